This is an optimization exercise on Yosys and OpenROAD, whose aim is small area, a short achievable clock period and few clock cycles per item, not a production implementation. At most, simulation tests tie the RTL to the original design; equivalence was not proved. Order is by start time. A run may have started before the one above it ended, and the first run may already hold edits. Not every run is shown, and edits may drop behaviour that the tests do not exercise. For runs 2 and 3, only the layout was checked, not whether the RTL still works. Power figures rest on the tool's default switching activity, not on a simulated workload.

<file path="flow/design.v">
module multi_dataflow_core #(
  parameter int DATA_W     = 32,
  parameter int FIFO_DEPTH = 4
) (
  input  logic                          ap_clk,
  input  logic                          ap_rst,
  input  logic [DATA_W-1:0]             in0_data,
  output logic                          in0_full_n,
  input  logic                          in0_write,
  input  logic [DATA_W-1:0]             in1_data,
  output logic                          in1_full_n,
  input  logic                          in1_write,
  output logic [DATA_W-1:0]             out0_data,
  input  logic                          out0_full_n,
  output logic                          out0_write,
  output logic [DATA_W-1:0]             out1_data,
  input  logic                          out1_full_n,
  output logic                          out1_write,
  input  logic [7:0]                    ID
);
  localparam int AW = (FIFO_DEPTH > 1) ? $clog2(FIFO_DEPTH) : 1;
  localparam int CW = AW + 1;
  localparam logic [CW-1:0] FULL_CNT = CW'(FIFO_DEPTH);
  logic [1:0]              wr_req;
  logic [1:0]              push;
  logic [1:0]              full_n;
  logic [1:0]              nonempty;
  logic [1:0]              out_ready;
  logic [1:0]              out_valid;
  logic [1:0]              slot_free;
  logic [1:0][DATA_W-1:0]  wr_data;
  logic [1:0][DATA_W-1:0]  head;
  logic [1:0][DATA_W-1:0]  res;
  logic [1:0][DATA_W-1:0]  out_data;
  logic                    id_ok;
  logic                    fire;
  assign wr_req     = {in1_write, in0_write};
  assign wr_data[0] = in0_data;
  assign wr_data[1] = in1_data;
  assign in0_full_n = full_n[0];
  assign in1_full_n = full_n[1];
  assign push = wr_req & full_n;
  assign out_ready = {out1_full_n, out0_full_n};
  assign slot_free = ~out_valid | out_ready;
  assign fire      = (&nonempty) & id_ok & (&slot_free);
  always_comb begin
    id_ok  = 1'b0;
    res[0] = '0;
    res[1] = '0;
    case (ID)
      8'd1: begin
        id_ok  = 1'b1;
        res[0] = head[0] + head[1];
        res[1] = head[0] - head[1];
      end
      8'd2: begin
        id_ok  = 1'b1;
        res[0] = head[0] * head[1];
        res[1] = head[0] ^ head[1];
      end
      default: ;
    endcase
  end
  for (genvar ch = 0; ch < 2; ch++) begin : g_fifo
    logic [DATA_W-1:0] mem [FIFO_DEPTH];
    logic [AW-1:0]     wr_ptr;
    logic [AW-1:0]     rd_ptr;
    logic [CW-1:0]     count;
    logic [CW-1:0]     count_nxt;
    logic              full_n_q;
    assign head[ch]     = mem[rd_ptr];
    assign nonempty[ch] = (count != '0);
    assign full_n[ch]   = full_n_q;
    always_comb begin
      count_nxt = count;
      if (push[ch] && !fire)
        count_nxt = count + 1'b1;
      else if (!push[ch] && fire)
        count_nxt = count - 1'b1;
    end
    always_ff @(posedge ap_clk or negedge ap_rst) begin
      if (!ap_rst) begin
        wr_ptr   <= '0;
        rd_ptr   <= '0;
        count    <= '0;
        full_n_q <= 1'b1;
      end else begin
        if (push[ch])
          wr_ptr <= wr_ptr + 1'b1;
        if (fire)
          rd_ptr <= rd_ptr + 1'b1;
        count    <= count_nxt;
        full_n_q <= (count_nxt != FULL_CNT);
      end
    end
    always_ff @(posedge ap_clk) begin
      if (push[ch])
        mem[wr_ptr] <= wr_data[ch];
    end
  end
  for (genvar ch = 0; ch < 2; ch++) begin : g_slot
    logic              valid_q;
    logic [DATA_W-1:0] data_q;
    assign out_valid[ch] = valid_q;
    assign out_data[ch]  = data_q;
    always_ff @(posedge ap_clk or negedge ap_rst) begin
      if (!ap_rst) begin
        valid_q <= 1'b0;
        data_q  <= '0;
      end else if (fire) begin
        valid_q <= 1'b1;
        data_q  <= res[ch];
      end else if (valid_q && out_ready[ch]) begin
        valid_q <= 1'b0;
      end
    end
  end
  assign out0_data  = out_data[0];
  assign out1_data  = out_data[1];
  assign out0_write = out_valid[0] & out0_full_n;
  assign out1_write = out_valid[1] & out1_full_n;
endmodule
</file>
<file path="flow/constraint.sdc">
create_clock -name core_clock -period 8.5 [get_ports {ap_clk}]
set_input_delay 1.7000 -clock core_clock [delete_from_list [all_inputs] [get_ports {ap_clk}]]
set_output_delay 1.7000 -clock core_clock [all_outputs]
set_load 0.01 [all_outputs]
</file>
<file path="flow/run.sh">
#!/bin/bash
# synth_recipe.tcl (not shown) runs the flow's synth.tcl, then flattens the netlist and writes it again
# the make line also repeats each setting of config.mk as NAME=value (left out here)
make -C /OpenROAD-flow-scripts/flow DESIGN_CONFIG=/design/flow/config.mk WORK_HOME=/design/flow/orfs CLKGATE_MAP_FILE= SYNTH_SCRIPT=/design/flow/synth_recipe.tcl finish
</file>
<file path="flow/config.mk">
export PLATFORM = sky130hd
export DESIGN_NAME = multi_dataflow_core
export DESIGN_NICKNAME = multi_dataflow_core
export VERILOG_FILES = /design/flow/design.v
export SDC_FILE = /design/flow/constraint.sdc
export NUM_CORES = 4
export LEC_CHECK = 0
export CAP_MARGIN = 20
export CORE_MARGIN = 2
export CORE_UTILIZATION = 40
export SLEW_MARGIN = 20
</file>
==> results of run 1 <==
-- worst register-to-register path, stage by stage (launching register included) --
cell and delay, ns:
dfrtp_4 0.58, buf_12 0.20, mux2i_1 0.13, mux2_2 0.31, inv_2 0.09, ha_1 0.37
inv_1 0.23, fa_1 0.42, inv_1 0.09, fa_1 0.45, fa_1 0.52, inv_1 0.06
fa_1 0.47, inv_1 0.05, fa_1 0.48, fa_1 0.57, fa_1 0.43, fa_1 0.47
ha_1 0.36, and3_1 0.22, a311oi_2 0.37, a21bo_2 0.22, nand2b_1 0.06, a21oi_1 0.17
xnor2_1 0.14, a221oi_1 0.42, buf_4 0.21, nor2_1 0.04
-- cell usage in the layout (no fill, tap or decap), types with 11 or more instances in the layout --
master,instances
a21o_1,37
a21oi_1,99
a221oi_1,12
a22o_1,15
and2_1,27
and3_1,17
buf_4,122
clkbuf_16,40
clkdlybuf4s50_1,144
clkinv_1,13
dfrtp_1,78
edfxtp_1,256
fa_1,410
ha_1,199
inv_1,453
inv_2,13
mux2_2,21
mux2i_1,86
mux4_2,22
nand2_1,346
nand2b_1,12
nand3_1,12
nor2_1,360
nor3_1,11
o21ai_0,71
xnor2_1,94
xor2_1,27
-- path summary, 6_finish.rpt --
check                                                       from                                to  slack, ns  depth (start not counted)
worst max-delay path             g_fifo[1].rd_ptr[1]$_DFFE_PN0P_  g_slot[0].data_q[25]$_DFFE_PN0P_       0.29                         27
worst min-delay path            g_slot[0].data_q[13]$_DFFE_PN0P_  g_slot[0].data_q[13]$_DFFE_PN0P_       0.47                          2
worst max register to register   g_fifo[1].rd_ptr[1]$_DFFE_PN0P_  g_slot[0].data_q[25]$_DFFE_PN0P_       0.29                         27
worst min register to register  g_slot[0].data_q[13]$_DFFE_PN0P_  g_slot[0].data_q[13]$_DFFE_PN0P_       0.47                          2
max in group asynchronous                                 ap_rst   g_fifo[1].rd_ptr[1]$_DFFE_PN0P_       6.19                          2
min in group asynchronous                                 ap_rst   g_slot[0].data_q[3]$_DFFE_PN0P_       1.08                          1
-- state kept, by name, indices dropped and copies added, names as in the netlist --
name	count
g_fifo.full_n_q	2
g_fifo.wr_ptr	4
g_fifo.count	6
g_fifo.rd_ptr	4
g_fifo.mem	256
g_slot.valid_q	2
g_slot.data_q	64
-- routing by layer --
layer	vias up	part of all wire (%)	global-route usage, %
met4	0	4.4	8.92
met1	11600	41	33.0
met3	226	9.0	4.77
met2	976	46	39.2
met5	-	0	0
li1	10100	-	-
-- metrics by stage --
step	util (%)	std cells	hold WS [ns]	TNS, ns	cell area (um2)
after detailed placement	44.7	4195	0.469	-0.0839	34600
after CTS	46.4	4265	0.483	0	36000
after global routing	46.6	4268	0.510	0	36100
final	46.6	4269	0.474	0	36100
after floorplan	-	3011	0.451	0	31300
after global placement	44.7	4195	0.463	-0.0475	34600
-- timing repair --
item,in CTS,in global routing
hold endpoints to repair,0,0
setup buffers,0,1
gates resized for setup,1,13
gates cloned,0,1
setup endpoints to repair,2,10
pin swaps,0,0
-- layout make-up --
class                      instances  area share, %
antenna                            2         0.0139
clock buffer                      50           2.93
clock inverter                    20          0.773
inverter                         478           4.98
multi-input combinational       2065           53.7
sequential                       338           27.0
tap                             1040           3.61
timing repair buffer             276           7.01
-- logic make-up after synthesis --
family	count (synthesis)	synth area share, %
and+or+nand+nor	834	11.0
adders and majority gates	613	34.3
buffers and inverters	608	7.34
AOI/OAI and AO/OA	365	7.73
DFF	338	31.1
muxes	132	5.19
xor gates and xnor gates	121	3.38
==> run_results.csv, run 1 <==
group,metric,value,unit
run_status,status,"finished clean",
clocking,clk_pin_slew,0.06,ns
final_layout,drive_above_1_share,8.61,%
floorplanning,fp.dieH,284,um
drt,drt_drc_violations_left,0,
clocking,clock_latency,0.59,ns
timing,fmax,122,MHz
global_route,grt_max_degree,61,
run,cap_violations,0,
logic_synthesis,synth.most_common_cell,"inv_1",
placement,port_buffers,145,
drt,wl,98100,um
logic_synthesis,synth_top_area_share,26.2,%
timing,clock_skew,0.0305,ns
drt,drt_iter0_drc,2211,
setup_path,crit_buf_inv,7,
logic_synthesis,synthCells,3011,
global_route,grt_pass1_wl,148000,um
timing,setup_violations,0,
global_route,track_usage,24.5,%
logic_synthesis,yosysWarnings,1,
timing,relSlewSlack,38.6,%
final_layout,regArea,9750,um2
clocking,cts_tree,"done",
logic_synthesis,synth.cells.most_frequent,"inv_1 (453), fa_1 (410), nor2_1 (360), nand2_1 (349), edfxtp_1 (256)",
drt,wl_per_cell,23.0,um
final_layout,synthToLayoutAreaGrowth,15.1,%
hold_path,hold_path_class,"register to register",
timing,finalHoldViolCount,0,
logic_synthesis,avgSynthCellArea,10.4,um2
timing,maxSlewViolCount,0,
timing,min_period,8.21,ns
setup_path,crit_slowest_cell,"dfrtp_4",
setup_path,cp.required,8.98,ns
timing,grt_setup_unrepaired,"false",
timing,fin_crit_sh,96.5,%
clocking,cts_root_buf,"clkbuf_16",
timing,tightest_slew,0.919,ns
setup_path,crit_path_end_kind,"register",
drt,ant_nets,0,
placement,routabilityCongestion,0.990,
floorplanning,ioPinCount,146,
placement,hpwlAfterDp,77500,um
setup_path,crit_family,"adder cells",
final_layout,nets,3885,
setup_path,start_kind,"register",
setup_path,critPathKind,"register to register",
floorplanning,rows,102,
clocking,clock-sinks,338,
setup_path,cpMostUsedCell,"fa_1",
logic_synthesis,yosysTopAreaCell,"fa_1",
floorplanning,initial_core_util,40.5,%
logic_synthesis,synth_cell_types,73,
logic_synthesis,synth_area_leaders,"fa_1 (26%), edfxtp_1 (25%), ha_1 (7.9%)",
drt,via_per_inst,5.36,
global_route,grt_pass1_vias,23800,
clocking,htreeDepth,2,
logic_synthesis,synth_fp_nets,3698,
setup_path,slowest_delay,0.58,ns
global_route,grt_antenna_before_repair,3,
clocking,cts_max_path_buffers,3,
placement,place_ws,-0.0586,ns
global_route,grt_overflow_total,0,
floorplanning,die_x,284,um
final_layout,multi_input_area,19400,um2
logic_synthesis,synth-edff-count,256,
clocking,cts_made_buffers,39,
clocking,holdBufCountCts,0,
logic_synthesis,async_reset_ff_share,24.3,%
floorplanning,die_area,80600,um2
setup_path,critical_path_arrival,8.68,ns
setup_path,path_max_fanout,16,
floorplanning,core,77500,um2
timing,setup_ws,0.295,ns
logic_synthesis,synth_area,31300,um2
logic_synthesis,synthFlopType,"edfxtp_1",
final_layout,n_fill_cell,7330,
drt,drtPass1Iterations,6,
logic_synthesis,ys_seq_area_share,31.1,%
logic_synthesis,ys_ff_latch,338,
drt,vias,22900,
Testbench counts, summed over its fixed seeds: cycles 8,256, items 8,192.
Power of run 1 is not shown: default switching activity piles up to over one toggle a cycle in this logic, so the estimate is an artifact.
==> inputs of run 2 (changes only) <==
==> flow/design.v (replaced) <==
module multi_dataflow_core (
  input  logic        ap_clk,
  input  logic        ap_rst,
  input  logic [31:0] in0_data,
  output logic        in0_full_n,
  input  logic        in0_write,
  input  logic [31:0] in1_data,
  output logic        in1_full_n,
  input  logic        in1_write,
  output logic [31:0] out0_data,
  input  logic        out0_full_n,
  output logic        out0_write,
  output logic [31:0] out1_data,
  input  logic        out1_full_n,
  output logic        out1_write,
  input  logic [7:0]  ID
);
  localparam int NS1 = 120;
  logic        hv_a, sv_a, hv_b, sv_b;
  logic        s1v, o0v, o1v;
  logic        id1_q, idok_q;
  logic        push_a, push_b, fire, adv0, s1_rdy, o1_rdy;
  logic [31:0] ha, hb, sa, sb;
  assign in0_full_n = ~sv_a;
  assign in1_full_n = ~sv_b;
  assign push_a = in0_write & ~sv_a;
  assign push_b = in1_write & ~sv_b;
  assign adv0   = ~o0v | out0_full_n;
  assign s1_rdy = ~s1v | adv0;
  assign o1_rdy = ~o1v | out1_full_n;
  assign fire   = hv_a & hv_b & idok_q & s1_rdy & o1_rdy;
  always_ff @(posedge ap_clk or negedge ap_rst) begin
    if (!ap_rst) begin
      hv_a   <= 1'b0;
      sv_a   <= 1'b0;
      hv_b   <= 1'b0;
      sv_b   <= 1'b0;
      s1v    <= 1'b0;
      o0v    <= 1'b0;
      o1v    <= 1'b0;
      idok_q <= 1'b0;
    end else begin
      hv_a   <= (hv_a & ~fire) | sv_a | push_a;
      sv_a   <= hv_a & ~fire & (sv_a | push_a);
      hv_b   <= (hv_b & ~fire) | sv_b | push_b;
      sv_b   <= hv_b & ~fire & (sv_b | push_b);
      if (s1_rdy) s1v <= fire;
      if (adv0)   o0v <= s1v;
      if (o1_rdy) o1v <= fire;
      idok_q <= (ID == 8'd1) || (ID == 8'd2);
    end
  end
  always_ff @(posedge ap_clk) begin
    id1_q <= (ID == 8'd1);
    if (!sv_a) sa <= in0_data;
    if (!sv_b) sb <= in1_data;
    if (!hv_a || fire) ha <= sv_a ? sa : in0_data;
    if (!hv_b || fire) hb <= sv_b ? sb : in1_data;
  end
  logic [31:0] res1, o1_q;
  assign res1 = id1_q ? (ha - hb) : (ha ^ hb);
  always_ff @(posedge ap_clk) begin
    if (o1_rdy) o1_q <= res1;
  end
  logic [15:0] bo, bt, bn;
  logic        bn0x, bi1;
  logic [NS1-1:0] s1_d, s1_q;
  for (genvar i = 0; i < 16; i++) begin : g_booth
    logic b2, b1, b0;
    assign b2 = hb[2*i+1];
    assign b1 = hb[2*i];
    if (i == 0) begin : g_lsb
      assign b0 = 1'b0;
    end else begin : g_msb
      assign b0 = hb[2*i-1];
    end
    if (i == 0) begin : g_one0
      assign bo[i] = id1_q | (b1 ^ b0);
    end else begin : g_onei
      assign bo[i] = ~id1_q & (b1 ^ b0);
    end
    assign bt[i] = ~id1_q & ((b2 & ~b1 & ~b0) | (~b2 & b1 & b0));
    assign bn[i] = ~id1_q & b2;
  end
  assign bn0x = id1_q ? hb[0] : bn[0];
  assign bi1  = id1_q & hb[1];
  logic pp_0_0;
  logic pp_0_1;
  logic pp_0_2;
  logic pp_0_3;
  logic pp_0_4;
  logic pp_0_5;
  logic pp_0_6;
  logic pp_0_7;
  logic pp_0_8;
  logic pp_0_9;
  logic pp_0_10;
  logic pp_0_11;
  logic pp_0_12;
  logic pp_0_13;
  logic pp_0_14;
  logic pp_0_15;
  logic pp_0_16;
  logic pp_0_17;
  logic pp_0_18;
  logic pp_0_19;
  logic pp_0_20;
  logic pp_0_21;
  logic pp_0_22;
  logic pp_0_23;
  logic pp_0_24;
  logic pp_0_25;
  logic pp_0_26;
  logic pp_0_27;
  logic pp_0_28;
  logic pp_0_29;
  logic pp_0_30;
  logic pp_0_31;
  logic pp_1_0;
  logic pp_1_1;
  logic pp_1_2;
  logic pp_1_3;
  logic pp_1_4;
  logic pp_1_5;
  logic pp_1_6;
  logic pp_1_7;
  logic pp_1_8;
  logic pp_1_9;
  logic pp_1_10;
  logic pp_1_11;
  logic pp_1_12;
  logic pp_1_13;
  logic pp_1_14;
  logic pp_1_15;
  logic pp_1_16;
  logic pp_1_17;
  logic pp_1_18;
  logic pp_1_19;
  logic pp_1_20;
  logic pp_1_21;
  logic pp_1_22;
  logic pp_1_23;
  logic pp_1_24;
  logic pp_1_25;
  logic pp_1_26;
  logic pp_1_27;
  logic pp_1_28;
  logic pp_1_29;
  logic pp_2_0;
  logic pp_2_1;
  logic pp_2_2;
  logic pp_2_3;
  logic pp_2_4;
  logic pp_2_5;
  logic pp_2_6;
  logic pp_2_7;
  logic pp_2_8;
  logic pp_2_9;
  logic pp_2_10;
  logic pp_2_11;
  logic pp_2_12;
  logic pp_2_13;
  logic pp_2_14;
  logic pp_2_15;
  logic pp_2_16;
  logic pp_2_17;
  logic pp_2_18;
  logic pp_2_19;
  logic pp_2_20;
  logic pp_2_21;
  logic pp_2_22;
  logic pp_2_23;
  logic pp_2_24;
  logic pp_2_25;
  logic pp_2_26;
  logic pp_2_27;
  logic pp_3_0;
  logic pp_3_1;
  logic pp_3_2;
  logic pp_3_3;
  logic pp_3_4;
  logic pp_3_5;
  logic pp_3_6;
  logic pp_3_7;
  logic pp_3_8;
  logic pp_3_9;
  logic pp_3_10;
  logic pp_3_11;
  logic pp_3_12;
  logic pp_3_13;
  logic pp_3_14;
  logic pp_3_15;
  logic pp_3_16;
  logic pp_3_17;
  logic pp_3_18;
  logic pp_3_19;
  logic pp_3_20;
  logic pp_3_21;
  logic pp_3_22;
  logic pp_3_23;
  logic pp_3_24;
  logic pp_3_25;
  logic pp_4_0;
  logic pp_4_1;
  logic pp_4_2;
  logic pp_4_3;
  logic pp_4_4;
  logic pp_4_5;
  logic pp_4_6;
  logic pp_4_7;
  logic pp_4_8;
  logic pp_4_9;
  logic pp_4_10;
  logic pp_4_11;
  logic pp_4_12;
  logic pp_4_13;
  logic pp_4_14;
  logic pp_4_15;
  logic pp_4_16;
  logic pp_4_17;
  logic pp_4_18;
  logic pp_4_19;
  logic pp_4_20;
  logic pp_4_21;
  logic pp_4_22;
  logic pp_4_23;
  logic pp_5_0;
  logic pp_5_1;
  logic pp_5_2;
  logic pp_5_3;
  logic pp_5_4;
  logic pp_5_5;
  logic pp_5_6;
  logic pp_5_7;
  logic pp_5_8;
  logic pp_5_9;
  logic pp_5_10;
  logic pp_5_11;
  logic pp_5_12;
  logic pp_5_13;
  logic pp_5_14;
  logic pp_5_15;
  logic pp_5_16;
  logic pp_5_17;
  logic pp_5_18;
  logic pp_5_19;
  logic pp_5_20;
  logic pp_5_21;
  logic pp_6_0;
  logic pp_6_1;
  logic pp_6_2;
  logic pp_6_3;
  logic pp_6_4;
  logic pp_6_5;
  logic pp_6_6;
  logic pp_6_7;
  logic pp_6_8;
  logic pp_6_9;
  logic pp_6_10;
  logic pp_6_11;
  logic pp_6_12;
  logic pp_6_13;
  logic pp_6_14;
  logic pp_6_15;
  logic pp_6_16;
  logic pp_6_17;
  logic pp_6_18;
  logic pp_6_19;
  logic pp_7_0;
  logic pp_7_1;
  logic pp_7_2;
  logic pp_7_3;
  logic pp_7_4;
  logic pp_7_5;
  logic pp_7_6;
  logic pp_7_7;
  logic pp_7_8;
  logic pp_7_9;
  logic pp_7_10;
  logic pp_7_11;
  logic pp_7_12;
  logic pp_7_13;
  logic pp_7_14;
  logic pp_7_15;
  logic pp_7_16;
  logic pp_7_17;
  logic pp_8_0;
  logic pp_8_1;
  logic pp_8_2;
  logic pp_8_3;
  logic pp_8_4;
  logic pp_8_5;
  logic pp_8_6;
  logic pp_8_7;
  logic pp_8_8;
  logic pp_8_9;
  logic pp_8_10;
  logic pp_8_11;
  logic pp_8_12;
  logic pp_8_13;
  logic pp_8_14;
  logic pp_8_15;
  logic pp_9_0;
  logic pp_9_1;
  logic pp_9_2;
  logic pp_9_3;
  logic pp_9_4;
  logic pp_9_5;
  logic pp_9_6;
  logic pp_9_7;
  logic pp_9_8;
  logic pp_9_9;
  logic pp_9_10;
  logic pp_9_11;
  logic pp_9_12;
  logic pp_9_13;
  logic pp_10_0;
  logic pp_10_1;
  logic pp_10_2;
  logic pp_10_3;
  logic pp_10_4;
  logic pp_10_5;
  logic pp_10_6;
  logic pp_10_7;
  logic pp_10_8;
  logic pp_10_9;
  logic pp_10_10;
  logic pp_10_11;
  logic pp_11_0;
  logic pp_11_1;
  logic pp_11_2;
  logic pp_11_3;
  logic pp_11_4;
  logic pp_11_5;
  logic pp_11_6;
  logic pp_11_7;
  logic pp_11_8;
  logic pp_11_9;
  logic pp_12_0;
  logic pp_12_1;
  logic pp_12_2;
  logic pp_12_3;
  logic pp_12_4;
  logic pp_12_5;
  logic pp_12_6;
  logic pp_12_7;
  logic pp_13_0;
  logic pp_13_1;
  logic pp_13_2;
  logic pp_13_3;
  logic pp_13_4;
  logic pp_13_5;
  logic pp_14_0;
  logic pp_14_1;
  logic pp_14_2;
  logic pp_14_3;
  logic pp_15_0;
  logic pp_15_1;
  logic s1;
  logic c2;
  logic s3;
  logic c4;
  logic s5;
  logic c6;
  logic s7;
  logic c8;
  logic s9;
  logic c10;
  logic s11;
  logic c12;
  logic s13;
  logic c14;
  logic s15;
  logic c16;
  logic s17;
  logic c18;
  logic s19;
  logic c20;
  logic s21;
  logic c22;
  logic s23;
  logic c24;
  logic s25;
  logic c26;
  logic s27;
  logic c28;
  logic s29;
  logic c30;
  logic s31;
  logic c32;
  logic s33;
  logic s34;
  logic s35;
  logic s36;
  logic s37;
  logic c38;
  logic s39;
  logic c40;
  logic s41;
  logic c42;
  logic s43;
  logic c44;
  logic s45;
  logic c46;
  logic s47;
  logic c48;
  logic s49;
  logic c50;
  logic s51;
  logic c52;
  logic s53;
  logic c54;
  logic s55;
  logic c56;
  logic s57;
  logic c58;
  logic s59;
  logic c60;
  logic s61;
  logic c62;
  logic s63;
  logic c64;
  logic s65;
  logic c66;
  logic s67;
  logic c68;
  logic s69;
  logic c70;
  logic s71;
  logic c72;
  logic s73;
  logic c74;
  logic s75;
  logic c76;
  logic s77;
  logic c78;
  logic s79;
  logic c80;
  logic s81;
  logic c82;
  logic s83;
  logic c84;
  logic s85;
  logic c86;
  logic s87;
  logic c88;
  logic s89;
  logic c90;
  logic s91;
  logic c92;
  logic s93;
  logic c94;
  logic s95;
  logic c96;
  logic s97;
  logic c98;
  logic s99;
  logic c100;
  logic s101;
  logic c102;
  logic s103;
  logic c104;
  logic s105;
  logic c106;
  logic s107;
  logic c108;
  logic s109;
  logic c110;
  logic s111;
  logic c112;
  logic s113;
  logic c114;
  logic s115;
  logic c116;
  logic s117;
  logic c118;
  logic s119;
  logic c120;
  logic s121;
  logic c122;
  logic s123;
  logic c124;
  logic s125;
  logic c126;
  logic s127;
  logic c128;
  logic s129;
  logic c130;
  logic s131;
  logic c132;
  logic s133;
  logic s134;
  logic s135;
  logic s136;
  logic s137;
  logic c138;
  logic s139;
  logic c140;
  logic s141;
  logic c142;
  logic s143;
  logic c144;
  logic s145;
  logic c146;
  logic s147;
  logic c148;
  logic s149;
  logic c150;
  logic s151;
  logic c152;
  logic s153;
  logic c154;
  logic s155;
  logic c156;
  logic s157;
  logic c158;
  logic s159;
  logic c160;
  logic s161;
  logic c162;
  logic s163;
  logic c164;
  logic s165;
  logic c166;
  logic s167;
  logic c168;
  logic s169;
  logic c170;
  logic s171;
  logic c172;
  logic s173;
  logic c174;
  logic s175;
  logic c176;
  logic s177;
  logic c178;
  logic s179;
  logic c180;
  logic s181;
  logic c182;
  logic s183;
  logic c184;
  logic s185;
  logic c186;
  logic s187;
  logic c188;
  logic s189;
  logic c190;
  logic s191;
  logic c192;
  logic s193;
  logic c194;
  logic s195;
  logic c196;
  logic s197;
  logic c198;
  logic s199;
  logic c200;
  logic s201;
  logic c202;
  logic s203;
  logic c204;
  logic s205;
  logic c206;
  logic s207;
  logic c208;
  logic s209;
  logic c210;
  logic s211;
  logic c212;
  logic s213;
  logic c214;
  logic s215;
  logic c216;
  logic s217;
  logic c218;
  logic s219;
  logic c220;
  logic s221;
  logic c222;
  logic s223;
  logic c224;
  logic s225;
  logic c226;
  logic s227;
  logic c228;
  logic s229;
  logic c230;
  logic s231;
  logic c232;
  logic s233;
  logic c234;
  logic s235;
  logic c236;
  logic s237;
  logic c238;
  logic s239;
  logic c240;
  logic s241;
  logic c242;
  logic s243;
  logic c244;
  logic s245;
  logic c246;
  logic s247;
  logic c248;
  logic s249;
  logic c250;
  logic s251;
  logic s252;
  logic s253;
  logic s254;
  logic c255;
  logic s256;
  logic c257;
  logic s258;
  logic c259;
  logic s260;
  logic c261;
  logic s262;
  logic c263;
  logic s264;
  logic c265;
  logic s266;
  logic c267;
  logic s268;
  logic c269;
  logic s270;
  logic c271;
  logic s272;
  logic c273;
  logic s274;
  logic c275;
  logic s276;
  logic c277;
  logic s278;
  logic c279;
  logic s280;
  logic c281;
  logic s282;
  logic c283;
  logic s284;
  logic c285;
  logic s286;
  logic c287;
  logic s288;
  logic c289;
  logic s290;
  logic c291;
  logic s292;
  logic c293;
  logic s294;
  logic c295;
  logic s296;
  logic c297;
  logic s298;
  logic c299;
  logic s300;
  logic c301;
  logic s302;
  logic c303;
  logic s304;
  logic c305;
  logic s306;
  logic c307;
  logic s308;
  logic c309;
  logic s310;
  logic c311;
  logic s312;
  logic c313;
  logic s314;
  logic c315;
  logic s316;
  logic c317;
  logic s318;
  logic c319;
  logic s320;
  logic c321;
  logic s322;
  logic c323;
  logic s324;
  logic c325;
  logic s326;
  logic c327;
  logic s328;
  logic c329;
  logic s330;
  logic c331;
  logic s332;
  logic c333;
  logic s334;
  logic c335;
  logic s336;
  logic c337;
  logic s338;
  logic c339;
  logic s340;
  logic c341;
  logic s342;
  logic c343;
  logic s344;
  logic c345;
  logic s346;
  logic c347;
  logic s348;
  logic c349;
  logic s350;
  logic s351;
  logic s352;
  logic c353;
  logic s354;
  logic c355;
  logic s356;
  logic c357;
  logic s358;
  logic c359;
  logic s360;
  logic c361;
  logic s362;
  logic c363;
  logic s364;
  logic c365;
  logic s366;
  logic c367;
  logic s368;
  logic c369;
  logic s370;
  logic c371;
  logic s372;
  logic c373;
  logic s374;
  logic c375;
  logic s376;
  logic c377;
  logic s378;
  logic c379;
  logic s380;
  logic c381;
  logic s382;
  logic c383;
  logic s384;
  logic c385;
  logic s386;
  logic c387;
  logic s388;
  logic c389;
  logic s390;
  logic c391;
  logic s392;
  logic c393;
  logic s394;
  logic c395;
  logic s396;
  logic c397;
  logic s398;
  logic c399;
  logic s400;
  logic c401;
  logic s402;
  logic c403;
  logic s404;
  logic c405;
  logic s406;
  logic s407;
  logic c408;
  logic s409;
  logic c410;
  logic s411;
  logic c412;
  logic s413;
  logic c414;
  logic s415;
  logic c416;
  logic s417;
  logic c418;
  logic s419;
  logic c420;
  logic s421;
  logic c422;
  logic s423;
  logic c424;
  logic s425;
  logic c426;
  logic s427;
  logic c428;
  logic s429;
  logic c430;
  logic s431;
  logic c432;
  logic s433;
  logic c434;
  logic s435;
  logic c436;
  logic s437;
  logic c438;
  logic s439;
  logic c440;
  logic s441;
  logic c442;
  logic s443;
  logic c444;
  logic s445;
  logic c446;
  logic s447;
  logic c448;
  logic s449;
  logic c450;
  logic s451;
  logic c452;
  logic s453;
  logic c454;
  logic s455;
  logic c456;
  logic s457;
  logic c458;
  logic s459;
  logic c460;
  logic s461;
  logic c462;
  logic s463;
  logic c464;
  logic s465;
  assign pp_0_0 = ((bo[0] & ha[0]) | (bt[0] & 1'b0)) ^ bn[0];
  assign pp_0_1 = ((bo[0] & ha[1]) | (bt[0] & ha[0])) ^ bn[0];
  assign pp_0_2 = ((bo[0] & ha[2]) | (bt[0] & ha[1])) ^ bn[0];
  assign pp_0_3 = ((bo[0] & ha[3]) | (bt[0] & ha[2])) ^ bn[0];
  assign pp_0_4 = ((bo[0] & ha[4]) | (bt[0] & ha[3])) ^ bn[0];
  assign pp_0_5 = ((bo[0] & ha[5]) | (bt[0] & ha[4])) ^ bn[0];
  assign pp_0_6 = ((bo[0] & ha[6]) | (bt[0] & ha[5])) ^ bn[0];
  assign pp_0_7 = ((bo[0] & ha[7]) | (bt[0] & ha[6])) ^ bn[0];
  assign pp_0_8 = ((bo[0] & ha[8]) | (bt[0] & ha[7])) ^ bn[0];
  assign pp_0_9 = ((bo[0] & ha[9]) | (bt[0] & ha[8])) ^ bn[0];
  assign pp_0_10 = ((bo[0] & ha[10]) | (bt[0] & ha[9])) ^ bn[0];
  assign pp_0_11 = ((bo[0] & ha[11]) | (bt[0] & ha[10])) ^ bn[0];
  assign pp_0_12 = ((bo[0] & ha[12]) | (bt[0] & ha[11])) ^ bn[0];
  assign pp_0_13 = ((bo[0] & ha[13]) | (bt[0] & ha[12])) ^ bn[0];
  assign pp_0_14 = ((bo[0] & ha[14]) | (bt[0] & ha[13])) ^ bn[0];
  assign pp_0_15 = ((bo[0] & ha[15]) | (bt[0] & ha[14])) ^ bn[0];
  assign pp_0_16 = ((bo[0] & ha[16]) | (bt[0] & ha[15])) ^ bn[0];
  assign pp_0_17 = ((bo[0] & ha[17]) | (bt[0] & ha[16])) ^ bn[0];
  assign pp_0_18 = ((bo[0] & ha[18]) | (bt[0] & ha[17])) ^ bn[0];
  assign pp_0_19 = ((bo[0] & ha[19]) | (bt[0] & ha[18])) ^ bn[0];
  assign pp_0_20 = ((bo[0] & ha[20]) | (bt[0] & ha[19])) ^ bn[0];
  assign pp_0_21 = ((bo[0] & ha[21]) | (bt[0] & ha[20])) ^ bn[0];
  assign pp_0_22 = ((bo[0] & ha[22]) | (bt[0] & ha[21])) ^ bn[0];
  assign pp_0_23 = ((bo[0] & ha[23]) | (bt[0] & ha[22])) ^ bn[0];
  assign pp_0_24 = ((bo[0] & ha[24]) | (bt[0] & ha[23])) ^ bn[0];
  assign pp_0_25 = ((bo[0] & ha[25]) | (bt[0] & ha[24])) ^ bn[0];
  assign pp_0_26 = ((bo[0] & ha[26]) | (bt[0] & ha[25])) ^ bn[0];
  assign pp_0_27 = ((bo[0] & ha[27]) | (bt[0] & ha[26])) ^ bn[0];
  assign pp_0_28 = ((bo[0] & ha[28]) | (bt[0] & ha[27])) ^ bn[0];
  assign pp_0_29 = ((bo[0] & ha[29]) | (bt[0] & ha[28])) ^ bn[0];
  assign pp_0_30 = ((bo[0] & ha[30]) | (bt[0] & ha[29])) ^ bn[0];
  assign pp_0_31 = ((bo[0] & ha[31]) | (bt[0] & ha[30])) ^ bn[0];
  assign pp_1_0 = (((bo[1] & ha[0]) | (bt[1] & 1'b0)) ^ bn[1]) | (id1_q & hb[2]);
  assign pp_1_1 = (((bo[1] & ha[1]) | (bt[1] & ha[0])) ^ bn[1]) | (id1_q & hb[3]);
  assign pp_1_2 = (((bo[1] & ha[2]) | (bt[1] & ha[1])) ^ bn[1]) | (id1_q & hb[4]);
  assign pp_1_3 = (((bo[1] & ha[3]) | (bt[1] & ha[2])) ^ bn[1]) | (id1_q & hb[5]);
  assign pp_1_4 = (((bo[1] & ha[4]) | (bt[1] & ha[3])) ^ bn[1]) | (id1_q & hb[6]);
  assign pp_1_5 = (((bo[1] & ha[5]) | (bt[1] & ha[4])) ^ bn[1]) | (id1_q & hb[7]);
  assign pp_1_6 = (((bo[1] & ha[6]) | (bt[1] & ha[5])) ^ bn[1]) | (id1_q & hb[8]);
  assign pp_1_7 = (((bo[1] & ha[7]) | (bt[1] & ha[6])) ^ bn[1]) | (id1_q & hb[9]);
  assign pp_1_8 = (((bo[1] & ha[8]) | (bt[1] & ha[7])) ^ bn[1]) | (id1_q & hb[10]);
  assign pp_1_9 = (((bo[1] & ha[9]) | (bt[1] & ha[8])) ^ bn[1]) | (id1_q & hb[11]);
  assign pp_1_10 = (((bo[1] & ha[10]) | (bt[1] & ha[9])) ^ bn[1]) | (id1_q & hb[12]);
  assign pp_1_11 = (((bo[1] & ha[11]) | (bt[1] & ha[10])) ^ bn[1]) | (id1_q & hb[13]);
  assign pp_1_12 = (((bo[1] & ha[12]) | (bt[1] & ha[11])) ^ bn[1]) | (id1_q & hb[14]);
  assign pp_1_13 = (((bo[1] & ha[13]) | (bt[1] & ha[12])) ^ bn[1]) | (id1_q & hb[15]);
  assign pp_1_14 = (((bo[1] & ha[14]) | (bt[1] & ha[13])) ^ bn[1]) | (id1_q & hb[16]);
  assign pp_1_15 = (((bo[1] & ha[15]) | (bt[1] & ha[14])) ^ bn[1]) | (id1_q & hb[17]);
  assign pp_1_16 = (((bo[1] & ha[16]) | (bt[1] & ha[15])) ^ bn[1]) | (id1_q & hb[18]);
  assign pp_1_17 = (((bo[1] & ha[17]) | (bt[1] & ha[16])) ^ bn[1]) | (id1_q & hb[19]);
  assign pp_1_18 = (((bo[1] & ha[18]) | (bt[1] & ha[17])) ^ bn[1]) | (id1_q & hb[20]);
  assign pp_1_19 = (((bo[1] & ha[19]) | (bt[1] & ha[18])) ^ bn[1]) | (id1_q & hb[21]);
  assign pp_1_20 = (((bo[1] & ha[20]) | (bt[1] & ha[19])) ^ bn[1]) | (id1_q & hb[22]);
  assign pp_1_21 = (((bo[1] & ha[21]) | (bt[1] & ha[20])) ^ bn[1]) | (id1_q & hb[23]);
  assign pp_1_22 = (((bo[1] & ha[22]) | (bt[1] & ha[21])) ^ bn[1]) | (id1_q & hb[24]);
  assign pp_1_23 = (((bo[1] & ha[23]) | (bt[1] & ha[22])) ^ bn[1]) | (id1_q & hb[25]);
  assign pp_1_24 = (((bo[1] & ha[24]) | (bt[1] & ha[23])) ^ bn[1]) | (id1_q & hb[26]);
  assign pp_1_25 = (((bo[1] & ha[25]) | (bt[1] & ha[24])) ^ bn[1]) | (id1_q & hb[27]);
  assign pp_1_26 = (((bo[1] & ha[26]) | (bt[1] & ha[25])) ^ bn[1]) | (id1_q & hb[28]);
  assign pp_1_27 = (((bo[1] & ha[27]) | (bt[1] & ha[26])) ^ bn[1]) | (id1_q & hb[29]);
  assign pp_1_28 = (((bo[1] & ha[28]) | (bt[1] & ha[27])) ^ bn[1]) | (id1_q & hb[30]);
  assign pp_1_29 = (((bo[1] & ha[29]) | (bt[1] & ha[28])) ^ bn[1]) | (id1_q & hb[31]);
  assign pp_2_0 = ((bo[2] & ha[0]) | (bt[2] & 1'b0)) ^ bn[2];
  assign pp_2_1 = ((bo[2] & ha[1]) | (bt[2] & ha[0])) ^ bn[2];
  assign pp_2_2 = ((bo[2] & ha[2]) | (bt[2] & ha[1])) ^ bn[2];
  assign pp_2_3 = ((bo[2] & ha[3]) | (bt[2] & ha[2])) ^ bn[2];
  assign pp_2_4 = ((bo[2] & ha[4]) | (bt[2] & ha[3])) ^ bn[2];
  assign pp_2_5 = ((bo[2] & ha[5]) | (bt[2] & ha[4])) ^ bn[2];
  assign pp_2_6 = ((bo[2] & ha[6]) | (bt[2] & ha[5])) ^ bn[2];
  assign pp_2_7 = ((bo[2] & ha[7]) | (bt[2] & ha[6])) ^ bn[2];
  assign pp_2_8 = ((bo[2] & ha[8]) | (bt[2] & ha[7])) ^ bn[2];
  assign pp_2_9 = ((bo[2] & ha[9]) | (bt[2] & ha[8])) ^ bn[2];
  assign pp_2_10 = ((bo[2] & ha[10]) | (bt[2] & ha[9])) ^ bn[2];
  assign pp_2_11 = ((bo[2] & ha[11]) | (bt[2] & ha[10])) ^ bn[2];
  assign pp_2_12 = ((bo[2] & ha[12]) | (bt[2] & ha[11])) ^ bn[2];
  assign pp_2_13 = ((bo[2] & ha[13]) | (bt[2] & ha[12])) ^ bn[2];
  assign pp_2_14 = ((bo[2] & ha[14]) | (bt[2] & ha[13])) ^ bn[2];
  assign pp_2_15 = ((bo[2] & ha[15]) | (bt[2] & ha[14])) ^ bn[2];
  assign pp_2_16 = ((bo[2] & ha[16]) | (bt[2] & ha[15])) ^ bn[2];
  assign pp_2_17 = ((bo[2] & ha[17]) | (bt[2] & ha[16])) ^ bn[2];
  assign pp_2_18 = ((bo[2] & ha[18]) | (bt[2] & ha[17])) ^ bn[2];
  assign pp_2_19 = ((bo[2] & ha[19]) | (bt[2] & ha[18])) ^ bn[2];
  assign pp_2_20 = ((bo[2] & ha[20]) | (bt[2] & ha[19])) ^ bn[2];
  assign pp_2_21 = ((bo[2] & ha[21]) | (bt[2] & ha[20])) ^ bn[2];
  assign pp_2_22 = ((bo[2] & ha[22]) | (bt[2] & ha[21])) ^ bn[2];
  assign pp_2_23 = ((bo[2] & ha[23]) | (bt[2] & ha[22])) ^ bn[2];
  assign pp_2_24 = ((bo[2] & ha[24]) | (bt[2] & ha[23])) ^ bn[2];
  assign pp_2_25 = ((bo[2] & ha[25]) | (bt[2] & ha[24])) ^ bn[2];
  assign pp_2_26 = ((bo[2] & ha[26]) | (bt[2] & ha[25])) ^ bn[2];
  assign pp_2_27 = ((bo[2] & ha[27]) | (bt[2] & ha[26])) ^ bn[2];
  assign pp_3_0 = ((bo[3] & ha[0]) | (bt[3] & 1'b0)) ^ bn[3];
  assign pp_3_1 = ((bo[3] & ha[1]) | (bt[3] & ha[0])) ^ bn[3];
  assign pp_3_2 = ((bo[3] & ha[2]) | (bt[3] & ha[1])) ^ bn[3];
  assign pp_3_3 = ((bo[3] & ha[3]) | (bt[3] & ha[2])) ^ bn[3];
  assign pp_3_4 = ((bo[3] & ha[4]) | (bt[3] & ha[3])) ^ bn[3];
  assign pp_3_5 = ((bo[3] & ha[5]) | (bt[3] & ha[4])) ^ bn[3];
  assign pp_3_6 = ((bo[3] & ha[6]) | (bt[3] & ha[5])) ^ bn[3];
  assign pp_3_7 = ((bo[3] & ha[7]) | (bt[3] & ha[6])) ^ bn[3];
  assign pp_3_8 = ((bo[3] & ha[8]) | (bt[3] & ha[7])) ^ bn[3];
  assign pp_3_9 = ((bo[3] & ha[9]) | (bt[3] & ha[8])) ^ bn[3];
  assign pp_3_10 = ((bo[3] & ha[10]) | (bt[3] & ha[9])) ^ bn[3];
  assign pp_3_11 = ((bo[3] & ha[11]) | (bt[3] & ha[10])) ^ bn[3];
  assign pp_3_12 = ((bo[3] & ha[12]) | (bt[3] & ha[11])) ^ bn[3];
  assign pp_3_13 = ((bo[3] & ha[13]) | (bt[3] & ha[12])) ^ bn[3];
  assign pp_3_14 = ((bo[3] & ha[14]) | (bt[3] & ha[13])) ^ bn[3];
  assign pp_3_15 = ((bo[3] & ha[15]) | (bt[3] & ha[14])) ^ bn[3];
  assign pp_3_16 = ((bo[3] & ha[16]) | (bt[3] & ha[15])) ^ bn[3];
  assign pp_3_17 = ((bo[3] & ha[17]) | (bt[3] & ha[16])) ^ bn[3];
  assign pp_3_18 = ((bo[3] & ha[18]) | (bt[3] & ha[17])) ^ bn[3];
  assign pp_3_19 = ((bo[3] & ha[19]) | (bt[3] & ha[18])) ^ bn[3];
  assign pp_3_20 = ((bo[3] & ha[20]) | (bt[3] & ha[19])) ^ bn[3];
  assign pp_3_21 = ((bo[3] & ha[21]) | (bt[3] & ha[20])) ^ bn[3];
  assign pp_3_22 = ((bo[3] & ha[22]) | (bt[3] & ha[21])) ^ bn[3];
  assign pp_3_23 = ((bo[3] & ha[23]) | (bt[3] & ha[22])) ^ bn[3];
  assign pp_3_24 = ((bo[3] & ha[24]) | (bt[3] & ha[23])) ^ bn[3];
  assign pp_3_25 = ((bo[3] & ha[25]) | (bt[3] & ha[24])) ^ bn[3];
  assign pp_4_0 = ((bo[4] & ha[0]) | (bt[4] & 1'b0)) ^ bn[4];
  assign pp_4_1 = ((bo[4] & ha[1]) | (bt[4] & ha[0])) ^ bn[4];
  assign pp_4_2 = ((bo[4] & ha[2]) | (bt[4] & ha[1])) ^ bn[4];
  assign pp_4_3 = ((bo[4] & ha[3]) | (bt[4] & ha[2])) ^ bn[4];
  assign pp_4_4 = ((bo[4] & ha[4]) | (bt[4] & ha[3])) ^ bn[4];
  assign pp_4_5 = ((bo[4] & ha[5]) | (bt[4] & ha[4])) ^ bn[4];
  assign pp_4_6 = ((bo[4] & ha[6]) | (bt[4] & ha[5])) ^ bn[4];
  assign pp_4_7 = ((bo[4] & ha[7]) | (bt[4] & ha[6])) ^ bn[4];
  assign pp_4_8 = ((bo[4] & ha[8]) | (bt[4] & ha[7])) ^ bn[4];
  assign pp_4_9 = ((bo[4] & ha[9]) | (bt[4] & ha[8])) ^ bn[4];
  assign pp_4_10 = ((bo[4] & ha[10]) | (bt[4] & ha[9])) ^ bn[4];
  assign pp_4_11 = ((bo[4] & ha[11]) | (bt[4] & ha[10])) ^ bn[4];
  assign pp_4_12 = ((bo[4] & ha[12]) | (bt[4] & ha[11])) ^ bn[4];
  assign pp_4_13 = ((bo[4] & ha[13]) | (bt[4] & ha[12])) ^ bn[4];
  assign pp_4_14 = ((bo[4] & ha[14]) | (bt[4] & ha[13])) ^ bn[4];
  assign pp_4_15 = ((bo[4] & ha[15]) | (bt[4] & ha[14])) ^ bn[4];
  assign pp_4_16 = ((bo[4] & ha[16]) | (bt[4] & ha[15])) ^ bn[4];
  assign pp_4_17 = ((bo[4] & ha[17]) | (bt[4] & ha[16])) ^ bn[4];
  assign pp_4_18 = ((bo[4] & ha[18]) | (bt[4] & ha[17])) ^ bn[4];
  assign pp_4_19 = ((bo[4] & ha[19]) | (bt[4] & ha[18])) ^ bn[4];
  assign pp_4_20 = ((bo[4] & ha[20]) | (bt[4] & ha[19])) ^ bn[4];
  assign pp_4_21 = ((bo[4] & ha[21]) | (bt[4] & ha[20])) ^ bn[4];
  assign pp_4_22 = ((bo[4] & ha[22]) | (bt[4] & ha[21])) ^ bn[4];
  assign pp_4_23 = ((bo[4] & ha[23]) | (bt[4] & ha[22])) ^ bn[4];
  assign pp_5_0 = ((bo[5] & ha[0]) | (bt[5] & 1'b0)) ^ bn[5];
  assign pp_5_1 = ((bo[5] & ha[1]) | (bt[5] & ha[0])) ^ bn[5];
  assign pp_5_2 = ((bo[5] & ha[2]) | (bt[5] & ha[1])) ^ bn[5];
  assign pp_5_3 = ((bo[5] & ha[3]) | (bt[5] & ha[2])) ^ bn[5];
  assign pp_5_4 = ((bo[5] & ha[4]) | (bt[5] & ha[3])) ^ bn[5];
  assign pp_5_5 = ((bo[5] & ha[5]) | (bt[5] & ha[4])) ^ bn[5];
  assign pp_5_6 = ((bo[5] & ha[6]) | (bt[5] & ha[5])) ^ bn[5];
  assign pp_5_7 = ((bo[5] & ha[7]) | (bt[5] & ha[6])) ^ bn[5];
  assign pp_5_8 = ((bo[5] & ha[8]) | (bt[5] & ha[7])) ^ bn[5];
  assign pp_5_9 = ((bo[5] & ha[9]) | (bt[5] & ha[8])) ^ bn[5];
  assign pp_5_10 = ((bo[5] & ha[10]) | (bt[5] & ha[9])) ^ bn[5];
  assign pp_5_11 = ((bo[5] & ha[11]) | (bt[5] & ha[10])) ^ bn[5];
  assign pp_5_12 = ((bo[5] & ha[12]) | (bt[5] & ha[11])) ^ bn[5];
  assign pp_5_13 = ((bo[5] & ha[13]) | (bt[5] & ha[12])) ^ bn[5];
  assign pp_5_14 = ((bo[5] & ha[14]) | (bt[5] & ha[13])) ^ bn[5];
  assign pp_5_15 = ((bo[5] & ha[15]) | (bt[5] & ha[14])) ^ bn[5];
  assign pp_5_16 = ((bo[5] & ha[16]) | (bt[5] & ha[15])) ^ bn[5];
  assign pp_5_17 = ((bo[5] & ha[17]) | (bt[5] & ha[16])) ^ bn[5];
  assign pp_5_18 = ((bo[5] & ha[18]) | (bt[5] & ha[17])) ^ bn[5];
  assign pp_5_19 = ((bo[5] & ha[19]) | (bt[5] & ha[18])) ^ bn[5];
  assign pp_5_20 = ((bo[5] & ha[20]) | (bt[5] & ha[19])) ^ bn[5];
  assign pp_5_21 = ((bo[5] & ha[21]) | (bt[5] & ha[20])) ^ bn[5];
  assign pp_6_0 = ((bo[6] & ha[0]) | (bt[6] & 1'b0)) ^ bn[6];
  assign pp_6_1 = ((bo[6] & ha[1]) | (bt[6] & ha[0])) ^ bn[6];
  assign pp_6_2 = ((bo[6] & ha[2]) | (bt[6] & ha[1])) ^ bn[6];
  assign pp_6_3 = ((bo[6] & ha[3]) | (bt[6] & ha[2])) ^ bn[6];
  assign pp_6_4 = ((bo[6] & ha[4]) | (bt[6] & ha[3])) ^ bn[6];
  assign pp_6_5 = ((bo[6] & ha[5]) | (bt[6] & ha[4])) ^ bn[6];
  assign pp_6_6 = ((bo[6] & ha[6]) | (bt[6] & ha[5])) ^ bn[6];
  assign pp_6_7 = ((bo[6] & ha[7]) | (bt[6] & ha[6])) ^ bn[6];
  assign pp_6_8 = ((bo[6] & ha[8]) | (bt[6] & ha[7])) ^ bn[6];
  assign pp_6_9 = ((bo[6] & ha[9]) | (bt[6] & ha[8])) ^ bn[6];
  assign pp_6_10 = ((bo[6] & ha[10]) | (bt[6] & ha[9])) ^ bn[6];
  assign pp_6_11 = ((bo[6] & ha[11]) | (bt[6] & ha[10])) ^ bn[6];
  assign pp_6_12 = ((bo[6] & ha[12]) | (bt[6] & ha[11])) ^ bn[6];
  assign pp_6_13 = ((bo[6] & ha[13]) | (bt[6] & ha[12])) ^ bn[6];
  assign pp_6_14 = ((bo[6] & ha[14]) | (bt[6] & ha[13])) ^ bn[6];
  assign pp_6_15 = ((bo[6] & ha[15]) | (bt[6] & ha[14])) ^ bn[6];
  assign pp_6_16 = ((bo[6] & ha[16]) | (bt[6] & ha[15])) ^ bn[6];
  assign pp_6_17 = ((bo[6] & ha[17]) | (bt[6] & ha[16])) ^ bn[6];
  assign pp_6_18 = ((bo[6] & ha[18]) | (bt[6] & ha[17])) ^ bn[6];
  assign pp_6_19 = ((bo[6] & ha[19]) | (bt[6] & ha[18])) ^ bn[6];
  assign pp_7_0 = ((bo[7] & ha[0]) | (bt[7] & 1'b0)) ^ bn[7];
  assign pp_7_1 = ((bo[7] & ha[1]) | (bt[7] & ha[0])) ^ bn[7];
  assign pp_7_2 = ((bo[7] & ha[2]) | (bt[7] & ha[1])) ^ bn[7];
  assign pp_7_3 = ((bo[7] & ha[3]) | (bt[7] & ha[2])) ^ bn[7];
  assign pp_7_4 = ((bo[7] & ha[4]) | (bt[7] & ha[3])) ^ bn[7];
  assign pp_7_5 = ((bo[7] & ha[5]) | (bt[7] & ha[4])) ^ bn[7];
  assign pp_7_6 = ((bo[7] & ha[6]) | (bt[7] & ha[5])) ^ bn[7];
  assign pp_7_7 = ((bo[7] & ha[7]) | (bt[7] & ha[6])) ^ bn[7];
  assign pp_7_8 = ((bo[7] & ha[8]) | (bt[7] & ha[7])) ^ bn[7];
  assign pp_7_9 = ((bo[7] & ha[9]) | (bt[7] & ha[8])) ^ bn[7];
  assign pp_7_10 = ((bo[7] & ha[10]) | (bt[7] & ha[9])) ^ bn[7];
  assign pp_7_11 = ((bo[7] & ha[11]) | (bt[7] & ha[10])) ^ bn[7];
  assign pp_7_12 = ((bo[7] & ha[12]) | (bt[7] & ha[11])) ^ bn[7];
  assign pp_7_13 = ((bo[7] & ha[13]) | (bt[7] & ha[12])) ^ bn[7];
  assign pp_7_14 = ((bo[7] & ha[14]) | (bt[7] & ha[13])) ^ bn[7];
  assign pp_7_15 = ((bo[7] & ha[15]) | (bt[7] & ha[14])) ^ bn[7];
  assign pp_7_16 = ((bo[7] & ha[16]) | (bt[7] & ha[15])) ^ bn[7];
  assign pp_7_17 = ((bo[7] & ha[17]) | (bt[7] & ha[16])) ^ bn[7];
  assign pp_8_0 = ((bo[8] & ha[0]) | (bt[8] & 1'b0)) ^ bn[8];
  assign pp_8_1 = ((bo[8] & ha[1]) | (bt[8] & ha[0])) ^ bn[8];
  assign pp_8_2 = ((bo[8] & ha[2]) | (bt[8] & ha[1])) ^ bn[8];
  assign pp_8_3 = ((bo[8] & ha[3]) | (bt[8] & ha[2])) ^ bn[8];
  assign pp_8_4 = ((bo[8] & ha[4]) | (bt[8] & ha[3])) ^ bn[8];
  assign pp_8_5 = ((bo[8] & ha[5]) | (bt[8] & ha[4])) ^ bn[8];
  assign pp_8_6 = ((bo[8] & ha[6]) | (bt[8] & ha[5])) ^ bn[8];
  assign pp_8_7 = ((bo[8] & ha[7]) | (bt[8] & ha[6])) ^ bn[8];
  assign pp_8_8 = ((bo[8] & ha[8]) | (bt[8] & ha[7])) ^ bn[8];
  assign pp_8_9 = ((bo[8] & ha[9]) | (bt[8] & ha[8])) ^ bn[8];
  assign pp_8_10 = ((bo[8] & ha[10]) | (bt[8] & ha[9])) ^ bn[8];
  assign pp_8_11 = ((bo[8] & ha[11]) | (bt[8] & ha[10])) ^ bn[8];
  assign pp_8_12 = ((bo[8] & ha[12]) | (bt[8] & ha[11])) ^ bn[8];
  assign pp_8_13 = ((bo[8] & ha[13]) | (bt[8] & ha[12])) ^ bn[8];
  assign pp_8_14 = ((bo[8] & ha[14]) | (bt[8] & ha[13])) ^ bn[8];
  assign pp_8_15 = ((bo[8] & ha[15]) | (bt[8] & ha[14])) ^ bn[8];
  assign pp_9_0 = ((bo[9] & ha[0]) | (bt[9] & 1'b0)) ^ bn[9];
  assign pp_9_1 = ((bo[9] & ha[1]) | (bt[9] & ha[0])) ^ bn[9];
  assign pp_9_2 = ((bo[9] & ha[2]) | (bt[9] & ha[1])) ^ bn[9];
  assign pp_9_3 = ((bo[9] & ha[3]) | (bt[9] & ha[2])) ^ bn[9];
  assign pp_9_4 = ((bo[9] & ha[4]) | (bt[9] & ha[3])) ^ bn[9];
  assign pp_9_5 = ((bo[9] & ha[5]) | (bt[9] & ha[4])) ^ bn[9];
  assign pp_9_6 = ((bo[9] & ha[6]) | (bt[9] & ha[5])) ^ bn[9];
  assign pp_9_7 = ((bo[9] & ha[7]) | (bt[9] & ha[6])) ^ bn[9];
  assign pp_9_8 = ((bo[9] & ha[8]) | (bt[9] & ha[7])) ^ bn[9];
  assign pp_9_9 = ((bo[9] & ha[9]) | (bt[9] & ha[8])) ^ bn[9];
  assign pp_9_10 = ((bo[9] & ha[10]) | (bt[9] & ha[9])) ^ bn[9];
  assign pp_9_11 = ((bo[9] & ha[11]) | (bt[9] & ha[10])) ^ bn[9];
  assign pp_9_12 = ((bo[9] & ha[12]) | (bt[9] & ha[11])) ^ bn[9];
  assign pp_9_13 = ((bo[9] & ha[13]) | (bt[9] & ha[12])) ^ bn[9];
  assign pp_10_0 = ((bo[10] & ha[0]) | (bt[10] & 1'b0)) ^ bn[10];
  assign pp_10_1 = ((bo[10] & ha[1]) | (bt[10] & ha[0])) ^ bn[10];
  assign pp_10_2 = ((bo[10] & ha[2]) | (bt[10] & ha[1])) ^ bn[10];
  assign pp_10_3 = ((bo[10] & ha[3]) | (bt[10] & ha[2])) ^ bn[10];
  assign pp_10_4 = ((bo[10] & ha[4]) | (bt[10] & ha[3])) ^ bn[10];
  assign pp_10_5 = ((bo[10] & ha[5]) | (bt[10] & ha[4])) ^ bn[10];
  assign pp_10_6 = ((bo[10] & ha[6]) | (bt[10] & ha[5])) ^ bn[10];
  assign pp_10_7 = ((bo[10] & ha[7]) | (bt[10] & ha[6])) ^ bn[10];
  assign pp_10_8 = ((bo[10] & ha[8]) | (bt[10] & ha[7])) ^ bn[10];
  assign pp_10_9 = ((bo[10] & ha[9]) | (bt[10] & ha[8])) ^ bn[10];
  assign pp_10_10 = ((bo[10] & ha[10]) | (bt[10] & ha[9])) ^ bn[10];
  assign pp_10_11 = ((bo[10] & ha[11]) | (bt[10] & ha[10])) ^ bn[10];
  assign pp_11_0 = ((bo[11] & ha[0]) | (bt[11] & 1'b0)) ^ bn[11];
  assign pp_11_1 = ((bo[11] & ha[1]) | (bt[11] & ha[0])) ^ bn[11];
  assign pp_11_2 = ((bo[11] & ha[2]) | (bt[11] & ha[1])) ^ bn[11];
  assign pp_11_3 = ((bo[11] & ha[3]) | (bt[11] & ha[2])) ^ bn[11];
  assign pp_11_4 = ((bo[11] & ha[4]) | (bt[11] & ha[3])) ^ bn[11];
  assign pp_11_5 = ((bo[11] & ha[5]) | (bt[11] & ha[4])) ^ bn[11];
  assign pp_11_6 = ((bo[11] & ha[6]) | (bt[11] & ha[5])) ^ bn[11];
  assign pp_11_7 = ((bo[11] & ha[7]) | (bt[11] & ha[6])) ^ bn[11];
  assign pp_11_8 = ((bo[11] & ha[8]) | (bt[11] & ha[7])) ^ bn[11];
  assign pp_11_9 = ((bo[11] & ha[9]) | (bt[11] & ha[8])) ^ bn[11];
  assign pp_12_0 = ((bo[12] & ha[0]) | (bt[12] & 1'b0)) ^ bn[12];
  assign pp_12_1 = ((bo[12] & ha[1]) | (bt[12] & ha[0])) ^ bn[12];
  assign pp_12_2 = ((bo[12] & ha[2]) | (bt[12] & ha[1])) ^ bn[12];
  assign pp_12_3 = ((bo[12] & ha[3]) | (bt[12] & ha[2])) ^ bn[12];
  assign pp_12_4 = ((bo[12] & ha[4]) | (bt[12] & ha[3])) ^ bn[12];
  assign pp_12_5 = ((bo[12] & ha[5]) | (bt[12] & ha[4])) ^ bn[12];
  assign pp_12_6 = ((bo[12] & ha[6]) | (bt[12] & ha[5])) ^ bn[12];
  assign pp_12_7 = ((bo[12] & ha[7]) | (bt[12] & ha[6])) ^ bn[12];
  assign pp_13_0 = ((bo[13] & ha[0]) | (bt[13] & 1'b0)) ^ bn[13];
  assign pp_13_1 = ((bo[13] & ha[1]) | (bt[13] & ha[0])) ^ bn[13];
  assign pp_13_2 = ((bo[13] & ha[2]) | (bt[13] & ha[1])) ^ bn[13];
  assign pp_13_3 = ((bo[13] & ha[3]) | (bt[13] & ha[2])) ^ bn[13];
  assign pp_13_4 = ((bo[13] & ha[4]) | (bt[13] & ha[3])) ^ bn[13];
  assign pp_13_5 = ((bo[13] & ha[5]) | (bt[13] & ha[4])) ^ bn[13];
  assign pp_14_0 = ((bo[14] & ha[0]) | (bt[14] & 1'b0)) ^ bn[14];
  assign pp_14_1 = ((bo[14] & ha[1]) | (bt[14] & ha[0])) ^ bn[14];
  assign pp_14_2 = ((bo[14] & ha[2]) | (bt[14] & ha[1])) ^ bn[14];
  assign pp_14_3 = ((bo[14] & ha[3]) | (bt[14] & ha[2])) ^ bn[14];
  assign pp_15_0 = ((bo[15] & ha[0]) | (bt[15] & 1'b0)) ^ bn[15];
  assign pp_15_1 = ((bo[15] & ha[1]) | (bt[15] & ha[0])) ^ bn[15];
  assign s1 = pp_0_24 ^ pp_1_22;
  assign c2 = pp_0_24 & pp_1_22;
  assign s3 = pp_0_25 ^ pp_1_23;
  assign c4 = pp_0_25 & pp_1_23;
  assign s5 = pp_0_26 ^ pp_1_24 ^ pp_2_22;
  assign c6 = (pp_0_26 & pp_1_24) | (pp_0_26 & pp_2_22) | (pp_1_24 & pp_2_22);
  assign s7 = pp_3_20 ^ pp_4_18;
  assign c8 = pp_3_20 & pp_4_18;
  assign s9 = pp_0_27 ^ pp_1_25 ^ pp_2_23;
  assign c10 = (pp_0_27 & pp_1_25) | (pp_0_27 & pp_2_23) | (pp_1_25 & pp_2_23);
  assign s11 = pp_3_21 ^ pp_4_19;
  assign c12 = pp_3_21 & pp_4_19;
  assign s13 = pp_0_28 ^ pp_1_26 ^ pp_2_24;
  assign c14 = (pp_0_28 & pp_1_26) | (pp_0_28 & pp_2_24) | (pp_1_26 & pp_2_24);
  assign s15 = pp_3_22 ^ pp_4_20 ^ pp_5_18;
  assign c16 = (pp_3_22 & pp_4_20) | (pp_3_22 & pp_5_18) | (pp_4_20 & pp_5_18);
  assign s17 = pp_6_16 ^ pp_7_14;
  assign c18 = pp_6_16 & pp_7_14;
  assign s19 = pp_0_29 ^ pp_1_27 ^ pp_2_25;
  assign c20 = (pp_0_29 & pp_1_27) | (pp_0_29 & pp_2_25) | (pp_1_27 & pp_2_25);
  assign s21 = pp_3_23 ^ pp_4_21 ^ pp_5_19;
  assign c22 = (pp_3_23 & pp_4_21) | (pp_3_23 & pp_5_19) | (pp_4_21 & pp_5_19);
  assign s23 = pp_6_17 ^ pp_7_15;
  assign c24 = pp_6_17 & pp_7_15;
  assign s25 = pp_0_30 ^ pp_1_28 ^ pp_2_26;
  assign c26 = (pp_0_30 & pp_1_28) | (pp_0_30 & pp_2_26) | (pp_1_28 & pp_2_26);
  assign s27 = pp_3_24 ^ pp_4_22 ^ pp_5_20;
  assign c28 = (pp_3_24 & pp_4_22) | (pp_3_24 & pp_5_20) | (pp_4_22 & pp_5_20);
  assign s29 = pp_6_18 ^ pp_7_16 ^ pp_8_14;
  assign c30 = (pp_6_18 & pp_7_16) | (pp_6_18 & pp_8_14) | (pp_7_16 & pp_8_14);
  assign s31 = pp_9_12 ^ pp_10_10;
  assign c32 = pp_9_12 & pp_10_10;
  assign s33 = pp_0_31 ^ pp_1_29 ^ pp_2_27;
  assign s34 = pp_3_25 ^ pp_4_23 ^ pp_5_21;
  assign s35 = pp_6_19 ^ pp_7_17 ^ pp_8_15;
  assign s36 = pp_9_13 ^ pp_10_11;
  assign s37 = pp_0_16 ^ pp_1_14;
  assign c38 = pp_0_16 & pp_1_14;
  assign s39 = pp_0_17 ^ pp_1_15;
  assign c40 = pp_0_17 & pp_1_15;
  assign s41 = pp_0_18 ^ pp_1_16 ^ pp_2_14;
  assign c42 = (pp_0_18 & pp_1_16) | (pp_0_18 & pp_2_14) | (pp_1_16 & pp_2_14);
  assign s43 = pp_3_12 ^ pp_4_10;
  assign c44 = pp_3_12 & pp_4_10;
  assign s45 = pp_0_19 ^ pp_1_17 ^ pp_2_15;
  assign c46 = (pp_0_19 & pp_1_17) | (pp_0_19 & pp_2_15) | (pp_1_17 & pp_2_15);
  assign s47 = pp_3_13 ^ pp_4_11;
  assign c48 = pp_3_13 & pp_4_11;
  assign s49 = pp_0_20 ^ pp_1_18 ^ pp_2_16;
  assign c50 = (pp_0_20 & pp_1_18) | (pp_0_20 & pp_2_16) | (pp_1_18 & pp_2_16);
  assign s51 = pp_3_14 ^ pp_4_12 ^ pp_5_10;
  assign c52 = (pp_3_14 & pp_4_12) | (pp_3_14 & pp_5_10) | (pp_4_12 & pp_5_10);
  assign s53 = pp_6_8 ^ pp_7_6;
  assign c54 = pp_6_8 & pp_7_6;
  assign s55 = pp_0_21 ^ pp_1_19 ^ pp_2_17;
  assign c56 = (pp_0_21 & pp_1_19) | (pp_0_21 & pp_2_17) | (pp_1_19 & pp_2_17);
  assign s57 = pp_3_15 ^ pp_4_13 ^ pp_5_11;
  assign c58 = (pp_3_15 & pp_4_13) | (pp_3_15 & pp_5_11) | (pp_4_13 & pp_5_11);
  assign s59 = pp_6_9 ^ pp_7_7;
  assign c60 = pp_6_9 & pp_7_7;
  assign s61 = pp_0_22 ^ pp_1_20 ^ pp_2_18;
  assign c62 = (pp_0_22 & pp_1_20) | (pp_0_22 & pp_2_18) | (pp_1_20 & pp_2_18);
  assign s63 = pp_3_16 ^ pp_4_14 ^ pp_5_12;
  assign c64 = (pp_3_16 & pp_4_14) | (pp_3_16 & pp_5_12) | (pp_4_14 & pp_5_12);
  assign s65 = pp_6_10 ^ pp_7_8 ^ pp_8_6;
  assign c66 = (pp_6_10 & pp_7_8) | (pp_6_10 & pp_8_6) | (pp_7_8 & pp_8_6);
  assign s67 = pp_9_4 ^ pp_10_2;
  assign c68 = pp_9_4 & pp_10_2;
  assign s69 = pp_0_23 ^ pp_1_21 ^ pp_2_19;
  assign c70 = (pp_0_23 & pp_1_21) | (pp_0_23 & pp_2_19) | (pp_1_21 & pp_2_19);
  assign s71 = pp_3_17 ^ pp_4_15 ^ pp_5_13;
  assign c72 = (pp_3_17 & pp_4_15) | (pp_3_17 & pp_5_13) | (pp_4_15 & pp_5_13);
  assign s73 = pp_6_11 ^ pp_7_9 ^ pp_8_7;
  assign c74 = (pp_6_11 & pp_7_9) | (pp_6_11 & pp_8_7) | (pp_7_9 & pp_8_7);
  assign s75 = pp_9_5 ^ pp_10_3;
  assign c76 = pp_9_5 & pp_10_3;
  assign s77 = pp_2_20 ^ pp_3_18 ^ pp_4_16;
  assign c78 = (pp_2_20 & pp_3_18) | (pp_2_20 & pp_4_16) | (pp_3_18 & pp_4_16);
  assign s79 = pp_5_14 ^ pp_6_12 ^ pp_7_10;
  assign c80 = (pp_5_14 & pp_6_12) | (pp_5_14 & pp_7_10) | (pp_6_12 & pp_7_10);
  assign s81 = pp_8_8 ^ pp_9_6 ^ pp_10_4;
  assign c82 = (pp_8_8 & pp_9_6) | (pp_8_8 & pp_10_4) | (pp_9_6 & pp_10_4);
  assign s83 = pp_11_2 ^ pp_12_0 ^ bn[12];
  assign c84 = (pp_11_2 & pp_12_0) | (pp_11_2 & bn[12]) | (pp_12_0 & bn[12]);
  assign s85 = pp_2_21 ^ pp_3_19 ^ pp_4_17;
  assign c86 = (pp_2_21 & pp_3_19) | (pp_2_21 & pp_4_17) | (pp_3_19 & pp_4_17);
  assign s87 = pp_5_15 ^ pp_6_13 ^ pp_7_11;
  assign c88 = (pp_5_15 & pp_6_13) | (pp_5_15 & pp_7_11) | (pp_6_13 & pp_7_11);
  assign s89 = pp_8_9 ^ pp_9_7 ^ pp_10_5;
  assign c90 = (pp_8_9 & pp_9_7) | (pp_8_9 & pp_10_5) | (pp_9_7 & pp_10_5);
  assign s91 = pp_11_3 ^ pp_12_1 ^ s3;
  assign c92 = (pp_11_3 & pp_12_1) | (pp_11_3 & s3) | (pp_12_1 & s3);
  assign s93 = pp_5_16 ^ pp_6_14 ^ pp_7_12;
  assign c94 = (pp_5_16 & pp_6_14) | (pp_5_16 & pp_7_12) | (pp_6_14 & pp_7_12);
  assign s95 = pp_8_10 ^ pp_9_8 ^ pp_10_6;
  assign c96 = (pp_8_10 & pp_9_8) | (pp_8_10 & pp_10_6) | (pp_9_8 & pp_10_6);
  assign s97 = pp_11_4 ^ pp_12_2 ^ pp_13_0;
  assign c98 = (pp_11_4 & pp_12_2) | (pp_11_4 & pp_13_0) | (pp_12_2 & pp_13_0);
  assign s99 = bn[13] ^ s5 ^ s7;
  assign c100 = (bn[13] & s5) | (bn[13] & s7) | (s5 & s7);
  assign s101 = pp_5_17 ^ pp_6_15 ^ pp_7_13;
  assign c102 = (pp_5_17 & pp_6_15) | (pp_5_17 & pp_7_13) | (pp_6_15 & pp_7_13);
  assign s103 = pp_8_11 ^ pp_9_9 ^ pp_10_7;
  assign c104 = (pp_8_11 & pp_9_9) | (pp_8_11 & pp_10_7) | (pp_9_9 & pp_10_7);
  assign s105 = pp_11_5 ^ pp_12_3 ^ pp_13_1;
  assign c106 = (pp_11_5 & pp_12_3) | (pp_11_5 & pp_13_1) | (pp_12_3 & pp_13_1);
  assign s107 = s9 ^ s11 ^ c6;
  assign c108 = (s9 & s11) | (s9 & c6) | (s11 & c6);
  assign s109 = pp_8_12 ^ pp_9_10 ^ pp_10_8;
  assign c110 = (pp_8_12 & pp_9_10) | (pp_8_12 & pp_10_8) | (pp_9_10 & pp_10_8);
  assign s111 = pp_11_6 ^ pp_12_4 ^ pp_13_2;
  assign c112 = (pp_11_6 & pp_12_4) | (pp_11_6 & pp_13_2) | (pp_12_4 & pp_13_2);
  assign s113 = pp_14_0 ^ bn[14] ^ s13;
  assign c114 = (pp_14_0 & bn[14]) | (pp_14_0 & s13) | (bn[14] & s13);
  assign s115 = s15 ^ s17 ^ c10;
  assign c116 = (s15 & s17) | (s15 & c10) | (s17 & c10);
  assign s117 = pp_8_13 ^ pp_9_11 ^ pp_10_9;
  assign c118 = (pp_8_13 & pp_9_11) | (pp_8_13 & pp_10_9) | (pp_9_11 & pp_10_9);
  assign s119 = pp_11_7 ^ pp_12_5 ^ pp_13_3;
  assign c120 = (pp_11_7 & pp_12_5) | (pp_11_7 & pp_13_3) | (pp_12_5 & pp_13_3);
  assign s121 = pp_14_1 ^ s19 ^ s21;
  assign c122 = (pp_14_1 & s19) | (pp_14_1 & s21) | (s19 & s21);
  assign s123 = s23 ^ c14 ^ c16;
  assign c124 = (s23 & c14) | (s23 & c16) | (c14 & c16);
  assign s125 = pp_11_8 ^ pp_12_6 ^ pp_13_4;
  assign c126 = (pp_11_8 & pp_12_6) | (pp_11_8 & pp_13_4) | (pp_12_6 & pp_13_4);
  assign s127 = pp_14_2 ^ pp_15_0 ^ bn[15];
  assign c128 = (pp_14_2 & pp_15_0) | (pp_14_2 & bn[15]) | (pp_15_0 & bn[15]);
  assign s129 = s25 ^ s27 ^ s29;
  assign c130 = (s25 & s27) | (s25 & s29) | (s27 & s29);
  assign s131 = s31 ^ c20 ^ c22;
  assign c132 = (s31 & c20) | (s31 & c22) | (c20 & c22);
  assign s133 = pp_11_9 ^ pp_12_7 ^ pp_13_5;
  assign s134 = pp_14_3 ^ pp_15_1 ^ s33;
  assign s135 = s34 ^ s35 ^ s36;
  assign s136 = c26 ^ c28 ^ c30;
  assign s137 = pp_0_10 ^ pp_1_8;
  assign c138 = pp_0_10 & pp_1_8;
  assign s139 = pp_0_11 ^ pp_1_9;
  assign c140 = pp_0_11 & pp_1_9;
  assign s141 = pp_0_12 ^ pp_1_10 ^ pp_2_8;
  assign c142 = (pp_0_12 & pp_1_10) | (pp_0_12 & pp_2_8) | (pp_1_10 & pp_2_8);
  assign s143 = pp_3_6 ^ pp_4_4;
  assign c144 = pp_3_6 & pp_4_4;
  assign s145 = pp_0_13 ^ pp_1_11 ^ pp_2_9;
  assign c146 = (pp_0_13 & pp_1_11) | (pp_0_13 & pp_2_9) | (pp_1_11 & pp_2_9);
  assign s147 = pp_3_7 ^ pp_4_5;
  assign c148 = pp_3_7 & pp_4_5;
  assign s149 = pp_0_14 ^ pp_1_12 ^ pp_2_10;
  assign c150 = (pp_0_14 & pp_1_12) | (pp_0_14 & pp_2_10) | (pp_1_12 & pp_2_10);
  assign s151 = pp_3_8 ^ pp_4_6 ^ pp_5_4;
  assign c152 = (pp_3_8 & pp_4_6) | (pp_3_8 & pp_5_4) | (pp_4_6 & pp_5_4);
  assign s153 = pp_6_2 ^ pp_7_0;
  assign c154 = pp_6_2 & pp_7_0;
  assign s155 = pp_0_15 ^ pp_1_13 ^ pp_2_11;
  assign c156 = (pp_0_15 & pp_1_13) | (pp_0_15 & pp_2_11) | (pp_1_13 & pp_2_11);
  assign s157 = pp_3_9 ^ pp_4_7 ^ pp_5_5;
  assign c158 = (pp_3_9 & pp_4_7) | (pp_3_9 & pp_5_5) | (pp_4_7 & pp_5_5);
  assign s159 = pp_6_3 ^ pp_7_1;
  assign c160 = pp_6_3 & pp_7_1;
  assign s161 = pp_2_12 ^ pp_3_10 ^ pp_4_8;
  assign c162 = (pp_2_12 & pp_3_10) | (pp_2_12 & pp_4_8) | (pp_3_10 & pp_4_8);
  assign s163 = pp_5_6 ^ pp_6_4 ^ pp_7_2;
  assign c164 = (pp_5_6 & pp_6_4) | (pp_5_6 & pp_7_2) | (pp_6_4 & pp_7_2);
  assign s165 = pp_8_0 ^ bn[8] ^ s37;
  assign c166 = (pp_8_0 & bn[8]) | (pp_8_0 & s37) | (bn[8] & s37);
  assign s167 = pp_2_13 ^ pp_3_11 ^ pp_4_9;
  assign c168 = (pp_2_13 & pp_3_11) | (pp_2_13 & pp_4_9) | (pp_3_11 & pp_4_9);
  assign s169 = pp_5_7 ^ pp_6_5 ^ pp_7_3;
  assign c170 = (pp_5_7 & pp_6_5) | (pp_5_7 & pp_7_3) | (pp_6_5 & pp_7_3);
  assign s171 = pp_8_1 ^ s39 ^ c38;
  assign c172 = (pp_8_1 & s39) | (pp_8_1 & c38) | (s39 & c38);
  assign s173 = pp_5_8 ^ pp_6_6 ^ pp_7_4;
  assign c174 = (pp_5_8 & pp_6_6) | (pp_5_8 & pp_7_4) | (pp_6_6 & pp_7_4);
  assign s175 = pp_8_2 ^ pp_9_0 ^ bn[9];
  assign c176 = (pp_8_2 & pp_9_0) | (pp_8_2 & bn[9]) | (pp_9_0 & bn[9]);
  assign s177 = s41 ^ s43 ^ c40;
  assign c178 = (s41 & s43) | (s41 & c40) | (s43 & c40);
  assign s179 = pp_5_9 ^ pp_6_7 ^ pp_7_5;
  assign c180 = (pp_5_9 & pp_6_7) | (pp_5_9 & pp_7_5) | (pp_6_7 & pp_7_5);
  assign s181 = pp_8_3 ^ pp_9_1 ^ s45;
  assign c182 = (pp_8_3 & pp_9_1) | (pp_8_3 & s45) | (pp_9_1 & s45);
  assign s183 = s47 ^ c42 ^ c44;
  assign c184 = (s47 & c42) | (s47 & c44) | (c42 & c44);
  assign s185 = pp_8_4 ^ pp_9_2 ^ pp_10_0;
  assign c186 = (pp_8_4 & pp_9_2) | (pp_8_4 & pp_10_0) | (pp_9_2 & pp_10_0);
  assign s187 = bn[10] ^ s49 ^ s51;
  assign c188 = (bn[10] & s49) | (bn[10] & s51) | (s49 & s51);
  assign s189 = s53 ^ c46 ^ c48;
  assign c190 = (s53 & c46) | (s53 & c48) | (c46 & c48);
  assign s191 = pp_8_5 ^ pp_9_3 ^ pp_10_1;
  assign c192 = (pp_8_5 & pp_9_3) | (pp_8_5 & pp_10_1) | (pp_9_3 & pp_10_1);
  assign s193 = s55 ^ s57 ^ s59;
  assign c194 = (s55 & s57) | (s55 & s59) | (s57 & s59);
  assign s195 = c50 ^ c52 ^ c54;
  assign c196 = (c50 & c52) | (c50 & c54) | (c52 & c54);
  assign s197 = pp_11_0 ^ bn[11] ^ s61;
  assign c198 = (pp_11_0 & bn[11]) | (pp_11_0 & s61) | (bn[11] & s61);
  assign s199 = s63 ^ s65 ^ s67;
  assign c200 = (s63 & s65) | (s63 & s67) | (s65 & s67);
  assign s201 = c56 ^ c58 ^ c60;
  assign c202 = (c56 & c58) | (c56 & c60) | (c58 & c60);
  assign s203 = pp_11_1 ^ s69 ^ s71;
  assign c204 = (pp_11_1 & s69) | (pp_11_1 & s71) | (s69 & s71);
  assign s205 = s73 ^ s75 ^ c62;
  assign c206 = (s73 & s75) | (s73 & c62) | (s75 & c62);
  assign s207 = c64 ^ c66 ^ c68;
  assign c208 = (c64 & c66) | (c64 & c68) | (c66 & c68);
  assign s209 = s1 ^ s77 ^ s79;
  assign c210 = (s1 & s77) | (s1 & s79) | (s77 & s79);
  assign s211 = s81 ^ s83 ^ c70;
  assign c212 = (s81 & s83) | (s81 & c70) | (s83 & c70);
  assign s213 = c72 ^ c74 ^ c76;
  assign c214 = (c72 & c74) | (c72 & c76) | (c74 & c76);
  assign s215 = c2 ^ s85 ^ s87;
  assign c216 = (c2 & s85) | (c2 & s87) | (s85 & s87);
  assign s217 = s89 ^ s91 ^ c78;
  assign c218 = (s89 & s91) | (s89 & c78) | (s91 & c78);
  assign s219 = c80 ^ c82 ^ c84;
  assign c220 = (c80 & c82) | (c80 & c84) | (c82 & c84);
  assign s221 = c4 ^ s93 ^ s95;
  assign c222 = (c4 & s93) | (c4 & s95) | (s93 & s95);
  assign s223 = s97 ^ s99 ^ c86;
  assign c224 = (s97 & s99) | (s97 & c86) | (s99 & c86);
  assign s225 = c88 ^ c90 ^ c92;
  assign c226 = (c88 & c90) | (c88 & c92) | (c90 & c92);
  assign s227 = c8 ^ s101 ^ s103;
  assign c228 = (c8 & s101) | (c8 & s103) | (s101 & s103);
  assign s229 = s105 ^ s107 ^ c94;
  assign c230 = (s105 & s107) | (s105 & c94) | (s107 & c94);
  assign s231 = c96 ^ c98 ^ c100;
  assign c232 = (c96 & c98) | (c96 & c100) | (c98 & c100);
  assign s233 = c12 ^ s109 ^ s111;
  assign c234 = (c12 & s109) | (c12 & s111) | (s109 & s111);
  assign s235 = s113 ^ s115 ^ c102;
  assign c236 = (s113 & s115) | (s113 & c102) | (s115 & c102);
  assign s237 = c104 ^ c106 ^ c108;
  assign c238 = (c104 & c106) | (c104 & c108) | (c106 & c108);
  assign s239 = c18 ^ s117 ^ s119;
  assign c240 = (c18 & s117) | (c18 & s119) | (s117 & s119);
  assign s241 = s121 ^ s123 ^ c110;
  assign c242 = (s121 & s123) | (s121 & c110) | (s123 & c110);
  assign s243 = c112 ^ c114 ^ c116;
  assign c244 = (c112 & c114) | (c112 & c116) | (c114 & c116);
  assign s245 = c24 ^ s125 ^ s127;
  assign c246 = (c24 & s125) | (c24 & s127) | (s125 & s127);
  assign s247 = s129 ^ s131 ^ c118;
  assign c248 = (s129 & s131) | (s129 & c118) | (s131 & c118);
  assign s249 = c120 ^ c122 ^ c124;
  assign c250 = (c120 & c122) | (c120 & c124) | (c122 & c124);
  assign s251 = c32 ^ s133 ^ s134;
  assign s252 = s135 ^ s136 ^ c126;
  assign s253 = c128 ^ c130 ^ c132;
  assign s254 = pp_0_6 ^ pp_1_4;
  assign c255 = pp_0_6 & pp_1_4;
  assign s256 = pp_0_7 ^ pp_1_5;
  assign c257 = pp_0_7 & pp_1_5;
  assign s258 = pp_0_8 ^ pp_1_6 ^ pp_2_4;
  assign c259 = (pp_0_8 & pp_1_6) | (pp_0_8 & pp_2_4) | (pp_1_6 & pp_2_4);
  assign s260 = pp_3_2 ^ pp_4_0;
  assign c261 = pp_3_2 & pp_4_0;
  assign s262 = pp_0_9 ^ pp_1_7 ^ pp_2_5;
  assign c263 = (pp_0_9 & pp_1_7) | (pp_0_9 & pp_2_5) | (pp_1_7 & pp_2_5);
  assign s264 = pp_3_3 ^ pp_4_1;
  assign c265 = pp_3_3 & pp_4_1;
  assign s266 = pp_2_6 ^ pp_3_4 ^ pp_4_2;
  assign c267 = (pp_2_6 & pp_3_4) | (pp_2_6 & pp_4_2) | (pp_3_4 & pp_4_2);
  assign s268 = pp_5_0 ^ bn[5] ^ s137;
  assign c269 = (pp_5_0 & bn[5]) | (pp_5_0 & s137) | (bn[5] & s137);
  assign s270 = pp_2_7 ^ pp_3_5 ^ pp_4_3;
  assign c271 = (pp_2_7 & pp_3_5) | (pp_2_7 & pp_4_3) | (pp_3_5 & pp_4_3);
  assign s272 = pp_5_1 ^ s139 ^ c138;
  assign c273 = (pp_5_1 & s139) | (pp_5_1 & c138) | (s139 & c138);
  assign s274 = pp_5_2 ^ pp_6_0 ^ bn[6];
  assign c275 = (pp_5_2 & pp_6_0) | (pp_5_2 & bn[6]) | (pp_6_0 & bn[6]);
  assign s276 = s141 ^ s143 ^ c140;
  assign c277 = (s141 & s143) | (s141 & c140) | (s143 & c140);
  assign s278 = pp_5_3 ^ pp_6_1 ^ s145;
  assign c279 = (pp_5_3 & pp_6_1) | (pp_5_3 & s145) | (pp_6_1 & s145);
  assign s280 = s147 ^ c142 ^ c144;
  assign c281 = (s147 & c142) | (s147 & c144) | (c142 & c144);
  assign s282 = bn[7] ^ s149 ^ s151;
  assign c283 = (bn[7] & s149) | (bn[7] & s151) | (s149 & s151);
  assign s284 = s153 ^ c146 ^ c148;
  assign c285 = (s153 & c146) | (s153 & c148) | (c146 & c148);
  assign s286 = s155 ^ s157 ^ s159;
  assign c287 = (s155 & s157) | (s155 & s159) | (s157 & s159);
  assign s288 = c150 ^ c152 ^ c154;
  assign c289 = (c150 & c152) | (c150 & c154) | (c152 & c154);
  assign s290 = s161 ^ s163 ^ s165;
  assign c291 = (s161 & s163) | (s161 & s165) | (s163 & s165);
  assign s292 = c156 ^ c158 ^ c160;
  assign c293 = (c156 & c158) | (c156 & c160) | (c158 & c160);
  assign s294 = s167 ^ s169 ^ s171;
  assign c295 = (s167 & s169) | (s167 & s171) | (s169 & s171);
  assign s296 = c162 ^ c164 ^ c166;
  assign c297 = (c162 & c164) | (c162 & c166) | (c164 & c166);
  assign s298 = s173 ^ s175 ^ s177;
  assign c299 = (s173 & s175) | (s173 & s177) | (s175 & s177);
  assign s300 = c168 ^ c170 ^ c172;
  assign c301 = (c168 & c170) | (c168 & c172) | (c170 & c172);
  assign s302 = s179 ^ s181 ^ s183;
  assign c303 = (s179 & s181) | (s179 & s183) | (s181 & s183);
  assign s304 = c174 ^ c176 ^ c178;
  assign c305 = (c174 & c176) | (c174 & c178) | (c176 & c178);
  assign s306 = s185 ^ s187 ^ s189;
  assign c307 = (s185 & s187) | (s185 & s189) | (s187 & s189);
  assign s308 = c180 ^ c182 ^ c184;
  assign c309 = (c180 & c182) | (c180 & c184) | (c182 & c184);
  assign s310 = s191 ^ s193 ^ s195;
  assign c311 = (s191 & s193) | (s191 & s195) | (s193 & s195);
  assign s312 = c186 ^ c188 ^ c190;
  assign c313 = (c186 & c188) | (c186 & c190) | (c188 & c190);
  assign s314 = s197 ^ s199 ^ s201;
  assign c315 = (s197 & s199) | (s197 & s201) | (s199 & s201);
  assign s316 = c192 ^ c194 ^ c196;
  assign c317 = (c192 & c194) | (c192 & c196) | (c194 & c196);
  assign s318 = s203 ^ s205 ^ s207;
  assign c319 = (s203 & s205) | (s203 & s207) | (s205 & s207);
  assign s320 = c198 ^ c200 ^ c202;
  assign c321 = (c198 & c200) | (c198 & c202) | (c200 & c202);
  assign s322 = s209 ^ s211 ^ s213;
  assign c323 = (s209 & s211) | (s209 & s213) | (s211 & s213);
  assign s324 = c204 ^ c206 ^ c208;
  assign c325 = (c204 & c206) | (c204 & c208) | (c206 & c208);
  assign s326 = s215 ^ s217 ^ s219;
  assign c327 = (s215 & s217) | (s215 & s219) | (s217 & s219);
  assign s328 = c210 ^ c212 ^ c214;
  assign c329 = (c210 & c212) | (c210 & c214) | (c212 & c214);
  assign s330 = s221 ^ s223 ^ s225;
  assign c331 = (s221 & s223) | (s221 & s225) | (s223 & s225);
  assign s332 = c216 ^ c218 ^ c220;
  assign c333 = (c216 & c218) | (c216 & c220) | (c218 & c220);
  assign s334 = s227 ^ s229 ^ s231;
  assign c335 = (s227 & s229) | (s227 & s231) | (s229 & s231);
  assign s336 = c222 ^ c224 ^ c226;
  assign c337 = (c222 & c224) | (c222 & c226) | (c224 & c226);
  assign s338 = s233 ^ s235 ^ s237;
  assign c339 = (s233 & s235) | (s233 & s237) | (s235 & s237);
  assign s340 = c228 ^ c230 ^ c232;
  assign c341 = (c228 & c230) | (c228 & c232) | (c230 & c232);
  assign s342 = s239 ^ s241 ^ s243;
  assign c343 = (s239 & s241) | (s239 & s243) | (s241 & s243);
  assign s344 = c234 ^ c236 ^ c238;
  assign c345 = (c234 & c236) | (c234 & c238) | (c236 & c238);
  assign s346 = s245 ^ s247 ^ s249;
  assign c347 = (s245 & s247) | (s245 & s249) | (s247 & s249);
  assign s348 = c240 ^ c242 ^ c244;
  assign c349 = (c240 & c242) | (c240 & c244) | (c242 & c244);
  assign s350 = s251 ^ s252 ^ s253;
  assign s351 = c246 ^ c248 ^ c250;
  assign s1_d[0] = pp_0_0;
  assign s1_d[1] = bn0x;
  assign s1_d[2] = pp_0_1;
  assign s1_d[3] = bi1;
  assign s1_d[4] = pp_0_2;
  assign s1_d[5] = pp_1_0;
  assign s1_d[6] = bn[1];
  assign s1_d[7] = pp_0_3;
  assign s1_d[8] = pp_1_1;
  assign s1_d[9] = pp_0_4;
  assign s1_d[10] = pp_1_2;
  assign s1_d[11] = pp_2_0;
  assign s1_d[12] = bn[2];
  assign s1_d[13] = pp_0_5;
  assign s1_d[14] = pp_1_3;
  assign s1_d[15] = pp_2_1;
  assign s1_d[16] = pp_2_2;
  assign s1_d[17] = pp_3_0;
  assign s1_d[18] = bn[3];
  assign s1_d[19] = s254;
  assign s1_d[20] = pp_2_3;
  assign s1_d[21] = pp_3_1;
  assign s1_d[22] = s256;
  assign s1_d[23] = c255;
  assign s1_d[24] = bn[4];
  assign s1_d[25] = s258;
  assign s1_d[26] = s260;
  assign s1_d[27] = c257;
  assign s1_d[28] = s262;
  assign s1_d[29] = s264;
  assign s1_d[30] = c259;
  assign s1_d[31] = c261;
  assign s1_d[32] = s266;
  assign s1_d[33] = s268;
  assign s1_d[34] = c263;
  assign s1_d[35] = c265;
  assign s1_d[36] = s270;
  assign s1_d[37] = s272;
  assign s1_d[38] = c267;
  assign s1_d[39] = c269;
  assign s1_d[40] = s274;
  assign s1_d[41] = s276;
  assign s1_d[42] = c271;
  assign s1_d[43] = c273;
  assign s1_d[44] = s278;
  assign s1_d[45] = s280;
  assign s1_d[46] = c275;
  assign s1_d[47] = c277;
  assign s1_d[48] = s282;
  assign s1_d[49] = s284;
  assign s1_d[50] = c279;
  assign s1_d[51] = c281;
  assign s1_d[52] = s286;
  assign s1_d[53] = s288;
  assign s1_d[54] = c283;
  assign s1_d[55] = c285;
  assign s1_d[56] = s290;
  assign s1_d[57] = s292;
  assign s1_d[58] = c287;
  assign s1_d[59] = c289;
  assign s1_d[60] = s294;
  assign s1_d[61] = s296;
  assign s1_d[62] = c291;
  assign s1_d[63] = c293;
  assign s1_d[64] = s298;
  assign s1_d[65] = s300;
  assign s1_d[66] = c295;
  assign s1_d[67] = c297;
  assign s1_d[68] = s302;
  assign s1_d[69] = s304;
  assign s1_d[70] = c299;
  assign s1_d[71] = c301;
  assign s1_d[72] = s306;
  assign s1_d[73] = s308;
  assign s1_d[74] = c303;
  assign s1_d[75] = c305;
  assign s1_d[76] = s310;
  assign s1_d[77] = s312;
  assign s1_d[78] = c307;
  assign s1_d[79] = c309;
  assign s1_d[80] = s314;
  assign s1_d[81] = s316;
  assign s1_d[82] = c311;
  assign s1_d[83] = c313;
  assign s1_d[84] = s318;
  assign s1_d[85] = s320;
  assign s1_d[86] = c315;
  assign s1_d[87] = c317;
  assign s1_d[88] = s322;
  assign s1_d[89] = s324;
  assign s1_d[90] = c319;
  assign s1_d[91] = c321;
  assign s1_d[92] = s326;
  assign s1_d[93] = s328;
  assign s1_d[94] = c323;
  assign s1_d[95] = c325;
  assign s1_d[96] = s330;
  assign s1_d[97] = s332;
  assign s1_d[98] = c327;
  assign s1_d[99] = c329;
  assign s1_d[100] = s334;
  assign s1_d[101] = s336;
  assign s1_d[102] = c331;
  assign s1_d[103] = c333;
  assign s1_d[104] = s338;
  assign s1_d[105] = s340;
  assign s1_d[106] = c335;
  assign s1_d[107] = c337;
  assign s1_d[108] = s342;
  assign s1_d[109] = s344;
  assign s1_d[110] = c339;
  assign s1_d[111] = c341;
  assign s1_d[112] = s346;
  assign s1_d[113] = s348;
  assign s1_d[114] = c343;
  assign s1_d[115] = c345;
  assign s1_d[116] = s350;
  assign s1_d[117] = s351;
  assign s1_d[118] = c347;
  assign s1_d[119] = c349;
  always_ff @(posedge ap_clk) begin
    if (s1_rdy) s1_q <= s1_d;
  end
  logic [31:0] px, py, o0_q;
  assign s352 = s1_q[9] ^ s1_q[10];
  assign c353 = s1_q[9] & s1_q[10];
  assign s354 = s1_q[13] ^ s1_q[14];
  assign c355 = s1_q[13] & s1_q[14];
  assign s356 = s1_q[16] ^ s1_q[17] ^ s1_q[18];
  assign c357 = (s1_q[16] & s1_q[17]) | (s1_q[16] & s1_q[18]) | (s1_q[17] & s1_q[18]);
  assign s358 = s1_q[20] ^ s1_q[21] ^ s1_q[22];
  assign c359 = (s1_q[20] & s1_q[21]) | (s1_q[20] & s1_q[22]) | (s1_q[21] & s1_q[22]);
  assign s360 = s1_q[24] ^ s1_q[25] ^ s1_q[26];
  assign c361 = (s1_q[24] & s1_q[25]) | (s1_q[24] & s1_q[26]) | (s1_q[25] & s1_q[26]);
  assign s362 = s1_q[28] ^ s1_q[29] ^ s1_q[30];
  assign c363 = (s1_q[28] & s1_q[29]) | (s1_q[28] & s1_q[30]) | (s1_q[29] & s1_q[30]);
  assign s364 = s1_q[32] ^ s1_q[33] ^ s1_q[34];
  assign c365 = (s1_q[32] & s1_q[33]) | (s1_q[32] & s1_q[34]) | (s1_q[33] & s1_q[34]);
  assign s366 = s1_q[36] ^ s1_q[37] ^ s1_q[38];
  assign c367 = (s1_q[36] & s1_q[37]) | (s1_q[36] & s1_q[38]) | (s1_q[37] & s1_q[38]);
  assign s368 = s1_q[40] ^ s1_q[41] ^ s1_q[42];
  assign c369 = (s1_q[40] & s1_q[41]) | (s1_q[40] & s1_q[42]) | (s1_q[41] & s1_q[42]);
  assign s370 = s1_q[44] ^ s1_q[45] ^ s1_q[46];
  assign c371 = (s1_q[44] & s1_q[45]) | (s1_q[44] & s1_q[46]) | (s1_q[45] & s1_q[46]);
  assign s372 = s1_q[48] ^ s1_q[49] ^ s1_q[50];
  assign c373 = (s1_q[48] & s1_q[49]) | (s1_q[48] & s1_q[50]) | (s1_q[49] & s1_q[50]);
  assign s374 = s1_q[52] ^ s1_q[53] ^ s1_q[54];
  assign c375 = (s1_q[52] & s1_q[53]) | (s1_q[52] & s1_q[54]) | (s1_q[53] & s1_q[54]);
  assign s376 = s1_q[56] ^ s1_q[57] ^ s1_q[58];
  assign c377 = (s1_q[56] & s1_q[57]) | (s1_q[56] & s1_q[58]) | (s1_q[57] & s1_q[58]);
  assign s378 = s1_q[60] ^ s1_q[61] ^ s1_q[62];
  assign c379 = (s1_q[60] & s1_q[61]) | (s1_q[60] & s1_q[62]) | (s1_q[61] & s1_q[62]);
  assign s380 = s1_q[64] ^ s1_q[65] ^ s1_q[66];
  assign c381 = (s1_q[64] & s1_q[65]) | (s1_q[64] & s1_q[66]) | (s1_q[65] & s1_q[66]);
  assign s382 = s1_q[68] ^ s1_q[69] ^ s1_q[70];
  assign c383 = (s1_q[68] & s1_q[69]) | (s1_q[68] & s1_q[70]) | (s1_q[69] & s1_q[70]);
  assign s384 = s1_q[72] ^ s1_q[73] ^ s1_q[74];
  assign c385 = (s1_q[72] & s1_q[73]) | (s1_q[72] & s1_q[74]) | (s1_q[73] & s1_q[74]);
  assign s386 = s1_q[76] ^ s1_q[77] ^ s1_q[78];
  assign c387 = (s1_q[76] & s1_q[77]) | (s1_q[76] & s1_q[78]) | (s1_q[77] & s1_q[78]);
  assign s388 = s1_q[80] ^ s1_q[81] ^ s1_q[82];
  assign c389 = (s1_q[80] & s1_q[81]) | (s1_q[80] & s1_q[82]) | (s1_q[81] & s1_q[82]);
  assign s390 = s1_q[84] ^ s1_q[85] ^ s1_q[86];
  assign c391 = (s1_q[84] & s1_q[85]) | (s1_q[84] & s1_q[86]) | (s1_q[85] & s1_q[86]);
  assign s392 = s1_q[88] ^ s1_q[89] ^ s1_q[90];
  assign c393 = (s1_q[88] & s1_q[89]) | (s1_q[88] & s1_q[90]) | (s1_q[89] & s1_q[90]);
  assign s394 = s1_q[92] ^ s1_q[93] ^ s1_q[94];
  assign c395 = (s1_q[92] & s1_q[93]) | (s1_q[92] & s1_q[94]) | (s1_q[93] & s1_q[94]);
  assign s396 = s1_q[96] ^ s1_q[97] ^ s1_q[98];
  assign c397 = (s1_q[96] & s1_q[97]) | (s1_q[96] & s1_q[98]) | (s1_q[97] & s1_q[98]);
  assign s398 = s1_q[100] ^ s1_q[101] ^ s1_q[102];
  assign c399 = (s1_q[100] & s1_q[101]) | (s1_q[100] & s1_q[102]) | (s1_q[101] & s1_q[102]);
  assign s400 = s1_q[104] ^ s1_q[105] ^ s1_q[106];
  assign c401 = (s1_q[104] & s1_q[105]) | (s1_q[104] & s1_q[106]) | (s1_q[105] & s1_q[106]);
  assign s402 = s1_q[108] ^ s1_q[109] ^ s1_q[110];
  assign c403 = (s1_q[108] & s1_q[109]) | (s1_q[108] & s1_q[110]) | (s1_q[109] & s1_q[110]);
  assign s404 = s1_q[112] ^ s1_q[113] ^ s1_q[114];
  assign c405 = (s1_q[112] & s1_q[113]) | (s1_q[112] & s1_q[114]) | (s1_q[113] & s1_q[114]);
  assign s406 = s1_q[116] ^ s1_q[117] ^ s1_q[118];
  assign s407 = s1_q[4] ^ s1_q[5];
  assign c408 = s1_q[4] & s1_q[5];
  assign s409 = s1_q[7] ^ s1_q[8];
  assign c410 = s1_q[7] & s1_q[8];
  assign s411 = s1_q[11] ^ s1_q[12] ^ s352;
  assign c412 = (s1_q[11] & s1_q[12]) | (s1_q[11] & s352) | (s1_q[12] & s352);
  assign s413 = s1_q[15] ^ s354 ^ c353;
  assign c414 = (s1_q[15] & s354) | (s1_q[15] & c353) | (s354 & c353);
  assign s415 = s1_q[19] ^ s356 ^ c355;
  assign c416 = (s1_q[19] & s356) | (s1_q[19] & c355) | (s356 & c355);
  assign s417 = s1_q[23] ^ s358 ^ c357;
  assign c418 = (s1_q[23] & s358) | (s1_q[23] & c357) | (s358 & c357);
  assign s419 = s1_q[27] ^ s360 ^ c359;
  assign c420 = (s1_q[27] & s360) | (s1_q[27] & c359) | (s360 & c359);
  assign s421 = s1_q[31] ^ s362 ^ c361;
  assign c422 = (s1_q[31] & s362) | (s1_q[31] & c361) | (s362 & c361);
  assign s423 = s1_q[35] ^ s364 ^ c363;
  assign c424 = (s1_q[35] & s364) | (s1_q[35] & c363) | (s364 & c363);
  assign s425 = s1_q[39] ^ s366 ^ c365;
  assign c426 = (s1_q[39] & s366) | (s1_q[39] & c365) | (s366 & c365);
  assign s427 = s1_q[43] ^ s368 ^ c367;
  assign c428 = (s1_q[43] & s368) | (s1_q[43] & c367) | (s368 & c367);
  assign s429 = s1_q[47] ^ s370 ^ c369;
  assign c430 = (s1_q[47] & s370) | (s1_q[47] & c369) | (s370 & c369);
  assign s431 = s1_q[51] ^ s372 ^ c371;
  assign c432 = (s1_q[51] & s372) | (s1_q[51] & c371) | (s372 & c371);
  assign s433 = s1_q[55] ^ s374 ^ c373;
  assign c434 = (s1_q[55] & s374) | (s1_q[55] & c373) | (s374 & c373);
  assign s435 = s1_q[59] ^ s376 ^ c375;
  assign c436 = (s1_q[59] & s376) | (s1_q[59] & c375) | (s376 & c375);
  assign s437 = s1_q[63] ^ s378 ^ c377;
  assign c438 = (s1_q[63] & s378) | (s1_q[63] & c377) | (s378 & c377);
  assign s439 = s1_q[67] ^ s380 ^ c379;
  assign c440 = (s1_q[67] & s380) | (s1_q[67] & c379) | (s380 & c379);
  assign s441 = s1_q[71] ^ s382 ^ c381;
  assign c442 = (s1_q[71] & s382) | (s1_q[71] & c381) | (s382 & c381);
  assign s443 = s1_q[75] ^ s384 ^ c383;
  assign c444 = (s1_q[75] & s384) | (s1_q[75] & c383) | (s384 & c383);
  assign s445 = s1_q[79] ^ s386 ^ c385;
  assign c446 = (s1_q[79] & s386) | (s1_q[79] & c385) | (s386 & c385);
  assign s447 = s1_q[83] ^ s388 ^ c387;
  assign c448 = (s1_q[83] & s388) | (s1_q[83] & c387) | (s388 & c387);
  assign s449 = s1_q[87] ^ s390 ^ c389;
  assign c450 = (s1_q[87] & s390) | (s1_q[87] & c389) | (s390 & c389);
  assign s451 = s1_q[91] ^ s392 ^ c391;
  assign c452 = (s1_q[91] & s392) | (s1_q[91] & c391) | (s392 & c391);
  assign s453 = s1_q[95] ^ s394 ^ c393;
  assign c454 = (s1_q[95] & s394) | (s1_q[95] & c393) | (s394 & c393);
  assign s455 = s1_q[99] ^ s396 ^ c395;
  assign c456 = (s1_q[99] & s396) | (s1_q[99] & c395) | (s396 & c395);
  assign s457 = s1_q[103] ^ s398 ^ c397;
  assign c458 = (s1_q[103] & s398) | (s1_q[103] & c397) | (s398 & c397);
  assign s459 = s1_q[107] ^ s400 ^ c399;
  assign c460 = (s1_q[107] & s400) | (s1_q[107] & c399) | (s400 & c399);
  assign s461 = s1_q[111] ^ s402 ^ c401;
  assign c462 = (s1_q[111] & s402) | (s1_q[111] & c401) | (s402 & c401);
  assign s463 = s1_q[115] ^ s404 ^ c403;
  assign c464 = (s1_q[115] & s404) | (s1_q[115] & c403) | (s404 & c403);
  assign s465 = s1_q[119] ^ s406 ^ c405;
  assign px = {s465, s463, s461, s459, s457, s455, s453, s451, s449, s447, s445, s443, s441, s439, s437, s435, s433, s431, s429, s427, s425, s423, s421, s419, s417, s415, s413, s411, s409, s1_q[6], s1_q[2], s1_q[0]};
  assign py = {c464, c462, c460, c458, c456, c454, c452, c450, c448, c446, c444, c442, c440, c438, c436, c434, c432, c430, c428, c426, c424, c422, c420, c418, c416, c414, c412, c410, c408, s407, s1_q[3], s1_q[1]};
  always_ff @(posedge ap_clk) begin
    if (adv0) o0_q <= px + py;
  end
  assign out0_data  = o0_q;
  assign out1_data  = o1_q;
  assign out0_write = o0v;
  assign out1_write = o1v;
endmodule
--- a/flow/config.mk
+++ b/flow/config.mk
@@ -5,6 +5,7 @@
 export SDC_FILE = /design/flow/constraint.sdc
 export NUM_CORES = 4
 export LEC_CHECK = 0
+export ABC_CLOCK_PERIOD_IN_PS = 2500
 export CAP_MARGIN = 20
 export CORE_MARGIN = 2
 export CORE_UTILIZATION = 40
==> run 2 against run 1 <==
Cell area fell by 16%; routed wire length down 4.6%; critical path type unchanged; largest cell class unchanged; register-to-register slack improved by 2.9 ns; die area down 14%; worst setup slack improved by 2.9 ns; clock-buffer cell count down 1; sequential share of layout area up 2.6 points.
==> run_results.csv, run 2 <==
group,metric,value,unit
timing,whs,0.472,ns
clocking,holdBufCountCts,0,
global_route,grt_antenna_before_repair,5,
global_route,grt_max_degree,75,
timing,finalHoldViolCount,0,
hold_path,min-delay-start,"sa[4]$_DFF_P_",
setup_path,crit_chain,"buf_4 > clkinv_1 > nand2_1 > nor2_1 > a21oi_1 > o21ai_0 > nand2_1 > fa_1 > fa_1 > fa_1 > inv_1 > fa_1",
drt,ant_nets,0,
clocking,clk_pin_slew,0.06,ns
drt,drt_iter0_drc,2898,
setup_path,reg2reg_slack,3.23,ns
drt,via_per_inst,6.00,
timing,min_period,5.27,ns
setup_path,crit_path_end_kind,"register",
final_layout,synthToLayoutAreaGrowth,12.1,%
hold_path,hold_path_class,"register to register",
logic_synthesis,yosysTopAreaCell,"edfxtp_1",
timing,relSlewSlack,21.7,%
timing,maxSlewViolCount,0,
setup_path,crit_slowest_cell,"clkinv_1",
placement,port_buffers,145,
timing,tns,0,ns
logic_synthesis,synth_area_leaders,"edfxtp_1 (28%), fa_1 (14%), a21oi_1 (6.3%)",
global_route,grt_pass1_vias,21900,
floorplanning,fp.dieH,264,um
floorplanning,core,66900,um2
clocking,cts_made_buffers,40,
clocking,cts_root_buf,"clkbuf_16",
timing,clock_skew,0.0449,ns
setup_path,cpMostUsedCell,"fa_1",
logic_synthesis,synth.cells.most_frequent,"a21oi_1 (337), o21ai_0 (296), nor2_1 (287), edfxtp_1 (248), inv_1 (236)",
setup_path,critPathKind,"register to register",
clocking,htreeDepth,2,
floorplanning,rows,95,
placement,routabilityCongestion,0.939,
final_layout,diodes,0,
run_status,status,"finished clean",
floorplanning,initial_core_util,40.3,%
timing,grt_setup_unrepaired,"false",
global_route,grt_overflow_total,0,
setup_path,r2r_cells,12,
logic_synthesis,synthCells,2925,
run,cap_violations,0,
clocking,clock_latency,0.59,ns
drt,drtPass1Iterations,8,
floorplanning,die_x,264,um
logic_synthesis,synth_area,26900,um2
final_layout,drive_above_1_share,7.28,%
placement,hpwlAfterDp,64500,um
clocking,cts_resized,0,
setup_path,reg2reg_to,"s1_q[112]$_DFFE_PN_",
final_layout,nets,3256,
floorplanning,die_area,69400,um2
global_route,track_usage,26.5,%
final_layout,n_fill_cell,6376,
logic_synthesis,synth_cell_types,72,
clocking,cts_setup_buffers,0,
logic_synthesis,synthFlopType,"edfxtp_1",
clocking,cts_tree,"done",
setup_path,path_max_fanout,52,
hold_path,min_path_cells,1,
logic_synthesis,synth.most_common_cell,"a21oi_1",
timing,setup_violations,0,
power,peakVddDrop,0.140,mV
floorplanning,ioPinCount,146,
setup_path,start_kind,"register",
final_layout,layout_commonest_cell,"a21oi_1",
power,power_density,174,nW/um2
hold_path,min_to,"sa[4]$_DFF_P_",
timing,fmax,190,MHz
drt,vias,22800,
logic_synthesis,ys_ff_latch,321,
clocking,cts_max_path_buffers,3,
logic_synthesis,yosysWarnings,1,
clocking,clock-sinks,321,
timing,tightest_slew,1.17,ns
global_route,grt_pass1_wl,140000,um
logic_synthesis,async_reset_ff_share,2.49,%
power,p_leak,12.0,nW
final_layout,fin_util,45.1,%
logic_synthesis,avgSynthCellArea,9.21,um2
logic_synthesis,ys_seq_area_share,33.2,%
logic_synthesis,synth_fp_nets,3284,
setup_path,cp.required,8.81,ns
drt,wl_per_cell,24.6,um
final_layout,top_register,"s1_q",
drt,drt_drc_violations_left,0,
drt,wl,93500,um
timing,fin_crit_sh,62.0,%
final_layout,largest_reg_flops,120,
final_layout,layout_common_cells,"a21oi_1 (337), o21ai_0 (296), nor2_1 (280), edfxtp_1 (248), inv_1 (235)",
setup_path,critical_path_arrival,5.59,ns
logic_synthesis,synth_top_area_share,27.6,%
logic_synthesis,synth-edff-count,248,
setup_path,crit-reg2reg-launch,"hb[15]$_DFFE_PN_",
setup_path,slowest_delay,0.92,ns
[run 2: cell types whose count changed after synthesis, moves of 115 or more]
cell      delta
clkbuf_1   +115
inv_1      -217
a21oi_1    +237
o21ai_0    +224
a22oi_1    +144
fa_1       -220
nand2_1    -225
[run 2: area by class of cell]
| type | count | area (um2) | share of cell area [%] |
|---|---|---|---|
| repair buffers | 204 | 1890 | 6.27 |
| clock buffers | 49 | 1100 | 3.63 |
| multi-input cells | 2084 | 16100 | 53.2 |
| inverters | 246 | 925 | 3.06 |
| well taps | 873 | 1090 | 3.62 |
| flip-flops and latches | 321 | 8950 | 29.6 |
| clock inverters | 23 | 188 | 0.621 |
[run 2: logic make-up after synthesis]
logic type	Yosys count	share of synthesized area (%)
AOI/OAI and AO/OA	991	22.3
xor gates and xnor gates	203	6.76
DFF	321	33.2
and+or+nand+nor	508	7.96
buffers and inverters	520	7.33
muxes	100	4.01
adders and majority gates	282	18.4
[run 2: critical path, delay by kind of cell, from the launching register on]
kind                     cells  cell delay [ns]
adder cells (fa/ha/maj)      4             1.96
buffers and inverters        3             1.46
AND/OR/NAND/NOR              3             1.00
flip-flops                   1             0.32
AO/OA/AOI/OAI                2             0.25
[run 2: how the worst max path moves through the flow]
stage	startpoint	endpoint	slack, ns	cells after the start
2_1_floorplan	out0_full_n	ha[0]$_DFFE_PN_	1.76	3
3_3_place_gp	hb[15]$_DFFE_PN_	s1_q[112]$_DFFE_PN_	3.44	12
3_5_place_dp	hb[15]$_DFFE_PN_	s1_q[112]$_DFFE_PN_	3.35	12
4_1_cts	hb[15]$_DFFE_PN_	s1_q[112]$_DFFE_PN_	3.32	12
5_1_grt	hb[15]$_DFFE_PN_	s1_q[112]$_DFFE_PN_	3.04	12
6_report	hb[15]$_DFFE_PN_	s1_q[112]$_DFFE_PN_	3.23	12
[run 2: routing by layer]
| layer | up-vias | GRT usage [%] | share of wire [%] |
|---|---|---|---|
| met5 | - | 0 | 0.014 |
| met4 | 2 | 9.78 | 3.7 |
| met3 | 208 | 4.69 | 8.9 |
| met2 | 1202 | 40.9 | 45 |
| met1 | 11200 | 37.0 | 43 |
| li1 | 10200 | - | - |
[run 2: stage by stage]
step | cells | power, W | setup WS [ns] | area (um2)
global route | 3800 | 0.00554 | 3.04 | 30200
finish | 3800 | 0.00526 | 3.23 | 30200
global placement | 3728 | 0.00356 | 3.44 | 28900
detailed placement | 3728 | 0.00360 | 3.35 | 28900
CTS | 3800 | 0.00531 | 3.32 | 30200
floorplan | 2925 | 0.00305 | 1.76 | 26900
[run 2: power breakdown]
| part | internal [W] | total [W] | switching (W) | leakage (nW) |
|---|---|---|---|---|
| Clock | 0.000958 | 0.00169 | 0.000727 | 0.630 |
| Sequential | 0.00200 | 0.00207 | 0.0000722 | 3.18 |
| Combinational | 0.000695 | 0.00151 | 0.000810 | 8.19 |
| Total | 0.00365 | 0.00526 | 0.00161 | 12.0 |
==> inputs of run 3 (changes only) <==
--- a/flow/config.mk
+++ b/flow/config.mk
@@ -9,4 +9,5 @@
 export CAP_MARGIN = 20
 export CORE_MARGIN = 2
 export CORE_UTILIZATION = 40
+export SETUP_SLACK_MARGIN = 5
 export SLEW_MARGIN = 20
==> run 3 against run 2 <==
Worst setup slack improved by 1.3 ns; die area unchanged; final cell count increased by 4.7%; core utilization increased by 5.1 points; maximum frequency increased by 32%; routed wire length increased by 10%; clock-buffer cell count decreased by 3; register-to-register slack improved by 1.3 ns; flip-flop and latch count unchanged; critical path type unchanged; largest cell class unchanged; largest power group unchanged.
==> run_results.csv, run 3 <==
group,metric,value,unit
run_status,status,"finished clean",
setup_path,path_max_fanout,7,
floorplanning,die_area,69400,um2
timing,setup_violations,0,
floorplanning,die_x,264,um
logic_synthesis,synth_cell_types,72,
final_layout,layout_common_cells,"a21oi_1 (310), o21ai_0 (273), nor2_1 (259), edfxtp_1 (248), inv_1 (176)",
logic_synthesis,synth_area_leaders,"edfxtp_1 (28%), fa_1 (14%), a21oi_1 (6.3%)",
power,p_switching,0.00177,W
logic_synthesis,async_reset_ff_share,2.49,%
timing,grt_setup_unrepaired,"true",
final_layout,drive_above_1_share,21.3,%
floorplanning,fp.dieH,264,um
power,clkPwrFrac,30.3,%
global_route,grt_pass1_vias,23100,
setup_path,critical_path_arrival,4.31,ns
floorplanning,core,66900,um2
setup_path,reg2reg_to,"s1_q[96]$_DFFE_PN_",
timing,clock_skew,0.0243,ns
timing,finalHoldViolCount,0,
logic_synthesis,synthFlopType,"edfxtp_1",
global_route,grt_max_degree,79,
setup_path,r2r_cells,13,
power,sw_frac_of_total,31.5,%
setup_path,cp-startpoint,"hb[3]$_DFFE_PN_",
hold_path,hold_path_class,"register to register",
drt,wl,103000,um
placement,placed_area,29000,um2
setup_path,cp.required,8.82,ns
placement,dp.cells,3730,
hold_path,min-delay-start,"sb[27]$_DFF_P_",
final_layout,largest_reg_flops,120,
logic_synthesis,synth_top_area_share,27.6,%
logic_synthesis,ys_ff_latch,321,
clocking,htreeDepth,2,
clocking,holdBufCountCts,0,
clocking,clk_pin_slew,0.07,ns
global_route,grt_overflow_total,0,
final_layout,final_cells,3979,
placement,routabilityCongestion,0.959,
final_layout,synthToLayoutAreaGrowth,24.7,%
clocking,clock_latency,0.58,ns
final_layout,top_register,"s1_q",
clocking,cts_root_buf,"clkbuf_16",
timing,maxSlewViolCount,0,
clocking,clock-sinks,321,
timing,tns,0,ns
power,sequentialPowerShare,36.7,%
logic_synthesis,synth.cells.most_frequent,"a21oi_1 (337), o21ai_0 (296), nor2_1 (287), edfxtp_1 (248), inv_1 (236)",
timing,relSlewSlack,45.0,%
global_route,track_usage,28.5,%
setup_path,critPathKind,"register to register",
timing,tightest_slew,0.816,ns
power,power,0.00564,W
setup_path,start_kind,"register",
timing,fmax,251,MHz
drt,drt_drc_violations_left,0,
logic_synthesis,synth-edff-count,248,
floorplanning,initial_core_util,40.3,%
logic_synthesis,synth.most_common_cell,"a21oi_1",
drt,ant_nets,0,
clocking,cts_tree,"done",
logic_synthesis,ys_seq_area_share,33.2,%
final_layout,nets,3434,
power,power_density,168,nW/um2
final_layout,final_area,33600,um2
floorplanning,rows,95,
setup_path,endpoint,"s1_q[96]$_DFFE_PN_",
logic_synthesis,yosysTopAreaCell,"edfxtp_1",
logic_synthesis,synth_fp_nets,3284,
timing,min_period,3.99,ns
drt,vias,24300,
drt,drt_iter0_drc,3187,
final_layout,diodes,0,
setup_path,crit_path_end_kind,"register",
setup_path,crit-reg2reg-launch,"hb[3]$_DFFE_PN_",
run,cap_violations,0,
logic_synthesis,yosysWarnings,1,
logic_synthesis,synthCells,2925,
global_route,grt_antenna_before_repair,0,
power,p_comb_share,33.0,%
placement,hpwlAfterDp,66800,um
timing,fin_crit_sh,46.9,%
final_layout,fin_util,50.2,%
placement,port_buffers,145,
drt,wl_per_cell,25.9,um
floorplanning,ioPinCount,146,
logic_synthesis,avgSynthCellArea,9.21,um2
drt,via_per_inst,6.10,
clocking,cts_made_buffers,39,
power,p_leak,13.2,nW
drt,drtPass1Iterations,9,
clocking,cts_max_path_buffers,3,
power,internal_power,0.00387,W
power,peakVddDrop,0.159,mV
final_layout,layout_commonest_cell,"a21oi_1",
global_route,grt_pass1_wl,149000,um
setup_path,reg2reg_slack,4.51,ns
logic_synthesis,synth_area,26900,um2
## run 3: cell count changes in the layout (fill, tap and decap cells not counted), moves of 18 or more
cell,change
buf_12,+18
o21ai_0,-23
buf_6,+39
fa_1,-54
buf_4,+91
inv_1,-59
a22oi_2,+19
fa_2,+54
nor2_4,+20
nor2_1,-21
a21oi_1,-27
a21oi_2,+23
inv_2,+45
a22oi_1,-19
## run 3: how the worst min path moves through the flow
stage	to	slack, ns	cells after the start
2_1_floorplan	o0v$_DFFE_PN0P_	0.44	1
3_3_place_gp	sb[16]$_DFF_P_	0.45	1
3_5_place_dp	sa[28]$_DFF_P_	0.46	1
4_1_cts	sa[15]$_DFF_P_	0.48	1
5_1_grt	sb[18]$_DFF_P_	0.48	1
6_report	sb[27]$_DFF_P_	0.47	1
## run 3: final cells by class
type / instances / area (um2)
Clock inverter: 26 / 274
Tap cell: 873 / 1090
Timing Repair Buffer: 376 / 3890
Inverter: 246 / 998
Multi-Input combinational cell: 2088 / 17400
Fill cell: 6111 / 33300
Clock buffer: 46 / 1020
Timing Repair inverter: 3 / 15.0
Sequential cell: 321 / 8950
## run 3: layer usage
layer | wire length (um) | track usage (%)
met1 | 41900 | 38.7
met2 | 45500 | 44.6
met3 | 10300 | 5.91
met4 | 5330 | 11.5
met5 | 0 | 0
## run 3: stage by stage
| stage | setup slack, ns | hold slack, ns |
|---|---|---|
| floorplan | 1.99 | 0.435 |
| global placement | 3.41 | 0.453 |
| detailed placement | 3.71 | 0.457 |
| CTS | 4.56 | 0.475 |
| global route | 4.40 | 0.484 |
| finish | 4.51 | 0.470 |
## run 3: critical path, stage by stage, from the launching register on
cell	delay, ns
edfxtp_1	0.48
or3b_4	0.44
a21oi_4	0.16
buf_12	0.15
a22oi_2	0.06
xnor2_1	0.22
a21oi_2	0.06
fa_1	0.57
inv_2	0.04
fa_1	0.51
inv_2	0.05
fa_2	0.53
inv_2	0.04
fa_2	0.41
## run 3: kinds of logic after synthesis
family | after synthesis | synth area share (%)
compound gates | 991 | 22.3
fa+ha+maj | 282 | 18.4
flops | 321 | 33.2
buf+inv | 520 | 7.33
mux | 100 | 4.01
simple gates | 508 | 7.96
xor+xnor | 203 | 6.76
## run 3: power groups by stage
stage	clock network (W)	registers (W)	logic [W]
finish	0.00171	0.00207	0.00186
global route	0.00181	0.00209	0.00203
CTS	0.00175	0.00207	0.00167
detailed placement	0	0.00211	0.00149
global placement	0	0.00210	0.00146
floorplan	0	0.00212	0.000945
## run 3: repair_timing
action	in CTS	in global routing
setup buffers	98	59
pin swaps	88	113
gates cloned	15	5
gates resized for setup	260	164
endpoints found under the setup margin	260	186
hold endpoints to repair	0	0
==> inputs of run 4 (changes only) <==
--- a/flow/design.v
+++ b/flow/design.v
@@ -50,12 +50,17 @@
       idok_q <= (ID == 8'd1) || (ID == 8'd2);
     end
   end
+  logic        id1_d, ld_b;
+  logic [31:0] hb_nxt;
+  assign id1_d  = (ID == 8'd1);
+  assign ld_b   = ~hv_b | fire;
+  assign hb_nxt = ld_b ? (sv_b ? sb : in1_data) : hb;
   always_ff @(posedge ap_clk) begin
-    id1_q <= (ID == 8'd1);
+    id1_q <= id1_d;
     if (!sv_a) sa <= in0_data;
     if (!sv_b) sb <= in1_data;
     if (!hv_a || fire) ha <= sv_a ? sa : in0_data;
-    if (!hv_b || fire) hb <= sv_b ? sb : in1_data;
+    hb <= hb_nxt;
   end
   logic [31:0] res1, o1_q;
   assign res1 = id1_q ? (ha - hb) : (ha ^ hb);
@@ -67,23 +72,24 @@
   logic [NS1-1:0] s1_d, s1_q;
   for (genvar i = 0; i < 16; i++) begin : g_booth
     logic b2, b1, b0;
-    assign b2 = hb[2*i+1];
-    assign b1 = hb[2*i];
+    assign b2 = hb_nxt[2*i+1];
+    assign b1 = hb_nxt[2*i];
     if (i == 0) begin : g_lsb
       assign b0 = 1'b0;
     end else begin : g_msb
-      assign b0 = hb[2*i-1];
+      assign b0 = hb_nxt[2*i-1];
     end
-    if (i == 0) begin : g_one0
-      assign bo[i] = id1_q | (b1 ^ b0);
-    end else begin : g_onei
-      assign bo[i] = ~id1_q & (b1 ^ b0);
+    always_ff @(posedge ap_clk) begin
+      if (i == 0) bo[i] <= id1_d | (b1 ^ b0);
+      else        bo[i] <= ~id1_d & (b1 ^ b0);
+      bt[i] <= ~id1_d & ((b2 & ~b1 & ~b0) | (~b2 & b1 & b0));
+      bn[i] <= ~id1_d & b2;
     end
-    assign bt[i] = ~id1_q & ((b2 & ~b1 & ~b0) | (~b2 & b1 & b0));
-    assign bn[i] = ~id1_q & b2;
   end
-  assign bn0x = id1_q ? hb[0] : bn[0];
-  assign bi1  = id1_q & hb[1];
+  always_ff @(posedge ap_clk) begin
+    bn0x <= id1_d ? hb_nxt[0] : hb_nxt[1];
+    bi1  <= id1_d & hb_nxt[1];
+  end
   logic pp_0_0;
   logic pp_0_1;
   logic pp_0_2;
--- a/flow/config.mk
+++ b/flow/config.mk
@@ -5,7 +5,7 @@
 export SDC_FILE = /design/flow/constraint.sdc
 export NUM_CORES = 4
 export LEC_CHECK = 0
-export ABC_CLOCK_PERIOD_IN_PS = 2500
+export ABC_AREA = 1
 export CAP_MARGIN = 20
 export CORE_MARGIN = 2
 export CORE_UTILIZATION = 40
==> run 4 against run 3 <==
Core utilization decreased by 2.3 points; global-route usage shrank 2.4 points; cell area decreased by 7.8%; flip-flop and latch count is 50 higher; maximum frequency up 12%; critical endpoint is now s1_q[112]$_DFFE_PN_.
==> run_results.csv, run 4 <==
group,metric,value,unit
drt,dr_wl_met3,6050,um
logic_synthesis,avgSynthCellArea,8.97,um2
floorplanning,core,64700,um2
clocking,cts_root_buf,"clkbuf_16",
clocking,clk_pin_slew,0.07,ns
timing,tns,0,ns
floorplanning,die_area,67700,um2
final_layout,top_register,"s1_q",
drt,route.top_layer_used,"met5",
global_route,grt_pass1_vias,21400,
timing,grt_setup_unrepaired,"true",
setup_path,crit-reg2reg-launch,"bo[1]$_DFF_P_",
hold_path,min-delay-start,"sa[31]$_DFF_P_",
logic_synthesis,synth_area_leaders,"edfxtp_1 (25%), fa_1 (14%), dfxtp_1 (11%)",
setup_path,reg2reg_slack,4.95,ns
logic_synthesis,async_reset_ff_share,2.16,%
logic_synthesis,yosysTopAreaCell,"edfxtp_1",
drt,drt_iter0_drc,1749,
global_route,grt_overflow_total,0,
clocking,clock_latency,0.60,ns
global_route,grt_antenna_before_repair,2,
placement,port_buffers,145,
setup_path,cp-startpoint,"bo[1]$_DFF_P_",
global_route,grt_pass1_wl,132000,um
logic_synthesis,synth_area,26200,um2
logic_synthesis,ys_ff_latch,371,
logic_synthesis,synthCells,2927,
floorplanning,die_x,260,um
global_route,grt_max_degree,70,
drt,wl_per_cell,22.2,um
final_layout,diodes,0,
setup_path,path_max_fanout,7,
clocking,cts_made_buffers,43,
drt,drtPass1Iterations,5,
drt,met1_length,35600,um
setup_path,cpMostUsedCell,"fa_1",
setup_path,cp.required,8.85,ns
final_layout,regArea,9650,um2
global_route,track_usage,26.2,%
hold_path,hold_path_class,"register to register",
final_layout,multi_input_area,14400,um2
final_layout,synthToLayoutAreaGrowth,18.1,%
final_layout,n_fill_cell,6223,
clocking,htreeDepth,2,
final_layout,final_area,31000,um2
floorplanning,ioPinCount,146,
logic_synthesis,synth.cells.most_frequent,"nand2_1 (592), inv_1 (468), xor2_1 (270), o22ai_1 (246), edfxtp_1 (216)",
logic_synthesis,synth_cell_types,55,
logic_synthesis,synth.most_common_cell,"nand2_1",
timing,fin_crit_sh,41.7,%
placement,routabilityCongestion,0.946,
run,cap_violations,0,
timing,tightest_slew,0.980,ns
timing,setup_violations,0,
final_layout,nets,3451,
logic_synthesis,synth_top_area_share,24.7,%
timing,clock_skew,0.0165,ns
floorplanning,rows,93,
setup_path,critical_path_arrival,3.90,ns
drt,drt_drc_violations_left,0,
drt,vias,21400,
logic_synthesis,synthFlopType,"edfxtp_1",
logic_synthesis,ys_seq_area_share,36.7,%
final_layout,layout_commonest_cell,"nand2_1",
clocking,holdBufCountCts,0,
placement,hpwlAfterDp,64400,um
drt,wl_met2,41500,um
floorplanning,fp.dieH,260,um
placement,placed_area,28500,um2
drt,via_per_inst,5.37,
setup_path,critPathKind,"register to register",
setup_path,slowest_delay,0.55,ns
clocking,clock-sinks,371,
logic_synthesis,synth_fp_nets,3286,
timing,maxSlewViolCount,0,
setup_path,crit_slowest_cell,"fa_1",
floorplanning,initial_core_util,40.6,%
setup_path,crit_path_end_kind,"register",
logic_synthesis,yosysWarnings,1,
logic_synthesis,synth-edff-count,216,
setup_path,start_kind,"register",
timing,relSlewSlack,34.6,%
drt,ant_nets,0,
timing,fmax,282,MHz
final_layout,drive_above_1_share,10.8,%
clocking,cts_max_path_buffers,3,
final_layout,largest_reg_flops,120,
drt,wl,88600,um
timing,min_period,3.55,ns
timing,finalHoldViolCount,0,
final_layout,layout_common_cells,"nand2_1 (574), inv_1 (437), xor2_1 (267), o22ai_1 (241), edfxtp_1 (216)",
setup_path,crit_chain,"clkinvlp_4 > o22ai_1 > o22ai_1 > a21oi_1 > fa_1 > fa_1 > fa_1 > inv_1 > fa_1",
run_status,status,"finished clean",
clocking,cts_tree,"done",
[run 4: cell types whose count changed in the layout (fill, tap and decap cells not counted), sizes merged, moves of 69 or more]
| cell | change |
|---|---|
| xor2 | +205 |
| o22ai | +241 |
| xnor2 | -122 |
| buf | -129 |
| inv | +237 |
| a21oi | -257 |
| dfxtp | +82 |
| o21ai | -194 |
| nand3 | +69 |
| nand2 | +471 |
| a22oi | -138 |
| nor2 | -180 |
[run 4: cell families after synthesis]
group / after synthesis / synth area share (%)
compound gates: 508 / 12.1
xor+xnor: 283 / 9.45
fa+ha+maj: 281 / 18.8
buf+inv: 629 / 9.35
flops: 371 / 36.7
mux: 3 / 0.124
simple gates: 852 / 13.5
[run 4: routing by layer]
metal,up-vias,track usage (%)
met5,-,0
met3,243,4.25
met4,4,13.9
li1,9877,-
met1,10300,32.7
met2,918,43.4
[run 4: final timing paths]
check,end,cells after the start
min in group asynchronous,s1v$_DFFE_PN0N_,1
worst max register to register,s1_q[112]$_DFFE_PN_,9
worst min-delay path,sa[31]$_DFF_P_,2
max in group asynchronous,sv_b$_DFF_PN0_,1
worst min register to register,sa[31]$_DFF_P_,2
worst max-delay path,s1_q[112]$_DFFE_PN_,9
[run 4: through the flow]
stage / std cells / util (%) / setup WS (ns) / hold slack, ns
2_1_floorplan: 2927 / - / 4.55 / 0.386
3_5_place_dp: 3819 / 44.0 / 3.56 / 0.435
5_1_grt: 3982 / 47.9 / 4.86 / 0.475
3_3_place_gp: 3819 / 44.0 / 3.64 / 0.433
6_report: 3982 / 47.9 / 4.95 / 0.449
4_1_cts: 3964 / 47.5 / 5.00 / 0.451
[run 4: layout make-up]
class	instances	area share, %
multi-input combinational	1931	46.5
sequential	371	31.1
timing repair buffer	238	7.42
inverter	499	6.58
clock buffer	46	3.61
tap	855	3.45
clock inverter	34	1.14
timing repair inverter	8	0.129
[run 4: worst max-delay path: cells and delay by family, from the launching register on]
family	cells	cell delay [ns]
flops	1	0.41
compound gates	3	0.59
buf+inv	2	0.28
fa+ha+maj	4	2.02
[run 4: what timing repair did]
action,4_1_cts,5_1_grt
setup buffers,53,15
setup endpoints to repair,223,73
gates cloned,12,3
gates resized for setup,83,28
pin swaps,6,7
Testbench counts for the RTL of run 4, summed over its fixed seeds: cycles 8,288, items 8,192.
Power of run 4 is not shown: the default activity estimate is doubtful for this run.
==> inputs of run 5 (changes only) <==
--- a/flow/design.v
+++ b/flow/design.v
@@ -21,8 +21,9 @@
   logic        id1_q, idok_q;
   logic        push_a, push_b, fire, adv0, s1_rdy, o1_rdy;
   logic [31:0] ha, hb, sa, sb;
-  assign in0_full_n = ~sv_a;
-  assign in1_full_n = ~sv_b;
+  logic        fn_a, fn_b;    
+  assign in0_full_n = fn_a;
+  assign in1_full_n = fn_b;
   assign push_a = in0_write & ~sv_a;
   assign push_b = in1_write & ~sv_b;
   assign adv0   = ~o0v | out0_full_n;
@@ -39,11 +40,15 @@
       o0v    <= 1'b0;
       o1v    <= 1'b0;
       idok_q <= 1'b0;
+      fn_a   <= 1'b1;
+      fn_b   <= 1'b1;
     end else begin
       hv_a   <= (hv_a & ~fire) | sv_a | push_a;
       sv_a   <= hv_a & ~fire & (sv_a | push_a);
       hv_b   <= (hv_b & ~fire) | sv_b | push_b;
       sv_b   <= hv_b & ~fire & (sv_b | push_b);
+      fn_a   <= ~(hv_a & ~fire & (sv_a | push_a));
+      fn_b   <= ~(hv_b & ~fire & (sv_b | push_b));
       if (s1_rdy) s1v <= fire;
       if (adv0)   o0v <= s1v;
       if (o1_rdy) o1v <= fire;
==> flow/flow/run.sh (new file) <==
#!/bin/bash
# The standard layout, with plain buffers (buf_4) rather than the default delay-cell
# buffers on the ports. Make's full output goes to standard_flow.log in the work folder.
set -euo pipefail
bash standard.sh "BUFFER_PORTS_ARGS=-buffer_cell sky130_fd_sc_hd__buf_4" finish > standard_flow.log 2>&1
==> flow/standard.sh (new file) <==
#!/bin/bash
# synth_recipe.tcl (not shown) runs the flow's synth.tcl, then flattens the netlist and writes it again
# the make line also repeats each setting of config.mk as NAME=value (left out here)
make -C /OpenROAD-flow-scripts/flow DESIGN_CONFIG=/design/flow/config.mk WORK_HOME=/design/flow/orfs CLKGATE_MAP_FILE= SYNTH_SCRIPT=/design/flow/synth_recipe.tcl "${@:-finish}"
removed: flow/run.sh
==> run 5 against run 4 <==
Non-clock buffer count up 2; final cell count up 0.28%; maximum frequency is 1.2% higher; clock-buffer cell count increased by 9; critical path type unchanged; critical endpoint is now s1_q[68]$_DFFE_PN_.
==> run_results.csv, run 5 <==
group,metric,value,unit
run_status,status,"finished clean",
setup_path,crit_chain,"clkinvlp_4 > buf_4 > o22ai_1 > o22ai_1 > a21oi_1 > fa_1 > fa_1 > inv_1 > fa_1",
final_layout,drive_above_1_share,16.9,%
setup_path,path_max_fanout,5,
hold_path,hold_path_class,"register to register",
logic_synthesis,ys_ff_latch,373,
final_layout,largest_reg_flops,120,
floorplanning,core,65500,um2
setup_path,crit_buf_inv,3,
clocking,cts_max_path_buffers,3,
global_route,grt_overflow_total,0,
placement,placed_area,28300,um2
clocking,cts_tree,"done",
logic_synthesis,synth.cells.most_frequent,"nand2_1 (573), inv_1 (485), xor2_1 (277), o22ai_1 (247), edfxtp_1 (216)",
clocking,htreeDepth,2,
global_route,grt_antenna_before_repair,3,
clocking,clock-sinks,373,
clocking,cts_made_buffers,42,
global_route,grt_pass1_wl,124000,um
floorplanning,initial_core_util,40.2,%
setup_path,start_kind,"register",
run,cap_violations,0,
timing,clock_skew,0.0263,ns
floorplanning,fp.dieH,261,um
logic_synthesis,yosysWarnings,1,
timing,setup_violations,0,
floorplanning,ioPinCount,146,
logic_synthesis,synthSimpleGateAreaFrac,12.7,%
final_layout,layout_common_cells,"nand2_1 (540), inv_1 (449), xor2_1 (268), buf_4 (231), o22ai_1 (227)",
floorplanning,die_area,67900,um2
drt,wl,81800,um
timing,finalHoldViolCount,0,
final_layout,final_cells,3993,
logic_synthesis,synthCells,2928,
placement,port_buffers,145,
logic_synthesis,yosysTopAreaCell,"edfxtp_1",
global_route,grt_max_degree,78,
global_route,track_usage,24.1,%
timing,min_period,3.50,ns
timing,relSlewSlack,27.1,%
setup_path,critical_path_arrival,3.82,ns
setup_path,cpMostUsedCell,"fa_1",
drt,drt_drc_violations_left,0,
logic_synthesis,synth_compound_area_share,12.4,%
logic_synthesis,synth_comb_area_leader,"adder cells",
setup_path,slowest_delay,0.57,ns
setup_path,critPathKind,"register to register",
logic_synthesis,synthFlopType,"edfxtp_1",
drt,wl_per_cell,20.5,um
logic_synthesis,ys_seq_area_share,36.8,%
clocking,holdBufCountCts,0,
final_layout,synthToLayoutAreaGrowth,17.2,%
logic_synthesis,async_reset_ff_share,2.68,%
logic_synthesis,synth.most_common_cell,"nand2_1",
timing,fin_crit_sh,41.2,%
global_route,grt_pass1_vias,20500,
timing,setup_ws,5.00,ns
clocking,clock_latency,0.59,ns
logic_synthesis,synth_top_area_share,24.6,%
logic_synthesis,synth-xor-area-share,9.64,%
logic_synthesis,synth_fp_nets,3287,
timing,grt_setup_unrepaired,"true",
floorplanning,die_x,261,um
placement,dp.cells,3825,
setup_path,crit_slowest_cell,"fa_1",
final_layout,nets,3453,
logic_synthesis,synth_mux_area_share,0.124,%
timing,maxSlewViolCount,0,
drt,ant_nets,0,
drt,drt_iter0_drc,2091,
clocking,clk_pin_slew,0.06,ns
clocking,cts_root_buf,"clkbuf_16",
logic_synthesis,synth-edff-count,216,
final_layout,top_register,"s1_q",
logic_synthesis,synth_fa_ha_area_share,18.8,%
logic_synthesis,avgSynthCellArea,9.00,um2
drt,drtPass1Iterations,6,
timing,tightest_slew,1.09,ns
logic_synthesis,synth_area_leaders,"edfxtp_1 (25%), fa_1 (14%), dfxtp_1 (11%)",
setup_path,cp.required,8.81,ns
logic_synthesis,synth_area,26300,um2
placement,place_ws,4.27,ns
final_layout,layout_commonest_cell,"nand2_1",
logic_synthesis,synth_cell_types,53,
final_layout,final_area,30900,um2
timing,tns,0,ns
floorplanning,rows,94,
placement,routabilityCongestion,0.949,
drt,via_per_inst,5.28,
timing,fmax,285,MHz
drt,vias,21100,
placement,hpwlAfterDp,59300,um
setup_path,crit_path_end_kind,"register",
setup_path,crit_family,"adder cells",
==> run 5: cell types whose count changed after synthesis, moves of 15 or more <==
cell / before / now
o21ai_2: 32 / 4
o21ai_1: 2 / 19
nor2_1: 107 / 129
nor3b_1: 15 / 0
inv_1: 468 / 485
nand2_1: 592 / 573
==> run 5: worst paths after layout <==
| path | slack [ns] | start | cells past startpoint | endpoint |
|---|---|---|---|---|
| max | 5.00 | ha[17]$_DFFE_PN_ | 9 | s1_q[68]$_DFFE_PN_ |
| min | 0.41 | bn0x$_DFF_P_ | 0 | s1_q[1]$_DFFE_PN_ |
| max reg2reg | 5.00 | ha[17]$_DFFE_PN_ | 9 | s1_q[68]$_DFFE_PN_ |
| min reg2reg | 0.41 | bn0x$_DFF_P_ | 0 | s1_q[1]$_DFFE_PN_ |
| max in group asynchronous | 7.29 | ap_rst | 1 | fn_b$_DFF_PN1_ |
| min in group asynchronous | 0.96 | ap_rst | 1 | sv_a$_DFF_PN0_ |
==> run 5: worst reg2reg max path, stage by stage, from the launching register on <==
cell and delay (ns):
edfxtp_1 0.48, clkinvlp_4 0.29, buf_4 0.24, o22ai_1 0.20, o22ai_1 0.09, a21oi_1 0.33, fa_1 0.53, fa_1 0.57
inv_1 0.06, fa_1 0.45
==> run 5: cell type report <==
class | instances | area, um2
timing repair inverter | 13 | 67.6
antenna | 1 | 2.50
fill | 6233 | 34700
sequential | 373 | 9700
timing repair buffer | 240 | 1850
inverter | 513 | 2110
clock inverter | 23 | 262
tap | 864 | 1080
clock buffer | 55 | 1180
multi-input combinational | 1911 | 14600
==> run 5: stage by stage <==
step / hold slack, ns / utilization [%]
floorplan: 0.386 / -
detailed placement: 0.399 / 43.2
finish: 0.407 / 47.1
global placement: 0.391 / 43.2
global route: 0.422 / 47.1
CTS: 0.414 / 46.4
==> run 5: logic make-up after synthesis <==
group	after synthesis
compound gates	510
xor+xnor	290
fa+ha+maj	281
buf+inv	645
flops	373
mux	3
simple gates	826
==> run 5: metal layers <==
layer  track usage, %  vias to the layer above  wire (um)
li1                 -                     9838          -
met1             33.1                    10000      35200
met2             37.6                      997      35900
met4             10.4                        0       3860
met3             4.02                      205       6890
met5                0                        -          0
==> run 5: what timing repair did <==
item                                    in CTS  in global routing
cloned                                      13                  1
pin swaps                                    0                 19
setup buffers                               53                 22
endpoints found under the setup margin      58                 42
gates resized for setup                     60                 75
Testbench counts for the RTL of run 5, summed over its fixed seeds: cycles 8,288, items 8,192.
Power of run 5 is not shown: the default activity estimate is doubtful for this run.
==> inputs of run 6 (changes only) <==
==> flow/run.sh (new file) <==
#!/bin/bash
# synth_recipe.tcl (not shown) runs the flow's synth.tcl, then flattens the netlist and writes it again
# the make line also repeats each setting of config.mk as NAME=value (left out here)
make -C /OpenROAD-flow-scripts/flow DESIGN_CONFIG=/design/flow/config.mk WORK_HOME=/design/flow/orfs CLKGATE_MAP_FILE= SYNTH_SCRIPT=/design/flow/synth_recipe.tcl finish
removed: flow/flow/run.sh
removed: flow/standard.sh
==> run 6 against run 5 <==
Clock-buffer cell count decreased by 3; highest routed layer unchanged; cell area increased by 2.5%; routed wire length increased by 4.6%; critical path type unchanged; register-to-register slack got worse by 0.02 ns; critical endpoint is now s1_q[96]$_DFFE_PN_.
==> run_results.csv, run 6 <==
group,metric,value,unit
timing,relSlewSlack,29.3,%
clocking,cts_max_path_buffers,3,
drt,drt_drc_violations_left,0,
floorplanning,core,65500,um2
floorplanning,rows,94,
logic_synthesis,ys_ff_latch,373,
setup_path,cp.required,8.82,ns
clocking,holdBufCountCts,0,
logic_synthesis,synthCells,2928,
final_layout,top_register,"s1_q",
hold_path,min_path_cells,2,
run,cap_violations,0,
clocking,cts_tree,"done",
global_route,track_usage,25.3,%
clocking,clock-sinks,373,
logic_synthesis,synth.most_common_cell,"nand2_1",
logic_synthesis,async_reset_ff_share,2.68,%
clocking,clk_pin_slew,0.06,ns
logic_synthesis,synth-edff-count,216,
logic_synthesis,yosysWarnings,1,
floorplanning,die_x,261,um
global_route,grt_pass1_wl,129000,um
final_layout,largest_reg_flops,120,
setup_path,critical_path_arrival,3.84,ns
timing,maxSlewViolCount,0,
global_route,grt_max_degree,75,
clocking,htreeDepth,2,
timing,clock_skew,0.0281,ns
final_layout,layout_common_cells,"nand2_1 (537), inv_1 (452), xor2_1 (274), o22ai_1 (235), edfxtp_1 (216)",
logic_synthesis,ys_seq_area_share,36.8,%
setup_path,reg2reg_slack,4.98,ns
timing,fmax,284,MHz
logic_synthesis,synth_cell_types,53,
final_layout,synthToLayoutAreaGrowth,20.1,%
final_layout,n_fill_cell,6131,
drt,vias,21200,
placement,port_buffers,145,
drt,drtPass1Iterations,6,
run_status,status,"finished clean",
floorplanning,initial_core_util,40.2,%
setup_path,start_kind,"register",
timing,setup_violations,0,
logic_synthesis,synth_top_area_share,24.6,%
final_layout,drive_above_1_share,12.7,%
timing,min_period,3.52,ns
timing,setup_ws,4.98,ns
global_route,grt_antenna_before_repair,0,
hold_path,hold_path_class,"register to register",
setup_path,cp-startpoint,"bo[1]$_DFF_P_",
timing,tightest_slew,1.06,ns
placement,routabilityCongestion,0.921,
drt,ant_nets,0,
setup_path,critPathKind,"register to register",
floorplanning,die_area,67900,um2
final_layout,layout_commonest_cell,"nand2_1",
setup_path,crit-reg2reg-launch,"bo[1]$_DFF_P_",
floorplanning,ioPinCount,146,
logic_synthesis,synth.cells.most_frequent,"nand2_1 (573), inv_1 (485), xor2_1 (277), o22ai_1 (247), edfxtp_1 (216)",
final_layout,nets,3469,
logic_synthesis,synth_area,26300,um2
global_route,grt_overflow_total,0,
placement,hpwlAfterDp,63300,um
timing,fin_crit_sh,41.4,%
setup_path,path_max_fanout,7,
clocking,cts_root_buf,"clkbuf_16",
logic_synthesis,synth_area_leaders,"edfxtp_1 (25%), fa_1 (14%), dfxtp_1 (11%)",
hold_path,min-delay-start,"sa[31]$_DFF_P_",
clocking,clock_latency,0.60,ns
drt,drt_iter0_drc,2123,
floorplanning,fp.dieH,261,um
final_layout,diodes,0,
drt,wl,85600,um
placement,place_ws,3.71,ns
drt,wl_per_cell,21.3,um
drt,via_per_inst,5.28,
timing,tns,0,ns
logic_synthesis,synthFlopType,"edfxtp_1",
global_route,grt_pass1_vias,21600,
logic_synthesis,avgSynthCellArea,9.00,um2
timing,grt_setup_unrepaired,"true",
timing,finalHoldViolCount,0,
logic_synthesis,yosysTopAreaCell,"edfxtp_1",
setup_path,r2r_cells,11,
setup_path,crit_path_end_kind,"register",
clocking,cts_made_buffers,46,
logic_synthesis,synth_fp_nets,3287,
[run 6: critical path, cell delays in order (launching register included)]
cell	delay, ns
dfxtp_4	0.37
clkinvlp_4	0.22
buf_6	0.20
o22ai_4	0.16
a21oi_2	0.09
fa_1	0.59
inv_2	0.05
fa_1	0.53
inv_1	0.06
fa_1	0.48
inv_1	0.05
fa_1	0.43
[run 6: metrics by stage]
stage                     instances  hold WS [ns]  cell area [um2]  utilization, %
after floorplan                2928         0.386            26600               -
after global placement         3836         0.436            28700            43.8
after detailed placement       3836         0.439            28700            43.8
after CTS                      3975         0.456            31000            47.4
after global routing           4012         0.488            31600            48.3
final                          4012         0.452            31600            48.3
[run 6: area by class of cell]
cell class / instances / area, um2 / area share (%)
Sequential cell: 373 / 9710 / 30.7
Tap cell: 864 / 1080 / 3.42
Multi-Input combinational cell: 1913 / 14600 / 46.0
Timing Repair inverter: 7 / 41.3 / 0.131
Inverter: 513 / 2110 / 6.68
Timing Repair Buffer: 256 / 2480 / 7.84
Clock inverter: 34 / 379 / 1.20
Clock buffer: 52 / 1270 / 4.01
[run 6: final timing paths]
path,endpoint
min reg2reg,sa[31]$_DFF_P_
max,s1_q[96]$_DFFE_PN_
min,sa[31]$_DFF_P_
max reg2reg,s1_q[96]$_DFFE_PN_
max in group asynchronous,o0v$_DFFE_PN0P_
min in group asynchronous,hv_a$_DFF_PN0_
[run 6: logic make-up (layout without fill, tap and decap cells)]
logic type      after synthesis  after routing  share of synthesized area (%)
mux                           3              3                          0.124
xor+xnor                    290            290                           9.64
buf+inv                     645            862                           9.62
flops                       373            373                           36.8
fa+ha+maj                   281            281                           18.8
compound gates              510            510                           12.4
simple gates                826            829                           12.7
[run 6: layer usage]
metal | wire length, um | vias to the layer above | track usage [%]
li1 | - | 9869 | -
met1 | 36500 | 10200 | 33.2
met2 | 39700 | 905 | 41.6
met3 | 5630 | 200 | 3.98
met4 | 3760 | 0 | 10.3
met5 | 0 | - | 0
[run 6: repair_timing]
action,in CTS,in global routing
pin swaps,4,31
gates cloned,10,5
gates resized for setup,71,73
setup endpoints to repair,178,84
setup buffers,43,32
Power of run 6 is not shown: the default activity estimate is doubtful for this run.
==> run 7: too many edits to list; what changed since run 6 <==
flow/design.v: 1705 -> 1499 lines; modules unchanged: 0
  multi_dataflow_core: edited, 1705 -> 1480 lines, shown in part
  mdf_fa: new, 10 lines
  mdf_ha: new, 9 lines
==> module multi_dataflow_core, changes in run 7, first 128 of 1702 lines <==
@@ -369,469 +369,469 @@
   logic pp_15_1;
   logic s1;
   logic c2;
-  logic s3;
-  logic c4;
-  logic s5;
-  logic c6;
+  logic s4;
+  logic c5;
   logic s7;
   logic c8;
-  logic s9;
-  logic c10;
-  logic s11;
-  logic c12;
+  logic s10;
+  logic c11;
   logic s13;
   logic c14;
-  logic s15;
-  logic c16;
-  logic s17;
-  logic c18;
+  logic s16;
+  logic c17;
   logic s19;
   logic c20;
-  logic s21;
-  logic c22;
-  logic s23;
-  logic c24;
+  logic s22;
+  logic c23;
   logic s25;
   logic c26;
-  logic s27;
-  logic c28;
-  logic s29;
-  logic c30;
+  logic s28;
+  logic c29;
   logic s31;
   logic c32;
-  logic s33;
   logic s34;
-  logic s35;
-  logic s36;
+  logic c35;
   logic s37;
   logic c38;
-  logic s39;
-  logic c40;
-  logic s41;
-  logic c42;
+  logic s40;
+  logic c41;
   logic s43;
   logic c44;
-  logic s45;
-  logic c46;
-  logic s47;
-  logic c48;
+  logic s46;
+  logic c47;
   logic s49;
-  logic c50;
   logic s51;
-  logic c52;
   logic s53;
-  logic c54;
   logic s55;
-  logic c56;
   logic s57;
   logic c58;
-  logic s59;
-  logic c60;
-  logic s61;
-  logic c62;
+  logic s60;
+  logic c61;
   logic s63;
   logic c64;
-  logic s65;
-  logic c66;
-  logic s67;
-  logic c68;
+  logic s66;
+  logic c67;
   logic s69;
   logic c70;
-  logic s71;
-  logic c72;
-  logic s73;
-  logic c74;
+  logic s72;
+  logic c73;
   logic s75;
   logic c76;
-  logic s77;
-  logic c78;
-  logic s79;
-  logic c80;
+  logic s78;
+  logic c79;
   logic s81;
   logic c82;
-  logic s83;
-  logic c84;
-  logic s85;
-  logic c86;
+  logic s84;
+  logic c85;
   logic s87;
   logic c88;
-  logic s89;
-  logic c90;
-  logic s91;
-  logic c92;
+  logic s90;
+  logic c91;
   logic s93;
   logic c94;
-  logic s95;
-  logic c96;
-  logic s97;
-  logic c98;
+  logic s96;
==> module mdf_fa as of run 7 <==
module mdf_fa (
  input  logic x,
  input  logic y,
  input  logic z,
  output logic s,
  output logic c
);
  assign s = x ^ y ^ z;
  assign c = (x & y) | (x & z) | (y & z);
endmodule
==> module mdf_ha as of run 7 <==
module mdf_ha (
  input  logic x,
  input  logic y,
  output logic s,
  output logic c
);
  assign s = x ^ y;
  assign c = x & y;
endmodule
removed: flow/run.sh
==> flow/flow/run.sh (new file) <==
#!/bin/bash
# The standard layout, with plain buffers (buf_4) rather than the default delay-cell
# buffers on the ports. Make's full output goes to standard_flow.log in the work folder.
set -euo pipefail
bash standard.sh "BUFFER_PORTS_ARGS=-buffer_cell sky130_fd_sc_hd__buf_4" finish > standard_flow.log 2>&1
==> flow/standard.sh (new file) <==
#!/bin/bash
# synth_recipe.tcl (not shown) runs the flow's synth.tcl, then flattens the netlist and writes it again
# the make line also repeats each setting of config.mk as NAME=value (left out here)
make -C /OpenROAD-flow-scripts/flow DESIGN_CONFIG=/design/flow/config.mk WORK_HOME=/design/flow/orfs CLKGATE_MAP_FILE= SYNTH_SCRIPT=/design/flow/synth_recipe.tcl "${@:-finish}"
--- a/flow/config.mk
+++ b/flow/config.mk
@@ -11,3 +11,4 @@
 export CORE_UTILIZATION = 40
 export SETUP_SLACK_MARGIN = 5
 export SLEW_MARGIN = 20
+export SYNTH_HIERARCHICAL = 1
==> run 7 against run 6 <==
Flip-flop and latch count stayed put; register-to-register slack better by 0.07 ns; core utilization is 1.4 points lower; global-route usage is 2.3 points lower; via count is 4.1% lower; synthesized cell count is 2.6% lower; worst setup slack better by 0.067 ns; clock-buffer cell count is 8 higher; critical path type unchanged.
==> run_results.csv, run 7 <==
group,metric,value,unit
timing,setup_ws,5.05,ns
setup_path,reg2reg_slack,5.05,ns
timing,relSlewSlack,22.0,%
run_status,status,"finished clean",
logic_synthesis,ys_ff_latch,373,
logic_synthesis,yosysTopAreaCell,"edfxtp_1",
drt,vias,20300,
setup_path,start_kind,"register",
global_route,grt_overflow_total,0,
floorplanning,die_area,67200,um2
floorplanning,initial_core_util,40.4,%
drt,drt_drc_violations_left,0,
logic_synthesis,async_reset_ff_share,2.68,%
timing,tightest_slew,1.17,ns
logic_synthesis,synth-edff-count,216,
logic_synthesis,synthFlopType,"edfxtp_1",
floorplanning,ioPinCount,146,
logic_synthesis,synth_cell_types,44,
final_layout,nets,3378,
logic_synthesis,ys_seq_area_share,37.1,%
setup_path,cp-startpoint,"bn[9]$_DFF_P_",
logic_synthesis,synth_top_area_share,24.9,%
final_layout,fin_util,46.9,%
drt,drtPass1Iterations,6,
placement,hpwlAfterDp,56700,um
setup_path,slowest_delay,1.09,ns
drt,via_per_inst,5.23,
drt,wl_per_cell,20.0,um
final_layout,largest_reg_flops,120,
placement,port_buffers,145,
setup_path,cp.required,8.80,ns
setup_path,crit_buf_inv,0,
logic_synthesis,synth_fp_nets,3234,
logic_synthesis,synthCells,2852,
setup_path,path_max_fanout,15,
setup_path,critPathKind,"register to register",
global_route,track_usage,22.9,%
final_layout,synthToLayoutAreaGrowth,15.9,%
hold_path,hold_path_class,"register to register",
timing,setup_violations,0,
placement,routabilityCongestion,0.892,
global_route,grt_pass1_wl,120000,um
drt,wl,77700,um
floorplanning,core,64500,um2
floorplanning,rows,93,
final_layout,drive_above_1_share,15.6,%
final_layout,final_cells,3887,
setup_path,cpMostUsedCell,"fa_1",
final_layout,layout_common_cells,"nand2_1 (699), xor2_1 (255), inv_1 (254), o22ai_1 (250), buf_4 (223)",
floorplanning,die_x,259,um
logic_synthesis,synth.cells.most_frequent,"nand2_1 (711), inv_1 (275), xor2_1 (255), o22ai_1 (254), edfxtp_1 (216)",
timing,finalHoldViolCount,0,
global_route,grt_antenna_before_repair,0,
floorplanning,fp.dieH,259,um
final_layout,layout_commonest_cell,"nand2_1",
clocking,cts_made_buffers,44,
placement,place_ws,4.34,ns
timing,fin_crit_sh,40.6,%
setup_path,crit_chain,"xor2_1 > ha_1 > fa_1 > fa_1 > fa_1",
final_layout,diodes,0,
setup_path,crit_slowest_cell,"dfxtp_1",
logic_synthesis,synth_area,26100,um2
logic_synthesis,synth_area_leaders,"edfxtp_1 (25%), fa_1 (16%), dfxtp_1 (11%)",
global_route,grt_max_degree,76,
timing,fmax,289,MHz
clocking,clock_latency,0.59,ns
timing,tns,0,ns
logic_synthesis,yosysWarnings,7,
run,cap_violations,0,
drt,ant_nets,0,
logic_synthesis,avgSynthCellArea,9.14,um2
timing,min_period,3.45,ns
hold_path,min-delay-start,"bn0x$_DFF_P_",
placement,dp.cells,3748,
clocking,cts_tree,"done",
setup_path,crit_family,"adder cells",
setup_path,crit_path_end_kind,"register",
global_route,grt_pass1_vias,20700,
timing,grt_setup_unrepaired,"true",
timing,maxSlewViolCount,0,
logic_synthesis,synth.most_common_cell,"nand2_1",
clocking,clk_pin_slew,0.06,ns
setup_path,crit-reg2reg-launch,"bn[9]$_DFF_P_",
clocking,cts_root_buf,"clkbuf_16",
drt,drt_iter0_drc,1676,
timing,clock_skew,0.0388,ns
clocking,cts_max_path_buffers,3,
setup_path,critical_path_arrival,3.75,ns
clocking,clock-sinks,373,
final_layout,top_register,"s1_q",
clocking,htreeDepth,2,
==> run 7: cell type report <==
class	instances	area, um2
sequential	373	9690
fill	6169	34200
clock inverter	22	245
timing repair buffer	234	1900
inverter	330	1330
tap	855	1070
multi-input combinational	2008	14700
timing repair inverter	5	27.5
clock buffer	60	1270
==> run 7: worst paths after layout <==
check,to,depth (start not counted)
max,s1_q[112]$_DFFE_PN_,5
min,s1_q[1]$_DFFE_PN_,0
max reg2reg,s1_q[112]$_DFFE_PN_,5
min reg2reg,s1_q[1]$_DFFE_PN_,0
max in group asynchronous,fn_a$_DFF_PN1_,1
min in group asynchronous,o0v$_DFFE_PN0P_,1
==> run 7: per-stage QoR <==
| step | instance area, um2 | hold slack [ns] |
|---|---|---|
| CTS | 29700 | 0.408 |
| floorplan | 26200 | 0.386 |
| detailed placement | 28000 | 0.393 |
| finish | 30200 | 0.412 |
| global route | 30200 | 0.409 |
| global placement | 28000 | 0.391 |
==> run 7: modules after synthesis (local to each module, per instance) <==
module,copies in the design,flip-flops and latches
mdf_ha,30,0
multi_dataflow_core,1,373
mdf_fa,210,0
==> run 7: cell families (layout without fill, tap and decap cells) <==
| kind of cell | after synthesis | after routing | synth area share (%) |
|---|---|---|---|
| xor+xnor | 278 | 278 | 9.34 |
| compound gates | 401 | 401 | 9.87 |
| flops | 373 | 373 | 37.1 |
| simple gates | 1023 | 1024 | 15.9 |
| buf+inv | 472 | 651 | 7.05 |
| fa+ha+maj | 304 | 304 | 20.7 |
| mux | 1 | 1 | 0.0384 |
==> run 7: what timing repair did <==
item | 4_1_cts | 5_1_grt
setup endpoints to repair | 30 | 23
pin swaps | 0 | 13
hold buffers | 0 | 0
gates resized for setup | 27 | 36
setup buffers | 15 | 31
hold endpoints to repair | 0 | 0
gates cloned | 3 | 7
==> run 7: layer usage <==
layer,GRT usage [%],vias to the layer above,routed length [um]
met1,30.9,9700,33500
met2,37.5,871,35900
met3,3.83,178,5510
met5,0,-,0
met4,7.97,0,2690
li1,-,9582,-
Testbench counts for the RTL of run 7, summed over its fixed seeds: cycles 8,288, items 8,192.
Power of run 7 is not shown: the default activity estimate is doubtful for this run.
==> inputs of run 8 (changes only) <==
--- a/flow/design.v
+++ b/flow/design.v
@@ -15,7 +15,7 @@
   output logic        out1_write,
   input  logic [7:0]  ID
 );
-  localparam int NS1 = 120;
+  localparam int NS1 = 168;
   logic        hv_a, sv_a, hv_b, sv_b;
   logic        s1v, o0v, o1v;
   logic        id1_q, idok_q;
@@ -1236,56 +1236,6 @@
   mdf_fa u_fa381 (.x(c47), .y(s201), .z(s203), .s(s380), .c());
   mdf_fa u_fa383 (.x(s205), .y(s207), .z(c190), .s(s382), .c());
   mdf_fa u_fa385 (.x(c193), .y(c196), .z(c199), .s(s384), .c());
-  mdf_ha u_ha388 (.x(pp_0_6), .y(pp_1_4), .s(s386), .c(c387));
-  mdf_ha u_ha391 (.x(pp_0_7), .y(pp_1_5), .s(s389), .c(c390));
-  mdf_fa u_fa394 (.x(pp_0_8), .y(pp_1_6), .z(pp_2_4), .s(s392), .c(c393));
-  mdf_ha u_ha397 (.x(pp_3_2), .y(pp_4_0), .s(s395), .c(c396));
-  mdf_fa u_fa400 (.x(pp_0_9), .y(pp_1_7), .z(pp_2_5), .s(s398), .c(c399));
-  mdf_ha u_ha403 (.x(pp_3_3), .y(pp_4_1), .s(s401), .c(c402));
-  mdf_fa u_fa406 (.x(pp_2_6), .y(pp_3_4), .z(pp_4_2), .s(s404), .c(c405));
-  mdf_fa u_fa409 (.x(pp_5_0), .y(bn[5]), .z(s209), .s(s407), .c(c408));
-  mdf_fa u_fa412 (.x(pp_2_7), .y(pp_3_5), .z(pp_4_3), .s(s410), .c(c411));
-  mdf_fa u_fa415 (.x(pp_5_1), .y(s212), .z(c210), .s(s413), .c(c414));
-  mdf_fa u_fa418 (.x(pp_5_2), .y(pp_6_0), .z(bn[6]), .s(s416), .c(c417));
-  mdf_fa u_fa421 (.x(s215), .y(s218), .z(c213), .s(s419), .c(c420));
-  mdf_fa u_fa424 (.x(pp_5_3), .y(pp_6_1), .z(s221), .s(s422), .c(c423));
-  mdf_fa u_fa427 (.x(s224), .y(c216), .z(c219), .s(s425), .c(c426));
-  mdf_fa u_fa430 (.x(bn[7]), .y(s227), .z(s230), .s(s428), .c(c429));
-  mdf_fa u_fa433 (.x(s233), .y(c222), .z(c225), .s(s431), .c(c432));
-  mdf_fa u_fa436 (.x(s236), .y(s239), .z(s242), .s(s434), .c(c435));
-  mdf_fa u_fa439 (.x(c228), .y(c231), .z(c234), .s(s437), .c(c438));
-  mdf_fa u_fa442 (.x(s245), .y(s248), .z(s251), .s(s440), .c(c441));
-  mdf_fa u_fa445 (.x(c237), .y(c240), .z(c243), .s(s443), .c(c444));
-  mdf_fa u_fa448 (.x(s254), .y(s257), .z(s260), .s(s446), .c(c447));
-  mdf_fa u_fa451 (.x(c246), .y(c249), .z(c252), .s(s449), .c(c450));
-  mdf_fa u_fa454 (.x(s263), .y(s266), .z(s269), .s(s452), .c(c453));
-  mdf_fa u_fa457 (.x(c255), .y(c258), .z(c261), .s(s455), .c(c456));
-  mdf_fa u_fa460 (.x(s272), .y(s275), .z(s278), .s(s458), .c(c459));
-  mdf_fa u_fa463 (.x(c264), .y(c267), .z(c270), .s(s461), .c(c462));
-  mdf_fa u_fa466 (.x(s281), .y(s284), .z(s287), .s(s464), .c(c465));
-  mdf_fa u_fa469 (.x(c273), .y(c276), .z(c279), .s(s467), .c(c468));
-  mdf_fa u_fa472 (.x(s290), .y(s293), .z(s296), .s(s470), .c(c471));
-  mdf_fa u_fa475 (.x(c282), .y(c285), .z(c288), .s(s473), .c(c474));
-  mdf_fa u_fa478 (.x(s299), .y(s302), .z(s305), .s(s476), .c(c477));
-  mdf_fa u_fa481 (.x(c291), .y(c294), .z(c297), .s(s479), .c(c480));
-  mdf_fa u_fa484 (.x(s308), .y(s311), .z(s314), .s(s482), .c(c483));
-  mdf_fa u_fa487 (.x(c300), .y(c303), .z(c306), .s(s485), .c(c486));
-  mdf_fa u_fa490 (.x(s317), .y(s320), .z(s323), .s(s488), .c(c489));
-  mdf_fa u_fa493 (.x(c309), .y(c312), .z(c315), .s(s491), .c(c492));
-  mdf_fa u_fa496 (.x(s326), .y(s329), .z(s332), .s(s494), .c(c495));
-  mdf_fa u_fa499 (.x(c318), .y(c321), .z(c324), .s(s497), .c(c498));
-  mdf_fa u_fa502 (.x(s335), .y(s338), .z(s341), .s(s500), .c(c501));
-  mdf_fa u_fa505 (.x(c327), .y(c330), .z(c333), .s(s503), .c(c504));
-  mdf_fa u_fa508 (.x(s344), .y(s347), .z(s350), .s(s506), .c(c507));
-  mdf_fa u_fa511 (.x(c336), .y(c339), .z(c342), .s(s509), .c(c510));
-  mdf_fa u_fa514 (.x(s353), .y(s356), .z(s359), .s(s512), .c(c513));
-  mdf_fa u_fa517 (.x(c345), .y(c348), .z(c351), .s(s515), .c(c516));
-  mdf_fa u_fa520 (.x(s362), .y(s365), .z(s368), .s(s518), .c(c519));
-  mdf_fa u_fa523 (.x(c354), .y(c357), .z(c360), .s(s521), .c(c522));
-  mdf_fa u_fa526 (.x(s371), .y(s374), .z(s377), .s(s524), .c(c525));
-  mdf_fa u_fa529 (.x(c363), .y(c366), .z(c369), .s(s527), .c(c528));
-  mdf_fa u_fa531 (.x(s380), .y(s382), .z(s384), .s(s530), .c());
-  mdf_fa u_fa533 (.x(c372), .y(c375), .z(c378), .s(s532), .c());
   assign s1_d[0] = pp_0_0;
   assign s1_d[1] = bn0x;
   assign s1_d[2] = pp_0_1;
@@ -1302,172 +1252,270 @@
   assign s1_d[13] = pp_0_5;
   assign s1_d[14] = pp_1_3;
   assign s1_d[15] = pp_2_1;
-  assign s1_d[16] = pp_2_2;
-  assign s1_d[17] = pp_3_0;
-  assign s1_d[18] = bn[3];
-  assign s1_d[19] = s386;
-  assign s1_d[20] = pp_2_3;
-  assign s1_d[21] = pp_3_1;
-  assign s1_d[22] = s389;
-  assign s1_d[23] = c387;
-  assign s1_d[24] = bn[4];
-  assign s1_d[25] = s392;
-  assign s1_d[26] = s395;
-  assign s1_d[27] = c390;
-  assign s1_d[28] = s398;
-  assign s1_d[29] = s401;
-  assign s1_d[30] = c393;
-  assign s1_d[31] = c396;
-  assign s1_d[32] = s404;
-  assign s1_d[33] = s407;
-  assign s1_d[34] = c399;
-  assign s1_d[35] = c402;
-  assign s1_d[36] = s410;
-  assign s1_d[37] = s413;
-  assign s1_d[38] = c405;
-  assign s1_d[39] = c408;
-  assign s1_d[40] = s416;
-  assign s1_d[41] = s419;
-  assign s1_d[42] = c411;
-  assign s1_d[43] = c414;
-  assign s1_d[44] = s422;
-  assign s1_d[45] = s425;
-  assign s1_d[46] = c417;
-  assign s1_d[47] = c420;
-  assign s1_d[48] = s428;
-  assign s1_d[49] = s431;
-  assign s1_d[50] = c423;
-  assign s1_d[51] = c426;
-  assign s1_d[52] = s434;
-  assign s1_d[53] = s437;
-  assign s1_d[54] = c429;
-  assign s1_d[55] = c432;
-  assign s1_d[56] = s440;
-  assign s1_d[57] = s443;
-  assign s1_d[58] = c435;
-  assign s1_d[59] = c438;
-  assign s1_d[60] = s446;
-  assign s1_d[61] = s449;
-  assign s1_d[62] = c441;
-  assign s1_d[63] = c444;
-  assign s1_d[64] = s452;
-  assign s1_d[65] = s455;
-  assign s1_d[66] = c447;
-  assign s1_d[67] = c450;
-  assign s1_d[68] = s458;
-  assign s1_d[69] = s461;
-  assign s1_d[70] = c453;
-  assign s1_d[71] = c456;
-  assign s1_d[72] = s464;
-  assign s1_d[73] = s467;
-  assign s1_d[74] = c459;
-  assign s1_d[75] = c462;
-  assign s1_d[76] = s470;
-  assign s1_d[77] = s473;
-  assign s1_d[78] = c465;
-  assign s1_d[79] = c468;
-  assign s1_d[80] = s476;
-  assign s1_d[81] = s479;
-  assign s1_d[82] = c471;
-  assign s1_d[83] = c474;
-  assign s1_d[84] = s482;
-  assign s1_d[85] = s485;
-  assign s1_d[86] = c477;
-  assign s1_d[87] = c480;
-  assign s1_d[88] = s488;
-  assign s1_d[89] = s491;
-  assign s1_d[90] = c483;
-  assign s1_d[91] = c486;
-  assign s1_d[92] = s494;
-  assign s1_d[93] = s497;
-  assign s1_d[94] = c489;
-  assign s1_d[95] = c492;
-  assign s1_d[96] = s500;
-  assign s1_d[97] = s503;
-  assign s1_d[98] = c495;
-  assign s1_d[99] = c498;
-  assign s1_d[100] = s506;
-  assign s1_d[101] = s509;
-  assign s1_d[102] = c501;
-  assign s1_d[103] = c504;
-  assign s1_d[104] = s512;
-  assign s1_d[105] = s515;
-  assign s1_d[106] = c507;
-  assign s1_d[107] = c510;
-  assign s1_d[108] = s518;
-  assign s1_d[109] = s521;
-  assign s1_d[110] = c513;
-  assign s1_d[111] = c516;
-  assign s1_d[112] = s524;
-  assign s1_d[113] = s527;
-  assign s1_d[114] = c519;
-  assign s1_d[115] = c522;
-  assign s1_d[116] = s530;
-  assign s1_d[117] = s532;
-  assign s1_d[118] = c525;
-  assign s1_d[119] = c528;
+  assign s1_d[16] = pp_0_6;
+  assign s1_d[17] = pp_1_4;
+  assign s1_d[18] = pp_2_2;
+  assign s1_d[19] = pp_3_0;
+  assign s1_d[20] = bn[3];
+  assign s1_d[21] = pp_0_7;
+  assign s1_d[22] = pp_1_5;
+  assign s1_d[23] = pp_2_3;
+  assign s1_d[24] = pp_3_1;
+  assign s1_d[25] = pp_0_8;
+  assign s1_d[26] = pp_1_6;
+  assign s1_d[27] = pp_2_4;
+  assign s1_d[28] = pp_3_2;
+  assign s1_d[29] = pp_4_0;
+  assign s1_d[30] = bn[4];
+  assign s1_d[31] = pp_0_9;
+  assign s1_d[32] = pp_1_7;
+  assign s1_d[33] = pp_2_5;
+  assign s1_d[34] = pp_3_3;
+  assign s1_d[35] = pp_4_1;
+  assign s1_d[36] = pp_2_6;
+  assign s1_d[37] = pp_3_4;
+  assign s1_d[38] = pp_4_2;
+  assign s1_d[39] = pp_5_0;
+  assign s1_d[40] = bn[5];
+  assign s1_d[41] = s209;
+  assign s1_d[42] = pp_2_7;
+  assign s1_d[43] = pp_3_5;
+  assign s1_d[44] = pp_4_3;
+  assign s1_d[45] = pp_5_1;
+  assign s1_d[46] = s212;
+  assign s1_d[47] = c210;
+  assign s1_d[48] = pp_5_2;
+  assign s1_d[49] = pp_6_0;
+  assign s1_d[50] = bn[6];
+  assign s1_d[51] = s215;
+  assign s1_d[52] = s218;
+  assign s1_d[53] = c213;
+  assign s1_d[54] = pp_5_3;
+  assign s1_d[55] = pp_6_1;
+  assign s1_d[56] = s221;
+  assign s1_d[57] = s224;
+  assign s1_d[58] = c216;
+  assign s1_d[59] = c219;
+  assign s1_d[60] = bn[7];
+  assign s1_d[61] = s227;
+  assign s1_d[62] = s230;
+  assign s1_d[63] = s233;
+  assign s1_d[64] = c222;
+  assign s1_d[65] = c225;
+  assign s1_d[66] = s236;
+  assign s1_d[67] = s239;
+  assign s1_d[68] = s242;
+  assign s1_d[69] = c228;
+  assign s1_d[70] = c231;
+  assign s1_d[71] = c234;
+  assign s1_d[72] = s245;
+  assign s1_d[73] = s248;
+  assign s1_d[74] = s251;
+  assign s1_d[75] = c237;
+  assign s1_d[76] = c240;
+  assign s1_d[77] = c243;
+  assign s1_d[78] = s254;
+  assign s1_d[79] = s257;
+  assign s1_d[80] = s260;
+  assign s1_d[81] = c246;
+  assign s1_d[82] = c249;
+  assign s1_d[83] = c252;
+  assign s1_d[84] = s263;
+  assign s1_d[85] = s266;
+  assign s1_d[86] = s269;
+  assign s1_d[87] = c255;
+  assign s1_d[88] = c258;
+  assign s1_d[89] = c261;
+  assign s1_d[90] = s272;
+  assign s1_d[91] = s275;
+  assign s1_d[92] = s278;
+  assign s1_d[93] = c264;
+  assign s1_d[94] = c267;
+  assign s1_d[95] = c270;
+  assign s1_d[96] = s281;
+  assign s1_d[97] = s284;
+  assign s1_d[98] = s287;
+  assign s1_d[99] = c273;
+  assign s1_d[100] = c276;
+  assign s1_d[101] = c279;
+  assign s1_d[102] = s290;
+  assign s1_d[103] = s293;
+  assign s1_d[104] = s296;
+  assign s1_d[105] = c282;
+  assign s1_d[106] = c285;
+  assign s1_d[107] = c288;
+  assign s1_d[108] = s299;
+  assign s1_d[109] = s302;
+  assign s1_d[110] = s305;
+  assign s1_d[111] = c291;
+  assign s1_d[112] = c294;
+  assign s1_d[113] = c297;
+  assign s1_d[114] = s308;
+  assign s1_d[115] = s311;
+  assign s1_d[116] = s314;
+  assign s1_d[117] = c300;
+  assign s1_d[118] = c303;
+  assign s1_d[119] = c306;
+  assign s1_d[120] = s317;
+  assign s1_d[121] = s320;
+  assign s1_d[122] = s323;
+  assign s1_d[123] = c309;
+  assign s1_d[124] = c312;
+  assign s1_d[125] = c315;
+  assign s1_d[126] = s326;
+  assign s1_d[127] = s329;
+  assign s1_d[128] = s332;
+  assign s1_d[129] = c318;
+  assign s1_d[130] = c321;
+  assign s1_d[131] = c324;
+  assign s1_d[132] = s335;
+  assign s1_d[133] = s338;
+  assign s1_d[134] = s341;
+  assign s1_d[135] = c327;
+  assign s1_d[136] = c330;
+  assign s1_d[137] = c333;
+  assign s1_d[138] = s344;
+  assign s1_d[139] = s347;
+  assign s1_d[140] = s350;
+  assign s1_d[141] = c336;
+  assign s1_d[142] = c339;
+  assign s1_d[143] = c342;
+  assign s1_d[144] = s353;
+  assign s1_d[145] = s356;
+  assign s1_d[146] = s359;
+  assign s1_d[147] = c345;
+  assign s1_d[148] = c348;
+  assign s1_d[149] = c351;
+  assign s1_d[150] = s362;
+  assign s1_d[151] = s365;
+  assign s1_d[152] = s368;
+  assign s1_d[153] = c354;
+  assign s1_d[154] = c357;
+  assign s1_d[155] = c360;
+  assign s1_d[156] = s371;
+  assign s1_d[157] = s374;
+  assign s1_d[158] = s377;
+  assign s1_d[159] = c363;
+  assign s1_d[160] = c366;
+  assign s1_d[161] = c369;
+  assign s1_d[162] = s380;
+  assign s1_d[163] = s382;
+  assign s1_d[164] = s384;
+  assign s1_d[165] = c372;
+  assign s1_d[166] = c375;
+  assign s1_d[167] = c378;
   always_ff @(posedge ap_clk) begin
     if (s1_rdy) s1_q <= s1_d;
   end
   logic [31:0] px, py, o0_q;
+  mdf_ha u_ha388 (.x(s1_q[16]), .y(s1_q[17]), .s(s386), .c(c387));
+  mdf_ha u_ha391 (.x(s1_q[21]), .y(s1_q[22]), .s(s389), .c(c390));
+  mdf_fa u_fa394 (.x(s1_q[25]), .y(s1_q[26]), .z(s1_q[27]), .s(s392), .c(c393));
+  mdf_ha u_ha397 (.x(s1_q[28]), .y(s1_q[29]), .s(s395), .c(c396));
+  mdf_fa u_fa400 (.x(s1_q[31]), .y(s1_q[32]), .z(s1_q[33]), .s(s398), .c(c399));
+  mdf_ha u_ha403 (.x(s1_q[34]), .y(s1_q[35]), .s(s401), .c(c402));
+  mdf_fa u_fa406 (.x(s1_q[36]), .y(s1_q[37]), .z(s1_q[38]), .s(s404), .c(c405));
+  mdf_fa u_fa409 (.x(s1_q[39]), .y(s1_q[40]), .z(s1_q[41]), .s(s407), .c(c408));
+  mdf_fa u_fa412 (.x(s1_q[42]), .y(s1_q[43]), .z(s1_q[44]), .s(s410), .c(c411));
+  mdf_fa u_fa415 (.x(s1_q[45]), .y(s1_q[46]), .z(s1_q[47]), .s(s413), .c(c414));
+  mdf_fa u_fa418 (.x(s1_q[48]), .y(s1_q[49]), .z(s1_q[50]), .s(s416), .c(c417));
+  mdf_fa u_fa421 (.x(s1_q[51]), .y(s1_q[52]), .z(s1_q[53]), .s(s419), .c(c420));
+  mdf_fa u_fa424 (.x(s1_q[54]), .y(s1_q[55]), .z(s1_q[56]), .s(s422), .c(c423));
+  mdf_fa u_fa427 (.x(s1_q[57]), .y(s1_q[58]), .z(s1_q[59]), .s(s425), .c(c426));
+  mdf_fa u_fa430 (.x(s1_q[60]), .y(s1_q[61]), .z(s1_q[62]), .s(s428), .c(c429));
+  mdf_fa u_fa433 (.x(s1_q[63]), .y(s1_q[64]), .z(s1_q[65]), .s(s431), .c(c432));
+  mdf_fa u_fa436 (.x(s1_q[66]), .y(s1_q[67]), .z(s1_q[68]), .s(s434), .c(c435));
+  mdf_fa u_fa439 (.x(s1_q[69]), .y(s1_q[70]), .z(s1_q[71]), .s(s437), .c(c438));
+  mdf_fa u_fa442 (.x(s1_q[72]), .y(s1_q[73]), .z(s1_q[74]), .s(s440), .c(c441));
+  mdf_fa u_fa445 (.x(s1_q[75]), .y(s1_q[76]), .z(s1_q[77]), .s(s443), .c(c444));
+  mdf_fa u_fa448 (.x(s1_q[78]), .y(s1_q[79]), .z(s1_q[80]), .s(s446), .c(c447));
+  mdf_fa u_fa451 (.x(s1_q[81]), .y(s1_q[82]), .z(s1_q[83]), .s(s449), .c(c450));
+  mdf_fa u_fa454 (.x(s1_q[84]), .y(s1_q[85]), .z(s1_q[86]), .s(s452), .c(c453));
+  mdf_fa u_fa457 (.x(s1_q[87]), .y(s1_q[88]), .z(s1_q[89]), .s(s455), .c(c456));
+  mdf_fa u_fa460 (.x(s1_q[90]), .y(s1_q[91]), .z(s1_q[92]), .s(s458), .c(c459));
+  mdf_fa u_fa463 (.x(s1_q[93]), .y(s1_q[94]), .z(s1_q[95]), .s(s461), .c(c462));
+  mdf_fa u_fa466 (.x(s1_q[96]), .y(s1_q[97]), .z(s1_q[98]), .s(s464), .c(c465));
+  mdf_fa u_fa469 (.x(s1_q[99]), .y(s1_q[100]), .z(s1_q[101]), .s(s467), .c(c468));
+  mdf_fa u_fa472 (.x(s1_q[102]), .y(s1_q[103]), .z(s1_q[104]), .s(s470), .c(c471));
+  mdf_fa u_fa475 (.x(s1_q[105]), .y(s1_q[106]), .z(s1_q[107]), .s(s473), .c(c474));
+  mdf_fa u_fa478 (.x(s1_q[108]), .y(s1_q[109]), .z(s1_q[110]), .s(s476), .c(c477));
+  mdf_fa u_fa481 (.x(s1_q[111]), .y(s1_q[112]), .z(s1_q[113]), .s(s479), .c(c480));
+  mdf_fa u_fa484 (.x(s1_q[114]), .y(s1_q[115]), .z(s1_q[116]), .s(s482), .c(c483));
+  mdf_fa u_fa487 (.x(s1_q[117]), .y(s1_q[118]), .z(s1_q[119]), .s(s485), .c(c486));
+  mdf_fa u_fa490 (.x(s1_q[120]), .y(s1_q[121]), .z(s1_q[122]), .s(s488), .c(c489));
+  mdf_fa u_fa493 (.x(s1_q[123]), .y(s1_q[124]), .z(s1_q[125]), .s(s491), .c(c492));
+  mdf_fa u_fa496 (.x(s1_q[126]), .y(s1_q[127]), .z(s1_q[128]), .s(s494), .c(c495));
+  mdf_fa u_fa499 (.x(s1_q[129]), .y(s1_q[130]), .z(s1_q[131]), .s(s497), .c(c498));
+  mdf_fa u_fa502 (.x(s1_q[132]), .y(s1_q[133]), .z(s1_q[134]), .s(s500), .c(c501));
+  mdf_fa u_fa505 (.x(s1_q[135]), .y(s1_q[136]), .z(s1_q[137]), .s(s503), .c(c504));
+  mdf_fa u_fa508 (.x(s1_q[138]), .y(s1_q[139]), .z(s1_q[140]), .s(s506), .c(c507));
+  mdf_fa u_fa511 (.x(s1_q[141]), .y(s1_q[142]), .z(s1_q[143]), .s(s509), .c(c510));
+  mdf_fa u_fa514 (.x(s1_q[144]), .y(s1_q[145]), .z(s1_q[146]), .s(s512), .c(c513));
+  mdf_fa u_fa517 (.x(s1_q[147]), .y(s1_q[148]), .z(s1_q[149]), .s(s515), .c(c516));
+  mdf_fa u_fa520 (.x(s1_q[150]), .y(s1_q[151]), .z(s1_q[152]), .s(s518), .c(c519));
+  mdf_fa u_fa523 (.x(s1_q[153]), .y(s1_q[154]), .z(s1_q[155]), .s(s521), .c(c522));
+  mdf_fa u_fa526 (.x(s1_q[156]), .y(s1_q[157]), .z(s1_q[158]), .s(s524), .c(c525));
+  mdf_fa u_fa529 (.x(s1_q[159]), .y(s1_q[160]), .z(s1_q[161]), .s(s527), .c(c528));
+  mdf_fa u_fa531 (.x(s1_q[162]), .y(s1_q[163]), .z(s1_q[164]), .s(s530), .c());
+  mdf_fa u_fa533 (.x(s1_q[165]), .y(s1_q[166]), .z(s1_q[167]), .s(s532), .c());
   mdf_ha u_ha536 (.x(s1_q[9]), .y(s1_q[10]), .s(s534), .c(c535));
   mdf_ha u_ha539 (.x(s1_q[13]), .y(s1_q[14]), .s(s537), .c(c538));
-  mdf_fa u_fa542 (.x(s1_q[16]), .y(s1_q[17]), .z(s1_q[18]), .s(s540), .c(c541));
-  mdf_fa u_fa545 (.x(s1_q[20]), .y(s1_q[21]), .z(s1_q[22]), .s(s543), .c(c544));
-  mdf_fa u_fa548 (.x(s1_q[24]), .y(s1_q[25]), .z(s1_q[26]), .s(s546), .c(c547));
-  mdf_fa u_fa551 (.x(s1_q[28]), .y(s1_q[29]), .z(s1_q[30]), .s(s549), .c(c550));
-  mdf_fa u_fa554 (.x(s1_q[32]), .y(s1_q[33]), .z(s1_q[34]), .s(s552), .c(c553));
-  mdf_fa u_fa557 (.x(s1_q[36]), .y(s1_q[37]), .z(s1_q[38]), .s(s555), .c(c556));
-  mdf_fa u_fa560 (.x(s1_q[40]), .y(s1_q[41]), .z(s1_q[42]), .s(s558), .c(c559));
-  mdf_fa u_fa563 (.x(s1_q[44]), .y(s1_q[45]), .z(s1_q[46]), .s(s561), .c(c562));
-  mdf_fa u_fa566 (.x(s1_q[48]), .y(s1_q[49]), .z(s1_q[50]), .s(s564), .c(c565));
-  mdf_fa u_fa569 (.x(s1_q[52]), .y(s1_q[53]), .z(s1_q[54]), .s(s567), .c(c568));
-  mdf_fa u_fa572 (.x(s1_q[56]), .y(s1_q[57]), .z(s1_q[58]), .s(s570), .c(c571));
-  mdf_fa u_fa575 (.x(s1_q[60]), .y(s1_q[61]), .z(s1_q[62]), .s(s573), .c(c574));
-  mdf_fa u_fa578 (.x(s1_q[64]), .y(s1_q[65]), .z(s1_q[66]), .s(s576), .c(c577));
-  mdf_fa u_fa581 (.x(s1_q[68]), .y(s1_q[69]), .z(s1_q[70]), .s(s579), .c(c580));
-  mdf_fa u_fa584 (.x(s1_q[72]), .y(s1_q[73]), .z(s1_q[74]), .s(s582), .c(c583));
-  mdf_fa u_fa587 (.x(s1_q[76]), .y(s1_q[77]), .z(s1_q[78]), .s(s585), .c(c586));
-  mdf_fa u_fa590 (.x(s1_q[80]), .y(s1_q[81]), .z(s1_q[82]), .s(s588), .c(c589));
-  mdf_fa u_fa593 (.x(s1_q[84]), .y(s1_q[85]), .z(s1_q[86]), .s(s591), .c(c592));
-  mdf_fa u_fa596 (.x(s1_q[88]), .y(s1_q[89]), .z(s1_q[90]), .s(s594), .c(c595));
-  mdf_fa u_fa599 (.x(s1_q[92]), .y(s1_q[93]), .z(s1_q[94]), .s(s597), .c(c598));
-  mdf_fa u_fa602 (.x(s1_q[96]), .y(s1_q[97]), .z(s1_q[98]), .s(s600), .c(c601));
-  mdf_fa u_fa605 (.x(s1_q[100]), .y(s1_q[101]), .z(s1_q[102]), .s(s603), .c(c604));
-  mdf_fa u_fa608 (.x(s1_q[104]), .y(s1_q[105]), .z(s1_q[106]), .s(s606), .c(c607));
-  mdf_fa u_fa611 (.x(s1_q[108]), .y(s1_q[109]), .z(s1_q[110]), .s(s609), .c(c610));
-  mdf_fa u_fa614 (.x(s1_q[112]), .y(s1_q[113]), .z(s1_q[114]), .s(s612), .c(c613));
-  mdf_fa u_fa616 (.x(s1_q[116]), .y(s1_q[117]), .z(s1_q[118]), .s(s615), .c());
+  mdf_fa u_fa542 (.x(s1_q[18]), .y(s1_q[19]), .z(s1_q[20]), .s(s540), .c(c541));
+  mdf_fa u_fa545 (.x(s1_q[23]), .y(s1_q[24]), .z(s389), .s(s543), .c(c544));
+  mdf_fa u_fa548 (.x(s1_q[30]), .y(s392), .z(s395), .s(s546), .c(c547));
+  mdf_fa u_fa551 (.x(s398), .y(s401), .z(c393), .s(s549), .c(c550));
+  mdf_fa u_fa554 (.x(s404), .y(s407), .z(c399), .s(s552), .c(c553));
+  mdf_fa u_fa557 (.x(s410), .y(s413), .z(c405), .s(s555), .c(c556));
+  mdf_fa u_fa560 (.x(s416), .y(s419), .z(c411), .s(s558), .c(c559));
+  mdf_fa u_fa563 (.x(s422), .y(s425), .z(c417), .s(s561), .c(c562));
+  mdf_fa u_fa566 (.x(s428), .y(s431), .z(c423), .s(s564), .c(c565));
+  mdf_fa u_fa569 (.x(s434), .y(s437), .z(c429), .s(s567), .c(c568));
+  mdf_fa u_fa572 (.x(s440), .y(s443), .z(c435), .s(s570), .c(c571));
+  mdf_fa u_fa575 (.x(s446), .y(s449), .z(c441), .s(s573), .c(c574));
+  mdf_fa u_fa578 (.x(s452), .y(s455), .z(c447), .s(s576), .c(c577));
+  mdf_fa u_fa581 (.x(s458), .y(s461), .z(c453), .s(s579), .c(c580));
+  mdf_fa u_fa584 (.x(s464), .y(s467), .z(c459), .s(s582), .c(c583));
+  mdf_fa u_fa587 (.x(s470), .y(s473), .z(c465), .s(s585), .c(c586));
+  mdf_fa u_fa590 (.x(s476), .y(s479), .z(c471), .s(s588), .c(c589));
+  mdf_fa u_fa593 (.x(s482), .y(s485), .z(c477), .s(s591), .c(c592));
+  mdf_fa u_fa596 (.x(s488), .y(s491), .z(c483), .s(s594), .c(c595));
+  mdf_fa u_fa599 (.x(s494), .y(s497), .z(c489), .s(s597), .c(c598));
+  mdf_fa u_fa602 (.x(s500), .y(s503), .z(c495), .s(s600), .c(c601));
+  mdf_fa u_fa605 (.x(s506), .y(s509), .z(c501), .s(s603), .c(c604));
+  mdf_fa u_fa608 (.x(s512), .y(s515), .z(c507), .s(s606), .c(c607));
+  mdf_fa u_fa611 (.x(s518), .y(s521), .z(c513), .s(s609), .c(c610));
+  mdf_fa u_fa614 (.x(s524), .y(s527), .z(c519), .s(s612), .c(c613));
+  mdf_fa u_fa616 (.x(s530), .y(s532), .z(c525), .s(s615), .c());
   mdf_ha u_ha619 (.x(s1_q[4]), .y(s1_q[5]), .s(s617), .c(c618));
   mdf_ha u_ha622 (.x(s1_q[7]), .y(s1_q[8]), .s(s620), .c(c621));
   mdf_fa u_fa625 (.x(s1_q[11]), .y(s1_q[12]), .z(s534), .s(s623), .c(c624));
   mdf_fa u_fa628 (.x(s1_q[15]), .y(s537), .z(c535), .s(s626), .c(c627));
-  mdf_fa u_fa631 (.x(s1_q[19]), .y(s540), .z(c538), .s(s629), .c(c630));
-  mdf_fa u_fa634 (.x(s1_q[23]), .y(s543), .z(c541), .s(s632), .c(c633));
-  mdf_fa u_fa637 (.x(s1_q[27]), .y(s546), .z(c544), .s(s635), .c(c636));
-  mdf_fa u_fa640 (.x(s1_q[31]), .y(s549), .z(c547), .s(s638), .c(c639));
-  mdf_fa u_fa643 (.x(s1_q[35]), .y(s552), .z(c550), .s(s641), .c(c642));
-  mdf_fa u_fa646 (.x(s1_q[39]), .y(s555), .z(c553), .s(s644), .c(c645));
-  mdf_fa u_fa649 (.x(s1_q[43]), .y(s558), .z(c556), .s(s647), .c(c648));
-  mdf_fa u_fa652 (.x(s1_q[47]), .y(s561), .z(c559), .s(s650), .c(c651));
-  mdf_fa u_fa655 (.x(s1_q[51]), .y(s564), .z(c562), .s(s653), .c(c654));
-  mdf_fa u_fa658 (.x(s1_q[55]), .y(s567), .z(c565), .s(s656), .c(c657));
-  mdf_fa u_fa661 (.x(s1_q[59]), .y(s570), .z(c568), .s(s659), .c(c660));
-  mdf_fa u_fa664 (.x(s1_q[63]), .y(s573), .z(c571), .s(s662), .c(c663));
-  mdf_fa u_fa667 (.x(s1_q[67]), .y(s576), .z(c574), .s(s665), .c(c666));
-  mdf_fa u_fa670 (.x(s1_q[71]), .y(s579), .z(c577), .s(s668), .c(c669));
-  mdf_fa u_fa673 (.x(s1_q[75]), .y(s582), .z(c580), .s(s671), .c(c672));
-  mdf_fa u_fa676 (.x(s1_q[79]), .y(s585), .z(c583), .s(s674), .c(c675));
-  mdf_fa u_fa679 (.x(s1_q[83]), .y(s588), .z(c586), .s(s677), .c(c678));
-  mdf_fa u_fa682 (.x(s1_q[87]), .y(s591), .z(c589), .s(s680), .c(c681));
-  mdf_fa u_fa685 (.x(s1_q[91]), .y(s594), .z(c592), .s(s683), .c(c684));
-  mdf_fa u_fa688 (.x(s1_q[95]), .y(s597), .z(c595), .s(s686), .c(c687));
-  mdf_fa u_fa691 (.x(s1_q[99]), .y(s600), .z(c598), .s(s689), .c(c690));
-  mdf_fa u_fa694 (.x(s1_q[103]), .y(s603), .z(c601), .s(s692), .c(c693));
-  mdf_fa u_fa697 (.x(s1_q[107]), .y(s606), .z(c604), .s(s695), .c(c696));
-  mdf_fa u_fa700 (.x(s1_q[111]), .y(s609), .z(c607), .s(s698), .c(c699));
-  mdf_fa u_fa703 (.x(s1_q[115]), .y(s612), .z(c610), .s(s701), .c(c702));
-  mdf_fa u_fa705 (.x(s1_q[119]), .y(s615), .z(c613), .s(s704), .c());
+  mdf_fa u_fa631 (.x(s386), .y(s540), .z(c538), .s(s629), .c(c630));
+  mdf_fa u_fa634 (.x(c387), .y(s543), .z(c541), .s(s632), .c(c633));
+  mdf_fa u_fa637 (.x(c390), .y(s546), .z(c544), .s(s635), .c(c636));
+  mdf_fa u_fa640 (.x(c396), .y(s549), .z(c547), .s(s638), .c(c639));
+  mdf_fa u_fa643 (.x(c402), .y(s552), .z(c550), .s(s641), .c(c642));
+  mdf_fa u_fa646 (.x(c408), .y(s555), .z(c553), .s(s644), .c(c645));
+  mdf_fa u_fa649 (.x(c414), .y(s558), .z(c556), .s(s647), .c(c648));
+  mdf_fa u_fa652 (.x(c420), .y(s561), .z(c559), .s(s650), .c(c651));
+  mdf_fa u_fa655 (.x(c426), .y(s564), .z(c562), .s(s653), .c(c654));
+  mdf_fa u_fa658 (.x(c432), .y(s567), .z(c565), .s(s656), .c(c657));
+  mdf_fa u_fa661 (.x(c438), .y(s570), .z(c568), .s(s659), .c(c660));
+  mdf_fa u_fa664 (.x(c444), .y(s573), .z(c571), .s(s662), .c(c663));
+  mdf_fa u_fa667 (.x(c450), .y(s576), .z(c574), .s(s665), .c(c666));
+  mdf_fa u_fa670 (.x(c456), .y(s579), .z(c577), .s(s668), .c(c669));
+  mdf_fa u_fa673 (.x(c462), .y(s582), .z(c580), .s(s671), .c(c672));
+  mdf_fa u_fa676 (.x(c468), .y(s585), .z(c583), .s(s674), .c(c675));
+  mdf_fa u_fa679 (.x(c474), .y(s588), .z(c586), .s(s677), .c(c678));
+  mdf_fa u_fa682 (.x(c480), .y(s591), .z(c589), .s(s680), .c(c681));
+  mdf_fa u_fa685 (.x(c486), .y(s594), .z(c592), .s(s683), .c(c684));
+  mdf_fa u_fa688 (.x(c492), .y(s597), .z(c595), .s(s686), .c(c687));
+  mdf_fa u_fa691 (.x(c498), .y(s600), .z(c598), .s(s689), .c(c690));
+  mdf_fa u_fa694 (.x(c504), .y(s603), .z(c601), .s(s692), .c(c693));
+  mdf_fa u_fa697 (.x(c510), .y(s606), .z(c604), .s(s695), .c(c696));
+  mdf_fa u_fa700 (.x(c516), .y(s609), .z(c607), .s(s698), .c(c699));
+  mdf_fa u_fa703 (.x(c522), .y(s612), .z(c610), .s(s701), .c(c702));
+  mdf_fa u_fa705 (.x(c528), .y(s615), .z(c613), .s(s704), .c());
   assign px = {s704, s701, s698, s695, s692, s689, s686, s683, s680, s677, s674, s671, s668, s665, s662, s659, s656, s653, s650, s647, s644, s641, s638, s635, s632, s629, s626, s623, s620, s1_q[6], s1_q[2], s1_q[0]};
   assign py = {c702, c699, c696, c693, c690, c687, c684, c681, c678, c675, c672, c669, c666, c663, c660, c657, c654, c651, c648, c645, c642, c639, c636, c633, c630, c627, c624, c621, c618, s617, s1_q[3], s1_q[1]};
   always_ff @(posedge ap_clk) begin
==> run 8 against run 7 <==
Non-clock buffer count decreased by 34; synthesized cell count increased by 1.7%; maximum frequency decreased by 0.40%; flip-flop and latch count increased by 48; synthesized area increased by 5.5%; routed wire length increased by 4.0%; largest cell class unchanged.
==> run_results.csv, run 8 <==
group,metric,value,unit
final_layout,largest_reg_flops,168,
drt,drt_iter0_drc,1811,
logic_synthesis,synth.most_common_cell,"nand2_1",
logic_synthesis,synth_area_leaders,"edfxtp_1 (29%), fa_1 (15%), dfxtp_1 (11%)",
global_route,grt_max_degree,87,
drt,drtPass1Iterations,7,
final_layout,final_area,31700,um2
logic_synthesis,async_reset_ff_share,2.38,%
setup_path,r2r_cells,10,
logic_synthesis,synth.cells.most_frequent,"nand2_1 (711), inv_1 (275), edfxtp_1 (264), xor2_1 (255), o22ai_1 (254)",
drt,ant_nets,0,
clocking,clock_latency,0.61,ns
timing,grt_setup_unrepaired,"true",
clocking,clock-sinks,421,
floorplanning,rows,96,
setup_path,crit_path_end_kind,"register",
final_layout,final_cells,3925,
final_layout,top_register,"s1_q",
global_route,grt_pass1_wl,125000,um
global_route,track_usage,22.8,%
timing,clock_skew,0.0427,ns
logic_synthesis,synth_cell_types,44,
placement,dp.cells,3823,
drt,via_per_inst,5.30,
setup_path,crit-reg2reg-launch,"s1_q[46]$_DFFE_PN_",
setup_path,cp.required,8.86,ns
clocking,cts_tree,"done",
run_status,status,"finished clean",
logic_synthesis,synth_top_area_share,28.8,%
placement,routabilityCongestion,0.915,
final_layout,fin_util,46.4,%
placement,hpwlAfterDp,58700,um
setup_path,reg2reg_slack,5.03,ns
final_layout,diodes,0,
clocking,cts_made_buffers,46,
floorplanning,core,68300,um2
timing,setup_violations,0,
setup_path,critical_path_arrival,3.82,ns
final_layout,nets,3389,
final_layout,layout_commonest_cell,"nand2_1",
setup_path,critPathKind,"register to register",
clocking,htreeDepth,2,
hold_path,min_to,"sa[30]$_DFF_P_",
clocking,cts_root_buf,"clkbuf_16",
placement,placed_area,29500,um2
timing,finalHoldViolCount,0,
setup_path,crit_slowest_cell,"fa_1",
run,cap_violations,0,
timing,fmax,288,MHz
timing,tns,0,ns
floorplanning,fp.dieH,266,um
logic_synthesis,synth-edff-count,264,
logic_synthesis,yosysWarnings,7,
setup_path,crit_buf_inv,1,
logic_synthesis,ys_seq_area_share,40.4,%
placement,port_buffers,145,
logic_synthesis,synth_fp_nets,3282,
floorplanning,ioPinCount,146,
final_layout,n_fill_cell,6437,
setup_path,path_max_fanout,4,
logic_synthesis,ys_ff_latch,421,
setup_path,start_kind,"register",
clocking,holdBufCountCts,0,
hold_path,min-delay-start,"sa[30]$_DFF_P_",
floorplanning,initial_core_util,40.3,%
final_layout,layout_common_cells,"nand2_1 (674), inv_1 (271), edfxtp_1 (264), xor2_1 (255), o22ai_1 (254)",
final_layout,synthToLayoutAreaGrowth,15.1,%
global_route,grt_overflow_total,0,
logic_synthesis,synthCells,2900,
setup_path,crit_family,"adder cells",
global_route,grt_pass1_vias,21200,
logic_synthesis,avgSynthCellArea,9.49,um2
hold_path,hold_path_class,"register to register",
logic_synthesis,synth_area,27500,um2
logic_synthesis,yosysTopAreaCell,"edfxtp_1",
timing,maxSlewViolCount,0,
floorplanning,die_area,70900,um2
final_layout,drive_above_1_share,16.2,%
drt,vias,20800,
drt,wl_per_cell,20.6,um
clocking,cts_max_path_buffers,3,
setup_path,crit_chain,"fa_1 > fa_1 > fa_2 > ha_4 > nand2_2 > nand2_2 > o21bai_4 > nand3b_1 > buf_4 > xor2_1",
timing,min_period,3.47,ns
setup_path,slowest_delay,0.61,ns
drt,drt_drc_violations_left,0,
global_route,grt_antenna_before_repair,2,
clocking,clk_pin_slew,0.06,ns
timing,relSlewSlack,29.3,%
logic_synthesis,synthFlopType,"edfxtp_1",
floorplanning,die_x,266,um
timing,tightest_slew,1.06,ns
timing,fin_crit_sh,40.8,%
setup_path,crit_cells,10,
hold_path,min_path_cells,2,
drt,wl,80800,um
setup_path,reg2reg_to,"o0_q[12]$_DFFE_PP_",
## run 8: cell type report
type	count	area [um2]	share of cell area (%)
multi-input cells	2007	15100	47.7
clock buffers	57	1230	3.89
flip-flops and latches	421	11100	35.1
repair inverters	1	5.00	0.0158
repair buffers	200	1510	4.76
well taps	882	1100	3.48
clock inverters	27	309	0.976
inverters	330	1270	4.01
## run 8: metal layers
layer  up-vias  routed length [um]  track usage [%]
li1       9689                   -                -
met1     10000               35100             30.9
met4         4                2610             7.36
met5         -                  22                0
met3       190                5740             4.36
met2       891               37300             36.9
## run 8: repair_timing
action                                  4_1_cts  5_1_grt
resized for setup                            52       62
endpoints found under the setup margin      141       43
setup buffers                                 4       13
pin swaps                                    20       62
cloned                                        1        0
## run 8: metrics by stage
stage               worst slack (ns)  hold slack [ns]
floorplan                       4.15            0.386
global placement                4.24            0.432
detailed placement              4.18            0.433
CTS                             4.94            0.453
global route                    4.90            0.477
finish                          5.03            0.448
## run 8: worst max path at each step
stage	slack [ns]	to	from
after floorplan	4.15	bo[10]$_DFF_P_	out0_full_n
after global placement	4.24	bo[13]$_DFF_P_	out1_full_n
after detailed placement	4.18	bo[13]$_DFF_P_	out1_full_n
after CTS	4.94	o0_q[29]$_DFFE_PP_	s1_q[75]$_DFFE_PN_
after global routing	4.90	o0_q[28]$_DFFE_PP_	s1_q[66]$_DFFE_PN_
final	5.03	o0_q[12]$_DFFE_PP_	s1_q[46]$_DFFE_PN_
## run 8: logic make-up (layout without fill, tap and decap cells)
group,after synthesis,after routing,synth area share (%)
buffers and inverters,472,615,6.68
AO/OA/AOI/OAI,401,401,9.35
multiplexers,1,1,0.0364
XOR/XNOR,278,278,8.85
flip-flops,421,421,40.4
adder cells (fa/ha/maj),304,304,19.6
AND/OR/NAND/NOR,1023,1023,15.1
## run 8: worst reg2reg max path: stages (launching register included)
cell and delay, ns:
edfxtp_1 0.39, fa_1 0.61, fa_1 0.46, fa_2 0.60, ha_4 0.22, nand2_2 0.06
nand2_2 0.06, o21bai_4 0.17, nand3b_1 0.28, buf_4 0.21, xor2_1 0.14
## run 8: per-module statistics from Yosys (local to each module, per instance)
module	cell area (um2)	copies in the design	cells inside
multi_dataflow_core	22900	1	2660
mdf_ha	12.5	30	1
mdf_fa	20.0	210	1
Testbench counts for the RTL of run 8, summed over its fixed seeds: cycles 8,288, items 8,192.
Power of run 8 is not shown: default switching activity piles up to over one toggle a cycle in this logic, so the estimate is an artifact.
==> inputs of run 9 (changes only) <==
==> flow/design.v: back to that of run 7 <==
--- a/flow/config.mk
+++ b/flow/config.mk
@@ -8,7 +8,9 @@
 export ABC_AREA = 1
 export CAP_MARGIN = 20
 export CORE_MARGIN = 2
-export CORE_UTILIZATION = 40
+export CORE_UTILIZATION = 55
+export CTS_CLUSTER_DIAMETER = 100
+export CTS_CLUSTER_SIZE = 24
 export SETUP_SLACK_MARGIN = 5
 export SLEW_MARGIN = 20
 export SYNTH_HIERARCHICAL = 1
==> run 9 against run 8 <==
Non-clock buffer count up 29; core utilization up 16 points; sequential share of layout area decreased by 1.7 points; synthesized cell count shrank 1.7%; worst setup slack got worse by 0.077 ns; via count decreased by 2.4%; maximum frequency down 2.2%; synthesized area decreased by 5.2%; flip-flop and latch count decreased by 48; final cell count is 8.7% lower; clock skew fell by 0.021 ns; cell area is 8.6% lower; critical endpoint is now s1_q[108]$_DFFE_PN_.
==> run_results.csv, run 9 <==
group,metric,value,unit
drt,wl_per_cell,21.3,um
clocking,holdBufCountCts,0,
setup_path,start_kind,"register",
logic_synthesis,synth_cell_types,44,
placement,hpwlAfterDp,55900,um
logic_synthesis,synth_area_leaders,"edfxtp_1 (25%), fa_1 (16%), dfxtp_1 (11%)",
global_route,grt_pass1_wl,116000,um
floorplanning,fp.dieH,222,um
global_route,grt_pass1_vias,20200,
final_layout,largest_reg_flops,120,
logic_synthesis,async_reset_ff_share,2.68,%
drt,drtPass1Iterations,17,
run_status,status,"finished clean",
clocking,clk_pin_slew,0.11,ns
drt,via_per_inst,5.67,
placement,place_ws,4.30,ns
hold_path,min_path_cells,0,
global_route,grt_overflow_total,0,
final_layout,diodes,0,
setup_path,critical_path_arrival,3.84,ns
setup_path,cp.required,8.80,ns
drt,vias,20300,
timing,tns,0,ns
logic_synthesis,synth_fa_ha_area_share,20.7,%
logic_synthesis,synth.cells.most_frequent,"nand2_1 (711), inv_1 (275), xor2_1 (255), o22ai_1 (254), edfxtp_1 (216)",
logic_synthesis,synth-xor-area-share,9.34,%
placement,dp.cells,3502,
floorplanning,die_area,49200,um2
floorplanning,ioPinCount,146,
drt,drt_iter0_drc,1947,
final_layout,nets,3347,
global_route,track_usage,30.4,%
timing,grt_setup_unrepaired,"true",
timing,setup_ws,4.95,ns
timing,clock_skew,0.0220,ns
logic_synthesis,yosysTopAreaCell,"edfxtp_1",
clocking,cts_made_buffers,20,
logic_synthesis,synth_mux_area_share,0.0384,%
floorplanning,die_x,222,um
final_layout,synthToLayoutAreaGrowth,11.1,%
final_layout,n_fill_cell,3964,
timing,finalHoldViolCount,0,
logic_synthesis,synth.most_common_cell,"nand2_1",
clocking,cts_max_path_buffers,3,
logic_synthesis,synth_comb_area_leader,"adder cells",
drt,ant_nets,0,
final_layout,final_cells,3585,
setup_path,reg2reg_slack,4.95,ns
hold_path,hold_path_class,"register to register",
timing,min_period,3.55,ns
timing,tightest_slew,0.985,ns
logic_synthesis,synth_fp_nets,3234,
logic_synthesis,synth_top_area_share,24.9,%
logic_synthesis,ys_seq_area_share,37.1,%
timing,fmax,282,MHz
clocking,clock-sinks,373,
placement,routabilityCongestion,0.934,
setup_path,path_max_fanout,5,
logic_synthesis,synthSimpleGateAreaFrac,15.9,%
timing,maxSlewViolCount,0,
logic_synthesis,synth_area,26100,um2
drt,drt_drc_violations_left,0,
floorplanning,core,46700,um2
logic_synthesis,synthCells,2852,
logic_synthesis,synth-edff-count,216,
global_route,grt_antenna_before_repair,0,
final_layout,top_register,"s1_q",
timing,whs,0.427,ns
setup_path,crit_path_end_kind,"register",
run,cap_violations,0,
timing,relSlewSlack,34.0,%
logic_synthesis,yosysWarnings,7,
clocking,cts_root_buf,"clkbuf_16",
final_layout,layout_common_cells,"nand2_1 (699), inv_1 (258), xor2_1 (252), o22ai_1 (245), buf_4 (217)",
logic_synthesis,synthFlopType,"edfxtp_1",
global_route,grt_max_degree,68,
placement,port_buffers,145,
setup_path,critPathKind,"register to register",
timing,setup_violations,0,
logic_synthesis,ys_ff_latch,373,
setup_path,r2r_cells,9,
floorplanning,initial_core_util,55.9,%
clocking,htreeDepth,1,
logic_synthesis,avgSynthCellArea,9.14,um2
drt,wl,76300,um
timing,fin_crit_sh,41.7,%
final_layout,drive_above_1_share,14.4,%
clocking,clock_latency,0.57,ns
logic_synthesis,synth_compound_area_share,9.87,%
clocking,cts_tree,"done",
floorplanning,rows,79,
final_layout,layout_commonest_cell,"nand2_1",
[run 9: final timing paths]
kind                                       end              from
max                        s1_q[108]$_DFFE_PN_  ha[17]$_DFFE_PN_
min                          s1_q[3]$_DFFE_PN_       bi1$_DFF_P_
max reg2reg                s1_q[108]$_DFFE_PN_  ha[17]$_DFFE_PN_
min reg2reg                  s1_q[3]$_DFFE_PN_       bi1$_DFF_P_
max in group asynchronous       fn_a$_DFF_PN1_            ap_rst
min in group asynchronous       hv_b$_DFF_PN0_            ap_rst
[run 9: cell type report]
class,count,area (um2),area share [%]
Clock buffer,30,559,1.93
Clock inverter,5,42.5,0.147
Inverter,330,1310,4.52
Multi-Input combinational cell,2008,14800,51.0
Sequential cell,373,9690,33.4
Tap cell,607,759,2.62
Timing Repair Buffer,229,1830,6.32
Timing Repair inverter,3,17.5,0.0605
[run 9: logic make-up (layout without fill, tap and decap cells)]
kind of cell,Yosys count,in the layout
xor+xnor,278,278
fa+ha+maj,304,304
flops,373,373
compound gates,401,401
buf+inv,472,597
simple gates,1023,1024
mux,1,1
[run 9: worst max-delay path: stages, from the launching register on]
cell and delay (ns):
edfxtp_1 0.53, clkinvlp_4 0.27, buf_4 0.19, buf_4 0.12, o22ai_1 0.16, xor2_1 0.22
ha_1 0.29, fa_1 0.49, fa_2 0.60, fa_1 0.40
[run 9: what timing repair did]
| item | 4_1_cts | 5_1_grt |
|---|---|---|
| gates cloned | 2 | 4 |
| endpoints found under the setup margin | 44 | 57 |
| resized for setup | 25 | 40 |
| pin swaps | 1 | 23 |
| setup buffers | 22 | 20 |
[run 9: Yosys stat by module (local to each module, per instance)]
module / cells inside / flops+latches / copies in the design
mdf_ha: 1 / 0 / 30
multi_dataflow_core: 2612 / 373 / 1
mdf_fa: 1 / 0 / 210
[run 9: per-layer routing]
| metal | track usage [%] | wire length, um | vias up |
|---|---|---|---|
| li1 | - | - | 9487 |
| met1 | 41.9 | 32600 | 9777 |
| met2 | 50.1 | 35800 | 910 |
| met3 | 4.48 | 5760 | 142 |
| met4 | 8.98 | 2150 | 0 |
| met5 | 0 | 0 | - |
[run 9: per-stage QoR]
step	utilization, %	cell area (um2)
global placement	59.4	27700
floorplan	-	26200
finish	62.1	29000
CTS	61.3	28600
detailed placement	59.4	27700
global route	62.1	29000
Testbench counts for the RTL of run 9, summed over its fixed seeds: cycles 8,288, items 8,192.
Power of run 9 is not shown: the default activity estimate is doubtful for this run.
==> inputs of run 10 (changes only) <==
--- a/flow/config.mk
+++ b/flow/config.mk
@@ -8,7 +8,7 @@
 export ABC_AREA = 1
 export CAP_MARGIN = 20
 export CORE_MARGIN = 2
-export CORE_UTILIZATION = 55
+export CORE_UTILIZATION = 40
 export CTS_CLUSTER_DIAMETER = 100
 export CTS_CLUSTER_SIZE = 24
 export SETUP_SLACK_MARGIN = 5
==> run 10 against run 9 <==
First-iteration DRC count down 10%; final cell count increased by 7.3%; worst setup slack gained 0.053 ns; cell area is 1.5% higher.
==> run_results.csv, run 10 <==
group,metric,value,unit
run_status,status,"finished clean",
logic_synthesis,yosysWarnings,7,
clocking,cts_made_buffers,21,
floorplanning,core,64500,um2
logic_synthesis,synth-xor-area-share,9.34,%
final_layout,layout_common_cells,"nand2_1 (699), inv_1 (255), xor2_1 (252), o22ai_1 (246), buf_4 (229)",
timing,tightest_slew,1.15,ns
setup_path,path_max_fanout,8,
global_route,grt_overflow_total,0,
setup_path,crit-reg2reg-launch,"ha[17]$_DFFE_PN_",
hold_path,hold_path_class,"register to register",
setup_path,slowest_delay,0.63,ns
timing,relSlewSlack,23.2,%
logic_synthesis,avgSynthCellArea,9.14,um2
logic_synthesis,synthFlopType,"edfxtp_1",
floorplanning,ioPinCount,146,
global_route,grt_antenna_before_repair,0,
final_layout,diodes,0,
setup_path,cp.required,8.81,ns
setup_path,crit_path_end_kind,"register",
setup_path,critPathKind,"register to register",
final_layout,synthToLayoutAreaGrowth,12.7,%
final_layout,layout_commonest_cell,"nand2_1",
timing,maxSlewViolCount,0,
logic_synthesis,ys_ff_latch,373,
floorplanning,fp.dieH,259,um
logic_synthesis,synth_compound_area_share,9.87,%
logic_synthesis,synthCells,2852,
floorplanning,rows,93,
setup_path,cpMostUsedCell,"fa_1",
timing,fmax,286,MHz
setup_path,crit_slowest_cell,"fa_1",
logic_synthesis,synth_area_leaders,"edfxtp_1 (25%), fa_1 (16%), dfxtp_1 (11%)",
clocking,cts_tree,"done",
clocking,clock-sinks,373,
clocking,clock_latency,0.57,ns
setup_path,cp-startpoint,"ha[17]$_DFFE_PN_",
timing,clock_skew,0.0279,ns
drt,wl_per_cell,20.0,um
global_route,grt_max_degree,76,
drt,drt_drc_violations_left,0,
logic_synthesis,synth_fp_nets,3234,
placement,routabilityCongestion,0.892,
drt,vias,20200,
logic_synthesis,yosysTopAreaCell,"edfxtp_1",
placement,port_buffers,145,
setup_path,crit_chain,"clkinvlp_4 > o22ai_2 > xor2_2 > fa_1 > fa_1 > fa_1 > fa_1",
placement,placed_area,28000,um2
clocking,holdBufCountCts,0,
setup_path,crit_family,"adder cells",
logic_synthesis,async_reset_ff_share,2.68,%
global_route,grt_pass1_vias,20400,
drt,ant_nets,0,
floorplanning,die_x,259,um
timing,fin_crit_sh,41.1,%
logic_synthesis,synth_top_area_share,24.9,%
final_layout,largest_reg_flops,120,
clocking,cts_max_path_buffers,3,
drt,drtPass1Iterations,7,
logic_synthesis,synth_comb_area_leader,"adder cells",
final_layout,final_area,29400,um2
timing,tns,0,ns
drt,drt_iter0_drc,1753,
final_layout,top_register,"s1_q",
timing,setup_ws,5.01,ns
logic_synthesis,synth.most_common_cell,"nand2_1",
final_layout,drive_above_1_share,14.7,%
logic_synthesis,synth_mux_area_share,0.0384,%
global_route,grt_pass1_wl,119000,um
logic_synthesis,ys_seq_area_share,37.1,%
clocking,cts_root_buf,"clkbuf_16",
drt,wl,76900,um
final_layout,nets,3360,
logic_synthesis,synth.cells.most_frequent,"nand2_1 (711), inv_1 (275), xor2_1 (255), o22ai_1 (254), edfxtp_1 (216)",
floorplanning,die_area,67200,um2
logic_synthesis,synth-edff-count,216,
drt,via_per_inst,5.25,
setup_path,crit_buf_inv,1,
logic_synthesis,synth_fa_ha_area_share,20.7,%
timing,finalHoldViolCount,0,
clocking,htreeDepth,1,
clocking,clk_pin_slew,0.10,ns
timing,min_period,3.49,ns
placement,hpwlAfterDp,56700,um
hold_path,min-delay-start,"bn0x$_DFF_P_",
global_route,track_usage,22.6,%
timing,grt_setup_unrepaired,"true",
timing,setup_violations,0,
setup_path,start_kind,"register",
placement,place_ws,4.34,ns
floorplanning,initial_core_util,40.4,%
logic_synthesis,synthSimpleGateAreaFrac,15.9,%
logic_synthesis,synth_cell_types,44,
run,cap_violations,0,
logic_synthesis,synth_area,26100,um2
setup_path,critical_path_arrival,3.80,ns
==> run 10: worst register-to-register path, delay by kind of cell, from the launching register on <==
kind,cells,cell delay (ns)
compound gates,1,0.22
xor+xnor,1,0.19
fa+ha+maj,4,2.07
buf+inv,1,0.27
flops,1,0.48
==> run 10: path summary, 6_finish.rpt <==
kind | to | slack [ns] | cells past startpoint
setup / recovery | s1_q[116]$_DFFE_PN_ | 5.01 | 7
hold / removal | s1_q[1]$_DFFE_PN_ | 0.42 | 0
setup reg to reg | s1_q[116]$_DFFE_PN_ | 5.01 | 7
hold reg to reg | s1_q[1]$_DFFE_PN_ | 0.42 | 0
max in group asynchronous | fn_a$_DFF_PN1_ | 7.34 | 1
min in group asynchronous | sv_a$_DFF_PN0_ | 0.94 | 1
==> run 10: layer usage <==
| layer | vias to the layer above | part of all wire (%) | track usage (%) |
|---|---|---|---|
| li1 | 9492 | - | - |
| met1 | 9706 | 44 | 31.0 |
| met2 | 846 | 47 | 37.4 |
| met5 | - | 0 | 0 |
| met3 | 140 | 6.6 | 3.10 |
| met4 | 0 | 2.7 | 5.89 |
==> run 10: cell type report <==
cell class / count / area, um2
clock inverters: 7 / 82.6
multi-input cells: 2008 / 14700
inverters: 330 / 1330
fillers: 6237 / 35100
repair inverters: 6 / 32.5
well taps: 855 / 1070
repair buffers: 238 / 1890
flip-flops and latches: 373 / 9690
clock buffers: 28 / 552
==> run 10: through the flow <==
stage | util (%) | hold WS [ns] | std cells
final | 45.6 | 0.416 | 3845
after CTS | 44.8 | 0.416 | 3804
after floorplan | - | 0.386 | 2852
after detailed placement | 43.5 | 0.393 | 3748
after global placement | 43.5 | 0.391 | 3748
after global routing | 45.6 | 0.419 | 3845
==> run 10: kinds of logic after synthesis <==
logic type / after synthesis
muxes: 1
buffers and inverters: 472
adders and majority gates: 304
and+or+nand+nor: 1023
DFF: 373
xor gates and xnor gates: 278
AOI/OAI and AO/OA: 401
==> run 10: what timing repair did <==
action	CTS	global route
resized for setup	27	44
gates cloned	3	6
endpoints found under the setup margin	32	27
setup buffers	18	34
pin swaps	0	11
==> run 10: per-module statistics from Yosys (local to each module, per instance) <==
module,times used,cells inside,flip-flops and latches
mdf_fa,210,1,0
mdf_ha,30,1,0
multi_dataflow_core,1,2612,373
Power of run 10 is not shown: the default activity estimate is doubtful for this run.
==> inputs of run 11 (changes only) <==
==> flow/flow/run.sh (replaced) <==
#!/bin/bash
# The standard layout, with plain buffers (buf_4) rather than the default delay-cell
# buffers on the ports, and timing repair aimed at 5.3 ns of setup slack. Make's full output
# goes to standard_flow.log in the work folder.
set -euo pipefail
bash standard.sh "BUFFER_PORTS_ARGS=-buffer_cell sky130_fd_sc_hd__buf_4" SETUP_SLACK_MARGIN=5.3 finish > standard_flow.log 2>&1
--- a/flow/config.mk
+++ b/flow/config.mk
@@ -11,6 +11,5 @@
 export CORE_UTILIZATION = 40
 export CTS_CLUSTER_DIAMETER = 100
 export CTS_CLUSTER_SIZE = 24
-export SETUP_SLACK_MARGIN = 5
 export SLEW_MARGIN = 20
 export SYNTH_HIERARCHICAL = 1
==> run 11 against run 10 <==
Synthesized area is the same; first-iteration DRC count up 4.7%; still clean on timing, DRC and antenna; cell area grew 3.6%; sequential share of layout area down 1.1 points; non-clock buffer count is 39 higher; maximum frequency increased by 0.18%; worst setup slack better by 0.0063 ns; critical path depth is 1 higher; highest routed layer unchanged; flip-flop and latch count unchanged; critical path type unchanged; clock skew up 0.020 ns; via count rose by 2.9%.
==> run_results.csv, run 11 <==
group,metric,value,unit
run_status,status,"finished clean",
logic_synthesis,synth_area_leaders,"edfxtp_1 (25%), fa_1 (16%), dfxtp_1 (11%)",
drt,drtPass1Iterations,6,
timing,grt_setup_unrepaired,"true",
clocking,cts_max_path_buffers,3,
drt,ant_nets,0,
floorplanning,rows,93,
drt,wl_per_cell,20.4,um
logic_synthesis,synth_cell_types,44,
logic_synthesis,synth.most_common_cell,"nand2_1",
floorplanning,fp.dieH,259,um
logic_synthesis,synthCells,2852,
clocking,cts_tree,"done",
setup_path,cp-startpoint,"ha[21]$_DFFE_PN_",
logic_synthesis,synth_area,26100,um2
drt,via_per_inst,5.35,
timing,finalHoldViolCount,0,
final_layout,synthToLayoutAreaGrowth,16.7,%
clocking,clock_latency,0.61,ns
final_layout,drive_above_1_share,18.4,%
logic_synthesis,avgSynthCellArea,9.14,um2
drt,wl,79400,um
placement,port_buffers,145,
clocking,cts_root_buf,"clkbuf_16",
setup_path,path_max_fanout,6,
drt,vias,20800,
global_route,grt_max_degree,72,
setup_path,critical_path_arrival,3.82,ns
drt,drt_drc_violations_left,0,
placement,routabilityCongestion,0.894,
timing,clock_skew,0.0476,ns
global_route,grt_pass1_wl,123000,um
global_route,track_usage,23.4,%
global_route,grt_pass1_vias,21200,
setup_path,start_kind,"register",
floorplanning,die_area,67200,um2
setup_path,crit_family,"adder cells",
global_route,grt_antenna_before_repair,0,
logic_synthesis,yosysTopAreaCell,"edfxtp_1",
hold_path,hold_path_class,"register to register",
timing,tns,0,ns
setup_path,crit-reg2reg-launch,"ha[21]$_DFFE_PN_",
floorplanning,core,64500,um2
timing,min_period,3.49,ns
logic_synthesis,synth_top_area_share,24.9,%
timing,maxSlewViolCount,0,
setup_path,reg2reg_slack,5.01,ns
setup_path,slowest_delay,0.57,ns
logic_synthesis,synthFlopType,"edfxtp_1",
final_layout,nets,3397,
floorplanning,ioPinCount,146,
timing,setup_violations,0,
setup_path,cpMostUsedCell,"fa_1",
setup_path,crit_path_end_kind,"register",
placement,placed_area,28100,um2
logic_synthesis,ys_seq_area_share,37.1,%
setup_path,critPathKind,"register to register",
run,cap_violations,0,
timing,relSlewSlack,34.7,%
timing,fmax,287,MHz
drt,drt_iter0_drc,1836,
hold_path,min-delay-start,"sa[24]$_DFF_P_",
placement,hpwlAfterDp,57100,um
logic_synthesis,synth.cells.most_frequent,"nand2_1 (711), inv_1 (275), xor2_1 (255), o22ai_1 (254), edfxtp_1 (216)",
final_layout,diodes,0,
timing,fin_crit_sh,41.0,%
clocking,clk_pin_slew,0.09,ns
logic_synthesis,synth_fp_nets,3234,
clocking,htreeDepth,1,
clocking,cts_made_buffers,23,
final_layout,top_register,"s1_q",
clocking,clock-sinks,373,
final_layout,layout_commonest_cell,"nand2_1",
logic_synthesis,yosysWarnings,7,
global_route,grt_overflow_total,0,
logic_synthesis,async_reset_ff_share,2.68,%
final_layout,layout_common_cells,"nand2_1 (696), inv_1 (256), xor2_1 (246), buf_4 (242), o22ai_1 (224)",
timing,tightest_slew,0.978,ns
setup_path,cp.required,8.83,ns
floorplanning,initial_core_util,40.4,%
final_layout,largest_reg_flops,120,
floorplanning,die_x,259,um
setup_path,crit_slowest_cell,"fa_1",
logic_synthesis,synth-edff-count,216,
final_layout,final_area,30400,um2
setup_path,crit_buf_inv,2,
setup_path,crit_chain,"clkinvlp_4 > buf_6 > o22ai_2 > xor2_1 > fa_1 > fa_2 > fa_1 > fa_1",
logic_synthesis,ys_ff_latch,373,
## run 11: cell count changes in the layout (fill, tap and decap cells not counted), sizes merged
cell	delta
buf	+37
bufbuf	+4
clkbuf	+1
clkinv	+4
clkinvlp	-8
inv	+1
## run 11: worst paths after layout
kind / to / cells after the start
hold / removal: sa[24]$_DFF_P_ / 2
setup / recovery: s1_q[116]$_DFFE_PN_ / 8
hold reg to reg: sa[24]$_DFF_P_ / 2
min in group asynchronous: idok_q$_DFF_PN0_ / 1
max in group asynchronous: fn_b$_DFF_PN1_ / 1
setup reg to reg: s1_q[116]$_DFFE_PN_ / 8
## run 11: area by class of cell
class	count	area, um2
inverter	330	1340
fill	6008	34000
tap	855	1070
clock buffer	31	637
clock inverter	8	151
timing repair inverter	2	15.0
sequential	373	9690
timing repair buffer	277	2390
multi-input combinational	2008	15100
## run 11: timing repair
item                                   CTS  global route
setup endpoints to repair              151            85
setup buffers                           76             9
resized for setup                       94            93
hold buffers                             0             0
endpoints found under the hold margin    0             0
gates cloned                             9             0
pin swaps                               54            48
## run 11: logic make-up after synthesis
| kind of cell | share of synthesized area (%) |
|---|---|
| XOR/XNOR | 9.34 |
| AO/OA/AOI/OAI | 9.87 |
| buffers and inverters | 7.05 |
| adder cells (fa/ha/maj) | 20.7 |
| AND/OR/NAND/NOR | 15.9 |
| flip-flops | 37.1 |
| multiplexers | 0.0384 |
## run 11: per-stage QoR
| step | std cells | setup WS [ns] | hold slack, ns | utilization (%) |
|---|---|---|---|---|
| floorplan | 2852 | 4.59 | 0.386 | - |
| global placement | 3751 | 4.39 | 0.436 | 43.5 |
| detailed placement | 3751 | 4.35 | 0.439 | 43.5 |
| CTS | 3875 | 5.13 | 0.461 | 46.5 |
| global route | 3884 | 4.98 | 0.485 | 47.2 |
| finish | 3884 | 5.01 | 0.460 | 47.2 |
## run 11: Yosys stat by module, one instance, submodules excluded
| module | area (um2) | cells inside |
|---|---|---|
| mdf_ha | 12.5 | 1 |
| mdf_fa | 20.0 | 1 |
| multi_dataflow_core | 21500 | 2612 |
## run 11: layer usage
metal | track usage [%] | wire [um] | part of all wire, % | vias up
li1 | - | - | - | 9571
met1 | 31.3 | 34000 | 43 | 10100
met2 | 39.2 | 37300 | 47 | 898
met3 | 3.28 | 5180 | 6.5 | 199
met4 | 7.74 | 2890 | 3.6 | 0
met5 | 0 | 0 | 0 | -
## run 11: tightest hold or removal path, cell delays in order (launching register included)
cell and delay [ns]:
dfxtp_1 0.31, nand2_1 0.05, nand2_1 0.07
Power of run 11 is not shown: the default activity estimate is doubtful for this run.
==> inputs of run 12 (changes only) <==
--- a/flow/design.v
+++ b/flow/design.v
@@ -1104,213 +1104,213 @@
   assign pp_14_3 = ((bo[14] & ha[3]) | (bt[14] & ha[2])) ^ bn[14];
   assign pp_15_0 = ((bo[15] & ha[0]) | (bt[15] & 1'b0)) ^ bn[15];
   assign pp_15_1 = ((bo[15] & ha[1]) | (bt[15] & ha[0])) ^ bn[15];
-  mdf_ha u_ha3 (.x(pp_0_24), .y(pp_1_22), .s(s1), .c(c2));
+  mdf_ha u_ha3 (.x(bn[12]), .y(pp_0_24), .s(s1), .c(c2));
   mdf_ha u_ha6 (.x(pp_0_25), .y(pp_1_23), .s(s4), .c(c5));
-  mdf_fa u_fa9 (.x(pp_0_26), .y(pp_1_24), .z(pp_2_22), .s(s7), .c(c8));
-  mdf_ha u_ha12 (.x(pp_3_20), .y(pp_4_18), .s(s10), .c(c11));
-  mdf_fa u_fa15 (.x(pp_0_27), .y(pp_1_25), .z(pp_2_23), .s(s13), .c(c14));
+  mdf_fa u_fa9 (.x(pp_1_24), .y(bn[13]), .z(pp_0_26), .s(s7), .c(c8));
+  mdf_ha u_ha12 (.x(pp_2_22), .y(pp_3_20), .s(s10), .c(c11));
+  mdf_fa u_fa15 (.x(pp_2_23), .y(pp_0_27), .z(pp_1_25), .s(s13), .c(c14));
   mdf_ha u_ha18 (.x(pp_3_21), .y(pp_4_19), .s(s16), .c(c17));
-  mdf_fa u_fa21 (.x(pp_0_28), .y(pp_1_26), .z(pp_2_24), .s(s19), .c(c20));
-  mdf_fa u_fa24 (.x(pp_3_22), .y(pp_4_20), .z(pp_5_18), .s(s22), .c(c23));
-  mdf_ha u_ha27 (.x(pp_6_16), .y(pp_7_14), .s(s25), .c(c26));
-  mdf_fa u_fa30 (.x(pp_0_29), .y(pp_1_27), .z(pp_2_25), .s(s28), .c(c29));
-  mdf_fa u_fa33 (.x(pp_3_23), .y(pp_4_21), .z(pp_5_19), .s(s31), .c(c32));
+  mdf_fa u_fa21 (.x(pp_1_26), .y(bn[14]), .z(pp_0_28), .s(s19), .c(c20));
+  mdf_fa u_fa24 (.x(pp_4_20), .y(pp_2_24), .z(pp_3_22), .s(s22), .c(c23));
+  mdf_ha u_ha27 (.x(pp_5_18), .y(pp_6_16), .s(s25), .c(c26));
+  mdf_fa u_fa30 (.x(pp_2_25), .y(pp_0_29), .z(pp_1_27), .s(s28), .c(c29));
+  mdf_fa u_fa33 (.x(pp_5_19), .y(pp_3_23), .z(pp_4_21), .s(s31), .c(c32));
   mdf_ha u_ha36 (.x(pp_6_17), .y(pp_7_15), .s(s34), .c(c35));
-  mdf_fa u_fa39 (.x(pp_0_30), .y(pp_1_28), .z(pp_2_26), .s(s37), .c(c38));
-  mdf_fa u_fa42 (.x(pp_3_24), .y(pp_4_22), .z(pp_5_20), .s(s40), .c(c41));
-  mdf_fa u_fa45 (.x(pp_6_18), .y(pp_7_16), .z(pp_8_14), .s(s43), .c(c44));
-  mdf_ha u_ha48 (.x(pp_9_12), .y(pp_10_10), .s(s46), .c(c47));
-  mdf_fa u_fa50 (.x(pp_0_31), .y(pp_1_29), .z(pp_2_27), .s(s49), .c());
-  mdf_fa u_fa52 (.x(pp_3_25), .y(pp_4_23), .z(pp_5_21), .s(s51), .c());
-  mdf_fa u_fa54 (.x(pp_6_19), .y(pp_7_17), .z(pp_8_15), .s(s53), .c());
+  mdf_fa u_fa39 (.x(pp_1_28), .y(bn[15]), .z(pp_0_30), .s(s37), .c(c38));
+  mdf_fa u_fa42 (.x(pp_4_22), .y(pp_2_26), .z(pp_3_24), .s(s40), .c(c41));
+  mdf_fa u_fa45 (.x(pp_7_16), .y(pp_5_20), .z(pp_6_18), .s(s43), .c(c44));
+  mdf_ha u_ha48 (.x(pp_8_14), .y(pp_9_12), .s(s46), .c(c47));
+  mdf_fa u_fa50 (.x(pp_2_27), .y(pp_0_31), .z(pp_1_29), .s(s49), .c());
+  mdf_fa u_fa52 (.x(pp_5_21), .y(pp_3_25), .z(pp_4_23), .s(s51), .c());
+  mdf_fa u_fa54 (.x(pp_8_15), .y(pp_6_19), .z(pp_7_17), .s(s53), .c());
   mdf_ha u_ha56 (.x(pp_9_13), .y(pp_10_11), .s(s55), .c());
-  mdf_ha u_ha59 (.x(pp_0_16), .y(pp_1_14), .s(s57), .c(c58));
+  mdf_ha u_ha59 (.x(bn[8]), .y(pp_0_16), .s(s57), .c(c58));
   mdf_ha u_ha62 (.x(pp_0_17), .y(pp_1_15), .s(s60), .c(c61));
-  mdf_fa u_fa65 (.x(pp_0_18), .y(pp_1_16), .z(pp_2_14), .s(s63), .c(c64));
-  mdf_ha u_ha68 (.x(pp_3_12), .y(pp_4_10), .s(s66), .c(c67));
-  mdf_fa u_fa71 (.x(pp_0_19), .y(pp_1_17), .z(pp_2_15), .s(s69), .c(c70));
+  mdf_fa u_fa65 (.x(pp_1_16), .y(bn[9]), .z(pp_0_18), .s(s63), .c(c64));
+  mdf_ha u_ha68 (.x(pp_2_14), .y(pp_3_12), .s(s66), .c(c67));
+  mdf_fa u_fa71 (.x(pp_2_15), .y(pp_0_19), .z(pp_1_17), .s(s69), .c(c70));
   mdf_ha u_ha74 (.x(pp_3_13), .y(pp_4_11), .s(s72), .c(c73));
-  mdf_fa u_fa77 (.x(pp_0_20), .y(pp_1_18), .z(pp_2_16), .s(s75), .c(c76));
-  mdf_fa u_fa80 (.x(pp_3_14), .y(pp_4_12), .z(pp_5_10), .s(s78), .c(c79));
-  mdf_ha u_ha83 (.x(pp_6_8), .y(pp_7_6), .s(s81), .c(c82));
-  mdf_fa u_fa86 (.x(pp_0_21), .y(pp_1_19), .z(pp_2_17), .s(s84), .c(c85));
-  mdf_fa u_fa89 (.x(pp_3_15), .y(pp_4_13), .z(pp_5_11), .s(s87), .c(c88));
+  mdf_fa u_fa77 (.x(pp_1_18), .y(bn[10]), .z(pp_0_20), .s(s75), .c(c76));
+  mdf_fa u_fa80 (.x(pp_4_12), .y(pp_2_16), .z(pp_3_14), .s(s78), .c(c79));
+  mdf_ha u_ha83 (.x(pp_5_10), .y(pp_6_8), .s(s81), .c(c82));
+  mdf_fa u_fa86 (.x(pp_2_17), .y(pp_0_21), .z(pp_1_19), .s(s84), .c(c85));
+  mdf_fa u_fa89 (.x(pp_5_11), .y(pp_3_15), .z(pp_4_13), .s(s87), .c(c88));
   mdf_ha u_ha92 (.x(pp_6_9), .y(pp_7_7), .s(s90), .c(c91));
-  mdf_fa u_fa95 (.x(pp_0_22), .y(pp_1_20), .z(pp_2_18), .s(s93), .c(c94));
-  mdf_fa u_fa98 (.x(pp_3_16), .y(pp_4_14), .z(pp_5_12), .s(s96), .c(c97));
-  mdf_fa u_fa101 (.x(pp_6_10), .y(pp_7_8), .z(pp_8_6), .s(s99), .c(c100));
-  mdf_ha u_ha104 (.x(pp_9_4), .y(pp_10_2), .s(s102), .c(c103));
-  mdf_fa u_fa107 (.x(pp_0_23), .y(pp_1_21), .z(pp_2_19), .s(s105), .c(c106));
-  mdf_fa u_fa110 (.x(pp_3_17), .y(pp_4_15), .z(pp_5_13), .s(s108), .c(c109));
-  mdf_fa u_fa113 (.x(pp_6_11), .y(pp_7_9), .z(pp_8_7), .s(s111), .c(c112));
+  mdf_fa u_fa95 (.x(pp_1_20), .y(bn[11]), .z(pp_0_22), .s(s93), .c(c94));
+  mdf_fa u_fa98 (.x(pp_4_14), .y(pp_2_18), .z(pp_3_16), .s(s96), .c(c97));
+  mdf_fa u_fa101 (.x(pp_7_8), .y(pp_5_12), .z(pp_6_10), .s(s99), .c(c100));
+  mdf_ha u_ha104 (.x(pp_8_6), .y(pp_9_4), .s(s102), .c(c103));
+  mdf_fa u_fa107 (.x(pp_2_19), .y(pp_0_23), .z(pp_1_21), .s(s105), .c(c106));
+  mdf_fa u_fa110 (.x(pp_5_13), .y(pp_3_17), .z(pp_4_15), .s(s108), .c(c109));
+  mdf_fa u_fa113 (.x(pp_8_7), .y(pp_6_11), .z(pp_7_9), .s(s111), .c(c112));
   mdf_ha u_ha116 (.x(pp_9_5), .y(pp_10_3), .s(s114), .c(c115));
-  mdf_fa u_fa119 (.x(pp_2_20), .y(pp_3_18), .z(pp_4_16), .s(s117), .c(c118));
-  mdf_fa u_fa122 (.x(pp_5_14), .y(pp_6_12), .z(pp_7_10), .s(s120), .c(c121));
-  mdf_fa u_fa125 (.x(pp_8_8), .y(pp_9_6), .z(pp_10_4), .s(s123), .c(c124));
-  mdf_fa u_fa128 (.x(pp_11_2), .y(pp_12_0), .z(bn[12]), .s(s126), .c(c127));
-  mdf_fa u_fa131 (.x(pp_2_21), .y(pp_3_19), .z(pp_4_17), .s(s129), .c(c130));
-  mdf_fa u_fa134 (.x(pp_5_15), .y(pp_6_13), .z(pp_7_11), .s(s132), .c(c133));
-  mdf_fa u_fa137 (.x(pp_8_9), .y(pp_9_7), .z(pp_10_5), .s(s135), .c(c136));
-  mdf_fa u_fa140 (.x(pp_11_3), .y(pp_12_1), .z(s4), .s(s138), .c(c139));
-  mdf_fa u_fa143 (.x(pp_5_16), .y(pp_6_14), .z(pp_7_12), .s(s141), .c(c142));
-  mdf_fa u_fa146 (.x(pp_8_10), .y(pp_9_8), .z(pp_10_6), .s(s144), .c(c145));
-  mdf_fa u_fa149 (.x(pp_11_4), .y(pp_12_2), .z(pp_13_0), .s(s147), .c(c148));
-  mdf_fa u_fa152 (.x(bn[13]), .y(s7), .z(s10), .s(s150), .c(c151));
-  mdf_fa u_fa155 (.x(pp_5_17), .y(pp_6_15), .z(pp_7_13), .s(s153), .c(c154));
-  mdf_fa u_fa158 (.x(pp_8_11), .y(pp_9_9), .z(pp_10_7), .s(s156), .c(c157));
-  mdf_fa u_fa161 (.x(pp_11_5), .y(pp_12_3), .z(pp_13_1), .s(s159), .c(c160));
-  mdf_fa u_fa164 (.x(s13), .y(s16), .z(c8), .s(s162), .c(c163));
-  mdf_fa u_fa167 (.x(pp_8_12), .y(pp_9_10), .z(pp_10_8), .s(s165), .c(c166));
-  mdf_fa u_fa170 (.x(pp_11_6), .y(pp_12_4), .z(pp_13_2), .s(s168), .c(c169));
-  mdf_fa u_fa173 (.x(pp_14_0), .y(bn[14]), .z(s19), .s(s171), .c(c172));
-  mdf_fa u_fa176 (.x(s22), .y(s25), .z(c14), .s(s174), .c(c175));
-  mdf_fa u_fa179 (.x(pp_8_13), .y(pp_9_11), .z(pp_10_9), .s(s177), .c(c178));
-  mdf_fa u_fa182 (.x(pp_11_7), .y(pp_12_5), .z(pp_13_3), .s(s180), .c(c181));
-  mdf_fa u_fa185 (.x(pp_14_1), .y(s28), .z(s31), .s(s183), .c(c184));
-  mdf_fa u_fa188 (.x(s34), .y(c20), .z(c23), .s(s186), .c(c187));
-  mdf_fa u_fa191 (.x(pp_11_8), .y(pp_12_6), .z(pp_13_4), .s(s189), .c(c190));
-  mdf_fa u_fa194 (.x(pp_14_2), .y(pp_15_0), .z(bn[15]), .s(s192), .c(c193));
-  mdf_fa u_fa197 (.x(s37), .y(s40), .z(s43), .s(s195), .c(c196));
-  mdf_fa u_fa200 (.x(s46), .y(c29), .z(c32), .s(s198), .c(c199));
-  mdf_fa u_fa202 (.x(pp_11_9), .y(pp_12_7), .z(pp_13_5), .s(s201), .c());
-  mdf_fa u_fa204 (.x(pp_14_3), .y(pp_15_1), .z(s49), .s(s203), .c());
-  mdf_fa u_fa206 (.x(s51), .y(s53), .z(s55), .s(s205), .c());
-  mdf_fa u_fa208 (.x(c38), .y(c41), .z(c44), .s(s207), .c());
-  mdf_ha u_ha211 (.x(pp_0_10), .y(pp_1_8), .s(s209), .c(c210));
+  mdf_fa u_fa119 (.x(pp_3_18), .y(pp_1_22), .z(pp_2_20), .s(s117), .c(c118));
+  mdf_fa u_fa122 (.x(pp_6_12), .y(pp_4_16), .z(pp_5_14), .s(s120), .c(c121));
+  mdf_fa u_fa125 (.x(pp_9_6), .y(pp_7_10), .z(pp_8_8), .s(s123), .c(c124));
+  mdf_fa u_fa128 (.x(pp_12_0), .y(pp_10_4), .z(pp_11_2), .s(s126), .c(c127));
+  mdf_fa u_fa131 (.x(pp_4_17), .y(pp_2_21), .z(pp_3_19), .s(s129), .c(c130));
+  mdf_fa u_fa134 (.x(pp_7_11), .y(pp_5_15), .z(pp_6_13), .s(s132), .c(c133));
+  mdf_fa u_fa137 (.x(pp_10_5), .y(pp_8_9), .z(pp_9_7), .s(s135), .c(c136));
+  mdf_fa u_fa140 (.x(c2), .y(pp_11_3), .z(pp_12_1), .s(s138), .c(c139));
+  mdf_fa u_fa143 (.x(pp_6_14), .y(pp_4_18), .z(pp_5_16), .s(s141), .c(c142));
+  mdf_fa u_fa146 (.x(pp_9_8), .y(pp_7_12), .z(pp_8_10), .s(s144), .c(c145));
+  mdf_fa u_fa149 (.x(pp_12_2), .y(pp_10_6), .z(pp_11_4), .s(s147), .c(c148));
+  mdf_fa u_fa152 (.x(s10), .y(pp_13_0), .z(c5), .s(s150), .c(c151));
+  mdf_fa u_fa155 (.x(pp_7_13), .y(pp_5_17), .z(pp_6_15), .s(s153), .c(c154));
+  mdf_fa u_fa158 (.x(pp_10_7), .y(pp_8_11), .z(pp_9_9), .s(s156), .c(c157));
+  mdf_fa u_fa161 (.x(pp_13_1), .y(pp_11_5), .z(pp_12_3), .s(s159), .c(c160));
+  mdf_fa u_fa164 (.x(c8), .y(c11), .z(s16), .s(s162), .c(c163));
+  mdf_fa u_fa167 (.x(pp_9_10), .y(pp_7_14), .z(pp_8_12), .s(s165), .c(c166));
+  mdf_fa u_fa170 (.x(pp_12_4), .y(pp_10_8), .z(pp_11_6), .s(s168), .c(c169));
+  mdf_fa u_fa173 (.x(c17), .y(pp_13_2), .z(pp_14_0), .s(s171), .c(c172));
+  mdf_fa u_fa176 (.x(s19), .y(s25), .z(c14), .s(s174), .c(c175));
+  mdf_fa u_fa179 (.x(pp_10_9), .y(pp_8_13), .z(pp_9_11), .s(s177), .c(c178));
+  mdf_fa u_fa182 (.x(pp_13_3), .y(pp_11_7), .z(pp_12_5), .s(s180), .c(c181));
+  mdf_fa u_fa185 (.x(s34), .y(pp_14_1), .z(c26), .s(s183), .c(c184));
+  mdf_fa u_fa188 (.x(s28), .y(c20), .z(c23), .s(s186), .c(c187));
+  mdf_fa u_fa191 (.x(pp_12_6), .y(pp_10_10), .z(pp_11_8), .s(s189), .c(c190));
+  mdf_fa u_fa194 (.x(pp_15_0), .y(pp_13_4), .z(pp_14_2), .s(s192), .c(c193));
+  mdf_fa u_fa197 (.x(c29), .y(c35), .z(s46), .s(s195), .c(c196));
+  mdf_fa u_fa200 (.x(s40), .y(c32), .z(s37), .s(s198), .c(c199));
+  mdf_fa u_fa202 (.x(pp_13_5), .y(pp_11_9), .z(pp_12_7), .s(s201), .c());
+  mdf_fa u_fa204 (.x(c47), .y(pp_14_3), .z(pp_15_1), .s(s203), .c());
+  mdf_fa u_fa206 (.x(c41), .y(s55), .z(c38), .s(s205), .c());
+  mdf_fa u_fa208 (.x(s51), .y(c44), .z(s49), .s(s207), .c());
+  mdf_ha u_ha211 (.x(bn[5]), .y(pp_0_10), .s(s209), .c(c210));
   mdf_ha u_ha214 (.x(pp_0_11), .y(pp_1_9), .s(s212), .c(c213));
-  mdf_fa u_fa217 (.x(pp_0_12), .y(pp_1_10), .z(pp_2_8), .s(s215), .c(c216));
-  mdf_ha u_ha220 (.x(pp_3_6), .y(pp_4_4), .s(s218), .c(c219));
-  mdf_fa u_fa223 (.x(pp_0_13), .y(pp_1_11), .z(pp_2_9), .s(s221), .c(c222));
+  mdf_fa u_fa217 (.x(pp_1_10), .y(bn[6]), .z(pp_0_12), .s(s215), .c(c216));
+  mdf_ha u_ha220 (.x(pp_2_8), .y(pp_3_6), .s(s218), .c(c219));
+  mdf_fa u_fa223 (.x(pp_2_9), .y(pp_0_13), .z(pp_1_11), .s(s221), .c(c222));
   mdf_ha u_ha226 (.x(pp_3_7), .y(pp_4_5), .s(s224), .c(c225));
-  mdf_fa u_fa229 (.x(pp_0_14), .y(pp_1_12), .z(pp_2_10), .s(s227), .c(c228));
-  mdf_fa u_fa232 (.x(pp_3_8), .y(pp_4_6), .z(pp_5_4), .s(s230), .c(c231));
-  mdf_ha u_ha235 (.x(pp_6_2), .y(pp_7_0), .s(s233), .c(c234));
-  mdf_fa u_fa238 (.x(pp_0_15), .y(pp_1_13), .z(pp_2_11), .s(s236), .c(c237));
-  mdf_fa u_fa241 (.x(pp_3_9), .y(pp_4_7), .z(pp_5_5), .s(s239), .c(c240));
+  mdf_fa u_fa229 (.x(pp_1_12), .y(bn[7]), .z(pp_0_14), .s(s227), .c(c228));
+  mdf_fa u_fa232 (.x(pp_4_6), .y(pp_2_10), .z(pp_3_8), .s(s230), .c(c231));
+  mdf_ha u_ha235 (.x(pp_5_4), .y(pp_6_2), .s(s233), .c(c234));
+  mdf_fa u_fa238 (.x(pp_2_11), .y(pp_0_15), .z(pp_1_13), .s(s236), .c(c237));
+  mdf_fa u_fa241 (.x(pp_5_5), .y(pp_3_9), .z(pp_4_7), .s(s239), .c(c240));
   mdf_ha u_ha244 (.x(pp_6_3), .y(pp_7_1), .s(s242), .c(c243));
-  mdf_fa u_fa247 (.x(pp_2_12), .y(pp_3_10), .z(pp_4_8), .s(s245), .c(c246));
-  mdf_fa u_fa250 (.x(pp_5_6), .y(pp_6_4), .z(pp_7_2), .s(s248), .c(c249));
-  mdf_fa u_fa253 (.x(pp_8_0), .y(bn[8]), .z(s57), .s(s251), .c(c252));
-  mdf_fa u_fa256 (.x(pp_2_13), .y(pp_3_11), .z(pp_4_9), .s(s254), .c(c255));
-  mdf_fa u_fa259 (.x(pp_5_7), .y(pp_6_5), .z(pp_7_3), .s(s257), .c(c258));
-  mdf_fa u_fa262 (.x(pp_8_1), .y(s60), .z(c58), .s(s260), .c(c261));
-  mdf_fa u_fa265 (.x(pp_5_8), .y(pp_6_6), .z(pp_7_4), .s(s263), .c(c264));
-  mdf_fa u_fa268 (.x(pp_8_2), .y(pp_9_0), .z(bn[9]), .s(s266), .c(c267));
-  mdf_fa u_fa271 (.x(s63), .y(s66), .z(c61), .s(s269), .c(c270));
-  mdf_fa u_fa274 (.x(pp_5_9), .y(pp_6_7), .z(pp_7_5), .s(s272), .c(c273));
-  mdf_fa u_fa277 (.x(pp_8_3), .y(pp_9_1), .z(s69), .s(s275), .c(c276));
-  mdf_fa u_fa280 (.x(s72), .y(c64), .z(c67), .s(s278), .c(c279));
-  mdf_fa u_fa283 (.x(pp_8_4), .y(pp_9_2), .z(pp_10_0), .s(s281), .c(c282));
-  mdf_fa u_fa286 (.x(bn[10]), .y(s75), .z(s78), .s(s284), .c(c285));
-  mdf_fa u_fa289 (.x(s81), .y(c70), .z(c73), .s(s287), .c(c288));
-  mdf_fa u_fa292 (.x(pp_8_5), .y(pp_9_3), .z(pp_10_1), .s(s290), .c(c291));
-  mdf_fa u_fa295 (.x(s84), .y(s87), .z(s90), .s(s293), .c(c294));
-  mdf_fa u_fa298 (.x(c76), .y(c79), .z(c82), .s(s296), .c(c297));
-  mdf_fa u_fa301 (.x(pp_11_0), .y(bn[11]), .z(s93), .s(s299), .c(c300));
-  mdf_fa u_fa304 (.x(s96), .y(s99), .z(s102), .s(s302), .c(c303));
-  mdf_fa u_fa307 (.x(c85), .y(c88), .z(c91), .s(s305), .c(c306));
-  mdf_fa u_fa310 (.x(pp_11_1), .y(s105), .z(s108), .s(s308), .c(c309));
-  mdf_fa u_fa313 (.x(s111), .y(s114), .z(c94), .s(s311), .c(c312));
-  mdf_fa u_fa316 (.x(c97), .y(c100), .z(c103), .s(s314), .c(c315));
-  mdf_fa u_fa319 (.x(s1), .y(s117), .z(s120), .s(s317), .c(c318));
-  mdf_fa u_fa322 (.x(s123), .y(s126), .z(c106), .s(s320), .c(c321));
-  mdf_fa u_fa325 (.x(c109), .y(c112), .z(c115), .s(s323), .c(c324));
-  mdf_fa u_fa328 (.x(c2), .y(s129), .z(s132), .s(s326), .c(c327));
-  mdf_fa u_fa331 (.x(s135), .y(s138), .z(c118), .s(s329), .c(c330));
-  mdf_fa u_fa334 (.x(c121), .y(c124), .z(c127), .s(s332), .c(c333));
-  mdf_fa u_fa337 (.x(c5), .y(s141), .z(s144), .s(s335), .c(c336));
-  mdf_fa u_fa340 (.x(s147), .y(s150), .z(c130), .s(s338), .c(c339));
-  mdf_fa u_fa343 (.x(c133), .y(c136), .z(c139), .s(s341), .c(c342));
-  mdf_fa u_fa346 (.x(c11), .y(s153), .z(s156), .s(s344), .c(c345));
-  mdf_fa u_fa349 (.x(s159), .y(s162), .z(c142), .s(s347), .c(c348));
-  mdf_fa u_fa352 (.x(c145), .y(c148), .z(c151), .s(s350), .c(c351));
-  mdf_fa u_fa355 (.x(c17), .y(s165), .z(s168), .s(s353), .c(c354));
-  mdf_fa u_fa358 (.x(s171), .y(s174), .z(c154), .s(s356), .c(c357));
-  mdf_fa u_fa361 (.x(c157), .y(c160), .z(c163), .s(s359), .c(c360));
-  mdf_fa u_fa364 (.x(c26), .y(s177), .z(s180), .s(s362), .c(c363));
-  mdf_fa u_fa367 (.x(s183), .y(s186), .z(c166), .s(s365), .c(c366));
-  mdf_fa u_fa370 (.x(c169), .y(c172), .z(c175), .s(s368), .c(c369));
-  mdf_fa u_fa373 (.x(c35), .y(s189), .z(s192), .s(s371), .c(c372));
-  mdf_fa u_fa376 (.x(s195), .y(s198), .z(c178), .s(s374), .c(c375));
-  mdf_fa u_fa379 (.x(c181), .y(c184), .z(c187), .s(s377), .c(c378));
-  mdf_fa u_fa381 (.x(c47), .y(s201), .z(s203), .s(s380), .c());
-  mdf_fa u_fa383 (.x(s205), .y(s207), .z(c190), .s(s382), .c());
-  mdf_fa u_fa385 (.x(c193), .y(c196), .z(c199), .s(s384), .c());
-  mdf_ha u_ha388 (.x(pp_0_6), .y(pp_1_4), .s(s386), .c(c387));
+  mdf_fa u_fa247 (.x(pp_3_10), .y(pp_1_14), .z(pp_2_12), .s(s245), .c(c246));
+  mdf_fa u_fa250 (.x(pp_6_4), .y(pp_4_8), .z(pp_5_6), .s(s248), .c(c249));
+  mdf_fa u_fa253 (.x(s57), .y(pp_7_2), .z(pp_8_0), .s(s251), .c(c252));
+  mdf_fa u_fa256 (.x(pp_4_9), .y(pp_2_13), .z(pp_3_11), .s(s254), .c(c255));
+  mdf_fa u_fa259 (.x(pp_7_3), .y(pp_5_7), .z(pp_6_5), .s(s257), .c(c258));
+  mdf_fa u_fa262 (.x(s60), .y(pp_8_1), .z(c58), .s(s260), .c(c261));
+  mdf_fa u_fa265 (.x(pp_6_6), .y(pp_4_10), .z(pp_5_8), .s(s263), .c(c264));
+  mdf_fa u_fa268 (.x(pp_9_0), .y(pp_7_4), .z(pp_8_2), .s(s266), .c(c267));
+  mdf_fa u_fa271 (.x(s63), .y(c61), .z(s66), .s(s269), .c(c270));
+  mdf_fa u_fa274 (.x(pp_7_5), .y(pp_5_9), .z(pp_6_7), .s(s272), .c(c273));
+  mdf_fa u_fa277 (.x(c67), .y(pp_8_3), .z(pp_9_1), .s(s275), .c(c276));
+  mdf_fa u_fa280 (.x(s69), .y(s72), .z(c64), .s(s278), .c(c279));
+  mdf_fa u_fa283 (.x(pp_9_2), .y(pp_7_6), .z(pp_8_4), .s(s281), .c(c282));
+  mdf_fa u_fa286 (.x(s81), .y(pp_10_0), .z(c73), .s(s284), .c(c285));
+  mdf_fa u_fa289 (.x(s78), .y(c70), .z(s75), .s(s287), .c(c288));
+  mdf_fa u_fa292 (.x(pp_10_1), .y(pp_8_5), .z(pp_9_3), .s(s290), .c(c291));
+  mdf_fa u_fa295 (.x(c76), .y(c82), .z(s90), .s(s293), .c(c294));
+  mdf_fa u_fa298 (.x(s87), .y(c79), .z(s84), .s(s296), .c(c297));
+  mdf_fa u_fa301 (.x(c91), .y(pp_10_2), .z(pp_11_0), .s(s299), .c(c300));
+  mdf_fa u_fa304 (.x(c88), .y(s102), .z(c85), .s(s302), .c(c303));
+  mdf_fa u_fa307 (.x(s99), .y(s93), .z(s96), .s(s305), .c(c306));
+  mdf_fa u_fa310 (.x(s114), .y(pp_11_1), .z(c103), .s(s308), .c(c309));
+  mdf_fa u_fa313 (.x(c100), .y(c94), .z(c97), .s(s311), .c(c312));
+  mdf_fa u_fa316 (.x(s111), .y(s105), .z(s108), .s(s314), .c(c315));
+  mdf_fa u_fa319 (.x(c106), .y(c115), .z(s1), .s(s317), .c(c318));
+  mdf_fa u_fa322 (.x(s117), .y(c109), .z(c112), .s(s320), .c(c321));
+  mdf_fa u_fa325 (.x(s126), .y(s120), .z(s123), .s(s323), .c(c324));
+  mdf_fa u_fa328 (.x(c121), .y(s4), .z(c118), .s(s326), .c(c327));
+  mdf_fa u_fa331 (.x(s129), .y(c124), .z(c127), .s(s329), .c(c330));
+  mdf_fa u_fa334 (.x(s138), .y(s132), .z(s135), .s(s332), .c(c333));
+  mdf_fa u_fa337 (.x(c136), .y(c130), .z(c133), .s(s335), .c(c336));
+  mdf_fa u_fa340 (.x(s144), .y(s7), .z(s141), .s(s338), .c(c339));
+  mdf_fa u_fa343 (.x(s150), .y(s147), .z(c139), .s(s341), .c(c342));
+  mdf_fa u_fa346 (.x(c148), .y(c142), .z(c145), .s(s344), .c(c345));
+  mdf_fa u_fa349 (.x(s156), .y(s13), .z(s153), .s(s347), .c(c348));
+  mdf_fa u_fa352 (.x(s162), .y(s159), .z(c151), .s(s350), .c(c351));
+  mdf_fa u_fa355 (.x(c160), .y(c154), .z(c157), .s(s353), .c(c354));
+  mdf_fa u_fa358 (.x(s168), .y(s22), .z(s165), .s(s356), .c(c357));
+  mdf_fa u_fa361 (.x(s174), .y(s171), .z(c163), .s(s359), .c(c360));
+  mdf_fa u_fa364 (.x(s31), .y(c166), .z(c169), .s(s362), .c(c363));
+  mdf_fa u_fa367 (.x(c172), .y(s177), .z(s180), .s(s365), .c(c366));
+  mdf_fa u_fa370 (.x(s186), .y(s183), .z(c175), .s(s368), .c(c369));
+  mdf_fa u_fa373 (.x(s43), .y(c178), .z(c181), .s(s371), .c(c372));
+  mdf_fa u_fa376 (.x(c184), .y(s189), .z(s192), .s(s374), .c(c375));
+  mdf_fa u_fa379 (.x(s198), .y(s195), .z(c187), .s(s377), .c(c378));
+  mdf_fa u_fa381 (.x(s53), .y(c190), .z(c193), .s(s380), .c());
+  mdf_fa u_fa383 (.x(c196), .y(s201), .z(s203), .s(s382), .c());
+  mdf_fa u_fa385 (.x(s207), .y(s205), .z(c199), .s(s384), .c());
+  mdf_ha u_ha388 (.x(bn[3]), .y(pp_0_6), .s(s386), .c(c387));
   mdf_ha u_ha391 (.x(pp_0_7), .y(pp_1_5), .s(s389), .c(c390));
-  mdf_fa u_fa394 (.x(pp_0_8), .y(pp_1_6), .z(pp_2_4), .s(s392), .c(c393));
-  mdf_ha u_ha397 (.x(pp_3_2), .y(pp_4_0), .s(s395), .c(c396));
-  mdf_fa u_fa400 (.x(pp_0_9), .y(pp_1_7), .z(pp_2_5), .s(s398), .c(c399));
+  mdf_fa u_fa394 (.x(pp_1_6), .y(bn[4]), .z(pp_0_8), .s(s392), .c(c393));
+  mdf_ha u_ha397 (.x(pp_2_4), .y(pp_3_2), .s(s395), .c(c396));
+  mdf_fa u_fa400 (.x(pp_2_5), .y(pp_0_9), .z(pp_1_7), .s(s398), .c(c399));
   mdf_ha u_ha403 (.x(pp_3_3), .y(pp_4_1), .s(s401), .c(c402));
-  mdf_fa u_fa406 (.x(pp_2_6), .y(pp_3_4), .z(pp_4_2), .s(s404), .c(c405));
-  mdf_fa u_fa409 (.x(pp_5_0), .y(bn[5]), .z(s209), .s(s407), .c(c408));
-  mdf_fa u_fa412 (.x(pp_2_7), .y(pp_3_5), .z(pp_4_3), .s(s410), .c(c411));
-  mdf_fa u_fa415 (.x(pp_5_1), .y(s212), .z(c210), .s(s413), .c(c414));
-  mdf_fa u_fa418 (.x(pp_5_2), .y(pp_6_0), .z(bn[6]), .s(s416), .c(c417));
-  mdf_fa u_fa421 (.x(s215), .y(s218), .z(c213), .s(s419), .c(c420));
-  mdf_fa u_fa424 (.x(pp_5_3), .y(pp_6_1), .z(s221), .s(s422), .c(c423));
-  mdf_fa u_fa427 (.x(s224), .y(c216), .z(c219), .s(s425), .c(c426));
-  mdf_fa u_fa430 (.x(bn[7]), .y(s227), .z(s230), .s(s428), .c(c429));
-  mdf_fa u_fa433 (.x(s233), .y(c222), .z(c225), .s(s431), .c(c432));
-  mdf_fa u_fa436 (.x(s236), .y(s239), .z(s242), .s(s434), .c(c435));
-  mdf_fa u_fa439 (.x(c228), .y(c231), .z(c234), .s(s437), .c(c438));
-  mdf_fa u_fa442 (.x(s245), .y(s248), .z(s251), .s(s440), .c(c441));
-  mdf_fa u_fa445 (.x(c237), .y(c240), .z(c243), .s(s443), .c(c444));
-  mdf_fa u_fa448 (.x(s254), .y(s257), .z(s260), .s(s446), .c(c447));
-  mdf_fa u_fa451 (.x(c246), .y(c249), .z(c252), .s(s449), .c(c450));
-  mdf_fa u_fa454 (.x(s263), .y(s266), .z(s269), .s(s452), .c(c453));
-  mdf_fa u_fa457 (.x(c255), .y(c258), .z(c261), .s(s455), .c(c456));
-  mdf_fa u_fa460 (.x(s272), .y(s275), .z(s278), .s(s458), .c(c459));
-  mdf_fa u_fa463 (.x(c264), .y(c267), .z(c270), .s(s461), .c(c462));
-  mdf_fa u_fa466 (.x(s281), .y(s284), .z(s287), .s(s464), .c(c465));
-  mdf_fa u_fa469 (.x(c273), .y(c276), .z(c279), .s(s467), .c(c468));
-  mdf_fa u_fa472 (.x(s290), .y(s293), .z(s296), .s(s470), .c(c471));
-  mdf_fa u_fa475 (.x(c282), .y(c285), .z(c288), .s(s473), .c(c474));
-  mdf_fa u_fa478 (.x(s299), .y(s302), .z(s305), .s(s476), .c(c477));
-  mdf_fa u_fa481 (.x(c291), .y(c294), .z(c297), .s(s479), .c(c480));
-  mdf_fa u_fa484 (.x(s308), .y(s311), .z(s314), .s(s482), .c(c483));
-  mdf_fa u_fa487 (.x(c300), .y(c303), .z(c306), .s(s485), .c(c486));
-  mdf_fa u_fa490 (.x(s317), .y(s320), .z(s323), .s(s488), .c(c489));
-  mdf_fa u_fa493 (.x(c309), .y(c312), .z(c315), .s(s491), .c(c492));
-  mdf_fa u_fa496 (.x(s326), .y(s329), .z(s332), .s(s494), .c(c495));
-  mdf_fa u_fa499 (.x(c318), .y(c321), .z(c324), .s(s497), .c(c498));
-  mdf_fa u_fa502 (.x(s335), .y(s338), .z(s341), .s(s500), .c(c501));
-  mdf_fa u_fa505 (.x(c327), .y(c330), .z(c333), .s(s503), .c(c504));
-  mdf_fa u_fa508 (.x(s344), .y(s347), .z(s350), .s(s506), .c(c507));
-  mdf_fa u_fa511 (.x(c336), .y(c339), .z(c342), .s(s509), .c(c510));
-  mdf_fa u_fa514 (.x(s353), .y(s356), .z(s359), .s(s512), .c(c513));
-  mdf_fa u_fa517 (.x(c345), .y(c348), .z(c351), .s(s515), .c(c516));
-  mdf_fa u_fa520 (.x(s362), .y(s365), .z(s368), .s(s518), .c(c519));
-  mdf_fa u_fa523 (.x(c354), .y(c357), .z(c360), .s(s521), .c(c522));
-  mdf_fa u_fa526 (.x(s371), .y(s374), .z(s377), .s(s524), .c(c525));
-  mdf_fa u_fa529 (.x(c363), .y(c366), .z(c369), .s(s527), .c(c528));
-  mdf_fa u_fa531 (.x(s380), .y(s382), .z(s384), .s(s530), .c());
-  mdf_fa u_fa533 (.x(c372), .y(c375), .z(c378), .s(s532), .c());
-  assign s1_d[0] = pp_0_0;
-  assign s1_d[1] = bn0x;
-  assign s1_d[2] = pp_0_1;
-  assign s1_d[3] = bi1;
-  assign s1_d[4] = pp_0_2;
-  assign s1_d[5] = pp_1_0;
-  assign s1_d[6] = bn[1];
+  mdf_fa u_fa406 (.x(pp_3_4), .y(pp_1_8), .z(pp_2_6), .s(s404), .c(c405));
+  mdf_fa u_fa409 (.x(s209), .y(pp_4_2), .z(pp_5_0), .s(s407), .c(c408));
+  mdf_fa u_fa412 (.x(pp_4_3), .y(pp_2_7), .z(pp_3_5), .s(s410), .c(c411));
+  mdf_fa u_fa415 (.x(s212), .y(pp_5_1), .z(c210), .s(s413), .c(c414));
+  mdf_fa u_fa418 (.x(pp_6_0), .y(pp_4_4), .z(pp_5_2), .s(s416), .c(c417));
+  mdf_fa u_fa421 (.x(s215), .y(c213), .z(s218), .s(s419), .c(c420));
+  mdf_fa u_fa424 (.x(c219), .y(pp_5_3), .z(pp_6_1), .s(s422), .c(c423));
+  mdf_fa u_fa427 (.x(s221), .y(s224), .z(c216), .s(s425), .c(c426));
+  mdf_fa u_fa430 (.x(s233), .y(pp_7_0), .z(c225), .s(s428), .c(c429));
+  mdf_fa u_fa433 (.x(s230), .y(c222), .z(s227), .s(s431), .c(c432));
+  mdf_fa u_fa436 (.x(c228), .y(c234), .z(s242), .s(s434), .c(c435));
+  mdf_fa u_fa439 (.x(s239), .y(c231), .z(s236), .s(s437), .c(c438));
+  mdf_fa u_fa442 (.x(c240), .y(c243), .z(c237), .s(s440), .c(c441));
+  mdf_fa u_fa445 (.x(s251), .y(s245), .z(s248), .s(s443), .c(c444));
+  mdf_fa u_fa448 (.x(s254), .y(c246), .z(c249), .s(s446), .c(c447));
+  mdf_fa u_fa451 (.x(s260), .y(s257), .z(c252), .s(s449), .c(c450));
+  mdf_fa u_fa454 (.x(s263), .y(c255), .z(c258), .s(s452), .c(c453));
+  mdf_fa u_fa457 (.x(s269), .y(s266), .z(c261), .s(s455), .c(c456));
+  mdf_fa u_fa460 (.x(s272), .y(c264), .z(c267), .s(s458), .c(c459));
+  mdf_fa u_fa463 (.x(s278), .y(s275), .z(c270), .s(s461), .c(c462));
+  mdf_fa u_fa466 (.x(c276), .y(c273), .z(s281), .s(s464), .c(c465));
+  mdf_fa u_fa469 (.x(s287), .y(s284), .z(c279), .s(s467), .c(c468));
+  mdf_fa u_fa472 (.x(c285), .y(c282), .z(s290), .s(s470), .c(c471));
+  mdf_fa u_fa475 (.x(s296), .y(s293), .z(c288), .s(s473), .c(c474));
+  mdf_fa u_fa478 (.x(c294), .y(c291), .z(s299), .s(s476), .c(c477));
+  mdf_fa u_fa481 (.x(s305), .y(s302), .z(c297), .s(s479), .c(c480));
+  mdf_fa u_fa484 (.x(c303), .y(c300), .z(s308), .s(s482), .c(c483));
+  mdf_fa u_fa487 (.x(s314), .y(s311), .z(c306), .s(s485), .c(c486));
+  mdf_fa u_fa490 (.x(s317), .y(c309), .z(c312), .s(s488), .c(c489));
+  mdf_fa u_fa493 (.x(s323), .y(c315), .z(s320), .s(s491), .c(c492));
+  mdf_fa u_fa496 (.x(s326), .y(c318), .z(c321), .s(s494), .c(c495));
+  mdf_fa u_fa499 (.x(s332), .y(c324), .z(s329), .s(s497), .c(c498));
+  mdf_fa u_fa502 (.x(s335), .y(c327), .z(c330), .s(s500), .c(c501));
+  mdf_fa u_fa505 (.x(s341), .y(s338), .z(c333), .s(s503), .c(c504));
+  mdf_fa u_fa508 (.x(s344), .y(c336), .z(c339), .s(s506), .c(c507));
+  mdf_fa u_fa511 (.x(s350), .y(s347), .z(c342), .s(s509), .c(c510));
+  mdf_fa u_fa514 (.x(c348), .y(c345), .z(s353), .s(s512), .c(c513));
+  mdf_fa u_fa517 (.x(s359), .y(s356), .z(c351), .s(s515), .c(c516));
+  mdf_fa u_fa520 (.x(s362), .y(c354), .z(c357), .s(s518), .c(c519));
+  mdf_fa u_fa523 (.x(s368), .y(s365), .z(c360), .s(s521), .c(c522));
+  mdf_fa u_fa526 (.x(s371), .y(c363), .z(c366), .s(s524), .c(c525));
+  mdf_fa u_fa529 (.x(s377), .y(s374), .z(c369), .s(s527), .c(c528));
+  mdf_fa u_fa531 (.x(c375), .y(c372), .z(s380), .s(s530), .c());
+  mdf_fa u_fa533 (.x(s384), .y(s382), .z(c378), .s(s532), .c());
+  assign s1_d[0] = bn0x;
+  assign s1_d[1] = pp_0_0;
+  assign s1_d[2] = bi1;
+  assign s1_d[3] = pp_0_1;
+  assign s1_d[4] = bn[1];
+  assign s1_d[5] = pp_0_2;
+  assign s1_d[6] = pp_1_0;
   assign s1_d[7] = pp_0_3;
   assign s1_d[8] = pp_1_1;
-  assign s1_d[9] = pp_0_4;
-  assign s1_d[10] = pp_1_2;
-  assign s1_d[11] = pp_2_0;
-  assign s1_d[12] = bn[2];
+  assign s1_d[9] = bn[2];
+  assign s1_d[10] = pp_0_4;
+  assign s1_d[11] = pp_1_2;
+  assign s1_d[12] = pp_2_0;
   assign s1_d[13] = pp_0_5;
   assign s1_d[14] = pp_1_3;
   assign s1_d[15] = pp_2_1;
-  assign s1_d[16] = pp_2_2;
-  assign s1_d[17] = pp_3_0;
-  assign s1_d[18] = bn[3];
+  assign s1_d[16] = pp_1_4;
+  assign s1_d[17] = pp_2_2;
+  assign s1_d[18] = pp_3_0;
   assign s1_d[19] = s386;
   assign s1_d[20] = pp_2_3;
   assign s1_d[21] = pp_3_1;
   assign s1_d[22] = s389;
   assign s1_d[23] = c387;
-  assign s1_d[24] = bn[4];
+  assign s1_d[24] = pp_4_0;
   assign s1_d[25] = s392;
   assign s1_d[26] = s395;
   assign s1_d[27] = c390;
@@ -1412,62 +1412,62 @@
   logic [31:0] px, py, o0_q;
   mdf_ha u_ha536 (.x(s1_q[9]), .y(s1_q[10]), .s(s534), .c(c535));
   mdf_ha u_ha539 (.x(s1_q[13]), .y(s1_q[14]), .s(s537), .c(c538));
-  mdf_fa u_fa542 (.x(s1_q[16]), .y(s1_q[17]), .z(s1_q[18]), .s(s540), .c(c541));
-  mdf_fa u_fa545 (.x(s1_q[20]), .y(s1_q[21]), .z(s1_q[22]), .s(s543), .c(c544));
-  mdf_fa u_fa548 (.x(s1_q[24]), .y(s1_q[25]), .z(s1_q[26]), .s(s546), .c(c547));
-  mdf_fa u_fa551 (.x(s1_q[28]), .y(s1_q[29]), .z(s1_q[30]), .s(s549), .c(c550));
-  mdf_fa u_fa554 (.x(s1_q[32]), .y(s1_q[33]), .z(s1_q[34]), .s(s552), .c(c553));
-  mdf_fa u_fa557 (.x(s1_q[36]), .y(s1_q[37]), .z(s1_q[38]), .s(s555), .c(c556));
-  mdf_fa u_fa560 (.x(s1_q[40]), .y(s1_q[41]), .z(s1_q[42]), .s(s558), .c(c559));
-  mdf_fa u_fa563 (.x(s1_q[44]), .y(s1_q[45]), .z(s1_q[46]), .s(s561), .c(c562));
-  mdf_fa u_fa566 (.x(s1_q[48]), .y(s1_q[49]), .z(s1_q[50]), .s(s564), .c(c565));
-  mdf_fa u_fa569 (.x(s1_q[52]), .y(s1_q[53]), .z(s1_q[54]), .s(s567), .c(c568));
-  mdf_fa u_fa572 (.x(s1_q[56]), .y(s1_q[57]), .z(s1_q[58]), .s(s570), .c(c571));
-  mdf_fa u_fa575 (.x(s1_q[60]), .y(s1_q[61]), .z(s1_q[62]), .s(s573), .c(c574));
-  mdf_fa u_fa578 (.x(s1_q[64]), .y(s1_q[65]), .z(s1_q[66]), .s(s576), .c(c577));
-  mdf_fa u_fa581 (.x(s1_q[68]), .y(s1_q[69]), .z(s1_q[70]), .s(s579), .c(c580));
-  mdf_fa u_fa584 (.x(s1_q[72]), .y(s1_q[73]), .z(s1_q[74]), .s(s582), .c(c583));
-  mdf_fa u_fa587 (.x(s1_q[76]), .y(s1_q[77]), .z(s1_q[78]), .s(s585), .c(c586));
-  mdf_fa u_fa590 (.x(s1_q[80]), .y(s1_q[81]), .z(s1_q[82]), .s(s588), .c(c589));
-  mdf_fa u_fa593 (.x(s1_q[84]), .y(s1_q[85]), .z(s1_q[86]), .s(s591), .c(c592));
-  mdf_fa u_fa596 (.x(s1_q[88]), .y(s1_q[89]), .z(s1_q[90]), .s(s594), .c(c595));
-  mdf_fa u_fa599 (.x(s1_q[92]), .y(s1_q[93]), .z(s1_q[94]), .s(s597), .c(c598));
-  mdf_fa u_fa602 (.x(s1_q[96]), .y(s1_q[97]), .z(s1_q[98]), .s(s600), .c(c601));
-  mdf_fa u_fa605 (.x(s1_q[100]), .y(s1_q[101]), .z(s1_q[102]), .s(s603), .c(c604));
-  mdf_fa u_fa608 (.x(s1_q[104]), .y(s1_q[105]), .z(s1_q[106]), .s(s606), .c(c607));
-  mdf_fa u_fa611 (.x(s1_q[108]), .y(s1_q[109]), .z(s1_q[110]), .s(s609), .c(c610));
-  mdf_fa u_fa614 (.x(s1_q[112]), .y(s1_q[113]), .z(s1_q[114]), .s(s612), .c(c613));
-  mdf_fa u_fa616 (.x(s1_q[116]), .y(s1_q[117]), .z(s1_q[118]), .s(s615), .c());
+  mdf_fa u_fa542 (.x(s1_q[18]), .y(s1_q[16]), .z(s1_q[17]), .s(s540), .c(c541));
+  mdf_fa u_fa545 (.x(s1_q[22]), .y(s1_q[20]), .z(s1_q[21]), .s(s543), .c(c544));
+  mdf_fa u_fa548 (.x(s1_q[26]), .y(s1_q[24]), .z(s1_q[25]), .s(s546), .c(c547));
+  mdf_fa u_fa551 (.x(s1_q[30]), .y(s1_q[28]), .z(s1_q[29]), .s(s549), .c(c550));
+  mdf_fa u_fa554 (.x(s1_q[34]), .y(s1_q[32]), .z(s1_q[33]), .s(s552), .c(c553));
+  mdf_fa u_fa557 (.x(s1_q[38]), .y(s1_q[36]), .z(s1_q[37]), .s(s555), .c(c556));
+  mdf_fa u_fa560 (.x(s1_q[42]), .y(s1_q[40]), .z(s1_q[41]), .s(s558), .c(c559));
+  mdf_fa u_fa563 (.x(s1_q[46]), .y(s1_q[44]), .z(s1_q[45]), .s(s561), .c(c562));
+  mdf_fa u_fa566 (.x(s1_q[50]), .y(s1_q[48]), .z(s1_q[49]), .s(s564), .c(c565));
+  mdf_fa u_fa569 (.x(s1_q[54]), .y(s1_q[52]), .z(s1_q[53]), .s(s567), .c(c568));
+  mdf_fa u_fa572 (.x(s1_q[58]), .y(s1_q[56]), .z(s1_q[57]), .s(s570), .c(c571));
+  mdf_fa u_fa575 (.x(s1_q[62]), .y(s1_q[60]), .z(s1_q[61]), .s(s573), .c(c574));
+  mdf_fa u_fa578 (.x(s1_q[66]), .y(s1_q[64]), .z(s1_q[65]), .s(s576), .c(c577));
+  mdf_fa u_fa581 (.x(s1_q[70]), .y(s1_q[68]), .z(s1_q[69]), .s(s579), .c(c580));
+  mdf_fa u_fa584 (.x(s1_q[74]), .y(s1_q[72]), .z(s1_q[73]), .s(s582), .c(c583));
+  mdf_fa u_fa587 (.x(s1_q[78]), .y(s1_q[76]), .z(s1_q[77]), .s(s585), .c(c586));
+  mdf_fa u_fa590 (.x(s1_q[82]), .y(s1_q[80]), .z(s1_q[81]), .s(s588), .c(c589));
+  mdf_fa u_fa593 (.x(s1_q[86]), .y(s1_q[84]), .z(s1_q[85]), .s(s591), .c(c592));
+  mdf_fa u_fa596 (.x(s1_q[90]), .y(s1_q[88]), .z(s1_q[89]), .s(s594), .c(c595));
+  mdf_fa u_fa599 (.x(s1_q[94]), .y(s1_q[92]), .z(s1_q[93]), .s(s597), .c(c598));
+  mdf_fa u_fa602 (.x(s1_q[98]), .y(s1_q[96]), .z(s1_q[97]), .s(s600), .c(c601));
+  mdf_fa u_fa605 (.x(s1_q[102]), .y(s1_q[100]), .z(s1_q[101]), .s(s603), .c(c604));
+  mdf_fa u_fa608 (.x(s1_q[106]), .y(s1_q[104]), .z(s1_q[105]), .s(s606), .c(c607));
+  mdf_fa u_fa611 (.x(s1_q[110]), .y(s1_q[108]), .z(s1_q[109]), .s(s609), .c(c610));
+  mdf_fa u_fa614 (.x(s1_q[114]), .y(s1_q[112]), .z(s1_q[113]), .s(s612), .c(c613));
+  mdf_fa u_fa616 (.x(s1_q[118]), .y(s1_q[116]), .z(s1_q[117]), .s(s615), .c());
   mdf_ha u_ha619 (.x(s1_q[4]), .y(s1_q[5]), .s(s617), .c(c618));
   mdf_ha u_ha622 (.x(s1_q[7]), .y(s1_q[8]), .s(s620), .c(c621));
-  mdf_fa u_fa625 (.x(s1_q[11]), .y(s1_q[12]), .z(s534), .s(s623), .c(c624));
-  mdf_fa u_fa628 (.x(s1_q[15]), .y(s537), .z(c535), .s(s626), .c(c627));
-  mdf_fa u_fa631 (.x(s1_q[19]), .y(s540), .z(c538), .s(s629), .c(c630));
-  mdf_fa u_fa634 (.x(s1_q[23]), .y(s543), .z(c541), .s(s632), .c(c633));
-  mdf_fa u_fa637 (.x(s1_q[27]), .y(s546), .z(c544), .s(s635), .c(c636));
-  mdf_fa u_fa640 (.x(s1_q[31]), .y(s549), .z(c547), .s(s638), .c(c639));
-  mdf_fa u_fa643 (.x(s1_q[35]), .y(s552), .z(c550), .s(s641), .c(c642));
-  mdf_fa u_fa646 (.x(s1_q[39]), .y(s555), .z(c553), .s(s644), .c(c645));
-  mdf_fa u_fa649 (.x(s1_q[43]), .y(s558), .z(c556), .s(s647), .c(c648));
-  mdf_fa u_fa652 (.x(s1_q[47]), .y(s561), .z(c559), .s(s650), .c(c651));
-  mdf_fa u_fa655 (.x(s1_q[51]), .y(s564), .z(c562), .s(s653), .c(c654));
-  mdf_fa u_fa658 (.x(s1_q[55]), .y(s567), .z(c565), .s(s656), .c(c657));
-  mdf_fa u_fa661 (.x(s1_q[59]), .y(s570), .z(c568), .s(s659), .c(c660));
-  mdf_fa u_fa664 (.x(s1_q[63]), .y(s573), .z(c571), .s(s662), .c(c663));
-  mdf_fa u_fa667 (.x(s1_q[67]), .y(s576), .z(c574), .s(s665), .c(c666));
-  mdf_fa u_fa670 (.x(s1_q[71]), .y(s579), .z(c577), .s(s668), .c(c669));
-  mdf_fa u_fa673 (.x(s1_q[75]), .y(s582), .z(c580), .s(s671), .c(c672));
-  mdf_fa u_fa676 (.x(s1_q[79]), .y(s585), .z(c583), .s(s674), .c(c675));
-  mdf_fa u_fa679 (.x(s1_q[83]), .y(s588), .z(c586), .s(s677), .c(c678));
-  mdf_fa u_fa682 (.x(s1_q[87]), .y(s591), .z(c589), .s(s680), .c(c681));
-  mdf_fa u_fa685 (.x(s1_q[91]), .y(s594), .z(c592), .s(s683), .c(c684));
-  mdf_fa u_fa688 (.x(s1_q[95]), .y(s597), .z(c595), .s(s686), .c(c687));
-  mdf_fa u_fa691 (.x(s1_q[99]), .y(s600), .z(c598), .s(s689), .c(c690));
-  mdf_fa u_fa694 (.x(s1_q[103]), .y(s603), .z(c601), .s(s692), .c(c693));
-  mdf_fa u_fa697 (.x(s1_q[107]), .y(s606), .z(c604), .s(s695), .c(c696));
-  mdf_fa u_fa700 (.x(s1_q[111]), .y(s609), .z(c607), .s(s698), .c(c699));
-  mdf_fa u_fa703 (.x(s1_q[115]), .y(s612), .z(c610), .s(s701), .c(c702));
-  mdf_fa u_fa705 (.x(s1_q[119]), .y(s615), .z(c613), .s(s704), .c());
+  mdf_fa u_fa625 (.x(s534), .y(s1_q[11]), .z(s1_q[12]), .s(s623), .c(c624));
+  mdf_fa u_fa628 (.x(s537), .y(s1_q[15]), .z(c535), .s(s626), .c(c627));
+  mdf_fa u_fa631 (.x(s540), .y(s1_q[19]), .z(c538), .s(s629), .c(c630));
+  mdf_fa u_fa634 (.x(s543), .y(s1_q[23]), .z(c541), .s(s632), .c(c633));
+  mdf_fa u_fa637 (.x(s546), .y(s1_q[27]), .z(c544), .s(s635), .c(c636));
+  mdf_fa u_fa640 (.x(s549), .y(s1_q[31]), .z(c547), .s(s638), .c(c639));
+  mdf_fa u_fa643 (.x(s552), .y(s1_q[35]), .z(c550), .s(s641), .c(c642));
+  mdf_fa u_fa646 (.x(s555), .y(s1_q[39]), .z(c553), .s(s644), .c(c645));
+  mdf_fa u_fa649 (.x(s558), .y(s1_q[43]), .z(c556), .s(s647), .c(c648));
+  mdf_fa u_fa652 (.x(s561), .y(s1_q[47]), .z(c559), .s(s650), .c(c651));
+  mdf_fa u_fa655 (.x(s564), .y(s1_q[51]), .z(c562), .s(s653), .c(c654));
+  mdf_fa u_fa658 (.x(s567), .y(s1_q[55]), .z(c565), .s(s656), .c(c657));
+  mdf_fa u_fa661 (.x(s570), .y(s1_q[59]), .z(c568), .s(s659), .c(c660));
+  mdf_fa u_fa664 (.x(s573), .y(s1_q[63]), .z(c571), .s(s662), .c(c663));
+  mdf_fa u_fa667 (.x(s576), .y(s1_q[67]), .z(c574), .s(s665), .c(c666));
+  mdf_fa u_fa670 (.x(s579), .y(s1_q[71]), .z(c577), .s(s668), .c(c669));
+  mdf_fa u_fa673 (.x(s582), .y(s1_q[75]), .z(c580), .s(s671), .c(c672));
+  mdf_fa u_fa676 (.x(s585), .y(s1_q[79]), .z(c583), .s(s674), .c(c675));
+  mdf_fa u_fa679 (.x(s588), .y(s1_q[83]), .z(c586), .s(s677), .c(c678));
+  mdf_fa u_fa682 (.x(s591), .y(s1_q[87]), .z(c589), .s(s680), .c(c681));
+  mdf_fa u_fa685 (.x(s594), .y(s1_q[91]), .z(c592), .s(s683), .c(c684));
+  mdf_fa u_fa688 (.x(s597), .y(s1_q[95]), .z(c595), .s(s686), .c(c687));
+  mdf_fa u_fa691 (.x(s600), .y(s1_q[99]), .z(c598), .s(s689), .c(c690));
+  mdf_fa u_fa694 (.x(s603), .y(s1_q[103]), .z(c601), .s(s692), .c(c693));
+  mdf_fa u_fa697 (.x(s606), .y(s1_q[107]), .z(c604), .s(s695), .c(c696));
+  mdf_fa u_fa700 (.x(s609), .y(s1_q[111]), .z(c607), .s(s698), .c(c699));
+  mdf_fa u_fa703 (.x(s612), .y(s1_q[115]), .z(c610), .s(s701), .c(c702));
+  mdf_fa u_fa705 (.x(s615), .y(s1_q[119]), .z(c613), .s(s704), .c());
   assign px = {s704, s701, s698, s695, s692, s689, s686, s683, s680, s677, s674, s671, s668, s665, s662, s659, s656, s653, s650, s647, s644, s641, s638, s635, s632, s629, s626, s623, s620, s1_q[6], s1_q[2], s1_q[0]};
   assign py = {c702, c699, c696, c693, c690, c687, c684, c681, c678, c675, c672, c669, c666, c663, c660, c657, c654, c651, c648, c645, c642, c639, c636, c633, c630, c627, c624, c621, c618, s617, s1_q[3], s1_q[1]};
   always_ff @(posedge ap_clk) begin
==> flow/flow/run.sh (replaced) <==
#!/bin/bash
# The standard layout, with plain buffers (buf_4) rather than the default delay-cell
# buffers on the ports. Make's full output goes to standard_flow.log in the work folder.
set -euo pipefail
bash standard.sh "BUFFER_PORTS_ARGS=-buffer_cell sky130_fd_sc_hd__buf_4" finish > standard_flow.log 2>&1
--- a/flow/config.mk
+++ b/flow/config.mk
@@ -11,5 +11,6 @@
 export CORE_UTILIZATION = 40
 export CTS_CLUSTER_DIAMETER = 100
 export CTS_CLUSTER_SIZE = 24
+export SETUP_SLACK_MARGIN = 5
 export SLEW_MARGIN = 20
 export SYNTH_HIERARCHICAL = 1
==> run 12 against run 11 <==
Core utilization is 2.3 points lower; global-route usage down 0.68 points; non-clock buffer count is 85 lower; hold slack worse by 0.0027 ns; via count decreased by 3.5%; highest routed layer unchanged; synthesized cell count is the same; flip-flop and latch count is the same; worst setup slack better by 0.030 ns.
==> run_results.csv, run 12 <==
group,metric,value,unit
drt,via_per_inst,5.27,
floorplanning,fp.dieH,259,um
logic_synthesis,ys_seq_area_share,37.1,%
logic_synthesis,yosysTopAreaCell,"edfxtp_1",
setup_path,cp.required,8.82,ns
logic_synthesis,synth_comb_area_leader,"adder cells",
timing,min_period,3.46,ns
clocking,cts_tree,"done",
setup_path,crit_cells,7,
logic_synthesis,async_reset_ff_share,2.68,%
placement,port_buffers,145,
logic_synthesis,synthFlopType,"edfxtp_1",
floorplanning,die_area,67200,um2
setup_path,crit_chain,"inv_2 > o22ai_1 > xor2_1 > fa_1 > fa_1 > fa_1 > fa_1",
setup_path,slowest_delay,0.60,ns
clocking,cts_root_buf,"clkbuf_16",
drt,wl,76800,um
setup_path,endpoint,"s1_q[117]$_DFFE_PN_",
timing,maxSlewViolCount,0,
logic_synthesis,synth_fp_nets,3234,
logic_synthesis,synth.most_common_cell,"nand2_1",
setup_path,crit_family,"adder cells",
drt,ant_nets,0,
setup_path,reg2reg_slack,5.04,ns
logic_synthesis,synth.cells.most_frequent,"nand2_1 (711), inv_1 (275), xor2_1 (255), o22ai_1 (254), edfxtp_1 (216)",
final_layout,largest_reg_flops,120,
logic_synthesis,ys_ff_latch,373,
timing,fin_crit_sh,40.7,%
clocking,clock_latency,0.58,ns
global_route,grt_antenna_before_repair,0,
setup_path,crit_buf_inv,1,
timing,fmax,289,MHz
setup_path,cpMostUsedCell,"fa_1",
timing,tns,0,ns
logic_synthesis,avgSynthCellArea,9.14,um2
final_layout,drive_above_1_share,12.7,%
setup_path,cp-startpoint,"bt[3]$_DFF_P_",
global_route,track_usage,22.8,%
placement,hpwlAfterDp,56500,um
final_layout,synthToLayoutAreaGrowth,11.0,%
floorplanning,ioPinCount,146,
logic_synthesis,synth_area,26100,um2
logic_synthesis,synth_compound_area_share,9.87,%
setup_path,critical_path_arrival,3.78,ns
floorplanning,die_x,259,um
drt,wl_per_cell,20.2,um
setup_path,critPathKind,"register to register",
timing,finalHoldViolCount,0,
global_route,grt_overflow_total,0,
logic_synthesis,synth_mux_area_share,0.0384,%
timing,relSlewSlack,24.8,%
drt,vias,20000,
clocking,clock-sinks,373,
logic_synthesis,synthSimpleGateAreaFrac,15.9,%
setup_path,crit-reg2reg-launch,"bt[3]$_DFF_P_",
drt,drtPass1Iterations,5,
global_route,grt_max_degree,69,
logic_synthesis,yosysWarnings,7,
clocking,clk_pin_slew,0.10,ns
hold_path,hold_path_class,"register to register",
final_layout,layout_commonest_cell,"nand2_1",
logic_synthesis,synth-edff-count,216,
floorplanning,rows,93,
drt,drt_iter0_drc,1598,
global_route,grt_pass1_vias,20600,
timing,tightest_slew,1.13,ns
logic_synthesis,synth-xor-area-share,9.34,%
final_layout,diodes,0,
clocking,htreeDepth,1,
logic_synthesis,synth_top_area_share,24.9,%
logic_synthesis,synth_cell_types,44,
final_layout,nets,3311,
run,cap_violations,0,
final_layout,layout_common_cells,"nand2_1 (698), inv_1 (267), xor2_1 (255), o22ai_1 (254), edfxtp_1 (216)",
timing,grt_setup_unrepaired,"true",
setup_path,start_kind,"register",
drt,drt_drc_violations_left,0,
setup_path,crit_slowest_cell,"fa_1",
final_layout,top_register,"s1_q",
floorplanning,core,64500,um2
setup_path,crit_path_end_kind,"register",
logic_synthesis,synth_fa_ha_area_share,20.7,%
setup_path,r2r_cells,7,
clocking,cts_made_buffers,23,
timing,setup_violations,0,
global_route,grt_pass1_wl,119000,um
logic_synthesis,synthCells,2852,
setup_path,reg2reg_to,"s1_q[117]$_DFFE_PN_",
clocking,cts_max_path_buffers,3,
setup_path,path_max_fanout,25,
run_status,status,"finished clean",
floorplanning,initial_core_util,40.4,%
timing,clock_skew,0.0341,ns
placement,routabilityCongestion,0.901,
logic_synthesis,synth_area_leaders,"edfxtp_1 (25%), fa_1 (16%), dfxtp_1 (11%)",
[run 12: cell counts after synthesis]
Identical to the previous run, type by type.
[run 12: tightest hold or removal path, delay by kind of cell (launching register included)]
| kind | cells | cell delay, ns |
|---|---|---|
| AND/OR/NAND/NOR | 2 | 0.11 |
| flip-flops | 1 | 0.31 |
[run 12: routing by layer]
layer	track usage [%]	vias up	part of all wire (%)
met3	2.98	172	6.2
met1	30.6	9658	44
met4	6.86	0	3.1
met2	38.3	795	47
met5	0	-	0
li1	-	9406	-
[run 12: timing repair]
| item | 4_1_cts | 5_1_grt |
|---|---|---|
| hold buffers | 0 | 0 |
| gates resized for setup | 15 | 14 |
| gates cloned | 1 | 1 |
| setup buffers | 0 | 9 |
| setup endpoints to repair | 57 | 37 |
[run 12: cell families after synthesis]
| logic type | after synthesis |
|---|---|
| AO/OA/AOI/OAI | 401 |
| multiplexers | 1 |
| adder cells (fa/ha/maj) | 304 |
| flip-flops | 373 |
| XOR/XNOR | 278 |
| buffers and inverters | 472 |
| AND/OR/NAND/NOR | 1023 |
[run 12: Yosys stat by module, one instance, submodules excluded]
module               flops+latches  cells inside
mdf_fa                           0             1
mdf_ha                           0             1
multi_dataflow_core            373          2612
[run 12: layout make-up]
cell class / count / area (um2)
Clock buffer: 31 / 606
Fill cell: 6285 / 35500
Inverter: 330 / 1290
Multi-Input combinational cell: 2008 / 14700
Clock inverter: 11 / 129
Tap cell: 855 / 1070
Sequential cell: 373 / 9690
Timing Repair Buffer: 192 / 1490
Timing Repair inverter: 1 / 5.00
[run 12: how the worst min path moves through the flow]
stage | startpoint | endpoint | slack [ns] | depth (start not counted)
floorplan | bn0x$_DFF_P_ | s1_q[0]$_DFFE_PN_ | 0.39 | 0
global placement | sa[30]$_DFF_P_ | sa[30]$_DFF_P_ | 0.43 | 2
detailed placement | sa[30]$_DFF_P_ | sa[30]$_DFF_P_ | 0.43 | 2
CTS | sa[30]$_DFF_P_ | sa[30]$_DFF_P_ | 0.46 | 2
global route | sa[2]$_DFF_P_ | sa[2]$_DFF_P_ | 0.49 | 2
finish | sa[30]$_DFF_P_ | sa[30]$_DFF_P_ | 0.46 | 2
[run 12: stage by stage]
| stage | instances | area, um2 | hold slack [ns] | setup slack [ns] | utilization (%) |
|---|---|---|---|---|---|
| 2_1_floorplan | 2852 | 26200 | 0.386 | 4.59 | - |
| 3_3_place_gp | 3747 | 28000 | 0.432 | 4.21 | 43.5 |
| 3_5_place_dp | 3747 | 28000 | 0.435 | 4.09 | 43.5 |
| 4_1_cts | 3790 | 28800 | 0.456 | 5.00 | 44.7 |
| 5_1_grt | 3801 | 28900 | 0.488 | 4.96 | 44.9 |
| 6_report | 3801 | 28900 | 0.458 | 5.04 | 44.9 |
Testbench counts for the RTL of run 12, summed over its fixed seeds: cycles 8,288, items 8,192.
Power of run 12 is not shown: the default activity estimate is doubtful for this run.
==> inputs of run 13 (changes only) <==
==> flow/flow/run.sh (replaced) <==
#!/bin/bash
# The standard layout, with plain buffers (buf_4) rather than the default delay-cell
# buffers on the ports, and timing repair aimed at 5.4 ns of setup slack. Make's full output
# goes to standard_flow.log in the work folder.
set -euo pipefail
bash standard.sh "BUFFER_PORTS_ARGS=-buffer_cell sky130_fd_sc_hd__buf_4" SETUP_SLACK_MARGIN=5.4 finish > standard_flow.log 2>&1
--- a/flow/config.mk
+++ b/flow/config.mk
@@ -11,6 +11,5 @@
 export CORE_UTILIZATION = 40
 export CTS_CLUSTER_DIAMETER = 100
 export CTS_CLUSTER_SIZE = 24
-export SETUP_SLACK_MARGIN = 5
 export SLEW_MARGIN = 20
 export SYNTH_HIERARCHICAL = 1
==> run 13 against run 12 <==
Via count grew 1.6%; hold slack gained 0.0075 ns; cell area grew 3.6%; final cell count grew 1.3%; critical path type unchanged; first-iteration DRC count grew 4.2%; still clean on timing, DRC and antenna; routed wire length grew 2.4%; flip-flop and latch count is the same; worst setup slack gained 0.11 ns; register-to-register slack gained 0.11 ns; critical path depth grew 1.
==> run_results.csv, run 13 <==
group,metric,value,unit
run_status,status,"finished clean",
drt,drt_iter0_drc,1665,
floorplanning,fp.dieH,259,um
hold_path,min-delay-start,"sa[16]$_DFF_P_",
logic_synthesis,synth-edff-count,216,
logic_synthesis,synth_area,26100,um2
final_layout,top_register,"s1_q",
setup_path,crit_buf_inv,2,
final_layout,nets,3360,
setup_path,crit_slowest_cell,"fa_1",
floorplanning,initial_core_util,40.4,%
final_layout,layout_common_cells,"nand2_1 (692), inv_1 (257), xor2_1 (253), o22ai_1 (230), edfxtp_1 (216)",
placement,port_buffers,145,
drt,wl_per_cell,20.4,um
global_route,grt_max_degree,76,
drt,drtPass1Iterations,5,
global_route,grt_overflow_total,0,
setup_path,critPathKind,"register to register",
timing,tightest_slew,0.953,ns
placement,hpwlAfterDp,56000,um
setup_path,critical_path_arrival,3.65,ns
setup_path,start_kind,"register",
floorplanning,core,64500,um2
timing,setup_violations,0,
setup_path,cp.required,8.80,ns
placement,dp.cells,3746,
logic_synthesis,synth.cells.most_frequent,"nand2_1 (711), inv_1 (275), xor2_1 (255), o22ai_1 (254), edfxtp_1 (216)",
run,cap_violations,0,
logic_synthesis,yosysWarnings,7,
global_route,grt_pass1_vias,20700,
setup_path,crit-reg2reg-launch,"ha[21]$_DFFE_PN_",
logic_synthesis,synth_comb_area_leader,"adder cells",
logic_synthesis,synth_top_area_share,24.9,%
clocking,holdBufCountCts,0,
setup_path,reg2reg_slack,5.15,ns
placement,routabilityCongestion,0.900,
drt,vias,20400,
hold_path,min_path_cells,2,
setup_path,cpMostUsedCell,"fa_1",
global_route,grt_pass1_wl,120000,um
global_route,grt_antenna_before_repair,0,
clocking,cts_made_buffers,21,
logic_synthesis,ys_ff_latch,373,
logic_synthesis,avgSynthCellArea,9.14,um2
drt,wl,78700,um
logic_synthesis,synth_fa_ha_area_share,20.7,%
logic_synthesis,synth-xor-area-share,9.34,%
floorplanning,die_area,67200,um2
clocking,cts_max_path_buffers,3,
setup_path,slowest_delay,0.55,ns
drt,via_per_inst,5.29,
global_route,track_usage,23.1,%
floorplanning,die_x,259,um
setup_path,r2r_cells,8,
timing,tns,0,ns
logic_synthesis,synthFlopType,"edfxtp_1",
timing,maxSlewViolCount,0,
timing,fmax,299,MHz
final_layout,largest_reg_flops,120,
hold_path,hold_path_class,"register to register",
final_layout,layout_commonest_cell,"nand2_1",
floorplanning,ioPinCount,146,
setup_path,crit_chain,"clkinvlp_4 > buf_4 > o22ai_1 > xor2_1 > ha_1 > fa_1 > fa_1 > fa_2",
logic_synthesis,synth_compound_area_share,9.87,%
clocking,cts_root_buf,"clkbuf_16",
setup_path,crit_cells,8,
logic_synthesis,synth_cell_types,44,
final_layout,final_cells,3849,
logic_synthesis,synthCells,2852,
logic_synthesis,async_reset_ff_share,2.68,%
timing,grt_setup_unrepaired,"true",
logic_synthesis,synth.most_common_cell,"nand2_1",
setup_path,cp-startpoint,"ha[21]$_DFFE_PN_",
clocking,clock-sinks,373,
final_layout,synthToLayoutAreaGrowth,15.0,%
logic_synthesis,synthSimpleGateAreaFrac,15.9,%
clocking,clk_pin_slew,0.10,ns
logic_synthesis,synth_area_leaders,"edfxtp_1 (25%), fa_1 (16%), dfxtp_1 (11%)",
logic_synthesis,ys_seq_area_share,37.1,%
logic_synthesis,yosysTopAreaCell,"edfxtp_1",
timing,finalHoldViolCount,0,
logic_synthesis,synth_mux_area_share,0.0384,%
clocking,htreeDepth,1,
drt,ant_nets,0,
final_layout,drive_above_1_share,17.3,%
setup_path,crit_family,"adder cells",
setup_path,path_max_fanout,7,
setup_path,crit_path_end_kind,"register",
timing,min_period,3.35,ns
floorplanning,rows,93,
logic_synthesis,synth_fp_nets,3234,
timing,relSlewSlack,36.3,%
drt,drt_drc_violations_left,0,
clocking,cts_tree,"done",
clocking,clock_latency,0.58,ns
timing,clock_skew,0.0321,ns
timing,fin_crit_sh,39.4,%
## run 13: worst paths after layout
| path | to |
|---|---|
| setup / recovery | s1_q[101]$_DFFE_PN_ |
| hold / removal | sa[16]$_DFF_P_ |
| setup reg to reg | s1_q[101]$_DFFE_PN_ |
| hold reg to reg | sa[16]$_DFF_P_ |
| max in group asynchronous | fn_a$_DFF_PN1_ |
| min in group asynchronous | o0v$_DFFE_PN0P_ |
## run 13: what timing repair did
item / in CTS / in global routing
endpoints found under the setup margin: 149 / 70
hold endpoints to repair: 0 / 0
gates cloned: 8 / 1
setup buffers: 33 / 21
pin swaps: 17 / 31
resized for setup: 86 / 104
## run 13: cells by family (layout without fill, tap and decap cells)
| group | after synthesis | after routing |
|---|---|---|
| AO/OA/AOI/OAI | 401 | 401 |
| XOR/XNOR | 278 | 278 |
| adder cells (fa/ha/maj) | 304 | 304 |
| buffers and inverters | 472 | 611 |
| flip-flops | 373 | 373 |
| multiplexers | 1 | 1 |
| other | 0 | 1 |
| AND/OR/NAND/NOR | 1023 | 1025 |
## run 13: final cells by class
type	count	area, um2
Inverter	330	1330
Antenna cell	1	2.50
Timing Repair Buffer	241	2090
Clock buffer	29	556
Tap cell	855	1070
Multi-Input combinational cell	2009	15100
Sequential cell	373	9700
Timing Repair inverter	2	12.5
Fill cell	6224	34500
Clock inverter	9	80.1
## run 13: routing by layer
metal / routed length, um / share of wire [%] / GRT usage (%) / vias to the layer above
met5: 0 / 0 / 0 / -
met4: 2520 / 3.2 / 7.44 / 0
met3: 5280 / 6.7 / 3.14 / 171
met2: 37000 / 47 / 38.6 / 885
met1: 33900 / 43 / 31.0 / 9797
li1: - / - / - / 9502
## run 13: worst register-to-register path, stage by stage, from the launching register on
cell and delay, ns:
edfxtp_1 0.47, clkinvlp_4 0.26, buf_4 0.21, o22ai_1 0.16
xor2_1 0.21, ha_1 0.28, fa_1 0.50, fa_1 0.55
fa_2 0.45
## run 13: stage by stage
| step | hold WS (ns) | util [%] | setup WS [ns] | instance area [um2] |
|---|---|---|---|---|
| 4_1_cts | 0.461 | 45.5 | 5.16 | 29300 |
| 2_1_floorplan | 0.386 | - | 4.59 | 26200 |
| 3_3_place_gp | 0.429 | 43.5 | 4.18 | 28000 |
| 5_1_grt | 0.478 | 46.5 | 5.08 | 30000 |
| 6_report | 0.465 | 46.5 | 5.15 | 30000 |
| 3_5_place_dp | 0.433 | 43.5 | 4.08 | 28000 |
## run 13: Yosys stat by module, one instance, submodules excluded
| module | times used | area, um2 | flops+latches | cells |
|---|---|---|---|---|
| multi_dataflow_core | 1 | 21500 | 373 | 2612 |
| mdf_fa | 210 | 20.0 | 0 | 1 |
| mdf_ha | 30 | 12.5 | 0 | 1 |
Power of run 13 is not shown: the default activity estimate is doubtful for this run.
==> inputs of run 14 (changes only) <==
==> flow/flow/run.sh (replaced) <==
#!/bin/bash
# The standard layout, with plain buffers (buf_4) rather than the default delay-cell
# buffers on the ports, and timing repair aimed at 5.2 ns of setup slack. Make's full output
# goes to standard_flow.log in the work folder.
set -euo pipefail
bash standard.sh "BUFFER_PORTS_ARGS=-buffer_cell sky130_fd_sc_hd__buf_4" SETUP_SLACK_MARGIN=5.2 finish > standard_flow.log 2>&1
==> run 14 against run 13 <==
Synthesized cell count stayed put; flip-flop and latch count is the same; global-route usage is 0.062 points higher; routed wire length down 0.21%; clock skew is 0.0048 ns higher; worst setup slack worse by 0.029 ns; core utilization is 0.62 points lower; final cell count down 0.39%.
==> run_results.csv, run 14 <==
group,metric,value,unit
logic_synthesis,synth_comb_area_leader,"adder cells",
timing,maxSlewViolCount,0,
global_route,grt_antenna_before_repair,0,
placement,routabilityCongestion,0.900,
setup_path,crit_slowest_cell,"fa_1",
global_route,grt_max_degree,76,
timing,fin_crit_sh,39.7,%
drt,drtPass1Iterations,6,
timing,fmax,296,MHz
global_route,grt_overflow_total,0,
global_route,grt_pass1_wl,120000,um
setup_path,crit_path_end_kind,"register",
logic_synthesis,synth_cell_types,44,
final_layout,diodes,0,
logic_synthesis,synth.cells.most_frequent,"nand2_1 (711), inv_1 (275), xor2_1 (255), o22ai_1 (254), edfxtp_1 (216)",
final_layout,synthToLayoutAreaGrowth,13.5,%
global_route,track_usage,23.1,%
logic_synthesis,synth-edff-count,216,
setup_path,cpMostUsedCell,"fa_1",
logic_synthesis,synthFlopType,"edfxtp_1",
setup_path,cp.required,8.80,ns
logic_synthesis,ys_seq_area_share,37.1,%
final_layout,final_area,29600,um2
setup_path,path_max_fanout,8,
timing,min_period,3.38,ns
logic_synthesis,avgSynthCellArea,9.14,um2
setup_path,reg2reg_slack,5.12,ns
final_layout,nets,3344,
timing,finalHoldViolCount,0,
floorplanning,die_x,259,um
logic_synthesis,synth_area_leaders,"edfxtp_1 (25%), fa_1 (16%), dfxtp_1 (11%)",
setup_path,crit_family,"adder cells",
global_route,grt_pass1_vias,20600,
timing,grt_setup_unrepaired,"true",
logic_synthesis,async_reset_ff_share,2.68,%
setup_path,critical_path_arrival,3.68,ns
setup_path,crit_chain,"clkinvlp_4 > o22ai_4 > xor2_2 > fa_1 > fa_1 > fa_1 > fa_1",
run,cap_violations,0,
floorplanning,ioPinCount,146,
timing,clock_skew,0.0369,ns
timing,relSlewSlack,33.7,%
logic_synthesis,synthSimpleGateAreaFrac,15.9,%
clocking,clock-sinks,373,
logic_synthesis,synth_mux_area_share,0.0384,%
logic_synthesis,synth-xor-area-share,9.34,%
setup_path,slowest_delay,0.54,ns
final_layout,top_register,"s1_q",
logic_synthesis,synth.most_common_cell,"nand2_1",
drt,wl,78500,um
final_layout,layout_commonest_cell,"nand2_1",
setup_path,critPathKind,"register to register",
logic_synthesis,synth_compound_area_share,9.87,%
logic_synthesis,yosysWarnings,7,
clocking,clock_latency,0.59,ns
clocking,htreeDepth,1,
final_layout,drive_above_1_share,14.9,%
placement,hpwlAfterDp,56300,um
run_status,status,"finished clean",
clocking,cts_tree,"done",
drt,drt_drc_violations_left,0,
clocking,cts_root_buf,"clkbuf_16",
drt,vias,20200,
logic_synthesis,synthCells,2852,
clocking,cts_max_path_buffers,3,
floorplanning,core,64500,um2
floorplanning,fp.dieH,259,um
timing,tns,0,ns
placement,placed_area,28000,um2
final_layout,largest_reg_flops,120,
final_layout,fin_util,45.9,%
clocking,cts_made_buffers,23,
logic_synthesis,synth_fp_nets,3234,
clocking,clk_pin_slew,0.09,ns
timing,setup_violations,0,
final_layout,final_cells,3834,
final_layout,layout_common_cells,"nand2_1 (697), inv_1 (258), xor2_1 (254), o22ai_1 (245), edfxtp_1 (216)",
drt,drt_iter0_drc,1716,
placement,port_buffers,145,
drt,ant_nets,0,
hold_path,hold_path_class,"register to register",
drt,wl_per_cell,20.5,um
logic_synthesis,yosysTopAreaCell,"edfxtp_1",
floorplanning,rows,93,
floorplanning,die_area,67200,um2
timing,tightest_slew,0.993,ns
drt,via_per_inst,5.28,
setup_path,start_kind,"register",
logic_synthesis,synth_top_area_share,24.9,%
floorplanning,initial_core_util,40.4,%
logic_synthesis,synth_area,26100,um2
logic_synthesis,synth_fa_ha_area_share,20.7,%
logic_synthesis,ys_ff_latch,373,
placement,dp.cells,3747,
clocking,holdBufCountCts,0,
setup_path,crit_buf_inv,1,
-- run 14: per-stage QoR --
| step | hold WS [ns] | setup slack, ns |
|---|---|---|
| 3_5_place_dp | 0.438 | 4.13 |
| 4_1_cts | 0.463 | 5.17 |
| 5_1_grt | 0.487 | 5.08 |
| 2_1_floorplan | 0.386 | 4.59 |
| 3_3_place_gp | 0.432 | 4.21 |
| 6_report | 0.455 | 5.12 |
-- run 14: area by class of cell --
type / count / area, um2
fillers: 6230 / 34900
multi-input cells: 2008 / 14800
flip-flops and latches: 373 / 9690
repair buffers: 225 / 1920
inverters: 330 / 1340
well taps: 855 / 1070
clock buffers: 30 / 623
clock inverters: 12 / 159
repair inverters: 1 / 7.51
-- run 14: cells by family (layout without fill, tap and decap cells) --
family | after synthesis | count (layout)
adder cells (fa/ha/maj) | 304 | 304
AO/OA/AOI/OAI | 401 | 401
AND/OR/NAND/NOR | 1023 | 1024
flip-flops | 373 | 373
XOR/XNOR | 278 | 278
buffers and inverters | 472 | 598
multiplexers | 1 | 1
-- run 14: final timing paths --
kind / startpoint / to / cells past startpoint
max in group asynchronous: ap_rst / fn_a$_DFF_PN1_ / 1
min: sa[30]$_DFF_P_ / sa[30]$_DFF_P_ / 2
max reg2reg: ha[21]$_DFFE_PN_ / s1_q[113]$_DFFE_PN_ / 7
min reg2reg: sa[30]$_DFF_P_ / sa[30]$_DFF_P_ / 2
max: ha[21]$_DFFE_PN_ / s1_q[113]$_DFFE_PN_ / 7
min in group asynchronous: ap_rst / sv_a$_DFF_PN0_ / 1
-- run 14: per-module statistics from Yosys, one instance, submodules excluded --
module	flip-flops and latches	cell area, um2
multi_dataflow_core	373	21500
mdf_fa	0	20.0
mdf_ha	0	12.5
-- run 14: worst register-to-register path, stage by stage, from the launching register on --
cell and delay (ns):
edfxtp_1 0.48, clkinvlp_4 0.27, o22ai_4 0.24, xor2_2 0.18
fa_1 0.46, fa_1 0.52, fa_1 0.54, fa_1 0.41
-- run 14: routing by layer --
layer,up-vias,GRT usage (%),wire length [um]
met5,-,0,0
met4,0,7.71,2880
met3,187,3.22,5310
met2,886,38.8,37000
met1,9689,30.8,33300
li1,9484,-,-
-- run 14: timing repair --
item / 4_1_cts / 5_1_grt
pin swaps: 4 / 12
cloned: 4 / 3
endpoints found under the setup margin: 99 / 50
gates resized for setup: 57 / 47
setup buffers: 14 / 24
Power of run 14 is not shown: the default activity estimate is doubtful for this run.
==> inputs of run 15 (changes only) <==
--- a/flow/design.v
+++ b/flow/design.v
@@ -68,7 +68,6 @@
     hb <= hb_nxt;
   end
   logic [31:0] res1, o1_q;
-  assign res1 = id1_q ? (ha - hb) : (ha ^ hb);
   always_ff @(posedge ap_clk) begin
     if (o1_rdy) o1_q <= res1;
   end
@@ -832,6 +831,168 @@
   logic s701;
   logic c702;
   logic s704;
+  logic [31:0] q0p, q0g;
+  logic q0g1, q0p1;
+  logic q0g2, q0p2;
+  logic q0g3, q0p3;
+  logic q0g4, q0p4;
+  logic q0g5, q0p5;
+  logic q0g6, q0p6;
+  logic q0g7, q0p7;
+  logic q0g8, q0p8;
+  logic q0g9, q0p9;
+  logic q0g10, q0p10;
+  logic q0g11, q0p11;
+  logic q0g12, q0p12;
+  logic q0g13, q0p13;
+  logic q0g14, q0p14;
+  logic q0g15, q0p15;
+  logic q0g16, q0p16;
+  logic q0g17, q0p17;
+  logic q0g18, q0p18;
+  logic q0g19, q0p19;
+  logic q0g20, q0p20;
+  logic q0g21, q0p21;
+  logic q0g22, q0p22;
+  logic q0g23, q0p23;
+  logic q0g24, q0p24;
+  logic q0g25, q0p25;
+  logic q0g26, q0p26;
+  logic q0g27, q0p27;
+  logic q0g28, q0p28;
+  logic q0g29, q0p29;
+  logic q0g30, q0p30;
+  logic q0g31, q0p31;
+  logic q0g32, q0p32;
+  logic q0g33, q0p33;
+  logic q0g34, q0p34;
+  logic q0g35, q0p35;
+  logic q0g36, q0p36;
+  logic q0g37, q0p37;
+  logic q0g38, q0p38;
+  logic q0g39, q0p39;
+  logic q0g40, q0p40;
+  logic q0g41, q0p41;
+  logic q0g42, q0p42;
+  logic q0g43, q0p43;
+  logic q0g44, q0p44;
+  logic q0g45, q0p45;
+  logic q0g46, q0p46;
+  logic q0g47, q0p47;
+  logic q0g48, q0p48;
+  logic q0g49, q0p49;
+  logic q0g50, q0p50;
+  logic q0g51, q0p51;
+  logic q0g52, q0p52;
+  logic q0g53, q0p53;
+  logic q0g54, q0p54;
+  logic q0g55, q0p55;
+  logic q0g56, q0p56;
+  logic q0g57, q0p57;
+  logic q0g58, q0p58;
+  logic q0g59, q0p59;
+  logic q0g60, q0p60;
+  logic q0g61, q0p61;
+  logic q0g62, q0p62;
+  logic q0g63, q0p63;
+  logic q0g64, q0p64;
+  logic q0g65, q0p65;
+  logic q0g66, q0p66;
+  logic q0g67, q0p67;
+  logic q0g68, q0p68;
+  logic q0g69, q0p69;
+  logic q0g70, q0p70;
+  logic q0g71, q0p71;
+  logic q0g72, q0p72;
+  logic q0g73, q0p73;
+  logic q0g74, q0p74;
+  logic q0g75, q0p75;
+  logic q0g76, q0p76;
+  logic q0g77, q0p77;
+  logic q0g78, q0p78;
+  logic q0g79, q0p79;
+  logic q0g80, q0p80;
+  logic [31:0] q1p, q1g;
+  logic q1g1, q1p1;
+  logic q1g2, q1p2;
+  logic q1g3, q1p3;
+  logic q1g4, q1p4;
+  logic q1g5, q1p5;
+  logic q1g6, q1p6;
+  logic q1g7, q1p7;
+  logic q1g8, q1p8;
+  logic q1g9, q1p9;
+  logic q1g10, q1p10;
+  logic q1g11, q1p11;
+  logic q1g12, q1p12;
+  logic q1g13, q1p13;
+  logic q1g14, q1p14;
+  logic q1g15, q1p15;
+  logic q1g16, q1p16;
+  logic q1g17, q1p17;
+  logic q1g18, q1p18;
+  logic q1g19, q1p19;
+  logic q1g20, q1p20;
+  logic q1g21, q1p21;
+  logic q1g22, q1p22;
+  logic q1g23, q1p23;
+  logic q1g24, q1p24;
+  logic q1g25, q1p25;
+  logic q1g26, q1p26;
+  logic q1g27, q1p27;
+  logic q1g28, q1p28;
+  logic q1g29, q1p29;
+  logic q1g30, q1p30;
+  logic q1g31, q1p31;
+  logic q1g32, q1p32;
+  logic q1g33, q1p33;
+  logic q1g34, q1p34;
+  logic q1g35, q1p35;
+  logic q1g36, q1p36;
+  logic q1g37, q1p37;
+  logic q1g38, q1p38;
+  logic q1g39, q1p39;
+  logic q1g40, q1p40;
+  logic q1g41, q1p41;
+  logic q1g42, q1p42;
+  logic q1g43, q1p43;
+  logic q1g44, q1p44;
+  logic q1g45, q1p45;
+  logic q1g46, q1p46;
+  logic q1g47, q1p47;
+  logic q1g48, q1p48;
+  logic q1g49, q1p49;
+  logic q1g50, q1p50;
+  logic q1g51, q1p51;
+  logic q1g52, q1p52;
+  logic q1g53, q1p53;
+  logic q1g54, q1p54;
+  logic q1g55, q1p55;
+  logic q1g56, q1p56;
+  logic q1g57, q1p57;
+  logic q1g58, q1p58;
+  logic q1g59, q1p59;
+  logic q1g60, q1p60;
+  logic q1g61, q1p61;
+  logic q1g62, q1p62;
+  logic q1g63, q1p63;
+  logic q1g64, q1p64;
+  logic q1g65, q1p65;
+  logic q1g66, q1p66;
+  logic q1g67, q1p67;
+  logic q1g68, q1p68;
+  logic q1g69, q1p69;
+  logic q1g70, q1p70;
+  logic q1g71, q1p71;
+  logic q1g72, q1p72;
+  logic q1g73, q1p73;
+  logic q1g74, q1p74;
+  logic q1g75, q1p75;
+  logic q1g76, q1p76;
+  logic q1g77, q1p77;
+  logic q1g78, q1p78;
+  logic q1g79, q1p79;
+  logic q1g80, q1p80;
   assign pp_0_0 = ((bo[0] & ha[0]) | (bt[0] & 1'b0)) ^ bn[0];
   assign pp_0_1 = ((bo[0] & ha[1]) | (bt[0] & ha[0])) ^ bn[0];
   assign pp_0_2 = ((bo[0] & ha[2]) | (bt[0] & ha[1])) ^ bn[0];
@@ -1406,10 +1567,173 @@
   assign s1_d[117] = s532;
   assign s1_d[118] = c525;
   assign s1_d[119] = c528;
+  assign q1p = ha ^ ~hb;
+  assign q1g = ha & ~hb;
+  assign q1g1 = q1g[1] | (q1p[1] & (q1g[0] | q1p[0]));
+  assign q1p1 = q1p[1] & q1p[0];
+  assign q1g2 = q1g[3] | (q1p[3] & q1g[2]);
+  assign q1p2 = q1p[3] & q1p[2];
+  assign q1g3 = q1g[5] | (q1p[5] & q1g[4]);
+  assign q1p3 = q1p[5] & q1p[4];
+  assign q1g4 = q1g[7] | (q1p[7] & q1g[6]);
+  assign q1p4 = q1p[7] & q1p[6];
+  assign q1g5 = q1g[9] | (q1p[9] & q1g[8]);
+  assign q1p5 = q1p[9] & q1p[8];
+  assign q1g6 = q1g[11] | (q1p[11] & q1g[10]);
+  assign q1p6 = q1p[11] & q1p[10];
+  assign q1g7 = q1g[13] | (q1p[13] & q1g[12]);
+  assign q1p7 = q1p[13] & q1p[12];
+  assign q1g8 = q1g[15] | (q1p[15] & q1g[14]);
+  assign q1p8 = q1p[15] & q1p[14];
+  assign q1g9 = q1g[17] | (q1p[17] & q1g[16]);
+  assign q1p9 = q1p[17] & q1p[16];
+  assign q1g10 = q1g[19] | (q1p[19] & q1g[18]);
+  assign q1p10 = q1p[19] & q1p[18];
+  assign q1g11 = q1g[21] | (q1p[21] & q1g[20]);
+  assign q1p11 = q1p[21] & q1p[20];
+  assign q1g12 = q1g[23] | (q1p[23] & q1g[22]);
+  assign q1p12 = q1p[23] & q1p[22];
+  assign q1g13 = q1g[25] | (q1p[25] & q1g[24]);
+  assign q1p13 = q1p[25] & q1p[24];
+  assign q1g14 = q1g[27] | (q1p[27] & q1g[26]);
+  assign q1p14 = q1p[27] & q1p[26];
+  assign q1g15 = q1g[29] | (q1p[29] & q1g[28]);
+  assign q1p15 = q1p[29] & q1p[28];
+  assign q1g16 = q1g[31] | (q1p[31] & q1g[30]);
+  assign q1p16 = q1p[31] & q1p[30];
+  assign q1g17 = q1g2 | (q1p2 & q1g1);
+  assign q1p17 = q1p2 & q1p1;
+  assign q1g18 = q1g3 | (q1p3 & q1g2);
+  assign q1p18 = q1p3 & q1p2;
+  assign q1g19 = q1g4 | (q1p4 & q1g3);
+  assign q1p19 = q1p4 & q1p3;
+  assign q1g20 = q1g5 | (q1p5 & q1g4);
+  assign q1p20 = q1p5 & q1p4;
+  assign q1g21 = q1g6 | (q1p6 & q1g5);
+  assign q1p21 = q1p6 & q1p5;
+  assign q1g22 = q1g7 | (q1p7 & q1g6);
+  assign q1p22 = q1p7 & q1p6;
+  assign q1g23 = q1g8 | (q1p8 & q1g7);
+  assign q1p23 = q1p8 & q1p7;
+  assign q1g24 = q1g9 | (q1p9 & q1g8);
+  assign q1p24 = q1p9 & q1p8;
+  assign q1g25 = q1g10 | (q1p10 & q1g9);
+  assign q1p25 = q1p10 & q1p9;
+  assign q1g26 = q1g11 | (q1p11 & q1g10);
+  assign q1p26 = q1p11 & q1p10;
+  assign q1g27 = q1g12 | (q1p12 & q1g11);
+  assign q1p27 = q1p12 & q1p11;
+  assign q1g28 = q1g13 | (q1p13 & q1g12);
+  assign q1p28 = q1p13 & q1p12;
+  assign q1g29 = q1g14 | (q1p14 & q1g13);
+  assign q1p29 = q1p14 & q1p13;
+  assign q1g30 = q1g15 | (q1p15 & q1g14);
+  assign q1p30 = q1p15 & q1p14;
+  assign q1g31 = q1g16 | (q1p16 & q1g15);
+  assign q1p31 = q1p16 & q1p15;
+  assign q1g32 = q1g18 | (q1p18 & q1g1);
+  assign q1p32 = q1p18 & q1p1;
+  assign q1g33 = q1g19 | (q1p19 & q1g17);
+  assign q1p33 = q1p19 & q1p17;
+  assign q1g34 = q1g20 | (q1p20 & q1g18);
+  assign q1p34 = q1p20 & q1p18;
+  assign q1g35 = q1g21 | (q1p21 & q1g19);
+  assign q1p35 = q1p21 & q1p19;
+  assign q1g36 = q1g22 | (q1p22 & q1g20);
+  assign q1p36 = q1p22 & q1p20;
+  assign q1g37 = q1g23 | (q1p23 & q1g21);
+  assign q1p37 = q1p23 & q1p21;
+  assign q1g38 = q1g24 | (q1p24 & q1g22);
+  assign q1p38 = q1p24 & q1p22;
+  assign q1g39 = q1g25 | (q1p25 & q1g23);
+  assign q1p39 = q1p25 & q1p23;
+  assign q1g40 = q1g26 | (q1p26 & q1g24);
+  assign q1p40 = q1p26 & q1p24;
+  assign q1g41 = q1g27 | (q1p27 & q1g25);
+  assign q1p41 = q1p27 & q1p25;
+  assign q1g42 = q1g28 | (q1p28 & q1g26);
+  assign q1p42 = q1p28 & q1p26;
+  assign q1g43 = q1g29 | (q1p29 & q1g27);
+  assign q1p43 = q1p29 & q1p27;
+  assign q1g44 = q1g30 | (q1p30 & q1g28);
+  assign q1p44 = q1p30 & q1p28;
+  assign q1g45 = q1g31 | (q1p31 & q1g29);
+  assign q1p45 = q1p31 & q1p29;
+  assign q1g46 = q1g34 | (q1p34 & q1g1);
+  assign q1p46 = q1p34 & q1p1;
+  assign q1g47 = q1g35 | (q1p35 & q1g17);
+  assign q1p47 = q1p35 & q1p17;
+  assign q1g48 = q1g36 | (q1p36 & q1g32);
+  assign q1p48 = q1p36 & q1p32;
+  assign q1g49 = q1g37 | (q1p37 & q1g33);
+  assign q1p49 = q1p37 & q1p33;
+  assign q1g50 = q1g38 | (q1p38 & q1g34);
+  assign q1p50 = q1p38 & q1p34;
+  assign q1g51 = q1g39 | (q1p39 & q1g35);
+  assign q1p51 = q1p39 & q1p35;
+  assign q1g52 = q1g40 | (q1p40 & q1g36);
+  assign q1p52 = q1p40 & q1p36;
+  assign q1g53 = q1g41 | (q1p41 & q1g37);
+  assign q1p53 = q1p41 & q1p37;
+  assign q1g54 = q1g42 | (q1p42 & q1g38);
+  assign q1p54 = q1p42 & q1p38;
+  assign q1g55 = q1g43 | (q1p43 & q1g39);
+  assign q1p55 = q1p43 & q1p39;
+  assign q1g56 = q1g44 | (q1p44 & q1g40);
+  assign q1p56 = q1p44 & q1p40;
+  assign q1g57 = q1g45 | (q1p45 & q1g41);
+  assign q1p57 = q1p45 & q1p41;
+  assign q1g58 = q1g50 | (q1p50 & q1g1);
+  assign q1p58 = q1p50 & q1p1;
+  assign q1g59 = q1g51 | (q1p51 & q1g17);
+  assign q1p59 = q1p51 & q1p17;
+  assign q1g60 = q1g52 | (q1p52 & q1g32);
+  assign q1p60 = q1p52 & q1p32;
+  assign q1g61 = q1g53 | (q1p53 & q1g33);
+  assign q1p61 = q1p53 & q1p33;
+  assign q1g62 = q1g54 | (q1p54 & q1g46);
+  assign q1p62 = q1p54 & q1p46;
+  assign q1g63 = q1g55 | (q1p55 & q1g47);
+  assign q1p63 = q1p55 & q1p47;
+  assign q1g64 = q1g56 | (q1p56 & q1g48);
+  assign q1p64 = q1p56 & q1p48;
+  assign q1g65 = q1g57 | (q1p57 & q1g49);
+  assign q1p65 = q1p57 & q1p49;
+  assign q1g66 = q1g[2] | (q1p[2] & q1g1);
+  assign q1p66 = q1p[2] & q1p1;
+  assign q1g67 = q1g[4] | (q1p[4] & q1g17);
+  assign q1p67 = q1p[4] & q1p17;
+  assign q1g68 = q1g[6] | (q1p[6] & q1g32);
+  assign q1p68 = q1p[6] & q1p32;
+  assign q1g69 = q1g[8] | (q1p[8] & q1g33);
+  assign q1p69 = q1p[8] & q1p33;
+  assign q1g70 = q1g[10] | (q1p[10] & q1g46);
+  assign q1p70 = q1p[10] & q1p46;
+  assign q1g71 = q1g[12] | (q1p[12] & q1g47);
+  assign q1p71 = q1p[12] & q1p47;
+  assign q1g72 = q1g[14] | (q1p[14] & q1g48);
+  assign q1p72 = q1p[14] & q1p48;
+  assign q1g73 = q1g[16] | (q1p[16] & q1g49);
+  assign q1p73 = q1p[16] & q1p49;
+  assign q1g74 = q1g[18] | (q1p[18] & q1g58);
+  assign q1p74 = q1p[18] & q1p58;
+  assign q1g75 = q1g[20] | (q1p[20] & q1g59);
+  assign q1p75 = q1p[20] & q1p59;
+  assign q1g76 = q1g[22] | (q1p[22] & q1g60);
+  assign q1p76 = q1p[22] & q1p60;
+  assign q1g77 = q1g[24] | (q1p[24] & q1g61);
+  assign q1p77 = q1p[24] & q1p61;
+  assign q1g78 = q1g[26] | (q1p[26] & q1g62);
+  assign q1p78 = q1p[26] & q1p62;
+  assign q1g79 = q1g[28] | (q1p[28] & q1g63);
+  assign q1p79 = q1p[28] & q1p63;
+  assign q1g80 = q1g[30] | (q1p[30] & q1g64);
+  assign q1p80 = q1p[30] & q1p64;
+  assign res1 = {q1p[31] ^ (~id1_q | q1g80), q1p[30] ^ (~id1_q | q1g64), q1p[29] ^ (~id1_q | q1g79), q1p[28] ^ (~id1_q | q1g63), q1p[27] ^ (~id1_q | q1g78), q1p[26] ^ (~id1_q | q1g62), q1p[25] ^ (~id1_q | q1g77), q1p[24] ^ (~id1_q | q1g61), q1p[23] ^ (~id1_q | q1g76), q1p[22] ^ (~id1_q | q1g60), q1p[21] ^ (~id1_q | q1g75), q1p[20] ^ (~id1_q | q1g59), q1p[19] ^ (~id1_q | q1g74), q1p[18] ^ (~id1_q | q1g58), q1p[17] ^ (~id1_q | q1g73), q1p[16] ^ (~id1_q | q1g49), q1p[15] ^ (~id1_q | q1g72), q1p[14] ^ (~id1_q | q1g48), q1p[13] ^ (~id1_q | q1g71), q1p[12] ^ (~id1_q | q1g47), q1p[11] ^ (~id1_q | q1g70), q1p[10] ^ (~id1_q | q1g46), q1p[9] ^ (~id1_q | q1g69), q1p[8] ^ (~id1_q | q1g33), q1p[7] ^ (~id1_q | q1g68), q1p[6] ^ (~id1_q | q1g32), q1p[5] ^ (~id1_q | q1g67), q1p[4] ^ (~id1_q | q1g17), q1p[3] ^ (~id1_q | q1g66), q1p[2] ^ (~id1_q | q1g1), q1p[1] ^ (~id1_q | (q1g[0] | q1p[0])), ~q1p[0]};
   always_ff @(posedge ap_clk) begin
     if (s1_rdy) s1_q <= s1_d;
   end
-  logic [31:0] px, py, o0_q;
+  logic [31:0] px, py, res0, o0_q;
   mdf_ha u_ha536 (.x(s1_q[9]), .y(s1_q[10]), .s(s534), .c(c535));
   mdf_ha u_ha539 (.x(s1_q[13]), .y(s1_q[14]), .s(s537), .c(c538));
   mdf_fa u_fa542 (.x(s1_q[18]), .y(s1_q[16]), .z(s1_q[17]), .s(s540), .c(c541));
@@ -1470,8 +1794,171 @@
   mdf_fa u_fa705 (.x(s615), .y(s1_q[119]), .z(c613), .s(s704), .c());
   assign px = {s704, s701, s698, s695, s692, s689, s686, s683, s680, s677, s674, s671, s668, s665, s662, s659, s656, s653, s650, s647, s644, s641, s638, s635, s632, s629, s626, s623, s620, s1_q[6], s1_q[2], s1_q[0]};
   assign py = {c702, c699, c696, c693, c690, c687, c684, c681, c678, c675, c672, c669, c666, c663, c660, c657, c654, c651, c648, c645, c642, c639, c636, c633, c630, c627, c624, c621, c618, s617, s1_q[3], s1_q[1]};
+  assign q0p = px ^ py;
+  assign q0g = px & py;
+  assign q0g1 = q0g[1] | (q0p[1] & q0g[0]);
+  assign q0p1 = q0p[1] & q0p[0];
+  assign q0g2 = q0g[3] | (q0p[3] & q0g[2]);
+  assign q0p2 = q0p[3] & q0p[2];
+  assign q0g3 = q0g[5] | (q0p[5] & q0g[4]);
+  assign q0p3 = q0p[5] & q0p[4];
+  assign q0g4 = q0g[7] | (q0p[7] & q0g[6]);
+  assign q0p4 = q0p[7] & q0p[6];
+  assign q0g5 = q0g[9] | (q0p[9] & q0g[8]);
+  assign q0p5 = q0p[9] & q0p[8];
+  assign q0g6 = q0g[11] | (q0p[11] & q0g[10]);
+  assign q0p6 = q0p[11] & q0p[10];
+  assign q0g7 = q0g[13] | (q0p[13] & q0g[12]);
+  assign q0p7 = q0p[13] & q0p[12];
+  assign q0g8 = q0g[15] | (q0p[15] & q0g[14]);
+  assign q0p8 = q0p[15] & q0p[14];
+  assign q0g9 = q0g[17] | (q0p[17] & q0g[16]);
+  assign q0p9 = q0p[17] & q0p[16];
+  assign q0g10 = q0g[19] | (q0p[19] & q0g[18]);
+  assign q0p10 = q0p[19] & q0p[18];
+  assign q0g11 = q0g[21] | (q0p[21] & q0g[20]);
+  assign q0p11 = q0p[21] & q0p[20];
+  assign q0g12 = q0g[23] | (q0p[23] & q0g[22]);
+  assign q0p12 = q0p[23] & q0p[22];
+  assign q0g13 = q0g[25] | (q0p[25] & q0g[24]);
+  assign q0p13 = q0p[25] & q0p[24];
+  assign q0g14 = q0g[27] | (q0p[27] & q0g[26]);
+  assign q0p14 = q0p[27] & q0p[26];
+  assign q0g15 = q0g[29] | (q0p[29] & q0g[28]);
+  assign q0p15 = q0p[29] & q0p[28];
+  assign q0g16 = q0g[31] | (q0p[31] & q0g[30]);
+  assign q0p16 = q0p[31] & q0p[30];
+  assign q0g17 = q0g[2] | (q0p[2] & q0g1);
+  assign q0p17 = q0p[2] & q0p1;
+  assign q0g18 = q0g2 | (q0p2 & q0g1);
+  assign q0p18 = q0p2 & q0p1;
+  assign q0g19 = q0g[6] | (q0p[6] & q0g3);
+  assign q0p19 = q0p[6] & q0p3;
+  assign q0g20 = q0g4 | (q0p4 & q0g3);
+  assign q0p20 = q0p4 & q0p3;
+  assign q0g21 = q0g[10] | (q0p[10] & q0g5);
+  assign q0p21 = q0p[10] & q0p5;
+  assign q0g22 = q0g6 | (q0p6 & q0g5);
+  assign q0p22 = q0p6 & q0p5;
+  assign q0g23 = q0g[14] | (q0p[14] & q0g7);
+  assign q0p23 = q0p[14] & q0p7;
+  assign q0g24 = q0g8 | (q0p8 & q0g7);
+  assign q0p24 = q0p8 & q0p7;
+  assign q0g25 = q0g[18] | (q0p[18] & q0g9);
+  assign q0p25 = q0p[18] & q0p9;
+  assign q0g26 = q0g10 | (q0p10 & q0g9);
+  assign q0p26 = q0p10 & q0p9;
+  assign q0g27 = q0g[22] | (q0p[22] & q0g11);
+  assign q0p27 = q0p[22] & q0p11;
+  assign q0g28 = q0g12 | (q0p12 & q0g11);
+  assign q0p28 = q0p12 & q0p11;
+  assign q0g29 = q0g[26] | (q0p[26] & q0g13);
+  assign q0p29 = q0p[26] & q0p13;
+  assign q0g30 = q0g14 | (q0p14 & q0g13);
+  assign q0p30 = q0p14 & q0p13;
+  assign q0g31 = q0g[30] | (q0p[30] & q0g15);
+  assign q0p31 = q0p[30] & q0p15;
+  assign q0g32 = q0g16 | (q0p16 & q0g15);
+  assign q0p32 = q0p16 & q0p15;
+  assign q0g33 = q0g[4] | (q0p[4] & q0g18);
+  assign q0p33 = q0p[4] & q0p18;
+  assign q0g34 = q0g3 | (q0p3 & q0g18);
+  assign q0p34 = q0p3 & q0p18;
+  assign q0g35 = q0g19 | (q0p19 & q0g18);
+  assign q0p35 = q0p19 & q0p18;
+  assign q0g36 = q0g20 | (q0p20 & q0g18);
+  assign q0p36 = q0p20 & q0p18;
+  assign q0g37 = q0g[12] | (q0p[12] & q0g22);
+  assign q0p37 = q0p[12] & q0p22;
+  assign q0g38 = q0g7 | (q0p7 & q0g22);
+  assign q0p38 = q0p7 & q0p22;
+  assign q0g39 = q0g23 | (q0p23 & q0g22);
+  assign q0p39 = q0p23 & q0p22;
+  assign q0g40 = q0g24 | (q0p24 & q0g22);
+  assign q0p40 = q0p24 & q0p22;
+  assign q0g41 = q0g[20] | (q0p[20] & q0g26);
+  assign q0p41 = q0p[20] & q0p26;
+  assign q0g42 = q0g11 | (q0p11 & q0g26);
+  assign q0p42 = q0p11 & q0p26;
+  assign q0g43 = q0g27 | (q0p27 & q0g26);
+  assign q0p43 = q0p27 & q0p26;
+  assign q0g44 = q0g28 | (q0p28 & q0g26);
+  assign q0p44 = q0p28 & q0p26;
+  assign q0g45 = q0g[28] | (q0p[28] & q0g30);
+  assign q0p45 = q0p[28] & q0p30;
+  assign q0g46 = q0g15 | (q0p15 & q0g30);
+  assign q0p46 = q0p15 & q0p30;
+  assign q0g47 = q0g31 | (q0p31 & q0g30);
+  assign q0p47 = q0p31 & q0p30;
+  assign q0g48 = q0g32 | (q0p32 & q0g30);
+  assign q0p48 = q0p32 & q0p30;
+  assign q0g49 = q0g[8] | (q0p[8] & q0g36);
+  assign q0p49 = q0p[8] & q0p36;
+  assign q0g50 = q0g5 | (q0p5 & q0g36);
+  assign q0p50 = q0p5 & q0p36;
+  assign q0g51 = q0g21 | (q0p21 & q0g36);
+  assign q0p51 = q0p21 & q0p36;
+  assign q0g52 = q0g22 | (q0p22 & q0g36);
+  assign q0p52 = q0p22 & q0p36;
+  assign q0g53 = q0g37 | (q0p37 & q0g36);
+  assign q0p53 = q0p37 & q0p36;
+  assign q0g54 = q0g38 | (q0p38 & q0g36);
+  assign q0p54 = q0p38 & q0p36;
+  assign q0g55 = q0g39 | (q0p39 & q0g36);
+  assign q0p55 = q0p39 & q0p36;
+  assign q0g56 = q0g40 | (q0p40 & q0g36);
+  assign q0p56 = q0p40 & q0p36;
+  assign q0g57 = q0g[24] | (q0p[24] & q0g44);
+  assign q0p57 = q0p[24] & q0p44;
+  assign q0g58 = q0g13 | (q0p13 & q0g44);
+  assign q0p58 = q0p13 & q0p44;
+  assign q0g59 = q0g29 | (q0p29 & q0g44);
+  assign q0p59 = q0p29 & q0p44;
+  assign q0g60 = q0g30 | (q0p30 & q0g44);
+  assign q0p60 = q0p30 & q0p44;
+  assign q0g61 = q0g45 | (q0p45 & q0g44);
+  assign q0p61 = q0p45 & q0p44;
+  assign q0g62 = q0g46 | (q0p46 & q0g44);
+  assign q0p62 = q0p46 & q0p44;
+  assign q0g63 = q0g47 | (q0p47 & q0g44);
+  assign q0p63 = q0p47 & q0p44;
+  assign q0g64 = q0g48 | (q0p48 & q0g44);
+  assign q0p64 = q0p48 & q0p44;
+  assign q0g65 = q0g[16] | (q0p[16] & q0g56);
+  assign q0p65 = q0p[16] & q0p56;
+  assign q0g66 = q0g9 | (q0p9 & q0g56);
+  assign q0p66 = q0p9 & q0p56;
+  assign q0g67 = q0g25 | (q0p25 & q0g56);
+  assign q0p67 = q0p25 & q0p56;
+  assign q0g68 = q0g26 | (q0p26 & q0g56);
+  assign q0p68 = q0p26 & q0p56;
+  assign q0g69 = q0g41 | (q0p41 & q0g56);
+  assign q0p69 = q0p41 & q0p56;
+  assign q0g70 = q0g42 | (q0p42 & q0g56);
+  assign q0p70 = q0p42 & q0p56;
+  assign q0g71 = q0g43 | (q0p43 & q0g56);
+  assign q0p71 = q0p43 & q0p56;
+  assign q0g72 = q0g44 | (q0p44 & q0g56);
+  assign q0p72 = q0p44 & q0p56;
+  assign q0g73 = q0g57 | (q0p57 & q0g56);
+  assign q0p73 = q0p57 & q0p56;
+  assign q0g74 = q0g58 | (q0p58 & q0g56);
+  assign q0p74 = q0p58 & q0p56;
+  assign q0g75 = q0g59 | (q0p59 & q0g56);
+  assign q0p75 = q0p59 & q0p56;
+  assign q0g76 = q0g60 | (q0p60 & q0g56);
+  assign q0p76 = q0p60 & q0p56;
+  assign q0g77 = q0g61 | (q0p61 & q0g56);
+  assign q0p77 = q0p61 & q0p56;
+  assign q0g78 = q0g62 | (q0p62 & q0g56);
+  assign q0p78 = q0p62 & q0p56;
+  assign q0g79 = q0g63 | (q0p63 & q0g56);
+  assign q0p79 = q0p63 & q0p56;
+  assign q0g80 = q0g64 | (q0p64 & q0g56);
+  assign q0p80 = q0p64 & q0p56;
+  assign res0 = {q0p[31] ^ q0g79, q0p[30] ^ q0g78, q0p[29] ^ q0g77, q0p[28] ^ q0g76, q0p[27] ^ q0g75, q0p[26] ^ q0g74, q0p[25] ^ q0g73, q0p[24] ^ q0g72, q0p[23] ^ q0g71, q0p[22] ^ q0g70, q0p[21] ^ q0g69, q0p[20] ^ q0g68, q0p[19] ^ q0g67, q0p[18] ^ q0g66, q0p[17] ^ q0g65, q0p[16] ^ q0g56, q0p[15] ^ q0g55, q0p[14] ^ q0g54, q0p[13] ^ q0g53, q0p[12] ^ q0g52, q0p[11] ^ q0g51, q0p[10] ^ q0g50, q0p[9] ^ q0g49, q0p[8] ^ q0g36, q0p[7] ^ q0g35, q0p[6] ^ q0g34, q0p[5] ^ q0g33, q0p[4] ^ q0g18, q0p[3] ^ q0g17, q0p[2] ^ q0g1, q0p[1] ^ q0g[0], q0p[0]};
   always_ff @(posedge ap_clk) begin
-    if (adv0) o0_q <= px + py;
+    if (adv0) o0_q <= res0;
   end
   assign out0_data  = o0_q;
   assign out1_data  = o1_q;
==> run 15 against run 14 <==
Sequential share of layout area grew 1.6 points; core utilization is essentially flat; clock-buffer cell count rose by 2; maximum frequency decreased by 0.21%; cell area shrank 4.7%; critical path depth stayed put; worst setup slack got worse by 0.0072 ns; synthesized cell count down 13%; register-to-register slack barely moved; first-iteration DRC count shrank 15%; synthesized area is 5.2% lower.
==> run_results.csv, run 15 <==
group,metric,value,unit
floorplanning,die_x,253,um
logic_synthesis,synth_top_area_share,26.2,%
logic_synthesis,synth_cell_types,45,
floorplanning,rows,91,
clocking,clock-sinks,373,
run,cap_violations,0,
final_layout,regArea,9700,um2
placement,dp.cells,3300,
timing,whs,0.435,ns
final_layout,multi_input_area,13800,um2
drt,drt_drc_violations_left,0,
global_route,grt_pass1_vias,18300,
logic_synthesis,synth.cells.most_frequent,"nand2_1 (463), o22ai_1 (254), xor2_1 (249), edfxtp_1 (216), fa_1 (215)",
timing,clock_skew,0.0459,ns
setup_path,critPathKind,"register to register",
logic_synthesis,yosysWarnings,7,
logic_synthesis,avgSynthCellArea,10.0,um2
final_layout,final_area,28200,um2
clocking,clock_latency,0.59,ns
clocking,clk_pin_slew,0.09,ns
clocking,cts_max_path_buffers,3,
final_layout,drive_above_1_share,16.6,%
setup_path,start_kind,"register",
logic_synthesis,ys_ff_latch,373,
final_layout,largest_reg_flops,120,
logic_synthesis,synth_area_leaders,"edfxtp_1 (26%), fa_1 (17%), dfxtp_1 (12%)",
timing,fmax,295,MHz
hold_path,hold_path_class,"register to register",
floorplanning,initial_core_util,40.3,%
logic_synthesis,ys_seq_area_share,39.1,%
final_layout,top_register,"s1_q",
setup_path,path_max_fanout,7,
timing,tns,0,ns
floorplanning,die_area,63800,um2
drt,wl,71100,um
clocking,cts_tree,"done",
timing,fin_crit_sh,39.8,%
final_layout,synthToLayoutAreaGrowth,14.0,%
clocking,htreeDepth,1,
drt,wl_per_cell,20.9,um
final_layout,final_cells,3395,
final_layout,diodes,0,
logic_synthesis,synth_fp_nets,2855,
timing,min_period,3.39,ns
logic_synthesis,synth-edff-count,216,
drt,drt_iter0_drc,1454,
clocking,cts_root_buf,"clkbuf_16",
logic_synthesis,async_reset_ff_share,2.68,%
global_route,grt_overflow_total,0,
global_route,grt_max_degree,78,
clocking,cts_made_buffers,22,
placement,port_buffers,145,
logic_synthesis,synth.most_common_cell,"nand2_1",
setup_path,crit_path_end_kind,"register",
timing,setup_violations,0,
timing,relSlewSlack,26.2,%
setup_path,cp.required,8.81,ns
drt,ant_nets,0,
drt,via_per_inst,5.31,
final_layout,n_fill_cell,5718,
setup_path,critical_path_arrival,3.70,ns
logic_synthesis,synth_area,24700,um2
logic_synthesis,synthCells,2471,
global_route,track_usage,22.2,%
run_status,status,"finished clean",
drt,drtPass1Iterations,5,
placement,routabilityCongestion,0.895,
timing,grt_setup_unrepaired,"true",
placement,placed_area,26600,um2
placement,hpwlAfterDp,51300,um
timing,finalHoldViolCount,0,
final_layout,layout_common_cells,"nand2_1 (444), xor2_1 (248), o22ai_1 (245), edfxtp_1 (216), buf_4 (214)",
final_layout,nets,2973,
logic_synthesis,synthFlopType,"edfxtp_1",
timing,tightest_slew,1.11,ns
timing,maxSlewViolCount,0,
drt,vias,18000,
floorplanning,ioPinCount,146,
global_route,grt_antenna_before_repair,0,
global_route,grt_pass1_wl,109000,um
logic_synthesis,yosysTopAreaCell,"edfxtp_1",
floorplanning,core,61400,um2
floorplanning,fp.dieH,253,um
final_layout,layout_commonest_cell,"nand2_1",
[run 15: logic make-up after synthesis]
logic type               count (synthesis)  synth area share [%]
adder cells (fa/ha/maj)                306                  22.0
flip-flops                             373                  39.1
buffers and inverters                  384                  6.17
AND/OR/NAND/NOR                        707                  12.2
XOR/XNOR                               276                  9.77
AO/OA/AOI/OAI                          425                  10.7
[run 15: timing repair]
item,4_1_cts,5_1_grt
pin swaps,11,12
resized for setup,68,36
endpoints found under the hold margin,0,0
hold buffers,0,0
gates cloned,8,0
setup endpoints to repair,51,35
setup buffers,39,8
[run 15: critical path: stages, from the launching register on]
cell and delay [ns]:
edfxtp_1 0.52, clkinvlp_4 0.26, o22ai_1 0.23, xor2_1 0.19, fa_1 0.45, fa_1 0.48
fa_1 0.56, fa_1 0.42
[run 15: worst paths after layout]
path | start | to | slack [ns] | cells after the start
max | ha[20]$_DFFE_PN_ | s1_q[117]$_DFFE_PN_ | 5.11 | 7
min | bi1$_DFF_P_ | s1_q[2]$_DFFE_PN_ | 0.44 | 0
max reg2reg | ha[20]$_DFFE_PN_ | s1_q[117]$_DFFE_PN_ | 5.11 | 7
min reg2reg | bi1$_DFF_P_ | s1_q[2]$_DFFE_PN_ | 0.44 | 0
max in group asynchronous | ap_rst | fn_a$_DFF_PN1_ | 7.33 | 1
min in group asynchronous | ap_rst | sv_b$_DFF_PN0_ | 0.93 | 1
[run 15: metrics by stage]
stage                     utilization, %  setup WS [ns]
after floorplan                        -           4.59
after global placement              43.3           4.69
after detailed placement            43.3           4.57
after CTS                           45.6           5.11
after global routing                46.0           5.06
final                               46.0           5.11
[run 15: per-layer routing]
layer | GRT usage [%] | wire, um | vias to the layer above
met4 | 5.90 | 1770 | 0
met1 | 31.1 | 31800 | 8832
li1 | - | - | 8429
met5 | 0 | 0 | -
met3 | 3.24 | 4450 | 87
met2 | 36.0 | 33100 | 672
[run 15: cell type report]
class | instances | area share, %
multi-input combinational | 1715 | 48.9
sequential | 373 | 34.4
timing repair buffer | 232 | 6.90
tap | 790 | 3.51
inverter | 242 | 3.49
clock buffer | 32 | 2.20
clock inverter | 8 | 0.572
timing repair inverter | 3 | 0.0621
[run 15: per-module statistics from Yosys, one instance, submodules excluded]
module | copies in the design | flip-flops and latches | cells inside
mdf_fa | 210 | 0 | 1
multi_dataflow_core | 1 | 373 | 2231
mdf_ha | 30 | 0 | 1
Testbench counts for the RTL of run 15, summed over its fixed seeds: cycles 8,288, items 8,192.
Power of run 15 is not shown: the default activity estimate is doubtful for this run.
==> inputs of run 16 (changes only) <==
--- a/flow/design.v
+++ b/flow/design.v
@@ -970,29 +970,6 @@
   logic q1g55, q1p55;
   logic q1g56, q1p56;
   logic q1g57, q1p57;
-  logic q1g58, q1p58;
-  logic q1g59, q1p59;
-  logic q1g60, q1p60;
-  logic q1g61, q1p61;
-  logic q1g62, q1p62;
-  logic q1g63, q1p63;
-  logic q1g64, q1p64;
-  logic q1g65, q1p65;
-  logic q1g66, q1p66;
-  logic q1g67, q1p67;
-  logic q1g68, q1p68;
-  logic q1g69, q1p69;
-  logic q1g70, q1p70;
-  logic q1g71, q1p71;
-  logic q1g72, q1p72;
-  logic q1g73, q1p73;
-  logic q1g74, q1p74;
-  logic q1g75, q1p75;
-  logic q1g76, q1p76;
-  logic q1g77, q1p77;
-  logic q1g78, q1p78;
-  logic q1g79, q1p79;
-  logic q1g80, q1p80;
   assign pp_0_0 = ((bo[0] & ha[0]) | (bt[0] & 1'b0)) ^ bn[0];
   assign pp_0_1 = ((bo[0] & ha[1]) | (bt[0] & ha[0])) ^ bn[0];
   assign pp_0_2 = ((bo[0] & ha[2]) | (bt[0] & ha[1])) ^ bn[0];
@@ -1603,133 +1580,87 @@
   assign q1p16 = q1p[31] & q1p[30];
   assign q1g17 = q1g2 | (q1p2 & q1g1);
   assign q1p17 = q1p2 & q1p1;
-  assign q1g18 = q1g3 | (q1p3 & q1g2);
-  assign q1p18 = q1p3 & q1p2;
-  assign q1g19 = q1g4 | (q1p4 & q1g3);
-  assign q1p19 = q1p4 & q1p3;
-  assign q1g20 = q1g5 | (q1p5 & q1g4);
-  assign q1p20 = q1p5 & q1p4;
-  assign q1g21 = q1g6 | (q1p6 & q1g5);
-  assign q1p21 = q1p6 & q1p5;
-  assign q1g22 = q1g7 | (q1p7 & q1g6);
-  assign q1p22 = q1p7 & q1p6;
-  assign q1g23 = q1g8 | (q1p8 & q1g7);
-  assign q1p23 = q1p8 & q1p7;
-  assign q1g24 = q1g9 | (q1p9 & q1g8);
-  assign q1p24 = q1p9 & q1p8;
-  assign q1g25 = q1g10 | (q1p10 & q1g9);
-  assign q1p25 = q1p10 & q1p9;
-  assign q1g26 = q1g11 | (q1p11 & q1g10);
-  assign q1p26 = q1p11 & q1p10;
-  assign q1g27 = q1g12 | (q1p12 & q1g11);
-  assign q1p27 = q1p12 & q1p11;
-  assign q1g28 = q1g13 | (q1p13 & q1g12);
-  assign q1p28 = q1p13 & q1p12;
-  assign q1g29 = q1g14 | (q1p14 & q1g13);
-  assign q1p29 = q1p14 & q1p13;
-  assign q1g30 = q1g15 | (q1p15 & q1g14);
-  assign q1p30 = q1p15 & q1p14;
-  assign q1g31 = q1g16 | (q1p16 & q1g15);
-  assign q1p31 = q1p16 & q1p15;
-  assign q1g32 = q1g18 | (q1p18 & q1g1);
-  assign q1p32 = q1p18 & q1p1;
-  assign q1g33 = q1g19 | (q1p19 & q1g17);
-  assign q1p33 = q1p19 & q1p17;
-  assign q1g34 = q1g20 | (q1p20 & q1g18);
-  assign q1p34 = q1p20 & q1p18;
-  assign q1g35 = q1g21 | (q1p21 & q1g19);
-  assign q1p35 = q1p21 & q1p19;
-  assign q1g36 = q1g22 | (q1p22 & q1g20);
-  assign q1p36 = q1p22 & q1p20;
-  assign q1g37 = q1g23 | (q1p23 & q1g21);
-  assign q1p37 = q1p23 & q1p21;
-  assign q1g38 = q1g24 | (q1p24 & q1g22);
-  assign q1p38 = q1p24 & q1p22;
-  assign q1g39 = q1g25 | (q1p25 & q1g23);
-  assign q1p39 = q1p25 & q1p23;
-  assign q1g40 = q1g26 | (q1p26 & q1g24);
-  assign q1p40 = q1p26 & q1p24;
-  assign q1g41 = q1g27 | (q1p27 & q1g25);
-  assign q1p41 = q1p27 & q1p25;
-  assign q1g42 = q1g28 | (q1p28 & q1g26);
-  assign q1p42 = q1p28 & q1p26;
-  assign q1g43 = q1g29 | (q1p29 & q1g27);
-  assign q1p43 = q1p29 & q1p27;
-  assign q1g44 = q1g30 | (q1p30 & q1g28);
-  assign q1p44 = q1p30 & q1p28;
-  assign q1g45 = q1g31 | (q1p31 & q1g29);
-  assign q1p45 = q1p31 & q1p29;
-  assign q1g46 = q1g34 | (q1p34 & q1g1);
-  assign q1p46 = q1p34 & q1p1;
-  assign q1g47 = q1g35 | (q1p35 & q1g17);
-  assign q1p47 = q1p35 & q1p17;
-  assign q1g48 = q1g36 | (q1p36 & q1g32);
-  assign q1p48 = q1p36 & q1p32;
-  assign q1g49 = q1g37 | (q1p37 & q1g33);
-  assign q1p49 = q1p37 & q1p33;
-  assign q1g50 = q1g38 | (q1p38 & q1g34);
-  assign q1p50 = q1p38 & q1p34;
-  assign q1g51 = q1g39 | (q1p39 & q1g35);
-  assign q1p51 = q1p39 & q1p35;
-  assign q1g52 = q1g40 | (q1p40 & q1g36);
-  assign q1p52 = q1p40 & q1p36;
-  assign q1g53 = q1g41 | (q1p41 & q1g37);
-  assign q1p53 = q1p41 & q1p37;
-  assign q1g54 = q1g42 | (q1p42 & q1g38);
-  assign q1p54 = q1p42 & q1p38;
-  assign q1g55 = q1g43 | (q1p43 & q1g39);
-  assign q1p55 = q1p43 & q1p39;
-  assign q1g56 = q1g44 | (q1p44 & q1g40);
-  assign q1p56 = q1p44 & q1p40;
-  assign q1g57 = q1g45 | (q1p45 & q1g41);
-  assign q1p57 = q1p45 & q1p41;
-  assign q1g58 = q1g50 | (q1p50 & q1g1);
-  assign q1p58 = q1p50 & q1p1;
-  assign q1g59 = q1g51 | (q1p51 & q1g17);
-  assign q1p59 = q1p51 & q1p17;
-  assign q1g60 = q1g52 | (q1p52 & q1g32);
-  assign q1p60 = q1p52 & q1p32;
-  assign q1g61 = q1g53 | (q1p53 & q1g33);
-  assign q1p61 = q1p53 & q1p33;
-  assign q1g62 = q1g54 | (q1p54 & q1g46);
-  assign q1p62 = q1p54 & q1p46;
-  assign q1g63 = q1g55 | (q1p55 & q1g47);
-  assign q1p63 = q1p55 & q1p47;
-  assign q1g64 = q1g56 | (q1p56 & q1g48);
-  assign q1p64 = q1p56 & q1p48;
-  assign q1g65 = q1g57 | (q1p57 & q1g49);
-  assign q1p65 = q1p57 & q1p49;
-  assign q1g66 = q1g[2] | (q1p[2] & q1g1);
-  assign q1p66 = q1p[2] & q1p1;
-  assign q1g67 = q1g[4] | (q1p[4] & q1g17);
-  assign q1p67 = q1p[4] & q1p17;
-  assign q1g68 = q1g[6] | (q1p[6] & q1g32);
-  assign q1p68 = q1p[6] & q1p32;
-  assign q1g69 = q1g[8] | (q1p[8] & q1g33);
-  assign q1p69 = q1p[8] & q1p33;
-  assign q1g70 = q1g[10] | (q1p[10] & q1g46);
-  assign q1p70 = q1p[10] & q1p46;
-  assign q1g71 = q1g[12] | (q1p[12] & q1g47);
-  assign q1p71 = q1p[12] & q1p47;
-  assign q1g72 = q1g[14] | (q1p[14] & q1g48);
-  assign q1p72 = q1p[14] & q1p48;
-  assign q1g73 = q1g[16] | (q1p[16] & q1g49);
-  assign q1p73 = q1p[16] & q1p49;
-  assign q1g74 = q1g[18] | (q1p[18] & q1g58);
-  assign q1p74 = q1p[18] & q1p58;
-  assign q1g75 = q1g[20] | (q1p[20] & q1g59);
-  assign q1p75 = q1p[20] & q1p59;
-  assign q1g76 = q1g[22] | (q1p[22] & q1g60);
-  assign q1p76 = q1p[22] & q1p60;
-  assign q1g77 = q1g[24] | (q1p[24] & q1g61);
-  assign q1p77 = q1p[24] & q1p61;
-  assign q1g78 = q1g[26] | (q1p[26] & q1g62);
-  assign q1p78 = q1p[26] & q1p62;
-  assign q1g79 = q1g[28] | (q1p[28] & q1g63);
-  assign q1p79 = q1p[28] & q1p63;
-  assign q1g80 = q1g[30] | (q1p[30] & q1g64);
-  assign q1p80 = q1p[30] & q1p64;
-  assign res1 = {q1p[31] ^ (~id1_q | q1g80), q1p[30] ^ (~id1_q | q1g64), q1p[29] ^ (~id1_q | q1g79), q1p[28] ^ (~id1_q | q1g63), q1p[27] ^ (~id1_q | q1g78), q1p[26] ^ (~id1_q | q1g62), q1p[25] ^ (~id1_q | q1g77), q1p[24] ^ (~id1_q | q1g61), q1p[23] ^ (~id1_q | q1g76), q1p[22] ^ (~id1_q | q1g60), q1p[21] ^ (~id1_q | q1g75), q1p[20] ^ (~id1_q | q1g59), q1p[19] ^ (~id1_q | q1g74), q1p[18] ^ (~id1_q | q1g58), q1p[17] ^ (~id1_q | q1g73), q1p[16] ^ (~id1_q | q1g49), q1p[15] ^ (~id1_q | q1g72), q1p[14] ^ (~id1_q | q1g48), q1p[13] ^ (~id1_q | q1g71), q1p[12] ^ (~id1_q | q1g47), q1p[11] ^ (~id1_q | q1g70), q1p[10] ^ (~id1_q | q1g46), q1p[9] ^ (~id1_q | q1g69), q1p[8] ^ (~id1_q | q1g33), q1p[7] ^ (~id1_q | q1g68), q1p[6] ^ (~id1_q | q1g32), q1p[5] ^ (~id1_q | q1g67), q1p[4] ^ (~id1_q | q1g17), q1p[3] ^ (~id1_q | q1g66), q1p[2] ^ (~id1_q | q1g1), q1p[1] ^ (~id1_q | (q1g[0] | q1p[0])), ~q1p[0]};
+  assign q1g18 = q1g4 | (q1p4 & q1g3);
+  assign q1p18 = q1p4 & q1p3;
+  assign q1g19 = q1g6 | (q1p6 & q1g5);
+  assign q1p19 = q1p6 & q1p5;
+  assign q1g20 = q1g8 | (q1p8 & q1g7);
+  assign q1p20 = q1p8 & q1p7;
+  assign q1g21 = q1g10 | (q1p10 & q1g9);
+  assign q1p21 = q1p10 & q1p9;
+  assign q1g22 = q1g12 | (q1p12 & q1g11);
+  assign q1p22 = q1p12 & q1p11;
+  assign q1g23 = q1g14 | (q1p14 & q1g13);
+  assign q1p23 = q1p14 & q1p13;
+  assign q1g24 = q1g16 | (q1p16 & q1g15);
+  assign q1p24 = q1p16 & q1p15;
+  assign q1g25 = q1g18 | (q1p18 & q1g17);
+  assign q1p25 = q1p18 & q1p17;
+  assign q1g26 = q1g20 | (q1p20 & q1g19);
+  assign q1p26 = q1p20 & q1p19;
+  assign q1g27 = q1g22 | (q1p22 & q1g21);
+  assign q1p27 = q1p22 & q1p21;
+  assign q1g28 = q1g24 | (q1p24 & q1g23);
+  assign q1p28 = q1p24 & q1p23;
+  assign q1g29 = q1g26 | (q1p26 & q1g25);
+  assign q1p29 = q1p26 & q1p25;
+  assign q1g30 = q1g28 | (q1p28 & q1g27);
+  assign q1p30 = q1p28 & q1p27;
+  assign q1g31 = q1g30 | (q1p30 & q1g29);
+  assign q1p31 = q1p30 & q1p29;
+  assign q1g32 = q1g27 | (q1p27 & q1g29);
+  assign q1p32 = q1p27 & q1p29;
+  assign q1g33 = q1g19 | (q1p19 & q1g25);
+  assign q1p33 = q1p19 & q1p25;
+  assign q1g34 = q1g21 | (q1p21 & q1g29);
+  assign q1p34 = q1p21 & q1p29;
+  assign q1g35 = q1g23 | (q1p23 & q1g32);
+  assign q1p35 = q1p23 & q1p32;
+  assign q1g36 = q1g3 | (q1p3 & q1g17);
+  assign q1p36 = q1p3 & q1p17;
+  assign q1g37 = q1g5 | (q1p5 & q1g25);
+  assign q1p37 = q1p5 & q1p25;
+  assign q1g38 = q1g7 | (q1p7 & q1g33);
+  assign q1p38 = q1p7 & q1p33;
+  assign q1g39 = q1g9 | (q1p9 & q1g29);
+  assign q1p39 = q1p9 & q1p29;
+  assign q1g40 = q1g11 | (q1p11 & q1g34);
+  assign q1p40 = q1p11 & q1p34;
+  assign q1g41 = q1g13 | (q1p13 & q1g32);
+  assign q1p41 = q1p13 & q1p32;
+  assign q1g42 = q1g15 | (q1p15 & q1g35);
+  assign q1p42 = q1p15 & q1p35;
+  assign q1g43 = q1g[2] | (q1p[2] & q1g1);
+  assign q1p43 = q1p[2] & q1p1;
+  assign q1g44 = q1g[4] | (q1p[4] & q1g17);
+  assign q1p44 = q1p[4] & q1p17;
+  assign q1g45 = q1g[6] | (q1p[6] & q1g36);
+  assign q1p45 = q1p[6] & q1p36;
+  assign q1g46 = q1g[8] | (q1p[8] & q1g25);
+  assign q1p46 = q1p[8] & q1p25;
+  assign q1g47 = q1g[10] | (q1p[10] & q1g37);
+  assign q1p47 = q1p[10] & q1p37;
+  assign q1g48 = q1g[12] | (q1p[12] & q1g33);
+  assign q1p48 = q1p[12] & q1p33;
+  assign q1g49 = q1g[14] | (q1p[14] & q1g38);
+  assign q1p49 = q1p[14] & q1p38;
+  assign q1g50 = q1g[16] | (q1p[16] & q1g29);
+  assign q1p50 = q1p[16] & q1p29;
+  assign q1g51 = q1g[18] | (q1p[18] & q1g39);
+  assign q1p51 = q1p[18] & q1p39;
+  assign q1g52 = q1g[20] | (q1p[20] & q1g34);
+  assign q1p52 = q1p[20] & q1p34;
+  assign q1g53 = q1g[22] | (q1p[22] & q1g40);
+  assign q1p53 = q1p[22] & q1p40;
+  assign q1g54 = q1g[24] | (q1p[24] & q1g32);
+  assign q1p54 = q1p[24] & q1p32;
+  assign q1g55 = q1g[26] | (q1p[26] & q1g41);
+  assign q1p55 = q1p[26] & q1p41;
+  assign q1g56 = q1g[28] | (q1p[28] & q1g35);
+  assign q1p56 = q1p[28] & q1p35;
+  assign q1g57 = q1g[30] | (q1p[30] & q1g42);
+  assign q1p57 = q1p[30] & q1p42;
+  assign res1 = {q1p[31] ^ (~id1_q | q1g57), q1p[30] ^ (~id1_q | q1g42), q1p[29] ^ (~id1_q | q1g56), q1p[28] ^ (~id1_q | q1g35), q1p[27] ^ (~id1_q | q1g55), q1p[26] ^ (~id1_q | q1g41), q1p[25] ^ (~id1_q | q1g54), q1p[24] ^ (~id1_q | q1g32), q1p[23] ^ (~id1_q | q1g53), q1p[22] ^ (~id1_q | q1g40), q1p[21] ^ (~id1_q | q1g52), q1p[20] ^ (~id1_q | q1g34), q1p[19] ^ (~id1_q | q1g51), q1p[18] ^ (~id1_q | q1g39), q1p[17] ^ (~id1_q | q1g50), q1p[16] ^ (~id1_q | q1g29), q1p[15] ^ (~id1_q | q1g49), q1p[14] ^ (~id1_q | q1g38), q1p[13] ^ (~id1_q | q1g48), q1p[12] ^ (~id1_q | q1g33), q1p[11] ^ (~id1_q | q1g47), q1p[10] ^ (~id1_q | q1g37), q1p[9] ^ (~id1_q | q1g46), q1p[8] ^ (~id1_q | q1g25), q1p[7] ^ (~id1_q | q1g45), q1p[6] ^ (~id1_q | q1g36), q1p[5] ^ (~id1_q | q1g44), q1p[4] ^ (~id1_q | q1g17), q1p[3] ^ (~id1_q | q1g43), q1p[2] ^ (~id1_q | q1g1), q1p[1] ^ (~id1_q | (q1g[0] | q1p[0])), ~q1p[0]};
   always_ff @(posedge ap_clk) begin
     if (s1_rdy) s1_q <= s1_d;
   end
==> run 16 against run 15 <==
Routed wire length decreased by 5.7%; still clean; sequential share of layout area increased by 0.80 points; synthesized cell count is 6.5% lower; synthesized area fell by 2.5%; critical path depth did not move; non-clock buffer count rose by 1; clock-buffer cell count up 1; register-to-register slack improved by 0.08 ns; worst setup slack improved by 0.077 ns; die area shrank 2.5%; highest routed layer unchanged.
==> run_results.csv, run 16 <==
group,metric,value,unit
clocking,cts_tree,"done",
placement,place_ws,4.45,ns
final_layout,n_fill_cell,5423,
final_layout,final_cells,3221,
drt,via_per_inst,5.39,
floorplanning,initial_core_util,40.6,%
floorplanning,rows,89,
clocking,cts_root_buf,"clkbuf_16",
final_layout,regArea,9700,um2
floorplanning,die_x,249,um
drt,ant_nets,0,
logic_synthesis,synth_cell_types,48,
timing,fin_crit_sh,38.9,%
placement,dp.cells,3121,
hold_path,min_path_cells,0,
timing,whs,0.416,ns
setup_path,crit_chain,"clkinvlp_4 > o22ai_1 > xor2_1 > fa_1 > fa_1 > fa_1 > fa_1",
drt,drt_drc_violations_left,0,
drt,drtPass1Iterations,5,
logic_synthesis,yosysWarnings,7,
drt,vias,17400,
setup_path,r2r_cells,7,
timing,relSlewSlack,33.3,%
drt,wl,67000,um
setup_path,path_max_fanout,9,
run_status,status,"finished clean",
placement,routabilityCongestion,0.870,
setup_path,crit_cells,7,
setup_path,slowest_delay,0.52,ns
final_layout,multi_input_area,13400,um2
final_layout,largest_reg_flops,120,
floorplanning,core,59400,um2
clocking,clock-sinks,373,
hold_path,hold_path_class,"register to register",
placement,port_buffers,145,
global_route,grt_pass1_wl,104000,um
logic_synthesis,async_reset_ff_share,2.68,%
floorplanning,die_area,62200,um2
timing,maxSlewViolCount,0,
final_layout,diodes,0,
setup_path,start_kind,"register",
setup_path,crit_family,"adder cells",
global_route,track_usage,21.2,%
timing,setup_ws,5.19,ns
clocking,cts_made_buffers,23,
logic_synthesis,synth_fa_ha_area_share,22.6,%
timing,tightest_slew,1.00,ns
global_route,grt_max_degree,78,
setup_path,cp.required,8.83,ns
timing,finalHoldViolCount,0,
final_layout,drive_above_1_share,19.4,%
logic_synthesis,synth_compound_area_share,10.4,%
global_route,grt_antenna_before_repair,0,
final_layout,nets,2815,
final_layout,layout_common_cells,"nand2_1 (381), xor2_1 (256), o22ai_1 (242), edfxtp_1 (216), buf_4 (216)",
logic_synthesis,synth_area_leaders,"edfxtp_1 (27%), fa_1 (18%), dfxtp_1 (12%)",
clocking,holdBufCountCts,0,
final_layout,synthToLayoutAreaGrowth,14.4,%
setup_path,cpMostUsedCell,"fa_1",
setup_path,critical_path_arrival,3.64,ns
clocking,clk_pin_slew,0.10,ns
setup_path,crit_path_end_kind,"register",
logic_synthesis,synth_area,24100,um2
timing,clock_skew,0.0273,ns
drt,wl_per_cell,20.8,um
logic_synthesis,ys_ff_latch,373,
timing,tns,0,ns
setup_path,critPathKind,"register to register",
floorplanning,ioPinCount,146,
logic_synthesis,ys_seq_area_share,40.2,%
logic_synthesis,synth-xor-area-share,10.6,%
logic_synthesis,synthSimpleGateAreaFrac,10.7,%
drt,drt_iter0_drc,1312,
logic_synthesis,synth_mux_area_share,0,%
timing,min_period,3.31,ns
final_layout,top_register,"s1_q",
clocking,clock_latency,0.60,ns
timing,fmax,302,MHz
logic_synthesis,avgSynthCellArea,10.4,um2
logic_synthesis,synth_top_area_share,26.9,%
logic_synthesis,synth_fp_nets,2694,
final_layout,layout_commonest_cell,"nand2_1",
setup_path,crit_buf_inv,1,
logic_synthesis,synth.cells.most_frequent,"nand2_1 (391), xor2_1 (257), o22ai_1 (254), edfxtp_1 (216), fa_1 (215)",
clocking,cts_max_path_buffers,3,
logic_synthesis,synthFlopType,"edfxtp_1",
logic_synthesis,synth_comb_area_leader,"adder cells",
floorplanning,fp.dieH,249,um
setup_path,crit_slowest_cell,"fa_1",
placement,hpwlAfterDp,46400,um
global_route,grt_overflow_total,0,
logic_synthesis,synthCells,2310,
logic_synthesis,synth.most_common_cell,"nand2_1",
logic_synthesis,synth-edff-count,216,
clocking,htreeDepth,1,
timing,grt_setup_unrepaired,"true",
run,cap_violations,0,
global_route,grt_pass1_vias,17900,
logic_synthesis,yosysTopAreaCell,"edfxtp_1",
timing,setup_violations,0,
[run 16: cell count changes after synthesis, moves of 12 or more]
cell | previous run | this run
or2_1 | 25 | 0
nor2_1 | 92 | 80
and2_1 | 16 | 0
or2_0 | 17 | 0
inv_2 | 11 | 28
nand3_1 | 41 | 53
inv_1 | 213 | 157
o21ai_2 | 27 | 14
o21ai_0 | 31 | 8
nand2_1 | 463 | 391
nor3_1 | 4 | 20
[run 16: logic make-up (layout without fill, tap and decap cells)]
kind of cell	count (synthesis)	after routing
DFF	373	373
buffers and inverters	347	484
and+or+nand+nor	601	602
adders and majority gates	306	306
xor gates and xnor gates	291	291
AOI/OAI and AO/OA	392	392
[run 16: layout make-up]
type	instances	share of cell area (%)
multi-input cells	1591	48.5
flip-flops and latches	373	35.2
repair buffers	233	6.79
well taps	773	3.51
inverters	205	3.11
clock buffers	33	2.38
clock inverters	9	0.481
repair inverters	4	0.0817
[run 16: path summary, 6_finish.rpt]
check	endpoint	slack, ns	from
worst min-delay path	s1_q[2]$_DFFE_PN_	0.42	bi1$_DFF_P_
worst max-delay path	s1_q[117]$_DFFE_PN_	5.19	ha[20]$_DFFE_PN_
min in group asynchronous	sv_a$_DFF_PN0_	0.93	ap_rst
max in group asynchronous	fn_b$_DFF_PN1_	7.30	ap_rst
worst min register to register	s1_q[2]$_DFFE_PN_	0.42	bi1$_DFF_P_
worst max register to register	s1_q[117]$_DFFE_PN_	5.19	ha[20]$_DFFE_PN_
[run 16: modules after synthesis (local to each module, per instance)]
module,copies in the design,cells inside,cell area [um2],flops+latches
multi_dataflow_core,1,2070,19500,373
mdf_fa,210,1,20.0,0
mdf_ha,30,1,12.5,0
[run 16: stage by stage]
step                      utilization (%)  area, um2
final                                46.4      27600
after global routing                 46.4      27600
after CTS                            45.5      27000
after detailed placement             43.7      25900
after global placement               43.7      25900
after floorplan                         -      24200
[run 16: layer usage]
metal / up-vias / GRT usage [%] / wire length, um
li1: 7990 / - / -
met1: 8487 / 29.5 / 29500
met2: 762 / 33.9 / 30300
met3: 136 / 3.59 / 5180
met4: 0 / 6.14 / 2030
met5: - / 0 / 0
[run 16: what timing repair did]
action	4_1_cts	5_1_grt
gates cloned	4	2
pin swaps	4	13
resized for setup	47	58
setup endpoints to repair	79	32
setup buffers	12	40
Testbench counts for the RTL of run 16, summed over its fixed seeds: cycles 8,288, items 8,192.
Power of run 16 is not shown: the default activity estimate is doubtful for this run.
==> inputs of run 17 (changes only) <==
==> flow/flow/run.sh (replaced) <==
#!/bin/bash
# The standard layout, with the smallest plain buffers (buf_1) rather than the default delay-cell
# buffers on the ports, and timing repair aimed at 5.2 ns of setup slack. Make's full output
# goes to standard_flow.log in the work folder.
set -euo pipefail
bash standard.sh "BUFFER_PORTS_ARGS=-buffer_cell sky130_fd_sc_hd__buf_1" SETUP_SLACK_MARGIN=5.2 finish > standard_flow.log 2>&1
==> run 17 against run 16 <==
Worst setup slack worse by 0.062 ns; cell area decreased by 2.8%; sequential share of layout area is 0.98 points higher; routed wire length shrank 2.1%; clock skew is 0.018 ns higher; highest routed layer unchanged; die area stayed put; first-iteration DRC count shrank 4.0%; still clean.
==> run_results.csv, run 17 <==
group,metric,value,unit
logic_synthesis,synth_top_area_share,26.9,%
drt,via_per_inst,5.41,
logic_synthesis,synthCells,2310,
timing,tightest_slew,1.04,ns
clocking,cts_max_path_buffers,3,
logic_synthesis,synth.cells.most_frequent,"nand2_1 (391), xor2_1 (257), o22ai_1 (254), edfxtp_1 (216), fa_1 (215)",
global_route,grt_antenna_before_repair,0,
logic_synthesis,yosysWarnings,7,
logic_synthesis,synth-edff-count,216,
final_layout,drive_above_1_share,12.1,%
timing,relSlewSlack,31.0,%
timing,whs,0.425,ns
clocking,clock_latency,0.60,ns
setup_path,crit_path_end_kind,"register",
global_route,grt_max_degree,80,
final_layout,n_fill_cell,5530,
logic_synthesis,avgSynthCellArea,10.4,um2
final_layout,synthToLayoutAreaGrowth,11.2,%
hold_path,hold_path_class,"register to register",
timing,min_period,3.37,ns
logic_synthesis,synthFlopType,"edfxtp_1",
setup_path,critical_path_arrival,3.68,ns
drt,vias,17300,
timing,finalHoldViolCount,0,
timing,tns,0,ns
logic_synthesis,synth.most_common_cell,"nand2_1",
final_layout,top_register,"s1_q",
floorplanning,die_area,62200,um2
logic_synthesis,ys_seq_area_share,40.2,%
timing,grt_setup_unrepaired,"true",
logic_synthesis,synth_fp_nets,2694,
global_route,grt_pass1_vias,17400,
placement,placed_area,25400,um2
floorplanning,ioPinCount,146,
global_route,grt_pass1_wl,101000,um
clocking,htreeDepth,1,
final_layout,diodes,0,
floorplanning,fp.dieH,249,um
floorplanning,core,59400,um2
clocking,cts_tree,"done",
logic_synthesis,yosysTopAreaCell,"edfxtp_1",
logic_synthesis,async_reset_ff_share,2.68,%
setup_path,path_max_fanout,5,
run_status,status,"finished clean",
logic_synthesis,synth_cell_types,48,
clocking,clock-sinks,373,
final_layout,nets,2793,
clocking,clk_pin_slew,0.10,ns
placement,routabilityCongestion,0.899,
hold_path,min_path_cells,0,
timing,setup_violations,0,
timing,clock_skew,0.0452,ns
timing,maxSlewViolCount,0,
final_layout,layout_common_cells,"nand2_1 (381), xor2_1 (257), o22ai_1 (247), edfxtp_1 (216), fa_1 (212)",
setup_path,r2r_cells,7,
timing,fmax,297,MHz
placement,hpwlAfterDp,45800,um
drt,drt_drc_violations_left,0,
logic_synthesis,ys_ff_latch,373,
setup_path,critPathKind,"register to register",
drt,wl_per_cell,20.5,um
floorplanning,rows,89,
setup_path,start_kind,"register",
logic_synthesis,synth_area,24100,um2
global_route,track_usage,20.6,%
timing,fin_crit_sh,39.6,%
clocking,cts_root_buf,"clkbuf_16",
final_layout,final_area,26800,um2
drt,ant_nets,0,
clocking,holdBufCountCts,0,
setup_path,cp.required,8.81,ns
final_layout,layout_commonest_cell,"nand2_1",
drt,wl,65600,um
drt,drt_iter0_drc,1259,
clocking,cts_made_buffers,22,
placement,port_buffers,145,
final_layout,largest_reg_flops,120,
floorplanning,initial_core_util,40.6,%
run,cap_violations,0,
logic_synthesis,synth_area_leaders,"edfxtp_1 (27%), fa_1 (18%), dfxtp_1 (12%)",
global_route,grt_overflow_total,0,
floorplanning,die_x,249,um
drt,drtPass1Iterations,5,
## run 17: worst paths after layout
path	slack, ns	startpoint	to
min in group asynchronous	1.10	ap_rst	sv_a$_DFF_PN0_
setup / recovery	5.13	bt[5]$_DFF_P_	s1_q[117]$_DFFE_PN_
setup reg to reg	5.13	bt[5]$_DFF_P_	s1_q[117]$_DFFE_PN_
max in group asynchronous	6.96	ap_rst	hv_b$_DFF_PN0_
hold reg to reg	0.43	bi1$_DFF_P_	s1_q[2]$_DFFE_PN_
hold / removal	0.43	bi1$_DFF_P_	s1_q[2]$_DFFE_PN_
## run 17: modules after synthesis (local to each module, per instance)
module | cells | flip-flops and latches
multi_dataflow_core | 2070 | 373
mdf_ha | 1 | 0
mdf_fa | 1 | 0
## run 17: repair_timing
item,4_1_cts,5_1_grt
endpoints found under the setup margin,76,29
pin swaps,2,10
cloned,4,1
resized for setup,37,51
setup buffers,7,25
## run 17: per-layer routing
| layer | routed length [um] | vias up | GRT usage (%) |
|---|---|---|---|
| li1 | - | 7925 | - |
| met1 | 29700 | 8557 | 29.3 |
| met2 | 29400 | 702 | 32.4 |
| met3 | 4410 | 115 | 3.29 |
| met4 | 2180 | 0 | 6.35 |
| met5 | 0 | - | 0 |
## run 17: logic make-up (layout without fill, tap and decap cells)
kind of cell	count (synthesis)	count (layout)	synth area share [%]
flops	373	373	40.2
xor+xnor	291	291	10.6
buf+inv	347	461	5.63
fa+ha+maj	306	306	22.6
simple gates	601	602	10.7
compound gates	392	392	10.4
## run 17: cell type report
class	instances	area [um2]	share of cell area, %
Multi-Input combinational cell	1591	13300	49.7
Sequential cell	373	9690	36.2
Timing Repair Buffer	214	1180	4.42
Tap cell	773	967	3.61
Inverter	205	852	3.18
Clock buffer	31	584	2.18
Clock inverter	9	204	0.761
Timing Repair inverter	2	10.0	0.0373
## run 17: worst max-delay path: stages (launching register included)
cell        delay, ns
dfxtp_1          0.48
clkinvlp_4       0.25
o22ai_1          0.23
xor2_1           0.12
fa_1             0.50
fa_1             0.57
fa_1             0.43
fa_1             0.52
## run 17: stage by stage
| stage | utilization, % | setup WS (ns) | instances |
|---|---|---|---|
| 6_report | 45.2 | 5.13 | 3198 |
| 5_1_grt | 45.2 | 5.05 | 3198 |
| 4_1_cts | 44.5 | 5.06 | 3172 |
| 3_5_place_dp | 42.8 | 4.34 | 3121 |
| 3_3_place_gp | 42.8 | 4.35 | 3121 |
| 2_1_floorplan | - | 4.60 | 2310 |
Power of run 17 is not shown: the default activity estimate is doubtful for this run.
==> inputs of run 18 (changes only) <==
==> flow/flow/run.sh (replaced) <==
#!/bin/bash
# The standard layout, with the smallest plain buffers (buf_1) rather than the default delay-cell
# buffers on the ports, and timing repair aimed at 5.35 ns of setup slack. Make's full output
# goes to standard_flow.log in the work folder.
set -euo pipefail
bash standard.sh "BUFFER_PORTS_ARGS=-buffer_cell sky130_fd_sc_hd__buf_1" SETUP_SLACK_MARGIN=5.35 finish > standard_flow.log 2>&1
==> run 18 against run 17 <==
Via count rose by 0.68%; final cell count rose by 1.3%; hold slack got worse by 0.0065 ns; maximum frequency rose by 0.55%; synthesized area did not move; global-route usage rose by 0.12 points; routed wire length rose by 0.48%; first-iteration DRC count fell by 4.3%; sequential share of layout area fell by 0.89 points; worst setup slack improved by 0.019 ns; die area did not move.
==> run_results.csv, run 18 <==
group,metric,value,unit
run_status,status,"finished clean",
logic_synthesis,synth-edff-count,216,
run,cap_violations,0,
logic_synthesis,synth.most_common_cell,"nand2_1",
drt,wl,66000,um
setup_path,crit-reg2reg-launch,"ha[26]$_DFFE_PN_",
timing,grt_setup_unrepaired,"true",
placement,hpwlAfterDp,46000,um
clocking,cts_max_path_buffers,3,
final_layout,top_register,"s1_q",
floorplanning,fp.dieH,249,um
global_route,grt_max_degree,77,
logic_synthesis,ys_ff_latch,373,
clocking,clock_latency,0.57,ns
drt,wl_per_cell,20.4,um
logic_synthesis,avgSynthCellArea,10.4,um2
final_layout,largest_reg_flops,120,
floorplanning,initial_core_util,40.6,%
setup_path,crit_buf_inv,2,
final_layout,n_fill_cell,5440,
logic_synthesis,synth_area,24100,um2
final_layout,multi_input_area,13600,um2
logic_synthesis,ys_seq_area_share,40.2,%
setup_path,critical_path_arrival,3.66,ns
setup_path,reg2reg_slack,5.15,ns
timing,tightest_slew,0.947,ns
hold_path,min_path_cells,0,
drt,drtPass1Iterations,5,
logic_synthesis,synthFlopType,"edfxtp_1",
floorplanning,die_x,249,um
floorplanning,core,59400,um2
placement,routabilityCongestion,0.908,
logic_synthesis,yosysTopAreaCell,"edfxtp_1",
floorplanning,die_area,62200,um2
global_route,grt_overflow_total,0,
setup_path,slowest_delay,0.59,ns
logic_synthesis,synth_cell_types,48,
global_route,track_usage,20.8,%
floorplanning,rows,89,
setup_path,crit_family,"adder cells",
logic_synthesis,synth_area_leaders,"edfxtp_1 (27%), fa_1 (18%), dfxtp_1 (12%)",
drt,vias,17400,
timing,relSlewSlack,36.9,%
timing,finalHoldViolCount,0,
timing,min_period,3.35,ns
setup_path,cpMostUsedCell,"fa_1",
global_route,busiest_layer,"met2",
timing,whs,0.419,ns
setup_path,crit_path_end_kind,"register",
logic_synthesis,synth_top_area_share,26.9,%
timing,clock_skew,0.0267,ns
final_layout,regArea,9700,um2
clocking,holdBufCountCts,0,
global_route,grt_pass1_wl,102000,um
global_route,grt_antenna_before_repair,0,
clocking,cts_tree,"done",
setup_path,start_kind,"register",
final_layout,layout_commonest_cell,"nand2_1",
drt,ant_nets,0,
hold_path,hold_path_class,"register to register",
placement,port_buffers,145,
final_layout,synthToLayoutAreaGrowth,14.0,%
logic_synthesis,synth_fp_nets,2694,
clocking,cts_made_buffers,21,
timing,tns,0,ns
clocking,htreeDepth,1,
setup_path,cp.required,8.81,ns
final_layout,nets,2836,
final_layout,drive_above_1_share,15.9,%
setup_path,critPathKind,"register to register",
clocking,clock-sinks,373,
setup_path,crit_slowest_cell,"fa_1",
drt,drt_drc_violations_left,0,
logic_synthesis,synthCells,2310,
clocking,clk_pin_slew,0.10,ns
logic_synthesis,synth.cells.most_frequent,"nand2_1 (391), xor2_1 (257), o22ai_1 (254), edfxtp_1 (216), fa_1 (215)",
hold_path,min_to,"s1_q[0]$_DFFE_PN_",
logic_synthesis,async_reset_ff_share,2.68,%
hold_path,min-delay-start,"bn0x$_DFF_P_",
timing,fin_crit_sh,39.4,%
setup_path,crit_chain,"inv_2 > buf_4 > o22ai_1 > xor2_1 > fa_1 > fa_1 > fa_1 > fa_2",
timing,fmax,298,MHz
final_layout,layout_common_cells,"nand2_1 (373), xor2_1 (254), o22ai_1 (236), edfxtp_1 (216), fa_1 (201)",
drt,drt_iter0_drc,1205,
global_route,grt_pass1_vias,17700,
setup_path,path_max_fanout,4,
final_layout,diodes,0,
setup_path,reg2reg_to,"s1_q[117]$_DFFE_PN_",
timing,setup_violations,0,
floorplanning,ioPinCount,146,
global_route,met3_usage,3.11,%
setup_path,r2r_cells,8,
global_route,met1_usage,29.8,%
clocking,cts_root_buf,"clkbuf_16",
global_route,met2_usage,31.9,%
logic_synthesis,yosysWarnings,7,
drt,via_per_inst,5.38,
timing,maxSlewViolCount,0,
==> run 18: kinds of logic after synthesis <==
group	count (synthesis)	synth area share, %
xor gates and xnor gates	291	10.6
adders and majority gates	306	22.6
buffers and inverters	347	5.63
DFF	373	40.2
AOI/OAI and AO/OA	392	10.4
and+or+nand+nor	601	10.7
==> run 18: how the worst max path moves through the flow <==
stage / startpoint / to / cells after the start
CTS: ha[17]$_DFFE_PN_ / s1_q[117]$_DFFE_PN_ / 7
global placement: out0_full_n / bo[13]$_DFF_P_ / 11
floorplan: out0_full_n / bo[3]$_DFF_P_ / 11
finish: ha[26]$_DFFE_PN_ / s1_q[117]$_DFFE_PN_ / 8
detailed placement: out0_full_n / bo[13]$_DFF_P_ / 11
global route: ha[20]$_DFFE_PN_ / s1_q[117]$_DFFE_PN_ / 7
==> run 18: per-stage QoR <==
stage | utilization [%] | instance area [um2] | instances | worst slack [ns]
finish | 46.3 | 27500 | 3240 | 5.15
floorplan | - | 24300 | 2310 | 4.60
detailed placement | 42.8 | 25400 | 3122 | 4.48
global route | 46.3 | 27500 | 3240 | 5.06
CTS | 45.2 | 26800 | 3208 | 5.12
global placement | 42.8 | 25400 | 3122 | 4.59
==> run 18: repair_timing <==
| item | CTS | global route |
|---|---|---|
| cloned | 7 | 3 |
| setup buffers | 41 | 29 |
| gates resized for setup | 92 | 83 |
| pin swaps | 20 | 59 |
| setup endpoints to repair | 235 | 73 |
==> run 18: worst register-to-register path: stages (launching register included) <==
cell      delay [ns]
edfxtp_1        0.45
inv_2           0.13
buf_4           0.16
o22ai_1         0.10
xor2_1          0.18
fa_1            0.59
fa_1            0.46
fa_1            0.52
fa_2            0.49
==> run 18: layer usage <==
metal | routed length, um | up-vias
li1 | - | 8018
met1 | 29900 | 8530
met2 | 29000 | 740
met3 | 4780 | 129
met4 | 2260 | 0
met5 | 0 | -
==> run 18: modules after synthesis (local to each module, per instance) <==
module / flip-flops and latches / cells / copies in the design / cell area (um2)
mdf_fa: 0 / 1 / 210 / 20.0
mdf_ha: 0 / 1 / 30 / 12.5
multi_dataflow_core: 373 / 2070 / 1 / 19500
==> run 18: area by class of cell <==
cell class	count	share of cell area (%)
Tap cell	773	3.52
Timing Repair Buffer	255	6.02
Clock inverter	8	0.287
Sequential cell	373	35.3
Clock buffer	30	2.03
Multi-Input combinational cell	1592	49.6
Inverter	205	3.20
Timing Repair inverter	4	0.0819
Power of run 18 is not shown: the default activity estimate is doubtful for this run.
==> inputs of run 19 (changes only) <==
==> flow/flow/run.sh (replaced) <==
#!/bin/bash
# The standard layout, with the smallest plain buffers (buf_1) rather than the default delay-cell
# buffers on the ports, and timing repair aimed at 5.1 ns of setup slack. Make's full output
# goes to standard_flow.log in the work folder.
set -euo pipefail
bash standard.sh "BUFFER_PORTS_ARGS=-buffer_cell sky130_fd_sc_hd__buf_1" SETUP_SLACK_MARGIN=5.1 finish > standard_flow.log 2>&1
==> run 19 against run 18 <==
Final cell count is 0.93% lower; die area unchanged; clock skew barely moved; routed wire length decreased by 1.0%; worst setup slack got worse by 0.14 ns; flip-flop and latch count unchanged; largest cell class unchanged; maximum frequency is 3.9% lower; cell area decreased by 2.8%; clock-buffer cell count is 1 higher.
==> run_results.csv, run 19 <==
group,metric,value,unit
setup_path,critical_path_arrival,3.79,ns
timing,tns,0,ns
global_route,grt_antenna_before_repair,0,
final_layout,layout_commonest_cell,"nand2_1",
clocking,htreeDepth,1,
timing,whs,0.413,ns
clocking,clock_latency,0.57,ns
timing,grt_setup_unrepaired,"true",
run_status,status,"finished clean",
global_route,grt_max_degree,76,
setup_path,crit_slowest_cell,"fa_2",
floorplanning,die_x,249,um
floorplanning,core,59400,um2
hold_path,hold_path_class,"register to register",
logic_synthesis,synthFlopType,"edfxtp_1",
clocking,cts_max_path_buffers,3,
final_layout,diodes,0,
final_layout,nets,2806,
timing,maxSlewViolCount,0,
setup_path,cp-startpoint,"ha[20]$_DFFE_PN_",
timing,relSlewSlack,32.0,%
logic_synthesis,synth-edff-count,216,
placement,hpwlAfterDp,46000,um
drt,wl_per_cell,20.3,um
drt,drtPass1Iterations,5,
logic_synthesis,yosysWarnings,7,
run,cap_violations,0,
logic_synthesis,synth.cells.most_frequent,"nand2_1 (391), xor2_1 (257), o22ai_1 (254), edfxtp_1 (216), fa_1 (215)",
clocking,holdBufCountCts,0,
placement,place_ws,4.49,ns
clocking,cts_root_buf,"clkbuf_16",
clocking,clock-sinks,373,
floorplanning,fp.dieH,249,um
timing,finalHoldViolCount,0,
drt,drt_iter0_drc,1415,
logic_synthesis,synth_area,24100,um2
logic_synthesis,synth_top_area_share,26.9,%
setup_path,path_max_fanout,5,
final_layout,layout_common_cells,"nand2_1 (381), xor2_1 (255), o22ai_1 (249), edfxtp_1 (216), fa_1 (213)",
logic_synthesis,synthCells,2310,
clocking,clk_pin_slew,0.10,ns
drt,vias,17300,
drt,drt_drc_violations_left,0,
timing,fmax,287,MHz
setup_path,slowest_delay,0.56,ns
logic_synthesis,yosysTopAreaCell,"edfxtp_1",
global_route,grt_pass1_vias,17400,
final_layout,synthToLayoutAreaGrowth,10.9,%
global_route,grt_overflow_total,0,
floorplanning,ioPinCount,146,
setup_path,cp.required,8.81,ns
setup_path,crit_chain,"clkinvlp_4 > buf_4 > buf_4 > o22ai_1 > xor2_1 > ha_1 > fa_2 > fa_1 > fa_1",
logic_synthesis,ys_ff_latch,373,
logic_synthesis,async_reset_ff_share,2.68,%
global_route,track_usage,20.5,%
timing,clock_skew,0.0265,ns
logic_synthesis,avgSynthCellArea,10.4,um2
timing,min_period,3.49,ns
logic_synthesis,synth_fp_nets,2694,
logic_synthesis,ys_seq_area_share,40.2,%
floorplanning,rows,89,
drt,via_per_inst,5.38,
setup_path,crit-reg2reg-launch,"ha[20]$_DFFE_PN_",
setup_path,critPathKind,"register to register",
timing,tightest_slew,1.02,ns
timing,setup_violations,0,
floorplanning,initial_core_util,40.6,%
logic_synthesis,synth.most_common_cell,"nand2_1",
logic_synthesis,synth_area_leaders,"edfxtp_1 (27%), fa_1 (18%), dfxtp_1 (12%)",
placement,port_buffers,145,
placement,routabilityCongestion,0.886,
hold_path,min-delay-start,"bi1$_DFF_P_",
clocking,cts_made_buffers,21,
setup_path,start_kind,"register",
drt,wl,65300,um
timing,setup_ws,5.01,ns
final_layout,top_register,"s1_q",
global_route,grt_pass1_wl,101000,um
final_layout,largest_reg_flops,120,
clocking,cts_tree,"done",
drt,ant_nets,0,
logic_synthesis,synth_cell_types,48,
timing,fin_crit_sh,41.0,%
setup_path,crit_path_end_kind,"register",
floorplanning,die_area,62200,um2
final_layout,drive_above_1_share,12.3,%
run 19: cell counts after synthesis:
No cell type changed its count.
run 19: repair_timing:
action                     in CTS  in global routing
hold endpoints to repair        0                  0
setup endpoints to repair       9                 58
setup buffers                   9                 33
pin swaps                       2                  6
gates resized for setup        31                 42
gates cloned                    4                  3
run 19: logic make-up (layout without fill, tap and decap cells):
kind of cell / after synthesis / count (layout) / synth area share (%)
compound gates: 392 / 392 / 10.4
xor+xnor: 291 / 291 / 10.6
fa+ha+maj: 306 / 306 / 22.6
buf+inv: 347 / 473 / 5.63
flops: 373 / 373 / 40.2
simple gates: 601 / 602 / 10.7
run 19: per-module statistics from Yosys (local to each module, per instance):
module,cells inside,area (um2),flops+latches,times used
multi_dataflow_core,2070,19500,373,1
mdf_fa,1,20.0,0,210
mdf_ha,1,12.5,0,30
run 19: area by class of cell:
class	count	area [um2]
fillers	5550	32600
well taps	773	967
clock buffers	31	563
clock inverters	7	78.8
repair buffers	226	1300
flip-flops and latches	373	9690
repair inverters	4	20.0
inverters	205	842
multi-input cells	1591	13300
run 19: metrics by stage:
stage	instances	util [%]	instance area, um2
after floorplan	2310	-	24200
after global placement	3123	42.8	25400
after detailed placement	3123	42.8	25400
after CTS	3174	44.2	26200
after global routing	3210	45.0	26700
final	3210	45.0	26700
run 19: per-layer routing:
metal	global-route usage, %	up-vias	part of all wire (%)
li1	-	7965	-
met1	29.3	8551	46
met2	32.1	658	44
met3	3.54	105	6.7
met4	5.61	0	2.5
met5	0	-	0
run 19: path summary, 6_finish.rpt:
kind,end,slack (ns),cells past startpoint
worst max-delay path,s1_q[101]$_DFFE_PN_,5.01,9
worst min-delay path,s1_q[2]$_DFFE_PN_,0.41,0
worst max register to register,s1_q[101]$_DFFE_PN_,5.01,9
worst min register to register,s1_q[2]$_DFFE_PN_,0.41,0
max in group asynchronous,idok_q$_DFF_PN0_,6.90,1
min in group asynchronous,sv_b$_DFF_PN0_,1.14,1
run 19: worst max-delay path: cells and delay by family (launching register included):
kind | cells | cell delay (ns)
buf+inv | 3 | 0.53
flops | 1 | 0.47
xor+xnor | 1 | 0.26
fa+ha+maj | 4 | 1.75
compound gates | 1 | 0.21
Power of run 19 is not shown: the default activity estimate is doubtful for this run.
==> inputs of run 20 (changes only) <==
==> flow/flow/run.sh (replaced) <==
#!/bin/bash
# The standard layout, with the smallest plain buffers (buf_1) rather than the default delay-cell
# buffers on the ports, and timing repair aimed at 5.2 ns of setup slack. Make's full output
# goes to standard_flow.log in the work folder.
set -euo pipefail
bash standard.sh "BUFFER_PORTS_ARGS=-buffer_cell sky130_fd_sc_hd__buf_1" SETUP_SLACK_MARGIN=5.2 finish > standard_flow.log 2>&1
--- a/flow/config.mk
+++ b/flow/config.mk
@@ -8,7 +8,7 @@
 export ABC_AREA = 1
 export CAP_MARGIN = 20
 export CORE_MARGIN = 2
-export CORE_UTILIZATION = 40
+export CORE_UTILIZATION = 50
 export CTS_CLUSTER_DIAMETER = 100
 export CTS_CLUSTER_SIZE = 24
 export SLEW_MARGIN = 20
==> run 20 against run 19 <==
Clock skew increased by 0.018 ns; still clean on timing, DRC and antenna; first-iteration DRC count up 3.8%; synthesized cell count stayed put; cell area down 0.38%; non-clock buffer count rose by 5; synthesized area is the same; final cell count shrank 4.7%; flip-flop and latch count is the same; critical path depth decreased by 2; core utilization grew 11 points; maximum frequency grew 2.7%; global-route usage grew 5.3 points.
==> run_results.csv, run 20 <==
group,metric,value,unit
run_status,status,"finished clean",
placement,routabilityCongestion,0.900,
drt,drt_iter0_drc,1469,
clocking,clock-sinks,373,
setup_path,slowest_delay,0.61,ns
floorplanning,fp.dieH,224,um
logic_synthesis,synth_area,24100,um2
drt,drtPass1Iterations,5,
setup_path,crit_chain,"clkinvlp_4 > o22ai_1 > xor2_1 > ha_1 > fa_1 > fa_1 > fa_1",
global_route,grt_pass1_wl,100000,um
setup_path,cp-startpoint,"ha[11]$_DFFE_PN_",
global_route,grt_antenna_before_repair,0,
global_route,grt_pass1_vias,17300,
logic_synthesis,synth.most_common_cell,"nand2_1",
setup_path,endpoint,"s1_q[117]$_DFFE_PN_",
setup_path,crit_path_end_kind,"register",
setup_path,crit_family,"adder cells",
setup_path,critPathKind,"register to register",
global_route,track_usage,25.8,%
timing,fmax,294,MHz
drt,drt_drc_violations_left,0,
clocking,cts_tree,"done",
floorplanning,initial_core_util,50.6,%
logic_synthesis,async_reset_ff_share,2.68,%
logic_synthesis,yosysWarnings,7,
timing,tightest_slew,1.02,ns
setup_path,start_kind,"register",
drt,wl_per_cell,21.1,um
logic_synthesis,synth_cell_types,48,
logic_synthesis,ys_ff_latch,373,
setup_path,r2r_cells,7,
clocking,holdBufCountCts,0,
timing,tns,0,ns
setup_path,reg2reg_to,"s1_q[117]$_DFFE_PN_",
logic_synthesis,synth_area_leaders,"edfxtp_1 (27%), fa_1 (18%), dfxtp_1 (12%)",
floorplanning,die_x,224,um
drt,via_per_inst,5.68,
logic_synthesis,synthCells,2310,
timing,clock_skew,0.0448,ns
floorplanning,core,47600,um2
setup_path,reg2reg_slack,5.10,ns
final_layout,synthToLayoutAreaGrowth,10.4,%
logic_synthesis,yosysTopAreaCell,"edfxtp_1",
logic_synthesis,synthFlopType,"edfxtp_1",
final_layout,layout_commonest_cell,"nand2_1",
clocking,htreeDepth,1,
final_layout,layout_common_cells,"nand2_1 (380), xor2_1 (257), o22ai_1 (252), edfxtp_1 (216), fa_1 (213)",
logic_synthesis,synth.cells.most_frequent,"nand2_1 (391), xor2_1 (257), o22ai_1 (254), edfxtp_1 (216), fa_1 (215)",
setup_path,cpMostUsedCell,"fa_1",
clocking,cts_root_buf,"clkbuf_16",
timing,fin_crit_sh,40.0,%
final_layout,largest_reg_flops,120,
timing,setup_violations,0,
final_layout,n_fill_cell,4199,
floorplanning,rows,80,
clocking,cts_max_path_buffers,3,
placement,port_buffers,145,
logic_synthesis,synth_top_area_share,26.9,%
timing,relSlewSlack,31.7,%
placement,hpwlAfterDp,44500,um
logic_synthesis,ys_seq_area_share,40.2,%
clocking,clock_latency,0.58,ns
logic_synthesis,synth-edff-count,216,
floorplanning,die_area,50000,um2
clocking,cts_made_buffers,20,
logic_synthesis,synth_fp_nets,2694,
hold_path,hold_path_class,"register to register",
clocking,clk_pin_slew,0.10,ns
drt,wl,64500,um
logic_synthesis,avgSynthCellArea,10.4,um2
floorplanning,ioPinCount,146,
drt,vias,17400,
timing,finalHoldViolCount,0,
final_layout,drive_above_1_share,12.7,%
setup_path,crit_buf_inv,1,
placement,placed_area,25200,um2
setup_path,path_max_fanout,3,
setup_path,crit_slowest_cell,"fa_1",
timing,maxSlewViolCount,0,
drt,ant_nets,0,
global_route,grt_max_degree,76,
setup_path,crit_cells,7,
final_layout,final_area,26600,um2
global_route,grt_overflow_total,0,
setup_path,cp.required,8.81,ns
timing,min_period,3.40,ns
setup_path,critical_path_arrival,3.71,ns
final_layout,diodes,0,
final_layout,nets,2813,
run,cap_violations,0,
setup_path,crit-reg2reg-launch,"ha[11]$_DFFE_PN_",
timing,grt_setup_unrepaired,"true",
final_layout,top_register,"s1_q",
## run 20: layer usage
metal / track usage [%] / vias up / wire length, um
li1: - / 7969 / -
met1: 38.5 / 8520 / 29600
met2: 39.7 / 777 / 28500
met3: 4.07 / 98 / 5000
met4: 6.37 / 0 / 1320
met5: 0 / - / 0
## run 20: cell type report
class,instances,area [um2],share of cell area (%)
multi-input cells,1591,13300,49.9
inverters,205,871,3.27
well taps,615,769,2.89
flip-flops and latches,373,9690,36.4
repair buffers,231,1320,4.96
clock buffers,31,563,2.12
clock inverters,5,86.3,0.324
repair inverters,7,40.0,0.150
## run 20: cells by family (layout without fill, tap and decap cells)
logic type / after synthesis / in the layout / synth area share [%]
buf+inv: 347 / 479 / 5.63
compound gates: 392 / 392 / 10.4
simple gates: 601 / 602 / 10.7
flops: 373 / 373 / 40.2
fa+ha+maj: 306 / 306 / 22.6
xor+xnor: 291 / 291 / 10.6
## run 20: Yosys stat by module (local to each module, per instance)
module | flip-flops and latches | cell area (um2)
multi_dataflow_core | 373 | 19500
mdf_fa | 0 | 20.0
mdf_ha | 0 | 12.5
## run 20: worst register-to-register path, cell delays in order, from the launching register on
cell        delay, ns
edfxtp_1         0.59
clkinvlp_4       0.27
o22ai_1          0.21
xor2_1           0.22
ha_1             0.29
fa_1             0.51
fa_1             0.62
fa_1             0.43
## run 20: worst min-delay path by stage
stage	start	to	slack (ns)	cells past startpoint
after floorplan	bn0x$_DFF_P_	s1_q[0]$_DFFE_PN_	0.39	0
after global placement	bi1$_DFF_P_	s1_q[2]$_DFFE_PN_	0.39	0
after detailed placement	bi1$_DFF_P_	s1_q[2]$_DFFE_PN_	0.39	0
after CTS	bi1$_DFF_P_	s1_q[2]$_DFFE_PN_	0.42	0
after global routing	bi1$_DFF_P_	s1_q[2]$_DFFE_PN_	0.42	0
final	bn0x$_DFF_P_	s1_q[0]$_DFFE_PN_	0.42	0
## run 20: repair_timing
item	4_1_cts	5_1_grt
resized for setup	49	37
gates cloned	10	0
pin swaps	5	13
setup endpoints to repair	69	44
setup buffers	15	37
## run 20: stage by stage
stage               cells  util (%)  hold slack (ns)  setup WS (ns)
floorplan            2310         -            0.386           4.60
global placement     2960      52.8            0.389           4.58
detailed placement   2960      52.8            0.394           4.47
CTS                  3021      55.0            0.417           5.12
global route         3058      55.9            0.423           5.06
finish               3058      55.9            0.418           5.10
Power of run 20 is not shown: the default activity estimate is doubtful for this run.
==> inputs of run 21 (changes only) <==
--- a/flow/design.v
+++ b/flow/design.v
@@ -1243,111 +1243,111 @@
   assign pp_15_0 = ((bo[15] & ha[0]) | (bt[15] & 1'b0)) ^ bn[15];
   assign pp_15_1 = ((bo[15] & ha[1]) | (bt[15] & ha[0])) ^ bn[15];
   mdf_ha u_ha3 (.x(bn[12]), .y(pp_0_24), .s(s1), .c(c2));
-  mdf_ha u_ha6 (.x(pp_0_25), .y(pp_1_23), .s(s4), .c(c5));
-  mdf_fa u_fa9 (.x(pp_1_24), .y(bn[13]), .z(pp_0_26), .s(s7), .c(c8));
-  mdf_ha u_ha12 (.x(pp_2_22), .y(pp_3_20), .s(s10), .c(c11));
-  mdf_fa u_fa15 (.x(pp_2_23), .y(pp_0_27), .z(pp_1_25), .s(s13), .c(c14));
-  mdf_ha u_ha18 (.x(pp_3_21), .y(pp_4_19), .s(s16), .c(c17));
-  mdf_fa u_fa21 (.x(pp_1_26), .y(bn[14]), .z(pp_0_28), .s(s19), .c(c20));
-  mdf_fa u_fa24 (.x(pp_4_20), .y(pp_2_24), .z(pp_3_22), .s(s22), .c(c23));
-  mdf_ha u_ha27 (.x(pp_5_18), .y(pp_6_16), .s(s25), .c(c26));
-  mdf_fa u_fa30 (.x(pp_2_25), .y(pp_0_29), .z(pp_1_27), .s(s28), .c(c29));
-  mdf_fa u_fa33 (.x(pp_5_19), .y(pp_3_23), .z(pp_4_21), .s(s31), .c(c32));
-  mdf_ha u_ha36 (.x(pp_6_17), .y(pp_7_15), .s(s34), .c(c35));
-  mdf_fa u_fa39 (.x(pp_1_28), .y(bn[15]), .z(pp_0_30), .s(s37), .c(c38));
-  mdf_fa u_fa42 (.x(pp_4_22), .y(pp_2_26), .z(pp_3_24), .s(s40), .c(c41));
-  mdf_fa u_fa45 (.x(pp_7_16), .y(pp_5_20), .z(pp_6_18), .s(s43), .c(c44));
-  mdf_ha u_ha48 (.x(pp_8_14), .y(pp_9_12), .s(s46), .c(c47));
-  mdf_fa u_fa50 (.x(pp_2_27), .y(pp_0_31), .z(pp_1_29), .s(s49), .c());
-  mdf_fa u_fa52 (.x(pp_5_21), .y(pp_3_25), .z(pp_4_23), .s(s51), .c());
-  mdf_fa u_fa54 (.x(pp_8_15), .y(pp_6_19), .z(pp_7_17), .s(s53), .c());
-  mdf_ha u_ha56 (.x(pp_9_13), .y(pp_10_11), .s(s55), .c());
+  mdf_ha u_ha6 (.x(pp_0_25), .y(pp_2_21), .s(s4), .c(c5));
+  mdf_fa u_fa9 (.x(pp_2_22), .y(bn[13]), .z(pp_0_26), .s(s7), .c(c8));
+  mdf_ha u_ha12 (.x(pp_3_20), .y(pp_4_18), .s(s10), .c(c11));
+  mdf_fa u_fa15 (.x(pp_3_21), .y(pp_0_27), .z(pp_2_23), .s(s13), .c(c14));
+  mdf_ha u_ha18 (.x(pp_4_19), .y(pp_5_17), .s(s16), .c(c17));
+  mdf_fa u_fa21 (.x(pp_2_24), .y(bn[14]), .z(pp_0_28), .s(s19), .c(c20));
+  mdf_fa u_fa24 (.x(pp_5_18), .y(pp_3_22), .z(pp_4_20), .s(s22), .c(c23));
+  mdf_ha u_ha27 (.x(pp_6_16), .y(pp_7_14), .s(s25), .c(c26));
+  mdf_fa u_fa30 (.x(pp_3_23), .y(pp_0_29), .z(pp_2_25), .s(s28), .c(c29));
+  mdf_fa u_fa33 (.x(pp_6_17), .y(pp_4_21), .z(pp_5_19), .s(s31), .c(c32));
+  mdf_ha u_ha36 (.x(pp_7_15), .y(pp_8_13), .s(s34), .c(c35));
+  mdf_fa u_fa39 (.x(pp_2_26), .y(bn[15]), .z(pp_0_30), .s(s37), .c(c38));
+  mdf_fa u_fa42 (.x(pp_5_20), .y(pp_3_24), .z(pp_4_22), .s(s40), .c(c41));
+  mdf_fa u_fa45 (.x(pp_8_14), .y(pp_6_18), .z(pp_7_16), .s(s43), .c(c44));
+  mdf_ha u_ha48 (.x(pp_9_12), .y(pp_10_10), .s(s46), .c(c47));
+  mdf_fa u_fa50 (.x(pp_3_25), .y(pp_0_31), .z(pp_2_27), .s(s49), .c());
+  mdf_fa u_fa52 (.x(pp_6_19), .y(pp_4_23), .z(pp_5_21), .s(s51), .c());
+  mdf_fa u_fa54 (.x(pp_9_13), .y(pp_7_17), .z(pp_8_15), .s(s53), .c());
+  mdf_ha u_ha56 (.x(pp_10_11), .y(pp_11_9), .s(s55), .c());
   mdf_ha u_ha59 (.x(bn[8]), .y(pp_0_16), .s(s57), .c(c58));
-  mdf_ha u_ha62 (.x(pp_0_17), .y(pp_1_15), .s(s60), .c(c61));
-  mdf_fa u_fa65 (.x(pp_1_16), .y(bn[9]), .z(pp_0_18), .s(s63), .c(c64));
-  mdf_ha u_ha68 (.x(pp_2_14), .y(pp_3_12), .s(s66), .c(c67));
-  mdf_fa u_fa71 (.x(pp_2_15), .y(pp_0_19), .z(pp_1_17), .s(s69), .c(c70));
-  mdf_ha u_ha74 (.x(pp_3_13), .y(pp_4_11), .s(s72), .c(c73));
-  mdf_fa u_fa77 (.x(pp_1_18), .y(bn[10]), .z(pp_0_20), .s(s75), .c(c76));
-  mdf_fa u_fa80 (.x(pp_4_12), .y(pp_2_16), .z(pp_3_14), .s(s78), .c(c79));
-  mdf_ha u_ha83 (.x(pp_5_10), .y(pp_6_8), .s(s81), .c(c82));
-  mdf_fa u_fa86 (.x(pp_2_17), .y(pp_0_21), .z(pp_1_19), .s(s84), .c(c85));
-  mdf_fa u_fa89 (.x(pp_5_11), .y(pp_3_15), .z(pp_4_13), .s(s87), .c(c88));
-  mdf_ha u_ha92 (.x(pp_6_9), .y(pp_7_7), .s(s90), .c(c91));
-  mdf_fa u_fa95 (.x(pp_1_20), .y(bn[11]), .z(pp_0_22), .s(s93), .c(c94));
-  mdf_fa u_fa98 (.x(pp_4_14), .y(pp_2_18), .z(pp_3_16), .s(s96), .c(c97));
-  mdf_fa u_fa101 (.x(pp_7_8), .y(pp_5_12), .z(pp_6_10), .s(s99), .c(c100));
-  mdf_ha u_ha104 (.x(pp_8_6), .y(pp_9_4), .s(s102), .c(c103));
-  mdf_fa u_fa107 (.x(pp_2_19), .y(pp_0_23), .z(pp_1_21), .s(s105), .c(c106));
-  mdf_fa u_fa110 (.x(pp_5_13), .y(pp_3_17), .z(pp_4_15), .s(s108), .c(c109));
-  mdf_fa u_fa113 (.x(pp_8_7), .y(pp_6_11), .z(pp_7_9), .s(s111), .c(c112));
-  mdf_ha u_ha116 (.x(pp_9_5), .y(pp_10_3), .s(s114), .c(c115));
-  mdf_fa u_fa119 (.x(pp_3_18), .y(pp_1_22), .z(pp_2_20), .s(s117), .c(c118));
-  mdf_fa u_fa122 (.x(pp_6_12), .y(pp_4_16), .z(pp_5_14), .s(s120), .c(c121));
-  mdf_fa u_fa125 (.x(pp_9_6), .y(pp_7_10), .z(pp_8_8), .s(s123), .c(c124));
-  mdf_fa u_fa128 (.x(pp_12_0), .y(pp_10_4), .z(pp_11_2), .s(s126), .c(c127));
-  mdf_fa u_fa131 (.x(pp_4_17), .y(pp_2_21), .z(pp_3_19), .s(s129), .c(c130));
-  mdf_fa u_fa134 (.x(pp_7_11), .y(pp_5_15), .z(pp_6_13), .s(s132), .c(c133));
-  mdf_fa u_fa137 (.x(pp_10_5), .y(pp_8_9), .z(pp_9_7), .s(s135), .c(c136));
-  mdf_fa u_fa140 (.x(c2), .y(pp_11_3), .z(pp_12_1), .s(s138), .c(c139));
-  mdf_fa u_fa143 (.x(pp_6_14), .y(pp_4_18), .z(pp_5_16), .s(s141), .c(c142));
-  mdf_fa u_fa146 (.x(pp_9_8), .y(pp_7_12), .z(pp_8_10), .s(s144), .c(c145));
-  mdf_fa u_fa149 (.x(pp_12_2), .y(pp_10_6), .z(pp_11_4), .s(s147), .c(c148));
-  mdf_fa u_fa152 (.x(s10), .y(pp_13_0), .z(c5), .s(s150), .c(c151));
-  mdf_fa u_fa155 (.x(pp_7_13), .y(pp_5_17), .z(pp_6_15), .s(s153), .c(c154));
-  mdf_fa u_fa158 (.x(pp_10_7), .y(pp_8_11), .z(pp_9_9), .s(s156), .c(c157));
-  mdf_fa u_fa161 (.x(pp_13_1), .y(pp_11_5), .z(pp_12_3), .s(s159), .c(c160));
+  mdf_ha u_ha62 (.x(pp_0_17), .y(pp_2_13), .s(s60), .c(c61));
+  mdf_fa u_fa65 (.x(pp_2_14), .y(bn[9]), .z(pp_0_18), .s(s63), .c(c64));
+  mdf_ha u_ha68 (.x(pp_3_12), .y(pp_4_10), .s(s66), .c(c67));
+  mdf_fa u_fa71 (.x(pp_3_13), .y(pp_0_19), .z(pp_2_15), .s(s69), .c(c70));
+  mdf_ha u_ha74 (.x(pp_4_11), .y(pp_5_9), .s(s72), .c(c73));
+  mdf_fa u_fa77 (.x(pp_2_16), .y(bn[10]), .z(pp_0_20), .s(s75), .c(c76));
+  mdf_fa u_fa80 (.x(pp_5_10), .y(pp_3_14), .z(pp_4_12), .s(s78), .c(c79));
+  mdf_ha u_ha83 (.x(pp_6_8), .y(pp_7_6), .s(s81), .c(c82));
+  mdf_fa u_fa86 (.x(pp_3_15), .y(pp_0_21), .z(pp_2_17), .s(s84), .c(c85));
+  mdf_fa u_fa89 (.x(pp_6_9), .y(pp_4_13), .z(pp_5_11), .s(s87), .c(c88));
+  mdf_ha u_ha92 (.x(pp_7_7), .y(pp_8_5), .s(s90), .c(c91));
+  mdf_fa u_fa95 (.x(pp_2_18), .y(bn[11]), .z(pp_0_22), .s(s93), .c(c94));
+  mdf_fa u_fa98 (.x(pp_5_12), .y(pp_3_16), .z(pp_4_14), .s(s96), .c(c97));
+  mdf_fa u_fa101 (.x(pp_8_6), .y(pp_6_10), .z(pp_7_8), .s(s99), .c(c100));
+  mdf_ha u_ha104 (.x(pp_9_4), .y(pp_10_2), .s(s102), .c(c103));
+  mdf_fa u_fa107 (.x(pp_3_17), .y(pp_0_23), .z(pp_2_19), .s(s105), .c(c106));
+  mdf_fa u_fa110 (.x(pp_6_11), .y(pp_4_15), .z(pp_5_13), .s(s108), .c(c109));
+  mdf_fa u_fa113 (.x(pp_9_5), .y(pp_7_9), .z(pp_8_7), .s(s111), .c(c112));
+  mdf_ha u_ha116 (.x(pp_10_3), .y(pp_11_1), .s(s114), .c(c115));
+  mdf_fa u_fa119 (.x(pp_4_16), .y(pp_2_20), .z(pp_3_18), .s(s117), .c(c118));
+  mdf_fa u_fa122 (.x(pp_7_10), .y(pp_5_14), .z(pp_6_12), .s(s120), .c(c121));
+  mdf_fa u_fa125 (.x(pp_10_4), .y(pp_8_8), .z(pp_9_6), .s(s123), .c(c124));
+  mdf_fa u_fa128 (.x(pp_1_22), .y(pp_11_2), .z(pp_12_0), .s(s126), .c(c127));
+  mdf_fa u_fa131 (.x(pp_5_15), .y(pp_3_19), .z(pp_4_17), .s(s129), .c(c130));
+  mdf_fa u_fa134 (.x(pp_8_9), .y(pp_6_13), .z(pp_7_11), .s(s132), .c(c133));
+  mdf_fa u_fa137 (.x(pp_11_3), .y(pp_9_7), .z(pp_10_5), .s(s135), .c(c136));
+  mdf_fa u_fa140 (.x(c2), .y(pp_12_1), .z(pp_1_23), .s(s138), .c(c139));
+  mdf_fa u_fa143 (.x(pp_7_12), .y(pp_5_16), .z(pp_6_14), .s(s141), .c(c142));
+  mdf_fa u_fa146 (.x(pp_10_6), .y(pp_8_10), .z(pp_9_8), .s(s144), .c(c145));
+  mdf_fa u_fa149 (.x(pp_13_0), .y(pp_11_4), .z(pp_12_2), .s(s147), .c(c148));
+  mdf_fa u_fa152 (.x(s10), .y(pp_1_24), .z(c5), .s(s150), .c(c151));
+  mdf_fa u_fa155 (.x(pp_8_11), .y(pp_6_15), .z(pp_7_13), .s(s153), .c(c154));
+  mdf_fa u_fa158 (.x(pp_11_5), .y(pp_9_9), .z(pp_10_7), .s(s156), .c(c157));
+  mdf_fa u_fa161 (.x(pp_1_25), .y(pp_12_3), .z(pp_13_1), .s(s159), .c(c160));
   mdf_fa u_fa164 (.x(c8), .y(c11), .z(s16), .s(s162), .c(c163));
-  mdf_fa u_fa167 (.x(pp_9_10), .y(pp_7_14), .z(pp_8_12), .s(s165), .c(c166));
-  mdf_fa u_fa170 (.x(pp_12_4), .y(pp_10_8), .z(pp_11_6), .s(s168), .c(c169));
-  mdf_fa u_fa173 (.x(c17), .y(pp_13_2), .z(pp_14_0), .s(s171), .c(c172));
+  mdf_fa u_fa167 (.x(pp_10_8), .y(pp_8_12), .z(pp_9_10), .s(s165), .c(c166));
+  mdf_fa u_fa170 (.x(pp_13_2), .y(pp_11_6), .z(pp_12_4), .s(s168), .c(c169));
+  mdf_fa u_fa173 (.x(c17), .y(pp_14_0), .z(pp_1_26), .s(s171), .c(c172));
   mdf_fa u_fa176 (.x(s19), .y(s25), .z(c14), .s(s174), .c(c175));
-  mdf_fa u_fa179 (.x(pp_10_9), .y(pp_8_13), .z(pp_9_11), .s(s177), .c(c178));
-  mdf_fa u_fa182 (.x(pp_13_3), .y(pp_11_7), .z(pp_12_5), .s(s180), .c(c181));
-  mdf_fa u_fa185 (.x(s34), .y(pp_14_1), .z(c26), .s(s183), .c(c184));
+  mdf_fa u_fa179 (.x(pp_11_7), .y(pp_9_11), .z(pp_10_9), .s(s177), .c(c178));
+  mdf_fa u_fa182 (.x(pp_14_1), .y(pp_12_5), .z(pp_13_3), .s(s180), .c(c181));
+  mdf_fa u_fa185 (.x(s34), .y(pp_1_27), .z(c26), .s(s183), .c(c184));
   mdf_fa u_fa188 (.x(s28), .y(c20), .z(c23), .s(s186), .c(c187));
-  mdf_fa u_fa191 (.x(pp_12_6), .y(pp_10_10), .z(pp_11_8), .s(s189), .c(c190));
-  mdf_fa u_fa194 (.x(pp_15_0), .y(pp_13_4), .z(pp_14_2), .s(s192), .c(c193));
+  mdf_fa u_fa191 (.x(pp_13_4), .y(pp_11_8), .z(pp_12_6), .s(s189), .c(c190));
+  mdf_fa u_fa194 (.x(pp_1_28), .y(pp_14_2), .z(pp_15_0), .s(s192), .c(c193));
   mdf_fa u_fa197 (.x(c29), .y(c35), .z(s46), .s(s195), .c(c196));
   mdf_fa u_fa200 (.x(s40), .y(c32), .z(s37), .s(s198), .c(c199));
-  mdf_fa u_fa202 (.x(pp_13_5), .y(pp_11_9), .z(pp_12_7), .s(s201), .c());
-  mdf_fa u_fa204 (.x(c47), .y(pp_14_3), .z(pp_15_1), .s(s203), .c());
+  mdf_fa u_fa202 (.x(pp_14_3), .y(pp_12_7), .z(pp_13_5), .s(s201), .c());
+  mdf_fa u_fa204 (.x(c47), .y(pp_15_1), .z(pp_1_29), .s(s203), .c());
   mdf_fa u_fa206 (.x(c41), .y(s55), .z(c38), .s(s205), .c());
   mdf_fa u_fa208 (.x(s51), .y(c44), .z(s49), .s(s207), .c());
   mdf_ha u_ha211 (.x(bn[5]), .y(pp_0_10), .s(s209), .c(c210));
-  mdf_ha u_ha214 (.x(pp_0_11), .y(pp_1_9), .s(s212), .c(c213));
-  mdf_fa u_fa217 (.x(pp_1_10), .y(bn[6]), .z(pp_0_12), .s(s215), .c(c216));
-  mdf_ha u_ha220 (.x(pp_2_8), .y(pp_3_6), .s(s218), .c(c219));
-  mdf_fa u_fa223 (.x(pp_2_9), .y(pp_0_13), .z(pp_1_11), .s(s221), .c(c222));
-  mdf_ha u_ha226 (.x(pp_3_7), .y(pp_4_5), .s(s224), .c(c225));
-  mdf_fa u_fa229 (.x(pp_1_12), .y(bn[7]), .z(pp_0_14), .s(s227), .c(c228));
-  mdf_fa u_fa232 (.x(pp_4_6), .y(pp_2_10), .z(pp_3_8), .s(s230), .c(c231));
-  mdf_ha u_ha235 (.x(pp_5_4), .y(pp_6_2), .s(s233), .c(c234));
-  mdf_fa u_fa238 (.x(pp_2_11), .y(pp_0_15), .z(pp_1_13), .s(s236), .c(c237));
-  mdf_fa u_fa241 (.x(pp_5_5), .y(pp_3_9), .z(pp_4_7), .s(s239), .c(c240));
-  mdf_ha u_ha244 (.x(pp_6_3), .y(pp_7_1), .s(s242), .c(c243));
-  mdf_fa u_fa247 (.x(pp_3_10), .y(pp_1_14), .z(pp_2_12), .s(s245), .c(c246));
-  mdf_fa u_fa250 (.x(pp_6_4), .y(pp_4_8), .z(pp_5_6), .s(s248), .c(c249));
-  mdf_fa u_fa253 (.x(s57), .y(pp_7_2), .z(pp_8_0), .s(s251), .c(c252));
-  mdf_fa u_fa256 (.x(pp_4_9), .y(pp_2_13), .z(pp_3_11), .s(s254), .c(c255));
-  mdf_fa u_fa259 (.x(pp_7_3), .y(pp_5_7), .z(pp_6_5), .s(s257), .c(c258));
-  mdf_fa u_fa262 (.x(s60), .y(pp_8_1), .z(c58), .s(s260), .c(c261));
-  mdf_fa u_fa265 (.x(pp_6_6), .y(pp_4_10), .z(pp_5_8), .s(s263), .c(c264));
-  mdf_fa u_fa268 (.x(pp_9_0), .y(pp_7_4), .z(pp_8_2), .s(s266), .c(c267));
+  mdf_ha u_ha214 (.x(pp_0_11), .y(pp_2_7), .s(s212), .c(c213));
+  mdf_fa u_fa217 (.x(pp_2_8), .y(bn[6]), .z(pp_0_12), .s(s215), .c(c216));
+  mdf_ha u_ha220 (.x(pp_3_6), .y(pp_4_4), .s(s218), .c(c219));
+  mdf_fa u_fa223 (.x(pp_3_7), .y(pp_0_13), .z(pp_2_9), .s(s221), .c(c222));
+  mdf_ha u_ha226 (.x(pp_4_5), .y(pp_5_3), .s(s224), .c(c225));
+  mdf_fa u_fa229 (.x(pp_2_10), .y(bn[7]), .z(pp_0_14), .s(s227), .c(c228));
+  mdf_fa u_fa232 (.x(pp_5_4), .y(pp_3_8), .z(pp_4_6), .s(s230), .c(c231));
+  mdf_ha u_ha235 (.x(pp_6_2), .y(pp_7_0), .s(s233), .c(c234));
+  mdf_fa u_fa238 (.x(pp_3_9), .y(pp_0_15), .z(pp_2_11), .s(s236), .c(c237));
+  mdf_fa u_fa241 (.x(pp_6_3), .y(pp_4_7), .z(pp_5_5), .s(s239), .c(c240));
+  mdf_ha u_ha244 (.x(pp_7_1), .y(pp_1_13), .s(s242), .c(c243));
+  mdf_fa u_fa247 (.x(pp_4_8), .y(pp_2_12), .z(pp_3_10), .s(s245), .c(c246));
+  mdf_fa u_fa250 (.x(pp_7_2), .y(pp_5_6), .z(pp_6_4), .s(s248), .c(c249));
+  mdf_fa u_fa253 (.x(s57), .y(pp_8_0), .z(pp_1_14), .s(s251), .c(c252));
+  mdf_fa u_fa256 (.x(pp_5_7), .y(pp_3_11), .z(pp_4_9), .s(s254), .c(c255));
+  mdf_fa u_fa259 (.x(pp_8_1), .y(pp_6_5), .z(pp_7_3), .s(s257), .c(c258));
+  mdf_fa u_fa262 (.x(s60), .y(pp_1_15), .z(c58), .s(s260), .c(c261));
+  mdf_fa u_fa265 (.x(pp_7_4), .y(pp_5_8), .z(pp_6_6), .s(s263), .c(c264));
+  mdf_fa u_fa268 (.x(pp_1_16), .y(pp_8_2), .z(pp_9_0), .s(s266), .c(c267));
   mdf_fa u_fa271 (.x(s63), .y(c61), .z(s66), .s(s269), .c(c270));
-  mdf_fa u_fa274 (.x(pp_7_5), .y(pp_5_9), .z(pp_6_7), .s(s272), .c(c273));
-  mdf_fa u_fa277 (.x(c67), .y(pp_8_3), .z(pp_9_1), .s(s275), .c(c276));
+  mdf_fa u_fa274 (.x(pp_8_3), .y(pp_6_7), .z(pp_7_5), .s(s272), .c(c273));
+  mdf_fa u_fa277 (.x(c67), .y(pp_9_1), .z(pp_1_17), .s(s275), .c(c276));
   mdf_fa u_fa280 (.x(s69), .y(s72), .z(c64), .s(s278), .c(c279));
-  mdf_fa u_fa283 (.x(pp_9_2), .y(pp_7_6), .z(pp_8_4), .s(s281), .c(c282));
-  mdf_fa u_fa286 (.x(s81), .y(pp_10_0), .z(c73), .s(s284), .c(c285));
+  mdf_fa u_fa283 (.x(pp_10_0), .y(pp_8_4), .z(pp_9_2), .s(s281), .c(c282));
+  mdf_fa u_fa286 (.x(s81), .y(pp_1_18), .z(c73), .s(s284), .c(c285));
   mdf_fa u_fa289 (.x(s78), .y(c70), .z(s75), .s(s287), .c(c288));
-  mdf_fa u_fa292 (.x(pp_10_1), .y(pp_8_5), .z(pp_9_3), .s(s290), .c(c291));
+  mdf_fa u_fa292 (.x(pp_1_19), .y(pp_9_3), .z(pp_10_1), .s(s290), .c(c291));
   mdf_fa u_fa295 (.x(c76), .y(c82), .z(s90), .s(s293), .c(c294));
   mdf_fa u_fa298 (.x(s87), .y(c79), .z(s84), .s(s296), .c(c297));
-  mdf_fa u_fa301 (.x(c91), .y(pp_10_2), .z(pp_11_0), .s(s299), .c(c300));
+  mdf_fa u_fa301 (.x(c91), .y(pp_11_0), .z(pp_1_20), .s(s299), .c(c300));
   mdf_fa u_fa304 (.x(c88), .y(s102), .z(c85), .s(s302), .c(c303));
   mdf_fa u_fa307 (.x(s99), .y(s93), .z(s96), .s(s305), .c(c306));
-  mdf_fa u_fa310 (.x(s114), .y(pp_11_1), .z(c103), .s(s308), .c(c309));
+  mdf_fa u_fa310 (.x(s114), .y(pp_1_21), .z(c103), .s(s308), .c(c309));
   mdf_fa u_fa313 (.x(c100), .y(c94), .z(c97), .s(s311), .c(c312));
   mdf_fa u_fa316 (.x(s111), .y(s105), .z(s108), .s(s314), .c(c315));
   mdf_fa u_fa319 (.x(c106), .y(c115), .z(s1), .s(s317), .c(c318));
@@ -1375,23 +1375,23 @@
   mdf_fa u_fa383 (.x(c196), .y(s201), .z(s203), .s(s382), .c());
   mdf_fa u_fa385 (.x(s207), .y(s205), .z(c199), .s(s384), .c());
   mdf_ha u_ha388 (.x(bn[3]), .y(pp_0_6), .s(s386), .c(c387));
-  mdf_ha u_ha391 (.x(pp_0_7), .y(pp_1_5), .s(s389), .c(c390));
-  mdf_fa u_fa394 (.x(pp_1_6), .y(bn[4]), .z(pp_0_8), .s(s392), .c(c393));
-  mdf_ha u_ha397 (.x(pp_2_4), .y(pp_3_2), .s(s395), .c(c396));
-  mdf_fa u_fa400 (.x(pp_2_5), .y(pp_0_9), .z(pp_1_7), .s(s398), .c(c399));
-  mdf_ha u_ha403 (.x(pp_3_3), .y(pp_4_1), .s(s401), .c(c402));
-  mdf_fa u_fa406 (.x(pp_3_4), .y(pp_1_8), .z(pp_2_6), .s(s404), .c(c405));
-  mdf_fa u_fa409 (.x(s209), .y(pp_4_2), .z(pp_5_0), .s(s407), .c(c408));
-  mdf_fa u_fa412 (.x(pp_4_3), .y(pp_2_7), .z(pp_3_5), .s(s410), .c(c411));
-  mdf_fa u_fa415 (.x(s212), .y(pp_5_1), .z(c210), .s(s413), .c(c414));
-  mdf_fa u_fa418 (.x(pp_6_0), .y(pp_4_4), .z(pp_5_2), .s(s416), .c(c417));
+  mdf_ha u_ha391 (.x(pp_0_7), .y(pp_2_3), .s(s389), .c(c390));
+  mdf_fa u_fa394 (.x(pp_2_4), .y(bn[4]), .z(pp_0_8), .s(s392), .c(c393));
+  mdf_ha u_ha397 (.x(pp_3_2), .y(pp_4_0), .s(s395), .c(c396));
+  mdf_fa u_fa400 (.x(pp_3_3), .y(pp_0_9), .z(pp_2_5), .s(s398), .c(c399));
+  mdf_ha u_ha403 (.x(pp_4_1), .y(pp_1_7), .s(s401), .c(c402));
+  mdf_fa u_fa406 (.x(pp_4_2), .y(pp_2_6), .z(pp_3_4), .s(s404), .c(c405));
+  mdf_fa u_fa409 (.x(s209), .y(pp_5_0), .z(pp_1_8), .s(s407), .c(c408));
+  mdf_fa u_fa412 (.x(pp_5_1), .y(pp_3_5), .z(pp_4_3), .s(s410), .c(c411));
+  mdf_fa u_fa415 (.x(s212), .y(pp_1_9), .z(c210), .s(s413), .c(c414));
+  mdf_fa u_fa418 (.x(pp_1_10), .y(pp_5_2), .z(pp_6_0), .s(s416), .c(c417));
   mdf_fa u_fa421 (.x(s215), .y(c213), .z(s218), .s(s419), .c(c420));
-  mdf_fa u_fa424 (.x(c219), .y(pp_5_3), .z(pp_6_1), .s(s422), .c(c423));
+  mdf_fa u_fa424 (.x(c219), .y(pp_6_1), .z(pp_1_11), .s(s422), .c(c423));
   mdf_fa u_fa427 (.x(s221), .y(s224), .z(c216), .s(s425), .c(c426));
-  mdf_fa u_fa430 (.x(s233), .y(pp_7_0), .z(c225), .s(s428), .c(c429));
+  mdf_fa u_fa430 (.x(s233), .y(pp_1_12), .z(c225), .s(s428), .c(c429));
   mdf_fa u_fa433 (.x(s230), .y(c222), .z(s227), .s(s431), .c(c432));
-  mdf_fa u_fa436 (.x(c228), .y(c234), .z(s242), .s(s434), .c(c435));
-  mdf_fa u_fa439 (.x(s239), .y(c231), .z(s236), .s(s437), .c(c438));
+  mdf_fa u_fa436 (.x(c231), .y(c234), .z(c228), .s(s434), .c(c435));
+  mdf_fa u_fa439 (.x(s239), .y(s242), .z(s236), .s(s437), .c(c438));
   mdf_fa u_fa442 (.x(c240), .y(c243), .z(c237), .s(s440), .c(c441));
   mdf_fa u_fa445 (.x(s251), .y(s245), .z(s248), .s(s443), .c(c444));
   mdf_fa u_fa448 (.x(s254), .y(c246), .z(c249), .s(s446), .c(c447));
@@ -1416,7 +1416,7 @@
   mdf_fa u_fa505 (.x(s341), .y(s338), .z(c333), .s(s503), .c(c504));
   mdf_fa u_fa508 (.x(s344), .y(c336), .z(c339), .s(s506), .c(c507));
   mdf_fa u_fa511 (.x(s350), .y(s347), .z(c342), .s(s509), .c(c510));
-  mdf_fa u_fa514 (.x(c348), .y(c345), .z(s353), .s(s512), .c(c513));
+  mdf_fa u_fa514 (.x(s353), .y(c345), .z(c348), .s(s512), .c(c513));
   mdf_fa u_fa517 (.x(s359), .y(s356), .z(c351), .s(s515), .c(c516));
   mdf_fa u_fa520 (.x(s362), .y(c354), .z(c357), .s(s518), .c(c519));
   mdf_fa u_fa523 (.x(s368), .y(s365), .z(c360), .s(s521), .c(c522));
@@ -1435,20 +1435,20 @@
   assign s1_d[8] = pp_1_1;
   assign s1_d[9] = bn[2];
   assign s1_d[10] = pp_0_4;
-  assign s1_d[11] = pp_1_2;
-  assign s1_d[12] = pp_2_0;
+  assign s1_d[11] = pp_2_0;
+  assign s1_d[12] = pp_1_2;
   assign s1_d[13] = pp_0_5;
-  assign s1_d[14] = pp_1_3;
-  assign s1_d[15] = pp_2_1;
-  assign s1_d[16] = pp_1_4;
-  assign s1_d[17] = pp_2_2;
-  assign s1_d[18] = pp_3_0;
+  assign s1_d[14] = pp_2_1;
+  assign s1_d[15] = pp_1_3;
+  assign s1_d[16] = pp_2_2;
+  assign s1_d[17] = pp_3_0;
+  assign s1_d[18] = pp_1_4;
   assign s1_d[19] = s386;
-  assign s1_d[20] = pp_2_3;
-  assign s1_d[21] = pp_3_1;
+  assign s1_d[20] = pp_3_1;
+  assign s1_d[21] = pp_1_5;
   assign s1_d[22] = s389;
   assign s1_d[23] = c387;
-  assign s1_d[24] = pp_4_0;
+  assign s1_d[24] = pp_1_6;
   assign s1_d[25] = s392;
   assign s1_d[26] = s395;
   assign s1_d[27] = c390;
--- a/flow/config.mk
+++ b/flow/config.mk
@@ -8,7 +8,7 @@
 export ABC_AREA = 1
 export CAP_MARGIN = 20
 export CORE_MARGIN = 2
-export CORE_UTILIZATION = 50
+export CORE_UTILIZATION = 40
 export CTS_CLUSTER_DIAMETER = 100
 export CTS_CLUSTER_SIZE = 24
 export SLEW_MARGIN = 20
==> run 21 against run 20 <==
Cell area fell by 0.22%; clock-buffer cell count unchanged; worst setup slack improved by 0.052 ns; synthesized cell count stayed put; die area grew 25%; maximum frequency is 1.5% higher; critical endpoint is now s1_q[113]$_DFFE_PN_; largest cell class unchanged.
==> run_results.csv, run 21 <==
group,metric,value,unit
run,cap_violations,0,
clocking,cts_made_buffers,20,
floorplanning,fp.dieH,249,um
setup_path,start_kind,"register",
timing,setup_violations,0,
drt,wl,65300,um
floorplanning,rows,89,
final_layout,top_register,"s1_q",
clocking,cts_max_path_buffers,3,
final_layout,synthToLayoutAreaGrowth,10.2,%
final_layout,layout_commonest_cell,"nand2_1",
setup_path,cp.required,8.80,ns
drt,drtPass1Iterations,6,
floorplanning,core,59400,um2
global_route,grt_antenna_before_repair,1,
timing,fin_crit_sh,39.4,%
global_route,grt_overflow_total,0,
global_route,track_usage,20.7,%
logic_synthesis,synth-edff-count,216,
setup_path,path_max_fanout,6,
timing,finalHoldViolCount,0,
logic_synthesis,synth_cell_types,48,
drt,vias,17300,
clocking,cts_tree,"done",
final_layout,drive_above_1_share,11.9,%
placement,port_buffers,145,
global_route,grt_pass1_vias,17700,
floorplanning,ioPinCount,146,
setup_path,critical_path_arrival,3.65,ns
clocking,clock_latency,0.57,ns
setup_path,crit_path_end_kind,"register",
hold_path,min_path_cells,0,
clocking,holdBufCountCts,0,
timing,maxSlewViolCount,0,
logic_synthesis,synth_area,24100,um2
logic_synthesis,synth.cells.most_frequent,"nand2_1 (391), xor2_1 (257), o22ai_1 (254), edfxtp_1 (216), fa_1 (215)",
placement,placed_area,25400,um2
logic_synthesis,ys_ff_latch,373,
setup_path,r2r_cells,7,
logic_synthesis,async_reset_ff_share,2.68,%
logic_synthesis,synthFlopType,"edfxtp_1",
setup_path,critPathKind,"register to register",
logic_synthesis,synth_area_leaders,"edfxtp_1 (27%), fa_1 (18%), dfxtp_1 (12%)",
final_layout,final_area,26600,um2
global_route,grt_max_degree,77,
logic_synthesis,avgSynthCellArea,10.4,um2
drt,ant_nets,0,
drt,wl_per_cell,20.4,um
timing,min_period,3.35,ns
floorplanning,initial_core_util,40.6,%
placement,hpwlAfterDp,46000,um
timing,fmax,299,MHz
clocking,htreeDepth,1,
timing,relSlewSlack,36.6,%
logic_synthesis,synth_fp_nets,2694,
timing,grt_setup_unrepaired,"true",
final_layout,nets,2790,
timing,tightest_slew,0.950,ns
placement,dp.cells,3120,
logic_synthesis,synth_top_area_share,26.9,%
hold_path,hold_path_class,"register to register",
logic_synthesis,synthCells,2310,
global_route,grt_pass1_wl,102000,um
logic_synthesis,yosysWarnings,7,
logic_synthesis,yosysTopAreaCell,"edfxtp_1",
floorplanning,die_area,62200,um2
logic_synthesis,ys_seq_area_share,40.2,%
floorplanning,die_x,249,um
placement,routabilityCongestion,0.912,
final_layout,largest_reg_flops,120,
timing,tns,0,ns
logic_synthesis,synth.most_common_cell,"nand2_1",
run_status,status,"finished clean",
clocking,cts_root_buf,"clkbuf_16",
final_layout,final_cells,3194,
clocking,clk_pin_slew,0.09,ns
drt,drt_iter0_drc,1715,
clocking,clock-sinks,373,
drt,drt_drc_violations_left,0,
drt,via_per_inst,5.42,
final_layout,layout_common_cells,"nand2_1 (380), xor2_1 (256), o22ai_1 (248), edfxtp_1 (216), fa_1 (211)",
timing,clock_skew,0.0184,ns
-- run 21: layout make-up --
class | instances | area [um2]
Antenna cell | 1 | 2.50
Clock buffer | 31 | 564
Clock inverter | 5 | 56.3
Fill cell | 5517 | 32800
Inverter | 205 | 860
Multi-Input combinational cell | 1591 | 13300
Sequential cell | 373 | 9690
Tap cell | 773 | 967
Timing Repair Buffer | 211 | 1080
Timing Repair inverter | 4 | 22.5
-- run 21: per-stage QoR --
stage	hold WS (ns)	setup slack, ns	utilization [%]
2_1_floorplan	0.386	4.60	-
3_3_place_gp	0.401	4.58	42.8
3_5_place_dp	0.412	4.48	42.8
4_1_cts	0.435	5.07	44.3
5_1_grt	0.456	5.09	44.7
6_report	0.441	5.15	44.8
-- run 21: cell families (layout without fill, tap and decap cells) --
family | count (synthesis) | in the layout | synth area share (%)
AO/OA/AOI/OAI | 392 | 392 | 10.4
XOR/XNOR | 291 | 291 | 10.6
adder cells (fa/ha/maj) | 306 | 306 | 22.6
buffers and inverters | 347 | 456 | 5.63
flip-flops | 373 | 373 | 40.2
other | 0 | 1 | 0
AND/OR/NAND/NOR | 601 | 602 | 10.7
-- run 21: per-module statistics from Yosys, one instance, submodules excluded --
module,times used,cells inside
multi_dataflow_core,1,2070
mdf_fa,210,1
mdf_ha,30,1
-- run 21: worst max-delay path, cell delays in order (launching register included) --
cell and delay (ns):
edfxtp_1 0.42, clkinvlp_4 0.21, o22ai_1 0.28, xor2_1 0.23
fa_1 0.47, fa_1 0.48, fa_1 0.56, fa_1 0.43
-- run 21: repair_timing --
item / 4_1_cts / 5_1_grt
setup buffers: 24 / 8
endpoints found under the setup margin: 78 / 37
resized for setup: 28 / 50
cloned: 5 / 0
endpoints found under the hold margin: 0 / 0
pin swaps: 1 / 5
-- run 21: per-layer routing --
layer,vias to the layer above,wire [um],global-route usage [%]
met2,760,29300,32.6
met4,0,2210,7.25
li1,7929,-,-
met1,8478,29000,29.1
met5,-,0,0
met3,130,4870,3.23
-- run 21: final timing paths --
kind                                  startpoint                   to  slack, ns
worst max-delay path            ha[21]$_DFFE_PN_  s1_q[113]$_DFFE_PN_       5.15
worst min-delay path                 bi1$_DFF_P_    s1_q[2]$_DFFE_PN_       0.44
worst max register to register  ha[21]$_DFFE_PN_  s1_q[113]$_DFFE_PN_       5.15
worst min register to register       bi1$_DFF_P_    s1_q[2]$_DFFE_PN_       0.44
max in group asynchronous                 ap_rst      o0v$_DFFE_PN0P_       6.94
min in group asynchronous                 ap_rst       hv_b$_DFF_PN0_       1.13
Testbench counts for the RTL of run 21, summed over its fixed seeds: cycles 8,288, items 8,192.
Power of run 21 is not shown: the default activity estimate is doubtful for this run.
==> inputs of run 22 (changes only) <==
==> flow/design.v: back to that of run 16 <==
==> flow/flow/run.sh (replaced) <==
#!/bin/bash
# The standard layout, with the smallest plain buffers (buf_1) rather than the default delay-cell
# buffers on the ports, and timing repair aimed at 5.25 ns of setup slack. Make's full output
# goes to standard_flow.log in the work folder.
set -euo pipefail
bash standard.sh "BUFFER_PORTS_ARGS=-buffer_cell sky130_fd_sc_hd__buf_1" SETUP_SLACK_MARGIN=5.25 finish > standard_flow.log 2>&1
==> run 22 against run 21 <==
Largest cell class unchanged; global-route usage is 0.20 points higher; still clean on timing, DRC and antenna; first-iteration DRC count shrank 7.2%; register-to-register slack worse by 0.02 ns; sequential share of layout area decreased by 0.57 points.
==> run_results.csv, run 22 <==
group,metric,value,unit
drt,vias,17500,
drt,ant_nets,0,
final_layout,largest_reg_flops,120,
clocking,htreeDepth,1,
final_layout,layout_common_cells,"nand2_1 (379), xor2_1 (257), o22ai_1 (248), edfxtp_1 (216), fa_1 (209)",
global_route,grt_pass1_wl,103000,um
placement,dp.cells,3121,
final_layout,layout_commonest_cell,"nand2_1",
logic_synthesis,synthCells,2310,
global_route,grt_max_degree,71,
run_status,status,"finished clean",
drt,drt_drc_violations_left,0,
global_route,grt_antenna_before_repair,1,
logic_synthesis,synth_cell_types,48,
logic_synthesis,avgSynthCellArea,10.4,um2
drt,wl,66400,um
run,cap_violations,0,
final_layout,synthToLayoutAreaGrowth,12.1,%
setup_path,start_kind,"register",
floorplanning,core,59400,um2
logic_synthesis,synth_area_leaders,"edfxtp_1 (27%), fa_1 (18%), dfxtp_1 (12%)",
floorplanning,die_area,62200,um2
floorplanning,die_x,249,um
timing,maxSlewViolCount,0,
logic_synthesis,yosysWarnings,7,
setup_path,crit_chain,"clkinv_1 > buf_4 > o22ai_2 > xor2_1 > fa_1 > fa_1 > fa_1 > fa_2",
global_route,grt_pass1_vias,17800,
timing,setup_violations,0,
setup_path,critPathKind,"register to register",
timing,grt_setup_unrepaired,"true",
timing,tightest_slew,0.965,ns
logic_synthesis,synth-edff-count,216,
floorplanning,rows,89,
hold_path,hold_path_class,"register to register",
timing,min_period,3.36,ns
final_layout,final_cells,3224,
timing,fmax,297,MHz
logic_synthesis,yosysTopAreaCell,"edfxtp_1",
timing,clock_skew,0.0241,ns
drt,wl_per_cell,20.6,um
clocking,clock-sinks,373,
setup_path,slowest_delay,0.55,ns
logic_synthesis,synth.cells.most_frequent,"nand2_1 (391), xor2_1 (257), o22ai_1 (254), edfxtp_1 (216), fa_1 (215)",
placement,hpwlAfterDp,45900,um
final_layout,top_register,"s1_q",
final_layout,multi_input_area,13400,um2
placement,routabilityCongestion,0.879,
clocking,cts_made_buffers,20,
setup_path,path_max_fanout,27,
logic_synthesis,synth.most_common_cell,"nand2_1",
logic_synthesis,ys_seq_area_share,40.2,%
logic_synthesis,synth_fp_nets,2694,
timing,fin_crit_sh,39.6,%
drt,drtPass1Iterations,5,
global_route,grt_overflow_total,0,
logic_synthesis,async_reset_ff_share,2.68,%
setup_path,critical_path_arrival,3.67,ns
final_layout,regArea,9700,um2
logic_synthesis,synthFlopType,"edfxtp_1",
drt,via_per_inst,5.43,
setup_path,cpMostUsedCell,"fa_1",
global_route,track_usage,20.9,%
clocking,clock_latency,0.58,ns
logic_synthesis,synth_top_area_share,26.9,%
floorplanning,fp.dieH,249,um
timing,relSlewSlack,35.6,%
final_layout,drive_above_1_share,13.6,%
floorplanning,ioPinCount,146,
hold_path,min_path_cells,0,
clocking,cts_root_buf,"clkbuf_16",
clocking,cts_max_path_buffers,3,
final_layout,nets,2820,
timing,finalHoldViolCount,0,
clocking,cts_tree,"done",
timing,tns,0,ns
clocking,holdBufCountCts,0,
logic_synthesis,synth_area,24100,um2
setup_path,crit_slowest_cell,"fa_1",
clocking,clk_pin_slew,0.10,ns
setup_path,crit_path_end_kind,"register",
final_layout,n_fill_cell,5493,
floorplanning,initial_core_util,40.6,%
setup_path,cp.required,8.81,ns
setup_path,r2r_cells,8,
drt,drt_iter0_drc,1591,
logic_synthesis,ys_ff_latch,373,
placement,port_buffers,145,
## run 22: cell counts after synthesis
No cell type changed its count.
## run 22: worst paths after layout
kind	endpoint	slack, ns	startpoint
max in group asynchronous	o1v$_DFFE_PN0N_	6.92	ap_rst
worst min register to register	s1_q[0]$_DFFE_PN_	0.42	bn0x$_DFF_P_
worst min-delay path	s1_q[0]$_DFFE_PN_	0.42	bn0x$_DFF_P_
worst max-delay path	s1_q[109]$_DFFE_PN_	5.14	bo[2]$_DFF_P_
worst max register to register	s1_q[109]$_DFFE_PN_	5.14	bo[2]$_DFF_P_
min in group asynchronous	sv_a$_DFF_PN0_	1.14	ap_rst
## run 22: worst max-delay path: cells and delay by family, from the launching register on
kind / cells / cell delay, ns
adders and majority gates: 4 / 1.97
AOI/OAI and AO/OA: 1 / 0.17
DFF: 1 / 0.36
xor gates and xnor gates: 1 / 0.27
buffers and inverters: 2 / 0.31
## run 22: area by class of cell
cell class	count	area share (%)
Sequential cell	373	35.9
Antenna cell	1	0.00926
Tap cell	773	3.58
Multi-Input combinational cell	1592	49.6
Timing Repair inverter	3	0.0556
Clock inverter	4	0.185
Timing Repair Buffer	241	5.39
Inverter	205	3.17
Clock buffer	32	2.10
## run 22: routing by layer
layer  share of wire, %  track usage [%]  vias to the layer above  wire length (um)
li1                   -                -                     8004                 -
met1                 44             29.6                     8585             29600
met2                 45             32.7                      773             29600
met3                8.0             4.11                      131              5330
met4                2.9             5.77                        2              1890
met5              0.012                0                        -                 8
## run 22: cell families (layout without fill, tap and decap cells)
kind of cell | count (synthesis) | in the layout | synth area share (%)
XOR/XNOR | 291 | 291 | 10.6
AO/OA/AOI/OAI | 392 | 392 | 10.4
other | 0 | 1 | 0
adder cells (fa/ha/maj) | 306 | 306 | 22.6
flip-flops | 373 | 373 | 40.2
AND/OR/NAND/NOR | 601 | 603 | 10.7
buffers and inverters | 347 | 485 | 5.63
## run 22: per-module statistics from Yosys (local to each module, per instance)
| module | flops+latches | copies in the design | cell area, um2 | cells |
|---|---|---|---|---|
| mdf_fa | 0 | 210 | 20.0 | 1 |
| mdf_ha | 0 | 30 | 12.5 | 1 |
| multi_dataflow_core | 373 | 1 | 19500 | 2070 |
## run 22: per-stage QoR
stage	hold slack, ns	util (%)	instance area (um2)	worst slack [ns]
floorplan	0.386	-	24200	4.60
detailed placement	0.399	42.8	25400	4.40
finish	0.421	45.5	27000	5.14
global route	0.437	45.5	27000	5.06
CTS	0.420	44.8	26600	5.17
global placement	0.396	42.8	25400	4.46
## run 22: timing repair
action,4_1_cts,5_1_grt
pin swaps,8,36
gates cloned,6,3
resized for setup,67,48
endpoints found under the setup margin,105,62
setup buffers,37,20
Testbench counts for the RTL of run 22, summed over its fixed seeds: cycles 8,288, items 8,192.
Power of run 22 is not shown: the default activity estimate is doubtful for this run.

afterwards: timing with drivers on the ports:
Ports are ideal in the flow. The routed layouts listed here were re-timed in OpenROAD.
Step 1: set_driving_cell puts a clkbuf_16 on ap_clk and a buf_2 on each other input, an assumption about the parent block.
Step 2 adds t to the input delays and takes it off the output delays; t is the mean of the earliest and latest rising clock arrival at the registers after step 1. Input paths then give back, and output paths get back, about the clock's delay inside the block.
Slacks: ideal ports / drivers / drivers and shift; pairs: ideal ports / drivers.
| run | t, ns | setup slack, ns | clock arrival spread, ns | slew at the worst register clock pin (ns) | worst data-port slew with drivers (ns) |
|---|---|---|---|---|---|
| run 1 | 0.643 | 0.295 / 0.295 / 0.295 | 0.030 / 0.031 | 0.06 / 0.06 | 0.12 |
| run 2 | 0.631 | 3.227 / 3.227 / 3.227 | 0.045 / 0.045 | 0.07 / 0.07 | 0.05 |
| run 3 | 0.635 | 4.511 / 4.511 / 4.436 | 0.025 / 0.025 | 0.07 / 0.07 | 0.06 |
| run 4 | 0.665 | 4.953 / 4.953 / 4.496 | 0.017 / 0.018 | 0.07 / 0.07 | 0.06 |
| run 5 | 0.643 | 4.997 / 4.997 / 4.574 | 0.028 / 0.027 | 0.07 / 0.07 | 0.05 |
| run 6 | 0.645 | 4.979 / 4.979 / 4.519 | 0.028 / 0.029 | 0.07 / 0.07 | 0.05 |
| run 7 | 0.633 | 5.045 / 5.045 / 4.599 | 0.038 / 0.039 | 0.06 / 0.06 | 0.05 |
| run 8 | 0.653 | 5.031 / 5.031 / 4.514 | 0.047 / 0.047 | 0.07 / 0.07 | 0.05 |
| run 9 | 0.615 | 4.955 / 4.955 / 4.648 | 0.023 / 0.023 | 0.11 / 0.11 | 0.06 |
| run 10 | 0.617 | 5.007 / 5.007 / 4.609 | 0.028 / 0.028 | 0.10 / 0.10 | 0.05 |
| run 11 | 0.641 | 5.014 / 5.014 / 4.898 | 0.048 / 0.047 | 0.11 / 0.11 | 0.05 |
| run 12 | 0.633 | 5.044 / 5.044 / 4.633 | 0.034 / 0.034 | 0.10 / 0.10 | 0.05 |
| run 13 | 0.624 | 5.151 / 5.151 / 4.963 | 0.032 / 0.032 | 0.11 / 0.11 | 0.04 |
| run 14 | 0.631 | 5.122 / 5.122 / 4.781 | 0.040 / 0.040 | 0.11 / 0.11 | 0.05 |
| run 15 | 0.623 | 5.115 / 5.115 / 4.820 | 0.047 / 0.047 | 0.10 / 0.10 | 0.05 |
| run 16 | 0.643 | 5.192 / 5.192 / 4.863 | 0.027 / 0.027 | 0.10 / 0.10 | 0.07 |
| run 17 | 0.632 | 5.130 / 5.130 / 4.767 | 0.050 / 0.050 | 0.10 / 0.10 | 0.04 |
| run 18 | 0.613 | 5.149 / 5.149 / 4.943 | 0.027 / 0.027 | 0.10 / 0.10 | 0.05 |
| run 19 | 0.617 | 5.012 / 5.012 / 4.782 | 0.027 / 0.027 | 0.10 / 0.10 | 0.05 |
| run 20 | 0.617 | 5.102 / 5.102 / 4.859 | 0.048 / 0.048 | 0.10 / 0.10 | 0.04 |
| run 21 | 0.621 | 5.154 / 5.154 / 4.831 | 0.019 / 0.019 | 0.10 / 0.10 | 0.04 |
| run 22 | 0.621 | 5.136 / 5.136 / 4.918 | 0.024 / 0.025 | 0.10 / 0.10 | 0.05 |
After both steps every run listed still meets setup and hold. The setup slack of run 8, which loses most, moves by 0.000 ns with the drivers and by -0.517 ns with both steps.
